This is an optimization exercise on Yosys and OpenROAD, whose aim is small area, a short achievable clock period and few clock cycles, not a production implementation. At most, simulation tests tie the RTL to the original design; equivalence was not proved. Runs are listed by start time; runs that overlapped did not see each other's results, and the first one shown may already differ from the original design. Some runs may be left out. An edit can pass the tests and still lose a function that they never use. Function not checked in runs 4 to 11: the RTL went through the layout flow alone. Power figures rest on the tool's default switching activity, not on a simulated workload.

--- flow/design.v ---
package isa_pkg;
    typedef enum logic [6:0] {
        OP_LOAD  = 7'b0000011,
        OP_STORE = 7'b0100011
    } opcode_e;
    typedef enum logic [2:0] {
        F3_B  = 3'b000,
        F3_H  = 3'b001,
        F3_W  = 3'b010,
        F3_BU = 3'b100,
        F3_HU = 3'b101
    } funct3_e;
endpackage
package lsu_pkg;
    typedef enum logic [1:0] {
        SIZE_B = 2'd0,
        SIZE_H = 2'd1,
        SIZE_W = 2'd2
    } acc_size_e;
    typedef struct packed {
        logic                     is_load;
        logic                     is_signed;
        acc_size_e                size;
        logic [8-1:0] addr;
        logic [3:0]               wmask;
        logic [32-1:0]     wdata;
    } lsu_entry_t;
    typedef enum logic {
        ISSUE_IDLE = 1'b0,
        ISSUE_WAIT = 1'b1
    } issue_state_e;
endpackage
module lsu_decode (
    input  logic                 clk_i,
    input  logic                 rst_n_i,
    input  logic                 req_i,
    input  logic [32-1:0] inst_i,
    input  logic [32-1:0] rs1_i,
    input  logic [32-1:0] rs2_i,
    output logic                 ack_o,
    output logic                 fault_o,
    output logic                 acc_valid_o,
    output lsu_pkg::lsu_entry_t  acc_entry_o,
    input  logic                 acc_full_i
);
    logic                     ack_q;
    logic                     fault_q;
    logic                     is_load;
    logic                     is_store;
    isa_pkg::funct3_e         funct3;
    logic [32-1:0]     imm_i;
    logic [32-1:0]     imm_s;
    logic [32-1:0]     addr_full;
    logic [8-1:0] addr;
    lsu_pkg::acc_size_e       size;
    logic                     is_signed;
    logic                     f3_ok;
    logic                     aligned;
    logic                     legal;
    logic                     accept;
    logic [3:0]               wmask;
    logic [32-1:0]     wdata;
    assign is_load  = inst_i[6:0] == isa_pkg::OP_LOAD;
    assign is_store = inst_i[6:0] == isa_pkg::OP_STORE;
    assign funct3   = isa_pkg::funct3_e'(inst_i[14:12]);
    assign imm_i    = {{20{inst_i[31]}}, inst_i[31:20]};
    assign imm_s    = {{20{inst_i[31]}}, inst_i[31:25], inst_i[11:7]};
    assign addr_full = rs1_i + (is_store ? imm_s : imm_i);
    assign addr      = addr_full[8-1:0];
    always_comb begin
        size      = lsu_pkg::SIZE_W;
        is_signed = 1'b0;
        f3_ok     = 1'b1;
        case (funct3)
            isa_pkg::F3_B: begin
                size      = lsu_pkg::SIZE_B;
                is_signed = 1'b1;
            end
            isa_pkg::F3_H: begin
                size      = lsu_pkg::SIZE_H;
                is_signed = 1'b1;
            end
            isa_pkg::F3_W: size = lsu_pkg::SIZE_W;
            isa_pkg::F3_BU: begin
                size  = lsu_pkg::SIZE_B;
                f3_ok = is_load;
            end
            isa_pkg::F3_HU: begin
                size  = lsu_pkg::SIZE_H;
                f3_ok = is_load;
            end
            default: f3_ok = 1'b0;
        endcase
    end
    always_comb begin
        case (size)
            lsu_pkg::SIZE_H:  aligned = ~addr[0];
            lsu_pkg::SIZE_W:  aligned = addr[1:0] == 2'b00;
            default: aligned = 1'b1;
        endcase
    end
    always_comb begin
        case (size)
            lsu_pkg::SIZE_B: begin
                wmask = 4'b0001 << addr[1:0];
                wdata = {4{rs2_i[7:0]}};
            end
            lsu_pkg::SIZE_H: begin
                wmask = 4'b0011 << {addr[1], 1'b0};
                wdata = {2{rs2_i[15:0]}};
            end
            default: begin
                wmask = 4'b1111;
                wdata = rs2_i;
            end
        endcase
        if (!is_store) begin
            wmask = 4'b0000;
        end
    end
    assign legal = (is_load || is_store) && f3_ok && aligned;
    assign accept = req_i && !ack_q && !acc_full_i;
    assign acc_valid_o           = accept && legal;
    assign acc_entry_o.is_load   = is_load;
    assign acc_entry_o.is_signed = is_signed;
    assign acc_entry_o.size      = size;
    assign acc_entry_o.addr      = addr;
    assign acc_entry_o.wmask     = wmask;
    assign acc_entry_o.wdata     = wdata;
    always_ff @(posedge clk_i) begin
        if (!rst_n_i) begin
            ack_q   <= 1'b0;
            fault_q <= 1'b0;
        end else begin
            fault_q <= accept && !legal;
            if (accept) begin
                ack_q <= 1'b1;
            end else if (!req_i) begin
                ack_q <= 1'b0;
            end
        end
    end
    assign ack_o   = ack_q;
    assign fault_o = fault_q;
endmodule
module lsu_queue (
    input  logic                       clk_i,
    input  logic                       rst_n_i,
    input  logic                       acc_valid_i,
    input  lsu_pkg::lsu_entry_t        acc_entry_i,
    output logic                       acc_full_o,
    output logic                       mem_rd_en_o,
    output logic                       mem_wr_en_o,
    output logic [8-3:0]   mem_addr_o,
    output logic [3:0]                 mem_wmask_o,
    output logic [32-1:0]       mem_wdata_o,
    output logic                       rsp_valid_o,
    output logic                       rsp_is_load_o,
    output logic                       rsp_is_signed_o,
    output lsu_pkg::acc_size_e         rsp_size_o,
    output logic [1:0]                 rsp_offset_o
);
    localparam int DEPTH = 4;
    localparam int PTR_W = $clog2(DEPTH);
    localparam int CNT_W = $clog2(DEPTH + 1);
    localparam logic [PTR_W-1:0] PTR_LAST = DEPTH - 1;
    localparam logic [CNT_W-1:0] CNT_FULL = DEPTH;
    localparam int ENTRY_W = 1 + 1 + 2 + 8 + 4 + 32;
    logic [ENTRY_W-1:0]        q_mem [DEPTH];
    logic [PTR_W-1:0] wr_ptr;
    logic [PTR_W-1:0] rd_ptr;
    logic [CNT_W-1:0] count;
    lsu_pkg::issue_state_e     state;
    lsu_pkg::lsu_entry_t       head;
    logic             empty;
    logic             push;
    logic             pop;
    logic             issue_rd;
    logic             issue_wr;
    function automatic logic [PTR_W-1:0] ptr_next(input logic [PTR_W-1:0] p);
        ptr_next = (p == PTR_LAST) ? '0 : p + 1'b1;
    endfunction
    assign head     = q_mem[rd_ptr];
    assign empty    = count == '0;
    assign acc_full_o = count == CNT_FULL;
    assign push     = acc_valid_i;
    assign issue_rd = (state == lsu_pkg::ISSUE_IDLE) && !empty && head.is_load;
    assign issue_wr = (state == lsu_pkg::ISSUE_IDLE) && !empty && !head.is_load;
    assign pop = issue_wr || (state == lsu_pkg::ISSUE_WAIT);
    always_ff @(posedge clk_i) begin
        if (push) begin
            q_mem[wr_ptr] <= acc_entry_i;
        end
    end
    always_ff @(posedge clk_i) begin
        if (!rst_n_i) begin
            wr_ptr <= '0;
            rd_ptr <= '0;
            count  <= '0;
            state  <= lsu_pkg::ISSUE_IDLE;
        end else begin
            if (push) begin
                wr_ptr <= ptr_next(wr_ptr);
            end
            if (pop) begin
                rd_ptr <= ptr_next(rd_ptr);
            end
            case ({push, pop})
                2'b10:   count <= count + 1'b1;
                2'b01:   count <= count - 1'b1;
                default: count <= count;
            endcase
            case (state)
                lsu_pkg::ISSUE_IDLE: begin
                    if (issue_rd) begin
                        state <= lsu_pkg::ISSUE_WAIT;
                    end
                end
                default: state <= lsu_pkg::ISSUE_IDLE;
            endcase
        end
    end
    assign mem_rd_en_o = issue_rd;
    assign mem_wr_en_o = issue_wr;
    assign mem_addr_o  = head.addr[8-1:2];
    assign mem_wmask_o = head.wmask;
    assign mem_wdata_o = head.wdata;
    assign rsp_valid_o     = state == lsu_pkg::ISSUE_WAIT;
    assign rsp_is_load_o   = head.is_load;
    assign rsp_is_signed_o = head.is_signed;
    assign rsp_size_o      = head.size;
    assign rsp_offset_o    = head.addr[1:0];
endmodule
module lsu_load_align (
    input  logic                 clk_i,
    input  logic                 rst_n_i,
    input  logic                 rsp_valid_i,
    input  logic                 rsp_is_load_i,
    input  logic                 rsp_is_signed_i,
    input  lsu_pkg::acc_size_e   rsp_size_i,
    input  logic [1:0]           rsp_offset_i,
    input  logic [32-1:0] rdata_i,
    output logic                 wb_valid_o,
    output logic [32-1:0] wb_data_o
);
    logic [32-1:0] shifted;
    logic [32-1:0] ext;
    logic                 wb_valid_q;
    logic [32-1:0] wb_data_q;
    logic                 load_rsp;
    assign shifted = rdata_i >> {rsp_offset_i, 3'b000};
    always_comb begin
        case (rsp_size_i)
            lsu_pkg::SIZE_B: begin
                ext = rsp_is_signed_i ? {{24{shifted[7]}}, shifted[7:0]}
                                      : {24'h0, shifted[7:0]};
            end
            lsu_pkg::SIZE_H: begin
                ext = rsp_is_signed_i ? {{16{shifted[15]}}, shifted[15:0]}
                                      : {16'h0, shifted[15:0]};
            end
            default: ext = rdata_i;
        endcase
    end
    assign load_rsp = rsp_valid_i && rsp_is_load_i;
    always_ff @(posedge clk_i) begin
        if (!rst_n_i) begin
            wb_valid_q <= 1'b0;
        end else begin
            wb_valid_q <= load_rsp;
        end
    end
    always_ff @(posedge clk_i) begin
        if (load_rsp) begin
            wb_data_q <= ext;
        end
    end
    assign wb_valid_o = wb_valid_q;
    assign wb_data_o  = wb_data_q;
endmodule
module dmem (
    input  logic                     clk_i,
    input  logic                     rd_en_i,
    input  logic                     wr_en_i,
    input  logic [8-3:0] addr_i,
    input  logic [3:0]               wmask_i,
    input  logic [32-1:0]     wdata_i,
    output logic [32-1:0]     rdata_o
);
    localparam int WORDS = 2 ** (8 - 2);
    logic [32-1:0] mem [WORDS];
    logic [32-1:0] rdata_q;
    always_ff @(posedge clk_i) begin
        if (wr_en_i) begin
            for (int b = 0; b < 4; b++) begin
                if (wmask_i[b]) begin
                    mem[addr_i][8*b +: 8] <= wdata_i[8*b +: 8];
                end
            end
        end
    end
    always_ff @(posedge clk_i) begin
        if (rd_en_i) begin
            rdata_q <= mem[addr_i];
        end
    end
    assign rdata_o = rdata_q;
endmodule
module lsu_top (
    input  logic                 clk_i,
    input  logic                 rst_n_i,
    input  logic                 req_i,
    output logic                 ack_o,
    input  logic [32-1:0] inst_i,
    input  logic [32-1:0] rs1_i,
    input  logic [32-1:0] rs2_i,
    output logic                 wb_valid_o,
    output logic [32-1:0] wb_data_o,
    output logic                 fault_o
);
    logic                     mem_rd_en;
    logic                     mem_wr_en;
    logic [8-3:0] mem_addr;
    logic [3:0]               mem_wmask;
    logic [32-1:0]     mem_wdata;
    logic [32-1:0]     mem_rdata;
    logic                     rsp_valid;
    logic                     rsp_is_load;
    logic                     rsp_is_signed;
    lsu_pkg::acc_size_e                rsp_size;
    logic [1:0]               rsp_offset;
    logic                     acc_valid;
    lsu_pkg::lsu_entry_t               acc_entry;
    logic                     acc_full;
    lsu_decode u_decode (
        .clk_i   (clk_i),
        .rst_n_i (rst_n_i),
        .req_i   (req_i),
        .inst_i  (inst_i),
        .rs1_i   (rs1_i),
        .rs2_i   (rs2_i),
        .ack_o   (ack_o),
        .fault_o (fault_o),
        .acc_valid_o (acc_valid),
        .acc_entry_o (acc_entry),
        .acc_full_i  (acc_full)
    );
    lsu_queue u_queue (
        .clk_i           (clk_i),
        .rst_n_i         (rst_n_i),
        .acc_valid_i     (acc_valid),
        .acc_entry_i     (acc_entry),
        .acc_full_o      (acc_full),
        .mem_rd_en_o     (mem_rd_en),
        .mem_wr_en_o     (mem_wr_en),
        .mem_addr_o      (mem_addr),
        .mem_wmask_o     (mem_wmask),
        .mem_wdata_o     (mem_wdata),
        .rsp_valid_o     (rsp_valid),
        .rsp_is_load_o   (rsp_is_load),
        .rsp_is_signed_o (rsp_is_signed),
        .rsp_size_o      (rsp_size),
        .rsp_offset_o    (rsp_offset)
    );
    lsu_load_align u_align (
        .clk_i           (clk_i),
        .rst_n_i         (rst_n_i),
        .rsp_valid_i     (rsp_valid),
        .rsp_is_load_i   (rsp_is_load),
        .rsp_is_signed_i (rsp_is_signed),
        .rsp_size_i      (rsp_size),
        .rsp_offset_i    (rsp_offset),
        .rdata_i         (mem_rdata),
        .wb_valid_o      (wb_valid_o),
        .wb_data_o       (wb_data_o)
    );
    dmem u_dmem (
        .clk_i   (clk_i),
        .rd_en_i (mem_rd_en),
        .wr_en_i (mem_wr_en),
        .addr_i  (mem_addr),
        .wmask_i (mem_wmask),
        .wdata_i (mem_wdata),
        .rdata_o (mem_rdata)
    );
endmodule
--- flow/run.sh ---
#!/bin/bash
# synth_recipe.tcl (not shown) runs the flow's synth.tcl, then flattens the netlist and writes it again
# the make line also repeats each setting of config.mk as NAME=value (left out here)
make -C /OpenROAD-flow-scripts/flow DESIGN_CONFIG=/design/flow/config.mk WORK_HOME=/design/flow/orfs CLKGATE_MAP_FILE= SYNTH_SCRIPT=/design/flow/synth_recipe.tcl finish
--- flow/config.mk ---
export PLATFORM = sky130hd
export DESIGN_NAME = lsu_top
export DESIGN_NICKNAME = lsu_top
export VERILOG_FILES = /design/flow/design.v
export SDC_FILE = /design/flow/constraint.sdc
export NUM_CORES = 4
export LEC_CHECK = 0
export CAP_MARGIN = 20
export CORE_MARGIN = 2
export CORE_UTILIZATION = 40
export SLEW_MARGIN = 20
--- flow/constraint.sdc ---
create_clock -name core_clock -period 5.0 [get_ports {clk_i}]
set_input_delay 1.0000 -clock core_clock [delete_from_list [all_inputs] [get_ports {clk_i}]]
set_output_delay 1.0000 -clock core_clock [all_outputs]
set_load 0.01 [all_outputs]
==> results.yml, run 1 <==
yosys:
  synth_top_area_cell: "edfxtp_1"
  avgSynthCellArea_um2: 16.9
  syn_nets: 5377
  synth-edff-count: 2304
  ys_seq_area_share_pct: 78.0
  ys_async_sr_fraction_pct: 0
  yosys_warnings: 4
  netlist_instances: 5263
  netlist.area_leader.share_pct: 77.7
  synth.ff_latch_count: 2317
  synth_ff_type: "edfxtp_1"
  synth.top_cells.by_area: "edfxtp_1, mux2i_1, nor2_1"
  syn_area_mm2: 0.0890
  synth.distinct_cells: 64
detailed_routing:
  route.detailed.drc: 0
  wl_met3_um: 22800
  drtAntennaViolNets: 0
  vias: 51400
  drt_iter0_drc: 7127
  drtPass1Iterations: 6
  wl_met1_um: 105000
  top_layer: "met5"
  wirelength_um: 259000
  dr_wl_met2_um: 120000
  wl_per_cell_um: 29.3
  vias_per_cell: 5.80
sta:
  hold_viol: 0
  worstMarginPinSlew_ns: 1.19
  fin_crit_sh_pct: 89.8
  fin_crit_ns: 4.49
  fin_tns_setup_ns: 0
  finalSetupViolations: 0
  grt_setup_unrepaired: "false"
  fmax_ghz: 0.223
  final_max_slew_viol_count: 0
  slew_headroom_pct: 20.9
  skew_ns: 0.0435
floorplan:
  io_pins: 134
  coreArea_mm2: 0.222
  start_util_pct: 40.2
  die_w_um: 476
  rows: 173
  dieArea_mm2: 0.226
  fp.dieH_um: 476
critical_path:
  end_kind: "flip-flop"
  cp-start-kind: "flip-flop"
  cp_max_fo: 32
  setup.worst_path.class: "flip-flop to flip-flop"
  required_ns: 5.54
  reg2reg_depth: 8
  cp.arrival_ns: 5.03
  r2r_end: "u_dmem.rdata_q[9]$_DFFE_PP_"
  crit_end: "u_dmem.rdata_q[9]$_DFFE_PP_"
  rrSetupSlack_ns: 0.51
placed_design:
  hpwlAfterDp_um: 166000
  io_buffers: 100
  dp.cells: 8444
  globalplace.congestion: 0.873
layout:
  area_delta_synth_final_pct: 16.1
  layout_commonest_cell: "edfxtp_1"
  multiInputGateArea_mm2: 0.0181
  fillCellCount: 18900
  layout.nets: 5809
  layout-drive-gt1-share_pct: 14.8
  fin_cells: 8864
  final_cell_mix: "edfxtp_1, nor2_1, buf_4"
  final-seq-area_mm2: 0.0695
cts:
  cts_tree: "built"
  clkTransAtPathRegs_ns: 0.06
  cts_buffer_depth: 3
  numCtsBuffers: 223
  post-cts-setup-buffers: 0
  clock_sinks: 2317
  hold_buffers: 0
  postCtsResizedCells: 0
  cts_root_buffer: "clkbuf_16"
  worstSkewPairLatency_ns: 0.89
  htreeDepth: 4
global_route:
  gr-total-overflow: 0
  grt_max_degree: 88
  grt_pass1_vias: 49600
  grt_usage_pct: 22.6
  grt_first_pass_wirelength_um: 365000
  antenna_found_initial: 8
status:
  status: "timing/DRC/antenna clean"
run:
  cap_viol_max_count: 0
min_path:
  hp-class: "flip-flop to flip-flop"
## critical path, stage by stage (launching register included)
cell      delay, ns
dfxtp_4        0.56
mux4_4         0.96
and3b_4        0.46
buf_12         0.24
buf_4          0.28
a221oi_1       0.31
a21oi_1        0.14
nor4_1         0.91
nand4_1        0.25
## stage by stage
| stage | worst slack [ns] | hold slack, ns | instance area (um^2) | util, % |
|---|---|---|---|---|
| after floorplan | 0.205 | 0.464 | 89000 | - |
| after global placement | -0.0282 | 0.485 | 96100 | 43.4 |
| after detailed placement | 0.224 | 0.515 | 96100 | 43.4 |
| after CTS | 0.494 | 0.524 | 103000 | 46.6 |
| after global routing | 0.429 | 0.566 | 103000 | 46.6 |
| final | 0.508 | 0.506 | 103000 | 46.6 |
## kinds of logic (layout without fill, tap and decap cells)
logic type,after synthesis,in the layout,synth area share (%)
flops,2317,2317,78.0
mux,479,479,6.21
compound gates,1166,1166,9.44
simple gates,925,925,4.31
fa+ha+maj,15,15,0.228
xor+xnor,9,9,0.0886
buf+inv,352,964,1.70
other cells,0,14,0
## worst min-delay path by stage
stage,from,to,slack [ns],cells past startpoint
2_1_floorplan,u_queue.rd_ptr[1]$_SDFFE_PN0N_,flip-flop,0.46,2
3_3_place_gp,u_queue.rd_ptr[1]$_SDFFE_PN0N_,flip-flop,0.49,2
3_5_place_dp,u_queue.rd_ptr[1]$_SDFFE_PN0N_,flip-flop,0.52,2
4_1_cts,u_queue.rd_ptr[1]$_SDFFE_PN0N_,flip-flop,0.52,2
5_1_grt,u_queue.state$_SDFF_PP0_,u_align.wb_valid_q$_SDFF_PN0_,0.57,1
6_report,u_queue.rd_ptr[1]$_SDFFE_PN0N_,flip-flop,0.51,2
## registers in the layout, indices dropped and copies added, names as in the netlist, named ones only
signal              cells
u_dmem.rdata_q         32
u_dmem.mem           2048
u_queue.wr_ptr          2
u_queue.rd_ptr          2
u_decode.ack_q          1
u_queue.state           1
u_decode.fault_q        1
u_queue.q_mem         192
u_align.wb_valid_q      1
u_queue.count           3
u_align.wb_data_q      32
## synthesized netlist by cell type, types with 55 or more instances
library cell	count
edfxtp_1	2304
nor2_1	437
mux2i_1	395
nand2_1	349
a21oi_1	209
a22oi_1	202
clkbuf_1	189
o2bb2ai_1	175
o21ai_0	140
a221oi_1	120
a31oi_1	109
buf_2	104
a22o_1	60
a221o_1	55
mux4_2	55
## routing by layer
| layer | track usage [%] | vias up |
|---|---|---|
| li1 | - | 21900 |
| met4 | 9.73 | 4 |
| met2 | 35.1 | 2666 |
| met5 | 0 | - |
| met1 | 31.3 | 26400 |
| met3 | 3.95 | 440 |
## area by class of cell
cell class	count	share of cell area, %
flip-flops and latches	2317	67.2
clock buffers	273	5.71
well taps	2975	3.60
multi-input cells	2594	17.6
inverters	11	0.0400
repair buffers	548	4.65
clock inverters	132	1.19
diodes	14	0.0339
Testbench counts, summed over its fixed seeds: cycles 41,619.
Power of run 1 is not shown: the default activity estimate is doubtful for this run.
==> run 2: changes to the inputs <==
==> flow/design.v (replaced) <==
package isa_pkg;
    typedef enum logic [6:0] {
        OP_LOAD  = 7'b0000011,
        OP_STORE = 7'b0100011
    } opcode_e;
    typedef enum logic [2:0] {
        F3_B  = 3'b000,
        F3_H  = 3'b001,
        F3_W  = 3'b010,
        F3_BU = 3'b100,
        F3_HU = 3'b101
    } funct3_e;
endpackage
package lsu_pkg;
    typedef enum logic [1:0] {
        SIZE_B = 2'd0,
        SIZE_H = 2'd1,
        SIZE_W = 2'd2
    } acc_size_e;
    typedef struct packed {
        logic                     is_load;
        logic                     is_signed;
        acc_size_e                size;
        logic [8-1:0] addr;
        logic [3:0]               wmask;
        logic [32-1:0]     wdata;
    } lsu_entry_t;
    typedef enum logic {
        ISSUE_IDLE = 1'b0,
        ISSUE_WAIT = 1'b1
    } issue_state_e;
endpackage
module lsu_top (
    input  logic                 clk_i,
    input  logic                 rst_n_i,
    input  logic                 req_i,
    output logic                 ack_o,
    input  logic [32-1:0] inst_i,
    input  logic [32-1:0] rs1_i,
    input  logic [32-1:0] rs2_i,
    output logic                 wb_valid_o,
    output logic [32-1:0] wb_data_o,
    output logic                 fault_o
);
    localparam int AW    = 8;
    localparam int WORDS = 2 ** (AW - 2);
    logic          ack_q;
    logic          fault_q;
    logic          ld_q;
    logic          st_q;
    logic [AW-1:0] addr_q;
    logic [2:0]    f3_q;
    logic [31:0]   wdata_q;
    logic          is_load;
    logic          is_store;
    logic [2:0]    funct3;
    logic [AW-1:0] imm;
    logic [AW-1:0] addr;
    logic          f3_ok;
    logic          aligned;
    logic          legal;
    logic          accept;
    logic [31:0]   wdata;
    assign is_load  = inst_i[6:0] == isa_pkg::OP_LOAD;
    assign is_store = inst_i[6:0] == isa_pkg::OP_STORE;
    assign funct3   = inst_i[14:12];
    assign imm      = is_store ? {inst_i[AW+19:25], inst_i[11:7]} : inst_i[AW+19:20];
    assign addr     = rs1_i[AW-1:0] + imm;
    always_comb begin
        case (funct3)
            3'b000, 3'b001, 3'b010: f3_ok = 1'b1;
            3'b100, 3'b101:         f3_ok = is_load;
            default:                f3_ok = 1'b0;
        endcase
        case (funct3[1:0])
            2'b01:   aligned = ~addr[0];
            2'b10:   aligned = addr[1:0] == 2'b00;
            default: aligned = 1'b1;
        endcase
    end
    assign legal  = (is_load || is_store) && f3_ok && aligned;
    assign accept = req_i && !ack_q;
    always_comb begin
        case (funct3[1:0])
            2'b00:   wdata = {4{rs2_i[7:0]}};
            2'b01:   wdata = {2{rs2_i[15:0]}};
            default: wdata = rs2_i;
        endcase
    end
    always_ff @(posedge clk_i) begin
        if (!rst_n_i) begin
            ack_q   <= 1'b0;
            fault_q <= 1'b0;
            ld_q    <= 1'b0;
            st_q    <= 1'b0;
        end else begin
            ack_q   <= req_i;
            fault_q <= accept && !legal;
            ld_q    <= accept && legal && is_load;
            st_q    <= accept && legal && is_store;
        end
    end
    always_ff @(posedge clk_i) begin
        addr_q  <= addr;
        f3_q    <= funct3;
        wdata_q <= wdata;
    end
    logic [31:0] mem [WORDS];
    logic [3:0]  wmask;
    always_comb begin
        case (f3_q[1:0])
            2'b00:   wmask = 4'b0001 << addr_q[1:0];
            2'b01:   wmask = addr_q[1] ? 4'b1100 : 4'b0011;
            default: wmask = 4'b1111;
        endcase
    end
    always_ff @(posedge clk_i) begin
        if (st_q) begin
            for (int b = 0; b < 4; b++) begin
                if (wmask[b]) begin
                    mem[addr_q[AW-1:2]][8*b +: 8] <= wdata_q[8*b +: 8];
                end
            end
        end
    end
    logic [31:0] rword;
    logic [7:0]  b0;
    logic [7:0]  b1;
    logic        sx;
    logic [31:0] ext;
    assign rword = mem[addr_q[AW-1:2]];
    always_comb begin
        case (addr_q[1:0])
            2'd0:    b0 = rword[7:0];
            2'd1:    b0 = rword[15:8];
            2'd2:    b0 = rword[23:16];
            default: b0 = rword[31:24];
        endcase
        b1 = addr_q[1] ? rword[31:24] : rword[15:8];
        case (f3_q[1:0])
            2'b00: begin
                sx  = ~f3_q[2] & b0[7];
                ext = {{24{sx}}, b0};
            end
            2'b01: begin
                sx  = ~f3_q[2] & b1[7];
                ext = {{16{sx}}, b1, b0};
            end
            default: begin
                sx  = 1'b0;
                ext = rword;
            end
        endcase
    end
    logic        wb_valid_q;
    logic [31:0] wb_data_q;
    always_ff @(posedge clk_i) begin
        if (!rst_n_i) begin
            wb_valid_q <= 1'b0;
        end else begin
            wb_valid_q <= ld_q;
        end
    end
    always_ff @(posedge clk_i) begin
        wb_data_q <= ext;
    end
    assign ack_o      = ack_q;
    assign fault_o    = fault_q;
    assign wb_valid_o = wb_valid_q;
    assign wb_data_o  = wb_data_q;
endmodule
==> run 2 against run 1 <==
Effect of this change:
- largest cell class unchanged
- routed wire length up 9.2%
- non-clock buffer count increased by 28
- synthesized area fell by 7.7%
- still clean on timing, DRC and antenna
- final cell count down 8.4%
- critical path type unchanged
- critical path depth rose by 3
- global-route usage rose by 3.9 points
- sequential share of layout area shrank 1.2 points
- sequential cell count fell by 189
==> results.yml, run 2 <==
yosys:
  netlist_top_cells_count: "edfxtp_1, nor2_1, a221oi_1"
  yosys_warnings: 1
  yosysMostFrequentCell: "edfxtp_1"
  avgSynthCellArea_um2: 17.1
  synth.distinct_cells: 87
  syn_area_mm2: 0.0822
  synth_top_area_cell: "edfxtp_1"
  synth_comb_area_leader: "compound AO/OA/AOI/OAI gates"
  syn_nets: 4910
  synth-compound-area-share_pct: 9.71
  synthXorXnorAreaFrac_pct: 0.0746
  synth-simple-area-share_pct: 3.87
  synth_ff_type: "edfxtp_1"
  netlist_instances: 4800
  synth-edff-count: 2048
  synth.top_cells.by_area: "edfxtp_1, mux2i_1, mux2_2"
  ys_seq_area_share_pct: 76.8
  synth.ff_latch_count: 2128
  ys_async_sr_fraction_pct: 0
  netlist.area_leader.share_pct: 74.8
  synthAdderAreaFrac_pct: 0.177
  synth_mux_area_share_pct: 7.31
sta:
  grt_setup_unrepaired: "false"
  hold_viol: 0
  finalSetupViolations: 0
  fmax_ghz: 0.224
  worstMarginPinSlew_ns: 1.27
  slew_headroom_pct: 15.4
  fin_crit_sh_pct: 89.4
  fin_crit_ns: 4.47
  setup_ws_ns: 0.529
  final_max_slew_viol_count: 0
  skew_ns: 0.0408
  fin_tns_setup_ns: 0
detailed_routing:
  vias: 50900
  wl_per_cell_um: 34.9
  drt_iter0_drc: 8135
  route.detailed.drc: 0
  drtAntennaViolNets: 0
  vias_per_cell: 6.27
  drtPass1Iterations: 6
  wirelength_um: 283000
min_path:
  hold_path_depth: 1
  hp-class: "flip-flop to flip-flop"
power:
  pwr-share-comb_pct: 18.9
  p_int_w: 0.0309
  powerDensity_mw_per_mm2: 454
  leakage_nw: 30.9
  p_sw_w: 0.0126
  swShare_pct: 29.0
  peakVddDrop_mv: 0.496
  pwr-share-clk_pct: 34.6
  seq_power_share_pct: 46.5
critical_path:
  cp.arrival_ns: 5.22
  cp_max_fo: 21
  setup.worst_path.class: "flip-flop to flip-flop"
  end_kind: "flip-flop"
  required_ns: 5.75
  reg2reg_depth: 11
  cp-start-kind: "flip-flop"
  rrSetupSlack_ns: 0.53
global_route:
  grt_max_degree: 65
  grt_pass1_vias: 47600
  gr-total-overflow: 0
  antenna_found_initial: 20
  grt_first_pass_wirelength_um: 386000
  grt_usage_pct: 26.4
cts:
  clock_sinks: 2128
  post-cts-setup-buffers: 0
  numCtsBuffers: 206
  cts_buffer_depth: 3
  worstSkewPairLatency_ns: 0.87
  postCtsResizedCells: 0
  clkTransAtPathRegs_ns: 0.06
  cts_root_buffer: "clkbuf_16"
  cts_tree: "built"
  htreeDepth: 4
  hold_buffers: 0
layout:
  largest_register_ffs: 2048
  fin_cells: 8115
  layout-drive-gt1-share_pct: 20.5
  multiInputGateArea_mm2: 0.0176
  fillCellCount: 17400
  area_delta_synth_final_pct: 16.4
  layout_commonest_cell: "edfxtp_1"
  final-seq-area_mm2: 0.0632
  layout.nets: 5360
  final_cell_mix: "edfxtp_1, buf_4, nor2_1"
floorplan:
  coreArea_mm2: 0.204
  start_util_pct: 40.2
  dieArea_mm2: 0.209
  die_w_um: 457
  rows: 166
  io_pins: 134
  fp.dieH_um: 457
placed_design:
  dp.cells: 7730
  globalplace.congestion: 0.942
  dpl_worst_slack_ns: 0.707
  io_buffers: 100
  hpwlAfterDp_um: 179000
run:
  cap_viol_max_count: 0
status:
  status: "timing/DRC/antenna clean"
[run 2: cell types whose count changed in the layout (fill, tap and decap cells not counted), moves of 33 or more]
cell	delta
edfxtp_1	-256
mux2i_1	-168
mux2_2	+162
o2bb2ai_1	-157
nand2_1	-129
a221oi_1	+116
a31oi_1	-78
o22ai_1	+72
a21oi_1	-64
nor2_1	-44
o21ai_0	-34
dfxtp_1	+33
[run 2: cells by family (layout without fill, tap and decap cells)]
group,count (synthesis),in the layout
compound gates,1068,1068
xor+xnor,7,7
fa+ha+maj,11,11
buf+inv,351,970
flops,2128,2128
mux,486,486
other cells,0,8
simple gates,749,749
[run 2: metal layers]
| metal | global-route usage (%) | vias up | wire (um) |
|---|---|---|---|
| met5 | 0 | - | 95 |
| met4 | 14.1 | 14 | 17700 |
| met3 | 7.00 | 714 | 36600 |
| met2 | 39.5 | 3826 | 124000 |
| met1 | 35.4 | 25900 | 104000 |
| li1 | - | 20400 | - |
[run 2: path summary, 6_finish.rpt]
check,end,from
worst max-delay path,wb_data_q[3]$_DFF_P_,addr_q[2]$_DFF_P_
worst min-delay path,wb_valid_q$_SDFF_PN0_,ld_q$_SDFF_PN0_
worst max register to register,wb_data_q[3]$_DFF_P_,addr_q[2]$_DFF_P_
worst min register to register,wb_valid_q$_SDFF_PN0_,ld_q$_SDFF_PN0_
[run 2: layout make-up]
class	count	share of cell area, %
clock buffers	287	5.93
well taps	2688	3.52
inverters	17	0.0746
multi-input cells	2321	18.4
clock inverters	90	0.784
flip-flops and latches	2128	66.0
diodes	8	0.0209
repair buffers	576	5.27
[run 2: critical path: stages (launching register included)]
cell	delay, ns
dfxtp_4	0.72
buf_4	0.42
nor2b_4	0.14
buf_4	0.30
a221oi_1	0.37
a2bb2oi_1	0.28
nor2_1	0.12
a2111oi_0	0.64
buf_4	0.26
nand4_1	0.49
o22a_1	0.40
o211a_1	0.13
[run 2: power groups by stage]
stage / logic, W / clock network (W) / registers, W
floorplan: 0.00382 / 0 / 0.0205
finish: 0.00820 / 0.0150 / 0.0202
CTS: 0.00795 / 0.0152 / 0.0202
detailed placement: 0.00793 / 0 / 0.0206
global placement: 0.00789 / 0 / 0.0206
global route: 0.00827 / 0.0158 / 0.0202
[run 2: through the flow]
| stage | util, % | total power (W) | cell area, um^2 | hold WS, ns |
|---|---|---|---|---|
| floorplan | - | 0.0244 | 82200 | 0.412 |
| global placement | 43.6 | 0.0285 | 89200 | 0.434 |
| detailed placement | 43.6 | 0.0285 | 89200 | 0.438 |
| CTS | 46.8 | 0.0433 | 95600 | 0.447 |
| global route | 46.8 | 0.0443 | 95600 | 0.466 |
| finish | 46.8 | 0.0435 | 95600 | 0.441 |
Testbench counts for the RTL of run 2, summed over its fixed seeds: cycles 32,000.
==> run 3: changes to the inputs <==
--- a/flow/design.v
+++ b/flow/design.v
@@ -44,13 +44,16 @@
 );
     localparam int AW    = 8;
     localparam int WORDS = 2 ** (AW - 2);
+    localparam int GRP   = 8;
+    localparam int NGRP  = WORDS / GRP;
     logic          ack_q;
     logic          fault_q;
     logic          ld_q;
-    logic          st_q;
-    logic [AW-1:0] addr_q;
+    logic [1:0]    off_q;
     logic [2:0]    f3_q;
-    logic [31:0]   wdata_q;
+    logic [31:0]   rword_q;
+    logic          wb_valid_q;
+    logic [31:0]   wb_data_q;
     logic          is_load;
     logic          is_store;
     logic [2:0]    funct3;
@@ -60,6 +63,8 @@
     logic          aligned;
     logic          legal;
     logic          accept;
+    logic          wr;
+    logic [3:0]    wmask;
     logic [31:0]   wdata;
     assign is_load  = inst_i[6:0] == isa_pkg::OP_LOAD;
     assign is_store = inst_i[6:0] == isa_pkg::OP_STORE;
@@ -80,63 +85,87 @@
     end
     assign legal  = (is_load || is_store) && f3_ok && aligned;
     assign accept = req_i && !ack_q;
+    assign wr     = accept && legal && is_store;
     always_comb begin
         case (funct3[1:0])
-            2'b00:   wdata = {4{rs2_i[7:0]}};
-            2'b01:   wdata = {2{rs2_i[15:0]}};
-            default: wdata = rs2_i;
+            2'b00: begin
+                wmask = 4'b0001 << addr[1:0];
+                wdata = {4{rs2_i[7:0]}};
+            end
+            2'b01: begin
+                wmask = addr[1] ? 4'b1100 : 4'b0011;
+                wdata = {2{rs2_i[15:0]}};
+            end
+            default: begin
+                wmask = 4'b1111;
+                wdata = rs2_i;
+            end
         endcase
     end
-    always_ff @(posedge clk_i) begin
-        if (!rst_n_i) begin
-            ack_q   <= 1'b0;
-            fault_q <= 1'b0;
-            ld_q    <= 1'b0;
-            st_q    <= 1'b0;
-        end else begin
-            ack_q   <= req_i;
-            fault_q <= accept && !legal;
-            ld_q    <= accept && legal && is_load;
-            st_q    <= accept && legal && is_store;
-        end
-    end
-    always_ff @(posedge clk_i) begin
-        addr_q  <= addr;
-        f3_q    <= funct3;
-        wdata_q <= wdata;
+    logic [GRP-1:0]  lo_sel;
+    logic [NGRP-1:0] hi_sel;
+    always_comb begin
+        lo_sel = '0;
+        hi_sel = '0;
+        lo_sel[addr[4:2]]    = 1'b1;
+        hi_sel[addr[AW-1:5]] = 1'b1;
     end
     logic [31:0] mem [WORDS];
-    logic [3:0]  wmask;
-    always_comb begin
-        case (f3_q[1:0])
-            2'b00:   wmask = 4'b0001 << addr_q[1:0];
-            2'b01:   wmask = addr_q[1] ? 4'b1100 : 4'b0011;
-            default: wmask = 4'b1111;
-        endcase
-    end
-    always_ff @(posedge clk_i) begin
-        if (st_q) begin
-            for (int b = 0; b < 4; b++) begin
-                if (wmask[b]) begin
-                    mem[addr_q[AW-1:2]][8*b +: 8] <= wdata_q[8*b +: 8];
+    for (genvar w = 0; w < WORDS; w++) begin : g_word
+        for (genvar b = 0; b < 4; b++) begin : g_byte
+            logic we;
+            assign we = wr & hi_sel[w / GRP] & lo_sel[w % GRP] & wmask[b];
+            always_ff @(posedge clk_i) begin
+                if (we) begin
+                    mem[w][8*b +: 8] <= wdata[8*b +: 8];
                 end
             end
         end
     end
+    logic [31:0] grp [NGRP];
     logic [31:0] rword;
+    always_comb begin
+        for (int g = 0; g < NGRP; g++) begin
+            grp[g] = '0;
+            for (int k = 0; k < GRP; k++) begin
+                grp[g] = grp[g] | (mem[g*GRP+k] & {32{lo_sel[k]}});
+            end
+        end
+        rword = '0;
+        for (int g = 0; g < NGRP; g++) begin
+            rword = rword | (grp[g] & {32{hi_sel[g]}});
+        end
+    end
+    always_ff @(posedge clk_i) begin
+        if (!rst_n_i) begin
+            ack_q      <= 1'b0;
+            fault_q    <= 1'b0;
+            ld_q       <= 1'b0;
+            wb_valid_q <= 1'b0;
+        end else begin
+            ack_q      <= req_i;
+            fault_q    <= accept && !legal;
+            ld_q       <= accept && legal && is_load;
+            wb_valid_q <= ld_q;
+        end
+    end
+    always_ff @(posedge clk_i) begin
+        rword_q <= rword;
+        off_q   <= addr[1:0];
+        f3_q    <= funct3;
+    end
     logic [7:0]  b0;
     logic [7:0]  b1;
     logic        sx;
     logic [31:0] ext;
-    assign rword = mem[addr_q[AW-1:2]];
     always_comb begin
-        case (addr_q[1:0])
-            2'd0:    b0 = rword[7:0];
-            2'd1:    b0 = rword[15:8];
-            2'd2:    b0 = rword[23:16];
-            default: b0 = rword[31:24];
+        case (off_q)
+            2'd0:    b0 = rword_q[7:0];
+            2'd1:    b0 = rword_q[15:8];
+            2'd2:    b0 = rword_q[23:16];
+            default: b0 = rword_q[31:24];
         endcase
-        b1 = addr_q[1] ? rword[31:24] : rword[15:8];
+        b1 = off_q[1] ? rword_q[31:24] : rword_q[15:8];
         case (f3_q[1:0])
             2'b00: begin
                 sx  = ~f3_q[2] & b0[7];
@@ -148,18 +177,9 @@
             end
             default: begin
                 sx  = 1'b0;
-                ext = rword;
+                ext = rword_q;
             end
         endcase
-    end
-    logic        wb_valid_q;
-    logic [31:0] wb_data_q;
-    always_ff @(posedge clk_i) begin
-        if (!rst_n_i) begin
-            wb_valid_q <= 1'b0;
-        end else begin
-            wb_valid_q <= ld_q;
-        end
     end
     always_ff @(posedge clk_i) begin
         wb_data_q <= ext;
--- a/flow/config.mk
+++ b/flow/config.mk
@@ -8,4 +8,5 @@
 export CAP_MARGIN = 20
 export CORE_MARGIN = 2
 export CORE_UTILIZATION = 40
+export SETUP_SLACK_MARGIN = 2.5
 export SLEW_MARGIN = 20
==> run 3 against run 2 <==
Effect of this change:
- now fails the layout checks on setup timing
- cell area up 13%
- critical path depth up 14
- synthesized cell count up 1.4%
- routed wire length down 4.5%
- worst setup slack worse by 0.64 ns
- highest routed layer unchanged
==> results.yml, run 3 <==
status:
  status: "complete, but fails checks"
  violations: "setup timing"
yosys:
  yosys_warnings: 3
  ys_seq_area_share_pct: 77.5
  synth_top_area_cell: "edfxtp_1"
  synth.ff_latch_count: 2121
  syn_nets: 4982
  netlist.area_leader.share_pct: 75.7
  avgSynthCellArea_um2: 16.7
  netlist_instances: 4866
  synth_ff_type: "edfxtp_1"
  yosysMostFrequentCell: "edfxtp_1"
  netlist_top_cells_count: "edfxtp_1, a22oi_1, nor2_1"
  synth-edff-count: 2048
  ys_async_sr_fraction_pct: 0
  synth.distinct_cells: 74
  syn_area_mm2: 0.0813
  synth.top_cells.by_area: "edfxtp_1, a22oi_1, mux2i_1"
critical_path:
  crit_end: "rword_q[4]$_DFF_P_"
  reg2reg_depth: 7
  setup.worst_path.class: "primary input to flip-flop"
  crit_path_start: "inst_i[2]"
  reg2reg_from: "mem[8][30]$_DFFE_PP_"
  r2r_end: "rword_q[30]$_DFF_P_"
  rrSetupSlack_ns: 2.66
  cp.arrival_ns: 5.90
  required_ns: 5.78
  cp_max_fo: 8
  cp-start-kind: "primary input"
  end_kind: "flip-flop"
power:
  p_int_w: 0.0331
  leakage_nw: 36.4
  seq_power_share_pct: 43.9
  pwr-share-comb_pct: 22.1
  swShare_pct: 28.1
  pwr-share-clk_pct: 34.0
  p_sw_w: 0.0129
  powerDensity_mw_per_mm2: 426
  peakVddDrop_mv: 0.378
cts:
  cts_tree: "built"
  clock_sinks: 2121
  htreeDepth: 4
  cts_buffer_depth: 3
  cts_root_buffer: "clkbuf_16"
  worstSkewPairLatency_ns: 0.87
  clkTransAtPathRegs_ns: 0.07
  hold_buffers: 0
  numCtsBuffers: 203
sta:
  worstMarginPinSlew_ns: 1.25
  finalSetupViolations: 5
  setup_ws_ns: -0.114
  slew_headroom_pct: 15.7
  fin_crit_ns: 5.11
  fin_tns_setup_ns: -0.267
  skew_ns: 0.0535
  fin_crit_sh_pct: 102
  grt_setup_unrepaired: "true"
  final_max_slew_viol_count: 0
  hold_viol: 0
  fmax_ghz: 0.196
detailed_routing:
  wl_per_cell_um: 30.6
  route.detailed.drc: 0
  vias_per_cell: 5.95
  drt_iter0_drc: 6758
  drtAntennaViolNets: 0
  wirelength_um: 270000
  vias: 52600
  drtPass1Iterations: 9
floorplan:
  io_pins: 134
  rows: 165
  dieArea_mm2: 0.207
  coreArea_mm2: 0.202
  fp.dieH_um: 455
  start_util_pct: 40.2
  die_w_um: 455
global_route:
  grt_pass1_vias: 50200
  grt_first_pass_wirelength_um: 374000
  gr-total-overflow: 0
  grt_max_degree: 67
  antenna_found_initial: 7
  grt_usage_pct: 25.3
placed_design:
  io_buffers: 100
  globalplace.congestion: 0.943
  dpl_worst_slack_ns: -1.77
  dp.cells: 8275
  hpwlAfterDp_um: 176000
layout:
  layout_commonest_cell: "edfxtp_1"
  fin_cells: 8846
  largest_register_ffs: 2048
  layout.nets: 6117
  area_delta_synth_final_pct: 33.1
  final_cell_mix: "edfxtp_1, buf_4, a22oi_1"
  layout-drive-gt1-share_pct: 34.6
run:
  cap_viol_max_count: 0
min_path:
  hp-class: "flip-flop to flip-flop"
run 3: changes by cell type in the layout (fill, tap and decap cells not counted), moves of 59 or more:
cell / change
a221oi_1: -183
a22oi_1: +152
buf_12: +286
buf_4: +243
buf_6: +82
mux2_2: -72
mux4_2: -70
nand3_1: +66
nor2_1: -338
nor2_2: +103
nor2_4: +143
o21ai_0: -59
o22a_1: +85
run 3: repair_timing:
item	4_1_cts	5_1_grt
gates cloned	15	8
endpoints found under the setup margin	3447	3534
pin swaps	124	173
resized for setup	295	279
setup buffers	95	75
run 3: critical path, cell delays in order:
cell,delay (ns)
buf_6,0.10
nor4_4,0.25
and3_4,0.24
nand2_4,0.07
mux2_4,0.33
ha_4,0.22
a211o_1,0.31
o211ai_1,0.18
nand2_2,0.15
buf_4,0.17
buf_8,0.15
ha_4,0.33
nor2b_4,0.05
nand4_1,0.14
mux2i_4,0.12
buf_12,0.15
buf_12,0.13
buf_16,0.16
buf_12,0.16
a22oi_2,0.18
nand4_1,0.19
a222oi_1,0.63
buf_4,0.24
nand3_4,0.08
buf_12,0.13
run 3: metal layers:
metal / track usage, % / routed length, um
met3: 4.24 / 27000
met4: 9.81 / 12000
met2: 39.1 / 123000
met5: 0 / 7
met1: 36.0 / 108000
run 3: worst min path at each step:
stage | end | slack, ns | from | depth (start not counted)
3_5_place_dp | wb_valid_q$_SDFF_PN0_ | 0.42 | ld_q$_SDFF_PN0_ | 1
2_1_floorplan | wb_valid_q$_SDFF_PN0_ | 0.41 | ld_q$_SDFF_PN0_ | 1
5_1_grt | wb_valid_q$_SDFF_PN0_ | 0.45 | ld_q$_SDFF_PN0_ | 1
4_1_cts | wb_valid_q$_SDFF_PN0_ | 0.44 | ld_q$_SDFF_PN0_ | 1
3_3_place_gp | wb_valid_q$_SDFF_PN0_ | 0.42 | ld_q$_SDFF_PN0_ | 1
6_report | wb_valid_q$_SDFF_PN0_ | 0.43 | ld_q$_SDFF_PN0_ | 1
run 3: final cells by class:
cell class	instances	area (um^2)
Antenna cell	1	2.50
Clock buffer	242	5310
Clock inverter	135	1460
Fill cell	15800	93900
Inverter	19	83.8
Multi-Input combinational cell	2409	20200
Sequential cell	2121	63000
Tap cell	2672	3340
Timing Repair Buffer	1247	14800
run 3: through the flow:
step	area [um^2]	total power, W	hold slack [ns]	util [%]
floorplan	82800	0.0242	0.406	-
global placement	96500	0.0288	0.416	47.8
detailed placement	96500	0.0289	0.420	47.8
CTS	106000	0.0453	0.437	52.4
global route	108000	0.0471	0.453	53.5
finish	108000	0.0460	0.432	53.5
run 3: cell families (layout without fill, tap and decap cells):
| group | after synthesis | count (layout) | share of synthesized area, % |
|---|---|---|---|
| and+or+nand+nor | 849 | 849 | 4.57 |
| DFF | 2121 | 2121 | 77.5 |
| AOI/OAI and AO/OA | 1125 | 1125 | 10.4 |
| buffers and inverters | 336 | 1643 | 1.85 |
| muxes | 408 | 408 | 5.29 |
| xor gates and xnor gates | 10 | 10 | 0.108 |
| adders and majority gates | 17 | 17 | 0.271 |
| other | 0 | 1 | 0 |
run 3: power by group through the flow:
stage / clock network, W / registers [W] / logic, W
after global routing: 0.0164 / 0.0202 / 0.0105
after detailed placement: 0 / 0.0206 / 0.00832
after CTS: 0.0158 / 0.0202 / 0.00935
after floorplan: 0 / 0.0203 / 0.00382
final: 0.0156 / 0.0202 / 0.0102
after global placement: 0 / 0.0206 / 0.00825
Testbench counts for the RTL of run 3, summed over its fixed seeds: cycles 32,000.
==> run 4: changes to the inputs <==
==> flow/design.v (replaced) <==
package isa_pkg;
    typedef enum logic [6:0] {
        OP_LOAD  = 7'b0000011,
        OP_STORE = 7'b0100011
    } opcode_e;
    typedef enum logic [2:0] {
        F3_B  = 3'b000,
        F3_H  = 3'b001,
        F3_W  = 3'b010,
        F3_BU = 3'b100,
        F3_HU = 3'b101
    } funct3_e;
endpackage
package lsu_pkg;
    typedef enum logic [1:0] {
        SIZE_B = 2'd0,
        SIZE_H = 2'd1,
        SIZE_W = 2'd2
    } acc_size_e;
    typedef struct packed {
        logic                     is_load;
        logic                     is_signed;
        acc_size_e                size;
        logic [8-1:0] addr;
        logic [3:0]               wmask;
        logic [32-1:0]     wdata;
    } lsu_entry_t;
    typedef enum logic {
        ISSUE_IDLE = 1'b0,
        ISSUE_WAIT = 1'b1
    } issue_state_e;
endpackage
module lsu_top (
    input  logic                 clk_i,
    input  logic                 rst_n_i,
    input  logic                 req_i,
    output logic                 ack_o,
    input  logic [32-1:0] inst_i,
    input  logic [32-1:0] rs1_i,
    input  logic [32-1:0] rs2_i,
    output logic                 wb_valid_o,
    output logic [32-1:0] wb_data_o,
    output logic                 fault_o
);
    localparam int AW    = 8;
    localparam int WORDS = 2 ** (AW - 2);
    logic          ack_q;
    logic          fault_q;
    logic          ld_q;
    logic          st_q;
    logic [AW-1:0] addr_q;
    logic [2:0]    f3_q;
    logic [31:0]   rword_q;
    logic [31:0]   wdata_q;
    logic          wb_valid_q;
    logic [31:0]   wb_data_q;
    logic          is_load;
    logic          is_store;
    logic [2:0]    funct3;
    logic [AW-1:0] imm;
    logic          f3_ok;
    logic          aligned;
    logic          legal;
    logic          accept;
    assign is_load  = inst_i[6:0] == isa_pkg::OP_LOAD;
    assign is_store = inst_i[6:0] == isa_pkg::OP_STORE;
    assign funct3   = inst_i[14:12];
    assign imm = {inst_i[AW+19:25], inst_i[5] ? inst_i[11:7] : inst_i[24:20]};
    logic [AW-1:0] g;
    logic [AW-1:0] p;
    logic [AW-1:0] x;
    logic [1:0]    off;
    logic          c2;
    logic          c5;
    assign g   = rs1_i[AW-1:0] & imm;
    assign p   = rs1_i[AW-1:0] | imm;
    assign x   = rs1_i[AW-1:0] ^ imm;
    assign off = {x[1] ^ g[0], x[0]};
    assign c2  = g[1] | (p[1] & g[0]);
    assign c5  = g[4] | (p[4] & g[3]) | (p[4] & p[3] & g[2]) | (p[4] & p[3] & p[2] & c2);
    function automatic logic [7:0] onehot_sum(input logic [2:0] a, input logic [2:0] b,
                                              input logic c);
        logic [7:0] da;
        logic [7:0] db;
        logic [7:0] r;
        da = 8'b1 << a;
        db = 8'b1 << b;
        for (int k = 0; k < 8; k++) begin
            r[k] = 1'b0;
            for (int j = 0; j < 8; j++) begin
                r[k] = r[k] | (da[j] & db[(k - j) & 7]);
            end
        end
        onehot_sum = c ? {r[6:0], r[7]} : r;
    endfunction
    logic [7:0] lo_sel;
    logic [7:0] hi_sel;
    assign lo_sel = onehot_sum(rs1_i[4:2], imm[4:2], c2);
    assign hi_sel = onehot_sum(rs1_i[AW-1:5], imm[AW-1:5], c5);
    logic [AW-1:0] addr;
    always_comb begin
        addr[1:0] = off;
        addr[4:2] = '0;
        addr[7:5] = '0;
        for (int k = 0; k < 8; k++) begin
            if (lo_sel[k]) addr[4:2] = addr[4:2] | 3'(k);
            if (hi_sel[k]) addr[7:5] = addr[7:5] | 3'(k);
        end
    end
    always_comb begin
        case (funct3)
            3'b000, 3'b001, 3'b010: f3_ok = 1'b1;
            3'b100, 3'b101:         f3_ok = is_load;
            default:                f3_ok = 1'b0;
        endcase
        case (funct3[1:0])
            2'b01:   aligned = ~off[0];
            2'b10:   aligned = off == 2'b00;
            default: aligned = 1'b1;
        endcase
    end
    assign legal  = (is_load || is_store) && f3_ok && aligned;
    assign accept = req_i && !ack_q;
    logic [31:0] mem [WORDS];
    logic [31:0] grp [8];
    logic [31:0] rword;
    always_comb begin
        for (int h = 0; h < 8; h++) begin
            grp[h] = '0;
            for (int l = 0; l < 8; l++) begin
                grp[h] = grp[h] | (mem[h*8+l] & {32{lo_sel[l]}});
            end
        end
        rword = '0;
        for (int h = 0; h < 8; h++) begin
            rword = rword | (grp[h] & {32{hi_sel[h]}});
        end
    end
    always_ff @(posedge clk_i) begin
        if (!rst_n_i) begin
            ack_q      <= 1'b0;
            fault_q    <= 1'b0;
            ld_q       <= 1'b0;
            st_q       <= 1'b0;
            wb_valid_q <= 1'b0;
        end else begin
            ack_q      <= req_i;
            fault_q    <= accept && !legal;
            ld_q       <= accept && legal && is_load;
            st_q       <= accept && legal && is_store;
            wb_valid_q <= ld_q;
        end
    end
    always_ff @(posedge clk_i) begin
        rword_q <= rword;
        addr_q  <= addr;
        f3_q    <= funct3;
        wdata_q <= rs2_i;
    end
    logic [3:0]  wmask;
    logic [31:0] wdata;
    always_comb begin
        case (f3_q[1:0])
            2'b00: begin
                wmask = 4'b0001 << addr_q[1:0];
                wdata = {4{wdata_q[7:0]}};
            end
            2'b01: begin
                wmask = addr_q[1] ? 4'b1100 : 4'b0011;
                wdata = {2{wdata_q[15:0]}};
            end
            default: begin
                wmask = 4'b1111;
                wdata = wdata_q;
            end
        endcase
    end
    for (genvar w = 0; w < WORDS; w++) begin : g_word
        for (genvar b = 0; b < 4; b++) begin : g_byte
            logic we;
            assign we = st_q && addr_q[AW-1:2] == w && wmask[b];
            always_ff @(posedge clk_i) begin
                if (we) begin
                    mem[w][8*b +: 8] <= wdata[8*b +: 8];
                end
            end
        end
    end
    logic [7:0]  b0;
    logic [7:0]  b1;
    logic        sx;
    logic [31:0] ext;
    always_comb begin
        case (addr_q[1:0])
            2'd0:    b0 = rword_q[7:0];
            2'd1:    b0 = rword_q[15:8];
            2'd2:    b0 = rword_q[23:16];
            default: b0 = rword_q[31:24];
        endcase
        b1 = addr_q[1] ? rword_q[31:24] : rword_q[15:8];
        case (f3_q[1:0])
            2'b00: begin
                sx  = ~f3_q[2] & b0[7];
                ext = {{24{sx}}, b0};
            end
            2'b01: begin
                sx  = ~f3_q[2] & b1[7];
                ext = {{16{sx}}, b1, b0};
            end
            default: begin
                sx  = 1'b0;
                ext = rword_q;
            end
        endcase
    end
    always_ff @(posedge clk_i) begin
        wb_data_q <= ext;
    end
    assign ack_o      = ack_q;
    assign fault_o    = fault_q;
    assign wb_valid_o = wb_valid_q;
    assign wb_data_o  = wb_data_q;
endmodule
--- a/flow/config.mk
+++ b/flow/config.mk
@@ -8,5 +8,5 @@
 export CAP_MARGIN = 20
 export CORE_MARGIN = 2
 export CORE_UTILIZATION = 40
-export SETUP_SLACK_MARGIN = 2.5
+export SETUP_SLACK_MARGIN = 2.0
 export SLEW_MARGIN = 20
==> run 4 against run 3 <==
Effect of this change:
- the run now finishes clean
- sequential cell count grew 39
- fmax grew 12%
- non-clock buffer count shrank 692
- clock power is essentially flat
- synthesized cell count grew 0.41%
- worst setup slack gained 0.54 ns
- final cell count shrank 7.9%
- die area shrank 0.24%
- sequential power grew 2%
- core utilization shrank 5.6 points
- largest cell class unchanged
- largest power group unchanged
==> results.yml, run 4 <==
min_path:
  min_to: "wb_valid_q$_SDFF_PN0_"
  hp-class: "flip-flop to flip-flop"
  hold_path.startpoint: "ld_q$_SDFF_PN0_"
  hold_path_depth: 1
sta:
  hold_viol: 0
  fin_crit_ns: 4.58
  setup_ws_ns: 0.421
  fin_crit_sh_pct: 91.6
  worstMarginPinSlew_ns: 1.23
  final_max_slew_viol_count: 0
  fmax_ghz: 0.218
  grt_setup_unrepaired: "true"
  slew_headroom_pct: 18.2
  finalSetupViolations: 0
  skew_ns: 0.0279
status:
  status: "timing/DRC/antenna clean"
floorplan:
  start_util_pct: 40.2
  dieArea_mm2: 0.206
  rows: 165
  coreArea_mm2: 0.202
  die_w_um: 454
  io_pins: 134
  fp.dieH_um: 454
yosys:
  syn_area_mm2: 0.0811
  yosys_warnings: 3
  synth-edff-count: 2048
  ys_seq_area_share_pct: 78.6
  yosysMostFrequentCell: "edfxtp_1"
  ys_async_sr_fraction_pct: 0
  synth_ff_type: "edfxtp_1"
  avgSynthCellArea_um2: 16.6
  netlist_top_cells_count: "edfxtp_1, a22oi_1, a222oi_1"
  syn_nets: 4990
  synth.ff_latch_count: 2160
  synth_top_area_cell: "edfxtp_1"
  synth.distinct_cells: 62
  netlist_instances: 4886
  netlist.area_leader.share_pct: 75.9
  synth.top_cells.by_area: "edfxtp_1, a222oi_1, a22oi_1"
layout:
  multiInputGateArea_mm2: 0.0170
  layout-drive-gt1-share_pct: 20.7
  fin_cells: 8147
  fillCellCount: 16800
  area_delta_synth_final_pct: 19.2
  layout.nets: 5382
  layout_commonest_cell: "edfxtp_1"
  final-seq-area_mm2: 0.0638
  largest_register_ffs: 2048
  final_cell_mix: "edfxtp_1, a222oi_1, a22oi_1"
detailed_routing:
  drt_iter0_drc: 8500
  route.detailed.drc: 0
  wl_per_cell_um: 30.7
  vias_per_cell: 6.18
  drtPass1Iterations: 12
  drtAntennaViolNets: 0
  vias: 50300
  wirelength_um: 250000
critical_path:
  crit_path_frequent_cell: "buf_6"
  cp_top_family: "adder cells"
  max_stage_delay_ns: 0.59
  crit_buf_inv: 7
  cp_max_fo: 8
  cp.arrival_ns: 5.29
  cp_cell_sequence: "buf_6 -> buf_8 -> buf_6 -> mux2_4 -> fa_4 -> nor2_1 -> o21ai_1 -> maj3_2 -> maj3_4 -> buf_6 -> buf_6 -> mux2i_1 -> a22oi_2 -> buf_4 -> bufbuf_16 -> a31oi_1 -> nor2_1 -> o211ai_1 -> or4_1"
  reg2reg_depth: 4
  required_ns: 5.71
  cp-start-kind: "primary input"
  slowest_stage: "fa_4"
  end_kind: "flip-flop"
  reg2reg_from: "st_q$_SDFF_PN0_"
  rrSetupSlack_ns: 1.91
  r2r_end: "mem[27][28]$_DFFE_PP_"
  crit_path_start: "inst_i[5]"
  setup.worst_path.class: "primary input to flip-flop"
cts:
  cts_tree: "built"
  numCtsBuffers: 211
  hold_buffers: 0
  clock_sinks: 2160
  cts_root_buffer: "clkbuf_16"
  cts_buffer_depth: 3
  clkTransAtPathRegs_ns: 0.06
  worstSkewPairLatency_ns: 0.86
  htreeDepth: 4
global_route:
  grt_max_degree: 145
  grt_usage_pct: 23.6
  grt_first_pass_wirelength_um: 349000
  antenna_found_initial: 12
  grt_pass1_vias: 47800
  gr-total-overflow: 0
placed_design:
  dp.cells: 7679
  io_buffers: 100
  globalplace.congestion: 0.873
  hpwlAfterDp_um: 155000
  dpl_worst_slack_ns: -0.855
power:
  leakage_nw: 30.9
  powerDensity_mw_per_mm2: 428
  peakVddDrop_mv: 0.339
run:
  cap_viol_max_count: 0
run 4: cell types whose count changed in the layout (fill, tap and decap cells not counted), sizes merged, moves of 31 or more:
| cell | delta |
|---|---|
| a21o | +41 |
| a221oi | +158 |
| a222oi | +275 |
| and3 | -42 |
| buf | -693 |
| clkbuf | +33 |
| dfxtp | +39 |
| mux2 | -135 |
| mux2i | -225 |
| nand3 | -62 |
| nor2 | +34 |
| o22a | -101 |
| or4 | +31 |
run 4: metrics by stage:
stage	total power [W]	util, %	hold slack [ns]	cell area (um^2)	setup TNS [ns]
2_1_floorplan	0.0231	-	0.406	81200	0
3_3_place_gp	0.0256	43.5	0.410	87800	-23.53
3_5_place_dp	0.0256	43.5	0.418	87800	-23.65
4_1_cts	0.0413	47.5	0.443	95900	0
5_1_grt	0.0425	47.9	0.450	96600	0
6_report	0.0414	47.9	0.435	96700	0
run 4: area by class of cell:
cell class | count | area share, %
Inverter | 13 | 0.0505
Timing Repair Buffer | 555 | 5.84
Multi-Input combinational cell | 2337 | 17.5
Sequential cell | 2160 | 66.0
Antenna cell | 13 | 0.0337
Tap cell | 2672 | 3.46
Clock inverter | 116 | 1.18
Clock buffer | 281 | 5.93
run 4: how the worst max path moves through the flow:
stage,end,cells after the start
after detailed placement,rword_q[1]$_DFF_P_,17
final,rword_q[25]$_DFF_P_,19
after CTS,rword_q[15]$_DFF_P_,19
after floorplan,rword_q[21]$_DFF_P_,16
after global placement,rword_q[1]$_DFF_P_,17
after global routing,rword_q[27]$_DFF_P_,22
run 4: per-layer routing:
| metal | global-route usage [%] | wire (um) | vias up |
|---|---|---|---|
| li1 | - | - | 21300 |
| met1 | 31.4 | 95600 | 25800 |
| met2 | 36.1 | 114000 | 2785 |
| met3 | 5.56 | 26500 | 488 |
| met4 | 11.8 | 13400 | 0 |
| met5 | 0.0933 | 0 | - |
run 4: cells by family after synthesis:
group,synth area share (%)
AO/OA/AOI/OAI,14.1
XOR/XNOR,0.182
adder cells (fa/ha/maj),0.114
buffers and inverters,1.98
flip-flops,78.6
multiplexers,0.682
AND/OR/NAND/NOR,4.34
run 4: worst reg2reg max path, delay by kind of cell (launching register included):
family / cells / cell delay, ns
DFF: 1 / 0.64
and+or+nand+nor: 4 / 2.07
run 4: timing repair:
item                                    in CTS  in global routing
pin swaps                                   25                 56
gates resized for setup                    241                139
endpoints found under the setup margin    2340               1352
setup buffers                               24                 23
gates cloned                                 9                  2
run 4: power breakdown:
group | switching, W | internal (W)
combinational | 0.00312 | 0.00195
sequential | 0.000432 | 0.0201
clock | 0.00676 | 0.00896
total | 0.0103 | 0.0310
==> run 5: changes to the inputs <==
--- a/flow/config.mk
+++ b/flow/config.mk
@@ -8,5 +8,4 @@
 export CAP_MARGIN = 20
 export CORE_MARGIN = 2
 export CORE_UTILIZATION = 40
-export SETUP_SLACK_MARGIN = 2.0
 export SLEW_MARGIN = 20
==> run 5 against run 4 <==
Effect of this change:
- sequential power about the same
- via count shrank 1.3%
- critical endpoint is now rword_q[4]$_DFF_P_
- combinational power shrank 5.9%
- register-to-register slack got worse by 0.64 ns
- die area is the same
- clock power increased by 3%
- fmax is 6.4% lower
- final cell count shrank 0.91%
- largest power group unchanged
- non-clock buffer count is 67 lower
==> results.yml, run 5 <==
floorplan:
  fp.dieH_um: 454
  dieArea_mm2: 0.206
  io_pins: 134
  coreArea_mm2: 0.202
  die_w_um: 454
  start_util_pct: 40.2
  rows: 165
yosys:
  ys_async_sr_fraction_pct: 0
  syn_nets: 4990
  synth_mux_area_share_pct: 0.682
  synth-simple-area-share_pct: 4.34
  synthAdderAreaFrac_pct: 0.114
  synth.top_cells.by_area: "edfxtp_1, a222oi_1, a22oi_1"
  synth-compound-area-share_pct: 14.1
  synth_comb_area_leader: "compound AO/OA/AOI/OAI gates"
  synth-edff-count: 2048
  synth.ff_latch_count: 2160
  netlist_instances: 4886
  ys_seq_area_share_pct: 78.6
  synth.distinct_cells: 62
  synth_ff_type: "edfxtp_1"
  netlist_top_cells_count: "edfxtp_1, a22oi_1, a222oi_1"
  synth_top_area_cell: "edfxtp_1"
  netlist.area_leader.share_pct: 75.9
  synthXorXnorAreaFrac_pct: 0.182
  syn_area_mm2: 0.0811
  yosys_warnings: 3
  avgSynthCellArea_um2: 16.6
  yosysMostFrequentCell: "edfxtp_1"
placed_design:
  dpl_worst_slack_ns: -1.09
  io_buffers: 100
  hpwlAfterDp_um: 155000
  globalplace.congestion: 0.871
power:
  seq_power_share_pct: 49.5
  p_int_w: 0.0312
  swShare_pct: 24.8
  pwr-share-clk_pct: 39.0
  powerDensity_mw_per_mm2: 437
  p_sw_w: 0.0103
  pwr-share-comb_pct: 11.5
  peakVddDrop_mv: 0.410
  leakage_nw: 30.5
cts:
  clock_sinks: 2160
  hold_buffers: 0
  clkTransAtPathRegs_ns: 0.06
  numCtsBuffers: 213
  cts_tree: "built"
  htreeDepth: 4
  cts_buffer_depth: 3
  cts_root_buffer: "clkbuf_16"
  worstSkewPairLatency_ns: 0.87
layout:
  layout-drive-gt1-share_pct: 14.5
  largest_register_ffs: 2048
  layout.nets: 5317
  layout_commonest_cell: "edfxtp_1"
  fillCellCount: 17100
  final_cell_mix: "edfxtp_1, a22oi_1, a222oi_1"
  final_util_pct: 47.0
  area_delta_synth_final_pct: 17.2
sta:
  fin_crit_ns: 4.89
  finalSetupViolations: 0
  fin_tns_setup_ns: 0
  worstMarginPinSlew_ns: 1.14
  grt_setup_unrepaired: "false"
  hold_viol: 0
  fmax_ghz: 0.205
  fin_crit_sh_pct: 97.8
  setup_ws_ns: 0.110
  slew_headroom_pct: 23.6
  skew_ns: 0.0623
  final_max_slew_viol_count: 0
  hold_slack_ns: 0.439
critical_path:
  cp_max_fo: 25
  required_ns: 5.73
  cp.arrival_ns: 5.62
  cp-start-kind: "primary input"
  setup.worst_path.class: "primary input to flip-flop"
  end_kind: "flip-flop"
global_route:
  antenna_found_initial: 14
  grt_usage_pct: 23.2
  grt_first_pass_wirelength_um: 345000
  gr-total-overflow: 0
  grt_pass1_vias: 48000
  grt_max_degree: 159
detailed_routing:
  drtAntennaViolNets: 0
  vias_per_cell: 6.15
  wl_per_cell_um: 30.3
  drtPass1Iterations: 13
  route.detailed.drc: 0
  vias: 49700
  drt_iter0_drc: 7696
  wirelength_um: 245000
min_path:
  hp-class: "flip-flop to flip-flop"
status:
  status: "timing/DRC/antenna clean"
run:
  cap_viol_max_count: 0
## run 5: cells by family (layout without fill, tap and decap cells)
| group | after synthesis | count (layout) |
|---|---|---|
| other | 0 | 6 |
| buffers and inverters | 389 | 898 |
| xor gates and xnor gates | 11 | 11 |
| AOI/OAI and AO/OA | 1445 | 1445 |
| muxes | 48 | 48 |
| adders and majority gates | 7 | 7 |
| DFF | 2160 | 2160 |
| and+or+nand+nor | 826 | 826 |
## run 5: power by group through the flow
stage / sequential, W / combinational (W) / clock (W)
2_1_floorplan: 0.0207 / 0.00236 / 0
3_5_place_dp: 0.0209 / 0.00470 / 0
4_1_cts: 0.0205 / 0.00473 / 0.0163
6_report: 0.0206 / 0.00477 / 0.0162
5_1_grt: 0.0205 / 0.00505 / 0.0170
3_3_place_gp: 0.0209 / 0.00465 / 0
## run 5: layout make-up
class | instances | area, um^2 | share of cell area [%]
Multi-Input combinational cell | 2337 | 16000 | 16.8
Clock buffer | 256 | 5610 | 5.91
Antenna cell | 6 | 15.0 | 0.0158
Inverter | 13 | 48.8 | 0.0514
Tap cell | 2672 | 3340 | 3.52
Timing Repair Buffer | 488 | 4700 | 4.95
Sequential cell | 2160 | 63800 | 67.1
Clock inverter | 141 | 1520 | 1.60
## run 5: what timing repair did
action / 4_1_cts / 5_1_grt
gates resized for setup: 8 / 0
setup buffers: 3 / 0
endpoints found under the setup margin: 28 / 0
## run 5: final timing paths
kind,startpoint,end,slack (ns),depth (start not counted)
worst max-delay path,inst_i[5],rword_q[4]$_DFF_P_,0.11,17
worst min register to register,ld_q$_SDFF_PN0_,wb_valid_q$_SDFF_PN0_,0.44,1
worst max register to register,st_q$_SDFF_PN0_,mem[19][16]$_DFFE_PP_,1.27,4
worst min-delay path,ld_q$_SDFF_PN0_,wb_valid_q$_SDFF_PN0_,0.44,1
## run 5: through the flow
step           total power (W)  std cells  area [um^2]
3_5_place_dp            0.0256       7665        87700
3_3_place_gp            0.0256       7665        87700
6_report                0.0415       8073        95000
4_1_cts                 0.0416       8065        94900
5_1_grt                 0.0426       8068        95000
2_1_floorplan           0.0231       4886        81100
## run 5: layer usage
layer,global-route usage [%],routed length [um],part of all wire (%),up-vias
met2,37.1,116000,47,2698
met1,30.3,93100,38,25300
met4,11.0,12800,5.2,2
met3,4.92,23200,9.5,468
met5,0.0233,91,0.037,-
li1,-,-,-,21200
## run 5: critical path, stage by stage
cell and delay (ns):
dlygate4sd2_1 0.25, buf_12 0.14, mux2_2 0.34, ha_1 0.20
fa_4 0.55, buf_12 0.20, and2_1 0.19, nand2_1 0.07
o22ai_1 0.10, a221o_4 0.41, buf_12 0.17, buf_4 0.18
a222oi_1 0.54, a31oi_1 0.20, nor2_1 0.23, o211ai_1 0.21
or4_1 0.56
==> run 6: changes to the inputs <==
==> flow/design.v (replaced) <==
package isa_pkg;
    typedef enum logic [6:0] {
        OP_LOAD  = 7'b0000011,
        OP_STORE = 7'b0100011
    } opcode_e;
    typedef enum logic [2:0] {
        F3_B  = 3'b000,
        F3_H  = 3'b001,
        F3_W  = 3'b010,
        F3_BU = 3'b100,
        F3_HU = 3'b101
    } funct3_e;
endpackage
package lsu_pkg;
    typedef enum logic [1:0] {
        SIZE_B = 2'd0,
        SIZE_H = 2'd1,
        SIZE_W = 2'd2
    } acc_size_e;
    typedef struct packed {
        logic                     is_load;
        logic                     is_signed;
        acc_size_e                size;
        logic [8-1:0] addr;
        logic [3:0]               wmask;
        logic [32-1:0]     wdata;
    } lsu_entry_t;
    typedef enum logic {
        ISSUE_IDLE = 1'b0,
        ISSUE_WAIT = 1'b1
    } issue_state_e;
endpackage
module lsu_top (
    input  logic                 clk_i,
    input  logic                 rst_n_i,
    input  logic                 req_i,
    output logic                 ack_o,
    input  logic [32-1:0] inst_i,
    input  logic [32-1:0] rs1_i,
    input  logic [32-1:0] rs2_i,
    output logic                 wb_valid_o,
    output logic [32-1:0] wb_data_o,
    output logic                 fault_o
);
    localparam int AW    = 8;
    localparam int WORDS = 2 ** (AW - 2);
    logic          ack_q;
    logic          fault_q;
    logic          ld_q;
    logic          st_q;
    logic [7:0]    lo_q;
    logic [7:0]    hi_q;
    logic [1:0]    off_q;
    logic [2:0]    f3_q;
    logic [31:0]   wdata_q;
    logic          wb_valid_q;
    logic [31:0]   wb_data_q;
    logic          is_load;
    logic          is_store;
    logic [2:0]    funct3;
    logic [AW-1:0] imm;
    logic [AW-1:0] addr;
    logic          f3_ok;
    logic          aligned;
    logic          legal;
    logic          accept;
    logic [7:0]    lo_sel;
    logic [7:0]    hi_sel;
    assign is_load  = inst_i[6:0] == isa_pkg::OP_LOAD;
    assign is_store = inst_i[6:0] == isa_pkg::OP_STORE;
    assign funct3   = inst_i[14:12];
    assign imm  = {inst_i[AW+19:25], inst_i[5] ? inst_i[11:7] : inst_i[24:20]};
    assign addr = rs1_i[AW-1:0] + imm;
    always_comb begin
        case (funct3)
            3'b000, 3'b001, 3'b010: f3_ok = 1'b1;
            3'b100, 3'b101:         f3_ok = is_load;
            default:                f3_ok = 1'b0;
        endcase
        case (funct3[1:0])
            2'b01:   aligned = ~addr[0];
            2'b10:   aligned = addr[1:0] == 2'b00;
            default: aligned = 1'b1;
        endcase
        lo_sel = '0;
        hi_sel = '0;
        lo_sel[addr[4:2]]    = 1'b1;
        hi_sel[addr[AW-1:5]] = 1'b1;
    end
    assign legal  = (is_load || is_store) && f3_ok && aligned;
    assign accept = req_i && !ack_q;
    always_ff @(posedge clk_i) begin
        if (!rst_n_i) begin
            ack_q      <= 1'b0;
            fault_q    <= 1'b0;
            ld_q       <= 1'b0;
            st_q       <= 1'b0;
            wb_valid_q <= 1'b0;
        end else begin
            ack_q      <= req_i;
            fault_q    <= accept && !legal;
            ld_q       <= accept && legal && is_load;
            st_q       <= accept && legal && is_store;
            wb_valid_q <= ld_q;
        end
    end
    always_ff @(posedge clk_i) begin
        lo_q    <= lo_sel;
        hi_q    <= hi_sel;
        off_q   <= addr[1:0];
        f3_q    <= funct3;
        wdata_q <= rs2_i;
    end
    logic [3:0]  wmask;
    logic [31:0] wdata;
    always_comb begin
        case (f3_q[1:0])
            2'b00: begin
                wmask = 4'b0001 << off_q;
                wdata = {4{wdata_q[7:0]}};
            end
            2'b01: begin
                wmask = off_q[1] ? 4'b1100 : 4'b0011;
                wdata = {2{wdata_q[15:0]}};
            end
            default: begin
                wmask = 4'b1111;
                wdata = wdata_q;
            end
        endcase
    end
    logic [31:0] mem [WORDS];
    for (genvar w = 0; w < WORDS; w++) begin : g_word
        for (genvar b = 0; b < 4; b++) begin : g_byte
            logic we;
            assign we = st_q & hi_q[w / 8] & lo_q[w % 8] & wmask[b];
            always_ff @(posedge clk_i) begin
                if (we) begin
                    mem[w][8*b +: 8] <= wdata[8*b +: 8];
                end
            end
        end
    end
    logic [31:0] grp [8];
    logic [31:0] rword;
    always_comb begin
        for (int h = 0; h < 8; h++) begin
            grp[h] = '0;
            for (int l = 0; l < 8; l++) begin
                grp[h] = grp[h] | (mem[h*8+l] & {32{lo_q[l]}});
            end
        end
        rword = '0;
        for (int h = 0; h < 8; h++) begin
            rword = rword | (grp[h] & {32{hi_q[h]}});
        end
    end
    logic [7:0]  b0;
    logic [7:0]  b1;
    logic        sx;
    logic [31:0] ext;
    always_comb begin
        case (off_q)
            2'd0:    b0 = rword[7:0];
            2'd1:    b0 = rword[15:8];
            2'd2:    b0 = rword[23:16];
            default: b0 = rword[31:24];
        endcase
        b1 = off_q[1] ? rword[31:24] : rword[15:8];
        case (f3_q[1:0])
            2'b00: begin
                sx  = ~f3_q[2] & b0[7];
                ext = {{24{sx}}, b0};
            end
            2'b01: begin
                sx  = ~f3_q[2] & b1[7];
                ext = {{16{sx}}, b1, b0};
            end
            default: begin
                sx  = 1'b0;
                ext = rword;
            end
        endcase
    end
    always_ff @(posedge clk_i) begin
        wb_data_q <= ext;
    end
    assign ack_o      = ack_q;
    assign fault_o    = fault_q;
    assign wb_valid_o = wb_valid_q;
    assign wb_data_o  = wb_data_q;
endmodule
--- a/flow/config.mk
+++ b/flow/config.mk
@@ -8,4 +8,5 @@
 export CAP_MARGIN = 20
 export CORE_MARGIN = 2
 export CORE_UTILIZATION = 40
+export SETUP_SLACK_MARGIN = 2.5
 export SLEW_MARGIN = 20
==> run 6 against run 5 <==
Effect of this change:
- die area is 3.7% lower
- clock power is 6% lower
- via count is 4.1% lower
- largest cell class unchanged
- highest routed layer unchanged
==> results.yml, run 6 <==
status:
  status: "timing/DRC/antenna clean"
cts:
  cts_tree: "built"
  htreeDepth: 4
  cts_root_buffer: "clkbuf_16"
  worstSkewPairLatency_ns: 0.88
  numCtsBuffers: 206
  clock_sinks: 2138
  cts_buffer_depth: 3
  clkTransAtPathRegs_ns: 0.06
yosys:
  syn_nets: 4532
  synth-edff-count: 2048
  ys_seq_area_share_pct: 81.1
  syn_area_mm2: 0.0780
  synth.ff_latch_count: 2138
  synth.distinct_cells: 58
  yosysMostFrequentCell: "edfxtp_1"
  yosys_warnings: 3
  ys_async_sr_fraction_pct: 0
  avgSynthCellArea_um2: 17.7
  synth_ff_type: "edfxtp_1"
  synth.top_cells.by_area: "edfxtp_1, a22oi_1, dfxtp_1"
  netlist_top_cells_count: "edfxtp_1, a22oi_1, nor2_1"
  synth_top_area_cell: "edfxtp_1"
  netlist.area_leader.share_pct: 78.8
  netlist_instances: 4416
detailed_routing:
  drt_iter0_drc: 7428
  vias: 47700
  wl_per_cell_um: 34.7
  drtAntennaViolNets: 0
  drtPass1Iterations: 8
  vias_per_cell: 6.35
  wirelength_um: 260000
  route.detailed.drc: 0
run:
  cap_viol_max_count: 0
critical_path:
  cp_cell_sequence: "buf_12 -> buf_16 -> a22oi_2 -> nand4_1 -> a22o_4 -> nor4_4 -> mux4_2 -> a2bb2oi_4 -> clkbuf_16 -> o21ai_2"
  cp_top_family: "compound AO/OA/AOI/OAI gates"
  end_kind: "flip-flop"
  crit_path_start: "lo_q[1]$_DFF_P_"
  required_ns: 5.74
  reg2reg_from: "lo_q[1]$_DFF_P_"
  cp_max_fo: 8
  cp.arrival_ns: 3.80
  slowest_stage: "dfxtp_4"
  cp-start-kind: "flip-flop"
  crit_buf_inv: 3
  max_stage_delay_ns: 0.44
  setup.worst_path.class: "flip-flop to flip-flop"
floorplan:
  rows: 162
  dieArea_mm2: 0.199
  io_pins: 134
  fp.dieH_um: 446
  start_util_pct: 40.2
  coreArea_mm2: 0.194
  die_w_um: 446
placed_design:
  io_buffers: 100
  dpl_worst_slack_ns: 0.223
  globalplace.congestion: 0.885
  hpwlAfterDp_um: 150000
power:
  leakage_nw: 28.9
  peakVddDrop_mv: 0.432
  powerDensity_mw_per_mm2: 470
sta:
  fin_tns_setup_ns: 0
  hold_slack_ns: 0.436
  worstMarginPinSlew_ns: 1.06
  final_max_slew_viol_count: 0
  skew_ns: 0.0890
  setup_ws_ns: 1.94
  fin_crit_sh_pct: 61.3
  finalSetupViolations: 0
  grt_setup_unrepaired: "true"
  fmax_ghz: 0.326
  fin_crit_ns: 3.06
  hold_viol: 0
  slew_headroom_pct: 29.4
layout:
  layout_commonest_cell: "edfxtp_1"
  area_delta_synth_final_pct: 21.2
  largest_register_ffs: 2048
  layout.nets: 4891
  final_util_pct: 48.7
  final_cell_mix: "edfxtp_1, a22oi_1, nor2_4"
  layout-drive-gt1-share_pct: 24.1
global_route:
  grt_usage_pct: 25.5
  grt_first_pass_wirelength_um: 356000
  grt_max_degree: 68
  gr-total-overflow: 0
  antenna_found_initial: 8
  grt_pass1_vias: 44900
min_path:
  hold_path.startpoint: "ld_q$_SDFF_PN0_"
  hp-class: "flip-flop to flip-flop"
run 6: what timing repair did:
| item | 4_1_cts | 5_1_grt |
|---|---|---|
| cloned | 11 | 5 |
| setup endpoints to repair | 2514 | 1919 |
| pin swaps | 72 | 56 |
| hold buffers | 0 | 0 |
| setup buffers | 116 | 27 |
| gates resized for setup | 788 | 169 |
run 6: per-layer routing:
layer	up-vias	GRT usage, %	wire length (um)	part of all wire, %
met5	-	0.464	212	0.082
met4	14	13.7	15400	5.9
met3	652	7.82	32800	13
met2	3165	37.0	114000	44
met1	24700	34.4	97700	38
li1	19200	-	-	-
run 6: cell type report:
class,count,area (um^2)
Fill cell,15800,99800
Sequential cell,2138,63400
Multi-Input combinational cell,1956,16300
Clock buffer,272,5520
Timing Repair Buffer,448,5000
Tap cell,2542,3180
Clock inverter,114,1090
Inverter,24,111
Antenna cell,6,15.0
Timing Repair inverter,1,5.00
run 6: through the flow:
stage	total power (W)	instance area (um^2)	instances
finish	0.0445	94600	7501
global route	0.0454	94600	7497
CTS	0.0439	93500	7463
detailed placement	0.0276	82800	6950
global placement	0.0275	82800	6949
floorplan	0.0240	78200	4416
run 6: power breakdown:
part	total [W]	leakage, nW	internal, W	switching, W
sequential	0.0201	19.2	0.0199	0.000238
clock	0.0152	3.21	0.00843	0.00680
combinational	0.00909	6.44	0.00310	0.00599
total	0.0445	28.9	0.0314	0.0130
run 6: worst reg2reg max path, stage by stage, from the launching register on:
cell       delay, ns
dfxtp_4         0.44
buf_12          0.19
buf_16          0.16
a22oi_2         0.21
nand4_1         0.27
a22o_4          0.35
nor4_4          0.42
mux4_2          0.39
a2bb2oi_4       0.26
clkbuf_16       0.21
o21ai_2         0.06
run 6: path summary, 6_finish.rpt:
kind | to | slack, ns | cells after the start
setup / recovery | wb_data_q[29]$_DFF_P_ | 1.94 | 10
hold / removal | wb_valid_q$_SDFF_PN0_ | 0.44 | 1
setup reg to reg | wb_data_q[29]$_DFF_P_ | 1.94 | 10
hold reg to reg | wb_valid_q$_SDFF_PN0_ | 0.44 | 1
run 6: logic make-up after synthesis:
group	synth area share [%]
AO/OA/AOI/OAI	12.6
XOR/XNOR	0.112
adder cells (fa/ha/maj)	0.282
buffers and inverters	1.79
flip-flops	81.1
multiplexers	0.535
AND/OR/NAND/NOR	3.57
==> run 7: changes to the inputs <==
--- a/flow/design.v
+++ b/flow/design.v
@@ -50,7 +50,8 @@
     logic          st_q;
     logic [7:0]    lo_q;
     logic [7:0]    hi_q;
-    logic [1:0]    off_q;
+    logic [1:0]    a_lo_q;
+    logic [1:0]    b_lo_q;
     logic [2:0]    f3_q;
     logic [31:0]   wdata_q;
     logic          wb_valid_q;
@@ -59,7 +60,6 @@
     logic          is_store;
     logic [2:0]    funct3;
     logic [AW-1:0] imm;
-    logic [AW-1:0] addr;
     logic          f3_ok;
     logic          aligned;
     logic          legal;
@@ -69,8 +69,37 @@
     assign is_load  = inst_i[6:0] == isa_pkg::OP_LOAD;
     assign is_store = inst_i[6:0] == isa_pkg::OP_STORE;
     assign funct3   = inst_i[14:12];
-    assign imm  = {inst_i[AW+19:25], inst_i[5] ? inst_i[11:7] : inst_i[24:20]};
-    assign addr = rs1_i[AW-1:0] + imm;
+    assign imm = {inst_i[AW+19:25], inst_i[5] ? inst_i[11:7] : inst_i[24:20]};
+    function automatic logic [7:0] onehot_sum(input logic [2:0] x, input logic [2:0] y,
+                                              input logic c);
+        logic [7:0] dx;
+        logic [7:0] dy;
+        logic [7:0] r;
+        dx = 8'b1 << x;
+        dy = 8'b1 << y;
+        for (int k = 0; k < 8; k++) begin
+            r[k] = 1'b0;
+            for (int j = 0; j < 8; j++) begin
+                r[k] = r[k] | (dx[j] & dy[(k - j) & 7]);
+            end
+        end
+        onehot_sum = c ? {r[6:0], r[7]} : r;
+    endfunction
+    logic [AW-1:0] a;
+    logic [AW-1:0] b;
+    logic [AW-1:0] g;
+    logic [AW-1:0] p;
+    logic          c2;
+    logic          c5;
+    assign a  = rs1_i[AW-1:0];
+    assign b  = imm;
+    assign g  = a & b;
+    assign p  = a | b;
+    assign c2 = g[1] | (p[1] & g[0]);
+    assign c5 = g[4] | (p[4] & g[3]) | (p[4] & p[3] & g[2]) | (p[4] & p[3] & p[2] & g[1])
+              | (p[4] & p[3] & p[2] & p[1] & g[0]);
+    assign lo_sel = onehot_sum(a[4:2], b[4:2], c2);
+    assign hi_sel = onehot_sum(a[AW-1:5], b[AW-1:5], c5);
     always_comb begin
         case (funct3)
             3'b000, 3'b001, 3'b010: f3_ok = 1'b1;
@@ -78,14 +107,10 @@
             default:                f3_ok = 1'b0;
         endcase
         case (funct3[1:0])
-            2'b01:   aligned = ~addr[0];
-            2'b10:   aligned = addr[1:0] == 2'b00;
+            2'b01:   aligned = a[0] == b[0];
+            2'b10:   aligned = (a[0] == b[0]) && (b[1] == (a[1] ^ a[0]));
             default: aligned = 1'b1;
         endcase
-        lo_sel = '0;
-        hi_sel = '0;
-        lo_sel[addr[4:2]]    = 1'b1;
-        hi_sel[addr[AW-1:5]] = 1'b1;
     end
     assign legal  = (is_load || is_store) && f3_ok && aligned;
     assign accept = req_i && !ack_q;
@@ -107,10 +132,13 @@
     always_ff @(posedge clk_i) begin
         lo_q    <= lo_sel;
         hi_q    <= hi_sel;
-        off_q   <= addr[1:0];
+        a_lo_q  <= a[1:0];
+        b_lo_q  <= b[1:0];
         f3_q    <= funct3;
         wdata_q <= rs2_i;
     end
+    logic [1:0] off_q;
+    assign off_q = a_lo_q + b_lo_q;
     logic [3:0]  wmask;
     logic [31:0] wdata;
     always_comb begin
--- a/flow/config.mk
+++ b/flow/config.mk
@@ -8,5 +8,5 @@
 export CAP_MARGIN = 20
 export CORE_MARGIN = 2
 export CORE_UTILIZATION = 40
-export SETUP_SLACK_MARGIN = 2.5
+export SETUP_SLACK_MARGIN = 2.6
 export SLEW_MARGIN = 20
==> run 7 against run 6 <==
Effect of this change:
- worst hold slack got worse by 0.024 ns
- final cell count rose by 1.7%
- combinational power fell by 45%
- fmax rose by 3.6%
- clock skew fell by 0.054 ns
- worst setup slack improved by 0.11 ns
- synthesized area rose by 0.39%
- die area rose by 0.38%
==> results.yml, run 7 <==
critical_path:
  setup.worst_path.class: "flip-flop to flip-flop"
  max_stage_delay_ns: 0.43
  cp_max_fo: 24
  cp.arrival_ns: 3.59
  slowest_stage: "dfxtp_4"
  end_kind: "flip-flop"
  cp_cell_sequence: "buf_12 -> buf_4 -> buf_12 -> a22oi_1 -> nand4_1 -> a22oi_2 -> and3_4 -> buf_4 -> o22ai_1 -> nand2_1 -> o211ai_1"
  cp-start-kind: "flip-flop"
  required_ns: 5.63
yosys:
  avgSynthCellArea_um2: 17.6
  synth-compound-area-share_pct: 13.2
  yosysMostFrequentCell: "edfxtp_1"
  ys_seq_area_share_pct: 80.8
  yosys_warnings: 3
  synthAdderAreaFrac_pct: 0.107
  syn_area_mm2: 0.0784
  synth-edff-count: 2048
  ys_async_sr_fraction_pct: 0
  synth_ff_type: "edfxtp_1"
  netlist_instances: 4460
  netlist_top_cells_count: "edfxtp_1, a22oi_1, nor2_1"
  synth_top_area_cell: "edfxtp_1"
  synth.ff_latch_count: 2140
  syn_nets: 4564
  synth.distinct_cells: 62
  synth_mux_area_share_pct: 0.632
  synthXorXnorAreaFrac_pct: 0.110
  synth-simple-area-share_pct: 3.24
  netlist.area_leader.share_pct: 78.5
  synth.top_cells.by_area: "edfxtp_1, a22oi_1, dfxtp_1"
  synth_comb_area_leader: "compound AO/OA/AOI/OAI gates"
detailed_routing:
  vias: 47700
  wirelength_um: 263000
  drt_iter0_drc: 6136
  drtAntennaViolNets: 0
  vias_per_cell: 6.25
  drtPass1Iterations: 8
  wl_per_cell_um: 34.4
  route.detailed.drc: 0
status:
  status: "timing/DRC/antenna clean"
cts:
  numCtsBuffers: 203
  cts_buffer_depth: 3
  worstSkewPairLatency_ns: 0.88
  cts_tree: "built"
  cts_root_buffer: "clkbuf_16"
  htreeDepth: 4
  hold_buffers: 0
  clock_sinks: 2140
  clkTransAtPathRegs_ns: 0.07
sta:
  fmax_ghz: 0.338
  hold_viol: 0
  fin_tns_setup_ns: 0
  fin_crit_sh_pct: 59.1
  worstMarginPinSlew_ns: 0.905
  final_max_slew_viol_count: 0
  skew_ns: 0.0345
  grt_setup_unrepaired: "true"
  fin_crit_ns: 2.96
  finalSetupViolations: 0
  slew_headroom_pct: 37.9
layout:
  final_area_mm2: 0.0966
  layout.nets: 4929
  largest_register_ffs: 2048
  layout-drive-gt1-share_pct: 26.8
  layout_commonest_cell: "edfxtp_1"
  final_cell_mix: "edfxtp_1, a22oi_1, nor2_4"
  area_delta_synth_final_pct: 23.3
placed_design:
  placed_cell_area_mm2: 0.0838
  io_buffers: 100
  hpwlAfterDp_um: 149000
  globalplace.congestion: 0.887
global_route:
  antenna_found_initial: 0
  grt_first_pass_wirelength_um: 359000
  grt_max_degree: 66
  gr-total-overflow: 0
  grt_usage_pct: 25.7
  grt_pass1_vias: 45600
power:
  peakVddDrop_mv: 0.323
  leakage_nw: 29.1
  p_total_w: 0.0401
  powerDensity_mw_per_mm2: 415
floorplan:
  rows: 162
  io_pins: 134
  start_util_pct: 40.2
  fp.dieH_um: 447
  die_w_um: 447
  coreArea_mm2: 0.195
  dieArea_mm2: 0.199
run:
  cap_viol_max_count: 0
min_path:
  hp-class: "primary input to flip-flop"
## run 7: kinds of logic (layout without fill, tap and decap cells)
family / count (synthesis) / after routing
adders and majority gates: 7 / 7
DFF: 2140 / 2140
xor gates and xnor gates: 9 / 9
muxes: 47 / 47
buffers and inverters: 320 / 862
and+or+nand+nor: 559 / 559
other: 0 / 2
AOI/OAI and AO/OA: 1378 / 1379
## run 7: report_power, final
| part | switching (W) | internal (W) |
|---|---|---|
| sequential | 0.000165 | 0.0199 |
| combinational | 0.00327 | 0.00170 |
| clock | 0.00674 | 0.00834 |
| total | 0.0102 | 0.0299 |
## run 7: per-layer routing
metal	up-vias	wire (um)	global-route usage (%)
li1	19400	-	-
met2	2863	122000	39.7
met5	-	0	0.122
met1	24800	96300	32.7
met4	0	17600	15.1
met3	636	27000	6.81
## run 7: final cells by class
class	instances	area, um^2
well taps	2624	3280
clock inverters	111	1030
repair buffers	461	5630
clock buffers	272	5470
inverters	18	83.8
multi-input cells	2001	17700
flip-flops and latches	2140	63400
fillers	15700	98200
diodes	2	5.00
## run 7: final timing paths
path | from | to | slack, ns | depth (start not counted)
setup / recovery | lo_q[0]$_DFF_P_ | wb_data_q[10]$_DFF_P_ | 2.04 | 11
hold / removal | rs1_i[0] | a_lo_q[0]$_DFF_P_ | 0.41 | 1
setup reg to reg | lo_q[0]$_DFF_P_ | wb_data_q[10]$_DFF_P_ | 2.04 | 11
hold reg to reg | ack_q$_SDFF_PN0_ | fault_q$_SDFF_PN0_ | 0.43 | 1
## run 7: per-stage QoR
step	utilization (%)	instances	hold WS, ns	setup WS [ns]
after CTS	48.8	7578	0.433	2.14
after floorplan	-	4460	0.406	2.02
final	49.6	7629	0.412	2.04
after global routing	49.6	7627	0.399	2.04
after detailed placement	43.0	7066	0.424	1.14
after global placement	43.0	7066	0.417	1.17
## run 7: timing repair
action,in CTS,in global routing
gates resized for setup,826,174
endpoints found under the setup margin,2529,776
setup buffers,109,43
pin swaps,138,100
cloned,20,6
## run 7: critical path, delay by kind of cell (launching register included)
family / cells / cell delay (ns)
DFF: 1 / 0.43
buffers and inverters: 4 / 0.74
and+or+nand+nor: 3 / 0.55
AOI/OAI and AO/OA: 4 / 0.96
==> run 8: changes to the inputs <==
--- a/flow/design.v
+++ b/flow/design.v
@@ -48,10 +48,9 @@
     logic          fault_q;
     logic          ld_q;
     logic          st_q;
-    logic [7:0]    lo_q;
+    logic [7:0]    lo_q [4];
     logic [7:0]    hi_q;
-    logic [1:0]    a_lo_q;
-    logic [1:0]    b_lo_q;
+    logic [3:0]    offd_q;
     logic [2:0]    f3_q;
     logic [31:0]   wdata_q;
     logic          wb_valid_q;
@@ -100,6 +99,27 @@
               | (p[4] & p[3] & p[2] & p[1] & g[0]);
     assign lo_sel = onehot_sum(a[4:2], b[4:2], c2);
     assign hi_sel = onehot_sum(a[AW-1:5], b[AW-1:5], c5);
+    logic [3:0] offd;
+    logic [3:0] da;
+    logic [3:0] db;
+    logic [3:0] need;
+    always_comb begin
+        da = 4'b1 << a[1:0];
+        db = 4'b1 << b[1:0];
+        for (int l = 0; l < 4; l++) begin
+            offd[l] = 1'b0;
+            for (int j = 0; j < 4; j++) begin
+                offd[l] = offd[l] | (da[j] & db[(l - j) & 3]);
+            end
+        end
+        for (int l = 0; l < 4; l++) begin
+            case (funct3[1:0])
+                2'b00:   need[l] = offd[l];
+                2'b01:   need[l] = offd[l & 2];
+                default: need[l] = 1'b1;
+            endcase
+        end
+    end
     always_comb begin
         case (funct3)
             3'b000, 3'b001, 3'b010: f3_ok = 1'b1;
@@ -130,38 +150,27 @@
         end
     end
     always_ff @(posedge clk_i) begin
-        lo_q    <= lo_sel;
+        for (int l = 0; l < 4; l++) begin
+            lo_q[l] <= lo_sel & {8{need[l]}};
+        end
         hi_q    <= hi_sel;
-        a_lo_q  <= a[1:0];
-        b_lo_q  <= b[1:0];
+        offd_q  <= offd;
         f3_q    <= funct3;
         wdata_q <= rs2_i;
     end
-    logic [1:0] off_q;
-    assign off_q = a_lo_q + b_lo_q;
-    logic [3:0]  wmask;
     logic [31:0] wdata;
     always_comb begin
         case (f3_q[1:0])
-            2'b00: begin
-                wmask = 4'b0001 << off_q;
-                wdata = {4{wdata_q[7:0]}};
-            end
-            2'b01: begin
-                wmask = off_q[1] ? 4'b1100 : 4'b0011;
-                wdata = {2{wdata_q[15:0]}};
-            end
-            default: begin
-                wmask = 4'b1111;
-                wdata = wdata_q;
-            end
+            2'b00:   wdata = {4{wdata_q[7:0]}};
+            2'b01:   wdata = {2{wdata_q[15:0]}};
+            default: wdata = wdata_q;
         endcase
     end
     logic [31:0] mem [WORDS];
     for (genvar w = 0; w < WORDS; w++) begin : g_word
         for (genvar b = 0; b < 4; b++) begin : g_byte
             logic we;
-            assign we = st_q & hi_q[w / 8] & lo_q[w % 8] & wmask[b];
+            assign we = st_q & hi_q[w / 8] & lo_q[b][w % 8];
             always_ff @(posedge clk_i) begin
                 if (we) begin
                     mem[w][8*b +: 8] <= wdata[8*b +: 8];
@@ -169,46 +178,56 @@
             end
         end
     end
-    logic [31:0] grp [8];
-    logic [31:0] rword;
+    logic [7:0] grpb [8][4];
+    logic [7:0] hs0  [4];
+    logic [7:0] hs1  [4];
+    logic [7:0] ssel [4];
+    logic       is_b;
+    logic       is_w;
+    logic       sgn;
+    logic       off_hi;
+    logic [7:0] b0;
+    logic [7:0] b1;
+    logic [7:0] r2;
+    logic [7:0] r3;
+    logic       sx;
+    logic [31:0] ext;
+    assign is_b   = f3_q[1:0] == 2'b00;
+    assign is_w   = f3_q[1];
+    assign sgn    = ~f3_q[2];
+    assign off_hi = offd_q[2] | offd_q[3];
     always_comb begin
         for (int h = 0; h < 8; h++) begin
-            grp[h] = '0;
-            for (int l = 0; l < 8; l++) begin
-                grp[h] = grp[h] | (mem[h*8+l] & {32{lo_q[l]}});
-            end
-        end
-        rword = '0;
+            for (int l = 0; l < 4; l++) begin
+                grpb[h][l] = '0;
+                for (int k = 0; k < 8; k++) begin
+                    grpb[h][l] = grpb[h][l] | (mem[h*8+k][8*l +: 8] & {8{lo_q[l][k]}});
+                end
+            end
+        end
+        for (int l = 0; l < 4; l++) begin
+            hs0[l] = hi_q & {8{offd_q[l]}};
+            hs1[l] = (l == 1) ? hi_q & {8{~off_hi}} : (l == 3) ? hi_q & {8{off_hi}} : 8'h00;
+            ssel[l] = {8{sgn}} & (is_b ? hs0[l] : hs1[l]);
+        end
+        b0 = '0;
+        b1 = '0;
+        r2 = '0;
+        r3 = '0;
+        sx = 1'b0;
         for (int h = 0; h < 8; h++) begin
-            rword = rword | (grp[h] & {32{hi_q[h]}});
-        end
-    end
-    logic [7:0]  b0;
-    logic [7:0]  b1;
-    logic        sx;
-    logic [31:0] ext;
-    always_comb begin
-        case (off_q)
-            2'd0:    b0 = rword[7:0];
-            2'd1:    b0 = rword[15:8];
-            2'd2:    b0 = rword[23:16];
-            default: b0 = rword[31:24];
-        endcase
-        b1 = off_q[1] ? rword[31:24] : rword[15:8];
-        case (f3_q[1:0])
-            2'b00: begin
-                sx  = ~f3_q[2] & b0[7];
-                ext = {{24{sx}}, b0};
-            end
-            2'b01: begin
-                sx  = ~f3_q[2] & b1[7];
-                ext = {{16{sx}}, b1, b0};
-            end
-            default: begin
-                sx  = 1'b0;
-                ext = rword;
-            end
-        endcase
+            for (int l = 0; l < 4; l++) begin
+                b0 = b0 | (grpb[h][l] & {8{hs0[l][h]}});
+                b1 = b1 | (grpb[h][l] & {8{hs1[l][h]}});
+                sx = sx | (grpb[h][l][7] & ssel[l][h]);
+            end
+            r2 = r2 | (grpb[h][2] & {8{hi_q[h]}});
+            r3 = r3 | (grpb[h][3] & {8{hi_q[h]}});
+        end
+        ext[7:0]   = b0;
+        ext[15:8]  = is_b ? {8{sx}} : b1;
+        ext[23:16] = is_w ? r2 : {8{sx}};
+        ext[31:24] = is_w ? r3 : {8{sx}};
     end
     always_ff @(posedge clk_i) begin
         wb_data_q <= ext;
==> run 8 against run 7 <==
Effect of this change:
- sequential share of layout area up 1.4 points
- first-iteration DRC count up 4.4%
- via count up 2.2%
- clock skew up 0.033 ns
- clock power up 4%
==> results.yml, run 8 <==
status:
  status: "timing/DRC/antenna clean"
sta:
  hold_slack_ns: 0.435
  fin_crit_ns: 2.89
  fin_tns_setup_ns: 0
  fmax_ghz: 0.346
  worstMarginPinSlew_ns: 0.900
  fin_crit_sh_pct: 57.8
  grt_setup_unrepaired: "true"
  skew_ns: 0.0677
  slew_headroom_pct: 39.2
  hold_viol: 0
  finalSetupViolations: 0
  final_max_slew_viol_count: 0
layout:
  final_area_mm2: 0.0955
  fin_cells: 7732
  fillCellCount: 16500
  layout_commonest_cell: "edfxtp_1"
  multiInputGateArea_mm2: 0.0165
  area_delta_synth_final_pct: 19.3
  final_cell_mix: "edfxtp_1, a22oi_1, and3_1"
  largest_register_ffs: 2048
  layout-drive-gt1-share_pct: 20.1
  final-seq-area_mm2: 0.0641
  layout.nets: 5001
critical_path:
  end_kind: "flip-flop"
  rrSetupSlack_ns: 2.11
  slowest_stage: "a2111o_1"
  reg2reg_from: "lo_q[3][3]$_DFF_P_"
  r2r_end: "wb_data_q[17]$_DFF_P_"
  cp_top_family: "compound AO/OA/AOI/OAI gates"
  cp_cell_sequence: "buf_6 -> a22oi_2 -> a41oi_2 -> a2111o_1 -> or4_4 -> a21oi_2 -> nor4b_4 -> buf_6 -> a41oi_1"
  crit_path_frequent_cell: "buf_6"
  reg2reg_depth: 9
  max_stage_delay_ns: 0.51
  crit_buf_inv: 2
  required_ns: 5.70
  cp-start-kind: "flip-flop"
  cp_max_fo: 8
  setup.worst_path.class: "flip-flop to flip-flop"
  crit_path_start: "lo_q[3][3]$_DFF_P_"
  cp.arrival_ns: 3.59
cts:
  htreeDepth: 4
  worstSkewPairLatency_ns: 0.88
  clkTransAtPathRegs_ns: 0.07
  hold_buffers: 0
  cts_root_buffer: "clkbuf_16"
  numCtsBuffers: 208
  cts_buffer_depth: 3
  cts_tree: "built"
  clock_sinks: 2164
floorplan:
  fp.dieH_um: 452
  rows: 164
  io_pins: 134
  dieArea_mm2: 0.204
  start_util_pct: 40.2
  coreArea_mm2: 0.199
  die_w_um: 452
global_route:
  gr-total-overflow: 0
  grt_max_degree: 80
  antenna_found_initial: 5
  grt_usage_pct: 24.2
  grt_pass1_vias: 46700
  grt_first_pass_wirelength_um: 355000
detailed_routing:
  route.detailed.drc: 0
  drtAntennaViolNets: 0
  vias: 48700
  drtPass1Iterations: 5
  wl_per_cell_um: 32.7
  vias_per_cell: 6.30
  drt_iter0_drc: 6406
  wirelength_um: 253000
power:
  leakage_nw: 29.9
  powerDensity_mw_per_mm2: 427
  peakVddDrop_mv: 0.335
yosys:
  netlist_top_cells_count: "edfxtp_1, a22oi_1, clkbuf_1"
  avgSynthCellArea_um2: 17.3
  synth.distinct_cells: 63
  netlist.area_leader.share_pct: 76.8
  syn_nets: 4738
  syn_area_mm2: 0.0801
  yosys_warnings: 7
  ys_async_sr_fraction_pct: 0
  synth_top_area_cell: "edfxtp_1"
  yosysMostFrequentCell: "edfxtp_1"
  synth_ff_type: "edfxtp_1"
  netlist_instances: 4631
  synth.top_cells.by_area: "edfxtp_1, a22oi_1, dfxtp_1"
  synth-edff-count: 2048
  synth.ff_latch_count: 2164
  ys_seq_area_share_pct: 79.7
placed_design:
  io_buffers: 100
  hpwlAfterDp_um: 138000
  placed_cell_area_mm2: 0.0844
  globalplace.congestion: 0.861
  dp.cells: 7153
run:
  cap_viol_max_count: 0
min_path:
  hold_path_depth: 1
  hold_path.startpoint: "ld_q$_SDFF_PN0_"
  hp-class: "flip-flop to flip-flop"
  min_to: "wb_valid_q$_SDFF_PN0_"
[run 8: changes by cell type after synthesis, sizes merged, moves of 26 or more]
cell / change
and3: +241
and4: +26
clkbuf: +158
a41oi: -42
a31oi: +32
buf: -99
nand2: -33
nor2: -213
[run 8: worst max-delay path by stage]
stage	to	slack (ns)	cells past startpoint
finish	wb_data_q[17]$_DFF_P_	2.11	9
global route	wb_data_q[17]$_DFF_P_	2.08	9
detailed placement	lo_q[1][2]$_DFF_P_	1.03	10
global placement	lo_q[0][2]$_DFF_P_	1.03	10
floorplan	lo_q[1][0]$_DFF_P_	2.01	10
CTS	wb_data_q[17]$_DFF_P_	2.07	9
[run 8: what timing repair did]
item | 4_1_cts | 5_1_grt
resized for setup | 520 | 115
cloned | 11 | 1
pin swaps | 87 | 66
setup endpoints to repair | 2290 | 561
setup buffers | 145 | 30
[run 8: final cells by class]
class / instances / area share [%]
Clock inverter: 125 / 1.25
Multi-Input combinational cell: 2087 / 17.3
Inverter: 19 / 0.0904
Timing Repair Buffer: 414 / 4.92
Sequential cell: 2164 / 67.1
Tap cell: 2656 / 3.48
Clock buffer: 266 / 5.89
Antenna cell: 1 / 0.00262
[run 8: layer usage]
metal	global-route usage (%)	vias to the layer above	routed length, um	part of all wire [%]
li1	-	20000	-	-
met1	31.9	25300	95800	38
met2	38.2	2879	119000	47
met3	4.66	553	23700	9.4
met4	12.7	0	14700	5.8
met5	0	-	0	0
[run 8: power breakdown]
group / switching (W) / internal, W
Combinational: 0.00303 / 0.00158
Sequential: 0.000400 / 0.0201
Clock: 0.00682 / 0.00885
[run 8: logic make-up after synthesis]
family                     after synthesis  share of synthesized area, %
DFF                                   2164                          79.7
AOI/OAI and AO/OA                     1391                          13.1
and+or+nand+nor                        638                          4.62
buffers and inverters                  380                          1.84
muxes                                   41                         0.545
adders and majority gates                9                         0.139
xor gates and xnor gates                 8                        0.0875
[run 8: metrics by stage]
step                setup WS [ns]  total power, W  util [%]
floorplan                    2.01          0.0224         -
CTS                          2.07          0.0407      47.4
global placement             1.03          0.0243      42.3
global route                 2.08          0.0417      47.9
detailed placement           1.03          0.0244      42.3
finish                       2.11          0.0408      47.9
[run 8: worst reg2reg max path: stages (launching register included)]
cell	delay, ns
dfxtp_4	0.42
buf_6	0.19
a22oi_2	0.17
a41oi_2	0.18
a2111o_1	0.51
or4_4	0.49
a21oi_2	0.15
nor4b_4	0.31
buf_6	0.22
a41oi_1	0.07
==> run 9: changes to the inputs <==
==> flow/design.v: back to that of run 7 <==
--- a/flow/config.mk
+++ b/flow/config.mk
@@ -7,6 +7,6 @@
 export LEC_CHECK = 0
 export CAP_MARGIN = 20
 export CORE_MARGIN = 2
-export CORE_UTILIZATION = 40
+export CORE_UTILIZATION = 70
 export SETUP_SLACK_MARGIN = 2.6
 export SLEW_MARGIN = 20
==> run 9 against run 8 <==
Effect of this change:
- still clean on timing, DRC and antenna
- synthesized area is 2.2% lower
- power shrank 4.6%
- core utilization increased by 37 points
- synthesized cell count fell by 3.7%
- cell area decreased by 1.2%
- register-to-register slack got worse by 0.18 ns
- first-iteration DRC count up 45%
- highest routed layer is now met5
==> results.yml, run 9 <==
status:
  status: "timing/DRC/antenna clean"
yosys:
  synth.top_cells.by_area: "edfxtp_1, a22oi_1, dfxtp_1"
  synth.distinct_cells: 62
  syn_nets: 4564
  syn_area_mm2: 0.0784
  synth-edff-count: 2048
  netlist.area_leader.share_pct: 78.5
  netlist_instances: 4460
  yosysMostFrequentCell: "edfxtp_1"
  synth.ff_latch_count: 2140
  netlist_top_cells_count: "edfxtp_1, a22oi_1, nor2_1"
  synth_ff_type: "edfxtp_1"
  synth_top_area_cell: "edfxtp_1"
  avgSynthCellArea_um2: 17.6
  ys_seq_area_share_pct: 80.8
  ys_async_sr_fraction_pct: 0
  yosys_warnings: 3
sta:
  fin_crit_ns: 3.07
  finalSetupViolations: 0
  slew_headroom_pct: 29.9
  fin_crit_sh_pct: 61.4
  fin_tns_setup_ns: 0
  worstMarginPinSlew_ns: 1.05
  hold_viol: 0
  final_max_slew_viol_count: 0
  grt_setup_unrepaired: "true"
  skew_ns: 0.0255
  fmax_ghz: 0.325
critical_path:
  path_depth: 11
  cp.arrival_ns: 3.75
  max_stage_delay_ns: 0.49
  crit_buf_inv: 4
  required_ns: 5.68
  r2r_end: "wb_data_q[23]$_DFF_P_"
  crit_end: "wb_data_q[23]$_DFF_P_"
  rrSetupSlack_ns: 1.93
  cp_top_family: "simple AND/OR/NAND/NOR gates"
  cp_max_fo: 18
  reg2reg_depth: 11
  crit_path_start: "lo_q[2]$_DFF_P_"
  reg2reg_from: "lo_q[2]$_DFF_P_"
  cp_cell_sequence: "buf_12 -> buf_4 -> a22oi_1 -> a41oi_2 -> nor4_4 -> and3_4 -> nand3_4 -> a31oi_4 -> buf_6 -> buf_16 -> o21ai_2"
  cp-start-kind: "flip-flop"
  slowest_stage: "nor4_4"
  end_kind: "flip-flop"
  setup.worst_path.class: "flip-flop to flip-flop"
placed_design:
  globalplace.congestion: 0.898
  hpwlAfterDp_um: 138000
  io_buffers: 100
  placed_cell_area_mm2: 0.0822
floorplan:
  io_pins: 134
  coreArea_mm2: 0.111
  dieArea_mm2: 0.115
  rows: 122
  die_w_um: 339
  fp.dieH_um: 339
  start_util_pct: 70.7
run:
  cap_viol_max_count: 0
layout:
  layout_commonest_cell: "edfxtp_1"
  layout-drive-gt1-share_pct: 25.2
  final_area_mm2: 0.0944
  final_util_pct: 85.2
  fillCellCount: 4909
  area_delta_synth_final_pct: 20.4
  largest_register_ffs: 2048
  final_cell_mix: "edfxtp_1, a22oi_1, nor2_4"
  layout.nets: 4901
global_route:
  grt_max_degree: 68
  grt_usage_pct: 43.4
  grt_pass1_vias: 45900
  gr-total-overflow: 0
  antenna_found_initial: 9
  grt_first_pass_wirelength_um: 345000
cts:
  worstSkewPairLatency_ns: 0.82
  cts_root_buffer: "clkbuf_16"
  clock_sinks: 2140
  cts_buffer_depth: 3
  clkTransAtPathRegs_ns: 0.07
  htreeDepth: 4
  numCtsBuffers: 197
  cts_tree: "built"
  hold_buffers: 0
detailed_routing:
  vias: 49500
  vias_per_cell: 7.66
  wl_per_cell_um: 40.1
  wirelength_um: 259000
  drtAntennaViolNets: 0
  drt_iter0_drc: 9264
  drtPass1Iterations: 8
  route.detailed.drc: 0
power:
  peakVddDrop_mv: 0.447
  powerDensity_mw_per_mm2: 412
  leakage_nw: 28.9
min_path:
  hp-class: "flip-flop to flip-flop"
[run 9: changes by cell type after synthesis, moves of 33 or more]
cell	before	now
nor2_1	70	283
buf_1	76	29
clkbuf_1	271	113
a31oi_1	33	0
a41oi_1	126	168
buf_2	8	151
nand2_1	65	98
and3_1	265	24
[run 9: worst min-delay path by stage]
stage,cells after the start,startpoint,to,slack [ns]
after floorplan,1,ld_q$_SDFF_PN0_,wb_valid_q$_SDFF_PN0_,0.41
after global placement,1,ld_q$_SDFF_PN0_,wb_valid_q$_SDFF_PN0_,0.41
after detailed placement,1,ld_q$_SDFF_PN0_,wb_valid_q$_SDFF_PN0_,0.42
after CTS,1,ack_q$_SDFF_PN0_,fault_q$_SDFF_PN0_,0.43
after global routing,1,ld_q$_SDFF_PN0_,wb_valid_q$_SDFF_PN0_,0.44
final,1,ack_q$_SDFF_PN0_,fault_q$_SDFF_PN0_,0.43
[run 9: per-layer routing]
| layer | up-vias | GRT usage, % | wire, um |
|---|---|---|---|
| met1 | 24500 | 57.9 | 82600 |
| met5 | - | 1.25 | 143 |
| met4 | 14 | 25.9 | 20700 |
| met3 | 906 | 15.3 | 42300 |
| met2 | 4721 | 62.3 | 113000 |
| li1 | 19300 | - | - |
[run 9: cells by family after synthesis]
logic type | count (synthesis) | share of synthesized area (%)
adders and majority gates | 7 | 0.107
muxes | 47 | 0.632
xor gates and xnor gates | 9 | 0.110
AOI/OAI and AO/OA | 1378 | 13.2
buffers and inverters | 320 | 1.83
DFF | 2140 | 80.8
and+or+nand+nor | 559 | 3.24
[run 9: where the power goes]
group / total [W] / switching [W] / internal (W)
registers: 0.0200 / 0.000151 / 0.0199
logic: 0.00483 / 0.00321 / 0.00162
clock network: 0.0141 / 0.00640 / 0.00766
total: 0.0389 / 0.00976 / 0.0291
[run 9: cell type report]
cell class	count	area (um^2)	area share [%]
repair buffers	437	5440	5.76
multi-input cells	2003	17600	18.7
inverters	18	86.3	0.0915
clock buffers	280	5440	5.76
flip-flops and latches	2140	63400	67.2
diodes	9	22.5	0.0239
well taps	1488	1860	1.97
clock inverters	85	495	0.525
[run 9: stage by stage]
step / std cells / power, W / hold WS (ns) / setup slack (ns)
floorplan: 4460 / 0.0222 / 0.406 / 2.02
global placement: 5902 / 0.0238 / 0.415 / 1.23
detailed placement: 5902 / 0.0239 / 0.419 / 1.14
CTS: 6388 / 0.0382 / 0.425 / 2.15
global route: 6451 / 0.0395 / 0.437 / 1.96
finish: 6460 / 0.0389 / 0.432 / 1.93
[run 9: timing repair]
action,in CTS,in global routing
gates cloned,12,11
endpoints found under the setup margin,3012,1721
resized for setup,692,219
setup buffers,109,52
pin swaps,80,121
==> run 10: changes to the inputs <==
--- a/flow/design.v
+++ b/flow/design.v
@@ -48,10 +48,10 @@
     logic          fault_q;
     logic          ld_q;
     logic          st_q;
-    logic [7:0]    lo_q;
+    logic          hold_q;
+    logic [7:0]    lo_q [4];
     logic [7:0]    hi_q;
-    logic [1:0]    a_lo_q;
-    logic [1:0]    b_lo_q;
+    logic [3:0]    offd_q;
     logic [2:0]    f3_q;
     logic [31:0]   wdata_q;
     logic          wb_valid_q;
@@ -100,6 +100,27 @@
               | (p[4] & p[3] & p[2] & p[1] & g[0]);
     assign lo_sel = onehot_sum(a[4:2], b[4:2], c2);
     assign hi_sel = onehot_sum(a[AW-1:5], b[AW-1:5], c5);
+    logic [3:0] offd;
+    logic [3:0] da;
+    logic [3:0] db;
+    logic [3:0] need;
+    always_comb begin
+        da = 4'b1 << a[1:0];
+        db = 4'b1 << b[1:0];
+        for (int l = 0; l < 4; l++) begin
+            offd[l] = 1'b0;
+            for (int j = 0; j < 4; j++) begin
+                offd[l] = offd[l] | (da[j] & db[(l - j) & 3]);
+            end
+        end
+        for (int l = 0; l < 4; l++) begin
+            case (funct3[1:0])
+                2'b00:   need[l] = offd[l];
+                2'b01:   need[l] = offd[l & 2];
+                default: need[l] = 1'b1;
+            endcase
+        end
+    end
     always_comb begin
         case (funct3)
             3'b000, 3'b001, 3'b010: f3_ok = 1'b1;
@@ -120,99 +141,115 @@
             fault_q    <= 1'b0;
             ld_q       <= 1'b0;
             st_q       <= 1'b0;
+            hold_q     <= 1'b1;
             wb_valid_q <= 1'b0;
         end else begin
             ack_q      <= req_i;
             fault_q    <= accept && !legal;
             ld_q       <= accept && legal && is_load;
             st_q       <= accept && legal && is_store;
+            hold_q     <= !(accept && legal && is_store);
             wb_valid_q <= ld_q;
         end
     end
     always_ff @(posedge clk_i) begin
-        lo_q    <= lo_sel;
+        for (int l = 0; l < 4; l++) begin
+            lo_q[l] <= lo_sel & {8{need[l]}};
+        end
         hi_q    <= hi_sel;
-        a_lo_q  <= a[1:0];
-        b_lo_q  <= b[1:0];
+        offd_q  <= offd;
         f3_q    <= funct3;
         wdata_q <= rs2_i;
     end
-    logic [1:0] off_q;
-    assign off_q = a_lo_q + b_lo_q;
-    logic [3:0]  wmask;
     logic [31:0] wdata;
     always_comb begin
         case (f3_q[1:0])
-            2'b00: begin
-                wmask = 4'b0001 << off_q;
-                wdata = {4{wdata_q[7:0]}};
-            end
-            2'b01: begin
-                wmask = off_q[1] ? 4'b1100 : 4'b0011;
-                wdata = {2{wdata_q[15:0]}};
-            end
-            default: begin
-                wmask = 4'b1111;
-                wdata = wdata_q;
-            end
+            2'b00:   wdata = {4{wdata_q[7:0]}};
+            2'b01:   wdata = {2{wdata_q[15:0]}};
+            default: wdata = wdata_q;
         endcase
     end
     logic [31:0] mem [WORDS];
     for (genvar w = 0; w < WORDS; w++) begin : g_word
         for (genvar b = 0; b < 4; b++) begin : g_byte
             logic we;
-            assign we = st_q & hi_q[w / 8] & lo_q[w % 8] & wmask[b];
+            logic keep;
+            assign we   = st_q & hi_q[w / 8] & lo_q[b][w % 8];
+            assign keep = hold_q | ~hi_q[w / 8] | ~lo_q[b][w % 8];
             always_ff @(posedge clk_i) begin
-                if (we) begin
-                    mem[w][8*b +: 8] <= wdata[8*b +: 8];
+                mem[w][8*b +: 8] <= (mem[w][8*b +: 8] & {8{keep}}) | (wdata[8*b +: 8] & {8{we}});
+            end
+        end
+    end
+    logic [7:0] grpb [8][4];
+    logic [7:0] hs0  [4];
+    logic [7:0] hs1  [4];
+    logic [7:0] hsw;
+    logic [7:0] ss1  [4];
+    logic [7:0] ss23 [4];
+    logic       is_b;
+    logic       is_w;
+    logic       sgn;
+    logic       off_hi;
+    logic [7:0] b0;
+    logic [7:0] b1;
+    logic [7:0] r2;
+    logic [7:0] r3;
+    logic       sx1;
+    logic       sx23;
+    assign is_b   = f3_q[1:0] == 2'b00;
+    assign is_w   = f3_q[1];
+    assign sgn    = ~f3_q[2];
+    assign off_hi = offd_q[2] | offd_q[3];
+    always_comb begin
+        for (int h = 0; h < 8; h++) begin
+            for (int l = 0; l < 4; l++) begin
+                grpb[h][l] = '0;
+                for (int k = 0; k < 8; k++) begin
+                    grpb[h][l] = grpb[h][l] | (mem[h*8+k][8*l +: 8] & {8{lo_q[l][k]}});
                 end
             end
         end
-    end
-    logic [31:0] grp [8];
-    logic [31:0] rword;
-    always_comb begin
+        hsw = hi_q & {8{is_w}};
+        for (int l = 0; l < 4; l++) begin
+            hs0[l]  = hi_q & {8{offd_q[l]}};
+            hs1[l]  = (l == 1) ? hi_q & {8{~off_hi & ~is_b}} :
+                      (l == 3) ? hi_q & {8{off_hi & ~is_b}} : 8'h00;
+            ss1[l]  = hs0[l] & {8{sgn & is_b}};
+            ss23[l] = is_b ? hs0[l] & {8{sgn}} :
+                      ((l == 1) ? hi_q & {8{~off_hi & sgn & ~is_w}} :
+                       (l == 3) ? hi_q & {8{off_hi & sgn & ~is_w}} : 8'h00);
+        end
+        b0   = '0;
+        b1   = '0;
+        r2   = '0;
+        r3   = '0;
+        sx1  = 1'b0;
+        sx23 = 1'b0;
         for (int h = 0; h < 8; h++) begin
-            grp[h] = '0;
-            for (int l = 0; l < 8; l++) begin
-                grp[h] = grp[h] | (mem[h*8+l] & {32{lo_q[l]}});
-            end
-        end
-        rword = '0;
-        for (int h = 0; h < 8; h++) begin
-            rword = rword | (grp[h] & {32{hi_q[h]}});
-        end
-    end
-    logic [7:0]  b0;
-    logic [7:0]  b1;
-    logic        sx;
-    logic [31:0] ext;
-    always_comb begin
-        case (off_q)
-            2'd0:    b0 = rword[7:0];
-            2'd1:    b0 = rword[15:8];
-            2'd2:    b0 = rword[23:16];
-            default: b0 = rword[31:24];
-        endcase
-        b1 = off_q[1] ? rword[31:24] : rword[15:8];
-        case (f3_q[1:0])
-            2'b00: begin
-                sx  = ~f3_q[2] & b0[7];
-                ext = {{24{sx}}, b0};
-            end
-            2'b01: begin
-                sx  = ~f3_q[2] & b1[7];
-                ext = {{16{sx}}, b1, b0};
-            end
-            default: begin
-                sx  = 1'b0;
-                ext = rword;
-            end
-        endcase
-    end
+            for (int l = 0; l < 4; l++) begin
+                b0   = b0 | (grpb[h][l] & {8{hs0[l][h]}});
+                b1   = b1 | (grpb[h][l] & {8{hs1[l][h]}});
+                sx1  = sx1 | (grpb[h][l][7] & ss1[l][h]);
+                sx23 = sx23 | (grpb[h][l][7] & ss23[l][h]);
+            end
+            r2 = r2 | (grpb[h][2] & {8{hsw[h]}});
+            r3 = r3 | (grpb[h][3] & {8{hsw[h]}});
+        end
+    end
+    logic [7:0]  b0_n_q;
+    logic [7:0]  b1_n_q;
+    logic [15:0] r23_n_q;
+    logic        sx1_n_q;
+    logic        sx23_n_q;
     always_ff @(posedge clk_i) begin
-        wb_data_q <= ext;
-    end
+        b0_n_q   <= ~b0;
+        b1_n_q   <= ~b1;
+        r23_n_q  <= ~{r3, r2};
+        sx1_n_q  <= ~sx1;
+        sx23_n_q <= ~sx23;
+    end
+    assign wb_data_q = {~(r23_n_q & {16{sx23_n_q}}), ~(b1_n_q & {8{sx1_n_q}}), ~b0_n_q};
     assign ack_o      = ack_q;
     assign fault_o    = fault_q;
     assign wb_valid_o = wb_valid_q;
--- a/flow/config.mk
+++ b/flow/config.mk
@@ -7,6 +7,6 @@
 export LEC_CHECK = 0
 export CAP_MARGIN = 20
 export CORE_MARGIN = 2
-export CORE_UTILIZATION = 70
+export CORE_UTILIZATION = 40
 export SETUP_SLACK_MARGIN = 2.6
 export SLEW_MARGIN = 20
==> run 10 against run 9 <==
Effect of this change:
- critical path depth is 4 lower
- sequential share of layout area shrank 24 points
- cell area is 6.4% higher
- final cell count is 65% higher
- core utilization is 35 points lower
==> results.yml, run 10 <==
detailed_routing:
  wirelength_um: 362000
  route.detailed.drc: 0
  drtPass1Iterations: 10
  vias: 74200
  wl_per_cell_um: 34.1
  drtAntennaViolNets: 0
  vias_per_cell: 6.98
  drt_iter0_drc: 11100
yosys:
  yosysMostFrequentCell: "dfxtp_1"
  synth_top_area_cell: "dfxtp_1"
  ys_seq_area_share_pct: 54.1
  synth.ff_latch_count: 2167
  synth.distinct_cells: 70
  netlist_top_cells_count: "dfxtp_1, a22o_1, a22oi_1"
  yosys_warnings: 8
  netlist_instances: 7443
  synth.top_cells.by_area: "dfxtp_1, a22o_1, a22oi_1"
  avgSynthCellArea_um2: 10.8
  syn_nets: 7550
  netlist.area_leader.share_pct: 54.1
  synth-edff-count: 0
  syn_area_mm2: 0.0802
  synth_ff_type: "dfxtp_1"
  ys_async_sr_fraction_pct: 0
critical_path:
  crit_end: "b1_n_q[4]$_DFF_P_"
  end_kind: "flip-flop"
  max_stage_delay_ns: 0.96
  required_ns: 5.78
  cp_cell_sequence: "buf_4 -> buf_12 -> a22oi_1 -> nand4_1 -> a222oi_1 -> a22oi_1 -> a21oi_4"
  cp_max_fo: 16
  slowest_stage: "a222oi_1"
  rrSetupSlack_ns: 2.14
  r2r_end: "b1_n_q[4]$_DFF_P_"
  crit_path_frequent_cell: "a22oi_1"
  setup.worst_path.class: "flip-flop to flip-flop"
  crit_path_start: "lo_q[3][1]$_DFF_P_"
  cp-start-kind: "flip-flop"
  reg2reg_depth: 7
  cp.arrival_ns: 3.64
  reg2reg_from: "lo_q[3][1]$_DFF_P_"
power:
  swShare_pct: 25.8
  p_sw_w: 0.00999
  peakVddDrop_mv: 0.395
  pwr-share-comb_pct: 9.1
  p_int_w: 0.0287
  pwr-share-clk_pct: 45.5
  seq_power_share_pct: 45.4
  leakage_nw: 37.4
  powerDensity_mw_per_mm2: 386
layout:
  layout_commonest_cell: "dfxtp_1"
  final_area_mm2: 0.100
  fin_cells: 10600
  largest_register_ffs: 2048
  area_delta_synth_final_pct: 25.2
  layout.nets: 7880
  final_cell_mix: "dfxtp_1, a22o_1, a22oi_1"
  layout-drive-gt1-share_pct: 19.6
status:
  status: "timing/DRC/antenna clean"
sta:
  finalSetupViolations: 0
  fin_crit_ns: 2.86
  hold_slack_ns: 0.432
  final_max_slew_viol_count: 0
  skew_ns: 0.0475
  fin_tns_setup_ns: 0
  worstMarginPinSlew_ns: 1.07
  fmax_ghz: 0.350
  slew_headroom_pct: 28.9
  fin_crit_sh_pct: 57.1
  hold_viol: 0
  grt_setup_unrepaired: "true"
global_route:
  gr-total-overflow: 0
  antenna_found_initial: 29
  grt_pass1_vias: 69100
  grt_max_degree: 54
  grt_first_pass_wirelength_um: 509000
  grt_usage_pct: 33.7
cts:
  cts_tree: "built"
  clock_sinks: 2167
  htreeDepth: 4
  worstSkewPairLatency_ns: 0.89
  numCtsBuffers: 222
  cts_root_buffer: "clkbuf_16"
  clkTransAtPathRegs_ns: 0.06
  cts_buffer_depth: 3
  hold_buffers: 0
floorplan:
  die_w_um: 452
  rows: 164
  start_util_pct: 40.2
  io_pins: 134
  dieArea_mm2: 0.204
  coreArea_mm2: 0.199
  fp.dieH_um: 452
placed_design:
  io_buffers: 100
  placed_cell_area_mm2: 0.0840
  globalplace.congestion: 0.989
  hpwlAfterDp_um: 192000
  dp.cells: 9689
min_path:
  hp-class: "flip-flop to flip-flop"
run:
  cap_viol_max_count: 0
-- run 10: cell types whose count changed after synthesis, sizes merged, moves of 20 or more --
cell / previous run / this run
a21oi: 77 / 44
a22o: 4 / 2088
a22oi: 1033 / 1099
a41oi: 168 / 44
and3: 24 / 81
and4: 0 / 20
buf: 189 / 252
clkbuf: 113 / 445
dfxtp: 92 / 2167
edfxtp: 2048 / 0
nand2: 98 / 353
nand3: 10 / 45
nand4: 88 / 212
-- run 10: worst min-delay path by stage --
stage,endpoint,cells past startpoint,from
2_1_floorplan,wb_valid_q$_SDFF_PN0_,1,ld_q$_SDFF_PN0_
3_3_place_gp,wb_valid_q$_SDFF_PN0_,1,ld_q$_SDFF_PN0_
3_5_place_dp,wb_valid_q$_SDFF_PN0_,1,ld_q$_SDFF_PN0_
4_1_cts,ld_q$_SDFF_PN0_,3,inst_i[5]
5_1_grt,ld_q$_SDFF_PN0_,3,inst_i[5]
6_report,wb_valid_q$_SDFF_PN0_,1,ld_q$_SDFF_PN0_
-- run 10: final cells by class --
class | instances | area, um^2
Multi-Input combinational cell | 4552 | 36200
Sequential cell | 2167 | 43600
Tap cell | 2656 | 3320
Timing Repair Buffer | 801 | 9410
Clock inverter | 79 | 1060
Clock buffer | 335 | 6720
Inverter | 29 | 116
Antenna cell | 18 | 45.0
Fill cell | 17300 | 99000
-- run 10: power groups by stage --
stage	registers, W	logic, W	clock network (W)
finish	0.0176	0.00352	0.0176
global route	0.0176	0.00347	0.0183
CTS	0.0176	0.00307	0.0176
detailed placement	0.0181	0.00178	0
global placement	0.0181	0.00176	0
floorplan	0.0177	0.00117	0
-- run 10: kinds of logic (layout without fill, tap and decap cells) --
kind of cell	after synthesis	in the layout	share of synthesized area (%)
AND/OR/NAND/NOR	1050	1052	6.23
multiplexers	48	48	0.615
other	0	18	0
AO/OA/AOI/OAI	3435	3435	35.4
flip-flops	2167	2167	54.1
XOR/XNOR	6	6	0.0655
buffers and inverters	726	1244	3.40
adder cells (fa/ha/maj)	11	11	0.165
-- run 10: critical path, delay by kind of cell (launching register included) --
family,cells,cell delay [ns]
AND/OR/NAND/NOR,1,0.28
AO/OA/AOI/OAI,4,1.69
buffers and inverters,2,0.32
flip-flops,1,0.39
-- run 10: per-layer routing --
| metal | share of wire (%) | GRT usage [%] | wire (um) | up-vias |
|---|---|---|---|---|
| li1 | - | - | - | 30400 |
| met1 | 38 | 42.8 | 137000 | 36700 |
| met2 | 41 | 46.3 | 147000 | 5615 |
| met3 | 13 | 12.4 | 47900 | 1433 |
| met4 | 8.2 | 24.8 | 29800 | 16 |
| met5 | 0.074 | 0.233 | 268 | - |
-- run 10: per-stage QoR --
| stage | power (W) | setup WS (ns) | util, % |
|---|---|---|---|
| 5_1_grt | 0.0394 | 2.23 | 50.3 |
| 6_report | 0.0387 | 2.14 | 50.4 |
| 3_3_place_gp | 0.0199 | 0.814 | 42.1 |
| 2_1_floorplan | 0.0189 | 1.47 | - |
| 4_1_cts | 0.0382 | 2.27 | 49.3 |
| 3_5_place_dp | 0.0199 | 0.812 | 42.1 |
-- run 10: timing repair --
action	4_1_cts	5_1_grt
cloned	41	8
pin swaps	183	130
resized for setup	573	280
setup endpoints to repair	1819	586
setup buffers	369	98
==> run 11: changes to the inputs <==
--- a/flow/design.v
+++ b/flow/design.v
@@ -48,7 +48,6 @@
     logic          fault_q;
     logic          ld_q;
     logic          st_q;
-    logic          hold_q;
     logic [7:0]    lo_q [4];
     logic [7:0]    hi_q;
     logic [3:0]    offd_q;
@@ -141,14 +140,12 @@
             fault_q    <= 1'b0;
             ld_q       <= 1'b0;
             st_q       <= 1'b0;
-            hold_q     <= 1'b1;
             wb_valid_q <= 1'b0;
         end else begin
             ack_q      <= req_i;
             fault_q    <= accept && !legal;
             ld_q       <= accept && legal && is_load;
             st_q       <= accept && legal && is_store;
-            hold_q     <= !(accept && legal && is_store);
             wb_valid_q <= ld_q;
         end
     end
@@ -173,11 +170,11 @@
     for (genvar w = 0; w < WORDS; w++) begin : g_word
         for (genvar b = 0; b < 4; b++) begin : g_byte
             logic we;
-            logic keep;
-            assign we   = st_q & hi_q[w / 8] & lo_q[b][w % 8];
-            assign keep = hold_q | ~hi_q[w / 8] | ~lo_q[b][w % 8];
+            assign we = st_q & hi_q[w / 8] & lo_q[b][w % 8];
             always_ff @(posedge clk_i) begin
-                mem[w][8*b +: 8] <= (mem[w][8*b +: 8] & {8{keep}}) | (wdata[8*b +: 8] & {8{we}});
+                if (we) begin
+                    mem[w][8*b +: 8] <= wdata[8*b +: 8];
+                end
             end
         end
     end
@@ -196,7 +193,8 @@
     logic [7:0] r2;
     logic [7:0] r3;
     logic       sx1;
-    logic       sx23;
+    logic       sx2;
+    logic       sx3;
     assign is_b   = f3_q[1:0] == 2'b00;
     assign is_w   = f3_q[1];
     assign sgn    = ~f3_q[2];
@@ -225,31 +223,39 @@
         r2   = '0;
         r3   = '0;
         sx1  = 1'b0;
-        sx23 = 1'b0;
+        sx2  = 1'b0;
+        sx3  = 1'b0;
         for (int h = 0; h < 8; h++) begin
             for (int l = 0; l < 4; l++) begin
                 b0   = b0 | (grpb[h][l] & {8{hs0[l][h]}});
                 b1   = b1 | (grpb[h][l] & {8{hs1[l][h]}});
                 sx1  = sx1 | (grpb[h][l][7] & ss1[l][h]);
-                sx23 = sx23 | (grpb[h][l][7] & ss23[l][h]);
+                sx2  = sx2 | (grpb[h][l][7] & ss23[l][h]);
             end
             r2 = r2 | (grpb[h][2] & {8{hsw[h]}});
             r3 = r3 | (grpb[h][3] & {8{hsw[h]}});
+        end
+        for (int l = 0; l < 4; l++) begin
+            for (int h = 0; h < 8; h++) begin
+                sx3 = sx3 | (grpb[h][l][7] & ss23[l][h]);
+            end
         end
     end
     logic [7:0]  b0_n_q;
     logic [7:0]  b1_n_q;
     logic [15:0] r23_n_q;
     logic        sx1_n_q;
-    logic        sx23_n_q;
+    logic        sx2_n_q;
+    logic        sx3_n_q;
     always_ff @(posedge clk_i) begin
         b0_n_q   <= ~b0;
         b1_n_q   <= ~b1;
         r23_n_q  <= ~{r3, r2};
         sx1_n_q  <= ~sx1;
-        sx23_n_q <= ~sx23;
-    end
-    assign wb_data_q = {~(r23_n_q & {16{sx23_n_q}}), ~(b1_n_q & {8{sx1_n_q}}), ~b0_n_q};
+        sx2_n_q  <= ~sx2;
+        sx3_n_q  <= ~sx3;
+    end
+    assign wb_data_q = {~(r23_n_q[15:8] & {8{sx3_n_q}}), ~(r23_n_q[7:0] & {8{sx2_n_q}}), ~(b1_n_q & {8{sx1_n_q}}), ~b0_n_q};
     assign ack_o      = ack_q;
     assign fault_o    = fault_q;
     assign wb_valid_o = wb_valid_q;
==> run 11 against run 10 <==
Effect of this change:
- still clean on timing, DRC and antenna
- critical path depth fell by 4
- fmax rose by 3.7%
- clock power fell by 11%
- clock skew rose by 0.024 ns
- register-to-register slack improved by 0.15 ns
- first-iteration DRC count fell by 28%
- count of clock-buffer cells in the layout fell by 52
- cell area fell by 3.2%
- worst setup slack improved by 0.10 ns
- sequential share of layout area rose by 23 points
- non-clock buffer count fell by 262
- worst hold slack improved by 0.13 ns
- highest routed layer unchanged
==> results.yml, run 11 <==
sta:
  fin_crit_sh_pct: 55.1
  slew_headroom_pct: 24.8
  worstMarginPinSlew_ns: 1.13
  final_max_slew_viol_count: 0
  finalSetupViolations: 0
  fin_crit_ns: 2.75
  setup_ws_ns: 2.25
  grt_setup_unrepaired: "true"
  skew_ns: 0.0717
  hold_viol: 0
  fmax_ghz: 0.363
  fin_tns_setup_ns: 0
cts:
  htreeDepth: 4
  clock_sinks: 2167
  numCtsBuffers: 214
  cts_root_buffer: "clkbuf_16"
  cts_tree: "built"
  clkTransAtPathRegs_ns: 0.07
  cts_buffer_depth: 3
  worstSkewPairLatency_ns: 0.88
layout:
  largest_register_ffs: 2048
  area_delta_synth_final_pct: 19.5
  final-seq-area_mm2: 0.0641
  layout_commonest_cell: "edfxtp_1"
  layout.nets: 5334
  final_area_mm2: 0.0972
  fillCellCount: 16700
  fin_cells: 8073
  multiInputGateArea_mm2: 0.0172
  final_cell_mix: "edfxtp_1, a22oi_1, buf_4"
  layout-drive-gt1-share_pct: 19.8
yosys:
  yosysMostFrequentCell: "edfxtp_1"
  netlist_instances: 4867
  ys_seq_area_share_pct: 78.6
  syn_nets: 4974
  synth.top_cells.by_area: "edfxtp_1, a22oi_1, dfxtp_1"
  ys_async_sr_fraction_pct: 0
  synth_top_area_cell: "edfxtp_1"
  yosys_warnings: 8
  netlist_top_cells_count: "edfxtp_1, a22oi_1, and3_1"
  synth.ff_latch_count: 2167
  synth_ff_type: "edfxtp_1"
  netlist.area_leader.share_pct: 75.7
  syn_area_mm2: 0.0813
  synth.distinct_cells: 76
  avgSynthCellArea_um2: 16.7
  synth-edff-count: 2048
critical_path:
  cp.arrival_ns: 1.75
  max_stage_delay_ns: 0.48
  cp_cell_sequence: "buf_6 -> nand2_8 -> buf_6"
  setup.worst_path.class: "flip-flop to primary output"
  slowest_stage: "dfxtp_4"
  cp_max_fo: 6
  cp-start-kind: "flip-flop"
  required_ns: 4.00
  cp_top_family: "flip-flops"
  end_kind: "primary output"
  crit_path_frequent_cell: "buf_6"
  crit_buf_inv: 2
  rrSetupSlack_ns: 2.29
global_route:
  gr-total-overflow: 0
  grt_usage_pct: 25.3
  grt_max_degree: 109
  grt_pass1_vias: 49000
  antenna_found_initial: 10
  grt_first_pass_wirelength_um: 373000
status:
  status: "timing/DRC/antenna clean"
floorplan:
  fp.dieH_um: 455
  dieArea_mm2: 0.207
  die_w_um: 455
  io_pins: 134
  rows: 165
  coreArea_mm2: 0.202
  start_util_pct: 40.2
placed_design:
  globalplace.congestion: 0.999
  hpwlAfterDp_um: 157000
  dpl_worst_slack_ns: 1.20
  dp.cells: 7371
  placed_cell_area_mm2: 0.0855
  io_buffers: 100
detailed_routing:
  drtPass1Iterations: 6
  vias_per_cell: 6.38
  route.detailed.drc: 0
  wirelength_um: 271000
  wl_per_cell_um: 33.6
  drt_iter0_drc: 8004
  drtAntennaViolNets: 0
  vias: 51500
run:
  cap_viol_max_count: 0
power:
  leakage_nw: 31.4
  peakVddDrop_mv: 0.342
  powerDensity_mw_per_mm2: 429
min_path:
  hp-class: "primary input to flip-flop"
run 11: cell types whose count changed after synthesis, moves of 189 or more:
| cell | change |
|---|---|
| a22o_1 | -2054 |
| and3_1 | +189 |
| dfxtp_1 | -2048 |
| edfxtp_1 | +2048 |
| nand2_1 | -204 |
| nor2_1 | -215 |
run 11: worst paths after layout:
check                startpoint                    end  cells past startpoint
min reg2reg     ld_q$_SDFF_PN0_  wb_valid_q$_SDFF_PN0_                      1
max             sx2_n_q$_DFF_P_          wb_data_o[19]                      3
max reg2reg  lo_q[0][5]$_DFF_P_      b0_n_q[0]$_DFF_P_                      9
min                    rs2_i[0]     wdata_q[0]$_DFF_P_                      1
run 11: layout make-up:
type | count | share of cell area, %
sequential | 2167 | 65.9
multi-input combinational | 2282 | 17.7
clock buffer | 283 | 5.90
timing repair buffer | 539 | 5.82
tap | 2672 | 3.44
clock inverter | 102 | 1.12
inverter | 23 | 0.0901
antenna | 5 | 0.0129
run 11: per-layer routing:
| layer | part of all wire [%] | vias to the layer above | GRT usage [%] |
|---|---|---|---|
| met5 | 0.040 | - | 0 |
| met4 | 5.6 | 10 | 13.1 |
| met3 | 11 | 643 | 6.27 |
| met2 | 45 | 3357 | 38.3 |
| met1 | 38 | 26400 | 33.9 |
| li1 | - | 21000 | - |
run 11: power by group:
| part | total [W] | leakage [nW] | switching [W] | internal, W |
|---|---|---|---|---|
| sequential | 0.0205 | 19.5 | 0.000414 | 0.0201 |
| combinational | 0.00540 | 8.58 | 0.00360 | 0.00181 |
| clock | 0.0157 | 3.31 | 0.00697 | 0.00877 |
| total | 0.0417 | 31.4 | 0.0110 | 0.0307 |
run 11: cell families after synthesis:
| kind of cell | after synthesis | share of synthesized area (%) |
|---|---|---|
| simple gates | 854 | 5.90 |
| mux | 37 | 0.486 |
| xor+xnor | 7 | 0.0754 |
| fa+ha+maj | 11 | 0.163 |
| buf+inv | 422 | 2.08 |
| flops | 2167 | 78.6 |
| compound gates | 1369 | 12.7 |
run 11: what timing repair did:
action,4_1_cts,5_1_grt
setup buffers,217,89
endpoints found under the setup margin,1036,671
gates resized for setup,449,158
hold buffers,0,0
gates cloned,3,3
pin swaps,107,97
run 11: metrics by stage:
| stage | total power [W] | util (%) | hold WS [ns] |
|---|---|---|---|
| after floorplan | 0.0225 | - | 0.406 |
| after global placement | 0.0248 | 42.3 | 0.564 |
| after detailed placement | 0.0249 | 42.3 | 0.556 |
| after CTS | 0.0412 | 47.3 | 0.486 |
| after global routing | 0.0426 | 48.1 | 0.531 |
| final | 0.0417 | 48.1 | 0.563 |
==> run 12: changes to the inputs <==
--- a/flow/design.v
+++ b/flow/design.v
@@ -193,8 +193,7 @@
     logic [7:0] r2;
     logic [7:0] r3;
     logic       sx1;
-    logic       sx2;
-    logic       sx3;
+    logic       sx23;
     assign is_b   = f3_q[1:0] == 2'b00;
     assign is_w   = f3_q[1];
     assign sgn    = ~f3_q[2];
@@ -223,39 +222,31 @@
         r2   = '0;
         r3   = '0;
         sx1  = 1'b0;
-        sx2  = 1'b0;
-        sx3  = 1'b0;
+        sx23 = 1'b0;
         for (int h = 0; h < 8; h++) begin
             for (int l = 0; l < 4; l++) begin
                 b0   = b0 | (grpb[h][l] & {8{hs0[l][h]}});
                 b1   = b1 | (grpb[h][l] & {8{hs1[l][h]}});
                 sx1  = sx1 | (grpb[h][l][7] & ss1[l][h]);
-                sx2  = sx2 | (grpb[h][l][7] & ss23[l][h]);
+                sx23 = sx23 | (grpb[h][l][7] & ss23[l][h]);
             end
             r2 = r2 | (grpb[h][2] & {8{hsw[h]}});
             r3 = r3 | (grpb[h][3] & {8{hsw[h]}});
         end
-        for (int l = 0; l < 4; l++) begin
-            for (int h = 0; h < 8; h++) begin
-                sx3 = sx3 | (grpb[h][l][7] & ss23[l][h]);
-            end
-        end
-    end
-    logic [7:0]  b0_n_q;
-    logic [7:0]  b1_n_q;
-    logic [15:0] r23_n_q;
-    logic        sx1_n_q;
-    logic        sx2_n_q;
-    logic        sx3_n_q;
+    end
+    logic [7:0]  b0_q;
+    logic [7:0]  b1_q;
+    logic [15:0] r23_q;
+    logic        sx1_q;
+    logic        sx23_q;
     always_ff @(posedge clk_i) begin
-        b0_n_q   <= ~b0;
-        b1_n_q   <= ~b1;
-        r23_n_q  <= ~{r3, r2};
-        sx1_n_q  <= ~sx1;
-        sx2_n_q  <= ~sx2;
-        sx3_n_q  <= ~sx3;
-    end
-    assign wb_data_q = {~(r23_n_q[15:8] & {8{sx3_n_q}}), ~(r23_n_q[7:0] & {8{sx2_n_q}}), ~(b1_n_q & {8{sx1_n_q}}), ~b0_n_q};
+        b0_q   <= b0;
+        b1_q   <= b1;
+        r23_q  <= {r3, r2};
+        sx1_q  <= sx1;
+        sx23_q <= sx23;
+    end
+    assign wb_data_q = {r23_q | {16{sx23_q}}, b1_q | {8{sx1_q}}, b0_q};
     assign ack_o      = ack_q;
     assign fault_o    = fault_q;
     assign wb_valid_o = wb_valid_q;
==> run 12 against run 11 <==
Effect of this change:
- critical path depth unchanged
- power down 1.7%
- critical endpoint is now wb_data_o[22]
- fmax down 2.1%
- still clean
- global-route usage up 0.49 points
- sequential cell count down 1
==> results.yml, run 12 <==
cts:
  htreeDepth: 4
  clkTransAtPathRegs_ns: 0.06
  cts_root_buffer: "clkbuf_16"
  numCtsBuffers: 210
  worstSkewPairLatency_ns: 0.87
  cts_buffer_depth: 3
  cts_tree: "built"
  clock_sinks: 2166
detailed_routing:
  vias: 52200
  wl_met1_um: 103000
  drtPass1Iterations: 9
  wirelength_um: 275000
  drt_iter0_drc: 8599
  dr_wl_met2_um: 122000
  top_layer: "met5"
  drtAntennaViolNets: 0
  wl_met3_um: 33000
  vias_per_cell: 6.42
  route.detailed.drc: 0
  wl_per_cell_um: 33.8
run:
  cap_viol_max_count: 0
floorplan:
  coreArea_mm2: 0.202
  die_w_um: 455
  start_util_pct: 40.2
  fp.dieH_um: 455
  io_pins: 134
  dieArea_mm2: 0.207
  rows: 165
global_route:
  grt_usage_pct: 25.8
  gr-total-overflow: 0
  grt_pass1_vias: 49100
  antenna_found_initial: 24
  grt_first_pass_wirelength_um: 379000
  grt_max_degree: 113
critical_path:
  rrSetupSlack_ns: 2.28
  required_ns: 4.00
  reg2reg_depth: 8
  crit_end: "wb_data_o[22]"
  path_depth: 3
  cp_cell_sequence: "buf_12 -> or2_4 -> buf_6"
  cp.arrival_ns: 1.81
  cp-start-kind: "flip-flop"
  cp_max_fo: 8
  setup.worst_path.class: "flip-flop to primary output"
  end_kind: "primary output"
  crit_path_start: "sx23_q$_DFF_P_"
  slowest_stage: "dfxtp_4"
  r2r_end: "b0_q[3]$_DFF_P_"
  reg2reg_from: "lo_q[0][1]$_DFF_P_"
  crit_buf_inv: 2
  cp_top_family: "flip-flops"
  max_stage_delay_ns: 0.38
sta:
  fin_crit_sh_pct: 56.3
  grt_setup_unrepaired: "true"
  fin_crit_ns: 2.81
  fmax_ghz: 0.355
  finalSetupViolations: 0
  final_max_slew_viol_count: 0
  worstMarginPinSlew_ns: 1.10
  fin_tns_setup_ns: 0
  hold_viol: 0
  slew_headroom_pct: 26.8
  skew_ns: 0.0622
placed_design:
  globalplace.congestion: 0.950
  hpwlAfterDp_um: 158000
  io_buffers: 100
yosys:
  synth.distinct_cells: 65
  ys_seq_area_share_pct: 78.7
  synth_ff_type: "edfxtp_1"
  synth_top_area_cell: "edfxtp_1"
  avgSynthCellArea_um2: 16.7
  synth-edff-count: 2048
  ys_async_sr_fraction_pct: 0
  synth.top_cells.by_area: "edfxtp_1, a22oi_1, dfxtp_1"
  syn_nets: 4971
  netlist_instances: 4864
  synth.ff_latch_count: 2166
  yosys_warnings: 8
  yosysMostFrequentCell: "edfxtp_1"
  syn_area_mm2: 0.0812
  netlist.area_leader.share_pct: 75.7
  netlist_top_cells_count: "edfxtp_1, a22oi_1, clkbuf_1"
layout:
  final_cell_mix: "edfxtp_1, a22oi_1, buf_4"
  area_delta_synth_final_pct: 21.0
  layout.nets: 5383
  fillCellCount: 16700
  final_util_pct: 48.7
  largest_register_ffs: 2048
  layout-drive-gt1-share_pct: 21.8
  layout_commonest_cell: "edfxtp_1"
power:
  powerDensity_mw_per_mm2: 417
  peakVddDrop_mv: 0.399
  leakage_nw: 31.6
min_path:
  hp-class: "flip-flop to flip-flop"
status:
  status: "timing/DRC/antenna clean"
## run 12: cells by family after synthesis
kind of cell	Yosys count	share of synthesized area [%]
buffers and inverters	410	1.96
AO/OA/AOI/OAI	1398	12.9
adder cells (fa/ha/maj)	9	0.140
XOR/XNOR	7	0.0986
flip-flops	2166	78.7
AND/OR/NAND/NOR	842	5.85
multiplexers	32	0.427
## run 12: final cells by class
class	count	area, um^2	share of cell area, %
inverters	16	63.8	0.0649
clock inverters	102	868	0.884
multi-input cells	2295	17700	18.0
well taps	2672	3340	3.40
diodes	15	37.5	0.0382
flip-flops and latches	2166	64000	65.2
repair buffers	587	6550	6.67
clock buffers	278	5650	5.75
## run 12: how the worst min path moves through the flow
stage | end | startpoint | cells after the start
final | wb_valid_q$_SDFF_PN0_ | ld_q$_SDFF_PN0_ | 1
after CTS | wb_valid_q$_SDFF_PN0_ | ld_q$_SDFF_PN0_ | 1
after floorplan | wb_valid_q$_SDFF_PN0_ | ld_q$_SDFF_PN0_ | 1
after detailed placement | wb_valid_q$_SDFF_PN0_ | ld_q$_SDFF_PN0_ | 1
after global placement | wb_valid_q$_SDFF_PN0_ | ld_q$_SDFF_PN0_ | 1
after global routing | wb_valid_q$_SDFF_PN0_ | ld_q$_SDFF_PN0_ | 1
## run 12: what timing repair did
item                                    CTS  global route
pin swaps                               170           121
endpoints found under the setup margin  963           316
gates resized for setup                 520           193
gates cloned                             25             9
setup buffers                           227            84
hold buffers                              0             0
## run 12: per-stage QoR
| step | setup slack (ns) | cell area (um^2) | hold WS (ns) | cells | total power (W) |
|---|---|---|---|---|---|
| 2_1_floorplan | 2.11 | 81400 | 0.406 | 4864 | 0.0224 |
| 3_3_place_gp | 0.890 | 85500 | 0.412 | 7391 | 0.0245 |
| 3_5_place_dp | 0.913 | 85500 | 0.417 | 7391 | 0.0246 |
| 4_1_cts | 2.15 | 96500 | 0.432 | 8023 | 0.0406 |
| 5_1_grt | 2.17 | 98300 | 0.456 | 8126 | 0.0419 |
| 6_report | 2.19 | 98300 | 0.431 | 8131 | 0.0410 |
## run 12: worst register-to-register path: cells and delay by family, from the launching register on
kind                   cells  cell delay [ns]
AOI/OAI and AO/OA          4             1.02
buffers and inverters      1             0.19
DFF                        1             0.42
and+or+nand+nor            3             0.90
## run 12: routing by layer
metal  vias to the layer above  GRT usage [%]
li1                      21100              -
met1                     26800           34.6
met2                      3539           38.4
met3                       709           7.14
met4                        12           13.4
met5                         -              0
## run 12: power breakdown
part | internal, W | total (W) | switching (W)
registers | 0.0201 | 0.0204 | 0.000269
logic | 0.00188 | 0.00540 | 0.00353
clock network | 0.00842 | 0.0152 | 0.00680
total | 0.0304 | 0.0410 | 0.0106
Testbench counts for the RTL of run 12, summed over its fixed seeds: cycles 32,000.
==> run 13: changes to the inputs <==
--- a/flow/design.v
+++ b/flow/design.v
@@ -188,22 +188,27 @@
     logic       is_w;
     logic       sgn;
     logic       off_hi;
-    logic [7:0] b0;
-    logic [7:0] b1;
-    logic [7:0] r2;
-    logic [7:0] r3;
-    logic       sx1;
-    logic       sx23;
+    logic [7:0] sg1;
+    logic [7:0] sg23;
+    logic [31:0] ext;
     assign is_b   = f3_q[1:0] == 2'b00;
     assign is_w   = f3_q[1];
     assign sgn    = ~f3_q[2];
     assign off_hi = offd_q[2] | offd_q[3];
+    logic [7:0]  tk;
+    logic [3:0]  tl;
+    logic [31:0] t0;
+    logic [23:0] t1;
+    logic [15:0] t2;
+    logic [15:0] t3;
     always_comb begin
         for (int h = 0; h < 8; h++) begin
             for (int l = 0; l < 4; l++) begin
-                grpb[h][l] = '0;
-                for (int k = 0; k < 8; k++) begin
-                    grpb[h][l] = grpb[h][l] | (mem[h*8+k][8*l +: 8] & {8{lo_q[l][k]}});
+                for (int i = 0; i < 8; i++) begin
+                    for (int k = 0; k < 8; k++) begin
+                        tk[k] = mem[h*8+k][8*l+i] & lo_q[l][k];
+                    end
+                    grpb[h][l][i] = |tk;
                 end
             end
         end
@@ -217,36 +222,38 @@
                       ((l == 1) ? hi_q & {8{~off_hi & sgn & ~is_w}} :
                        (l == 3) ? hi_q & {8{off_hi & sgn & ~is_w}} : 8'h00);
         end
-        b0   = '0;
-        b1   = '0;
-        r2   = '0;
-        r3   = '0;
-        sx1  = 1'b0;
-        sx23 = 1'b0;
         for (int h = 0; h < 8; h++) begin
             for (int l = 0; l < 4; l++) begin
-                b0   = b0 | (grpb[h][l] & {8{hs0[l][h]}});
-                b1   = b1 | (grpb[h][l] & {8{hs1[l][h]}});
-                sx1  = sx1 | (grpb[h][l][7] & ss1[l][h]);
-                sx23 = sx23 | (grpb[h][l][7] & ss23[l][h]);
-            end
-            r2 = r2 | (grpb[h][2] & {8{hsw[h]}});
-            r3 = r3 | (grpb[h][3] & {8{hsw[h]}});
-        end
-    end
-    logic [7:0]  b0_q;
-    logic [7:0]  b1_q;
-    logic [15:0] r23_q;
-    logic        sx1_q;
-    logic        sx23_q;
+                tl[l] = grpb[h][l][7] & ss1[l][h];
+            end
+            sg1[h] = |tl;
+            for (int l = 0; l < 4; l++) begin
+                tl[l] = grpb[h][l][7] & ss23[l][h];
+            end
+            sg23[h] = |tl;
+        end
+        for (int i = 0; i < 8; i++) begin
+            for (int h = 0; h < 8; h++) begin
+                for (int l = 0; l < 4; l++) begin
+                    t0[h*4+l] = grpb[h][l][i] & hs0[l][h];
+                end
+                t1[h*3]   = grpb[h][1][i] & hs1[1][h];
+                t1[h*3+1] = grpb[h][3][i] & hs1[3][h];
+                t1[h*3+2] = sg1[h];
+                t2[h*2]   = grpb[h][2][i] & hsw[h];
+                t2[h*2+1] = sg23[h];
+                t3[h*2]   = grpb[h][3][i] & hsw[h];
+                t3[h*2+1] = sg23[h];
+            end
+            ext[i]      = |t0;
+            ext[8 + i]  = |t1;
+            ext[16 + i] = |t2;
+            ext[24 + i] = |t3;
+        end
+    end
     always_ff @(posedge clk_i) begin
-        b0_q   <= b0;
-        b1_q   <= b1;
-        r23_q  <= {r3, r2};
-        sx1_q  <= sx1;
-        sx23_q <= sx23;
-    end
-    assign wb_data_q = {r23_q | {16{sx23_q}}, b1_q | {8{sx1_q}}, b0_q};
+        wb_data_q <= ext;
+    end
     assign ack_o      = ack_q;
     assign fault_o    = fault_q;
     assign wb_valid_o = wb_valid_q;
--- a/flow/config.mk
+++ b/flow/config.mk
@@ -5,6 +5,7 @@
 export SDC_FILE = /design/flow/constraint.sdc
 export NUM_CORES = 4
 export LEC_CHECK = 0
+export ABC_AREA = 1
 export CAP_MARGIN = 20
 export CORE_MARGIN = 2
 export CORE_UTILIZATION = 40
==> run 13 against run 12 <==
Effect of this change:
- die area grew 6.9%
- worst setup slack better by 0.32 ns
- global-route usage fell by 2.6 points
- register-to-register slack improved by 0.23 ns
- core utilization shrank 2.5 points
- first-iteration DRC count is 23% lower
- critical endpoint is now wb_data_q[1]$_DFF_P_
- clock power up 3%
- critical path depth up 8
- still clean
- clock skew shrank 0.031 ns
- combinational power is 0.9% higher
==> results.yml, run 13 <==
yosys:
  synth-edff-count: 2048
  syn_nets: 7976
  yosys_warnings: 8
  syn_area_mm2: 0.0869
  synth.top_cells.by_area: "edfxtp_1, nand2_1, nor2_1"
  ys_seq_area_share_pct: 73.5
  synth_ff_type: "edfxtp_1"
  netlist_instances: 7869
  synth.ff_latch_count: 2164
  netlist.area_leader.share_pct: 70.8
  synth_top_area_cell: "edfxtp_1"
  netlist_top_cells_count: "nand2_1, edfxtp_1, nor2_1"
  yosysMostFrequentCell: "nand2_1"
  avgSynthCellArea_um2: 11.0
  synth.distinct_cells: 36
  ys_async_sr_fraction_pct: 0
cts:
  clkTransAtPathRegs_ns: 0.06
  cts_buffer_depth: 3
  hold_buffers: 0
  clock_sinks: 2164
  cts_root_buffer: "clkbuf_16"
  numCtsBuffers: 212
  cts_tree: "built"
  worstSkewPairLatency_ns: 0.88
  htreeDepth: 4
critical_path:
  cp.arrival_ns: 3.23
  cp_max_fo: 31
  reg2reg_depth: 11
  cp-start-kind: "flip-flop"
  reg2reg_from: "lo_q[1][1]$_DFF_P_"
  setup.worst_path.class: "flip-flop to flip-flop"
  rrSetupSlack_ns: 2.51
  r2r_end: "wb_data_q[1]$_DFF_P_"
  end_kind: "flip-flop"
  required_ns: 5.74
sta:
  grt_setup_unrepaired: "true"
  skew_ns: 0.0311
  fmax_ghz: 0.402
  final_max_slew_viol_count: 0
  worstMarginPinSlew_ns: 0.935
  fin_crit_sh_pct: 49.8
  slew_headroom_pct: 37.6
  fin_tns_setup_ns: 0
  hold_viol: 0
  hold_slack_ns: 0.426
  finalSetupViolations: 0
  fin_crit_ns: 2.49
run:
  cap_viol_max_count: 0
floorplan:
  rows: 171
  dieArea_mm2: 0.221
  fp.dieH_um: 470
  die_w_um: 470
  coreArea_mm2: 0.217
  start_util_pct: 40.1
  io_pins: 134
min_path:
  hp-class: "flip-flop to flip-flop"
  min_to: "wb_valid_q$_SDFF_PN0_"
  hold_path_depth: 2
  hold_path.startpoint: "ld_q$_SDFF_PN0_"
global_route:
  grt_usage_pct: 23.2
  grt_first_pass_wirelength_um: 373000
  antenna_found_initial: 3
  grt_max_degree: 67
  gr-total-overflow: 0
  grt_pass1_vias: 53900
status:
  status: "timing/DRC/antenna clean"
detailed_routing:
  drt_iter0_drc: 6658
  wirelength_um: 267000
  vias_per_cell: 5.24
  drtAntennaViolNets: 0
  drtPass1Iterations: 5
  wl_per_cell_um: 24.1
  vias: 58000
  route.detailed.drc: 0
power:
  peakVddDrop_mv: 0.339
  powerDensity_mw_per_mm2: 417
  leakage_nw: 37.2
  p_sw_w: 0.0112
  pwr-share-clk_pct: 37.7
  swShare_pct: 26.9
  seq_power_share_pct: 49.2
  pwr-share-comb_pct: 13.1
  p_int_w: 0.0305
layout:
  multiInputGateArea_mm2: 0.0223
  largest_register_ffs: 2048
  area_delta_synth_final_pct: 15.2
  fillCellCount: 19700
  layout_commonest_cell: "nand2_1"
  final-seq-area_mm2: 0.0640
  final_cell_mix: "nand2_1, edfxtp_1, nor2_1"
  layout-drive-gt1-share_pct: 11.7
  layout.nets: 8154
placed_design:
  io_buffers: 100
  globalplace.congestion: 0.955
  hpwlAfterDp_um: 171000
-- run 13: changes by cell type in the layout (fill, tap and decap cells not counted), moves of 167 or more --
cell and change:
nand3_1 +167, nor2_2 +240, nor2_1 +515, a22oi_1 -991
buf_4 -229, and3_1 -225, nand2_1 +3562
-- run 13: worst max path at each step --
stage               cells after the start  slack, ns          startpoint                     to
finish                                 11       2.51  lo_q[1][1]$_DFF_P_   wb_data_q[1]$_DFF_P_
global route                           10       2.54     f3_q[0]$_DFF_P_  wb_data_q[14]$_DFF_P_
CTS                                     3       2.41     hi_q[4]$_DFF_P_   mem[38][0]$_DFFE_PP_
detailed placement                     12       1.31           inst_i[5]     lo_q[2][0]$_DFF_P_
global placement                       12       1.33           inst_i[5]     lo_q[3][0]$_DFF_P_
floorplan                               7       1.91     f3_q[1]$_DFF_P_   mem[0][10]$_DFFE_PP_
-- run 13: power groups by stage --
stage	combinational [W]	sequential, W	clock (W)
after floorplan	0.00256	0.0206	0
after global placement	0.00491	0.0209	0
after detailed placement	0.00494	0.0209	0
after CTS	0.00510	0.0206	0.0159
after global routing	0.00575	0.0205	0.0166
final	0.00545	0.0205	0.0157
-- run 13: area by class of cell --
| type | instances | area share, % |
|---|---|---|
| Sequential cell | 2164 | 63.9 |
| Multi-Input combinational cell | 5257 | 22.3 |
| Clock buffer | 264 | 5.61 |
| Tap cell | 2854 | 3.57 |
| Timing Repair Buffer | 255 | 2.75 |
| Clock inverter | 119 | 1.18 |
| Inverter | 157 | 0.615 |
| Antenna cell | 2 | 0.00500 |
-- run 13: timing repair --
item / 4_1_cts / 5_1_grt
pin swaps: 11 / 11
gates cloned: 1 / 6
setup buffers: 15 / 38
resized for setup: 502 / 158
setup endpoints to repair: 3248 / 1580
-- run 13: worst max-delay path, cell delays in order (launching register included) --
cell	delay [ns]
dfxtp_2	0.44
buf_12	0.23
nand2_1	0.09
nand2_1	0.06
nor2_2	0.14
nand2_4	0.10
nand2_1	0.07
nand2_1	0.10
nor2_1	0.12
nand4_1	0.45
nor2_2	0.35
nand2_2	0.13
-- run 13: metal layers --
metal	up-vias	global-route usage (%)	wire (um)
met5	-	0	0
met4	0	11.1	13100
met3	465	4.05	21900
met2	2415	36.3	123000
met1	28400	31.5	108000
li1	26700	-	-
-- run 13: logic make-up after synthesis --
family                     after synthesis  share of synthesized area, %
buffers and inverters                  451                          2.29
AOI/OAI and AO/OA                      172                          1.03
adders and majority gates                8                         0.115
DFF                                   2164                          73.5
and+or+nand+nor                       5074                          23.1
-- run 13: metrics by stage --
stage	cells	setup WS (ns)	area (um^2)	util [%]	total power [W]
2_1_floorplan	7869	1.91	86900	-	0.0232
3_3_place_gp	10600	1.33	91100	42.1	0.0258
3_5_place_dp	10600	1.31	91100	42.1	0.0259
4_1_cts	11000	2.41	99000	45.7	0.0416
5_1_grt	11100	2.54	100000	46.2	0.0429
6_report	11100	2.51	100000	46.2	0.0417
Testbench counts for the RTL of run 13, summed over its fixed seeds: cycles 32,000.
==> run 14: changes to the inputs <==
--- a/flow/config.mk
+++ b/flow/config.mk
@@ -5,7 +5,6 @@
 export SDC_FILE = /design/flow/constraint.sdc
 export NUM_CORES = 4
 export LEC_CHECK = 0
-export ABC_AREA = 1
 export CAP_MARGIN = 20
 export CORE_MARGIN = 2
 export CORE_UTILIZATION = 40
==> run 14 against run 13 <==
Effect of this change:
- sequential cell count did not move
- still clean
- via count decreased by 10%
- sequential share of layout area up 1.0 points
- highest routed layer is now met5
- clock power hardly changed
==> results.yml, run 14 <==
sta:
  fin_tns_setup_ns: 0
  hold_slack_ns: 0.433
  skew_ns: 0.0372
  setup_ws_ns: 1.93
  final_max_slew_viol_count: 0
  fmax_ghz: 0.325
  hold_viol: 0
  slew_headroom_pct: 8.48
  fin_crit_sh_pct: 61.5
  worstMarginPinSlew_ns: 1.37
  finalSetupViolations: 0
  fin_crit_ns: 3.07
  grt_setup_unrepaired: "true"
placed_design:
  globalplace.congestion: 0.966
  hpwlAfterDp_um: 160000
  io_buffers: 100
  dpl_worst_slack_ns: 0.985
critical_path:
  cp_top_family: "compound AO/OA/AOI/OAI gates"
  cp_max_fo: 7
  cp.arrival_ns: 3.78
  max_stage_delay_ns: 1.15
  setup.worst_path.class: "flip-flop to flip-flop"
  end_kind: "flip-flop"
  cp-start-kind: "flip-flop"
  required_ns: 5.71
  cp_cell_sequence: "buf_12 -> a22oi_2 -> nand4_1 -> a22o_4 -> a221o_1 -> a222oi_1 -> o21ai_1"
  slowest_stage: "a222oi_1"
  crit_buf_inv: 1
yosys:
  yosys_warnings: 8
  synth-simple-area-share_pct: 5.34
  netlist_top_cells_count: "edfxtp_1, a22oi_1, and3_1"
  synthAdderAreaFrac_pct: 0.149
  synth_top_area_cell: "edfxtp_1"
  synth-edff-count: 2048
  ys_seq_area_share_pct: 78.6
  netlist_instances: 4803
  netlist.area_leader.share_pct: 75.7
  synthXorXnorAreaFrac_pct: 0.0739
  ys_async_sr_fraction_pct: 0
  syn_area_mm2: 0.0812
  avgSynthCellArea_um2: 16.9
  yosysMostFrequentCell: "edfxtp_1"
  syn_nets: 4910
  synth_comb_area_leader: "compound AO/OA/AOI/OAI gates"
  synth_mux_area_share_pct: 0.530
  synth-compound-area-share_pct: 13.3
  synth.top_cells.by_area: "edfxtp_1, a22oi_1, dfxtp_1"
  synth_ff_type: "edfxtp_1"
  synth.ff_latch_count: 2164
  synth.distinct_cells: 70
floorplan:
  rows: 165
  fp.dieH_um: 455
  dieArea_mm2: 0.207
  start_util_pct: 40.2
  io_pins: 134
  die_w_um: 455
  coreArea_mm2: 0.202
detailed_routing:
  vias_per_cell: 6.45
  wirelength_um: 276000
  drt_iter0_drc: 8041
  wl_per_cell_um: 34.2
  drtPass1Iterations: 8
  vias: 52100
  route.detailed.drc: 0
  drtAntennaViolNets: 0
cts:
  cts_buffer_depth: 3
  clkTransAtPathRegs_ns: 0.07
  worstSkewPairLatency_ns: 0.87
  cts_root_buffer: "clkbuf_16"
  htreeDepth: 4
  cts_tree: "built"
  numCtsBuffers: 209
  clock_sinks: 2164
global_route:
  gr-total-overflow: 0
  grt_max_degree: 129
  grt_usage_pct: 26.2
  grt_pass1_vias: 49800
  grt_first_pass_wirelength_um: 384000
  antenna_found_initial: 18
layout:
  layout.nets: 5332
  final_cell_mix: "edfxtp_1, a22oi_1, buf_4"
  largest_register_ffs: 2048
  layout-drive-gt1-share_pct: 23.4
  area_delta_synth_final_pct: 21.4
  layout_commonest_cell: "edfxtp_1"
  fillCellCount: 16600
min_path:
  hp-class: "flip-flop to flip-flop"
power:
  powerDensity_mw_per_mm2: 421
  p_total_w: 0.0415
  peakVddDrop_mv: 0.359
  leakage_nw: 31.5
status:
  status: "timing/DRC/antenna clean"
run:
  cap_viol_max_count: 0
-- run 14: changes by cell type after synthesis, moves of 109 or more --
cell      change
clkbuf_1    +181
and3_1      +232
nand2_1    -3659
a22oi_1    +1039
nor2_1      -780
inv_1       -109
nand3_1     -173
-- run 14: final cells by class --
cell class | instances | area (um^2) | area share, %
sequential | 2164 | 64100 | 65.0
inverter | 20 | 91.3 | 0.0926
multi-input combinational | 2237 | 18100 | 18.3
antenna | 3 | 7.51 | 0.00761
timing repair buffer | 593 | 6410 | 6.50
clock inverter | 119 | 1070 | 1.09
clock buffer | 265 | 5570 | 5.65
tap | 2672 | 3340 | 3.39
-- run 14: cells by family (layout without fill, tap and decap cells) --
group | after synthesis | in the layout
adder cells (fa/ha/maj) | 10 | 10
other | 0 | 3
buffers and inverters | 402 | 997
flip-flops | 2164 | 2164
XOR/XNOR | 6 | 6
AND/OR/NAND/NOR | 754 | 754
multiplexers | 40 | 40
AO/OA/AOI/OAI | 1427 | 1427
-- run 14: power breakdown --
group	internal [W]	total, W	switching, W
registers	0.0201	0.0205	0.000415
clock network	0.00854	0.0154	0.00689
logic	0.00192	0.00558	0.00366
total	0.0306	0.0415	0.0110
-- run 14: path summary, 6_finish.rpt --
kind,start,endpoint,slack (ns),depth (start not counted)
worst max-delay path,lo_q[1][7]$_DFF_P_,wb_data_q[11]$_DFF_P_,1.93,7
worst min-delay path,ack_q$_SDFF_PN0_,fault_q$_SDFF_PN0_,0.43,1
worst max register to register,lo_q[1][7]$_DFF_P_,wb_data_q[11]$_DFF_P_,1.93,7
worst min register to register,ack_q$_SDFF_PN0_,fault_q$_SDFF_PN0_,0.43,1
-- run 14: worst register-to-register path: stages (launching register included) --
cell      delay, ns
dfxtp_4        0.41
buf_12         0.16
a22oi_2        0.21
nand4_1        0.27
a22o_4         0.35
a221o_1        0.27
a222oi_1       1.15
o21ai_1        0.10
-- run 14: what timing repair did --
item / 4_1_cts / 5_1_grt
setup endpoints to repair: 2340 / 232
pin swaps: 170 / 65
cloned: 19 / 1
resized for setup: 646 / 126
setup buffers: 263 / 53
hold buffers: 0 / 0
-- run 14: metrics by stage --
stage	util (%)	area (um^2)	std cells
3_5_place_dp	42.4	85600	7350
5_1_grt	48.8	98600	8072
4_1_cts	48.3	97500	8016
6_report	48.8	98600	8073
2_1_floorplan	-	81400	4803
3_3_place_gp	42.4	85600	7350
-- run 14: metal layers --
metal  routed length (um)  track usage (%)  vias up
li1                     -                -    21100
met1               103000             34.4    26900
met2               123000             39.4     3260
met3                31500             7.15      750
met4                18200             14.4        4
met5                   24           0.0466        -
==> run 15: changes to the inputs <==
--- a/flow/design.v
+++ b/flow/design.v
@@ -47,7 +47,7 @@
     logic          ack_q;
     logic          fault_q;
     logic          ld_q;
-    logic          st_q;
+    logic [7:0]    st_hi_q;
     logic [7:0]    lo_q [4];
     logic [7:0]    hi_q;
     logic [3:0]    offd_q;
@@ -139,13 +139,13 @@
             ack_q      <= 1'b0;
             fault_q    <= 1'b0;
             ld_q       <= 1'b0;
-            st_q       <= 1'b0;
+            st_hi_q    <= '0;
             wb_valid_q <= 1'b0;
         end else begin
             ack_q      <= req_i;
             fault_q    <= accept && !legal;
             ld_q       <= accept && legal && is_load;
-            st_q       <= accept && legal && is_store;
+            st_hi_q    <= hi_sel & {8{accept && legal && is_store}};
             wb_valid_q <= ld_q;
         end
     end
@@ -170,7 +170,7 @@
     for (genvar w = 0; w < WORDS; w++) begin : g_word
         for (genvar b = 0; b < 4; b++) begin : g_byte
             logic we;
-            assign we = st_q & hi_q[w / 8] & lo_q[b][w % 8];
+            assign we = st_hi_q[w / 8] & lo_q[b][w % 8];
             always_ff @(posedge clk_i) begin
                 if (we) begin
                     mem[w][8*b +: 8] <= wdata[8*b +: 8];
--- a/flow/config.mk
+++ b/flow/config.mk
@@ -5,6 +5,7 @@
 export SDC_FILE = /design/flow/constraint.sdc
 export NUM_CORES = 4
 export LEC_CHECK = 0
+export ABC_AREA = 1
 export CAP_MARGIN = 20
 export CORE_MARGIN = 2
 export CORE_UTILIZATION = 40
==> run 15 against run 14 <==
Effect of this change:
- first-iteration DRC count decreased by 18%
- global-route usage decreased by 3.8 points
- sequential power about the same
- clock skew decreased by 0.0092 ns
- count of clock-buffer cells in the layout increased by 14
- power increased by 1.0%
- sequential share of layout area decreased by 1.3 points
- non-clock buffer count decreased by 337
- die area increased by 8.5%
- synthesized area increased by 8.6%
- critical endpoint is now wb_data_q[4]$_DFF_P_
==> results.yml, run 15 <==
sta:
  final_max_slew_viol_count: 0
  fin_crit_sh_pct: 47.8
  fmax_ghz: 0.418
  finalSetupViolations: 0
  worstMarginPinSlew_ns: 1.15
  hold_slack_ns: 0.415
  slew_headroom_pct: 23.2
  hold_viol: 0
  fin_crit_ns: 2.39
  skew_ns: 0.0280
  fin_tns_setup_ns: 0
  grt_setup_unrepaired: "true"
yosys:
  syn_area_mm2: 0.0882
  synth_top_area_cell: "edfxtp_1"
  ys_seq_area_share_pct: 72.5
  netlist.area_leader.share_pct: 69.7
  avgSynthCellArea_um2: 10.8
  ys_async_sr_fraction_pct: 0
  yosysMostFrequentCell: "nand2_1"
  netlist_top_cells_count: "nand2_1, edfxtp_1, nor2_1"
  synth.distinct_cells: 36
  yosys_warnings: 8
  synth_ff_type: "edfxtp_1"
  netlist_instances: 8140
  synth.top_cells.by_area: "edfxtp_1, nand2_1, dfxtp_1"
  synth-edff-count: 2048
  synth.ff_latch_count: 2171
  syn_nets: 8247
global_route:
  gr-total-overflow: 0
  grt_max_degree: 73
  antenna_found_initial: 4
  grt_first_pass_wirelength_um: 367000
  grt_pass1_vias: 54500
  grt_usage_pct: 22.4
critical_path:
  r2r_end: "wb_data_q[4]$_DFF_P_"
  cp.arrival_ns: 3.09
  crit_path_start: "lo_q[1][7]$_DFF_P_"
  crit_end: "wb_data_q[4]$_DFF_P_"
  reg2reg_depth: 11
  rrSetupSlack_ns: 2.61
  required_ns: 5.70
  end_kind: "flip-flop"
  cp_max_fo: 25
  cp-start-kind: "flip-flop"
  reg2reg_from: "lo_q[1][7]$_DFF_P_"
  setup.worst_path.class: "flip-flop to flip-flop"
status:
  status: "timing/DRC/antenna clean"
layout:
  largest_register_ffs: 2048
  area_delta_synth_final_pct: 14.3
  layout-drive-gt1-share_pct: 9.56
  layout_commonest_cell: "nand2_1"
  layout.nets: 8399
  final_cell_mix: "nand2_1, edfxtp_1, nor2_1"
placed_design:
  io_buffers: 100
  hpwlAfterDp_um: 166000
  globalplace.congestion: 0.971
run:
  cap_viol_max_count: 0
detailed_routing:
  route.detailed.drc: 0
  drtPass1Iterations: 6
  wirelength_um: 259000
  wl_per_cell_um: 22.8
  drtAntennaViolNets: 0
  vias: 58100
  vias_per_cell: 5.12
  drt_iter0_drc: 6597
cts:
  clkTransAtPathRegs_ns: 0.06
  cts_tree: "built"
  worstSkewPairLatency_ns: 0.85
  cts_root_buffer: "clkbuf_16"
  htreeDepth: 4
  cts_buffer_depth: 3
  clock_sinks: 2171
  numCtsBuffers: 213
floorplan:
  start_util_pct: 40.2
  coreArea_mm2: 0.220
  fp.dieH_um: 474
  io_pins: 134
  die_w_um: 474
  rows: 172
  dieArea_mm2: 0.224
power:
  peakVddDrop_mv: 0.264
  leakage_nw: 39.6
  powerDensity_mw_per_mm2: 417
min_path:
  hp-class: "flip-flop to flip-flop"
## run 15: where the power goes
group / total, W / internal, W / switching, W
clock network: 0.0156 / 0.00878 / 0.00680
logic: 0.00580 / 0.00149 / 0.00430
registers: 0.0206 / 0.0202 / 0.000424
total: 0.0420 / 0.0304 / 0.0115
## run 15: worst max-delay path, cell delays in order, from the launching register on
cell	delay, ns
dfxtp_4	0.45
buf_16	0.23
nand2_1	0.07
nand2_1	0.04
nor2_1	0.25
nand2_2	0.20
nand2_1	0.10
nand2_1	0.10
nor2_4	0.26
nand2_1	0.10
nor2_1	0.20
nand2_1	0.17
## run 15: layout make-up
cell class	instances	area [um^2]
fillers	19900	119000
multi-input cells	5254	21900
clock inverters	120	1000
well taps	2871	3590
diodes	3	7.51
clock buffers	279	5760
flip-flops and latches	2171	64100
inverters	396	1510
repair buffers	256	2810
## run 15: how the worst min path moves through the flow
stage                            end             from  cells after the start
6_report       wb_valid_q$_SDFF_PN0_  ld_q$_SDFF_PN0_                      2
5_1_grt        wb_valid_q$_SDFF_PN0_  ld_q$_SDFF_PN0_                      2
4_1_cts        wb_valid_q$_SDFF_PN0_  ld_q$_SDFF_PN0_                      2
3_5_place_dp   wb_valid_q$_SDFF_PN0_  ld_q$_SDFF_PN0_                      2
3_3_place_gp   wb_valid_q$_SDFF_PN0_  ld_q$_SDFF_PN0_                      2
2_1_floorplan  wb_valid_q$_SDFF_PN0_  ld_q$_SDFF_PN0_                      2
## run 15: what timing repair did
action | 4_1_cts | 5_1_grt
setup buffers | 15 | 27
gates resized for setup | 339 | 113
cloned | 9 | 3
hold buffers | 0 | 0
pin swaps | 14 | 16
setup endpoints to repair | 1251 | 419
## run 15: logic make-up after synthesis
group	after synthesis	synth area share (%)
and+or+nand+nor	5053	22.7
DFF	2171	72.5
buffers and inverters	721	3.50
AOI/OAI and AO/OA	187	1.10
adders and majority gates	8	0.114
## run 15: per-layer routing
metal | vias up | part of all wire (%) | GRT usage (%)
met1 | 28200 | 42 | 30.7
met5 | - | 0 | 0
met2 | 2203 | 46 | 35.6
met4 | 0 | 4.9 | 10.2
li1 | 27200 | - | -
met3 | 479 | 7.0 | 2.96
## run 15: through the flow
stage / std cells / cell area (um^2) / power, W / util (%) / setup WS, ns
after CTS: 11300 / 99900 / 0.0419 / 45.5 / 2.55
after global placement: 10900 / 92300 / 0.0262 / 42.0 / 1.17
after floorplan: 8140 / 88200 / 0.0236 / - / 1.90
final: 11400 / 101000 / 0.0420 / 45.9 / 2.61
after detailed placement: 10900 / 92300 / 0.0263 / 42.0 / 1.15
after global routing: 11300 / 101000 / 0.0432 / 45.9 / 2.58
Testbench counts for the RTL of run 15, summed over its fixed seeds: cycles 32,000.
==> run 16: changes to the inputs <==
--- a/flow/config.mk
+++ b/flow/config.mk
@@ -9,5 +9,5 @@
 export CAP_MARGIN = 20
 export CORE_MARGIN = 2
 export CORE_UTILIZATION = 40
-export SETUP_SLACK_MARGIN = 2.6
+export SETUP_SLACK_MARGIN = 2.9
 export SLEW_MARGIN = 20
==> run 16 against run 15 <==
Effect of this change:
- register-to-register slack better by 0.11 ns
- highest routed layer unchanged
- sequential power about the same
- critical path type is now flip-flop to primary output
- die area unchanged
- synthesized cell count unchanged
- fmax down 1.1%
==> results.yml, run 16 <==
status:
  status: "timing/DRC/antenna clean"
sta:
  grt_setup_unrepaired: "true"
  fin_tns_setup_ns: 0
  slew_headroom_pct: 20.4
  hold_slack_ns: 0.481
  worstMarginPinSlew_ns: 1.19
  fmax_ghz: 0.413
  skew_ns: 0.0438
  setup_ws_ns: 2.58
  hold_viol: 0
  finalSetupViolations: 0
  fin_crit_ns: 2.42
  fin_crit_sh_pct: 48.4
  final_max_slew_viol_count: 0
detailed_routing:
  vias_per_cell: 5.24
  drtPass1Iterations: 6
  vias: 60600
  drt_iter0_drc: 7385
  wl_per_cell_um: 24.5
  route.detailed.drc: 0
  drtAntennaViolNets: 0
  wirelength_um: 283000
layout:
  multiInputGateArea_mm2: 0.0242
  fillCellCount: 19300
  final_area_mm2: 0.106
  layout_commonest_cell: "nand2_1"
  largest_register_ffs: 2048
  final_cell_mix: "nand2_1, edfxtp_1, nor2_1"
  fin_cells: 11600
  layout-drive-gt1-share_pct: 16.6
  final-seq-area_mm2: 0.0642
  layout.nets: 8596
  area_delta_synth_final_pct: 20.4
cts:
  cts_buffer_depth: 3
  htreeDepth: 4
  clock_sinks: 2171
  cts_tree: "built"
  clkTransAtPathRegs_ns: 0.06
  hold_buffers: 0
  worstSkewPairLatency_ns: 0.89
  cts_root_buffer: "clkbuf_16"
  numCtsBuffers: 213
critical_path:
  reg2reg_depth: 14
  path_depth: 1
  crit_buf_inv: 1
  max_stage_delay_ns: 0.41
  reg2reg_from: "lo_q[3][3]$_DFF_P_"
  crit_path_start: "wb_data_q[25]$_DFF_P_"
  slowest_stage: "dfxtp_4"
  end_kind: "primary output"
  cp-start-kind: "flip-flop"
  cp_top_family: "flip-flops"
  cp_cell_sequence: "buf_6"
  rrSetupSlack_ns: 2.72
  setup.worst_path.class: "flip-flop to primary output"
  cp.arrival_ns: 1.42
  required_ns: 4.00
  cp_max_fo: 1
  crit_end: "wb_data_o[25]"
  r2r_end: "wb_data_q[3]$_DFF_P_"
placed_design:
  globalplace.congestion: 0.982
  placed_cell_area_mm2: 0.0925
  dpl_worst_slack_ns: 1.47
  hpwlAfterDp_um: 168000
  dp.cells: 10900
  io_buffers: 100
yosys:
  yosysMostFrequentCell: "nand2_1"
  synth-edff-count: 2048
  synth.top_cells.by_area: "edfxtp_1, nand2_1, dfxtp_1"
  synth_top_area_cell: "edfxtp_1"
  syn_nets: 8247
  synth.distinct_cells: 36
  yosys_warnings: 8
  synth_ff_type: "edfxtp_1"
  netlist.area_leader.share_pct: 69.7
  ys_async_sr_fraction_pct: 0
  syn_area_mm2: 0.0882
  netlist_top_cells_count: "nand2_1, edfxtp_1, nor2_1"
  ys_seq_area_share_pct: 72.5
  synth.ff_latch_count: 2171
  netlist_instances: 8140
  avgSynthCellArea_um2: 10.8
floorplan:
  dieArea_mm2: 0.224
  io_pins: 134
  start_util_pct: 40.2
  fp.dieH_um: 474
  coreArea_mm2: 0.220
  die_w_um: 474
  rows: 172
global_route:
  grt_max_degree: 73
  grt_usage_pct: 24.6
  gr-total-overflow: 0
  grt_pass1_vias: 56300
  antenna_found_initial: 8
  grt_first_pass_wirelength_um: 397000
power:
  leakage_nw: 41.9
  powerDensity_mw_per_mm2: 416
  peakVddDrop_mv: 0.359
min_path:
  hp-class: "flip-flop to flip-flop"
  hold_path.startpoint: "ld_q$_SDFF_PN0_"
run:
  cap_viol_max_count: 0
[run 16: timing repair]
action,CTS,global route
pin swaps,126,152
setup buffers,156,62
setup endpoints to repair,1646,392
resized for setup,816,367
cloned,29,9
[run 16: layout make-up]
| cell class | instances | area share, % |
|---|---|---|
| inverter | 396 | 1.47 |
| tap | 2871 | 3.38 |
| antenna | 4 | 0.00943 |
| clock inverter | 117 | 1.16 |
| clock buffer | 286 | 5.60 |
| timing repair buffer | 441 | 5.09 |
| timing repair inverter | 1 | 0.0189 |
| sequential | 2171 | 60.5 |
| multi-input combinational | 5265 | 22.8 |
[run 16: logic make-up after synthesis]
group	Yosys count	synth area share, %
AND/OR/NAND/NOR	5053	22.7
flip-flops	2171	72.5
buffers and inverters	721	3.50
AO/OA/AOI/OAI	187	1.10
adder cells (fa/ha/maj)	8	0.114
[run 16: stage by stage]
step / util [%] / power, W
floorplan: - / 0.0236
global placement: 42.2 / 0.0263
detailed placement: 42.2 / 0.0263
CTS: 47.4 / 0.0437
global route: 48.4 / 0.0454
finish: 48.4 / 0.0442
[run 16: where the power goes]
group	switching, W	internal [W]	total, W
Combinational	0.00505	0.00223	0.00728
Sequential	0.000440	0.0202	0.0206
Clock	0.00696	0.00936	0.0163
Total	0.0124	0.0318	0.0442
[run 16: how the worst min path moves through the flow]
stage,to,slack [ns],cells past startpoint
2_1_floorplan,wb_valid_q$_SDFF_PN0_,0.39,2
3_3_place_gp,wb_valid_q$_SDFF_PN0_,0.51,2
3_5_place_dp,wb_valid_q$_SDFF_PN0_,0.50,2
4_1_cts,wdata_q[29]$_DFF_P_,0.50,1
5_1_grt,wdata_q[13]$_DFF_P_,0.51,1
6_report,wb_valid_q$_SDFF_PN0_,0.48,2
[run 16: per-layer routing]
metal,wire length [um],vias to the layer above,GRT usage [%]
met4,12500,0,9.67
met1,115000,29500,34.1
li1,-,27700,-
met3,26500,515,4.54
met2,129000,2905,38.2
met5,0,-,0
==> run 17: changes to the inputs <==
--- a/flow/config.mk
+++ b/flow/config.mk
@@ -9,5 +9,7 @@
 export CAP_MARGIN = 20
 export CORE_MARGIN = 2
 export CORE_UTILIZATION = 40
-export SETUP_SLACK_MARGIN = 2.9
+export CTS_CLUSTER_DIAMETER = 100
+export CTS_CLUSTER_SIZE = 30
+export SETUP_SLACK_MARGIN = 2.6
 export SLEW_MARGIN = 20
==> run 17 against run 16 <==
Effect of this change:
- clock skew up 0.012 ns
- count of clock-buffer cells in the layout down 145
- core utilization down 4.3 points
- sequential cell count unchanged
- synthesized area unchanged
- sequential power about the same
- via count down 5.2%
- worst hold slack worse by 0.075 ns
- critical path depth up 11
- highest routed layer unchanged
==> results.yml, run 17 <==
power:
  powerDensity_mw_per_mm2: 365
  seq_power_share_pct: 58.2
  swShare_pct: 28.9
  p_total_w: 0.0353
  leakage_nw: 37.6
  peakVddDrop_mv: 0.270
  p_sw_w: 0.0102
  p_int_w: 0.0251
  pwr-share-clk_pct: 25.1
  pwr-share-comb_pct: 16.7
yosys:
  synthXorXnorAreaFrac_pct: 0
  synth.top_cells.by_area: "edfxtp_1, nand2_1, dfxtp_1"
  netlist.area_leader.share_pct: 69.7
  avgSynthCellArea_um2: 10.8
  synth_comb_area_leader: "simple AND/OR/NAND/NOR gates"
  yosys_warnings: 8
  synthAdderAreaFrac_pct: 0.114
  netlist_top_cells_count: "nand2_1, edfxtp_1, nor2_1"
  yosysMostFrequentCell: "nand2_1"
  synth.ff_latch_count: 2171
  synth_ff_type: "edfxtp_1"
  syn_nets: 8247
  ys_seq_area_share_pct: 72.5
  netlist_instances: 8140
  synth-simple-area-share_pct: 22.7
  ys_async_sr_fraction_pct: 0
  synth.distinct_cells: 36
  syn_area_mm2: 0.0882
  synth-edff-count: 2048
  synth-compound-area-share_pct: 1.10
  synth_mux_area_share_pct: 0
  synth_top_area_cell: "edfxtp_1"
detailed_routing:
  vias: 57400
  route.detailed.drc: 0
  drtAntennaViolNets: 0
  drt_iter0_drc: 6659
  drtPass1Iterations: 6
  wirelength_um: 258000
  vias_per_cell: 5.16
  wl_per_cell_um: 23.2
floorplan:
  io_pins: 134
  fp.dieH_um: 474
  start_util_pct: 40.2
  coreArea_mm2: 0.220
  die_w_um: 474
  dieArea_mm2: 0.224
  rows: 172
cts:
  cts_buffer_depth: 3
  clkTransAtPathRegs_ns: 0.11
  cts_tree: "built"
  htreeDepth: 3
  cts_root_buffer: "clkbuf_16"
  clock_sinks: 2171
  numCtsBuffers: 85
  worstSkewPairLatency_ns: 0.77
layout:
  final_util_pct: 44.1
  final_area_mm2: 0.0967
  layout.nets: 8286
  largest_register_ffs: 2048
  area_delta_synth_final_pct: 9.67
  fillCellCount: 20400
  final_cell_mix: "nand2_1, edfxtp_1, nor2_1"
  layout_commonest_cell: "nand2_1"
  layout-drive-gt1-share_pct: 7.39
placed_design:
  io_buffers: 100
  hpwlAfterDp_um: 166000
  placed_cell_area_mm2: 0.0923
  globalplace.congestion: 0.971
sta:
  fin_crit_sh_pct: 49.5
  slew_headroom_pct: 21.7
  fin_tns_setup_ns: 0
  finalSetupViolations: 0
  hold_slack_ns: 0.407
  fmax_ghz: 0.404
  skew_ns: 0.0556
  hold_viol: 0
  fin_crit_ns: 2.48
  grt_setup_unrepaired: "true"
  final_max_slew_viol_count: 0
  worstMarginPinSlew_ns: 1.17
critical_path:
  r2r_end: "wb_data_q[6]$_DFF_P_"
  end_kind: "flip-flop"
  required_ns: 5.57
  rrSetupSlack_ns: 2.52
  cp_max_fo: 32
  cp.arrival_ns: 3.05
  reg2reg_from: "lo_q[2][1]$_DFF_P_"
  reg2reg_depth: 12
  setup.worst_path.class: "flip-flop to flip-flop"
  cp-start-kind: "flip-flop"
min_path:
  hp-class: "flip-flop to flip-flop"
  hold_path.startpoint: "ld_q$_SDFF_PN0_"
  min_to: "wb_valid_q$_SDFF_PN0_"
  hold_path_depth: 2
global_route:
  gr-total-overflow: 0
  antenna_found_initial: 5
  grt_max_degree: 73
  grt_first_pass_wirelength_um: 365000
  grt_usage_pct: 22.3
  grt_pass1_vias: 53300
status:
  status: "timing/DRC/antenna clean"
run:
  cap_viol_max_count: 0
## run 17: cell counts after synthesis
No cell type changed its count.
## run 17: what timing repair did
action | 4_1_cts | 5_1_grt
setup buffers | 32 | 31
endpoints found under the setup margin | 1290 | 275
cloned | 6 | 0
gates resized for setup | 289 | 103
hold buffers | 0 | 0
pin swaps | 12 | 13
## run 17: through the flow
stage / setup slack (ns) / cells
after detailed placement: 1.15 / 10900
after global placement: 1.17 / 10900
after floorplan: 1.90 / 8140
after CTS: 2.60 / 11100
after global routing: 2.56 / 11100
final: 2.52 / 11100
## run 17: power groups by stage
stage               clock (W)  combinational (W)  sequential [W]
finish                0.00885            0.00588          0.0205
global route          0.00964            0.00624          0.0205
CTS                   0.00905            0.00557          0.0206
detailed placement          0            0.00525          0.0210
global placement            0            0.00521          0.0210
floorplan                   0            0.00292          0.0207
## run 17: worst max-delay path by stage
stage | to | from | slack [ns] | depth (start not counted)
finish | wb_data_q[6]$_DFF_P_ | lo_q[2][1]$_DFF_P_ | 2.52 | 12
global route | wb_data_q[6]$_DFF_P_ | lo_q[2][0]$_DFF_P_ | 2.56 | 12
CTS | wb_data_o[16] | wb_data_q[16]$_DFF_P_ | 2.60 | 1
detailed placement | st_hi_q[6]$_SDFF_PN0_ | inst_i[12] | 1.15 | 7
global placement | st_hi_q[6]$_SDFF_PN0_ | inst_i[12] | 1.17 | 7
floorplan | mem[0][10]$_DFFE_PP_ | f3_q[1]$_DFF_P_ | 1.90 | 7
## run 17: cell families (layout without fill, tap and decap cells)
group,count (synthesis),in the layout
AND/OR/NAND/NOR,5053,5055
flip-flops,2171,2171
buffers and inverters,721,821
AO/OA/AOI/OAI,187,191
adder cells (fa/ha/maj),8,8
other,0,2
## run 17: final cells by class
| cell class | instances | area (um^2) | area share (%) |
|---|---|---|---|
| Sequential cell | 2171 | 64100 | 66.3 |
| Multi-Input combinational cell | 5254 | 22000 | 22.7 |
| Tap cell | 2871 | 3590 | 3.71 |
| Timing Repair Buffer | 271 | 2890 | 2.99 |
| Clock buffer | 141 | 2390 | 2.48 |
| Inverter | 396 | 1510 | 1.56 |
| Clock inverter | 13 | 193 | 0.199 |
| Antenna cell | 2 | 5.00 | 0.00518 |
## run 17: critical path, stage by stage (launching register included)
cell and delay [ns]:
dfxtp_4 0.39, buf_6 0.20, buf_4 0.22, nand2_1 0.07, nand2_1 0.05, nor2_1 0.11
nand3_1 0.21, nand2_1 0.14, nand2_1 0.13, nor2_1 0.23, nand2_1 0.09, nor2_2 0.23
nand2_2 0.21
## run 17: metal layers
metal / vias up / global-route usage (%) / wire length, um
met3: 376 / 2.40 / 16700
li1: 26800 / - / -
met1: 28200 / 31.0 / 109000
met5: - / 0 / 0
met2: 2006 / 35.6 / 120000
met4: 0 / 9.45 / 11600
==> run 18: changes to the inputs <==
--- a/flow/config.mk
+++ b/flow/config.mk
@@ -10,6 +10,6 @@
 export CORE_MARGIN = 2
 export CORE_UTILIZATION = 40
 export CTS_CLUSTER_DIAMETER = 100
-export CTS_CLUSTER_SIZE = 30
+export CTS_CLUSTER_SIZE = 25
 export SETUP_SLACK_MARGIN = 2.6
 export SLEW_MARGIN = 20
==> run 18 against run 17 <==
Effect of this change:
- critical path depth down 2
- synthesized cell count unchanged
- worst hold slack worse by 0.0033 ns
- global-route usage down 0.16 points
- synthesized area unchanged
- power up 1.5%
- sequential cell count unchanged
- sequential share of layout area down 0.15 points
- die area unchanged
- sequential power about the same
- worst setup slack better by 0.096 ns
- cell area up 0.24%
- highest routed layer unchanged
==> results.yml, run 18 <==
cts:
  cts_buffer_depth: 3
  numCtsBuffers: 98
  cts_root_buffer: "clkbuf_16"
  clkTransAtPathRegs_ns: 0.10
  worstSkewPairLatency_ns: 0.80
  clock_sinks: 2171
  cts_tree: "built"
  htreeDepth: 3
yosys:
  ys_async_sr_fraction_pct: 0
  ys_seq_area_share_pct: 72.5
  synth-compound-area-share_pct: 1.10
  synth-edff-count: 2048
  synth.top_cells.by_area: "edfxtp_1, nand2_1, dfxtp_1"
  netlist_top_cells_count: "nand2_1, edfxtp_1, nor2_1"
  synth_mux_area_share_pct: 0
  synth.distinct_cells: 36
  netlist_instances: 8140
  synthXorXnorAreaFrac_pct: 0
  netlist.area_leader.share_pct: 69.7
  synth_ff_type: "edfxtp_1"
  syn_area_mm2: 0.0882
  synthAdderAreaFrac_pct: 0.114
  avgSynthCellArea_um2: 10.8
  yosys_warnings: 8
  synth_top_area_cell: "edfxtp_1"
  yosysMostFrequentCell: "nand2_1"
  syn_nets: 8247
  synth.ff_latch_count: 2171
  synth_comb_area_leader: "simple AND/OR/NAND/NOR gates"
  synth-simple-area-share_pct: 22.7
detailed_routing:
  vias_per_cell: 5.15
  drtPass1Iterations: 7
  drt_iter0_drc: 6343
  drtAntennaViolNets: 0
  wirelength_um: 256000
  route.detailed.drc: 0
  vias: 57400
  wl_per_cell_um: 23.0
sta:
  hold_slack_ns: 0.404
  slew_headroom_pct: 24.2
  fin_crit_sh_pct: 47.6
  final_max_slew_viol_count: 0
  finalSetupViolations: 0
  worstMarginPinSlew_ns: 1.14
  fin_tns_setup_ns: 0
  fmax_ghz: 0.420
  skew_ns: 0.0413
  hold_viol: 0
  setup_ws_ns: 2.62
  grt_setup_unrepaired: "false"
  fin_crit_ns: 2.38
critical_path:
  cp_max_fo: 33
  max_stage_delay_ns: 0.49
  end_kind: "flip-flop"
  cp_cell_sequence: "buf_6 -> nand2_1 -> nand4_1 -> or2_2 -> nand2_1 -> nand2_1 -> nor2_2 -> nand2_1 -> nor2_1 -> nand2_2"
  crit_path_frequent_cell: "nand2_1"
  reg2reg_from: "lo_q[2][5]$_DFF_P_"
  cp.arrival_ns: 3.00
  cp_top_family: "simple AND/OR/NAND/NOR gates"
  crit_path_start: "lo_q[2][5]$_DFF_P_"
  crit_buf_inv: 1
  setup.worst_path.class: "flip-flop to flip-flop"
  cp-start-kind: "flip-flop"
  required_ns: 5.62
  slowest_stage: "dfxtp_4"
power:
  peakVddDrop_mv: 0.280
  seq_power_share_pct: 57.3
  pwr-share-clk_pct: 26.3
  powerDensity_mw_per_mm2: 369
  p_int_w: 0.0255
  leakage_nw: 37.7
  pwr-share-comb_pct: 16.3
  swShare_pct: 28.8
  p_sw_w: 0.0103
global_route:
  antenna_found_initial: 3
  grt_pass1_vias: 53300
  grt_max_degree: 73
  grt_first_pass_wirelength_um: 363000
  grt_usage_pct: 22.1
  gr-total-overflow: 0
layout:
  layout.nets: 8287
  final_cell_mix: "nand2_1, edfxtp_1, nor2_1"
  layout_commonest_cell: "nand2_1"
  final_util_pct: 44.2
  area_delta_synth_final_pct: 9.93
  layout-drive-gt1-share_pct: 7.45
  fillCellCount: 20300
  largest_register_ffs: 2048
floorplan:
  fp.dieH_um: 474
  start_util_pct: 40.2
  dieArea_mm2: 0.224
  io_pins: 134
  rows: 172
  die_w_um: 474
  coreArea_mm2: 0.220
placed_design:
  globalplace.congestion: 0.971
  hpwlAfterDp_um: 166000
  io_buffers: 100
  dpl_worst_slack_ns: 1.15
min_path:
  hold_path.startpoint: "ld_q$_SDFF_PN0_"
  hp-class: "flip-flop to flip-flop"
status:
  status: "timing/DRC/antenna clean"
run:
  cap_viol_max_count: 0
-- run 18: metal layers --
metal  vias to the layer above  track usage [%]  wire length [um]
met1                     28100             30.7            109000
met4                         0             9.42             11500
met2                      2028             35.3            119000
met3                       392             2.50             16900
li1                      26900                -                 -
met5                         -                0                 0
-- run 18: power groups by stage --
| stage | Combinational (W) | Clock [W] | Sequential (W) |
|---|---|---|---|
| after floorplan | 0.00292 | 0 | 0.0207 |
| after global placement | 0.00521 | 0 | 0.0210 |
| after detailed placement | 0.00525 | 0 | 0.0210 |
| after CTS | 0.00555 | 0.00961 | 0.0206 |
| after global routing | 0.00621 | 0.0102 | 0.0205 |
| final | 0.00585 | 0.00942 | 0.0205 |
-- run 18: worst paths after layout --
kind,endpoint,slack (ns),depth (start not counted)
min reg2reg,wb_valid_q$_SDFF_PN0_,0.40,2
min,wb_valid_q$_SDFF_PN0_,0.40,2
max reg2reg,wb_data_q[6]$_DFF_P_,2.62,10
max,wb_data_q[6]$_DFF_P_,2.62,10
-- run 18: layout make-up --
cell class	instances	area [um^2]	area share, %
Antenna cell	4	10.0	0.0103
Clock buffer	169	2730	2.82
Clock inverter	14	204	0.210
Inverter	396	1510	1.56
Multi-Input combinational cell	5254	22000	22.7
Sequential cell	2171	64100	66.2
Tap cell	2871	3590	3.71
Timing Repair Buffer	259	2790	2.88
-- run 18: tightest hold or removal path: cells and delay by family (launching register included) --
family / cells / cell delay, ns
buf+inv: 1 / 0.03
flops: 1 / 0.31
simple gates: 1 / 0.06
-- run 18: stage by stage --
| step | total power, W | std cells | cell area [um^2] |
|---|---|---|---|
| 2_1_floorplan | 0.0236 | 8140 | 88200 |
| 3_3_place_gp | 0.0262 | 10900 | 92300 |
| 3_5_place_dp | 0.0263 | 10900 | 92300 |
| 4_1_cts | 0.0357 | 11100 | 96200 |
| 5_1_grt | 0.0370 | 11100 | 96900 |
| 6_report | 0.0358 | 11100 | 96900 |
-- run 18: kinds of logic (layout without fill, tap and decap cells) --
logic type	Yosys count	in the layout
buf+inv	721	838
compound gates	187	191
other cells	0	4
flops	2171	2171
fa+ha+maj	8	8
simple gates	5053	5055
-- run 18: what timing repair did --
item | in CTS | in global routing
pin swaps | 15 | 14
setup endpoints to repair | 1268 | 450
gates resized for setup | 304 | 115
hold buffers | 0 | 0
gates cloned | 5 | 1
setup buffers | 24 | 27
==> run 19: changes to the inputs <==
--- a/flow/config.mk
+++ b/flow/config.mk
@@ -11,5 +11,5 @@
 export CORE_UTILIZATION = 40
 export CTS_CLUSTER_DIAMETER = 100
 export CTS_CLUSTER_SIZE = 25
-export SETUP_SLACK_MARGIN = 2.6
+export SETUP_SLACK_MARGIN = 2.5
 export SLEW_MARGIN = 20
==> run 19 against run 18 <==
Effect of this change:
- still clean
- via count shrank 0.56%
- global-route usage shrank 0.31 points
- sequential share of layout area grew 0.34 points
- clock power grew 2%
- sequential cell count is the same
- worst setup slack lost 0.11 ns
- final cell count shrank 0.19%
- routed wire length shrank 2.2%
- critical endpoint is now wb_data_q[14]$_DFF_P_
- largest power group unchanged
- highest routed layer is now met5
==> results.yml, run 19 <==
floorplan:
  fp.dieH_um: 474
  dieArea_mm2: 0.224
  start_util_pct: 40.2
  die_w_um: 474
  io_pins: 134
  rows: 172
  coreArea_mm2: 0.220
layout:
  final_util_pct: 43.9
  final_cell_mix: "nand2_1, edfxtp_1, nor2_1"
  layout.nets: 8269
  layout-drive-gt1-share_pct: 6.17
  layout_commonest_cell: "nand2_1"
  area_delta_synth_final_pct: 9.40
  fin_cells: 11100
  largest_register_ffs: 2048
yosys:
  synth_ff_type: "edfxtp_1"
  synth.ff_latch_count: 2171
  synth.top_cells.by_area: "edfxtp_1, nand2_1, dfxtp_1"
  netlist.area_leader.share_pct: 69.7
  synth_top_area_cell: "edfxtp_1"
  syn_nets: 8247
  avgSynthCellArea_um2: 10.8
  syn_area_mm2: 0.0882
  yosysMostFrequentCell: "nand2_1"
  netlist_top_cells_count: "nand2_1, edfxtp_1, nor2_1"
  ys_seq_area_share_pct: 72.5
  yosys_warnings: 8
  ys_async_sr_fraction_pct: 0
  synth-edff-count: 2048
  netlist_instances: 8140
  synth.distinct_cells: 36
power:
  leakage_nw: 37.5
  p_total_w: 0.0357
  peakVddDrop_mv: 0.345
  powerDensity_mw_per_mm2: 370
critical_path:
  cp-start-kind: "flip-flop"
  cp_cell_sequence: "nor2_1 -> nand2_2 -> nor2_1 -> nand2_1 -> nand2_1 -> nor2_1 -> nand2_1 -> nor2_1 -> nand3_2"
  required_ns: 5.64
  crit_path_start: "offd_q[3]$_DFF_P_"
  crit_path_frequent_cell: "nor2_1"
  max_stage_delay_ns: 0.72
  reg2reg_from: "offd_q[3]$_DFF_P_"
  end_kind: "flip-flop"
  cp_max_fo: 10
  cp.arrival_ns: 3.13
  setup.worst_path.class: "flip-flop to flip-flop"
  slowest_stage: "dfxtp_1"
global_route:
  grt_usage_pct: 21.8
  antenna_found_initial: 7
  gr-total-overflow: 0
  grt_pass1_vias: 53500
  grt_max_degree: 73
  grt_first_pass_wirelength_um: 361000
sta:
  worstMarginPinSlew_ns: 1.10
  fin_crit_ns: 2.49
  finalSetupViolations: 0
  fmax_ghz: 0.402
  grt_setup_unrepaired: "true"
  fin_tns_setup_ns: 0
  skew_ns: 0.0551
  setup_ws_ns: 2.51
  final_max_slew_viol_count: 0
  hold_viol: 0
  slew_headroom_pct: 26.8
  fin_crit_sh_pct: 49.8
detailed_routing:
  drt_iter0_drc: 6318
  route.detailed.drc: 0
  wl_per_cell_um: 22.5
  vias: 57000
  wirelength_um: 251000
  drtAntennaViolNets: 0
  vias_per_cell: 5.13
  drtPass1Iterations: 6
placed_design:
  hpwlAfterDp_um: 166000
  dp.cells: 10900
  globalplace.congestion: 0.964
  dpl_worst_slack_ns: 1.37
  io_buffers: 100
cts:
  cts_tree: "built"
  hold_buffers: 0
  htreeDepth: 3
  worstSkewPairLatency_ns: 0.81
  cts_root_buffer: "clkbuf_16"
  clock_sinks: 2171
  clkTransAtPathRegs_ns: 0.10
  cts_buffer_depth: 3
  numCtsBuffers: 101
min_path:
  hp-class: "flip-flop to flip-flop"
  hold_path.startpoint: "ld_q$_SDFF_PN0_"
status:
  status: "timing/DRC/antenna clean"
run:
  cap_viol_max_count: 0
==> run 19: changes by cell type in the layout (fill, tap and decap cells not counted), moves of 7 or more <==
cell	before	now
nand2_1	3889	3928
nand2_2	79	48
nor2_1	515	546
nor2_2	52	26
dlygate4sd2_1	1	23
buf_6	38	24
buf_8	14	2
o21ai_0	70	81
o21ai_1	32	21
clkdlybuf4s15_2	13	3
buf_4	81	88
==> run 19: repair_timing <==
action	in CTS	in global routing
setup buffers	11	16
gates resized for setup	159	74
cloned	1	0
pin swaps	8	3
setup endpoints to repair	840	309
==> run 19: worst max-delay path, delay by kind of cell (launching register included) <==
family           cells  cell delay, ns
flip-flops           1            0.72
AND/OR/NAND/NOR      9            1.61
==> run 19: area by class of cell <==
class	instances	area, um^2
antenna	3	7.51
clock inverter	16	259
multi-input combinational	5249	21600
inverter	396	1500
fill	20300	123000
sequential	2171	64100
clock buffer	168	2810
timing repair buffer	243	2530
tap	2871	3590
==> run 19: cell families (layout without fill, tap and decap cells) <==
group	after synthesis	count (layout)	synth area share, %
DFF	2171	2171	72.5
and+or+nand+nor	5053	5054	22.7
buffers and inverters	721	823	3.50
AOI/OAI and AO/OA	187	187	1.10
adders and majority gates	8	8	0.114
other	0	3	0
==> run 19: per-stage QoR <==
stage / hold slack (ns) / area (um^2)
floorplan: 0.390 / 88200
global placement: 0.401 / 92400
detailed placement: 0.401 / 92500
CTS: 0.386 / 96000
global route: 0.411 / 96500
finish: 0.386 / 96500
==> run 19: path summary, 6_finish.rpt <==
kind | slack, ns | cells past startpoint | end
worst max-delay path | 2.51 | 9 | wb_data_q[14]$_DFF_P_
worst min-delay path | 0.39 | 2 | wb_valid_q$_SDFF_PN0_
worst max register to register | 2.51 | 9 | wb_data_q[14]$_DFF_P_
worst min register to register | 0.39 | 2 | wb_valid_q$_SDFF_PN0_
==> run 19: layer usage <==
| metal | vias to the layer above | track usage, % | wire length (um) |
|---|---|---|---|
| li1 | 26800 | - | - |
| met2 | 2104 | 34.5 | 115000 |
| met3 | 416 | 2.66 | 17200 |
| met5 | - | 0 | 22 |
| met1 | 27700 | 30.5 | 107000 |
| met4 | 4 | 9.01 | 11500 |
==> run 19: report_power, final <==
group	switching (W)	total, W	internal (W)
clock	0.00562	0.00959	0.00397
sequential	0.000486	0.0206	0.0201
combinational	0.00411	0.00551	0.00140
total	0.0102	0.0357	0.0255
==> run 20: changes to the inputs <==
--- a/flow/config.mk
+++ b/flow/config.mk
@@ -8,8 +8,8 @@
 export ABC_AREA = 1
 export CAP_MARGIN = 20
 export CORE_MARGIN = 2
-export CORE_UTILIZATION = 40
+export CORE_UTILIZATION = 55
 export CTS_CLUSTER_DIAMETER = 100
 export CTS_CLUSTER_SIZE = 25
-export SETUP_SLACK_MARGIN = 2.5
+export SETUP_SLACK_MARGIN = 2.6
 export SLEW_MARGIN = 20
==> run 20 against run 19 <==
Effect of this change:
- still clean
- cell area is 0.96% lower
- non-clock buffer count shrank 5
- worst hold slack improved by 0.045 ns
- power down 0.27%
- largest cell class unchanged
- synthesized area unchanged
==> results.yml, run 20 <==
power:
  p_int_w: 0.0254
  swShare_pct: 28.7
  pwr-share-clk_pct: 26.3
  seq_power_share_pct: 57.7
  powerDensity_mw_per_mm2: 373
  p_sw_w: 0.0102
  leakage_nw: 37.6
  pwr-share-comb_pct: 16.0
  peakVddDrop_mv: 0.413
  p_total_w: 0.0356
global_route:
  grt_max_degree: 73
  grt_usage_pct: 30.8
  gr-total-overflow: 0
  grt_pass1_vias: 53100
  grt_first_pass_wirelength_um: 363000
  antenna_found_initial: 9
yosys:
  yosysMostFrequentCell: "nand2_1"
  synth-edff-count: 2048
  synth.ff_latch_count: 2171
  yosys_warnings: 8
  syn_nets: 8247
  avgSynthCellArea_um2: 10.8
  ys_seq_area_share_pct: 72.5
  synth.top_cells.by_area: "edfxtp_1, nand2_1, dfxtp_1"
  synth_top_area_cell: "edfxtp_1"
  synth_ff_type: "edfxtp_1"
  synth.distinct_cells: 36
  syn_area_mm2: 0.0882
  netlist_instances: 8140
  netlist_top_cells_count: "nand2_1, edfxtp_1, nor2_1"
  ys_async_sr_fraction_pct: 0
  netlist.area_leader.share_pct: 69.7
sta:
  fin_tns_setup_ns: 0
  hold_slack_ns: 0.431
  hold_viol: 0
  worstMarginPinSlew_ns: 1.18
  slew_headroom_pct: 21.5
  finalSetupViolations: 0
  fin_crit_sh_pct: 49.2
  final_max_slew_viol_count: 0
  skew_ns: 0.0436
  fmax_ghz: 0.407
  fin_crit_ns: 2.46
  grt_setup_unrepaired: "true"
detailed_routing:
  wl_per_cell_um: 24.7
  vias_per_cell: 5.57
  vias: 57400
  drtPass1Iterations: 6
  wirelength_um: 255000
  drt_iter0_drc: 7266
  route.detailed.drc: 0
  drtAntennaViolNets: 0
cts:
  numCtsBuffers: 98
  worstSkewPairLatency_ns: 0.78
  cts_tree: "built"
  cts_buffer_depth: 3
  clock_sinks: 2171
  htreeDepth: 3
  clkTransAtPathRegs_ns: 0.10
  cts_root_buffer: "clkbuf_16"
layout:
  final_util_pct: 60.2
  layout-drive-gt1-share_pct: 6.97
  final_cell_mix: "nand2_1, edfxtp_1, nor2_1"
  largest_register_ffs: 2048
  layout.nets: 8268
  area_delta_synth_final_pct: 8.35
  layout_commonest_cell: "nand2_1"
  final_area_mm2: 0.0955
run:
  cap_viol_max_count: 0
floorplan:
  coreArea_mm2: 0.159
  io_pins: 134
  dieArea_mm2: 0.164
  die_w_um: 404
  rows: 146
  fp.dieH_um: 404
  start_util_pct: 55.5
critical_path:
  cp.arrival_ns: 2.88
  cp-start-kind: "flip-flop"
  crit_buf_inv: 3
  slowest_stage: "dfxtp_1"
  max_stage_delay_ns: 0.47
  setup.worst_path.class: "flip-flop to flip-flop"
  cp_cell_sequence: "inv_1 -> nand2_8 -> clkinv_8 -> nand2_1 -> o211ai_1 -> buf_12"
  cp_top_family: "buffers and inverters"
  cp_max_fo: 64
  required_ns: 5.43
  end_kind: "flip-flop"
placed_design:
  hpwlAfterDp_um: 162000
  placed_cell_area_mm2: 0.0912
  io_buffers: 100
  globalplace.congestion: 0.995
status:
  status: "timing/DRC/antenna clean"
min_path:
  hp-class: "flip-flop to flip-flop"
run 20: cell types whose count changed in the layout (fill, tap and decap cells not counted), moves of 17 or more:
cell	delta
nor2_2	+20
o21ai_0	-17
o21ai_1	+17
nand2_2	+21
nand2_1	-25
nor2_1	-19
run 20: stage by stage:
step           setup WS [ns]  instances
2_1_floorplan           1.90       8140
3_3_place_gp            1.52      10100
3_5_place_dp            1.56      10100
4_1_cts                 2.39      10300
5_1_grt                 2.59      10300
6_report                2.54      10300
run 20: metal layers:
metal / global-route usage [%] / vias to the layer above / wire length (um)
li1: - / 26800 / -
met1: 45.7 / 28000 / 109000
met2: 47.2 / 2271 / 115000
met3: 4.49 / 373 / 21400
met4: 10.3 / 0 / 9610
met5: 0 / - / 0
run 20: kinds of logic (layout without fill, tap and decap cells):
logic type | Yosys count | after routing | share of synthesized area [%]
flip-flops | 2171 | 2171 | 72.5
AO/OA/AOI/OAI | 187 | 190 | 1.10
AND/OR/NAND/NOR | 5053 | 5058 | 22.7
other | 0 | 4 | 0
buffers and inverters | 721 | 808 | 3.50
adder cells (fa/ha/maj) | 8 | 8 | 0.114
run 20: worst min-delay path: stages (launching register included):
cell and delay, ns:
dfxtp_1 0.31, nand2_1 0.05, inv_1 0.03
run 20: worst paths after layout:
path | start | end | slack, ns | cells past startpoint
max | f3_q[0]$_DFF_P_ | mem[31][27]$_DFFE_PP_ | 2.54 | 6
min | ld_q$_SDFF_PN0_ | wb_valid_q$_SDFF_PN0_ | 0.43 | 2
max reg2reg | f3_q[0]$_DFF_P_ | mem[31][27]$_DFFE_PP_ | 2.54 | 6
min reg2reg | ld_q$_SDFF_PN0_ | wb_valid_q$_SDFF_PN0_ | 0.43 | 2
run 20: power groups by stage:
stage               combinational, W  sequential [W]  clock, W
floorplan                    0.00292          0.0207         0
global placement             0.00516          0.0210         0
detailed placement           0.00519          0.0210         0
CTS                          0.00546          0.0206   0.00951
global route                 0.00605          0.0206    0.0101
finish                       0.00569          0.0206   0.00939
run 20: layout make-up:
cell class                 instances  area (um^2)
sequential                      2171        64100
multi-input combinational       5256        21800
antenna                            4         10.0
timing repair buffer             238         2510
clock buffer                     165         2750
tap                             2072         2590
clock inverter                     9          190
inverter                         396         1510
fill                           12900        63200
run 20: what timing repair did:
item                        CTS  global route
cloned                        8             0
pin swaps                    14             9
setup buffers                23            15
hold endpoints to repair      0             0
resized for setup           289           101
hold buffers                  0             0
setup endpoints to repair  1203           754
==> run 21: changes to the inputs <==
--- a/flow/design.v
+++ b/flow/design.v
@@ -180,8 +180,6 @@
     end
     logic [7:0] grpb [8][4];
     logic [7:0] hs0  [4];
-    logic [7:0] hs1  [4];
-    logic [7:0] hsw;
     logic [7:0] ss1  [4];
     logic [7:0] ss23 [4];
     logic       is_b;
@@ -197,10 +195,11 @@
     assign off_hi = offd_q[2] | offd_q[3];
     logic [7:0]  tk;
     logic [3:0]  tl;
-    logic [31:0] t0;
-    logic [23:0] t1;
-    logic [15:0] t2;
-    logic [15:0] t3;
+    logic [3:0]  t0;
+    logic [7:0]  th;
+    logic [7:0]  lw [4];
+    logic        fill1;
+    logic        fill23;
     always_comb begin
         for (int h = 0; h < 8; h++) begin
             for (int l = 0; l < 4; l++) begin
@@ -212,11 +211,8 @@
                 end
             end
         end
-        hsw = hi_q & {8{is_w}};
         for (int l = 0; l < 4; l++) begin
             hs0[l]  = hi_q & {8{offd_q[l]}};
-            hs1[l]  = (l == 1) ? hi_q & {8{~off_hi & ~is_b}} :
-                      (l == 3) ? hi_q & {8{off_hi & ~is_b}} : 8'h00;
             ss1[l]  = hs0[l] & {8{sgn & is_b}};
             ss23[l] = is_b ? hs0[l] & {8{sgn}} :
                       ((l == 1) ? hi_q & {8{~off_hi & sgn & ~is_w}} :
@@ -232,23 +228,24 @@
             end
             sg23[h] = |tl;
         end
+        for (int l = 0; l < 4; l++) begin
+            for (int i = 0; i < 8; i++) begin
+                for (int h = 0; h < 8; h++) begin
+                    th[h] = grpb[h][l][i] & hi_q[h];
+                end
+                lw[l][i] = |th;
+            end
+        end
+        fill1  = |sg1;
+        fill23 = |sg23;
         for (int i = 0; i < 8; i++) begin
-            for (int h = 0; h < 8; h++) begin
-                for (int l = 0; l < 4; l++) begin
-                    t0[h*4+l] = grpb[h][l][i] & hs0[l][h];
-                end
-                t1[h*3]   = grpb[h][1][i] & hs1[1][h];
-                t1[h*3+1] = grpb[h][3][i] & hs1[3][h];
-                t1[h*3+2] = sg1[h];
-                t2[h*2]   = grpb[h][2][i] & hsw[h];
-                t2[h*2+1] = sg23[h];
-                t3[h*2]   = grpb[h][3][i] & hsw[h];
-                t3[h*2+1] = sg23[h];
+            for (int l = 0; l < 4; l++) begin
+                t0[l] = lw[l][i] & offd_q[l];
             end
             ext[i]      = |t0;
-            ext[8 + i]  = |t1;
-            ext[16 + i] = |t2;
-            ext[24 + i] = |t3;
+            ext[8 + i]  = (lw[1][i] & ~off_hi & ~is_b) | (lw[3][i] & off_hi & ~is_b) | fill1;
+            ext[16 + i] = (lw[2][i] & is_w) | fill23;
+            ext[24 + i] = (lw[3][i] & is_w) | fill23;
         end
     end
     always_ff @(posedge clk_i) begin
--- a/flow/config.mk
+++ b/flow/config.mk
@@ -8,7 +8,7 @@
 export ABC_AREA = 1
 export CAP_MARGIN = 20
 export CORE_MARGIN = 2
-export CORE_UTILIZATION = 55
+export CORE_UTILIZATION = 40
 export CTS_CLUSTER_DIAMETER = 100
 export CTS_CLUSTER_SIZE = 25
 export SETUP_SLACK_MARGIN = 2.6
==> run 21 against run 20 <==
Effect of this change:
- clock power up 5.0%
- global-route usage fell by 10 points
- sequential cell count unchanged
- worst hold slack improved by 0.0020 ns
- clock skew grew 0.0080 ns
- die area increased by 36%
- combinational power fell by 9.3%
- critical endpoint is now wb_data_q[7]$_DFF_P_
- largest cell class unchanged
==> results.yml, run 21 <==
status:
  status: "timing/DRC/antenna clean"
yosys:
  syn_area_mm2: 0.0875
  netlist_instances: 8174
  synth.ff_latch_count: 2171
  synth_top_area_cell: "edfxtp_1"
  avgSynthCellArea_um2: 10.7
  netlist_top_cells_count: "nand2_1, edfxtp_1, nor2_1"
  yosysMostFrequentCell: "nand2_1"
  synth_ff_type: "edfxtp_1"
  synth.top_cells.by_area: "edfxtp_1, nand2_1, nor2_1"
  syn_nets: 8281
  ys_async_sr_fraction_pct: 0
  netlist.area_leader.share_pct: 70.3
  synth-edff-count: 2048
  synth.distinct_cells: 33
  yosys_warnings: 8
  ys_seq_area_share_pct: 73.1
layout:
  layout_commonest_cell: "nand2_1"
  layout.nets: 8280
  area_delta_synth_final_pct: 9.24
  fillCellCount: 20100
  layout-drive-gt1-share_pct: 5.99
  final_cell_mix: "nand2_1, edfxtp_1, nor2_1"
  final-seq-area_mm2: 0.0642
  multiInputGateArea_mm2: 0.0210
  final_area_mm2: 0.0956
  largest_register_ffs: 2048
floorplan:
  fp.dieH_um: 472
  rows: 171
  die_w_um: 472
  dieArea_mm2: 0.223
  start_util_pct: 40.3
  coreArea_mm2: 0.217
  io_pins: 134
detailed_routing:
  wirelength_um: 235000
  wl_per_cell_um: 21.2
  drt_iter0_drc: 5505
  route.detailed.drc: 0
  vias_per_cell: 4.94
  drtAntennaViolNets: 0
  drtPass1Iterations: 5
  vias: 54900
placed_design:
  placed_cell_area_mm2: 0.0915
  globalplace.congestion: 0.882
  hpwlAfterDp_um: 144000
  io_buffers: 100
power:
  leakage_nw: 38.6
  peakVddDrop_mv: 0.281
  powerDensity_mw_per_mm2: 374
critical_path:
  required_ns: 5.54
  crit_path_frequent_cell: "nand2_1"
  max_stage_delay_ns: 0.48
  cp_top_family: "simple AND/OR/NAND/NOR gates"
  end_kind: "flip-flop"
  crit_buf_inv: 1
  cp-start-kind: "flip-flop"
  cp_cell_sequence: "buf_8 -> nand2_1 -> nand2_1 -> nor2_1 -> nand2_2 -> nand2_1 -> nand2_1 -> nor2_1 -> nand2_1 -> nand2_1 -> nand4_1"
  slowest_stage: "dfxtp_4"
  cp.arrival_ns: 2.96
  setup.worst_path.class: "flip-flop to flip-flop"
  cp_max_fo: 40
sta:
  skew_ns: 0.0516
  final_max_slew_viol_count: 0
  hold_viol: 0
  fin_crit_sh_pct: 48.4
  grt_setup_unrepaired: "false"
  fmax_ghz: 0.414
  fin_crit_ns: 2.42
  slew_headroom_pct: 22.3
  finalSetupViolations: 0
  fin_tns_setup_ns: 0
  worstMarginPinSlew_ns: 1.16
cts:
  numCtsBuffers: 102
  clkTransAtPathRegs_ns: 0.10
  clock_sinks: 2171
  worstSkewPairLatency_ns: 0.79
  cts_root_buffer: "clkbuf_16"
  htreeDepth: 3
  cts_buffer_depth: 3
  cts_tree: "built"
  hold_buffers: 0
min_path:
  hp-class: "flip-flop to flip-flop"
global_route:
  grt_max_degree: 73
  gr-total-overflow: 0
  grt_pass1_vias: 51500
  antenna_found_initial: 9
  grt_usage_pct: 20.5
  grt_first_pass_wirelength_um: 340000
run:
  cap_viol_max_count: 0
==> run 21: changes by cell type after synthesis, moves of 12 or more <==
cell      delta
nand2_1    +355
nand3_1    -149
a21oi_1     -48
nor3_1      +23
and3_1      -31
inv_1       -30
nand4_1    -143
o21ai_1     -12
buf_1       -15
o21ai_0     -48
clkinv_1    -17
nor2_1     +141
clkbuf_1    -21
buf_2       +60
==> run 21: kinds of logic after synthesis <==
| logic type | count (synthesis) | share of synthesized area, % |
|---|---|---|
| flip-flops | 2171 | 73.1 |
| buffers and inverters | 689 | 3.41 |
| AND/OR/NAND/NOR | 5216 | 22.8 |
| adder cells (fa/ha/maj) | 8 | 0.114 |
| AO/OA/AOI/OAI | 90 | 0.591 |
==> run 21: layout make-up <==
type	count	area share (%)
Clock inverter	15	0.263
Clock buffer	176	3.04
Tap cell	2854	3.74
Inverter	349	1.39
Timing Repair inverter	1	0.00785
Antenna cell	1	0.00262
Multi-Input combinational cell	5317	21.9
Sequential cell	2171	67.2
Timing Repair Buffer	231	2.46
==> run 21: power breakdown <==
part / leakage (nW) / switching, W / total [W] / internal [W]
clock: 1.50 / 0.00573 / 0.00986 / 0.00413
combinational: 17.5 / 0.00379 / 0.00516 / 0.00137
sequential: 19.6 / 0.000546 / 0.0208 / 0.0202
==> run 21: repair_timing <==
item                                    4_1_cts  5_1_grt
gates cloned                                  3        2
pin swaps                                     7        6
gates resized for setup                     269       61
setup buffers                                12       16
endpoints found under the setup margin     1562      136
==> run 21: worst register-to-register path: cells and delay by family (launching register included) <==
kind	cells	cell delay (ns)
simple gates	10	1.46
flops	1	0.48
buf+inv	1	0.25
==> run 21: layer usage <==
metal	GRT usage [%]	wire (um)	up-vias
met5	0	0	-
met4	8.04	10300	0
met3	2.16	13700	319
met2	34.1	112000	1690
met1	27.7	99200	26500
li1	-	-	26400
==> run 21: worst paths after layout <==
path / startpoint / end / slack, ns / cells after the start
hold reg to reg: ld_q$_SDFF_PN0_ / wb_valid_q$_SDFF_PN0_ / 0.43 / 2
setup reg to reg: lo_q[1][0]$_DFF_P_ / wb_data_q[7]$_DFF_P_ / 2.58 / 11
setup / recovery: lo_q[1][0]$_DFF_P_ / wb_data_q[7]$_DFF_P_ / 2.58 / 11
hold / removal: ld_q$_SDFF_PN0_ / wb_valid_q$_SDFF_PN0_ / 0.43 / 2
==> run 21: metrics by stage <==
| step | hold slack [ns] | utilization (%) | worst slack [ns] | instances | power (W) |
|---|---|---|---|---|---|
| final | 0.433 | 44.0 | 2.58 | 11100 | 0.0358 |
| after global routing | 0.461 | 44.0 | 2.60 | 11100 | 0.0370 |
| after CTS | 0.442 | 43.8 | 2.60 | 11100 | 0.0359 |
| after detailed placement | 0.425 | 42.1 | 1.45 | 10900 | 0.0261 |
| after global placement | 0.413 | 42.1 | 1.46 | 10900 | 0.0261 |
| after floorplan | 0.390 | - | 2.01 | 8174 | 0.0237 |
Testbench counts for the RTL of run 21, summed over its fixed seeds: cycles 32,000.
==> run 22: changes to the inputs <==
==> flow/design.v: back to that of run 15 <==
--- a/flow/config.mk
+++ b/flow/config.mk
@@ -13,3 +13,4 @@
 export CTS_CLUSTER_SIZE = 25
 export SETUP_SLACK_MARGIN = 2.6
 export SLEW_MARGIN = 20
+export TNS_END_PERCENT = 10
==> run 22 against run 21 <==
Effect of this change:
- routed wire length rose by 8.9%
- clock skew fell by 0.0024 ns
- worst hold slack got worse by 0.051 ns
- power barely moved
- sequential cell count did not move
- critical endpoint is now wb_data_o[30]
- final cell count rose by 0.30%
- critical path type is now flip-flop to primary output
- critical path depth fell by 10
==> results.yml, run 22 <==
detailed_routing:
  drtPass1Iterations: 6
  wl_per_cell_um: 23.0
  wirelength_um: 256000
  vias_per_cell: 5.13
  vias: 57200
  drtAntennaViolNets: 0
  route.detailed.drc: 0
  drt_iter0_drc: 6252
placed_design:
  dpl_worst_slack_ns: 1.02
  hpwlAfterDp_um: 165000
  globalplace.congestion: 0.977
  io_buffers: 100
  dp.cells: 10900
  placed_cell_area_mm2: 0.0923
cts:
  cts_root_buffer: "clkbuf_16"
  clock_sinks: 2171
  numCtsBuffers: 98
  cts_tree: "built"
  clkTransAtPathRegs_ns: 0.09
  cts_buffer_depth: 3
  worstSkewPairLatency_ns: 0.80
  htreeDepth: 3
yosys:
  syn_area_mm2: 0.0882
  synthXorXnorAreaFrac_pct: 0
  netlist.area_leader.share_pct: 69.7
  synth_mux_area_share_pct: 0
  synth.distinct_cells: 36
  synthAdderAreaFrac_pct: 0.114
  netlist_instances: 8140
  synth.top_cells.by_area: "edfxtp_1, nand2_1, dfxtp_1"
  netlist_top_cells_count: "nand2_1, edfxtp_1, nor2_1"
  synth-compound-area-share_pct: 1.10
  ys_async_sr_fraction_pct: 0
  synth_top_area_cell: "edfxtp_1"
  synth-simple-area-share_pct: 22.7
  avgSynthCellArea_um2: 10.8
  syn_nets: 8247
  yosysMostFrequentCell: "nand2_1"
  yosys_warnings: 8
  synth-edff-count: 2048
  ys_seq_area_share_pct: 72.5
  synth.ff_latch_count: 2171
  synth_comb_area_leader: "simple AND/OR/NAND/NOR gates"
  synth_ff_type: "edfxtp_1"
layout:
  area_delta_synth_final_pct: 9.66
  fillCellCount: 20300
  layout.nets: 8294
  largest_register_ffs: 2048
  final_cell_mix: "nand2_1, edfxtp_1, nor2_1"
  layout-drive-gt1-share_pct: 6.50
  fin_cells: 11100
  final_area_mm2: 0.0967
  layout_commonest_cell: "nand2_1"
sta:
  slew_headroom_pct: 27.3
  finalSetupViolations: 0
  worstMarginPinSlew_ns: 1.09
  fin_tns_setup_ns: 0
  fin_crit_sh_pct: 50.0
  final_max_slew_viol_count: 0
  grt_setup_unrepaired: "true"
  setup_ws_ns: 2.50
  fmax_ghz: 0.400
  skew_ns: 0.0492
  fin_crit_ns: 2.50
  hold_viol: 0
global_route:
  grt_first_pass_wirelength_um: 361000
  grt_pass1_vias: 53100
  grt_max_degree: 73
  grt_usage_pct: 21.9
  antenna_found_initial: 12
  gr-total-overflow: 0
critical_path:
  cp_cell_sequence: "dlygate4sd2_1"
  crit_buf_inv: 1
  end_kind: "primary output"
  max_stage_delay_ns: 0.43
  cp-start-kind: "flip-flop"
  rrSetupSlack_ns: 2.54
  r2r_end: "mem[57][17]$_DFFE_PP_"
  cp_top_family: "flip-flops"
  setup.worst_path.class: "flip-flop to primary output"
  crit_end: "wb_data_o[30]"
  reg2reg_from: "wdata_q[1]$_DFF_P_"
  reg2reg_depth: 3
  cp_max_fo: 1
  path_depth: 1
  cp.arrival_ns: 1.50
  slowest_stage: "dfxtp_2"
  required_ns: 4.00
  crit_path_start: "wb_data_q[30]$_DFF_P_"
floorplan:
  coreArea_mm2: 0.220
  rows: 172
  dieArea_mm2: 0.224
  start_util_pct: 40.2
  fp.dieH_um: 474
  io_pins: 134
  die_w_um: 474
run:
  cap_viol_max_count: 0
power:
  p_total_w: 0.0358
  peakVddDrop_mv: 0.301
  leakage_nw: 37.7
  powerDensity_mw_per_mm2: 370
min_path:
  hp-class: "flip-flop to flip-flop"
status:
  status: "timing/DRC/antenna clean"
==> run 22: cell types whose count changed after synthesis, moves of 23 or more <==
| cell | delta |
|---|---|
| nand2_1 | -355 |
| nor2_1 | -141 |
| a21oi_1 | +48 |
| inv_1 | +30 |
| o21ai_0 | +48 |
| and3_1 | +31 |
| buf_2 | -60 |
| nand4_1 | +143 |
| nor3_1 | -23 |
| nand3_1 | +149 |
==> run 22: metal layers <==
layer,routed length [um],GRT usage (%),part of all wire [%]
met1,107000,30.7,42
met2,116000,34.1,45
met3,20700,2.82,8.1
met4,12500,9.78,4.9
met5,0,0,0
==> run 22: per-stage QoR <==
stage	hold slack, ns	utilization [%]
detailed placement	0.415	42.1
finish	0.382	44.0
floorplan	0.390	-
CTS	0.392	43.6
global route	0.394	44.0
global placement	0.423	42.1
==> run 22: cells by family (layout without fill, tap and decap cells) <==
family | count (synthesis) | after routing
buffers and inverters | 721 | 852
DFF | 2171 | 2171
and+or+nand+nor | 5053 | 5053
other | 0 | 4
AOI/OAI and AO/OA | 187 | 189
adders and majority gates | 8 | 8
==> run 22: worst min path at each step <==
stage / start / endpoint / slack, ns / cells past startpoint
global placement: ld_q$_SDFF_PN0_ / wb_valid_q$_SDFF_PN0_ / 0.42 / 2
finish: ld_q$_SDFF_PN0_ / wb_valid_q$_SDFF_PN0_ / 0.38 / 2
detailed placement: ld_q$_SDFF_PN0_ / wb_valid_q$_SDFF_PN0_ / 0.41 / 2
floorplan: ld_q$_SDFF_PN0_ / wb_valid_q$_SDFF_PN0_ / 0.39 / 2
CTS: ld_q$_SDFF_PN0_ / wb_valid_q$_SDFF_PN0_ / 0.39 / 2
global route: ld_q$_SDFF_PN0_ / wb_valid_q$_SDFF_PN0_ / 0.39 / 2
==> run 22: what timing repair did <==
item | in CTS | in global routing
cloned | 1 | 3
setup endpoints to repair | 1251 | 986
pin swaps | 5 | 6
gates resized for setup | 124 | 126
setup buffers | 7 | 48
hold buffers | 0 | 0
==> run 22: power breakdown <==
group	switching [W]	internal (W)	total, W
Sequential	0.000450	0.0201	0.0206
Clock	0.00557	0.00391	0.00948
Combinational	0.00423	0.00147	0.00570
==> run 22: cell type report <==
| cell class | count | area, um^2 | share of cell area [%] |
|---|---|---|---|
| clock buffers | 175 | 2810 | 2.90 |
| inverters | 396 | 1500 | 1.55 |
| flip-flops and latches | 2171 | 64100 | 66.3 |
| well taps | 2871 | 3590 | 3.72 |
| clock inverters | 11 | 149 | 0.154 |
| multi-input cells | 5250 | 21600 | 22.4 |
| repair buffers | 270 | 2870 | 2.97 |
| diodes | 4 | 10.0 | 0.0104 |
Testbench counts for the RTL of run 22, summed over its fixed seeds: cycles 32,000.
==> run 23: changes to the inputs <==
==> flow/design.v: back to that of run 21 <==
--- a/flow/config.mk
+++ b/flow/config.mk
@@ -12,5 +12,4 @@
 export CTS_CLUSTER_DIAMETER = 100
 export CTS_CLUSTER_SIZE = 25
 export SETUP_SLACK_MARGIN = 2.6
-export SLEW_MARGIN = 20
-export TNS_END_PERCENT = 10
+export SLEW_MARGIN = 75
==> run 23 against run 22 <==
Effect of this change:
- routed wire length fell by 10%
- register-to-register slack gained 0.16 ns
- highest routed layer unchanged
- critical path type unchanged
- largest power group unchanged
- clock power increased by 2.4%
==> results.yml, run 23 <==
status:
  status: "timing/DRC/antenna clean"
global_route:
  grt_usage_pct: 20.3
  antenna_found_initial: 11
  grt_first_pass_wirelength_um: 337000
  grt_pass1_vias: 51500
  gr-total-overflow: 0
  grt_max_degree: 63
critical_path:
  reg2reg_from: "lo_q[1][3]$_DFF_P_"
  crit_buf_inv: 1
  reg2reg_depth: 12
  cp.arrival_ns: 1.36
  cp_cell_sequence: "buf_2"
  end_kind: "primary output"
  max_stage_delay_ns: 0.41
  setup.worst_path.class: "flip-flop to primary output"
  cp-start-kind: "flip-flop"
  cp_max_fo: 1
  rrSetupSlack_ns: 2.70
  cp_top_family: "flip-flops"
  required_ns: 4.00
  r2r_end: "wb_data_q[7]$_DFF_P_"
  slowest_stage: "dfxtp_4"
yosys:
  synth_top_area_cell: "edfxtp_1"
  syn_nets: 8281
  yosys_warnings: 8
  netlist.area_leader.share_pct: 70.3
  synth.top_cells.by_area: "edfxtp_1, nand2_1, nor2_1"
  synth.distinct_cells: 33
  synth.ff_latch_count: 2171
  ys_seq_area_share_pct: 73.1
  netlist_instances: 8174
  syn_area_mm2: 0.0875
  netlist_top_cells_count: "nand2_1, edfxtp_1, nor2_1"
  synth-edff-count: 2048
  avgSynthCellArea_um2: 10.7
  synth_ff_type: "edfxtp_1"
  ys_async_sr_fraction_pct: 0
  yosysMostFrequentCell: "nand2_1"
sta:
  fin_crit_sh_pct: 47.1
  skew_ns: 0.0544
  fmax_ghz: 0.424
  grt_setup_unrepaired: "false"
  slew_headroom_pct: 75.8
  hold_viol: 0
  worstMarginPinSlew_ns: 0.362
  final_max_slew_viol_count: 0
  finalSetupViolations: 0
  setup_ws_ns: 2.64
  fin_crit_ns: 2.36
  fin_tns_setup_ns: 0
floorplan:
  io_pins: 134
  start_util_pct: 40.3
  coreArea_mm2: 0.217
  dieArea_mm2: 0.223
  fp.dieH_um: 472
  die_w_um: 472
  rows: 171
power:
  leakage_nw: 38.6
  peakVddDrop_mv: 0.287
  powerDensity_mw_per_mm2: 368
detailed_routing:
  drt_iter0_drc: 5151
  wirelength_um: 230000
  route.detailed.drc: 0
  drtPass1Iterations: 5
  vias_per_cell: 4.90
  drtAntennaViolNets: 0
  vias: 54900
  wl_per_cell_um: 20.6
layout:
  final_area_mm2: 0.0975
  final_util_pct: 44.8
  layout-drive-gt1-share_pct: 8.57
  largest_register_ffs: 2048
  layout_commonest_cell: "nand2_1"
  layout.nets: 8366
  area_delta_synth_final_pct: 11.4
  final_cell_mix: "nand2_1, edfxtp_1, nor2_1"
cts:
  clock_sinks: 2171
  htreeDepth: 3
  hold_buffers: 0
  numCtsBuffers: 101
  cts_buffer_depth: 3
  cts_tree: "built"
  worstSkewPairLatency_ns: 0.80
  clkTransAtPathRegs_ns: 0.10
  cts_root_buffer: "clkbuf_16"
placed_design:
  globalplace.congestion: 0.882
  placed_cell_area_mm2: 0.0939
  io_buffers: 100
  dpl_worst_slack_ns: 1.76
  hpwlAfterDp_um: 154000
min_path:
  hp-class: "flip-flop to flip-flop"
  min_to: "wb_valid_q$_SDFF_PN0_"
  hold_path.startpoint: "ld_q$_SDFF_PN0_"
  hold_path_depth: 2
run:
  cap_viol_max_count: 0
## run 23: worst register-to-register path, cell delays in order, from the launching register on
cell     delay, ns
dfxtp_4       0.41
buf_16        0.17
buf_8         0.21
nand2_1       0.09
nand2_1       0.04
nor2_1        0.20
nand2_2       0.18
nand2_1       0.10
nand2_1       0.05
nor2_1        0.14
nand2_1       0.09
nand2_1       0.12
nand4_1       0.29
## run 23: power breakdown
| group | leakage [nW] | switching [W] | total [W] | internal (W) |
|---|---|---|---|---|
| Clock | 1.46 | 0.00565 | 0.00971 | 0.00406 |
| Sequential | 19.6 | 0.000381 | 0.0206 | 0.0202 |
| Combinational | 17.6 | 0.00398 | 0.00561 | 0.00164 |
| Total | 38.6 | 0.0100 | 0.0359 | 0.0259 |
## run 23: stage by stage
stage	total power, W	hold slack (ns)	instances
2_1_floorplan	0.0237	0.390	8174
3_3_place_gp	0.0261	0.413	10900
3_5_place_dp	0.0265	0.422	11000
4_1_cts	0.0360	0.400	11200
5_1_grt	0.0372	0.406	11200
6_report	0.0359	0.429	11200
## run 23: logic make-up (layout without fill, tap and decap cells)
group | Yosys count | after routing | synth area share [%]
compound gates | 90 | 90 | 0.591
fa+ha+maj | 8 | 8 | 0.114
buf+inv | 689 | 855 | 3.41
flops | 2171 | 2171 | 73.1
other cells | 0 | 2 | 0
simple gates | 5216 | 5216 | 22.8
## run 23: area by class of cell
type,instances,area (um^2)
Fill cell,19900,120000
Timing Repair Buffer,322,4040
Sequential cell,2171,64200
Clock inverter,16,235
Antenna cell,2,5.00
Inverter,349,1330
Multi-Input combinational cell,5314,21200
Clock buffer,168,2850
Tap cell,2854,3570
## run 23: per-layer routing
layer  vias to the layer above  track usage [%]  share of wire, %  wire, um
met3                       288             2.18               5.9     13600
li1                      26600                -                 -         -
met1                     26400             27.6                42     97000
met4                         0             7.33               3.7      8530
met5                         -                0                 0         0
met2                      1654             33.7                48    111000
## run 23: worst max path at each step
| stage | start | end | depth (start not counted) |
|---|---|---|---|
| floorplan | f3_q[1]$_DFF_P_ | mem[0][10]$_DFFE_PP_ | 5 |
| global placement | inst_i[5] | st_hi_q[6]$_SDFF_PN0_ | 14 |
| detailed placement | rs1_i[4] | lo_q[1][1]$_DFF_P_ | 9 |
| CTS | wb_data_q[15]$_DFF_P_ | wb_data_o[15] | 1 |
| global route | lo_q[3][0]$_DFF_P_ | wb_data_q[8]$_DFF_P_ | 15 |
| finish | wb_data_q[15]$_DFF_P_ | wb_data_o[15] | 1 |
## run 23: what timing repair did
| item | 4_1_cts | 5_1_grt |
|---|---|---|
| setup endpoints to repair | 69 | 106 |
| pin swaps | 5 | 10 |
| gates resized for setup | 206 | 62 |
| gates cloned | 0 | 1 |
| setup buffers | 2 | 3 |
Testbench counts for the RTL of run 23, summed over its fixed seeds: cycles 32,000.
==> run 24: changes to the inputs <==
--- a/flow/design.v
+++ b/flow/design.v
@@ -50,7 +50,9 @@
     logic [7:0]    st_hi_q;
     logic [7:0]    lo_q [4];
     logic [7:0]    hi_q;
+    logic [7:0]    hil_q [4];
     logic [3:0]    offd_q;
+    logic [3:0]    offb_q;
     logic [2:0]    f3_q;
     logic [31:0]   wdata_q;
     logic          wb_valid_q;
@@ -100,6 +102,7 @@
     assign lo_sel = onehot_sum(a[4:2], b[4:2], c2);
     assign hi_sel = onehot_sum(a[AW-1:5], b[AW-1:5], c5);
     logic [3:0] offd;
+    logic [3:0] offb;
     logic [3:0] da;
     logic [3:0] db;
     logic [3:0] need;
@@ -110,6 +113,12 @@
             offd[l] = 1'b0;
             for (int j = 0; j < 4; j++) begin
                 offd[l] = offd[l] | (da[j] & db[(l - j) & 3]);
+            end
+        end
+        for (int l = 0; l < 4; l++) begin
+            offb[l] = 1'b0;
+            for (int j = 0; j < 4; j++) begin
+                offb[l] = offb[l] | (db[j] & da[(l - j) & 3]);
             end
         end
         for (int l = 0; l < 4; l++) begin
@@ -154,7 +163,11 @@
             lo_q[l] <= lo_sel & {8{need[l]}};
         end
         hi_q    <= hi_sel;
+        for (int l = 0; l < 4; l++) begin
+            hil_q[l] <= hi_sel & {8{need[l]}};
+        end
         offd_q  <= offd;
+        offb_q  <= offb;
         f3_q    <= funct3;
         wdata_q <= rs2_i;
     end
@@ -231,7 +244,7 @@
         for (int l = 0; l < 4; l++) begin
             for (int i = 0; i < 8; i++) begin
                 for (int h = 0; h < 8; h++) begin
-                    th[h] = grpb[h][l][i] & hi_q[h];
+                    th[h] = grpb[h][l][i] & hil_q[l][h];
                 end
                 lw[l][i] = |th;
             end
@@ -240,7 +253,7 @@
         fill23 = |sg23;
         for (int i = 0; i < 8; i++) begin
             for (int l = 0; l < 4; l++) begin
-                t0[l] = lw[l][i] & offd_q[l];
+                t0[l] = lw[l][i] & offb_q[l];
             end
             ext[i]      = |t0;
             ext[8 + i]  = (lw[1][i] & ~off_hi & ~is_b) | (lw[3][i] & off_hi & ~is_b) | fill1;
--- a/flow/config.mk
+++ b/flow/config.mk
@@ -12,4 +12,4 @@
 export CTS_CLUSTER_DIAMETER = 100
 export CTS_CLUSTER_SIZE = 25
 export SETUP_SLACK_MARGIN = 2.6
-export SLEW_MARGIN = 75
+export SLEW_MARGIN = 20
==> run 24 against run 23 <==
Effect of this change:
- non-clock buffer count shrank 70
- cell area shrank 0.54%
- global-route usage grew 0.33 points
- via count increased by 1.6%
- sequential share of layout area increased by 1.1 points
- first-iteration DRC count up 15%
- largest cell class unchanged
- clock skew is 0.013 ns lower
- clock power is 0.4% higher
- sequential cell count is 36 higher
- critical path depth up 10
- largest power group unchanged
- core utilization is 0.76 points lower
- synthesized area rose by 1.2%
==> results.yml, run 24 <==
global_route:
  gr-total-overflow: 0
  antenna_found_initial: 14
  grt_pass1_vias: 52200
  grt_max_degree: 73
  grt_usage_pct: 20.6
  grt_first_pass_wirelength_um: 343000
detailed_routing:
  drtAntennaViolNets: 0
  wirelength_um: 237000
  vias: 55800
  drt_iter0_drc: 5898
  route.detailed.drc: 0
  drtPass1Iterations: 6
  wl_per_cell_um: 21.0
  vias_per_cell: 4.93
min_path:
  min_to: "wb_valid_q$_SDFF_PN0_"
  hp-class: "flip-flop to flip-flop"
  hold_path.startpoint: "ld_q$_SDFF_PN0_"
  hold_path_depth: 2
floorplan:
  fp.dieH_um: 474
  coreArea_mm2: 0.220
  dieArea_mm2: 0.225
  start_util_pct: 40.2
  die_w_um: 474
  rows: 172
  io_pins: 134
cts:
  clkTransAtPathRegs_ns: 0.10
  clock_sinks: 2207
  cts_root_buffer: "clkbuf_16"
  cts_tree: "built"
  htreeDepth: 3
  worstSkewPairLatency_ns: 0.79
  cts_buffer_depth: 3
  numCtsBuffers: 102
placed_design:
  globalplace.congestion: 0.887
  hpwlAfterDp_um: 147000
  io_buffers: 100
  dp.cells: 11000
layout:
  largest_register_ffs: 2048
  fillCellCount: 20300
  fin_cells: 11300
  final_util_pct: 44.1
  layout_commonest_cell: "nand2_1"
  area_delta_synth_final_pct: 9.54
  layout-drive-gt1-share_pct: 6.65
  layout.nets: 8369
  final_cell_mix: "nand2_1, edfxtp_1, nor2_1"
power:
  leakage_nw: 39.1
  powerDensity_mw_per_mm2: 366
  peakVddDrop_mv: 0.296
critical_path:
  rrSetupSlack_ns: 2.59
  required_ns: 5.55
  cp-start-kind: "flip-flop"
  cp.arrival_ns: 2.96
  setup.worst_path.class: "flip-flop to flip-flop"
  reg2reg_depth: 11
  end_kind: "flip-flop"
  r2r_end: "wb_data_q[2]$_DFF_P_"
  reg2reg_from: "lo_q[1][0]$_DFF_P_"
  cp_max_fo: 27
yosys:
  netlist_top_cells_count: "nand2_1, edfxtp_1, nor2_1"
  synth.ff_latch_count: 2207
  avgSynthCellArea_um2: 10.7
  ys_seq_area_share_pct: 73.1
  ys_async_sr_fraction_pct: 0
  synth_ff_type: "edfxtp_1"
  yosys_warnings: 9
  yosysMostFrequentCell: "nand2_1"
  synth-edff-count: 2048
  synth.distinct_cells: 40
  synth.top_cells.by_area: "edfxtp_1, nand2_1, dfxtp_1"
  syn_nets: 8346
  syn_area_mm2: 0.0885
  netlist.area_leader.share_pct: 69.5
  synth_top_area_cell: "edfxtp_1"
  netlist_instances: 8239
sta:
  final_max_slew_viol_count: 0
  worstMarginPinSlew_ns: 1.16
  fin_crit_sh_pct: 48.2
  fin_tns_setup_ns: 0
  grt_setup_unrepaired: "true"
  skew_ns: 0.0411
  hold_viol: 0
  fin_crit_ns: 2.41
  fmax_ghz: 0.415
  finalSetupViolations: 0
  slew_headroom_pct: 22.9
status:
  status: "timing/DRC/antenna clean"
run:
  cap_viol_max_count: 0
[run 24: power by group]
group | internal, W | switching, W
clock network | 0.00402 | 0.00573
registers | 0.0205 | 0.000586
logic | 0.00127 | 0.00339
[run 24: worst max-delay path by stage]
stage                          start  slack, ns              endpoint  depth (start not counted)
2_1_floorplan        f3_q[1]$_DFF_P_       1.90  mem[0][10]$_DFFE_PP_                          6
3_3_place_gp               inst_i[5]       1.17    lo_q[0][0]$_DFF_P_                         14
3_5_place_dp               inst_i[5]       1.19    lo_q[0][1]$_DFF_P_                         13
4_1_cts        wb_data_q[26]$_DFF_P_       2.57         wb_data_o[26]                          1
5_1_grt        wb_data_q[31]$_DFF_P_       2.55         wb_data_o[31]                          1
6_report          lo_q[1][0]$_DFF_P_       2.59  wb_data_q[2]$_DFF_P_                         11
[run 24: critical path, stage by stage, from the launching register on]
cell	delay, ns
dfxtp_4	0.43
buf_6	0.23
nand2_1	0.10
nand2_1	0.06
nor2_1	0.14
nand2_1	0.10
nand2_1	0.07
nand2_1	0.15
nor2_1	0.16
nand2_1	0.16
nand2_1	0.21
nand4_1	0.33
[run 24: final cells by class]
type	count	area, um^2	share of cell area (%)
Timing Repair Buffer	252	2490	2.57
Inverter	361	1370	1.41
Antenna cell	9	22.5	0.0232
Clock buffer	172	2870	2.96
Sequential cell	2207	64900	66.9
Multi-Input combinational cell	5338	21400	22.1
Clock inverter	12	175	0.181
Tap cell	2958	3700	3.82
[run 24: kinds of logic (layout without fill, tap and decap cells)]
family / count (synthesis) / after routing / synth area share, %
fa+ha+maj: 8 / 8 / 0.113
other cells: 0 / 9 / 0
compound gates: 112 / 115 / 0.748
buf+inv: 702 / 797 / 3.43
flops: 2207 / 2207 / 73.1
simple gates: 5210 / 5215 / 22.6
[run 24: stage by stage]
stage	cell area (um^2)	setup WS [ns]	hold slack (ns)	total power [W]
final	97000	2.59	0.446	0.0355
after global routing	97000	2.55	0.482	0.0367
after CTS	96500	2.57	0.452	0.0356
after detailed placement	92600	1.19	0.440	0.0259
after global placement	92600	1.17	0.437	0.0259
after floorplan	88700	1.90	0.390	0.0237
[run 24: what timing repair did]
item | CTS | global route
setup endpoints to repair | 1507 | 255
hold buffers | 0 | 0
setup buffers | 42 | 18
pin swaps | 22 | 6
resized for setup | 290 | 68
cloned | 8 | 0
[run 24: layer usage]
metal,wire length [um],global-route usage (%)
met2,114000,34.3
met4,9520,7.43
met1,98700,27.6
met5,12,0
met3,14600,2.73
Testbench counts for the RTL of run 24, summed over its fixed seeds: cycles 32,000.
==> run 25: changes to the inputs <==
--- a/flow/design.v
+++ b/flow/design.v
@@ -50,9 +50,7 @@
     logic [7:0]    st_hi_q;
     logic [7:0]    lo_q [4];
     logic [7:0]    hi_q;
-    logic [7:0]    hil_q [4];
     logic [3:0]    offd_q;
-    logic [3:0]    offb_q;
     logic [2:0]    f3_q;
     logic [31:0]   wdata_q;
     logic          wb_valid_q;
@@ -102,7 +100,6 @@
     assign lo_sel = onehot_sum(a[4:2], b[4:2], c2);
     assign hi_sel = onehot_sum(a[AW-1:5], b[AW-1:5], c5);
     logic [3:0] offd;
-    logic [3:0] offb;
     logic [3:0] da;
     logic [3:0] db;
     logic [3:0] need;
@@ -113,12 +110,6 @@
             offd[l] = 1'b0;
             for (int j = 0; j < 4; j++) begin
                 offd[l] = offd[l] | (da[j] & db[(l - j) & 3]);
-            end
-        end
-        for (int l = 0; l < 4; l++) begin
-            offb[l] = 1'b0;
-            for (int j = 0; j < 4; j++) begin
-                offb[l] = offb[l] | (db[j] & da[(l - j) & 3]);
             end
         end
         for (int l = 0; l < 4; l++) begin
@@ -163,11 +154,7 @@
             lo_q[l] <= lo_sel & {8{need[l]}};
         end
         hi_q    <= hi_sel;
-        for (int l = 0; l < 4; l++) begin
-            hil_q[l] <= hi_sel & {8{need[l]}};
-        end
         offd_q  <= offd;
-        offb_q  <= offb;
         f3_q    <= funct3;
         wdata_q <= rs2_i;
     end
@@ -244,7 +231,7 @@
         for (int l = 0; l < 4; l++) begin
             for (int i = 0; i < 8; i++) begin
                 for (int h = 0; h < 8; h++) begin
-                    th[h] = grpb[h][l][i] & hil_q[l][h];
+                    th[h] = grpb[h][l][i] & hi_q[h];
                 end
                 lw[l][i] = |th;
             end
@@ -253,7 +240,7 @@
         fill23 = |sg23;
         for (int i = 0; i < 8; i++) begin
             for (int l = 0; l < 4; l++) begin
-                t0[l] = lw[l][i] & offb_q[l];
+                t0[l] = lw[l][i] & offd_q[l];
             end
             ext[i]      = |t0;
             ext[8 + i]  = (lw[1][i] & ~off_hi & ~is_b) | (lw[3][i] & off_hi & ~is_b) | fill1;
--- a/flow/config.mk
+++ b/flow/config.mk
@@ -11,5 +11,5 @@
 export CORE_UTILIZATION = 40
 export CTS_CLUSTER_DIAMETER = 100
 export CTS_CLUSTER_SIZE = 25
-export SETUP_SLACK_MARGIN = 2.6
-export SLEW_MARGIN = 20
+export SETUP_SLACK_MARGIN = 2.8
+export SLEW_MARGIN = 75
==> run 25 against run 24 <==
Effect of this change:
- still clean
- cell area rose by 2.8%
- sequential power down 3%
- first-iteration DRC count fell by 5.9%
- synthesized cell count fell by 0.79%
- sequential cell count down 36
- sequential share of layout area fell by 2.5 points
- synthesized area fell by 1.2%
- count of clock-buffer cells in the layout increased by 1
- via count about the same
==> results.yml, run 25 <==
layout:
  layout.nets: 8471
  final_cell_mix: "nand2_1, edfxtp_1, nor2_1"
  fillCellCount: 19700
  fin_cells: 11300
  largest_register_ffs: 2048
  layout-drive-gt1-share_pct: 11.7
  area_delta_synth_final_pct: 14.0
  layout_commonest_cell: "nand2_1"
cts:
  hold_buffers: 0
  worstSkewPairLatency_ns: 0.78
  clock_sinks: 2171
  clkTransAtPathRegs_ns: 0.10
  numCtsBuffers: 100
  cts_root_buffer: "clkbuf_16"
  cts_tree: "built"
  cts_buffer_depth: 3
  htreeDepth: 3
floorplan:
  die_w_um: 472
  fp.dieH_um: 472
  start_util_pct: 40.3
  io_pins: 134
  dieArea_mm2: 0.223
  rows: 171
  coreArea_mm2: 0.217
sta:
  final_max_slew_viol_count: 0
  finalSetupViolations: 0
  hold_viol: 0
  slew_headroom_pct: 67.0
  grt_setup_unrepaired: "true"
  fin_tns_setup_ns: 0
  fin_crit_ns: 2.39
  skew_ns: 0.0530
  fmax_ghz: 0.418
  worstMarginPinSlew_ns: 0.494
  fin_crit_sh_pct: 47.8
power:
  powerDensity_mw_per_mm2: 366
  leakage_nw: 39.5
  peakVddDrop_mv: 0.347
  p_total_w: 0.0365
placed_design:
  dp.cells: 11000
  io_buffers: 100
  hpwlAfterDp_um: 154000
  globalplace.congestion: 0.896
detailed_routing:
  vias_per_cell: 4.93
  vias: 55800
  route.detailed.drc: 0
  wirelength_um: 235000
  wl_per_cell_um: 20.8
  drtAntennaViolNets: 0
  drtPass1Iterations: 9
  drt_iter0_drc: 5548
yosys:
  synth_top_area_cell: "edfxtp_1"
  ys_seq_area_share_pct: 73.1
  avgSynthCellArea_um2: 10.7
  synth.distinct_cells: 33
  synth_ff_type: "edfxtp_1"
  synth-edff-count: 2048
  yosysMostFrequentCell: "nand2_1"
  yosys_warnings: 8
  synth.top_cells.by_area: "edfxtp_1, nand2_1, nor2_1"
  ys_async_sr_fraction_pct: 0
  synth.ff_latch_count: 2171
  netlist.area_leader.share_pct: 70.3
  netlist_instances: 8174
  netlist_top_cells_count: "nand2_1, edfxtp_1, nor2_1"
  syn_area_mm2: 0.0875
  syn_nets: 8281
min_path:
  hold_path_depth: 2
  min_to: "wb_valid_q$_SDFF_PN0_"
  hold_path.startpoint: "ld_q$_SDFF_PN0_"
  hp-class: "flip-flop to flip-flop"
global_route:
  grt_pass1_vias: 52900
  grt_usage_pct: 20.7
  grt_max_degree: 54
  gr-total-overflow: 0
  grt_first_pass_wirelength_um: 345000
  antenna_found_initial: 5
critical_path:
  end_kind: "flip-flop"
  rrSetupSlack_ns: 2.61
  cp.arrival_ns: 2.93
  reg2reg_depth: 12
  max_stage_delay_ns: 0.38
  setup.worst_path.class: "flip-flop to flip-flop"
  required_ns: 5.54
  cp_max_fo: 30
  cp-start-kind: "flip-flop"
  r2r_end: "wb_data_q[1]$_DFF_P_"
  reg2reg_from: "lo_q[0][7]$_DFF_P_"
  slowest_stage: "dfxtp_4"
  crit_path_frequent_cell: "nand2_1"
  cp_cell_sequence: "buf_12 -> buf_16 -> nand2_1 -> nand2_1 -> nor2_1 -> nand2_1 -> nand2_1 -> nand2_1 -> nor2_1 -> nand2_1 -> nand2_2 -> nand4_1"
run:
  cap_viol_max_count: 0
status:
  status: "timing/DRC/antenna clean"
==> run 25: cell types whose count changed after synthesis, sizes merged, moves of 16 or more <==
cell,delta
nand3,-32
dfxtp,-36
nand2,+27
a21oi,+16
o21ai,-27
nor2,+18
==> run 25: worst max-delay path by stage <==
stage          cells after the start  slack, ns                   from                     to
6_report                          12       2.61     lo_q[0][7]$_DFF_P_   wb_data_q[1]$_DFF_P_
5_1_grt                           15       2.54     lo_q[1][4]$_DFF_P_   wb_data_q[3]$_DFF_P_
4_1_cts                            1       2.62  wb_data_q[11]$_DFF_P_          wb_data_o[11]
3_5_place_dp                      14       1.67              inst_i[7]  st_hi_q[7]$_SDFF_PN0_
3_3_place_gp                      14       1.18              inst_i[5]  st_hi_q[2]$_SDFF_PN0_
2_1_floorplan                      4       2.11        f3_q[1]$_DFF_P_   mem[0][24]$_DFFE_PP_
==> run 25: what timing repair did <==
| item | 4_1_cts | 5_1_grt |
|---|---|---|
| endpoints found under the hold margin | 0 | 0 |
| gates resized for setup | 462 | 113 |
| setup buffers | 53 | 22 |
| endpoints found under the setup margin | 265 | 183 |
| pin swaps | 89 | 96 |
| cloned | 18 | 5 |
==> run 25: worst max-delay path: cells and delay by family, from the launching register on <==
| kind | cells | cell delay [ns] |
|---|---|---|
| flops | 1 | 0.38 |
| buf+inv | 2 | 0.35 |
| simple gates | 10 | 1.40 |
==> run 25: final cells by class <==
| type | instances | area (um^2) | area share, % |
|---|---|---|---|
| Timing Repair Buffer | 426 | 5630 | 5.64 |
| Clock buffer | 173 | 2830 | 2.84 |
| Clock inverter | 13 | 174 | 0.174 |
| Inverter | 349 | 1350 | 1.35 |
| Sequential cell | 2171 | 64200 | 64.4 |
| Tap cell | 2854 | 3570 | 3.58 |
| Multi-Input combinational cell | 5316 | 21900 | 22.0 |
| Antenna cell | 2 | 5.00 | 0.00502 |
==> run 25: cells by family (layout without fill, tap and decap cells) <==
| logic type | after synthesis | in the layout | synth area share [%] |
|---|---|---|---|
| AOI/OAI and AO/OA | 90 | 90 | 0.591 |
| buffers and inverters | 689 | 961 | 3.41 |
| other | 0 | 2 | 0 |
| and+or+nand+nor | 5216 | 5218 | 22.8 |
| DFF | 2171 | 2171 | 73.1 |
| adders and majority gates | 8 | 8 | 0.114 |
==> run 25: metal layers <==
metal	up-vias	wire [um]	global-route usage, %
met2	1609	114000	34.8
met5	-	0	0
met3	299	13300	2.18
met1	27100	97900	27.5
met4	0	9770	8.06
li1	26800	-	-
==> run 25: stage by stage <==
stage	hold WS [ns]	util (%)	worst slack, ns	area (um^2)
final	0.431	45.9	2.61	99700
after detailed placement	0.412	43.2	1.67	94000
after floorplan	0.390	-	2.11	87600
after global routing	0.480	45.9	2.54	99700
after global placement	0.404	42.0	1.18	91400
after CTS	0.432	45.5	2.62	98900
==> run 25: where the power goes <==
group | switching, W | leakage [nW] | internal (W)
Clock | 0.00561 | 1.43 | 0.00396
Sequential | 0.000356 | 19.6 | 0.0202
Combinational | 0.00428 | 18.5 | 0.00209
Testbench counts for the RTL of run 25, summed over its fixed seeds: cycles 32,000.
==> run 26: changes to the inputs <==
--- a/flow/config.mk
+++ b/flow/config.mk
@@ -11,5 +11,5 @@
 export CORE_UTILIZATION = 40
 export CTS_CLUSTER_DIAMETER = 100
 export CTS_CLUSTER_SIZE = 25
-export SETUP_SLACK_MARGIN = 2.8
+export SETUP_SLACK_MARGIN = 2.7
 export SLEW_MARGIN = 75
==> run 26 against run 25 <==
Effect of this change:
- still clean on timing, DRC and antenna
- synthesized cell count unchanged
- clock power increased by 2%
- non-clock buffer count decreased by 75
- largest power group unchanged
- critical path type is now flip-flop to primary output
- sequential cell count unchanged
==> results.yml, run 26 <==
critical_path:
  cp.arrival_ns: 1.34
  cp_top_family: "flip-flops"
  end_kind: "primary output"
  crit_buf_inv: 1
  slowest_stage: "dfxtp_4"
  cp-start-kind: "flip-flop"
  setup.worst_path.class: "flip-flop to primary output"
  max_stage_delay_ns: 0.42
  required_ns: 4.00
  cp_cell_sequence: "buf_6"
  cp_max_fo: 1
power:
  p_sw_w: 0.0101
  p_total_w: 0.0361
  pwr-share-clk_pct: 26.9
  powerDensity_mw_per_mm2: 368
  swShare_pct: 28.1
  p_int_w: 0.0260
  pwr-share-comb_pct: 16.0
  leakage_nw: 38.8
  peakVddDrop_mv: 0.368
  seq_power_share_pct: 57.0
detailed_routing:
  drtAntennaViolNets: 0
  route.detailed.drc: 0
  drtPass1Iterations: 6
  vias: 55600
  wl_per_cell_um: 20.6
  wirelength_um: 232000
  vias_per_cell: 4.95
  drt_iter0_drc: 5109
sta:
  slew_headroom_pct: 70.0
  finalSetupViolations: 0
  fin_tns_setup_ns: 0
  fin_crit_sh_pct: 46.7
  skew_ns: 0.0487
  grt_setup_unrepaired: "true"
  fmax_ghz: 0.428
  setup_ws_ns: 2.66
  fin_crit_ns: 2.34
  worstMarginPinSlew_ns: 0.449
  hold_viol: 0
  final_max_slew_viol_count: 0
placed_design:
  hpwlAfterDp_um: 154000
  dpl_worst_slack_ns: 1.80
  globalplace.congestion: 0.882
  placed_cell_area_mm2: 0.0939
  io_buffers: 100
floorplan:
  fp.dieH_um: 472
  die_w_um: 472
  coreArea_mm2: 0.217
  io_pins: 134
  start_util_pct: 40.3
  rows: 171
  dieArea_mm2: 0.223
yosys:
  synth-edff-count: 2048
  yosysMostFrequentCell: "nand2_1"
  syn_area_mm2: 0.0875
  synth.ff_latch_count: 2171
  yosys_warnings: 8
  avgSynthCellArea_um2: 10.7
  synth.top_cells.by_area: "edfxtp_1, nand2_1, nor2_1"
  synth_ff_type: "edfxtp_1"
  synth.distinct_cells: 33
  netlist_top_cells_count: "nand2_1, edfxtp_1, nor2_1"
  synth_top_area_cell: "edfxtp_1"
  netlist_instances: 8174
  ys_seq_area_share_pct: 73.1
  ys_async_sr_fraction_pct: 0
  netlist.area_leader.share_pct: 70.3
  syn_nets: 8281
run:
  cap_viol_max_count: 0
layout:
  layout.nets: 8399
  largest_register_ffs: 2048
  area_delta_synth_final_pct: 12.1
  final_util_pct: 45.1
  layout_commonest_cell: "nand2_1"
  final_area_mm2: 0.0981
  layout-drive-gt1-share_pct: 9.57
  final_cell_mix: "nand2_1, edfxtp_1, nor2_1"
global_route:
  grt_usage_pct: 20.4
  grt_first_pass_wirelength_um: 340000
  grt_max_degree: 52
  grt_pass1_vias: 52700
  antenna_found_initial: 4
  gr-total-overflow: 0
status:
  status: "timing/DRC/antenna clean"
cts:
  worstSkewPairLatency_ns: 0.80
  clkTransAtPathRegs_ns: 0.11
  htreeDepth: 3
  numCtsBuffers: 101
  clock_sinks: 2171
  cts_buffer_depth: 3
  cts_tree: "built"
  cts_root_buffer: "clkbuf_16"
min_path:
  hp-class: "primary input to flip-flop"
[run 26: final cells by class]
type | instances | area (um^2)
Inverter | 349 | 1330
Antenna cell | 5 | 12.5
Multi-Input combinational cell | 5318 | 21400
Tap cell | 2854 | 3570
Timing Repair Buffer | 351 | 4480
Fill cell | 19800 | 119000
Clock inverter | 17 | 241
Sequential cell | 2171 | 64200
Clock buffer | 167 | 2840
[run 26: repair_timing]
| item | in CTS | in global routing |
|---|---|---|
| cloned | 1 | 4 |
| setup endpoints to repair | 96 | 206 |
| pin swaps | 11 | 26 |
| hold buffers | 0 | 0 |
| gates resized for setup | 281 | 75 |
| setup buffers | 6 | 21 |
[run 26: worst paths after layout]
kind	startpoint	endpoint	slack, ns	cells after the start
worst min-delay path	rs2_i[6]	wdata_q[6]$_DFF_P_	0.42	1
worst min register to register	ld_q$_SDFF_PN0_	wb_valid_q$_SDFF_PN0_	0.42	2
worst max-delay path	wb_data_q[15]$_DFF_P_	wb_data_o[15]	2.66	1
worst max register to register	lo_q[1][4]$_DFF_P_	wb_data_q[3]$_DFF_P_	2.72	13
[run 26: through the flow]
| step | instances | hold WS, ns |
|---|---|---|
| 5_1_grt | 11200 | 0.401 |
| 3_5_place_dp | 11000 | 0.412 |
| 4_1_cts | 11200 | 0.392 |
| 2_1_floorplan | 8174 | 0.390 |
| 3_3_place_gp | 10900 | 0.412 |
| 6_report | 11200 | 0.418 |
[run 26: power groups by stage]
| stage | clock network, W | registers (W) | logic (W) |
|---|---|---|---|
| 6_report | 0.00974 | 0.0206 | 0.00580 |
| 5_1_grt | 0.0105 | 0.0206 | 0.00630 |
| 4_1_cts | 0.00995 | 0.0206 | 0.00563 |
| 3_5_place_dp | 0 | 0.0210 | 0.00552 |
| 3_3_place_gp | 0 | 0.0212 | 0.00493 |
| 2_1_floorplan | 0 | 0.0207 | 0.00297 |
[run 26: routing by layer]
metal	wire [um]	GRT usage [%]	vias to the layer above
met3	12700	1.88	287
met4	9310	7.55	0
met5	0	0	-
met1	96900	27.4	27000
met2	113000	34.4	1672
li1	-	-	26700
[run 26: logic make-up after synthesis]
logic type | count (synthesis) | synth area share (%)
flip-flops | 2171 | 73.1
AND/OR/NAND/NOR | 5216 | 22.8
adder cells (fa/ha/maj) | 8 | 0.114
buffers and inverters | 689 | 3.41
AO/OA/AOI/OAI | 90 | 0.591
==> run 27: changes to the inputs <==
--- a/flow/config.mk
+++ b/flow/config.mk
@@ -8,8 +8,8 @@
 export ABC_AREA = 1
 export CAP_MARGIN = 20
 export CORE_MARGIN = 2
-export CORE_UTILIZATION = 40
+export CORE_UTILIZATION = 55
 export CTS_CLUSTER_DIAMETER = 100
 export CTS_CLUSTER_SIZE = 25
-export SETUP_SLACK_MARGIN = 2.7
+export SETUP_SLACK_MARGIN = 2.6
 export SLEW_MARGIN = 75
==> run 27 against run 26 <==
Effect of this change:
- sequential power about the same
- sequential share of layout area up 0.93 points
- synthesized area unchanged
- non-clock buffer count down 12
- clock power down 4.2%
- final cell count down 7.2%
- worst hold slack better by 0.037 ns
- clock skew down 0.026 ns
- global-route usage up 7.0 points
- combinational power about the same
- register-to-register slack worse by 0.06 ns
==> results.yml, run 27 <==
placed_design:
  io_buffers: 100
  placed_cell_area_mm2: 0.0930
  hpwlAfterDp_um: 149000
  globalplace.congestion: 0.895
  dp.cells: 10200
floorplan:
  fp.dieH_um: 403
  die_w_um: 403
  io_pins: 134
  start_util_pct: 55.3
  coreArea_mm2: 0.158
  dieArea_mm2: 0.162
  rows: 146
sta:
  grt_setup_unrepaired: "true"
  fin_tns_setup_ns: 0
  fin_crit_ns: 2.35
  fin_crit_sh_pct: 46.9
  finalSetupViolations: 0
  hold_slack_ns: 0.456
  fmax_ghz: 0.426
  hold_viol: 0
  worstMarginPinSlew_ns: 0.427
  slew_headroom_pct: 71.5
  final_max_slew_viol_count: 0
  skew_ns: 0.0226
detailed_routing:
  vias_per_cell: 5.26
  drtAntennaViolNets: 0
  drt_iter0_drc: 5615
  drtPass1Iterations: 6
  route.detailed.drc: 0
  wl_per_cell_um: 21.6
  wirelength_um: 225000
  vias: 54800
yosys:
  avgSynthCellArea_um2: 10.7
  ys_async_sr_fraction_pct: 0
  netlist_instances: 8174
  ys_seq_area_share_pct: 73.1
  synth_ff_type: "edfxtp_1"
  yosysMostFrequentCell: "nand2_1"
  synth-edff-count: 2048
  yosys_warnings: 8
  synth.ff_latch_count: 2171
  netlist.area_leader.share_pct: 70.3
  synth_top_area_cell: "edfxtp_1"
  syn_nets: 8281
  syn_area_mm2: 0.0875
  synth.distinct_cells: 33
  netlist_top_cells_count: "nand2_1, edfxtp_1, nor2_1"
  synth.top_cells.by_area: "edfxtp_1, nand2_1, nor2_1"
status:
  status: "timing/DRC/antenna clean"
global_route:
  grt_max_degree: 67
  use_met3_pct: 4.24
  grt_pass1_vias: 51000
  met1_usage_pct: 40.9
  gr-total-overflow: 0
  grt_usage_pct: 27.4
  grt_first_pass_wirelength_um: 330000
  grt_use_met2_pct: 43.2
  grt_busiest_layer: "met2"
  antenna_found_initial: 5
critical_path:
  reg2reg_from: "f3_q[1]$_DFF_P_"
  crit_buf_inv: 1
  crit_path_start: "wb_data_q[28]$_DFF_P_"
  cp.arrival_ns: 1.35
  max_stage_delay_ns: 0.36
  cp-start-kind: "flip-flop"
  cp_cell_sequence: "clkdlybuf4s15_1"
  end_kind: "primary output"
  slowest_stage: "dfxtp_1"
  cp_max_fo: 1
  setup.worst_path.class: "flip-flop to primary output"
  required_ns: 4.00
  cp_top_family: "flip-flops"
layout:
  area_delta_synth_final_pct: 10.4
  largest_register_ffs: 2048
  final_cell_mix: "nand2_1, edfxtp_1, nor2_1"
  layout.nets: 8379
  layout_commonest_cell: "nand2_1"
  fin_cells: 10400
  final_area_mm2: 0.0966
  layout-drive-gt1-share_pct: 8.54
cts:
  clkTransAtPathRegs_ns: 0.11
  htreeDepth: 3
  numCtsBuffers: 97
  cts_buffer_depth: 3
  cts_tree: "built"
  clock_sinks: 2171
  cts_root_buffer: "clkbuf_16"
  worstSkewPairLatency_ns: 0.75
power:
  powerDensity_mw_per_mm2: 368
  p_total_w: 0.0355
  leakage_nw: 38.7
  peakVddDrop_mv: 0.269
min_path:
  hp-class: "flip-flop to flip-flop"
  hold_path.startpoint: "ld_q$_SDFF_PN0_"
run:
  cap_viol_max_count: 0
## run 27: where the power goes
| part | total, W | internal [W] | switching (W) |
|---|---|---|---|
| Sequential | 0.0204 | 0.0201 | 0.000231 |
| Clock | 0.00933 | 0.00389 | 0.00544 |
| Combinational | 0.00583 | 0.00172 | 0.00410 |
## run 27: final timing paths
check,slack (ns),cells after the start,endpoint
hold / removal,0.46,2,wb_valid_q$_SDFF_PN0_
hold reg to reg,0.46,2,wb_valid_q$_SDFF_PN0_
setup reg to reg,2.66,12,wb_data_q[29]$_DFF_P_
setup / recovery,2.65,1,wb_data_o[28]
## run 27: repair_timing
item                                    4_1_cts  5_1_grt
hold buffers                                  0        0
endpoints found under the setup margin       67      131
pin swaps                                     6       27
gates resized for setup                      87       78
gates cloned                                  4        3
setup buffers                                 4       10
## run 27: final cells by class
class                           count  area (um^2)
Fill cell                       12800        61600
Clock inverter                      4         48.8
Clock buffer                      168         2820
Sequential cell                  2171        64100
Inverter                          349         1320
Timing Repair Buffer              339         4340
Multi-Input combinational cell   5314        21300
Antenna cell                        1         2.50
Tap cell                         2072         2590
## run 27: cell families after synthesis
| group | after synthesis | share of synthesized area [%] |
|---|---|---|
| fa+ha+maj | 8 | 0.114 |
| simple gates | 5216 | 22.8 |
| compound gates | 90 | 0.591 |
| buf+inv | 689 | 3.41 |
| flops | 2171 | 73.1 |
## run 27: layer usage
layer  routed length (um)  part of all wire [%]
met1               101000                    45
met2               103000                    46
met3                15200                   6.8
met4                 4880                   2.2
met5                   37                 0.016
## run 27: per-stage QoR
step                      utilization, %  worst slack (ns)
after floorplan                        -              2.01
after global placement              57.2              1.47
after detailed placement            58.8              1.84
after CTS                           60.7              2.52
after global routing                61.1              2.57
final                               61.1              2.65
==> run 28: changes to the inputs <==
--- a/flow/config.mk
+++ b/flow/config.mk
@@ -8,8 +8,9 @@
 export ABC_AREA = 1
 export CAP_MARGIN = 20
 export CORE_MARGIN = 2
-export CORE_UTILIZATION = 55
+export CORE_UTILIZATION = 40
 export CTS_CLUSTER_DIAMETER = 100
 export CTS_CLUSTER_SIZE = 25
+export PLACE_DENSITY = 0.8
 export SETUP_SLACK_MARGIN = 2.6
 export SLEW_MARGIN = 75
==> run 28 against run 27 <==
Effect of this change:
- fmax fell by 2.6%
- critical path depth rose by 11
- sequential share of layout area fell by 0.41 points
- critical path type is now flip-flop to flip-flop
- cell area rose by 0.65%
- global-route usage fell by 8.2 points
==> results.yml, run 28 <==
critical_path:
  cp.arrival_ns: 2.98
  setup.worst_path.class: "flip-flop to flip-flop"
  reg2reg_depth: 12
  crit_path_frequent_cell: "nand2_1"
  crit_buf_inv: 2
  cp-start-kind: "flip-flop"
  reg2reg_from: "lo_q[3][2]$_DFF_P_"
  cp_max_fo: 38
  cp_cell_sequence: "buf_12 -> buf_12 -> nand2_1 -> nand2_1 -> nor2_1 -> nand2_1 -> nand2_1 -> nand2_1 -> nor2_1 -> nand2_1 -> nand2_1 -> nand4_1"
  end_kind: "flip-flop"
  cp_top_family: "simple AND/OR/NAND/NOR gates"
  r2r_end: "wb_data_q[5]$_DFF_P_"
  rrSetupSlack_ns: 2.59
  max_stage_delay_ns: 0.35
  required_ns: 5.58
  slowest_stage: "dfxtp_2"
layout:
  fillCellCount: 18800
  area_delta_synth_final_pct: 11.1
  layout_commonest_cell: "nand2_1"
  final_cell_mix: "nand2_1, edfxtp_1, nor2_1"
  layout-drive-gt1-share_pct: 7.37
  largest_register_ffs: 2048
  layout.nets: 8363
detailed_routing:
  drt_iter0_drc: 6725
  vias_per_cell: 5.11
  vias: 57200
  wirelength_um: 220000
  wl_per_cell_um: 19.7
  drtPass1Iterations: 6
  drtAntennaViolNets: 0
  route.detailed.drc: 0
cts:
  cts_tree: "built"
  clkTransAtPathRegs_ns: 0.10
  htreeDepth: 3
  hold_buffers: 0
  worstSkewPairLatency_ns: 0.80
  numCtsBuffers: 98
  cts_buffer_depth: 3
  cts_root_buffer: "clkbuf_16"
  clock_sinks: 2171
yosys:
  syn_nets: 8281
  netlist_top_cells_count: "nand2_1, edfxtp_1, nor2_1"
  yosys_warnings: 8
  synth.ff_latch_count: 2171
  synth.distinct_cells: 33
  synth-edff-count: 2048
  ys_seq_area_share_pct: 73.1
  ys_async_sr_fraction_pct: 0
  synth.top_cells.by_area: "edfxtp_1, nand2_1, nor2_1"
  synth_ff_type: "edfxtp_1"
  syn_area_mm2: 0.0875
  avgSynthCellArea_um2: 10.7
  yosysMostFrequentCell: "nand2_1"
  netlist.area_leader.share_pct: 70.3
  synth_top_area_cell: "edfxtp_1"
  netlist_instances: 8174
placed_design:
  dpl_worst_slack_ns: 1.73
  io_buffers: 100
  hpwlAfterDp_um: 149000
  globalplace.congestion: 0.935
floorplan:
  fp.dieH_um: 472
  rows: 171
  io_pins: 134
  start_util_pct: 40.3
  dieArea_mm2: 0.223
  die_w_um: 472
  coreArea_mm2: 0.217
sta:
  skew_ns: 0.0590
  worstMarginPinSlew_ns: 0.454
  hold_slack_ns: 0.431
  fin_crit_sh_pct: 48.1
  final_max_slew_viol_count: 0
  fin_crit_ns: 2.41
  finalSetupViolations: 0
  setup_ws_ns: 2.59
  hold_viol: 0
  fmax_ghz: 0.415
  grt_setup_unrepaired: "true"
  slew_headroom_pct: 69.7
  fin_tns_setup_ns: 0
power:
  peakVddDrop_mv: 0.308
  powerDensity_mw_per_mm2: 363
  leakage_nw: 38.6
min_path:
  hp-class: "flip-flop to flip-flop"
  min_to: "wb_valid_q$_SDFF_PN0_"
  hold_path_depth: 2
  hold_path.startpoint: "ld_q$_SDFF_PN0_"
run:
  cap_viol_max_count: 0
global_route:
  grt_first_pass_wirelength_um: 329000
  antenna_found_initial: 4
  grt_pass1_vias: 55700
  grt_usage_pct: 19.3
  grt_max_degree: 61
  gr-total-overflow: 0
status:
  status: "timing/DRC/antenna clean"
-- run 28: cell counts after synthesis --
Identical to the previous run, type by type.
-- run 28: kinds of logic (layout without fill, tap and decap cells) --
logic type | count (synthesis) | count (layout) | synth area share, %
compound gates | 90 | 90 | 0.591
simple gates | 5216 | 5216 | 22.8
other cells | 0 | 3 | 0
buf+inv | 689 | 835 | 3.41
fa+ha+maj | 8 | 8 | 0.114
flops | 2171 | 2171 | 73.1
-- run 28: worst reg2reg max path: stages, from the launching register on --
cell and delay [ns]:
dfxtp_2 0.35, buf_12 0.16, buf_12 0.26, nand2_1 0.10
nand2_1 0.07, nor2_1 0.21, nand2_1 0.11, nand2_1 0.10
nand2_1 0.07, nor2_1 0.26, nand2_1 0.22, nand2_1 0.10
nand4_1 0.20
-- run 28: worst max path at each step --
stage | to | cells after the start | slack [ns] | from
after floorplan | mem[0][10]$_DFFE_PP_ | 5 | 2.01 | f3_q[1]$_DFF_P_
after global placement | st_hi_q[1]$_SDFF_PN0_ | 13 | 1.44 | inst_i[5]
after detailed placement | st_hi_q[1]$_SDFF_PN0_ | 14 | 1.73 | inst_i[7]
after CTS | wb_data_o[7] | 1 | 2.49 | wb_data_q[7]$_DFF_P_
after global routing | wb_data_q[21]$_DFF_P_ | 14 | 2.57 | lo_q[3][5]$_DFF_P_
final | wb_data_q[5]$_DFF_P_ | 12 | 2.59 | lo_q[3][2]$_DFF_P_
-- run 28: metal layers --
layer	routed length (um)	share of wire, %	global-route usage (%)
met4	13700	6.2	11.6
met5	39	0.018	0
met1	79800	36	23.3
met3	17900	8.1	2.64
met2	109000	49	32.8
-- run 28: where the power goes --
| part | leakage (nW) | internal [W] | switching (W) |
|---|---|---|---|
| Clock | 1.38 | 0.00386 | 0.00539 |
| Combinational | 17.7 | 0.00166 | 0.00399 |
| Sequential | 19.6 | 0.0201 | 0.000280 |
-- run 28: final cells by class --
| cell class | instances | area (um^2) | share of cell area (%) |
|---|---|---|---|
| inverter | 349 | 1330 | 1.36 |
| clock inverter | 7 | 120 | 0.124 |
| tap | 2854 | 3570 | 3.67 |
| sequential | 2171 | 64200 | 66.0 |
| antenna | 3 | 7.51 | 0.00772 |
| timing repair buffer | 322 | 4090 | 4.21 |
| multi-input combinational | 5314 | 21200 | 21.8 |
| clock buffer | 157 | 2760 | 2.84 |
-- run 28: stage by stage --
step | total power (W) | util, % | cell area (um^2) | cells
after floorplan | 0.0237 | - | 87600 | 8174
after global routing | 0.0364 | 44.7 | 97200 | 11200
after detailed placement | 0.0263 | 43.1 | 93700 | 11000
after CTS | 0.0352 | 44.5 | 96700 | 11200
after global placement | 0.0257 | 42.0 | 91300 | 10900
final | 0.0353 | 44.7 | 97200 | 11200
-- run 28: what timing repair did --
item | CTS | global route
setup buffers | 2 | 12
resized for setup | 90 | 52
pin swaps | 5 | 8
cloned | 0 | 1
endpoints found under the hold margin | 0 | 0
endpoints found under the setup margin | 111 | 113
==> run 29: changes to the inputs <==
--- a/flow/design.v
+++ b/flow/design.v
@@ -50,7 +50,9 @@
     logic [7:0]    st_hi_q;
     logic [7:0]    lo_q [4];
     logic [7:0]    hi_q;
+    logic [7:0]    hil_q [4];
     logic [3:0]    offd_q;
+    logic [3:0]    offb_q;
     logic [2:0]    f3_q;
     logic [31:0]   wdata_q;
     logic          wb_valid_q;
@@ -100,6 +102,7 @@
     assign lo_sel = onehot_sum(a[4:2], b[4:2], c2);
     assign hi_sel = onehot_sum(a[AW-1:5], b[AW-1:5], c5);
     logic [3:0] offd;
+    logic [3:0] offb;
     logic [3:0] da;
     logic [3:0] db;
     logic [3:0] need;
@@ -110,6 +113,12 @@
             offd[l] = 1'b0;
             for (int j = 0; j < 4; j++) begin
                 offd[l] = offd[l] | (da[j] & db[(l - j) & 3]);
+            end
+        end
+        for (int l = 0; l < 4; l++) begin
+            offb[l] = 1'b0;
+            for (int j = 0; j < 4; j++) begin
+                offb[l] = offb[l] | (db[j] & da[(l - j) & 3]);
             end
         end
         for (int l = 0; l < 4; l++) begin
@@ -154,7 +163,11 @@
             lo_q[l] <= lo_sel & {8{need[l]}};
         end
         hi_q    <= hi_sel;
+        for (int l = 0; l < 4; l++) begin
+            hil_q[l] <= hi_sel & {8{need[l]}};
+        end
         offd_q  <= offd;
+        offb_q  <= offb;
         f3_q    <= funct3;
         wdata_q <= rs2_i;
     end
@@ -231,7 +244,7 @@
         for (int l = 0; l < 4; l++) begin
             for (int i = 0; i < 8; i++) begin
                 for (int h = 0; h < 8; h++) begin
-                    th[h] = grpb[h][l][i] & hi_q[h];
+                    th[h] = grpb[h][l][i] & hil_q[l][h];
                 end
                 lw[l][i] = |th;
             end
@@ -240,7 +253,7 @@
         fill23 = |sg23;
         for (int i = 0; i < 8; i++) begin
             for (int l = 0; l < 4; l++) begin
-                t0[l] = lw[l][i] & offd_q[l];
+                t0[l] = lw[l][i] & offb_q[l];
             end
             ext[i]      = |t0;
             ext[8 + i]  = (lw[1][i] & ~off_hi & ~is_b) | (lw[3][i] & off_hi & ~is_b) | fill1;
--- a/flow/config.mk
+++ b/flow/config.mk
@@ -5,12 +5,10 @@
 export SDC_FILE = /design/flow/constraint.sdc
 export NUM_CORES = 4
 export LEC_CHECK = 0
-export ABC_AREA = 1
 export CAP_MARGIN = 20
 export CORE_MARGIN = 2
 export CORE_UTILIZATION = 40
 export CTS_CLUSTER_DIAMETER = 100
 export CTS_CLUSTER_SIZE = 25
-export PLACE_DENSITY = 0.8
 export SETUP_SLACK_MARGIN = 2.6
 export SLEW_MARGIN = 75
==> run 29 against run 28 <==
Effect of this change:
- still clean on timing, DRC and antenna
- critical path depth unchanged
- count of clock-buffer cells in the layout rose by 16
- non-clock buffer count up 198
- worst hold slack better by 0.0080 ns
==> results.yml, run 29 <==
sta:
  grt_setup_unrepaired: "true"
  fin_crit_sh_pct: 54.3
  skew_ns: 0.0445
  hold_viol: 0
  worstMarginPinSlew_ns: 0.461
  finalSetupViolations: 0
  fin_crit_ns: 2.71
  fin_tns_setup_ns: 0
  final_max_slew_viol_count: 0
  setup_ws_ns: 2.29
  slew_headroom_pct: 69.2
  fmax_ghz: 0.369
power:
  p_int_w: 0.0258
  pwr-share-clk_pct: 27.8
  p_sw_w: 0.00833
  seq_power_share_pct: 60.7
  pwr-share-comb_pct: 11.6
  swShare_pct: 24.4
  powerDensity_mw_per_mm2: 364
  peakVddDrop_mv: 0.282
  leakage_nw: 29.0
placed_design:
  io_buffers: 100
  globalplace.congestion: 0.866
  hpwlAfterDp_um: 143000
  placed_cell_area_mm2: 0.0875
  dpl_worst_slack_ns: 0.816
critical_path:
  setup.worst_path.class: "flip-flop to flip-flop"
  cp-start-kind: "flip-flop"
  cp_cell_sequence: "buf_8 -> buf_8 -> a22oi_2 -> nand4_1 -> buf_6 -> a32oi_2 -> nand2_1 -> a221oi_2 -> nor4b_4 -> buf_6 -> buf_12 -> nand3_2"
  cp_max_fo: 16
  crit_path_start: "lo_q[2][1]$_DFF_P_"
  slowest_stage: "dfxtp_4"
  rrSetupSlack_ns: 2.29
  reg2reg_from: "lo_q[2][1]$_DFF_P_"
  end_kind: "flip-flop"
  required_ns: 5.65
  cp.arrival_ns: 3.36
  max_stage_delay_ns: 0.42
global_route:
  grt_pass1_vias: 44800
  grt_max_degree: 65
  gr-total-overflow: 0
  antenna_found_initial: 10
  grt_usage_pct: 21.1
  grt_first_pass_wirelength_um: 320000
detailed_routing:
  drtPass1Iterations: 6
  drt_iter0_drc: 5470
  route.detailed.drc: 0
  vias: 45900
  vias_per_cell: 5.94
  drtAntennaViolNets: 0
  wirelength_um: 222000
  wl_per_cell_um: 28.8
layout:
  largest_register_ffs: 2048
  layout_commonest_cell: "edfxtp_1"
  final_area_mm2: 0.0937
  layout-drive-gt1-share_pct: 23.8
  final_cell_mix: "edfxtp_1, a22oi_1, nand4_1"
  layout.nets: 5081
  final_util_pct: 46.8
  area_delta_synth_final_pct: 16.0
floorplan:
  fp.dieH_um: 453
  rows: 164
  io_pins: 134
  start_util_pct: 40.3
  die_w_um: 453
  dieArea_mm2: 0.206
  coreArea_mm2: 0.200
min_path:
  hp-class: "flip-flop to flip-flop"
  hold_path.startpoint: "ack_q$_SDFF_PN0_"
cts:
  cts_root_buffer: "clkbuf_16"
  numCtsBuffers: 99
  cts_buffer_depth: 3
  cts_tree: "built"
  clock_sinks: 2207
  clkTransAtPathRegs_ns: 0.10
  htreeDepth: 3
  worstSkewPairLatency_ns: 0.78
yosys:
  synth_top_area_cell: "edfxtp_1"
  yosysMostFrequentCell: "edfxtp_1"
  yosys_warnings: 9
  syn_area_mm2: 0.0808
  ys_seq_area_share_pct: 80.1
  synth-compound-area-share_pct: 11.8
  synthXorXnorAreaFrac_pct: 0.0650
  syn_nets: 4800
  netlist.area_leader.share_pct: 76.1
  avgSynthCellArea_um2: 17.2
  synth_ff_type: "edfxtp_1"
  synth.distinct_cells: 66
  synth-edff-count: 2048
  synth.ff_latch_count: 2207
  synth-simple-area-share_pct: 5.60
  ys_async_sr_fraction_pct: 0
  synthAdderAreaFrac_pct: 0.178
  netlist_top_cells_count: "edfxtp_1, a22oi_1, nand4_1"
  synth_mux_area_share_pct: 0.593
  netlist_instances: 4693
  synth_comb_area_leader: "compound AO/OA/AOI/OAI gates"
  synth.top_cells.by_area: "edfxtp_1, a22oi_1, dfxtp_1"
status:
  status: "timing/DRC/antenna clean"
run:
  cap_viol_max_count: 0
[run 29: cell types whose count changed after synthesis, sizes merged, moves of 20 or more]
cell,delta
nand2,-4267
mux2i,+25
buf,-204
nor2,-632
mux2,+20
nor3,-29
dfxtp,+36
clkbuf,+206
a22oi,+1158
inv,-331
nand4,+266
nand3,-58
and2,+260
[run 29: path summary, 6_finish.rpt]
| kind | to | cells past startpoint |
|---|---|---|
| setup / recovery | wb_data_q[30]$_DFF_P_ | 12 |
| hold / removal | fault_q$_SDFF_PN0_ | 1 |
| setup reg to reg | wb_data_q[30]$_DFF_P_ | 12 |
| hold reg to reg | fault_q$_SDFF_PN0_ | 1 |
[run 29: worst max-delay path, delay by kind of cell, from the launching register on]
kind | cells | cell delay [ns]
buf+inv | 5 | 0.89
flops | 1 | 0.42
compound gates | 3 | 0.64
simple gates | 4 | 0.60
[run 29: final cells by class]
class / count / area [um^2]
Clock inverter: 7 / 116
Tap cell: 2656 / 3320
Inverter: 19 / 83.8
Sequential cell: 2207 / 64900
Antenna cell: 7 / 17.5
Clock buffer: 173 / 2820
Fill cell: 16900 / 107000
Multi-Input combinational cell: 2127 / 16900
Timing Repair Buffer: 520 / 5520
[run 29: cells by family after synthesis]
group	after synthesis
AO/OA/AOI/OAI	1274
XOR/XNOR	6
adder cells (fa/ha/maj)	12
buffers and inverters	361
flip-flops	2207
multiplexers	45
AND/OR/NAND/NOR	788
[run 29: timing repair]
item / 4_1_cts / 5_1_grt
resized for setup: 348 / 178
hold buffers: 0 / 0
gates cloned: 9 / 1
setup buffers: 91 / 44
pin swaps: 117 / 102
hold endpoints to repair: 0 / 0
setup endpoints to repair: 147 / 106
[run 29: power by group through the flow]
stage | clock network [W] | registers [W] | logic (W)
after CTS | 0.00964 | 0.0207 | 0.00368
after floorplan | 0 | 0.0209 | 0.00158
after detailed placement | 0 | 0.0211 | 0.00333
final | 0.00946 | 0.0207 | 0.00394
after global routing | 0.0102 | 0.0207 | 0.00413
after global placement | 0 | 0.0213 | 0.00286
[run 29: routing by layer]
layer | wire, um | share of wire (%) | track usage [%]
met1 | 91600 | 41 | 29.1
met4 | 8750 | 3.9 | 7.71
met5 | 22 | 0.0099 | 0
met3 | 16300 | 7.3 | 3.17
met2 | 105000 | 47 | 33.8
[run 29: through the flow]
stage                     total power (W)  cells  hold WS (ns)
after floorplan                    0.0225   4693         0.412
after global placement             0.0241   7231         0.431
after detailed placement           0.0244   7372         0.431
after CTS                          0.0340   7652         0.440
after global routing               0.0351   7714         0.454
final                              0.0341   7716         0.439
Testbench counts for the RTL of run 29, summed over its fixed seeds: cycles 32,000.
==> run 30: changes to the inputs <==
--- a/flow/design.v
+++ b/flow/design.v
@@ -50,9 +50,7 @@
     logic [7:0]    st_hi_q;
     logic [7:0]    lo_q [4];
     logic [7:0]    hi_q;
-    logic [7:0]    hil_q [4];
     logic [3:0]    offd_q;
-    logic [3:0]    offb_q;
     logic [2:0]    f3_q;
     logic [31:0]   wdata_q;
     logic          wb_valid_q;
@@ -102,7 +100,6 @@
     assign lo_sel = onehot_sum(a[4:2], b[4:2], c2);
     assign hi_sel = onehot_sum(a[AW-1:5], b[AW-1:5], c5);
     logic [3:0] offd;
-    logic [3:0] offb;
     logic [3:0] da;
     logic [3:0] db;
     logic [3:0] need;
@@ -113,12 +110,6 @@
             offd[l] = 1'b0;
             for (int j = 0; j < 4; j++) begin
                 offd[l] = offd[l] | (da[j] & db[(l - j) & 3]);
-            end
-        end
-        for (int l = 0; l < 4; l++) begin
-            offb[l] = 1'b0;
-            for (int j = 0; j < 4; j++) begin
-                offb[l] = offb[l] | (db[j] & da[(l - j) & 3]);
             end
         end
         for (int l = 0; l < 4; l++) begin
@@ -163,11 +154,7 @@
             lo_q[l] <= lo_sel & {8{need[l]}};
         end
         hi_q    <= hi_sel;
-        for (int l = 0; l < 4; l++) begin
-            hil_q[l] <= hi_sel & {8{need[l]}};
-        end
         offd_q  <= offd;
-        offb_q  <= offb;
         f3_q    <= funct3;
         wdata_q <= rs2_i;
     end
@@ -244,7 +231,7 @@
         for (int l = 0; l < 4; l++) begin
             for (int i = 0; i < 8; i++) begin
                 for (int h = 0; h < 8; h++) begin
-                    th[h] = grpb[h][l][i] & hil_q[l][h];
+                    th[h] = grpb[h][l][i] & hi_q[h];
                 end
                 lw[l][i] = |th;
             end
@@ -253,7 +240,7 @@
         fill23 = |sg23;
         for (int i = 0; i < 8; i++) begin
             for (int l = 0; l < 4; l++) begin
-                t0[l] = lw[l][i] & offb_q[l];
+                t0[l] = lw[l][i] & offd_q[l];
             end
             ext[i]      = |t0;
             ext[8 + i]  = (lw[1][i] & ~off_hi & ~is_b) | (lw[3][i] & off_hi & ~is_b) | fill1;
==> run 30 against run 29 <==
Effect of this change:
- still clean on timing, DRC and antenna
- synthesized area down 1.5%
- global-route usage increased by 0.38 points
- clock power is 1% lower
- register-to-register slack got worse by 0.05 ns
- non-clock buffer count down 36
- highest routed layer is now met4
==> results.yml, run 30 <==
sta:
  hold_viol: 0
  fin_tns_setup_ns: 0
  skew_ns: 0.0510
  final_max_slew_viol_count: 0
  worstMarginPinSlew_ns: 0.503
  slew_headroom_pct: 66.3
  setup_ws_ns: 2.24
  fmax_ghz: 0.362
  finalSetupViolations: 0
  fin_crit_ns: 2.76
  grt_setup_unrepaired: "true"
  fin_crit_sh_pct: 55.3
detailed_routing:
  drt_iter0_drc: 5204
  drtAntennaViolNets: 0
  wl_per_cell_um: 29.8
  vias_per_cell: 6.03
  vias: 45300
  wirelength_um: 224000
  route.detailed.drc: 0
  drtPass1Iterations: 6
layout:
  fillCellCount: 16600
  layout_commonest_cell: "edfxtp_1"
  final_cell_mix: "edfxtp_1, a22oi_1, and2_2"
  final_util_pct: 47.1
  area_delta_synth_final_pct: 16.8
  multiInputGateArea_mm2: 0.0167
  final-seq-area_mm2: 0.0642
  largest_register_ffs: 2048
  fin_cells: 7519
  layout.nets: 4912
  layout-drive-gt1-share_pct: 24.0
critical_path:
  reg2reg_depth: 12
  end_kind: "flip-flop"
  crit_end: "wb_data_q[16]$_DFF_P_"
  r2r_end: "wb_data_q[16]$_DFF_P_"
  cp.arrival_ns: 3.43
  rrSetupSlack_ns: 2.24
  reg2reg_from: "lo_q[2][7]$_DFF_P_"
  cp_max_fo: 17
  cp-start-kind: "flip-flop"
  slowest_stage: "dfxtp_4"
  crit_path_start: "lo_q[2][7]$_DFF_P_"
  max_stage_delay_ns: 0.37
  required_ns: 5.67
  cp_cell_sequence: "buf_16 -> buf_12 -> buf_12 -> a22oi_2 -> a41oi_2 -> a21oi_2 -> nand4_1 -> a211o_1 -> nand2_1 -> a21boi_4 -> buf_6 -> nand2_1"
  setup.worst_path.class: "flip-flop to flip-flop"
run:
  cap_viol_max_count: 0
placed_design:
  globalplace.congestion: 0.857
  hpwlAfterDp_um: 141000
  io_buffers: 100
  dp.cells: 7203
  dpl_worst_slack_ns: 0.647
power:
  peakVddDrop_mv: 0.326
  powerDensity_mw_per_mm2: 363
  leakage_nw: 28.1
cts:
  clock_sinks: 2171
  cts_root_buffer: "clkbuf_16"
  hold_buffers: 0
  worstSkewPairLatency_ns: 0.78
  cts_tree: "built"
  htreeDepth: 3
  numCtsBuffers: 98
  cts_buffer_depth: 3
  clkTransAtPathRegs_ns: 0.10
global_route:
  antenna_found_initial: 5
  grt_usage_pct: 21.4
  grt_max_degree: 65
  grt_first_pass_wirelength_um: 320000
  grt_pass1_vias: 44500
  gr-total-overflow: 0
floorplan:
  rows: 163
  die_w_um: 450
  coreArea_mm2: 0.197
  start_util_pct: 40.3
  fp.dieH_um: 450
  dieArea_mm2: 0.202
  io_pins: 134
yosys:
  synth-edff-count: 2048
  avgSynthCellArea_um2: 17.5
  ys_async_sr_fraction_pct: 0
  netlist_instances: 4548
  synth_ff_type: "edfxtp_1"
  netlist.area_leader.share_pct: 77.3
  syn_area_mm2: 0.0795
  synth.ff_latch_count: 2171
  synth_top_area_cell: "edfxtp_1"
  yosysMostFrequentCell: "edfxtp_1"
  synth.top_cells.by_area: "edfxtp_1, a22oi_1, dfxtp_1"
  yosys_warnings: 8
  synth.distinct_cells: 61
  netlist_top_cells_count: "edfxtp_1, a22oi_1, and2_1"
  ys_seq_area_share_pct: 80.4
  syn_nets: 4655
status:
  status: "timing/DRC/antenna clean"
min_path:
  hp-class: "flip-flop to flip-flop"
## run 30: changes by cell type after synthesis, sizes merged, moves of 12 or more
cell   previous run  this run
dfxtp           159       123
a41oi             4       123
nand4           289       160
buf              97        76
nand3            36        24
nor2             92        50
a22oi          1162      1053
a21oi            32        97
## run 30: kinds of logic (layout without fill, tap and decap cells)
family                   after synthesis  in the layout  share of synthesized area (%)
flip-flops                          2171           2171                           80.4
AO/OA/AOI/OAI                       1355           1355                           12.6
AND/OR/NAND/NOR                      621            621                           4.53
buffers and inverters                341            667                           1.62
multiplexers                          43             43                          0.587
adder cells (fa/ha/maj)                9              9                          0.140
XOR/XNOR                               8              8                         0.0881
other                                  0              5                              0
## run 30: worst max-delay path, delay by kind of cell, from the launching register on
family | cells | cell delay (ns)
buffers and inverters | 4 | 0.69
AOI/OAI and AO/OA | 5 | 1.18
DFF | 1 | 0.37
and+or+nand+nor | 3 | 0.37
## run 30: layout make-up
type                            count  share of cell area [%]
Sequential cell                  2171                    69.0
Multi-Input combinational cell   2036                    18.0
Timing Repair Buffer              484                    6.28
Tap cell                         2640                    3.55
Clock buffer                      158                    2.90
Clock inverter                     11                   0.190
Inverter                           14                  0.0646
Antenna cell                        5                  0.0135
## run 30: worst min-delay path by stage
stage               startpoint                     to  slack (ns)  depth (start not counted)
2_1_floorplan  ld_q$_SDFF_PN0_  wb_valid_q$_SDFF_PN0_        0.41                          1
3_3_place_gp   ld_q$_SDFF_PN0_  wb_valid_q$_SDFF_PN0_        0.43                          1
3_5_place_dp   ld_q$_SDFF_PN0_  wb_valid_q$_SDFF_PN0_        0.42                          1
4_1_cts        ld_q$_SDFF_PN0_  wb_valid_q$_SDFF_PN0_        0.45                          1
5_1_grt        ld_q$_SDFF_PN0_  wb_valid_q$_SDFF_PN0_        0.46                          1
6_report       ld_q$_SDFF_PN0_  wb_valid_q$_SDFF_PN0_        0.44                          1
## run 30: report_power, final
part	total (W)	internal, W	switching, W
clock network	0.00936	0.00380	0.00555
registers	0.0203	0.0201	0.000201
logic	0.00410	0.00153	0.00257
total	0.0337	0.0254	0.00832
## run 30: metal layers
layer  wire length, um  GRT usage [%]  part of all wire (%)  vias up
met5                 0              0                     0        -
met4              9500           8.61                   4.2        0
met3             15100           2.60                   6.7      287
met2            110000           35.5                    49     1962
met1             89600           28.8                    40    23800
li1                  -              -                     -    19200
## run 30: per-stage QoR
step	total power, W	hold WS, ns	area [um^2]
6_report	0.0337	0.442	92900
3_5_place_dp	0.0242	0.422	86800
2_1_floorplan	0.0222	0.412	79700
4_1_cts	0.0337	0.445	91800
5_1_grt	0.0347	0.458	92900
3_3_place_gp	0.0238	0.426	83900
## run 30: timing repair
| item | 4_1_cts | 5_1_grt |
|---|---|---|
| endpoints found under the setup margin | 140 | 98 |
| pin swaps | 125 | 69 |
| cloned | 12 | 4 |
| endpoints found under the hold margin | 0 | 0 |
| gates resized for setup | 380 | 89 |
| setup buffers | 76 | 37 |
Testbench counts for the RTL of run 30, summed over its fixed seeds: cycles 32,000.
==> run 31: changes to the inputs <==
--- a/flow/config.mk
+++ b/flow/config.mk
@@ -5,10 +5,11 @@
 export SDC_FILE = /design/flow/constraint.sdc
 export NUM_CORES = 4
 export LEC_CHECK = 0
+export ABC_AREA = 1
 export CAP_MARGIN = 20
 export CORE_MARGIN = 2
 export CORE_UTILIZATION = 40
 export CTS_CLUSTER_DIAMETER = 100
 export CTS_CLUSTER_SIZE = 25
-export SETUP_SLACK_MARGIN = 2.6
-export SLEW_MARGIN = 75
+export SETUP_SLACK_MARGIN = 2.7
+export SLEW_MARGIN = 60
==> run 31 against run 30 <==
Effect of this change:
- still clean on timing, DRC and antenna
- core utilization is 2.7 points lower
- clock power increased by 4.9%
- final cell count is 48% higher
- combinational power grew 32%
- global-route usage down 1.2 points
- worst hold slack worse by 0.015 ns
- critical path depth fell by 11
- count of clock-buffer cells in the layout decreased by 5
- clock skew increased by 0.0038 ns
- largest cell class unchanged
- largest power group unchanged
- highest routed layer unchanged
==> results.yml, run 31 <==
global_route:
  gr-total-overflow: 0
  grt_usage_pct: 20.3
  grt_pass1_vias: 52100
  use_met3_pct: 1.93
  grt_use_met2_pct: 34.6
  grt_busiest_layer: "met2"
  antenna_found_initial: 4
  grt_first_pass_wirelength_um: 338000
  grt_max_degree: 73
  met1_usage_pct: 27.2
sta:
  finalSetupViolations: 0
  hold_viol: 0
  final_max_slew_viol_count: 0
  worstMarginPinSlew_ns: 0.581
  skew_ns: 0.0547
  fin_crit_ns: 2.34
  fmax_ghz: 0.427
  grt_setup_unrepaired: "true"
  slew_headroom_pct: 61.2
  fin_tns_setup_ns: 0
  hold_slack_ns: 0.427
  setup_ws_ns: 2.66
  fin_crit_sh_pct: 46.8
detailed_routing:
  drtAntennaViolNets: 0
  wl_per_cell_um: 21.0
  drtPass1Iterations: 5
  wirelength_um: 234000
  vias: 55200
  drt_iter0_drc: 5398
  vias_per_cell: 4.96
  route.detailed.drc: 0
layout:
  final_util_pct: 44.3
  area_delta_synth_final_pct: 10.1
  fillCellCount: 20000
  layout.nets: 8313
  final_cell_mix: "nand2_1, edfxtp_1, nor2_1"
  largest_register_ffs: 2048
  layout-drive-gt1-share_pct: 6.78
  layout_commonest_cell: "nand2_1"
yosys:
  syn_area_mm2: 0.0875
  synth.top_cells.by_area: "edfxtp_1, nand2_1, nor2_1"
  synth.distinct_cells: 33
  synth.ff_latch_count: 2171
  ys_seq_area_share_pct: 73.1
  yosysMostFrequentCell: "nand2_1"
  synth-edff-count: 2048
  synth_top_area_cell: "edfxtp_1"
  netlist.area_leader.share_pct: 70.3
  synth_ff_type: "edfxtp_1"
  syn_nets: 8281
  netlist_instances: 8174
  avgSynthCellArea_um2: 10.7
  netlist_top_cells_count: "nand2_1, edfxtp_1, nor2_1"
  ys_async_sr_fraction_pct: 0
  yosys_warnings: 8
cts:
  cts_tree: "built"
  clock_sinks: 2171
  cts_root_buffer: "clkbuf_16"
  numCtsBuffers: 103
  hold_buffers: 0
  htreeDepth: 3
  worstSkewPairLatency_ns: 0.82
  clkTransAtPathRegs_ns: 0.09
  cts_buffer_depth: 3
floorplan:
  dieArea_mm2: 0.223
  fp.dieH_um: 472
  die_w_um: 472
  start_util_pct: 40.3
  io_pins: 134
  coreArea_mm2: 0.217
  rows: 171
power:
  peakVddDrop_mv: 0.347
  leakage_nw: 38.9
  powerDensity_mw_per_mm2: 373
critical_path:
  crit_path_start: "wb_data_q[26]$_DFF_P_"
  end_kind: "primary output"
  cp_top_family: "flip-flops"
  slowest_stage: "dfxtp_4"
  cp.arrival_ns: 1.34
  cp-start-kind: "flip-flop"
  cp_cell_sequence: "buf_6"
  max_stage_delay_ns: 0.41
  setup.worst_path.class: "flip-flop to primary output"
  crit_buf_inv: 1
  required_ns: 4.00
  cp_max_fo: 1
  reg2reg_from: "f3_q[1]$_DFF_P_"
placed_design:
  io_buffers: 100
  dpl_worst_slack_ns: 1.44
  globalplace.congestion: 0.882
  hpwlAfterDp_um: 145000
run:
  cap_viol_max_count: 0
min_path:
  hp-class: "flip-flop to flip-flop"
  hold_path.startpoint: "ld_q$_SDFF_PN0_"
status:
  status: "timing/DRC/antenna clean"
-- run 31: cell count changes in the layout (fill, tap and decap cells not counted), moves of 37 or more --
cell,delta
nand4_1,-137
buf_4,-79
a41oi_1,-72
inv_1,+322
nand2_1,+4237
a22oi_1,-963
nor2_1,+647
and2_2,-252
buf_2,-37
a41oi_2,-48
a21oi_2,-43
nand3_1,+73
a22oi_2,-86
-- run 31: routing by layer --
metal | routed length [um] | vias to the layer above
met5 | 0 | -
met4 | 8120 | 0
met3 | 12700 | 260
met2 | 115000 | 1549
met1 | 98000 | 27000
li1 | - | 26400
-- run 31: final timing paths --
path,slack (ns),depth (start not counted),endpoint
max,2.66,1,wb_data_o[26]
min,0.43,2,wb_valid_q$_SDFF_PN0_
max reg2reg,2.72,6,mem[16][14]$_DFFE_PP_
min reg2reg,0.43,2,wb_valid_q$_SDFF_PN0_
-- run 31: cell families (layout without fill, tap and decap cells) --
logic type,count (synthesis),in the layout,share of synthesized area (%)
other,0,2,0
and+or+nand+nor,5216,5217,22.8
adders and majority gates,8,8,0.114
DFF,2171,2171,73.1
buffers and inverters,689,793,3.41
AOI/OAI and AO/OA,90,90,0.591
-- run 31: repair_timing --
| item | CTS | global route |
|---|---|---|
| gates resized for setup | 292 | 78 |
| setup buffers | 6 | 44 |
| setup endpoints to repair | 180 | 139 |
| pin swaps | 3 | 16 |
| cloned | 0 | 2 |
-- run 31: per-stage QoR --
stage,std cells,area (um^2),total power (W)
floorplan,8174,87600,0.0237
global placement,10900,91500,0.0261
detailed placement,10900,92000,0.0262
CTS,11100,95500,0.0360
global route,11100,96400,0.0372
finish,11100,96400,0.0359
-- run 31: worst reg2reg max path, cell delays in order, from the launching register on --
cell	delay (ns)
dfxtp_2	0.36
nor2_4	0.18
buf_6	0.20
buf_6	0.22
nand2_1	0.31
nand2_4	0.37
buf_6	0.40
-- run 31: cell type report --
class	instances	area, um^2	share of cell area [%]
clock inverters	25	353	0.366
multi-input cells	5315	21100	21.9
well taps	2854	3570	3.71
repair buffers	266	3020	3.14
diodes	2	5.00	0.00519
inverters	349	1330	1.38
flip-flops and latches	2171	64200	66.6
clock buffers	153	2770	2.87
-- run 31: power breakdown --
part | internal [W] | switching (W) | total (W) | leakage [nW]
logic | 0.00155 | 0.00386 | 0.00540 | 17.8
clock network | 0.00399 | 0.00583 | 0.00982 | 1.49
registers | 0.0202 | 0.000512 | 0.0207 | 19.6
total | 0.0257 | 0.0102 | 0.0359 | 38.9
==> run 32: changes to the inputs <==
--- a/flow/config.mk
+++ b/flow/config.mk
@@ -10,6 +10,6 @@
 export CORE_MARGIN = 2
 export CORE_UTILIZATION = 40
 export CTS_CLUSTER_DIAMETER = 100
-export CTS_CLUSTER_SIZE = 25
+export CTS_CLUSTER_SIZE = 28
 export SETUP_SLACK_MARGIN = 2.7
-export SLEW_MARGIN = 60
+export SLEW_MARGIN = 75
==> run 32 against run 31 <==
Effect of this change:
- cell area grew 2.1%
- first-iteration DRC count shrank 2.2%
- sequential cell count is the same
- core utilization grew 0.91 points
- synthesized area is the same
- non-clock buffer count grew 105
- synthesized cell count is the same
- largest cell class unchanged
==> results.yml, run 32 <==
floorplan:
  dieArea_mm2: 0.223
  fp.dieH_um: 472
  die_w_um: 472
  start_util_pct: 40.3
  io_pins: 134
  coreArea_mm2: 0.217
  rows: 171
placed_design:
  dpl_worst_slack_ns: 1.80
  dp.cells: 11000
  globalplace.congestion: 0.882
  io_buffers: 100
  placed_cell_area_mm2: 0.0939
  hpwlAfterDp_um: 154000
detailed_routing:
  route.detailed.drc: 0
  drtPass1Iterations: 8
  wl_per_cell_um: 20.7
  drt_iter0_drc: 5277
  drtAntennaViolNets: 0
  vias_per_cell: 4.94
  wirelength_um: 233000
  vias: 55400
cts:
  htreeDepth: 3
  numCtsBuffers: 93
  clock_sinks: 2171
  clkTransAtPathRegs_ns: 0.11
  cts_buffer_depth: 3
  cts_root_buffer: "clkbuf_16"
  hold_buffers: 0
  worstSkewPairLatency_ns: 0.81
  cts_tree: "built"
sta:
  final_max_slew_viol_count: 0
  fmax_ghz: 0.426
  grt_setup_unrepaired: "true"
  setup_ws_ns: 2.65
  fin_tns_setup_ns: 0
  slew_headroom_pct: 73.2
  fin_crit_sh_pct: 47.0
  hold_viol: 0
  skew_ns: 0.0476
  finalSetupViolations: 0
  fin_crit_ns: 2.35
  worstMarginPinSlew_ns: 0.401
yosys:
  netlist_top_cells_count: "nand2_1, edfxtp_1, nor2_1"
  synth-compound-area-share_pct: 0.591
  synthXorXnorAreaFrac_pct: 0
  synth.distinct_cells: 33
  synth-simple-area-share_pct: 22.8
  synth_ff_type: "edfxtp_1"
  syn_area_mm2: 0.0875
  synth_comb_area_leader: "simple AND/OR/NAND/NOR gates"
  ys_seq_area_share_pct: 73.1
  synth_top_area_cell: "edfxtp_1"
  netlist.area_leader.share_pct: 70.3
  synthAdderAreaFrac_pct: 0.114
  synth.top_cells.by_area: "edfxtp_1, nand2_1, nor2_1"
  syn_nets: 8281
  netlist_instances: 8174
  synth.ff_latch_count: 2171
  ys_async_sr_fraction_pct: 0
  synth-edff-count: 2048
  yosys_warnings: 8
  avgSynthCellArea_um2: 10.7
  yosysMostFrequentCell: "nand2_1"
  synth_mux_area_share_pct: 0
status:
  status: "timing/DRC/antenna clean"
critical_path:
  cp-start-kind: "flip-flop"
  end_kind: "primary output"
  crit_buf_inv: 1
  required_ns: 4.00
  cp.arrival_ns: 1.35
  cp_top_family: "flip-flops"
  setup.worst_path.class: "flip-flop to primary output"
  cp_max_fo: 1
  cp_cell_sequence: "buf_6"
  slowest_stage: "dfxtp_4"
  max_stage_delay_ns: 0.42
global_route:
  grt_max_degree: 52
  gr-total-overflow: 0
  antenna_found_initial: 5
  grt_pass1_vias: 52300
  grt_usage_pct: 20.3
  grt_first_pass_wirelength_um: 339000
power:
  seq_power_share_pct: 57.3
  p_sw_w: 0.0101
  peakVddDrop_mv: 0.326
  powerDensity_mw_per_mm2: 366
  swShare_pct: 28.1
  p_int_w: 0.0258
  leakage_nw: 38.9
  pwr-share-comb_pct: 16.5
  p_total_w: 0.0359
  pwr-share-clk_pct: 26.2
layout:
  final_area_mm2: 0.0983
  layout-drive-gt1-share_pct: 9.98
  final_cell_mix: "nand2_1, edfxtp_1, nor2_1"
  largest_register_ffs: 2048
  fin_cells: 11200
  fillCellCount: 19800
  layout.nets: 8410
  layout_commonest_cell: "nand2_1"
  area_delta_synth_final_pct: 12.4
run:
  cap_viol_max_count: 0
min_path:
  hp-class: "flip-flop to flip-flop"
==> run 32: cell counts after synthesis <==
Identical to the previous run, type by type.
==> run 32: power by group through the flow <==
stage	Clock (W)	Sequential (W)	Combinational (W)
final	0.00941	0.0206	0.00593
after global routing	0.0102	0.0206	0.00643
after CTS	0.00962	0.0206	0.00563
after detailed placement	0	0.0210	0.00552
after global placement	0	0.0212	0.00493
after floorplan	0	0.0207	0.00297
==> run 32: cell type report <==
| class | count | area [um^2] | area share (%) |
|---|---|---|---|
| Sequential cell | 2171 | 64200 | 65.3 |
| Multi-Input combinational cell | 5317 | 21400 | 21.8 |
| Timing Repair Buffer | 371 | 4890 | 4.97 |
| Tap cell | 2854 | 3570 | 3.63 |
| Clock buffer | 135 | 2570 | 2.61 |
| Inverter | 349 | 1330 | 1.36 |
| Clock inverter | 23 | 295 | 0.300 |
| Antenna cell | 2 | 5.00 | 0.00509 |
==> run 32: routing by layer <==
layer	routed length [um]	global-route usage, %	vias up
met3	12700	2.01	270
met1	97500	27.4	26900
met5	0	0	-
li1	-	-	26700
met2	114000	34.7	1614
met4	8110	6.56	0
==> run 32: stage by stage <==
step / util, % / hold WS, ns
floorplan: - / 0.390
global placement: 42.1 / 0.412
detailed placement: 43.2 / 0.412
CTS: 44.7 / 0.406
global route: 45.2 / 0.397
finish: 45.2 / 0.422
==> run 32: what timing repair did <==
item	in CTS	in global routing
setup endpoints to repair	96	206
pin swaps	11	33
resized for setup	276	109
setup buffers	7	32
cloned	1	10
==> run 32: final timing paths <==
| path | from | endpoint | slack (ns) | cells past startpoint |
|---|---|---|---|---|
| worst max-delay path | wb_data_q[15]$_DFF_P_ | wb_data_o[15] | 2.65 | 1 |
| worst min-delay path | ld_q$_SDFF_PN0_ | wb_valid_q$_SDFF_PN0_ | 0.42 | 2 |
| worst max register to register | lo_q[1][4]$_DFF_P_ | wb_data_q[0]$_DFF_P_ | 2.74 | 13 |
| worst min register to register | ld_q$_SDFF_PN0_ | wb_valid_q$_SDFF_PN0_ | 0.42 | 2 |
==> run 32: kinds of logic (layout without fill, tap and decap cells) <==
kind of cell / count (synthesis) / after routing
AO/OA/AOI/OAI: 90 / 91
adder cells (fa/ha/maj): 8 / 8
AND/OR/NAND/NOR: 5216 / 5218
buffers and inverters: 689 / 878
other: 0 / 2
flip-flops: 2171 / 2171
==> run 33: changes to the inputs <==
--- a/flow/config.mk
+++ b/flow/config.mk
@@ -10,6 +10,6 @@
 export CORE_MARGIN = 2
 export CORE_UTILIZATION = 40
 export CTS_CLUSTER_DIAMETER = 100
-export CTS_CLUSTER_SIZE = 28
+export CTS_CLUSTER_SIZE = 25
 export SETUP_SLACK_MARGIN = 2.7
-export SLEW_MARGIN = 75
+export SLEW_MARGIN = 45
==> run 33 against run 32 <==
Effect of this change:
- first-iteration DRC count increased by 4.4%
- clock power increased by 2.8%
- worst hold slack improved by 0.013 ns
- sequential share of layout area increased by 1.5 points
- global-route usage about the same
- worst setup slack improved by 0.019 ns
- synthesized cell count unchanged
- largest power group unchanged
- highest routed layer is now met5
==> results.yml, run 33 <==
status:
  status: "timing/DRC/antenna clean"
yosys:
  synth.top_cells.by_area: "edfxtp_1, nand2_1, nor2_1"
  syn_area_mm2: 0.0875
  yosysMostFrequentCell: "nand2_1"
  synth.distinct_cells: 33
  netlist_top_cells_count: "nand2_1, edfxtp_1, nor2_1"
  netlist_instances: 8174
  ys_seq_area_share_pct: 73.1
  synth-edff-count: 2048
  syn_nets: 8281
  synth_top_area_cell: "edfxtp_1"
  avgSynthCellArea_um2: 10.7
  yosys_warnings: 8
  synth_ff_type: "edfxtp_1"
  synth.ff_latch_count: 2171
  ys_async_sr_fraction_pct: 0
  netlist.area_leader.share_pct: 70.3
sta:
  slew_headroom_pct: 47.6
  setup_ws_ns: 2.67
  grt_setup_unrepaired: "true"
  fmax_ghz: 0.429
  fin_crit_ns: 2.33
  skew_ns: 0.0489
  hold_viol: 0
  fin_crit_sh_pct: 46.6
  finalSetupViolations: 0
  fin_tns_setup_ns: 0
  final_max_slew_viol_count: 0
  worstMarginPinSlew_ns: 0.786
global_route:
  gr-total-overflow: 0
  grt_pass1_vias: 52000
  antenna_found_initial: 8
  grt_max_degree: 73
  grt_usage_pct: 20.3
  grt_first_pass_wirelength_um: 338000
floorplan:
  io_pins: 134
  die_w_um: 472
  coreArea_mm2: 0.217
  dieArea_mm2: 0.223
  start_util_pct: 40.3
  fp.dieH_um: 472
  rows: 171
layout:
  layout-drive-gt1-share_pct: 6.42
  layout_commonest_cell: "nand2_1"
  fin_cells: 11100
  layout.nets: 8299
  final_cell_mix: "nand2_1, edfxtp_1, nor2_1"
  area_delta_synth_final_pct: 9.76
  largest_register_ffs: 2048
critical_path:
  crit_buf_inv: 1
  cp.arrival_ns: 1.33
  cp_cell_sequence: "buf_6"
  cp_max_fo: 1
  end_kind: "primary output"
  cp_top_family: "flip-flops"
  max_stage_delay_ns: 0.41
  setup.worst_path.class: "flip-flop to primary output"
  required_ns: 4.00
  cp-start-kind: "flip-flop"
  slowest_stage: "dfxtp_4"
power:
  powerDensity_mw_per_mm2: 372
  leakage_nw: 38.8
  p_total_w: 0.0358
  peakVddDrop_mv: 0.271
cts:
  cts_tree: "built"
  cts_root_buffer: "clkbuf_16"
  htreeDepth: 3
  cts_buffer_depth: 3
  clock_sinks: 2171
  numCtsBuffers: 101
  clkTransAtPathRegs_ns: 0.10
  worstSkewPairLatency_ns: 0.80
detailed_routing:
  drt_iter0_drc: 5511
  vias_per_cell: 4.94
  wirelength_um: 233000
  drtPass1Iterations: 6
  wl_per_cell_um: 20.9
  drtAntennaViolNets: 0
  route.detailed.drc: 0
  vias: 55000
min_path:
  hp-class: "flip-flop to flip-flop"
placed_design:
  dpl_worst_slack_ns: 1.41
  io_buffers: 100
  globalplace.congestion: 0.882
  dp.cells: 10900
  hpwlAfterDp_um: 144000
run:
  cap_viol_max_count: 0
## run 33: cell counts after synthesis
Identical to the previous run, type by type.
## run 33: cell families (layout without fill, tap and decap cells)
logic type,after synthesis,after routing,synth area share [%]
AND/OR/NAND/NOR,5216,5216,22.8
buffers and inverters,689,786,3.41
AO/OA/AOI/OAI,90,90,0.591
adder cells (fa/ha/maj),8,8,0.114
other,0,6,0
flip-flops,2171,2171,73.1
## run 33: area by class of cell
class	count	area [um^2]
inverters	349	1330
clock inverters	17	259
diodes	6	15.0
repair buffers	254	2780
fillers	20100	121000
well taps	2854	3570
clock buffers	165	2800
flip-flops and latches	2171	64200
repair inverters	1	5.00
multi-input cells	5314	21100
## run 33: metrics by stage
| step | utilization, % | hold slack (ns) | area [um^2] |
|---|---|---|---|
| 2_1_floorplan | - | 0.390 | 87600 |
| 3_3_place_gp | 42.1 | 0.412 | 91500 |
| 3_5_place_dp | 42.2 | 0.416 | 91700 |
| 4_1_cts | 43.8 | 0.436 | 95300 |
| 5_1_grt | 44.2 | 0.470 | 96000 |
| 6_report | 44.2 | 0.435 | 96000 |
## run 33: report_power, final
group	leakage, nW	total (W)	internal (W)	switching, W
registers	19.6	0.0208	0.0202	0.000549
clock network	1.45	0.00967	0.00396	0.00571
logic	17.7	0.00533	0.00152	0.00381
## run 33: path summary, 6_finish.rpt
path	startpoint	endpoint	slack (ns)	cells after the start
setup / recovery	wb_data_q[9]$_DFF_P_	wb_data_o[9]	2.67	1
hold / removal	ld_q$_SDFF_PN0_	wb_valid_q$_SDFF_PN0_	0.44	2
setup reg to reg	lo_q[2][0]$_DFF_P_	wb_data_q[10]$_DFF_P_	2.72	13
hold reg to reg	ld_q$_SDFF_PN0_	wb_valid_q$_SDFF_PN0_	0.44	2
## run 33: layer usage
layer / wire length, um / global-route usage [%] / vias to the layer above
met5: 8 / 0 / -
met4: 8140 / 7.05 / 2
met3: 13700 / 2.06 / 263
met2: 114000 / 34.4 / 1656
met1: 97400 / 27.2 / 26700
li1: - / - / 26400
## run 33: timing repair
| action | 4_1_cts | 5_1_grt |
|---|---|---|
| gates cloned | 1 | 1 |
| resized for setup | 311 | 83 |
| setup buffers | 10 | 38 |
| endpoints found under the setup margin | 331 | 199 |
| pin swaps | 3 | 13 |
| hold buffers | 0 | 0 |
==> run 34: changes to the inputs <==
--- a/flow/config.mk
+++ b/flow/config.mk
@@ -6,10 +6,10 @@
 export NUM_CORES = 4
 export LEC_CHECK = 0
 export ABC_AREA = 1
-export CAP_MARGIN = 20
+export CAP_MARGIN = 40
 export CORE_MARGIN = 2
 export CORE_UTILIZATION = 40
 export CTS_CLUSTER_DIAMETER = 100
 export CTS_CLUSTER_SIZE = 25
 export SETUP_SLACK_MARGIN = 2.7
-export SLEW_MARGIN = 45
+export SLEW_MARGIN = 60
==> run 34 against run 33 <==
Effect of this change:
- still clean
- synthesized cell count unchanged
- non-clock buffer count up 12
- die area did not move
- global-route usage barely moved
- synthesized area is the same
- final cell count hardly changed
- sequential share of layout area fell by 0.22 points
- sequential cell count unchanged
- routed wire length is 0.28% higher
- clock power is 2% higher
- power increased by 0.51%
- critical path depth stayed put
- critical path type unchanged
- largest cell class unchanged
- highest routed layer is now met4
==> results.yml, run 34 <==
power:
  peakVddDrop_mv: 0.347
  leakage_nw: 38.9
  powerDensity_mw_per_mm2: 373
sta:
  fin_crit_ns: 2.34
  fin_tns_setup_ns: 0
  fmax_ghz: 0.427
  final_max_slew_viol_count: 0
  slew_headroom_pct: 61.2
  hold_slack_ns: 0.427
  fin_crit_sh_pct: 46.8
  worstMarginPinSlew_ns: 0.581
  skew_ns: 0.0547
  grt_setup_unrepaired: "true"
  hold_viol: 0
  finalSetupViolations: 0
floorplan:
  dieArea_mm2: 0.223
  io_pins: 134
  start_util_pct: 40.3
  die_w_um: 472
  coreArea_mm2: 0.217
  rows: 171
  fp.dieH_um: 472
critical_path:
  cp_max_fo: 1
  cp_top_family: "flip-flops"
  cp_cell_sequence: "buf_6"
  cp.arrival_ns: 1.34
  required_ns: 4.00
  cp-start-kind: "flip-flop"
  reg2reg_from: "f3_q[1]$_DFF_P_"
  max_stage_delay_ns: 0.41
  reg2reg_depth: 6
  r2r_end: "mem[16][14]$_DFFE_PP_"
  setup.worst_path.class: "flip-flop to primary output"
  crit_buf_inv: 1
  crit_path_start: "wb_data_q[26]$_DFF_P_"
  end_kind: "primary output"
  rrSetupSlack_ns: 2.72
  slowest_stage: "dfxtp_4"
layout:
  largest_register_ffs: 2048
  layout-drive-gt1-share_pct: 6.78
  layout.nets: 8313
  layout_commonest_cell: "nand2_1"
  area_delta_synth_final_pct: 10.1
  final_cell_mix: "nand2_1, edfxtp_1, nor2_1"
yosys:
  syn_nets: 8281
  ys_async_sr_fraction_pct: 0
  netlist_instances: 8174
  ys_seq_area_share_pct: 73.1
  synth.top_cells.by_area: "edfxtp_1, nand2_1, nor2_1"
  synth_ff_type: "edfxtp_1"
  netlist_top_cells_count: "nand2_1, edfxtp_1, nor2_1"
  yosysMostFrequentCell: "nand2_1"
  syn_area_mm2: 0.0875
  synth.ff_latch_count: 2171
  netlist.area_leader.share_pct: 70.3
  yosys_warnings: 8
  synth.distinct_cells: 33
  avgSynthCellArea_um2: 10.7
  synth-edff-count: 2048
  synth_top_area_cell: "edfxtp_1"
placed_design:
  io_buffers: 100
  hpwlAfterDp_um: 145000
  globalplace.congestion: 0.882
cts:
  cts_root_buffer: "clkbuf_16"
  cts_tree: "built"
  hold_buffers: 0
  worstSkewPairLatency_ns: 0.82
  clock_sinks: 2171
  cts_buffer_depth: 3
  clkTransAtPathRegs_ns: 0.09
  htreeDepth: 3
  numCtsBuffers: 103
global_route:
  grt_first_pass_wirelength_um: 338000
  antenna_found_initial: 4
  gr-total-overflow: 0
  grt_max_degree: 73
  grt_pass1_vias: 52100
  grt_usage_pct: 20.3
detailed_routing:
  wl_per_cell_um: 21.0
  drt_iter0_drc: 5398
  vias_per_cell: 4.96
  route.detailed.drc: 0
  drtAntennaViolNets: 0
  wirelength_um: 234000
  drtPass1Iterations: 5
  vias: 55200
min_path:
  hold_path.startpoint: "ld_q$_SDFF_PN0_"
  hold_path_depth: 2
  hp-class: "flip-flop to flip-flop"
  min_to: "wb_valid_q$_SDFF_PN0_"
status:
  status: "timing/DRC/antenna clean"
run:
  cap_viol_max_count: 0
-- run 34: stage by stage --
stage | instances | worst slack [ns] | power (W) | cell area (um^2) | util, %
after floorplan | 8174 | 2.01 | 0.0237 | 87600 | -
after global placement | 10900 | 1.40 | 0.0261 | 91500 | 42.1
after detailed placement | 10900 | 1.44 | 0.0262 | 92000 | 42.3
after CTS | 11100 | 2.61 | 0.0360 | 95500 | 43.9
after global routing | 11100 | 2.62 | 0.0372 | 96400 | 44.3
final | 11100 | 2.66 | 0.0359 | 96400 | 44.3
-- run 34: area by class of cell --
type                    count  area, um^2
diodes                      2        5.00
clock buffers             153        2770
clock inverters            25         353
fillers                 20000      121000
inverters                 349        1330
multi-input cells        5315       21100
flip-flops and latches   2171       64200
well taps                2854        3570
repair buffers            266        3020
-- run 34: routing by layer --
metal  track usage (%)  part of all wire [%]
met5                 0                     0
met4              6.84                   3.5
met3              1.93                   5.4
met1              27.2                    42
met2              34.6                    49
-- run 34: worst max path at each step --
stage / end / cells after the start / slack [ns]
after floorplan: mem[0][10]$_DFFE_PP_ / 5 / 2.01
after global placement: lo_q[2][7]$_DFF_P_ / 14 / 1.40
after detailed placement: lo_q[3][4]$_DFF_P_ / 11 / 1.44
after CTS: wb_data_o[15] / 1 / 2.61
after global routing: mem[26][14]$_DFFE_PP_ / 6 / 2.62
final: wb_data_o[26] / 1 / 2.66
-- run 34: logic make-up after synthesis --
group           after synthesis  synth area share, %
compound gates               90                0.591
fa+ha+maj                     8                0.114
buf+inv                     689                 3.41
flops                      2171                 73.1
simple gates               5216                 22.8
-- run 34: where the power goes --
| group | switching (W) | total (W) | internal, W |
|---|---|---|---|
| Sequential | 0.000512 | 0.0207 | 0.0202 |
| Clock | 0.00583 | 0.00982 | 0.00399 |
| Combinational | 0.00386 | 0.00540 | 0.00155 |
| Total | 0.0102 | 0.0359 | 0.0257 |
-- run 34: what timing repair did --
item,in CTS,in global routing
gates resized for setup,292,78
pin swaps,3,16
endpoints found under the hold margin,0,0
setup buffers,6,44
setup endpoints to repair,180,139
cloned,0,2
==> run 35: changes to the inputs <==
--- a/flow/config.mk
+++ b/flow/config.mk
@@ -6,10 +6,10 @@
 export NUM_CORES = 4
 export LEC_CHECK = 0
 export ABC_AREA = 1
-export CAP_MARGIN = 40
+export CAP_MARGIN = 20
 export CORE_MARGIN = 2
 export CORE_UTILIZATION = 40
 export CTS_CLUSTER_DIAMETER = 100
 export CTS_CLUSTER_SIZE = 25
-export SETUP_SLACK_MARGIN = 2.7
+export SETUP_SLACK_MARGIN = 2.65
 export SLEW_MARGIN = 60
==> run 35 against run 34 <==
Effect of this change:
- routed wire length shrank 0.83%
- critical endpoint is now wb_data_o[15]
- power down 0.28%
- synthesized cell count is the same
- cell area is 0.31% lower
- count of clock-buffer cells in the layout unchanged
- register-to-register slack improved by 0.02 ns
- worst setup slack improved by 0.0058 ns
- largest power group unchanged
- die area is the same
- via count down 0.26%
- clock power is essentially flat
- clock skew barely moved
==> results.yml, run 35 <==
layout:
  area_delta_synth_final_pct: 9.79
  final-seq-area_mm2: 0.0642
  layout-drive-gt1-share_pct: 6.41
  fin_cells: 11100
  fillCellCount: 20100
  final_util_pct: 44.2
  layout_commonest_cell: "nand2_1"
  layout.nets: 8292
  largest_register_ffs: 2048
  final_cell_mix: "nand2_1, edfxtp_1, nor2_1"
  multiInputGateArea_mm2: 0.0210
critical_path:
  slowest_stage: "dfxtp_4"
  cp_top_family: "flip-flops"
  crit_buf_inv: 1
  required_ns: 4.00
  max_stage_delay_ns: 0.41
  cp_cell_sequence: "buf_6"
  end_kind: "primary output"
  cp_max_fo: 1
  cp.arrival_ns: 1.34
  setup.worst_path.class: "flip-flop to primary output"
  cp-start-kind: "flip-flop"
status:
  status: "timing/DRC/antenna clean"
cts:
  numCtsBuffers: 103
  clkTransAtPathRegs_ns: 0.09
  cts_tree: "built"
  htreeDepth: 3
  cts_buffer_depth: 3
  hold_buffers: 0
  worstSkewPairLatency_ns: 0.82
  cts_root_buffer: "clkbuf_16"
  clock_sinks: 2171
global_route:
  antenna_found_initial: 4
  grt_usage_pct: 20.3
  grt_busiest_layer: "met2"
  gr-total-overflow: 0
  grt_first_pass_wirelength_um: 338000
  grt_max_degree: 73
  met1_usage_pct: 27.2
  grt_pass1_vias: 52000
  use_met3_pct: 1.93
  grt_use_met2_pct: 34.6
placed_design:
  io_buffers: 100
  dp.cells: 10900
  globalplace.congestion: 0.882
  hpwlAfterDp_um: 145000
yosys:
  netlist.area_leader.share_pct: 70.3
  yosys_warnings: 8
  avgSynthCellArea_um2: 10.7
  syn_area_mm2: 0.0875
  netlist_top_cells_count: "nand2_1, edfxtp_1, nor2_1"
  synth.ff_latch_count: 2171
  synth_ff_type: "edfxtp_1"
  synth_top_area_cell: "edfxtp_1"
  synth.top_cells.by_area: "edfxtp_1, nand2_1, nor2_1"
  netlist_instances: 8174
  syn_nets: 8281
  yosysMostFrequentCell: "nand2_1"
  synth.distinct_cells: 33
  ys_seq_area_share_pct: 73.1
  synth-edff-count: 2048
  ys_async_sr_fraction_pct: 0
sta:
  skew_ns: 0.0543
  final_max_slew_viol_count: 0
  fin_crit_ns: 2.34
  fin_tns_setup_ns: 0
  hold_viol: 0
  fin_crit_sh_pct: 46.7
  worstMarginPinSlew_ns: 0.580
  hold_slack_ns: 0.427
  grt_setup_unrepaired: "true"
  slew_headroom_pct: 61.3
  finalSetupViolations: 0
  fmax_ghz: 0.428
floorplan:
  coreArea_mm2: 0.217
  rows: 171
  dieArea_mm2: 0.223
  fp.dieH_um: 472
  die_w_um: 472
  io_pins: 134
  start_util_pct: 40.3
power:
  leakage_nw: 38.8
  peakVddDrop_mv: 0.349
  powerDensity_mw_per_mm2: 373
  p_total_w: 0.0358
min_path:
  hp-class: "flip-flop to flip-flop"
detailed_routing:
  wirelength_um: 232000
  drtPass1Iterations: 6
  drt_iter0_drc: 5276
  vias_per_cell: 4.95
  drtAntennaViolNets: 0
  wl_per_cell_um: 20.8
  route.detailed.drc: 0
  vias: 55100
run:
  cap_viol_max_count: 0
run 35: area by class of cell:
type                       count  area share [%]
inverter                     349            1.38
clock inverter                25           0.367
tap                         2854            3.72
timing repair buffer         246            2.90
sequential                  2171            66.8
clock buffer                 153            2.88
antenna                        2         0.00521
multi-input combinational   5314            21.9
run 35: final timing paths:
check | from | endpoint | slack (ns) | depth (start not counted)
worst max-delay path | wb_data_q[15]$_DFF_P_ | wb_data_o[15] | 2.66 | 1
worst min-delay path | ld_q$_SDFF_PN0_ | wb_valid_q$_SDFF_PN0_ | 0.43 | 2
worst max register to register | lo_q[1][3]$_DFF_P_ | wb_data_q[1]$_DFF_P_ | 2.74 | 11
worst min register to register | ld_q$_SDFF_PN0_ | wb_valid_q$_SDFF_PN0_ | 0.43 | 2
run 35: what timing repair did:
action,4_1_cts,5_1_grt
cloned,0,1
setup endpoints to repair,180,86
pin swaps,3,15
setup buffers,6,24
gates resized for setup,273,68
run 35: stage by stage:
step           instance area (um^2)  setup slack, ns
3_5_place_dp                  92000             1.44
6_report                      96100             2.66
4_1_cts                       95400             2.59
2_1_floorplan                 87600             2.01
5_1_grt                       96100             2.63
3_3_place_gp                  91500             1.40
run 35: cell families after synthesis:
group                      synth area share [%]
and+or+nand+nor                            22.8
DFF                                        73.1
buffers and inverters                      3.41
AOI/OAI and AO/OA                         0.591
adders and majority gates                 0.114
run 35: report_power, final:
group	internal [W]	total (W)	switching, W	leakage, nW
Clock	0.00399	0.00981	0.00582	1.49
Sequential	0.0202	0.0208	0.000540	19.6
Combinational	0.00150	0.00529	0.00379	17.7
run 35: layer usage:
metal	part of all wire [%]	routed length, um	vias up
met2	49	114000	1591
li1	-	-	26400
met4	3.6	8310	0
met1	42	96900	26800
met5	0	0	-
met3	5.5	12900	261
==> run 36: changes to the inputs <==
--- a/flow/config.mk
+++ b/flow/config.mk
@@ -11,5 +11,5 @@
 export CORE_UTILIZATION = 40
 export CTS_CLUSTER_DIAMETER = 100
 export CTS_CLUSTER_SIZE = 25
-export SETUP_SLACK_MARGIN = 2.65
+export SETUP_SLACK_MARGIN = 2.8
 export SLEW_MARGIN = 60
==> run 36 against run 35 <==
Effect of this change:
- sequential share of layout area shrank 2.2 points
- first-iteration DRC count rose by 8.5%
- clock skew shrank 0.0065 ns
- combinational power increased by 22%
- worst hold slack barely moved
- register-to-register slack lost 0.03 ns
- largest power group unchanged
==> results.yml, run 36 <==
yosys:
  syn_nets: 8281
  synth-edff-count: 2048
  syn_area_mm2: 0.0875
  ys_seq_area_share_pct: 73.1
  synth.top_cells.by_area: "edfxtp_1, nand2_1, nor2_1"
  netlist_instances: 8174
  yosys_warnings: 8
  netlist.area_leader.share_pct: 70.3
  ys_async_sr_fraction_pct: 0
  netlist_top_cells_count: "nand2_1, edfxtp_1, nor2_1"
  synth_ff_type: "edfxtp_1"
  synth.distinct_cells: 33
  avgSynthCellArea_um2: 10.7
  synth.ff_latch_count: 2171
  yosysMostFrequentCell: "nand2_1"
  synth_top_area_cell: "edfxtp_1"
layout:
  final-seq-area_mm2: 0.0642
  final_util_pct: 45.7
  layout.nets: 8455
  largest_register_ffs: 2048
  area_delta_synth_final_pct: 13.6
  fillCellCount: 19700
  multiInputGateArea_mm2: 0.0219
  final_cell_mix: "nand2_1, edfxtp_1, nor2_1"
  layout_commonest_cell: "nand2_1"
  layout-drive-gt1-share_pct: 10.5
detailed_routing:
  vias: 56900
  dr_wl_met2_um: 119000
  top_layer: "met4"
  drt_iter0_drc: 5722
  route.detailed.drc: 0
  drtAntennaViolNets: 0
  wl_met3_um: 17000
  wirelength_um: 248000
  vias_per_cell: 5.04
  wl_per_cell_um: 22.0
  wl_met1_um: 101000
  drtPass1Iterations: 6
power:
  peakVddDrop_mv: 0.275
  leakage_nw: 40.3
  powerDensity_mw_per_mm2: 370
cts:
  worstSkewPairLatency_ns: 0.80
  cts_buffer_depth: 3
  clock_sinks: 2171
  cts_tree: "built"
  numCtsBuffers: 100
  htreeDepth: 3
  clkTransAtPathRegs_ns: 0.10
  hold_buffers: 0
  cts_root_buffer: "clkbuf_16"
sta:
  worstMarginPinSlew_ns: 0.639
  fin_tns_setup_ns: 0
  slew_headroom_pct: 57.4
  grt_setup_unrepaired: "true"
  fin_crit_ns: 2.34
  hold_viol: 0
  finalSetupViolations: 0
  final_max_slew_viol_count: 0
  fmax_ghz: 0.428
  fin_crit_sh_pct: 46.8
  skew_ns: 0.0478
critical_path:
  cp_top_family: "flip-flops"
  setup.worst_path.class: "flip-flop to primary output"
  cp.arrival_ns: 1.34
  cp_max_fo: 1
  r2r_end: "wb_data_q[7]$_DFF_P_"
  rrSetupSlack_ns: 2.71
  cp_cell_sequence: "buf_6"
  end_kind: "primary output"
  crit_buf_inv: 1
  reg2reg_from: "lo_q[1][7]$_DFF_P_"
  cp-start-kind: "flip-flop"
  required_ns: 4.00
  slowest_stage: "dfxtp_4"
  reg2reg_depth: 13
  max_stage_delay_ns: 0.42
floorplan:
  io_pins: 134
  coreArea_mm2: 0.217
  die_w_um: 472
  dieArea_mm2: 0.223
  fp.dieH_um: 472
  rows: 171
  start_util_pct: 40.3
placed_design:
  globalplace.congestion: 0.896
  hpwlAfterDp_um: 146000
  io_buffers: 100
run:
  cap_viol_max_count: 0
min_path:
  hold_path.startpoint: "ld_q$_SDFF_PN0_"
  min_to: "wb_valid_q$_SDFF_PN0_"
  hp-class: "flip-flop to flip-flop"
  hold_path_depth: 2
status:
  status: "timing/DRC/antenna clean"
global_route:
  grt_first_pass_wirelength_um: 348000
  grt_max_degree: 65
  grt_usage_pct: 21.0
  grt_pass1_vias: 52900
  gr-total-overflow: 0
  antenna_found_initial: 1
## run 36: worst max-delay path by stage
stage                       endpoint             startpoint  cells after the start
3_5_place_dp   st_hi_q[2]$_SDFF_PN0_              inst_i[5]                     14
5_1_grt                wb_data_o[14]  wb_data_q[14]$_DFF_P_                      1
2_1_floorplan   mem[0][24]$_DFFE_PP_        f3_q[1]$_DFF_P_                      4
3_3_place_gp   st_hi_q[2]$_SDFF_PN0_              inst_i[5]                     14
4_1_cts                wb_data_o[14]  wb_data_q[14]$_DFF_P_                      1
6_report               wb_data_o[14]  wb_data_q[14]$_DFF_P_                      1
## run 36: per-stage QoR
stage	setup WS [ns]	hold slack, ns	power [W]	area [um^2]	std cells
6_report	2.66	0.427	0.0367	99400	11300
5_1_grt	2.64	0.469	0.0380	99400	11300
4_1_cts	2.61	0.430	0.0362	97000	11200
3_5_place_dp	1.18	0.412	0.0261	92000	10900
3_3_place_gp	1.18	0.404	0.0260	91400	10900
2_1_floorplan	2.11	0.390	0.0237	87600	8174
## run 36: cell type report
type	instances	share of cell area (%)
Sequential cell	2171	64.6
Multi-Input combinational cell	5318	22.1
Timing Repair Buffer	407	5.32
Tap cell	2854	3.59
Clock buffer	165	2.88
Inverter	349	1.35
Clock inverter	14	0.166
Timing Repair inverter	1	0.00755
Antenna cell	1	0.00252
## run 36: cells by family (layout without fill, tap and decap cells)
logic type               Yosys count  in the layout  synth area share, %
flip-flops                      2171           2171                 73.1
AO/OA/AOI/OAI                     90             90                0.591
buffers and inverters            689            936                 3.41
other                              0              1                    0
AND/OR/NAND/NOR                 5216           5220                 22.8
adder cells (fa/ha/maj)            8              8                0.114
## run 36: metal layers
metal  up-vias  global-route usage, %
met2      2006                   35.1
li1      26800                      -
met1     27800                   27.7
met5         -                      0
met4         0                   9.01
met3       372                   2.65
## run 36: power breakdown
group          leakage [nW]  internal, W  switching, W  total [W]
logic                  19.3      0.00209       0.00437    0.00646
registers              19.6       0.0202      0.000439     0.0206
clock network          1.45      0.00401       0.00565    0.00966
## run 36: repair_timing
action,4_1_cts,5_1_grt
gates resized for setup,429,261
gates cloned,10,26
setup endpoints to repair,724,115
pin swaps,30,75
setup buffers,75,84

==> port drivers added, routing unchanged <==
The results above use ideal ports. As a check the final layouts listed here were re-extracted and re-timed, cells and wires unchanged.
Step 1 sets driving cells, clkbuf_16 on the clock port and buf_2 on the other inputs (assumed; they add their load-dependent delay and slew).
Step 2 moves the port delays by t, midway between the first and last clock arrival at a register: inputs arrive t later, outputs are due t later. That takes back most of the time a late clock gives input paths.
Three values: ideal ports, drivers, drivers and shift; two values: the first two.
run | t, ns | slack for setup (ns) | hold WS [ns] | worst register clock-pin slew, ns | cell pins on the clock port's net
run 1 | 0.948 | 0.508 / 0.508 / 0.219 | 0.506 / 0.506 / 0.506 | 0.07 / 0.07 | 1
run 2 | 0.941 | 0.529 / 0.529 / 0.529 | 0.441 / 0.441 / 0.441 | 0.07 / 0.07 | 1
run 3 | 0.940 | -0.114 / -0.062 / -1.002 | 0.432 / 0.432 / 0.432 | 0.07 / 0.07 | 1
run 4 | 0.931 | 0.421 / 0.474 / -0.457 | 0.435 / 0.435 / 0.435 | 0.07 / 0.07 | 1
run 5 | 0.927 | 0.110 / 0.170 / -0.758 | 0.439 / 0.439 / 0.439 | 0.07 / 0.07 | 1
run 6 | 0.918 | 1.937 / 1.937 / 1.130 | 0.436 / 0.436 / 0.436 | 0.07 / 0.07 | 1
run 7 | 0.933 | 2.044 / 2.044 / 1.784 | 0.412 / 0.371 / 0.431 | 0.07 / 0.07 | 1
run 8 | 0.938 | 2.111 / 2.111 / 1.668 | 0.435 / 0.435 / 0.435 | 0.07 / 0.07 | 1
run 9 | 0.885 | 1.928 / 1.928 / 1.772 | 0.432 / 0.399 / 0.432 | 0.07 / 0.07 | 1
run 10 | 0.962 | 2.143 / 2.139 / 1.398 | 0.432 / 0.399 / 0.432 | 0.07 / 0.07 | 1
run 11 | 0.927 | 2.246 / 2.161 / 1.722 | 0.563 / 0.503 / 0.599 | 0.07 / 0.07 | 1
run 12 | 0.922 | 2.186 / 2.102 / 1.768 | 0.431 / 0.431 / 0.431 | 0.07 / 0.07 | 1
run 13 | 0.947 | 2.510 / 2.495 / 1.803 | 0.426 / 0.426 / 0.426 | 0.07 / 0.07 | 1
run 14 | 0.946 | 1.927 / 1.927 / 1.696 | 0.433 / 0.396 / 0.433 | 0.07 / 0.07 | 1
run 15 | 0.923 | 2.608 / 2.535 / 1.886 | 0.415 / 0.415 / 0.415 | 0.07 / 0.07 | 1
run 16 | 0.950 | 2.581 / 2.500 / 2.033 | 0.481 / 0.481 / 0.481 | 0.07 / 0.07 | 1
run 17 | 0.831 | 2.525 / 2.525 / 1.916 | 0.407 / 0.407 / 0.407 | 0.12 / 0.12 | 1
run 18 | 0.864 | 2.621 / 2.575 / 1.908 | 0.404 / 0.404 / 0.404 | 0.11 / 0.11 | 1
run 19 | 0.869 | 2.510 / 2.465 / 1.771 | 0.386 / 0.386 / 0.386 | 0.11 / 0.11 | 1
run 20 | 0.847 | 2.542 / 2.542 / 1.883 | 0.431 / 0.431 / 0.431 | 0.11 / 0.11 | 1
run 21 | 0.853 | 2.582 / 2.575 / 1.837 | 0.433 / 0.433 / 0.433 | 0.10 / 0.10 | 1
run 22 | 0.863 | 2.500 / 2.414 / 1.748 | 0.382 / 0.382 / 0.382 | 0.11 / 0.11 | 1
run 23 | 0.869 | 2.643 / 2.550 / 1.831 | 0.429 / 0.392 / 0.429 | 0.10 / 0.10 | 1
run 24 | 0.849 | 2.589 / 2.525 / 1.696 | 0.446 / 0.446 / 0.446 | 0.10 / 0.10 | 1
run 25 | 0.849 | 2.608 / 2.590 / 2.028 | 0.431 / 0.431 / 0.431 | 0.10 / 0.10 | 1
run 26 | 0.871 | 2.663 / 2.567 / 1.951 | 0.418 / 0.347 / 0.421 | 0.11 / 0.11 | 1
run 27 | 0.827 | 2.654 / 2.565 / 1.931 | 0.456 / 0.456 / 0.456 | 0.11 / 0.11 | 1
run 28 | 0.857 | 2.593 / 2.569 / 1.883 | 0.431 / 0.431 / 0.431 | 0.11 / 0.11 | 1
run 29 | 0.854 | 2.287 / 2.287 / 1.586 | 0.439 / 0.439 / 0.439 | 0.11 / 0.11 | 1
run 30 | 0.841 | 2.236 / 2.236 / 1.457 | 0.442 / 0.442 / 0.442 | 0.10 / 0.10 | 1
run 31 | 0.889 | 2.658 / 2.561 / 2.004 | 0.427 / 0.427 / 0.427 | 0.10 / 0.10 | 1
run 32 | 0.865 | 2.652 / 2.570 / 1.953 | 0.422 / 0.368 / 0.422 | 0.11 / 0.11 | 1
run 33 | 0.875 | 2.671 / 2.575 / 1.993 | 0.435 / 0.435 / 0.435 | 0.11 / 0.11 | 1
run 34 | 0.889 | 2.658 / 2.561 / 2.004 | 0.427 / 0.427 / 0.427 | 0.10 / 0.10 | 1
run 35 | 0.885 | 2.664 / 2.568 / 1.963 | 0.427 / 0.427 / 0.427 | 0.11 / 0.11 | 1
run 36 | 0.865 | 2.661 / 2.569 / 2.032 | 0.427 / 0.427 / 0.427 | 0.11 / 0.11 | 1
With both steps, setup timing fails in run 4 and run 5, where it was met with ideal ports. The setup slack of run 24, which loses most, moves by -0.064 ns with the drivers and by -0.893 ns with both steps.
